This design comes from an exercise in tuning for small area, a short achievable clock period and few clock cycles per item on the open sky130 flow, not from production work.
Where RTL was checked, it was by simulation tests only, not by an equivalence proof against the original.
The runs stand in the order in which they began. Some may have run side by side, so a run need not build on the results above it, and the first need not be the original design.
Some runs may be left out. An edit can pass the tests and still lose a function that they never use.
The RTL of runs 3, 4, 10, 14, 15, 18, 19, 29 and 41 was laid out without a check of its function.
Power and IR drop assume default switching activity.

### flow/run.sh
#!/bin/bash
# synth_recipe.tcl (not shown) runs the flow's synth.tcl, then flattens the netlist and writes it again
# the make line also repeats each setting of config.mk as NAME=value (left out here)
make -C /OpenROAD-flow-scripts/flow DESIGN_CONFIG=/design/flow/config.mk WORK_HOME=/design/flow/orfs CLKGATE_MAP_FILE= SYNTH_SCRIPT=/design/flow/synth_recipe.tcl finish
### flow/constraint.sdc
create_clock -name core_clock -period 4.5 [get_ports {update}]
set_input_delay 0.9000 -clock core_clock [delete_from_list [all_inputs] [get_ports {update}]]
set_output_delay 0.9000 -clock core_clock [all_outputs]
set_load 0.01 [all_outputs]
### flow/config.mk
export PLATFORM = sky130hd
export DESIGN_NAME = cakeField
export DESIGN_NICKNAME = cakeField
export VERILOG_FILES = /design/flow/design.v
export SDC_FILE = /design/flow/constraint.sdc
export NUM_CORES = 4
export LEC_CHECK = 0
export CAP_MARGIN = 20
export CORE_MARGIN = 2
export CORE_UTILIZATION = 40
export SLEW_MARGIN = 20
### flow/design.v
module cakeLane
#(
	parameter bit FallsDown = 1'b1,
	parameter logic [1:0] Speed = 2'd1,
	parameter logic [53:0] StartY = '0
)(
	input logic update,
	input logic rst,
	input logic step,
	output logic [53:0] cakeY
);
	localparam int CakesPerLane = 6;
	localparam int IdxW = $clog2(CakesPerLane);
	localparam logic [8:0] ScreenBottom = 9'd480;
	localparam logic [8:0] ScreenTop = 9'd0;
	localparam logic [8:0] ReentryY = FallsDown ? ScreenTop : ScreenBottom;
	logic [CakesPerLane-1:0] atEdge;
	logic wrapAny;
	logic [IdxW-1:0] wrapIdx;
	always_comb
	begin
		for (int i = 0; i < CakesPerLane; i++)
		begin
			if (FallsDown)
				atEdge[i] = (cakeY[9*i +: 9] >= ScreenBottom);
			else
				atEdge[i] = (cakeY[9*i +: 9] == ScreenTop);
		end
	end
	always_comb
	begin
		wrapAny = 1'b0;
		wrapIdx = '0;
		for (int i = CakesPerLane - 1; i >= 0; i--)
		begin
			if (atEdge[i])
			begin
				wrapAny = 1'b1;
				wrapIdx = IdxW'(i);
			end
		end
	end
	always_ff @(posedge update)
	begin
		if (rst)
			cakeY <= StartY;
		else if (step)
		begin
			if (wrapAny)
			begin
				for (int i = 0; i < CakesPerLane; i++)
					if (wrapIdx == IdxW'(i))
						cakeY[9*i +: 9] <= ReentryY;
			end
			else
			begin
				for (int i = 0; i < CakesPerLane; i++)
				begin
					if (FallsDown)
						cakeY[9*i +: 9] <= cakeY[9*i +: 9] + 9'(Speed);
					else
						cakeY[9*i +: 9] <= cakeY[9*i +: 9] - 9'(Speed);
				end
			end
		end
	end
endmodule
module pixelQueryFifo
#(
	parameter int QueryDepth = 4
)(
	input logic update,
	input logic rst,
	input logic pixelReq,
	input logic [9:0] pixelX,
	input logic [9:0] pixelY,
	output logic pixelAck,
	output logic qValid,
	output logic [9:0] qX,
	output logic [9:0] qY,
	input logic qPop
);
	localparam int PtrW = $clog2(QueryDepth);
	logic [9:0] memX [QueryDepth];
	logic [9:0] memY [QueryDepth];
	logic [PtrW-1:0] wrPtr;
	logic [PtrW-1:0] rdPtr;
	logic [PtrW:0] count;
	logic full;
	logic push;
	logic pop;
	assign full = (count == (PtrW + 1)'(QueryDepth));
	assign qValid = (count != '0);
	assign push = pixelReq && !pixelAck && !full;
	assign pop = qPop && qValid;
	assign qX = memX[rdPtr];
	assign qY = memY[rdPtr];
	always_ff @(posedge update)
	begin
		if (rst)
			pixelAck <= 1'b0;
		else if (push)
			pixelAck <= 1'b1;
		else if (!pixelReq)
			pixelAck <= 1'b0;
	end
	always_ff @(posedge update)
	begin
		if (push)
		begin
			memX[wrPtr] <= pixelX;
			memY[wrPtr] <= pixelY;
		end
	end
	always_ff @(posedge update)
	begin
		if (rst)
		begin
			wrPtr <= '0;
			rdPtr <= '0;
		end
		else
		begin
			if (push)
				wrPtr <= wrPtr + PtrW'(1);
			if (pop)
				rdPtr <= rdPtr + PtrW'(1);
		end
	end
	always_ff @(posedge update)
	begin
		if (rst)
			count <= '0;
		else
		begin
			case ({push, pop})
				2'b10: count <= count + (PtrW + 1)'(1);
				2'b01: count <= count - (PtrW + 1)'(1);
				default: count <= count;
			endcase
		end
	end
endmodule
module cakeHitTester
(
	input logic update,
	input logic rst,
	input logic qValid,
	input logic [9:0] qX,
	input logic [9:0] qY,
	output logic qPop,
	input logic [215:0] laneY,
	output logic hitReq,
	output logic [23:0] hitMask,
	input logic hitAck
);
	localparam int NumLanes = 4;
	localparam int CakesPerLane = 6;
	localparam int unsigned CakeSize = 20;
	localparam logic [39:0] LaneX = {10'd510, 10'd240, 10'd100, 10'd65};
	typedef enum logic [1:0] {
		stIdle,
		stHeld,
		stAckDrop
	} testState_t;
	testState_t state;
	logic [23:0] hitNow;
	function automatic logic insideSpan(input logic [9:0] pos, input logic [9:0] lo);
		logic [10:0] hi;
		hi = {1'b0, lo} + 11'(CakeSize);
		insideSpan = (pos > lo) && ({1'b0, pos} < hi);
	endfunction
	always_comb
	begin
		for (int l = 0; l < NumLanes; l++)
		begin
			for (int c = 0; c < CakesPerLane; c++)
			begin
				hitNow[l * CakesPerLane + c] = insideSpan(qX, LaneX[10*l +: 10])
					&& insideSpan(qY, {1'b0, laneY[9*(l*CakesPerLane+c) +: 9]});
			end
		end
	end
	always_ff @(posedge update)
	begin
		if (rst)
		begin
			state <= stIdle;
			qPop <= 1'b0;
			hitReq <= 1'b0;
			hitMask <= '0;
		end
		else
		begin
			qPop <= 1'b0;
			case (state)
				stIdle:
				begin
					if (qPop)
					begin
						hitMask <= hitNow;
						hitReq <= 1'b1;
						state <= stHeld;
					end
					else if (qValid)
						qPop <= 1'b1;
				end
				stHeld:
				begin
					if (hitAck)
					begin
						hitReq <= 1'b0;
						state <= stAckDrop;
					end
				end
				stAckDrop:
				begin
					if (!hitAck)
						state <= stIdle;
				end
				default: state <= stIdle;
			endcase
		end
	end
endmodule
module cakeField
#(
	parameter int QueryDepth = 4
)(
	input logic update,
	input logic rst,
	input logic step,
	input logic pixelReq,
	input logic [9:0] pixelX,
	input logic [9:0] pixelY,
	output logic pixelAck,
	output logic hitReq,
	output logic [23:0] hitMask,
	input logic hitAck
);
	localparam int NumLanes = 4;
	localparam int CakesPerLane = 6;
	localparam logic [3:0] LaneFallsDown = 4'b1001;
	localparam logic [7:0] LaneSpeed = {2'd1, 2'd2, 2'd1, 2'd1};
	localparam logic [215:0] LaneStartY = {
		{9'd400, 9'd330, 9'd255, 9'd200, 9'd100, 9'd20},
		{9'd375, 9'd350, 9'd210, 9'd180, 9'd75, 9'd25},
		{9'd440, 9'd340, 9'd290, 9'd220, 9'd150, 9'd50},
		{9'd450, 9'd370, 9'd290, 9'd200, 9'd150, 9'd70}
	};
	logic [215:0] laneY;
	logic qValid;
	logic [9:0] qX;
	logic [9:0] qY;
	logic qPop;
	for (genvar g = 0; g < NumLanes; g++)
	begin : gLane
		cakeLane #(
			.FallsDown(LaneFallsDown[g]),
			.Speed(LaneSpeed[2*g +: 2]),
			.StartY(LaneStartY[54*g +: 54])
		) lane (
			.update(update),
			.rst(rst),
			.step(step),
			.cakeY(laneY[54*g +: 54])
		);
	end
	pixelQueryFifo #(
		.QueryDepth(QueryDepth)
	) queryFifo (
		.update(update),
		.rst(rst),
		.pixelReq(pixelReq),
		.pixelX(pixelX),
		.pixelY(pixelY),
		.pixelAck(pixelAck),
		.qValid(qValid),
		.qX(qX),
		.qY(qY),
		.qPop(qPop)
	);
	cakeHitTester hitTester (
		.update(update),
		.rst(rst),
		.qValid(qValid),
		.qX(qX),
		.qY(qY),
		.qPop(qPop),
		.laneY(laneY),
		.hitReq(hitReq),
		.hitMask(hitMask),
		.hitAck(hitAck)
	);
endmodule
==> results of run 1 <==
## cell type report
| cell class | count | area, um^2 |
|---|---|---|
| Sequential cell | 331 | 7430 |
| Multi-Input combinational cell | 2396 | 17900 |
| Tap cell | 864 | 1080 |
| Clock inverter | 23 | 330 |
| Timing Repair Buffer | 92 | 852 |
| Fill cell | 6448 | 36000 |
| Clock buffer | 53 | 1190 |
| Inverter | 275 | 1030 |
## cells in the final DEF (no fill, tap or decap), drive strengths merged, types with 6 or more instances in the layout
cell type / instances
bufinv: 6
clkbuf: 53
or4: 9
and4: 15
or3: 15
clkinv: 17
or2: 20
nor2b: 21
a2111oi: 17
nor4: 31
nand3b: 15
mux4: 19
clkdlybuf4s50: 49
nor3: 118
o21bai: 23
o31ai: 16
a211oi: 51
nand2b: 21
dfxtp: 251
nand4: 85
and3: 22
nor2: 217
a21oi: 217
nand3: 88
and2: 11
a31oi: 43
o21ai: 207
xor2: 27
ha: 510
a311oi: 18
inv: 273
o2111ai: 17
a211o: 10
o211ai: 30
xnor2: 152
edfxtp: 80
buf: 43
nand2: 193
o311ai: 17
a21o: 77
## Yosys cell counts (15+ instances only)
cell / number / area share [%]
sky130_fd_sc_hd__ha_1: 510 / 24
sky130_fd_sc_hd__inv_1: 272 / 3.8
sky130_fd_sc_hd__dfxtp_1: 251 / 19
sky130_fd_sc_hd__a21oi_1: 217 / 4.1
sky130_fd_sc_hd__nor2_1: 217 / 3.1
sky130_fd_sc_hd__o21ai_0: 204 / 3.8
sky130_fd_sc_hd__nand2_1: 193 / 2.7
sky130_fd_sc_hd__xnor2_1: 152 / 5.0
sky130_fd_sc_hd__nor3_1: 118 / 2.2
sky130_fd_sc_hd__nand3_1: 88 / 1.6
sky130_fd_sc_hd__nand4_1: 85 / 2.0
sky130_fd_sc_hd__edfxtp_1: 80 / 9.0
sky130_fd_sc_hd__a21o_1: 77 / 2.2
sky130_fd_sc_hd__clkbuf_1: 63 / 0.89
sky130_fd_sc_hd__a211oi_1: 51 / 1.4
sky130_fd_sc_hd__a31oi_1: 43 / 1.0
sky130_fd_sc_hd__o211ai_1: 30 / 0.84
sky130_fd_sc_hd__xor2_1: 27 / 0.89
sky130_fd_sc_hd__nor4_1: 26 / 0.61
sky130_fd_sc_hd__o21bai_1: 23 / 0.65
sky130_fd_sc_hd__and3_1: 22 / 0.52
sky130_fd_sc_hd__nand2b_1: 21 / 0.49
sky130_fd_sc_hd__nor2b_1: 21 / 0.49
sky130_fd_sc_hd__a311oi_1: 18 / 0.59
sky130_fd_sc_hd__mux4_2: 18 / 1.5
sky130_fd_sc_hd__or2_2: 18 / 0.42
sky130_fd_sc_hd__a2111oi_0: 17 / 0.56
sky130_fd_sc_hd__o2111ai_1: 17 / 0.56
sky130_fd_sc_hd__o311ai_0: 16 / 0.52
sky130_fd_sc_hd__and4_1: 15 / 0.49
sky130_fd_sc_hd__nand3b_1: 15 / 0.42
sky130_fd_sc_hd__or3_1: 15 / 0.35
## worst min-delay path by stage
stage | slack [ns] | to | start | depth (start not counted)
final | 0.45 | hitTester.hitMask[8]$_SDFFE_PP0P_ | hitTester.hitMask[8]$_SDFFE_PP0P_ | 2
after global routing | 0.50 | hitTester.hitMask[10]$_SDFFE_PP0P_ | hitTester.hitMask[10]$_SDFFE_PP0P_ | 2
after CTS | 0.46 | hitTester.hitMask[8]$_SDFFE_PP0P_ | hitTester.hitMask[8]$_SDFFE_PP0P_ | 2
after detailed placement | 0.45 | hitTester.hitMask[8]$_SDFFE_PP0P_ | hitTester.hitMask[8]$_SDFFE_PP0P_ | 2
after global placement | 0.44 | hitTester.hitMask[2]$_SDFFE_PP0P_ | hitTester.hitMask[2]$_SDFFE_PP0P_ | 2
after floorplan | 0.45 | gLane[2].lane.cakeY[0]$_SDFFE_PP1P_ | gLane[2].lane.cakeY[0]$_SDFFE_PP1P_ | 1
## report_power, final
group | leakage [nW] | switching (W) | internal (W)
registers | 2.78 | 0.000188 | 0.00321
logic | 9.28 | 0.00163 | 0.00110
clock network | 0.744 | 0.00145 | 0.00224
total | 12.8 | 0.00327 | 0.00655
## state kept, by name (all words and copies together) (netlist names), named ones only
signal and count:
gLane.lane.cakeY 213, hitTester.hitMask 24, hitTester.hitReq 1, hitTester.qPop 1, hitTester.state 2, queryFifo.count 3, queryFifo.memX 40, queryFifo.memY 40
queryFifo.pixelAck 1, queryFifo.rdPtr 2, queryFifo.wrPtr 2
## through the flow
| step | cell area (um^2) | power [W] | hold slack (ns) |
|---|---|---|---|
| final | 29800 | 0.00982 | 0.454 |
| after global placement | 28300 | 0.00614 | 0.442 |
| after detailed placement | 28300 | 0.00617 | 0.450 |
| after global routing | 29800 | 0.0104 | 0.499 |
| after CTS | 29800 | 0.00990 | 0.463 |
| after floorplan | 26700 | 0.00539 | 0.446 |
## cell families (layout without fill, tap and decap cells)
family                   count (synthesis)  after routing  share of synthesized area [%]
AO/OA/AOI/OAI                          787            787                           18.6
multiplexers                            25             25                           1.86
flip-flops                             331            331                           27.8
adder cells (fa/ha/maj)                511            511                           24.0
buffers and inverters                  359            443                           5.16
AND/OR/NAND/NOR                        894            894                           16.7
XOR/XNOR                               179            179                           5.87
## worst register-to-register path: stages (launching register included)
cell and delay [ns]:
sky130_fd_sc_hd__dfxtp_1 0.72, sky130_fd_sc_hd__mux4_2 1.09, sky130_fd_sc_hd__ha_1 0.53, sky130_fd_sc_hd__nor2b_1 0.15, sky130_fd_sc_hd__o211ai_1 0.16, sky130_fd_sc_hd__a31oi_1 0.11, sky130_fd_sc_hd__a2111oi_0 0.49, sky130_fd_sc_hd__a211oi_1 0.09
sky130_fd_sc_hd__o21ai_0 0.16, sky130_fd_sc_hd__o21ai_0 0.09
## metal layers
metal / track usage [%] / vias to the layer above / part of all wire (%)
li1: - / 11400 / -
met1: 28.7 / 10600 / 49
met2: 32.3 / 446 / 44
met3: 2.47 / 101 / 4.4
met4: 5.31 / 0 / 2.3
met5: 0 / - / 0
==> impl_summary.txt, run 1 <==
----------------------------------------------------
[Timing]
  Transition time of the tightest slew-check pin ... between 1 and 1.5 ns
  Number of setup violations in the final report ... 0
  Post-layout min period ... around 3.7 ns
  Aggregate negative setup slack ... 0 ns
  Slew Viols, Final ... 0
  Number of hold violations in the final report ... 0
  Clk_skew ... 0.0376 ns
  Fin crit share ... between 80% and 90%
  Worst slew margin ... between 20% and 30%
  RSZ-0062 raised after global routing ... no
  Setup slack of the critical path after layout ... roughly 0.76 ns
  Peak Freq ... 267 MHz

[Worst setup path]
  Buffers and inverters on the worst path ... 0
  Worst Reg2Reg Path Length in Cells ... 9
  Critical Path Stages ... 9
  Required time of the critical path ... slightly below 5 ns
  Startpoint Class ... flop
  Ordered list of cells on the worst path ... mux4_2 -> ha_1 -> nor2b_1 -> o211ai_1 -> a31oi_1 -> a2111oi_0 -> a211oi_1 -> o21ai_0 -> o21ai_0
  Endpoint of the worst-slack reg-to-reg timing path ... hitTester.hitMask[8]$_SDFFE_PP0P_
  Critical-path cell with the highest stage delay ... sky130_fd_sc_hd__mux4_2
  Arrival time reported for the critical path endpoint ... 4.19 ns
  Worst stage delay on the critical path ... roughly 1.1 ns
  Endpoint class of the critical path ... flop
  R2R setup slack ... between 0.7 and 0.8 ns
  Cell type with the highest occurrence count on the critical path ... sky130_fd_sc_hd__o21ai_0
  Maximum fanout count along the critical path ... 24
  Timing endpoint of the critical path ... hitTester.hitMask[8]$_SDFFE_PP0P_
  Crit Path Class ... reg2reg
  Cell class contributing the biggest share of worst-path delay ... compound AO/OA/AOI/OAI gates

[Floorplan]
  Total number of placement rows ... 94
  Chip height ... 262 um
  Placeable Area ... 0.0659 mm^2
  Initial standard-cell utilization of the core ... about 40%
  Full die area ... 0.0688 mm^2
  DIE WIDTH ... 262 um
  Top-Level Pins ... 51

[CTS]
  Post-CTS Setup Repair Bufs ... 0
  Maximum number of buffers from clock root to sink ... 3
  CTS hold repair buffers ... 0
  Clock buffer count from CTS ... 42
  Post-cts gate resize count ... 0
  Later-pin clock latency in the skew report ... approximately 0.60 ns
  Clock transition at path regs ... about 0.060 ns
  CTS tree ... done
  Root Buffer Master ... sky130_fd_sc_hd__clkbuf_16
  CTS H-Tree Depth ... 2
  Clock Sinks ... between 300 and 400

[Routing]
  WL per Instance ... about 18 um
  Number of design-rule violations left by the first detailed-router iteration ... roughly 1400
  Routed wire length ... approximately 71000 um
  Via count ... 22500
  Antenna-violating nets left ... 0
  Via-per-instance ratio ... 5.59
  Post-route DRC violation count ... 0
  First-pass DRT Iterations ... 5

[Synthesis]
  Number of enable flip-flop cells after synthesis ... 80
  Mean cell area of the mapped netlist ... between 8 and 9 um^2
  Netlist area before placement ... ~0.027 mm^2
  Cell count after synthesis ... slightly above 3000
  Synth unique cells ... 77
  Main flop type after synthesis ... sky130_fd_sc_hd__dfxtp_1
  Proportion of register bits with asynchronous set or reset after synthesis ... 0%
  Post-synthesis sequential element count ... around 330
  Number of warnings reported in the yosys synthesis log ... 6
  Syn_nets ... 3622
  Sequential element share of the synthesized area ... 27.8%

[Power and ir drop]
  Leakage Power ... between 10 and 15 nW
  Worst supply voltage drop on vdd ... ~0.26 mV
  Power density over the cells ... ~330 mW/mm^2

[Placement]
  Routability-driven placement congestion ratio ... about 0.84
  Buffers added on ports ... 50
  Half-perimeter wire length after detailed placement ... 49300 um
  Pre-CTS setup slack ... roughly 0.76 ns
  Cell total after placement ... roughly 4000

[Global routing]
  Pin count of the biggest net entering global routing ... 63
  Final global-route overflow total ... 0
  Global-route wire length before repair ... 115000 um
  Vias in the first global route ... ~21000
  Number of antenna violations at the first check in global routing ... 0
  Total routing usage reported by global routing ... 20.2%

[Finish]
  Layout net count ... between 3000 and 4000
  Fin cells ... around 4000
  Share of cells above drive strength 1 ... approximately 5.5%
  Relative area change from synthesis to final layout ... 11.8%
  Final standard cell utilization of the core ... a little under half
  Antenna cells ... 0

[Outcome]
  Run status ... finished clean

[Run]
  Max cap viols ... 0

[Hold path]
  Type of the most critical hold path ... reg2reg

----------------------------------------------------
Testbench counts, summed over its fixed seeds: cycles 12,856, queries 3,072.
==> inputs of run 2 (changes only) <==
==> flow/design.v (replaced) <==
module cakeLane
#(
	parameter bit FallsDown = 1'b1,
	parameter logic [1:0] Speed = 2'd1,
	parameter logic [53:0] StartY = '0,
	parameter int NumWrap = 6,
	parameter logic [17:0] WrapOrder = '0
)(
	input logic update,
	input logic rst,
	input logic step,
	input logic [9:0] qY,
	output logic [5:0] rowHit
);
	localparam int CakesPerLane = 6;
	localparam int Ring = 480 / Speed;
	localparam int CakeSize = 20;
	logic [8:0] moves;
	logic [7:0] drift;
	logic [2:0] nextWrap;
	logic [CakesPerLane-1:0] onRing;
	logic [CakesPerLane-1:0] isNext;
	logic [CakesPerLane-1:0] atSlotZero;
	logic [CakesPerLane-1:0] pastZero;
	logic atEdge;
	logic signed [11:0] ringY;
	logic signed [11:0] driftY;
	assign ringY = FallsDown ? 12'(qY) - 12'(moves) * 12'(Speed) : 12'(qY) + 12'(moves) * 12'(Speed);
	assign driftY = 12'(qY) + {3'b0, drift, 1'b0};
	function automatic logic inSpan(input logic signed [11:0] pos, input int lo);
		inSpan = (pos > 12'(lo)) && (pos < 12'(lo + CakeSize));
	endfunction
	always_comb
	begin
		for (int c = 0; c < CakesPerLane; c++)
		begin
			int s;
			int k;
			s = int'(StartY[9*c +: 9]);
			k = s / int'(Speed);
			onRing[c] = (Speed == 2'd1) || (s % 2 == 0);
			isNext[c] = 1'b0;
			for (int w = 0; w < NumWrap; w++)
				if (nextWrap == 3'(w) && WrapOrder[3*w +: 3] == 3'(c))
					isNext[c] = 1'b1;
			if (FallsDown)
			begin
				atSlotZero[c] = (moves == 9'(Ring - k));
				pastZero[c] = (moves > 9'(Ring - k));
			end
			else
			begin
				atSlotZero[c] = (moves == 9'(k));
				pastZero[c] = (moves > 9'(k));
			end
			if (!onRing[c])
				rowHit[c] = ({drift, 1'b0} > 9'(s)) ? inSpan(driftY, s + 512) : inSpan(driftY, s);
			else if (pastZero[c] || (atSlotZero[c] && !isNext[c]))
				rowHit[c] = inSpan(ringY, FallsDown ? s - 480 : s + 480);
			else
				rowHit[c] = inSpan(ringY, s);
		end
	end
	assign atEdge = |(isNext & atSlotZero & onRing);
	always_ff @(posedge update)
	begin
		if (rst)
		begin
			moves <= '0;
			drift <= '0;
			nextWrap <= '0;
		end
		else if (step)
		begin
			if (atEdge)
				nextWrap <= (nextWrap == 3'(NumWrap - 1)) ? '0 : nextWrap + 3'd1;
			else
			begin
				moves <= (moves == 9'(Ring - 1)) ? '0 : moves + 9'd1;
				drift <= drift + 8'd1;
			end
		end
	end
endmodule
module pixelQueryFifo
(
	input logic update,
	input logic rst,
	input logic pixelReq,
	output logic pixelAck,
	output logic hitReq,
	input logic hitAck,
	output logic take
);
	assign take = pixelReq && !pixelAck && !hitReq && !hitAck;
	always_ff @(posedge update)
	begin
		if (rst)
		begin
			pixelAck <= 1'b0;
			hitReq <= 1'b0;
		end
		else
		begin
			if (take)
				pixelAck <= 1'b1;
			else if (!pixelReq)
				pixelAck <= 1'b0;
			if (take)
				hitReq <= 1'b1;
			else if (hitAck)
				hitReq <= 1'b0;
		end
	end
endmodule
module cakeHitTester
(
	input logic [9:0] qX,
	input logic [23:0] rowHit,
	output logic [23:0] hitNow
);
	localparam int NumLanes = 4;
	localparam int CakesPerLane = 6;
	localparam int unsigned CakeSize = 20;
	localparam logic [39:0] LaneX = {10'd510, 10'd240, 10'd100, 10'd65};
	always_comb
	begin
		for (int l = 0; l < NumLanes; l++)
			for (int c = 0; c < CakesPerLane; c++)
				hitNow[l * CakesPerLane + c] = rowHit[l * CakesPerLane + c]
					&& (qX > LaneX[10*l +: 10])
					&& ({1'b0, qX} < {1'b0, LaneX[10*l +: 10]} + 11'(CakeSize));
	end
endmodule
module cakeField
(
	input logic update,
	input logic rst,
	input logic step,
	input logic pixelReq,
	input logic [9:0] pixelX,
	input logic [9:0] pixelY,
	output logic pixelAck,
	output logic hitReq,
	output logic [23:0] hitMask,
	input logic hitAck
);
	localparam int NumLanes = 4;
	localparam logic [3:0] LaneFallsDown = 4'b1001;
	localparam logic [7:0] LaneSpeed = {2'd1, 2'd2, 2'd1, 2'd1};
	localparam logic [215:0] LaneStartY = {
		{9'd400, 9'd330, 9'd255, 9'd200, 9'd100, 9'd20},
		{9'd375, 9'd350, 9'd210, 9'd180, 9'd75, 9'd25},
		{9'd440, 9'd340, 9'd290, 9'd220, 9'd150, 9'd50},
		{9'd450, 9'd370, 9'd290, 9'd200, 9'd150, 9'd70}
	};
	localparam logic [15:0] LaneNumWrap = {4'd6, 4'd3, 4'd6, 4'd6};
	localparam logic [71:0] LaneWrapOrder = {
		{3'd0, 3'd1, 3'd2, 3'd3, 3'd4, 3'd5},
		{3'd0, 3'd0, 3'd0, 3'd4, 3'd3, 3'd2},
		{3'd5, 3'd4, 3'd3, 3'd2, 3'd1, 3'd0},
		{3'd0, 3'd1, 3'd2, 3'd3, 3'd4, 3'd5}
	};
	logic [23:0] rowHit;
	for (genvar g = 0; g < NumLanes; g++)
	begin : gLane
		cakeLane #(
			.FallsDown(LaneFallsDown[g]),
			.Speed(LaneSpeed[2*g +: 2]),
			.StartY(LaneStartY[54*g +: 54]),
			.NumWrap(int'(LaneNumWrap[4*g +: 4])),
			.WrapOrder(LaneWrapOrder[18*g +: 18])
		) lane (
			.update(update),
			.rst(rst),
			.step(step),
			.qY(pixelY),
			.rowHit(rowHit[6*g +: 6])
		);
	end
	logic take;
	logic [23:0] hitNow;
	cakeHitTester hitTester (
		.qX(pixelX),
		.rowHit(rowHit),
		.hitNow(hitNow)
	);
	pixelQueryFifo queryFifo (
		.update(update),
		.rst(rst),
		.pixelReq(pixelReq),
		.pixelAck(pixelAck),
		.hitReq(hitReq),
		.hitAck(hitAck),
		.take(take)
	);
	always_ff @(posedge update)
	begin
		if (take)
			hitMask <= hitNow;
	end
endmodule
==> impl_summary.txt, run 2 <==
----------------------------------------------------
[Synthesis]
  Most instantiated library cell after synthesis ... sky130_fd_sc_hd__nor2_1
  Main flop type after synthesis ... sky130_fd_sc_hd__dfxtp_1
  Mean cell area of the mapped netlist ... ~7.6 um^2
  Post-synthesis sequential element count ... slightly above 80
  Area share of the leading cell type in the synthesized netlist ... approximately 14%
  Syn_nets ... around 1200
  Sequential element share of the synthesized area ... between 20% and 30%
  Cell count after synthesis ... 1125
  Number of enable flip-flop cells after synthesis ... 24
  Synth unique cells ... 85
  Proportion of register bits with asynchronous set or reset after synthesis ... 0%
  Leading area contributor after synthesis ... sky130_fd_sc_hd__dfxtp_1
  Number of warnings reported in the yosys synthesis log ... 7
  Netlist area before placement ... ~0.0086 mm^2
  Most area-consuming cells after synthesis ... sky130_fd_sc_hd__dfxtp_1, sky130_fd_sc_hd__ha_1, sky130_fd_sc_hd__edfxtp_1, sky130_fd_sc_hd__nor2_1, sky130_fd_sc_hd__xnor2_1
  Most frequent cells after synthesis ... sky130_fd_sc_hd__nor2_1, sky130_fd_sc_hd__a21oi_1, sky130_fd_sc_hd__nand2_1, sky130_fd_sc_hd__o21ai_0, sky130_fd_sc_hd__ha_1

[Timing]
  Number of hold violations in the final report ... 0
  Clk_skew ... between 0.01 and 0.015 ns
  Peak Freq ... between 200 and 250 MHz
  RSZ-0062 raised after global routing ... no
  Transition time of the tightest slew-check pin ... 0.760 ns
  Worst slew margin ... roughly 50%
  Fin crit share ... around nine tenths
  Post-layout min period ... around 4 ns
  Number of setup violations in the final report ... 0
  Aggregate negative setup slack ... 0 ns
  Slew Viols, Final ... 0

[Power and ir drop]
  Power density over the cells ... between 200 and 250 mW/mm^2
  Switching share of power ... roughly 33%
  Share of power burned in combinational logic ... about 28%
  Fraction of power consumed by the clock network ... between 30 and 40%
  Cell-internal power ... around 0.0014 W
  Switching component of the power ... just over 0.0007 W
  Leakage Power ... between 3 and 4 nW
  Seq pwr share ... 38.1%
  Worst supply voltage drop on vdd ... between 0.15 and 0.2 mV

[Worst setup path]
  Worst stage delay on the critical path ... roughly 0.5 ns
  Arrival time reported for the critical path endpoint ... 4.20 ns
  Endpoint class of the critical path ... flop
  Required time of the critical path ... 4.69 ns
  Ordered list of cells on the worst path ... clkdlybuf4s50_1 -> ha_1 -> fa_1 -> a21oi_1 -> o2111ai_1 -> a21bo_2 -> a311oi_1 -> nor4b_1 -> nand3_1 -> a22oi_1
  Cell class contributing the biggest share of worst-path delay ... compound AO/OA/AOI/OAI gates
  Maximum fanout count along the critical path ... 4
  Crit Path Class ... in2reg
  Buffers and inverters on the worst path ... 1
  Critical-path cell with the highest stage delay ... sky130_fd_sc_hd__a311oi_1
  Startpoint Class ... input pin

[CTS]
  CTS tree ... done
  Post-cts gate resize count ... 0
  Root Buffer Master ... sky130_fd_sc_hd__clkbuf_16
  Maximum number of buffers from clock root to sink ... 2
  Clock transition at path regs ... ~0.06 ns
  Later-pin clock latency in the skew report ... 0.36 ns
  Post-CTS Setup Repair Bufs ... 0
  Clock Sinks ... between 80 and 90
  CTS H-Tree Depth ... 3
  Clock buffer count from CTS ... 9
  CTS hold repair buffers ... 0

[Outcome]
  Run status ... finished clean

[Finish]
  Antenna cells ... 0
  Register ranked first by flip-flop count ... gLane.lane.moves
  Final standard cell utilization of the core ... a little under half
  Share of cells above drive strength 1 ... 7.06%
  Layout net count ... around 1300
  Most frequent standard cell in the layout excluding fill and tap cells ... sky130_fd_sc_hd__nor2_1
  Leading registers by flop count ... gLane.lane.moves x36, hitMask x24, gLane.lane.nextWrap x12
  Largest register FFs ... 36
  Leading cell types in the layout, fill and taps excluded ... sky130_fd_sc_hd__nor2_1, sky130_fd_sc_hd__a21oi_1, sky130_fd_sc_hd__nand2_1, sky130_fd_sc_hd__o21ai_0, sky130_fd_sc_hd__ha_1
  Relative area change from synthesis to final layout ... 13.7%

[Routing]
  Via-per-instance ratio ... roughly 5.9
  Routed wire length ... 24500 um
  Post-route DRC violation count ... 0
  Via count ... between 8000 and 9000
  Number of design-rule violations left by the first detailed-router iteration ... roughly 580
  First-pass DRT Iterations ... 5
  Antenna-violating nets left ... 0
  WL per Instance ... about 17 um

[Global routing]
  Total routing usage reported by global routing ... between 20% and 30%
  Number of antenna violations at the first check in global routing ... 0
  Global-route track usage on met1 ... approximately 29%
  Final global-route overflow total ... 0
  Global-route wire length before repair ... approximately 40000 um
  Grt met2 use ... 37.4%
  Routing layer with the top usage in global route ... met2
  Pin count of the biggest net entering global routing ... 43
  Global-route met3 utilization ... between 2 and 2.5%
  Vias in the first global route ... 7954

[Floorplan]
  Top-Level Pins ... 51
  Total number of placement rows ... 53
  Full die area ... between 0.02 and 0.025 mm^2
  Chip height ... between 150 and 200 um
  DIE WIDTH ... 151 um
  Placeable Area ... 0.0210 mm^2
  Initial standard-cell utilization of the core ... 40.9%

[Placement]
  Buffers added on ports ... 50
  Routability-driven placement congestion ratio ... 0.888
  Half-perimeter wire length after detailed placement ... approximately 19000 um

[Hold path]
  Type of the most critical hold path ... reg2reg

[Run]
  Max cap viols ... 0

----------------------------------------------------
run 2: changes by cell type in the layout (fill, tap and decap cells not counted), sizes merged, moves of 56 or more:
cell / delta
nor2: -87
xnor2: -112
o21ai: -144
nor3: -65
nand2: -131
a21o: -66
dfxtp: -193
inv: -215
ha: -451
a21oi: -149
edfxtp: -56
run 2: kinds of logic after synthesis:
family / Yosys count / share of synthesized area, %
AND/OR/NAND/NOR: 505 / 31.6
AO/OA/AOI/OAI: 280 / 22.5
buffers and inverters: 102 / 4.49
flip-flops: 82 / 21.9
XOR/XNOR: 74 / 7.54
adder cells (fa/ha/maj): 64 / 9.76
multiplexers: 18 / 2.14
run 2: worst paths after layout:
check                                          from                                endpoint  slack (ns)  cells after the start
max                                       pixelY[0]                    hitMask[8]$_DFFE_PP_        0.49                     10
max reg2reg     gLane[1].lane.moves[0]$_SDFFE_PP0P_                    hitMask[8]$_DFFE_PP_        1.09                      9
min          gLane[2].lane.nextWrap[1]$_SDFFE_PP0P_  gLane[2].lane.nextWrap[1]$_SDFFE_PP0P_        0.49                      2
min reg2reg  gLane[2].lane.nextWrap[1]$_SDFFE_PP0P_  gLane[2].lane.nextWrap[1]$_SDFFE_PP0P_        0.49                      2
run 2: area by class of cell:
| type | instances | area (um^2) |
|---|---|---|
| Clock inverter | 4 | 25.0 |
| Multi-Input combinational cell | 941 | 6320 |
| Fill cell | 2130 | 11300 |
| Timing Repair Buffer | 81 | 733 |
| Tap cell | 275 | 344 |
| Inverter | 56 | 210 |
| Sequential cell | 82 | 1880 |
| Clock buffer | 12 | 246 |
run 2: per-stage QoR:
step                      instances  power, W  cell area (um^2)  setup slack (ns)  hold WS [ns]
after floorplan                1125   0.00121              8590             0.905         0.448
after global placement         1435   0.00139              9490             0.206         0.479
after detailed placement       1435   0.00139              9490             0.136         0.484
after CTS                      1451   0.00212              9760             0.523         0.494
after global routing           1451   0.00222              9760             0.190         0.520
final                          1451   0.00210              9760             0.493         0.495
run 2: tightest hold or removal path, cell delays in order (launching register included):
cell and delay [ns]:
sky130_fd_sc_hd__dfxtp_1 0.33, sky130_fd_sc_hd__nand2_1 0.06, sky130_fd_sc_hd__a21oi_1 0.05
run 2: power groups by stage:
stage	clock (W)	combinational [W]	sequential, W
CTS	0.000747	0.000575	0.000801
finish	0.000722	0.000580	0.000802
global route	0.000774	0.000643	0.000805
floorplan	0	0.000394	0.000812
detailed placement	0	0.000573	0.000818
global placement	0	0.000571	0.000818
run 2: per-layer routing:
metal  part of all wire (%)  vias up
met5                      0        -
met4                    2.2        0
met3                    4.2       38
met2                     47      196
met1                     46     4045
li1                       -     4341
Testbench counts for the RTL of run 2, summed over its fixed seeds: cycles 6,712, queries 3,072.
==> inputs of run 3 (changes only) <==
--- a/flow/design.v
+++ b/flow/design.v
@@ -26,6 +26,16 @@
 	logic signed [11:0] ringY;
 	logic signed [11:0] driftY;
-	assign ringY = FallsDown ? 12'(qY) - 12'(moves) * 12'(Speed) : 12'(qY) + 12'(moves) * 12'(Speed);
-	assign driftY = 12'(qY) + {3'b0, drift, 1'b0};
+	cakeRowAdd #(.W(12)) ringAdd (
+		.a(12'(qY)),
+		.b(FallsDown ? ~(12'(moves) * 12'(Speed)) : 12'(moves) * 12'(Speed)),
+		.cin(FallsDown),
+		.sum(ringY)
+	);
+	cakeRowAdd #(.W(12)) driftAdd (
+		.a(12'(qY)),
+		.b({3'b0, drift, 1'b0}),
+		.cin(1'b0),
+		.sum(driftY)
+	);
 	function automatic logic inSpan(input logic signed [11:0] pos, input int lo);
 		inSpan = (pos > 12'(lo)) && (pos < 12'(lo + CakeSize));
@@ -81,4 +91,36 @@
 			end
 		end
+	end
+endmodule
+module cakeRowAdd
+#(
+	parameter int W = 12
+)(
+	input logic [W-1:0] a,
+	input logic [W-1:0] b,
+	input logic cin,
+	output logic [W-1:0] sum
+);
+	logic [W-1:0] p0;
+	logic [W-1:0] g;
+	logic [W-1:0] p;
+	always_comb
+	begin
+		p0 = a ^ b;
+		g = a & b;
+		p = p0;
+		g[0] = g[0] | (p0[0] & cin);
+		for (int lvl = 0; (1 << lvl) < W; lvl++)
+			for (int i = 0; i < W; i++)
+				if (((i >> lvl) & 1) == 1)
+				begin
+					int j;
+					j = ((i >> lvl) << lvl) - 1;
+					g[i] = g[i] | (p[i] & g[j]);
+					p[i] = p[i] & p[j];
+				end
+		sum[0] = p0[0] ^ cin;
+		for (int i = 1; i < W; i++)
+			sum[i] = p0[i] ^ g[i-1];
 	end
 endmodule
--- a/flow/config.mk
+++ b/flow/config.mk
@@ -9,3 +9,4 @@
 export CORE_MARGIN = 2
 export CORE_UTILIZATION = 40
+export SETUP_SLACK_MARGIN = 2.5
 export SLEW_MARGIN = 20
==> impl_summary.txt, run 3 <==
----------------------------------------------------
[Outcome]
  Run status ... finished clean

[Synthesis]
  Most frequent cells after synthesis ... sky130_fd_sc_hd__nor2_1, sky130_fd_sc_hd__nand2_1, sky130_fd_sc_hd__a21oi_1, sky130_fd_sc_hd__inv_1, sky130_fd_sc_hd__dfxtp_1
  Post-synthesis sequential element count ... 82
  Synth unique cells ... 101
  Cell count after synthesis ... about 1100
  Syn_nets ... 1174
  Main flop type after synthesis ... sky130_fd_sc_hd__dfxtp_1
  Netlist area before placement ... about 0.0086 mm^2
  Mean cell area of the mapped netlist ... 8.01 um^2
  Sequential element share of the synthesized area ... between 20% and 30%
  Proportion of register bits with asynchronous set or reset after synthesis ... 0%
  Leading area contributor after synthesis ... sky130_fd_sc_hd__dfxtp_1
  Most instantiated library cell after synthesis ... sky130_fd_sc_hd__nor2_1
  Area share of the leading cell type in the synthesized netlist ... ~13%
  Number of enable flip-flop cells after synthesis ... 24
  Number of warnings reported in the yosys synthesis log ... 8
  Most area-consuming cells after synthesis ... sky130_fd_sc_hd__dfxtp_1, sky130_fd_sc_hd__edfxtp_1, sky130_fd_sc_hd__ha_1, sky130_fd_sc_hd__fa_1, sky130_fd_sc_hd__a21oi_1

[Timing]
  Worst hold margin ... 0.513 ns
  Fin crit share ... 84.1%
  RSZ-0062 raised after global routing ... yes
  Worst slew margin ... between 50% and 60%
  Number of setup violations in the final report ... 0
  Transition time of the tightest slew-check pin ... ~0.71 ns
  Post-layout min period ... around 3.8 ns
  Clk_skew ... 0.00906 ns
  Slew Viols, Final ... 0
  Number of hold violations in the final report ... 0
  Peak Freq ... ~260 MHz

[Worst setup path]
  Worst stage delay on the critical path ... 0.63 ns
  Endpoint class of the critical path ... flop
  Arrival time reported for the critical path endpoint ... 3.98 ns
  Critical-path cell with the highest stage delay ... sky130_fd_sc_hd__fa_2
  Startpoint Class ... input pin
  Buffers and inverters on the worst path ... 4
  Cell class contributing the biggest share of worst-path delay ... adder cells
  Cell type with the highest occurrence count on the critical path ... sky130_fd_sc_hd__fa_2
  Maximum fanout count along the critical path ... 4
  R2R setup slack ... between 0.9 and 1 ns
  Ordered list of cells on the worst path ... buf_8 -> buf_12 -> inv_16 -> ha_4 -> inv_2 -> fa_2 -> a211oi_4 -> o21ai_2 -> and2_4 -> a21o_1 -> fa_2 -> o31ai_1 -> nand2b_1 -> a31oi_1 -> or4b_1 -> a211oi_2
  Crit Path Class ... in2reg
  Required time of the critical path ... between 4 and 5 ns

[Finish]
  Antenna cells ... 0
  Leading cell types in the layout, fill and taps excluded ... sky130_fd_sc_hd__buf_4, sky130_fd_sc_hd__nor2_1, sky130_fd_sc_hd__nand2_1, sky130_fd_sc_hd__inv_1, sky130_fd_sc_hd__a21oi_1
  Fin cells ... between 1500 and 2000
  Footprint of the flip-flops and latches ... 0.00194 mm^2
  Most frequent standard cell in the layout excluding fill and tap cells ... sky130_fd_sc_hd__buf_4
  Final standard cell utilization of the core ... roughly 58%
  Leading registers by flop count ... gLane.lane.moves x36, hitMask x24, gLane.lane.nextWrap x12
  Largest register FFs ... 36
  Combined area of the multi-input logic cells ... about 0.0076 mm^2
  Share of cells above drive strength 1 ... about a third
  Layout net count ... between 1000 and 1500
  Register ranked first by flip-flop count ... gLane.lane.moves
  Relative area change from synthesis to final layout ... 42.7%
  Fill count ... between 1500 and 2000

[Power and ir drop]
  Worst supply voltage drop on vdd ... between 0.15 and 0.2 mV
  PnR Total Power ... between 0.002 and 0.0025 W
  Leakage Power ... 4.37 nW
  Power density over the cells ... around 200 mW/mm^2

[Run]
  Max cap viols ... 0

[Routing]
  Via count ... a little over 9000
  Post-route DRC violation count ... 0
  First-pass DRT Iterations ... 5
  Via-per-instance ratio ... approximately 6.0
  Number of design-rule violations left by the first detailed-router iteration ... about 530
  Routed wire length ... slightly below 30000 um
  WL per Instance ... approximately 19 um
  Antenna-violating nets left ... 0

[Global routing]
  Final global-route overflow total ... 0
  Vias in the first global route ... roughly 8600
  Number of antenna violations at the first check in global routing ... 0
  Pin count of the biggest net entering global routing ... between 50 and 60
  Global-route wire length before repair ... about 44000 um
  Total routing usage reported by global routing ... 24.0%

[Floorplan]
  Initial standard-cell utilization of the core ... between 40% and 50%
  Chip height ... 151 um
  Total number of placement rows ... 53
  Placeable Area ... 0.0211 mm^2
  DIE WIDTH ... roughly 150 um
  Top-Level Pins ... 51
  Full die area ... between 0.02 and 0.025 mm^2

[Placement]
  Half-perimeter wire length after detailed placement ... ~19000 um
  Buffers added on ports ... 50
  Cell total after placement ... between 1000 and 1500
  Routability-driven placement congestion ratio ... between 0.9 and 1

[CTS]
  Maximum number of buffers from clock root to sink ... 2
  Root Buffer Master ... sky130_fd_sc_hd__clkbuf_16
  Clock transition at path regs ... ~0.06 ns
  CTS H-Tree Depth ... 3
  CTS tree ... done
  Later-pin clock latency in the skew report ... ~0.35 ns
  Clock Sinks ... 82
  Clock buffer count from CTS ... 9

[Hold path]
  Type of the most critical hold path ... reg2reg

----------------------------------------------------
[run 3: kinds of logic after synthesis]
group	count (synthesis)	share of synthesized area [%]
AOI/OAI and AO/OA	283	23.7
xor gates and xnor gates	48	4.97
adders and majority gates	74	12.3
buffers and inverters	118	5.84
DFF	82	21.9
muxes	10	1.16
and+or+nand+nor	460	30.2
[run 3: timing repair]
action,4_1_cts,5_1_grt
gates cloned,3,3
gates resized for setup,199,135
setup endpoints to repair,128,99
hold buffers,0,0
setup buffers,62,30
pin swaps,69,65
[run 3: final timing paths]
| kind | from | to | depth (start not counted) |
|---|---|---|---|
| worst max-delay path | pixelY[0] | hitMask[18]$_DFFE_PP_ | 16 |
| worst min-delay path | gLane[0].lane.nextWrap[2]$_SDFFE_PP0P_ | gLane[0].lane.nextWrap[2]$_SDFFE_PP0P_ | 2 |
| worst max register to register | gLane[3].lane.moves[5]$_SDFFE_PP0P_ | hitMask[18]$_DFFE_PP_ | 12 |
| worst min register to register | gLane[0].lane.nextWrap[2]$_SDFFE_PP0P_ | gLane[0].lane.nextWrap[2]$_SDFFE_PP0P_ | 2 |
[run 3: routing by layer]
metal | vias up | share of wire (%) | wire, um | global-route usage, %
met2 | 281 | 49 | 14200 | 39.9
met1 | 4439 | 44 | 12800 | 31.7
met4 | 0 | 3.2 | 922 | 9.49
met3 | 68 | 4.2 | 1220 | 3.06
li1 | 4416 | - | - | -
met5 | - | 0 | 0 | 0
[run 3: worst min-delay path: stages, from the launching register on]
cell and delay, ns:
sky130_fd_sc_hd__dfxtp_2 0.36, sky130_fd_sc_hd__nand2_1 0.06, sky130_fd_sc_hd__a21oi_1 0.05
[run 3: power breakdown]
group	switching, W	total (W)	internal, W
clock network	0.000331	0.000852	0.000521
registers	0.0000189	0.000791	0.000772
logic	0.000440	0.000806	0.000366
total	0.000790	0.00245	0.00166
[run 3: cell type report]
class,count,share of cell area (%)
sequential,82,15.8
clock buffer,12,2.10
inverter,64,2.25
clock inverter,4,0.581
multi-input combinational,881,61.6
timing repair buffer,204,14.8
tap,275,2.80
[run 3: per-stage QoR]
step | setup slack [ns] | instance area (um^2) | TNS (ns)
after detailed placement | -0.125 | 10000 | -0.397
final | 0.716 | 12300 | 0
after floorplan | 0.601 | 9030 | 0
after CTS | 0.756 | 11400 | 0
after global routing | 0.632 | 12300 | 0
after global placement | -0.0871 | 10000 | -0.147
==> inputs of run 4 (changes only) <==
--- a/flow/config.mk
+++ b/flow/config.mk
@@ -9,4 +9,4 @@
 export CORE_MARGIN = 2
 export CORE_UTILIZATION = 40
-export SETUP_SLACK_MARGIN = 2.5
+export SETUP_SLACK_MARGIN = 1.5
 export SLEW_MARGIN = 20
==> impl_summary.txt, run 4 <==
----------------------------------------------------
[Synthesis]
  Portion of netlist area occupied by mux cells ... under 10%
  Most frequent cells after synthesis ... sky130_fd_sc_hd__nor2_1, sky130_fd_sc_hd__nand2_1, sky130_fd_sc_hd__a21oi_1, sky130_fd_sc_hd__inv_1, sky130_fd_sc_hd__dfxtp_1
  Post-synthesis sequential element count ... between 80 and 90
  Fraction of the mapped netlist area in adder cells ... 12.3%
  Cell count after synthesis ... roughly 1100
  Most area-consuming cells after synthesis ... sky130_fd_sc_hd__dfxtp_1, sky130_fd_sc_hd__edfxtp_1, sky130_fd_sc_hd__ha_1, sky130_fd_sc_hd__fa_1, sky130_fd_sc_hd__a21oi_1
  Fraction of the mapped netlist area in simple logic gates ... 30.2%
  Compound-cell area share of the yosys netlist ... between 20% and 30%
  Number of enable flip-flop cells after synthesis ... 24
  Number of warnings reported in the yosys synthesis log ... 8
  Syn_nets ... between 1000 and 1500
  Synthesized-area fraction occupied by xor and xnor cells ... 4.97%
  Netlist area before placement ... between 0.008 and 0.009 mm^2
  Main combinational cell family by area after synthesis ... simple AND/OR/NAND/NOR gates
  Proportion of register bits with asynchronous set or reset after synthesis ... 0%
  Area share of the leading cell type in the synthesized netlist ... approximately 13%
  Leading area contributor after synthesis ... sky130_fd_sc_hd__dfxtp_1
  Sequential element share of the synthesized area ... between 20% and 30%
  Mean cell area of the mapped netlist ... between 8 and 9 um^2
  Most instantiated library cell after synthesis ... sky130_fd_sc_hd__nor2_1
  Synth unique cells ... roughly 100
  Main flop type after synthesis ... sky130_fd_sc_hd__dfxtp_1

[Timing]
  Setup slack of the critical path after layout ... 0.747 ns
  Post-layout min period ... ~3.8 ns
  Clk_skew ... roughly 0.012 ns
  RSZ-0062 raised after global routing ... yes
  Fin crit share ... 83.4%
  Worst hold margin ... slightly above 0.5 ns
  Peak Freq ... roughly 270 MHz
  Transition time of the tightest slew-check pin ... slightly below 1 ns
  Worst slew margin ... roughly a third
  Number of setup violations in the final report ... 0
  Slew Viols, Final ... 0
  Number of hold violations in the final report ... 0

[Routing]
  WL per Instance ... approximately 18 um
  First-pass DRT Iterations ... 4
  Number of design-rule violations left by the first detailed-router iteration ... roughly 610
  Antenna-violating nets left ... 0
  Routed wire length ... 26800 um
  Via-per-instance ratio ... approximately 6
  Post-route DRC violation count ... 0
  Via count ... 8783

[Power and ir drop]
  Leakage Power ... 3.93 nW
  Power density over the cells ... about 210 mW/mm^2
  Worst supply voltage drop on vdd ... slightly below 0.2 mV

[Floorplan]
  Chip height ... between 150 and 200 um
  Placeable Area ... approximately 0.021 mm^2
  DIE WIDTH ... 151 um
  Total number of placement rows ... between 50 and 60
  Full die area ... around 0.023 mm^2
  Initial standard-cell utilization of the core ... between 40% and 50%
  Top-Level Pins ... 51

[Placement]
  Buffers added on ports ... 50
  Pre-CTS setup slack ... -0.125 ns
  Placed cell areas ... between 0.009 and 0.01 mm^2
  Routability-driven placement congestion ratio ... between 0.9 and 1
  Cell total after placement ... approximately 1400
  Half-perimeter wire length after detailed placement ... roughly 19000 um

[Finish]
  Leading cell types in the layout, fill and taps excluded ... sky130_fd_sc_hd__nor2_1, sky130_fd_sc_hd__buf_4, sky130_fd_sc_hd__nand2_1, sky130_fd_sc_hd__a21oi_1, sky130_fd_sc_hd__dfxtp_1
  Final standard cell area without fillers ... about 0.011 mm^2
  Antenna cells ... 0
  Register ranked first by flip-flop count ... gLane.lane.moves
  Fill count ... between 1500 and 2000
  Most frequent standard cell in the layout excluding fill and tap cells ... sky130_fd_sc_hd__nor2_1
  Largest register FFs ... 36
  Leading registers by flop count ... gLane.lane.moves x36, hitMask x24, gLane.lane.nextWrap x12
  Relative area change from synthesis to final layout ... 29.9%
  Final standard cell utilization of the core ... 53.0%
  Layout net count ... approximately 1300
  Share of cells above drive strength 1 ... between 20% and 30%
  Fin cells ... around 1500

[Worst setup path]
  Required time of the critical path ... 4.70 ns
  Arrival time reported for the critical path endpoint ... 3.95 ns
  Maximum fanout count along the critical path ... 4
  Worst Reg2Reg Path Length in Cells ... 12
  Crit Path Class ... in2reg
  Critical-path cell with the highest stage delay ... sky130_fd_sc_hd__fa_2
  Worst stage delay on the critical path ... 0.64 ns
  R2R setup slack ... about 0.91 ns
  Ordered list of cells on the worst path ... buf_6 -> buf_12 -> inv_16 -> ha_4 -> inv_2 -> fa_2 -> a211oi_4 -> o21ai_2 -> and2_4 -> a21o_1 -> fa_2 -> o31ai_2 -> nand2b_1 -> a31oi_1 -> or4b_1 -> a211oi_2
  Cell type with the highest occurrence count on the critical path ... sky130_fd_sc_hd__fa_2
  Endpoint class of the critical path ... flop
  Startpoint Class ... input pin

[Global routing]
  Final global-route overflow total ... 0
  Pin count of the biggest net entering global routing ... 54
  Total routing usage reported by global routing ... 23.6%
  Global-route wire length before repair ... approximately 43000 um
  Global-route track usage on met1 ... a little under a third
  Number of antenna violations at the first check in global routing ... 0
  Routing layer with the top usage in global route ... met2
  Global-route met3 utilization ... between 3 and 4%
  Grt met2 use ... 39.9%
  Vias in the first global route ... 8436

[CTS]
  CTS hold repair buffers ... 0
  CTS tree ... done
  Clock buffer count from CTS ... 9
  Later-pin clock latency in the skew report ... between 0.3 and 0.4 ns
  Root Buffer Master ... sky130_fd_sc_hd__clkbuf_16
  CTS H-Tree Depth ... 3
  Clock transition at path regs ... 0.07 ns
  Clock Sinks ... just over 80
  Maximum number of buffers from clock root to sink ... 2

[Hold path]
  Type of the most critical hold path ... reg2reg
  Hold-critical path depth ... 1

[Run]
  Max cap viols ... 0

[Outcome]
  Run status ... finished clean

----------------------------------------------------
[run 4: per-stage QoR]
step / setup TNS [ns] / total power, W
after floorplan: 0 / 0.00120
after global placement: -0.0922 / 0.00141
after detailed placement: -0.427 / 0.00141
after CTS: 0 / 0.00230
after global routing: 0 / 0.00245
final: 0 / 0.00234
[run 4: worst paths after layout]
kind | from | end
min reg2reg | gLane[2].lane.nextWrap[2]$_SDFFE_PP0P_ | gLane[2].lane.nextWrap[2]$_SDFFE_PP0P_
max reg2reg | gLane[3].lane.moves[1]$_SDFFE_PP0P_ | hitMask[18]$_DFFE_PP_
min | gLane[2].lane.nextWrap[2]$_SDFFE_PP0P_ | gLane[2].lane.nextWrap[2]$_SDFFE_PP0P_
max | pixelY[0] | hitMask[18]$_DFFE_PP_
[run 4: power by group]
| group | leakage, nW | switching, W | internal, W |
|---|---|---|---|
| combinational | 3.06 | 0.000402 | 0.000321 |
| clock | 0.161 | 0.000336 | 0.000481 |
| sequential | 0.709 | 0.0000229 | 0.000774 |
[run 4: worst max-delay path, delay by kind of cell]
kind | cells | cell delay (ns)
AO/OA/AOI/OAI | 6 | 0.86
AND/OR/NAND/NOR | 3 | 0.76
buffers and inverters | 4 | 0.31
adder cells (fa/ha/maj) | 3 | 1.11
[run 4: cells by family (layout without fill, tap and decap cells)]
family	count (synthesis)	in the layout
AOI/OAI and AO/OA	283	283
and+or+nand+nor	460	460
buffers and inverters	118	232
muxes	10	10
DFF	82	82
xor gates and xnor gates	48	48
adders and majority gates	74	74
[run 4: per-layer routing]
layer | vias up | share of wire [%]
li1 | 4272 | -
met1 | 4214 | 46
met2 | 254 | 47
met3 | 43 | 4.7
met4 | 0 | 2.3
met5 | - | 0
[run 4: final cells by class]
cell class                 count  area (um^2)  share of cell area, %
multi-input combinational    875         7020                   62.8
clock inverter                 5         58.8                  0.526
clock buffer                  11          264                   2.36
sequential                    82         1880                   16.8
inverter                      64          259                   2.32
tap                          275          344                   3.08
timing repair buffer         152         1360                   12.1
[run 4: timing repair]
item | 4_1_cts | 5_1_grt
pin swaps | 42 | 44
setup endpoints to repair | 24 | 27
resized for setup | 97 | 51
setup buffers | 26 | 14
==> inputs of run 5 (changes only) <==
--- a/flow/design.v
+++ b/flow/design.v
@@ -16,5 +16,6 @@
 	localparam int Ring = 480 / Speed;
 	localparam int CakeSize = 20;
-	logic [8:0] moves;
+	localparam int MovesW = $clog2(Ring);
+	logic [MovesW-1:0] moves;
 	logic [7:0] drift;
 	logic [2:0] nextWrap;
@@ -24,20 +25,37 @@
 	logic [CakesPerLane-1:0] pastZero;
 	logic atEdge;
-	logic signed [11:0] ringY;
-	logic signed [11:0] driftY;
-	cakeRowAdd #(.W(12)) ringAdd (
-		.a(12'(qY)),
-		.b(FallsDown ? ~(12'(moves) * 12'(Speed)) : 12'(moves) * 12'(Speed)),
+	logic [8:0] ringY;
+	logic [9:0] driftY;
+	cakeRowAdd #(.W(9)) ringAdd (
+		.a(qY[8:0]),
+		.b(FallsDown ? ~(9'(moves) * 9'(Speed)) : 9'(moves) * 9'(Speed)),
 		.cin(FallsDown),
 		.sum(ringY)
 	);
-	cakeRowAdd #(.W(12)) driftAdd (
-		.a(12'(qY)),
-		.b({3'b0, drift, 1'b0}),
+	cakeRowAdd #(.W(10)) driftAdd (
+		.a(qY),
+		.b({1'b0, drift, 1'b0}),
 		.cin(1'b0),
 		.sum(driftY)
 	);
-	function automatic logic inSpan(input logic signed [11:0] pos, input int lo);
-		inSpan = (pos > 12'(lo)) && (pos < 12'(lo + CakeSize));
+	function automatic logic inWindow9(input logic [8:0] pos, input int lo);
+		int a;
+		int b;
+		a = (lo + 1) % 512;
+		b = (lo + CakeSize - 1) % 512;
+		if (a <= b)
+			inWindow9 = (pos >= 9'(a)) && (pos <= 9'(b));
+		else
+			inWindow9 = (pos >= 9'(a)) || (pos <= 9'(b));
+	endfunction
+	function automatic logic inWindow10(input logic [9:0] pos, input int lo);
+		int a;
+		int b;
+		a = (lo + 1) % 1024;
+		b = (lo + CakeSize - 1) % 1024;
+		if (a <= b)
+			inWindow10 = (pos >= 10'(a)) && (pos <= 10'(b));
+		else
+			inWindow10 = (pos >= 10'(a)) || (pos <= 10'(b));
 	endfunction
 	always_comb
@@ -56,18 +74,18 @@
 			if (FallsDown)
 			begin
-				atSlotZero[c] = (moves == 9'(Ring - k));
-				pastZero[c] = (moves > 9'(Ring - k));
+				atSlotZero[c] = (9'(moves) == 9'(Ring - k));
+				pastZero[c] = (9'(moves) > 9'(Ring - k));
 			end
 			else
 			begin
-				atSlotZero[c] = (moves == 9'(k));
-				pastZero[c] = (moves > 9'(k));
+				atSlotZero[c] = (9'(moves) == 9'(k));
+				pastZero[c] = (9'(moves) > 9'(k));
 			end
 			if (!onRing[c])
-				rowHit[c] = ({drift, 1'b0} > 9'(s)) ? inSpan(driftY, s + 512) : inSpan(driftY, s);
+				rowHit[c] = ({drift, 1'b0} > 9'(s)) ? inWindow10(driftY, s + 512) : inWindow10(driftY, s);
 			else if (pastZero[c] || (atSlotZero[c] && !isNext[c]))
-				rowHit[c] = inSpan(ringY, FallsDown ? s - 480 : s + 480);
+				rowHit[c] = !qY[9] && inWindow9(ringY, FallsDown ? s + 32 : s + 512 - 32);
 			else
-				rowHit[c] = inSpan(ringY, s);
+				rowHit[c] = !qY[9] && inWindow9(ringY, s);
 		end
 	end
@@ -87,5 +105,5 @@
 			else
 			begin
-				moves <= (moves == 9'(Ring - 1)) ? '0 : moves + 9'd1;
+				moves <= (moves == MovesW'(Ring - 1)) ? '0 : moves + MovesW'(1);
 				drift <= drift + 8'd1;
 			end
--- a/flow/config.mk
+++ b/flow/config.mk
@@ -9,4 +9,3 @@
 export CORE_MARGIN = 2
 export CORE_UTILIZATION = 40
-export SETUP_SLACK_MARGIN = 1.5
 export SLEW_MARGIN = 20
==> impl_summary.txt, run 5 <==
----------------------------------------------------
[Finish]
  Leading registers by flop count ... gLane.lane.moves x35, hitMask x24, gLane.lane.nextWrap x12
  Fin cells ... between 1000 and 1500
  Register ranked first by flip-flop count ... gLane.lane.moves
  Antenna cells ... 0
  Most frequent standard cell in the layout excluding fill and tap cells ... sky130_fd_sc_hd__nand2_1
  Relative area change from synthesis to final layout ... 14.3%
  Share of cells above drive strength 1 ... 5.34%
  Layout net count ... 1097
  Leading cell types in the layout, fill and taps excluded ... sky130_fd_sc_hd__nand2_1, sky130_fd_sc_hd__nor2_1, sky130_fd_sc_hd__a21oi_1, sky130_fd_sc_hd__dfxtp_1, sky130_fd_sc_hd__inv_1
  Largest register FFs ... 35

[Power and ir drop]
  Leakage Power ... between 3 and 4 nW
  Worst supply voltage drop on vdd ... about 0.18 mV
  PnR Total Power ... slightly below 0.002 W
  Power density over the cells ... ~230 mW/mm^2

[Worst setup path]
  Reg2Reg Launch Point ... gLane[2].lane.drift[1]$_SDFFE_PP0P_
  Crit path from ... pixelY[2]
  Endpoint class of the critical path ... flop
  Crit Path Class ... in2reg
  Timing endpoint of the critical path ... hitMask[17]$_DFFE_PP_
  Required time of the critical path ... between 4 and 5 ns
  Endpoint of the worst-slack reg-to-reg timing path ... hitMask[17]$_DFFE_PP_
  Maximum fanout count along the critical path ... 3
  Arrival time reported for the critical path endpoint ... approximately 4.1 ns
  R2R setup slack ... 1.01 ns
  Startpoint Class ... input pin
  Worst Reg2Reg Path Length in Cells ... 12

[Synthesis]
  Mean cell area of the mapped netlist ... ~7.8 um^2
  Area share of the leading cell type in the synthesized netlist ... between 10% and 20%
  Post-synthesis sequential element count ... 81
  Syn_nets ... 1054
  Most area-consuming cells after synthesis ... sky130_fd_sc_hd__dfxtp_1, sky130_fd_sc_hd__edfxtp_1, sky130_fd_sc_hd__ha_1, sky130_fd_sc_hd__xnor2_1, sky130_fd_sc_hd__nand2_1
  Proportion of register bits with asynchronous set or reset after synthesis ... 0%
  Number of warnings reported in the yosys synthesis log ... 9
  Leading area contributor after synthesis ... sky130_fd_sc_hd__dfxtp_1
  Main flop type after synthesis ... sky130_fd_sc_hd__dfxtp_1
  Cell count after synthesis ... roughly 960
  Number of enable flip-flop cells after synthesis ... 24
  Synth unique cells ... 77
  Most frequent cells after synthesis ... sky130_fd_sc_hd__nand2_1, sky130_fd_sc_hd__nor2_1, sky130_fd_sc_hd__a21oi_1, sky130_fd_sc_hd__dfxtp_1, sky130_fd_sc_hd__inv_1
  Sequential element share of the synthesized area ... 24.6%
  Most instantiated library cell after synthesis ... sky130_fd_sc_hd__nand2_1
  Netlist area before placement ... 0.00755 mm^2

[Global routing]
  Final global-route overflow total ... 0
  Vias in the first global route ... 6389
  Global-route wire length before repair ... roughly 32000 um
  Total routing usage reported by global routing ... around a fifth
  Pin count of the biggest net entering global routing ... 43
  Number of antenna violations at the first check in global routing ... 0

[Routing]
  Antenna-violating nets left ... 0
  Via-per-instance ratio ... 5.78
  First-pass DRT Iterations ... 7
  Via count ... 7197
  Routed wire length ... between 20000 and 25000 um
  Number of design-rule violations left by the first detailed-router iteration ... 706
  WL per Instance ... about 16 um
  Post-route DRC violation count ... 0

[CTS]
  CTS tree ... done
  Later-pin clock latency in the skew report ... 0.36 ns
  Root Buffer Master ... sky130_fd_sc_hd__clkbuf_16
  Clock Sinks ... 81
  Clock buffer count from CTS ... 9
  Clock transition at path regs ... roughly 0.070 ns
  Post-CTS Setup Repair Bufs ... 0
  CTS H-Tree Depth ... 3
  CTS hold repair buffers ... 0
  Post-cts gate resize count ... 0
  Maximum number of buffers from clock root to sink ... 2

[Floorplan]
  Total number of placement rows ... 50
  Initial standard-cell utilization of the core ... 40.5%
  DIE WIDTH ... 141 um
  Chip height ... around 140 um
  Top-Level Pins ... roughly 50
  Full die area ... approximately 0.02 mm^2
  Placeable Area ... between 0.015 and 0.02 mm^2

[Placement]
  Half-perimeter wire length after detailed placement ... approximately 15000 um
  Routability-driven placement congestion ratio ... roughly 0.89
  Cell total after placement ... between 1000 and 1500
  Buffers added on ports ... 50

[Timing]
  Aggregate negative setup slack ... 0 ns
  Fin crit share ... just under 90%
  RSZ-0062 raised after global routing ... no
  Worst slew margin ... 53.6%
  Clk_skew ... about 0.0097 ns
  Peak Freq ... ~250 MHz
  Post-layout min period ... about 4.0 ns
  Slew Viols, Final ... 0
  Number of setup violations in the final report ... 0
  Transition time of the tightest slew-check pin ... ~0.69 ns
  Worst hold margin ... 0.470 ns
  Number of hold violations in the final report ... 0

[Hold path]
  Hold wc startpoint ... gLane[2].lane.nextWrap[2]$_SDFFE_PP0P_
  Type of the most critical hold path ... reg2reg

[Outcome]
  Run status ... finished clean

[Run]
  Max cap viols ... 0

----------------------------------------------------
## run 5: changes by cell type after synthesis, moves of 7 or more
| cell | before | now |
|---|---|---|
| sky130_fd_sc_hd__nand2_1 | 81 | 88 |
| sky130_fd_sc_hd__clkbuf_1 | 24 | 36 |
| sky130_fd_sc_hd__o21ai_0 | 42 | 50 |
| sky130_fd_sc_hd__buf_2 | 21 | 6 |
| sky130_fd_sc_hd__nor3_1 | 42 | 31 |
| sky130_fd_sc_hd__o211ai_1 | 19 | 7 |
| sky130_fd_sc_hd__a21o_1 | 19 | 11 |
| sky130_fd_sc_hd__xor2_1 | 19 | 36 |
| sky130_fd_sc_hd__buf_4 | 7 | 0 |
| sky130_fd_sc_hd__nand4_1 | 34 | 23 |
| sky130_fd_sc_hd__a31oi_1 | 8 | 17 |
| sky130_fd_sc_hd__xnor2_1 | 28 | 42 |
| sky130_fd_sc_hd__inv_1 | 62 | 55 |
## run 5: how the worst min path moves through the flow
stage / slack (ns) / depth (start not counted) / end
floorplan: 0.44 / 2 / gLane[2].lane.nextWrap[2]$_SDFFE_PP0P_
global placement: 0.46 / 2 / gLane[2].lane.nextWrap[2]$_SDFFE_PP0P_
CTS: 0.48 / 2 / gLane[2].lane.nextWrap[2]$_SDFFE_PP0P_
detailed placement: 0.47 / 2 / gLane[2].lane.nextWrap[2]$_SDFFE_PP0P_
finish: 0.47 / 2 / gLane[2].lane.nextWrap[2]$_SDFFE_PP0P_
global route: 0.51 / 2 / gLane[2].lane.nextWrap[2]$_SDFFE_PP0P_
## run 5: routing by layer
metal | track usage, % | part of all wire (%)
met2 | 32.5 | 45
met1 | 27.8 | 48
met5 | 0 | 0
met4 | 5.21 | 0.99
met3 | 3.31 | 5.6
## run 5: worst max-delay path, stage by stage
cell and delay (ns):
sky130_fd_sc_hd__clkdlybuf4s50_1 0.45, sky130_fd_sc_hd__ha_1 0.31, sky130_fd_sc_hd__a21o_1 0.16, sky130_fd_sc_hd__a21oi_1 0.23, sky130_fd_sc_hd__o211ai_1 0.17, sky130_fd_sc_hd__a21o_1 0.23, sky130_fd_sc_hd__a21oi_1 0.21, sky130_fd_sc_hd__fa_1 0.48
sky130_fd_sc_hd__o21a_1 0.18, sky130_fd_sc_hd__o21ai_0 0.16, sky130_fd_sc_hd__and3_1 0.18, sky130_fd_sc_hd__nand3_1 0.07, sky130_fd_sc_hd__a2111oi_0 0.39
## run 5: final cells by class
class                      count  area [um^2]
multi-input combinational    785         5320
clock inverter                 5         32.5
fill                        1867        10000
timing repair buffer          75          688
inverter                      55          206
tap                          234          293
clock buffer                  11          233
sequential                    81         1860
## run 5: cell families (layout without fill, tap and decap cells)
kind of cell | count (synthesis) | count (layout) | share of synthesized area, %
AOI/OAI and AO/OA | 222 | 222 | 18.8
xor gates and xnor gates | 78 | 78 | 9.04
adders and majority gates | 65 | 65 | 12.2
buffers and inverters | 98 | 146 | 4.97
DFF | 81 | 81 | 24.6
muxes | 16 | 16 | 2.15
and+or+nand+nor | 404 | 404 | 28.2
## run 5: through the flow
stage | util (%) | worst slack (ns) | instance area, um^2
3_3_place_gp | 44.9 | 0.194 | 8370
2_1_floorplan | - | 0.899 | 7550
4_1_cts | 46.3 | 0.526 | 8630
5_1_grt | 46.3 | 0.230 | 8640
3_5_place_dp | 44.9 | 0.157 | 8370
6_report | 46.3 | 0.523 | 8640
## run 5: power by group
part	leakage [nW]	switching (W)	total, W	internal [W]
combinational	2.17	0.000279	0.000477	0.000198
sequential	0.708	0.0000234	0.000788	0.000765
clock	0.130	0.000329	0.000703	0.000374
Testbench counts for the RTL of run 5, summed over its fixed seeds: cycles 6,712, queries 3,072.
==> inputs of run 6 (changes only) <==
--- a/flow/design.v
+++ b/flow/design.v
@@ -148,10 +148,24 @@
 	input logic rst,
 	input logic pixelReq,
+	input logic [9:0] pixelX,
+	input logic [9:0] pixelY,
 	output logic pixelAck,
-	output logic hitReq,
-	input logic hitAck,
-	output logic take
-);
-	assign take = pixelReq && !pixelAck && !hitReq && !hitAck;
+	output logic qValid,
+	output logic [3:0] qLane,
+	output logic [9:0] qY,
+	input logic qPop
+);
+	localparam int CakeSize = 20;
+	localparam logic [39:0] LaneX = {10'd510, 10'd240, 10'd100, 10'd65};
+	logic room;
+	logic push;
+	logic [3:0] inLane;
+	assign room = !qValid || qPop;
+	assign push = pixelReq && !pixelAck && room;
+	always_comb
+	begin
+		for (int l = 0; l < 4; l++)
+			inLane[l] = (pixelX > LaneX[10*l +: 10]) && ({1'b0, pixelX} < {1'b0, LaneX[10*l +: 10]} + 11'(CakeSize));
+	end
 	always_ff @(posedge update)
 	begin
@@ -159,16 +173,24 @@
 		begin
 			pixelAck <= 1'b0;
-			hitReq <= 1'b0;
+			qValid <= 1'b0;
 		end
 		else
 		begin
-			if (take)
+			if (push)
 				pixelAck <= 1'b1;
 			else if (!pixelReq)
 				pixelAck <= 1'b0;
-			if (take)
-				hitReq <= 1'b1;
-			else if (hitAck)
-				hitReq <= 1'b0;
+			if (push)
+				qValid <= 1'b1;
+			else if (qPop)
+				qValid <= 1'b0;
+		end
+	end
+	always_ff @(posedge update)
+	begin
+		if (room)
+		begin
+			qLane <= inLane;
+			qY <= pixelY;
 		end
 	end
@@ -176,19 +198,37 @@
 module cakeHitTester
 (
-	input logic [9:0] qX,
+	input logic update,
+	input logic rst,
+	input logic qValid,
+	input logic [3:0] qLane,
+	output logic qPop,
 	input logic [23:0] rowHit,
-	output logic [23:0] hitNow
+	output logic hitReq,
+	output logic [23:0] hitMask,
+	input logic hitAck
 );
 	localparam int NumLanes = 4;
 	localparam int CakesPerLane = 6;
-	localparam int unsigned CakeSize = 20;
-	localparam logic [39:0] LaneX = {10'd510, 10'd240, 10'd100, 10'd65};
+	logic [23:0] hitNow;
 	always_comb
 	begin
 		for (int l = 0; l < NumLanes; l++)
 			for (int c = 0; c < CakesPerLane; c++)
-				hitNow[l * CakesPerLane + c] = rowHit[l * CakesPerLane + c]
-					&& (qX > LaneX[10*l +: 10])
-					&& ({1'b0, qX} < {1'b0, LaneX[10*l +: 10]} + 11'(CakeSize));
+				hitNow[l * CakesPerLane + c] = qLane[l] && rowHit[l * CakesPerLane + c];
+	end
+	assign qPop = qValid && !hitReq && !hitAck;
+	always_ff @(posedge update)
+	begin
+		if (rst)
+			hitReq <= 1'b0;
+		else if (qPop)
+			hitReq <= 1'b1;
+		else if (hitAck)
+			hitReq <= 1'b0;
+	end
+	always_ff @(posedge update)
+	begin
+		if (!hitReq)
+			hitMask <= hitNow;
 	end
 endmodule
@@ -235,28 +275,34 @@
 			.rst(rst),
 			.step(step),
-			.qY(pixelY),
+			.qY(qY),
 			.rowHit(rowHit[6*g +: 6])
 		);
 	end
-	logic take;
-	logic [23:0] hitNow;
-	cakeHitTester hitTester (
-		.qX(pixelX),
-		.rowHit(rowHit),
-		.hitNow(hitNow)
-	);
+	logic qValid;
+	logic [3:0] qLane;
+	logic [9:0] qY;
+	logic qPop;
 	pixelQueryFifo queryFifo (
 		.update(update),
 		.rst(rst),
 		.pixelReq(pixelReq),
+		.pixelX(pixelX),
+		.pixelY(pixelY),
 		.pixelAck(pixelAck),
+		.qValid(qValid),
+		.qLane(qLane),
+		.qY(qY),
+		.qPop(qPop)
+	);
+	cakeHitTester hitTester (
+		.update(update),
+		.rst(rst),
+		.qValid(qValid),
+		.qLane(qLane),
+		.qPop(qPop),
+		.rowHit(rowHit),
 		.hitReq(hitReq),
-		.hitAck(hitAck),
-		.take(take)
+		.hitMask(hitMask),
+		.hitAck(hitAck)
 	);
-	always_ff @(posedge update)
-	begin
-		if (take)
-			hitMask <= hitNow;
-	end
-endmodule
+endmodule
==> impl_summary.txt, run 6 <==
----------------------------------------------------
[Outcome]
  Run status ... finished clean

[Finish]
  Fill count ... around 2100
  Leading registers by flop count ... gLane.lane.moves x35, hitTester.hitMask x24, gLane.lane.nextWrap x12
  Final standard cell area without fillers ... 0.00944 mm^2
  Largest register FFs ... 35
  Layout net count ... approximately 1100
  Relative area change from synthesis to final layout ... 12.2%
  Most frequent standard cell in the layout excluding fill and tap cells ... sky130_fd_sc_hd__nor2_1
  Footprint of the flip-flops and latches ... ~0.0023 mm^2
  Combined area of the multi-input logic cells ... between 0.005 and 0.006 mm^2
  Leading cell types in the layout, fill and taps excluded ... sky130_fd_sc_hd__nor2_1, sky130_fd_sc_hd__nand2_1, sky130_fd_sc_hd__inv_1, sky130_fd_sc_hd__dfxtp_1, sky130_fd_sc_hd__a21oi_1
  Register ranked first by flip-flop count ... gLane.lane.moves
  Share of cells above drive strength 1 ... between 3 and 4%
  Final standard cell utilization of the core ... a little under half
  Antenna cells ... 0

[Synthesis]
  Main flop type after synthesis ... sky130_fd_sc_hd__dfxtp_1
  Synth unique cells ... a little under 80
  Leading area contributor after synthesis ... sky130_fd_sc_hd__dfxtp_1
  Area share of the leading cell type in the synthesized netlist ... 13.8%
  Most instantiated library cell after synthesis ... sky130_fd_sc_hd__nor2_1
  Number of enable flip-flop cells after synthesis ... 38
  Mean cell area of the mapped netlist ... between 8 and 9 um^2
  Syn_nets ... 1105
  Most area-consuming cells after synthesis ... sky130_fd_sc_hd__dfxtp_1, sky130_fd_sc_hd__edfxtp_1, sky130_fd_sc_hd__ha_1, sky130_fd_sc_hd__xnor2_1, sky130_fd_sc_hd__nor2_1
  Netlist area before placement ... between 0.008 and 0.009 mm^2
  Cell count after synthesis ... 1015
  Post-synthesis sequential element count ... 96
  Most frequent cells after synthesis ... sky130_fd_sc_hd__nor2_1, sky130_fd_sc_hd__nand2_1, sky130_fd_sc_hd__inv_1, sky130_fd_sc_hd__dfxtp_1, sky130_fd_sc_hd__a21oi_1
  Proportion of register bits with asynchronous set or reset after synthesis ... 0%
  Number of warnings reported in the yosys synthesis log ... 8
  Sequential element share of the synthesized area ... a little over a quarter

[Timing]
  Worst hold margin ... 0.468 ns
  Clk_skew ... roughly 0.012 ns
  Number of setup violations in the final report ... 0
  Slew Viols, Final ... 0
  Post-layout min period ... between 3 and 4 ns
  Number of hold violations in the final report ... 0
  Aggregate negative setup slack ... 0 ns
  RSZ-0062 raised after global routing ... no
  Worst slew margin ... between 30% and 40%
  Fin crit share ... a little under nine tenths
  Peak Freq ... about 260 MHz
  Transition time of the tightest slew-check pin ... just under 1 ns

[Routing]
  Post-route DRC violation count ... 0
  Via count ... around 7800
  First-pass DRT Iterations ... 5
  Number of design-rule violations left by the first detailed-router iteration ... 598
  Antenna-violating nets left ... 0
  Via-per-instance ratio ... between 5 and 6
  Routed wire length ... around 23000 um
  WL per Instance ... 17.2 um

[Global routing]
  Global-route wire length before repair ... 37100 um
  Routing layer with the top usage in global route ... met2
  Number of antenna violations at the first check in global routing ... 0
  Global-route met3 utilization ... 2.72%
  Pin count of the biggest net entering global routing ... 55
  Total routing usage reported by global routing ... roughly a fifth
  Final global-route overflow total ... 0
  Grt met2 use ... approximately a third
  Vias in the first global route ... ~7200
  Global-route track usage on met1 ... a little under 30%

[Power and ir drop]
  Worst supply voltage drop on vdd ... 0.164 mV
  Leakage Power ... 3.38 nW
  Share of power burned in combinational logic ... a little under a quarter
  PnR Total Power ... ~0.0024 W
  Switching component of the power ... between 0.0007 and 0.0008 W
  Switching share of power ... a little under a third
  Power density over the cells ... between 200 and 300 mW/mm^2
  Seq pwr share ... between 40% and 50%
  Cell-internal power ... between 0.0015 and 0.002 W
  Fraction of power consumed by the clock network ... between 30% and 40%

[Run]
  Max cap viols ... 0

[Placement]
  Routability-driven placement congestion ratio ... 0.867
  Placed cell areas ... between 0.009 and 0.01 mm^2
  Buffers added on ports ... 50
  Half-perimeter wire length after detailed placement ... 16700 um

[Worst setup path]
  Worst stage delay on the critical path ... 0.65 ns
  Buffers and inverters on the worst path ... 2
  Endpoint class of the critical path ... flop
  Cell class contributing the biggest share of worst-path delay ... adder cells
  Maximum fanout count along the critical path ... 17
  Crit path from ... queryFifo.qY[0]$_DFFE_PN_
  Reg2Reg Launch Point ... queryFifo.qY[0]$_DFFE_PN_
  Ordered list of cells on the worst path ... inv_1 -> ha_1 -> inv_1 -> fa_1 -> a21o_1 -> a21oi_1 -> fa_1 -> a311o_1 -> nor4_1 -> o21ai_1 -> a2111oi_0
  Required time of the critical path ... about 4.6 ns
  Startpoint Class ... flop
  Arrival time reported for the critical path endpoint ... ~4.0 ns
  Crit Path Class ... reg2reg
  Critical-path cell with the highest stage delay ... sky130_fd_sc_hd__fa_1

[Floorplan]
  Initial standard-cell utilization of the core ... roughly two fifths
  Top-Level Pins ... just over 50
  Total number of placement rows ... 53
  Full die area ... ~0.022 mm^2
  Chip height ... around 150 um
  Placeable Area ... 0.0208 mm^2
  DIE WIDTH ... 149 um

[CTS]
  Clock transition at path regs ... around 0.07 ns
  Post-CTS Setup Repair Bufs ... 0
  CTS tree ... done
  Clock Sinks ... 96
  Later-pin clock latency in the skew report ... 0.36 ns
  Post-cts gate resize count ... 0
  Root Buffer Master ... sky130_fd_sc_hd__clkbuf_16
  CTS H-Tree Depth ... 3
  Clock buffer count from CTS ... 9
  Maximum number of buffers from clock root to sink ... 2
  CTS hold repair buffers ... 0

[Hold path]
  Type of the most critical hold path ... reg2reg
  Hold wc startpoint ... gLane[2].lane.nextWrap[2]$_SDFFE_PP0P_

----------------------------------------------------
[run 6: layout make-up]
class                           count  area share (%)
Inverter                           63            2.50
Multi-Input combinational cell    812            60.4
Tap cell                          275            3.64
Timing Repair Buffer               56            5.72
Clock inverter                      6           0.689
Clock buffer                       10            2.65
Sequential cell                    96            24.4
[run 6: layer usage]
layer / vias up / share of wire [%]
met1: 3659 / 47
met4: 0 / 1.3
met3: 21 / 6.0
met5: - / 0
met2: 228 / 46
li1: 3858 / -
[run 6: worst paths after layout]
path,end,cells past startpoint,slack (ns)
min reg2reg,gLane[2].lane.nextWrap[2]$_SDFFE_PP0P_,2,0.47
max reg2reg,hitTester.hitMask[5]$_DFFE_PN_,11,0.61
min,gLane[2].lane.nextWrap[2]$_SDFFE_PP0P_,2,0.47
max,hitTester.hitMask[5]$_DFFE_PN_,11,0.61
[run 6: tightest hold or removal path, stage by stage (launching register included)]
cell                      delay [ns]
sky130_fd_sc_hd__dfxtp_1        0.32
sky130_fd_sc_hd__inv_1          0.06
sky130_fd_sc_hd__nor2_1         0.04
[run 6: kinds of logic (layout without fill, tap and decap cells)]
logic type | after synthesis | in the layout | synth area share, %
AND/OR/NAND/NOR | 411 | 411 | 27.0
adder cells (fa/ha/maj) | 65 | 65 | 10.9
AO/OA/AOI/OAI | 261 | 261 | 21.9
multiplexers | 8 | 8 | 0.952
XOR/XNOR | 67 | 67 | 6.97
flip-flops | 96 | 96 | 27.4
buffers and inverters | 107 | 135 | 4.86
[run 6: power by group through the flow]
stage / combinational (W) / sequential, W / clock [W]
global placement: 0.000545 / 0.000997 / 0
CTS: 0.000548 / 0.000977 / 0.000861
finish: 0.000552 / 0.000977 / 0.000838
detailed placement: 0.000544 / 0.000998 / 0
global route: 0.000615 / 0.000982 / 0.000890
floorplan: 0.000402 / 0.000980 / 0
[run 6: stage by stage]
stage,std cells,setup WS [ns]
6_report,1318,0.614
5_1_grt,1318,0.411
4_1_cts,1318,0.606
3_5_place_dp,1302,0.644
3_3_place_gp,1302,0.782
2_1_floorplan,1015,1.26
Testbench counts for the RTL of run 6, summed over its fixed seeds: cycles 6,904, queries 3,072.
==> inputs of run 7 (changes only) <==
--- a/flow/design.v
+++ b/flow/design.v
@@ -10,5 +10,7 @@
 	input logic rst,
 	input logic step,
-	input logic [9:0] qY,
+	input logic [9:0] pixelY,
+	input logic qLoad,
+	input logic qYHigh,
 	output logic [5:0] rowHit
 );
@@ -19,24 +21,31 @@
 	logic [MovesW-1:0] moves;
 	logic [7:0] drift;
-	logic [2:0] nextWrap;
-	logic [CakesPerLane-1:0] onRing;
-	logic [CakesPerLane-1:0] isNext;
-	logic [CakesPerLane-1:0] atSlotZero;
-	logic [CakesPerLane-1:0] pastZero;
+	logic [2:0] wraps;
+	logic [CakesPerLane-1:0] wrapped;
 	logic atEdge;
 	logic [8:0] ringY;
 	logic [9:0] driftY;
+	logic [8:0] ringYNext;
+	logic [9:0] driftYNext;
 	cakeRowAdd #(.W(9)) ringAdd (
-		.a(qY[8:0]),
+		.a(pixelY[8:0]),
 		.b(FallsDown ? ~(9'(moves) * 9'(Speed)) : 9'(moves) * 9'(Speed)),
 		.cin(FallsDown),
-		.sum(ringY)
+		.sum(ringYNext)
 	);
 	cakeRowAdd #(.W(10)) driftAdd (
-		.a(qY),
+		.a(pixelY),
 		.b({1'b0, drift, 1'b0}),
 		.cin(1'b0),
-		.sum(driftY)
+		.sum(driftYNext)
 	);
+	always_ff @(posedge update)
+	begin
+		if (qLoad)
+		begin
+			ringY <= ringYNext;
+			driftY <= driftYNext;
+		end
+	end
 	function automatic logic inWindow9(input logic [8:0] pos, input int lo);
 		int a;
@@ -59,4 +68,22 @@
 			inWindow10 = (pos >= 10'(a)) || (pos <= 10'(b));
 	endfunction
+	function automatic int edgeMoves(input int w);
+		int k;
+		k = int'(StartY[9*WrapOrder[3*w +: 3] +: 9]) / int'(Speed);
+		edgeMoves = FallsDown ? Ring - k : k;
+	endfunction
+	function automatic int wrapRank(input int c);
+		wrapRank = CakesPerLane;
+		for (int w = 0; w < NumWrap; w++)
+			if (int'(WrapOrder[3*w +: 3]) == c)
+				wrapRank = w;
+	endfunction
+	always_comb
+	begin
+		atEdge = 1'b0;
+		for (int w = 0; w < NumWrap; w++)
+			if (wraps == 3'(w) && moves == MovesW'(edgeMoves(w)))
+				atEdge = 1'b1;
+	end
 	always_comb
 	begin
@@ -64,31 +91,14 @@
 		begin
 			int s;
-			int k;
 			s = int'(StartY[9*c +: 9]);
-			k = s / int'(Speed);
-			onRing[c] = (Speed == 2'd1) || (s % 2 == 0);
-			isNext[c] = 1'b0;
-			for (int w = 0; w < NumWrap; w++)
-				if (nextWrap == 3'(w) && WrapOrder[3*w +: 3] == 3'(c))
-					isNext[c] = 1'b1;
-			if (FallsDown)
-			begin
-				atSlotZero[c] = (9'(moves) == 9'(Ring - k));
-				pastZero[c] = (9'(moves) > 9'(Ring - k));
-			end
-			else
-			begin
-				atSlotZero[c] = (9'(moves) == 9'(k));
-				pastZero[c] = (9'(moves) > 9'(k));
-			end
-			if (!onRing[c])
+			wrapped[c] = (wraps > 3'(wrapRank(c)));
+			if (Speed != 2'd1 && s % 2 == 1)
 				rowHit[c] = ({drift, 1'b0} > 9'(s)) ? inWindow10(driftY, s + 512) : inWindow10(driftY, s);
-			else if (pastZero[c] || (atSlotZero[c] && !isNext[c]))
-				rowHit[c] = !qY[9] && inWindow9(ringY, FallsDown ? s + 32 : s + 512 - 32);
+			else if (wrapped[c])
+				rowHit[c] = !qYHigh && inWindow9(ringY, FallsDown ? s + 32 : s + 512 - 32);
 			else
-				rowHit[c] = !qY[9] && inWindow9(ringY, s);
+				rowHit[c] = !qYHigh && inWindow9(ringY, s);
 		end
 	end
-	assign atEdge = |(isNext & atSlotZero & onRing);
 	always_ff @(posedge update)
 	begin
@@ -97,13 +107,19 @@
 			moves <= '0;
 			drift <= '0;
-			nextWrap <= '0;
+			wraps <= '0;
 		end
 		else if (step)
 		begin
 			if (atEdge)
-				nextWrap <= (nextWrap == 3'(NumWrap - 1)) ? '0 : nextWrap + 3'd1;
+				wraps <= wraps + 3'd1;
 			else
 			begin
-				moves <= (moves == MovesW'(Ring - 1)) ? '0 : moves + MovesW'(1);
+				if (moves == MovesW'(Ring - 1))
+				begin
+					moves <= '0;
+					wraps <= '0;
+				end
+				else
+					moves <= moves + MovesW'(1);
 				drift <= drift + 8'd1;
 			end
@@ -129,13 +145,10 @@
 		p = p0;
 		g[0] = g[0] | (p0[0] & cin);
-		for (int lvl = 0; (1 << lvl) < W; lvl++)
-			for (int i = 0; i < W; i++)
-				if (((i >> lvl) & 1) == 1)
-				begin
-					int j;
-					j = ((i >> lvl) << lvl) - 1;
-					g[i] = g[i] | (p[i] & g[j]);
-					p[i] = p[i] & p[j];
-				end
+		for (int d = 1; d < W; d = 2 * d)
+			for (int i = W - 1; i >= d; i--)
+			begin
+				g[i] = g[i] | (p[i] & g[i-d]);
+				p[i] = p[i] & p[i-d];
+			end
 		sum[0] = p0[0] ^ cin;
 		for (int i = 1; i < W; i++)
@@ -153,14 +166,14 @@
 	output logic qValid,
 	output logic [3:0] qLane,
-	output logic [9:0] qY,
+	output logic qYHigh,
+	output logic qLoad,
 	input logic qPop
 );
 	localparam int CakeSize = 20;
 	localparam logic [39:0] LaneX = {10'd510, 10'd240, 10'd100, 10'd65};
-	logic room;
 	logic push;
 	logic [3:0] inLane;
-	assign room = !qValid || qPop;
-	assign push = pixelReq && !pixelAck && room;
+	assign qLoad = !qValid;
+	assign push = pixelReq && !pixelAck && qLoad;
 	always_comb
 	begin
@@ -189,8 +202,8 @@
 	always_ff @(posedge update)
 	begin
-		if (room)
+		if (qLoad)
 		begin
 			qLane <= inLane;
-			qY <= pixelY;
+			qYHigh <= pixelY[9];
 		end
 	end
@@ -263,4 +276,9 @@
 	};
 	logic [23:0] rowHit;
+	logic qValid;
+	logic [3:0] qLane;
+	logic qYHigh;
+	logic qLoad;
+	logic qPop;
 	for (genvar g = 0; g < NumLanes; g++)
 	begin : gLane
@@ -275,12 +293,10 @@
 			.rst(rst),
 			.step(step),
-			.qY(qY),
+			.pixelY(pixelY),
+			.qLoad(qLoad),
+			.qYHigh(qYHigh),
 			.rowHit(rowHit[6*g +: 6])
 		);
 	end
-	logic qValid;
-	logic [3:0] qLane;
-	logic [9:0] qY;
-	logic qPop;
 	pixelQueryFifo queryFifo (
 		.update(update),
@@ -292,5 +308,6 @@
 		.qValid(qValid),
 		.qLane(qLane),
-		.qY(qY),
+		.qYHigh(qYHigh),
+		.qLoad(qLoad),
 		.qPop(qPop)
 	);
==> impl_summary.txt, run 7 <==
----------------------------------------------------
[Routing]
  Via count ... ~7600
  WL per Instance ... around 16 um
  Routed wire length ... about 22000 um
  Via-per-instance ratio ... ~5.6
  Antenna-violating nets left ... 0
  Number of design-rule violations left by the first detailed-router iteration ... 440
  Post-route DRC violation count ... 0
  First-pass DRT Iterations ... 5

[Synthesis]
  Mean cell area of the mapped netlist ... 8.89 um^2
  Most area-consuming cells after synthesis ... sky130_fd_sc_hd__edfxtp_1, sky130_fd_sc_hd__dfxtp_1, sky130_fd_sc_hd__ha_1, sky130_fd_sc_hd__xnor2_1, sky130_fd_sc_hd__nor2_1
  Number of enable flip-flop cells after synthesis ... between 70 and 80
  Post-synthesis sequential element count ... 132
  Leading area contributor after synthesis ... sky130_fd_sc_hd__edfxtp_1
  Sequential element share of the synthesized area ... around 37%
  Proportion of register bits with asynchronous set or reset after synthesis ... 0%
  Synth unique cells ... between 70 and 80
  Syn_nets ... roughly 1100
  Cell count after synthesis ... 1029
  Most instantiated library cell after synthesis ... sky130_fd_sc_hd__nor2_1
  Most frequent cells after synthesis ... sky130_fd_sc_hd__nor2_1, sky130_fd_sc_hd__nand2_1, sky130_fd_sc_hd__edfxtp_1, sky130_fd_sc_hd__ha_1, sky130_fd_sc_hd__inv_1
  Area share of the leading cell type in the synthesized netlist ... around 24%
  Netlist area before placement ... ~0.009 mm^2
  Number of warnings reported in the yosys synthesis log ... 8
  Main flop type after synthesis ... sky130_fd_sc_hd__edfxtp_1

[CTS]
  CTS hold repair buffers ... 0
  Root Buffer Master ... sky130_fd_sc_hd__clkbuf_16
  Later-pin clock latency in the skew report ... about 0.42 ns
  CTS H-Tree Depth ... 4
  Post-cts gate resize count ... 0
  CTS tree ... done
  Clock buffer count from CTS ... 17
  Maximum number of buffers from clock root to sink ... 2
  Post-CTS Setup Repair Bufs ... 0
  Clock transition at path regs ... approximately 0.06 ns
  Clock Sinks ... between 100 and 150

[Floorplan]
  Chip height ... 155 um
  Initial standard-cell utilization of the core ... between 40% and 50%
  Top-Level Pins ... 51
  Total number of placement rows ... 55
  Full die area ... about 0.024 mm^2
  DIE WIDTH ... about 160 um
  Placeable Area ... approximately 0.023 mm^2

[Hold path]
  Type of the most critical hold path ... reg2reg
  Hold wc startpoint ... queryFifo.qValid$_SDFFE_PP0P_

[Timing]
  Number of setup violations in the final report ... 0
  Fin crit share ... between 60% and 70%
  Worst slew margin ... between 30% and 40%
  RSZ-0062 raised after global routing ... no
  Peak Freq ... 319 MHz
  Post-layout min period ... 3.13 ns
  Number of hold violations in the final report ... 0
  Transition time of the tightest slew-check pin ... ~0.95 ns
  Slew Viols, Final ... 0
  Clk_skew ... about 0.0076 ns
  Aggregate negative setup slack ... 0 ns

[Worst setup path]
  Crit Path Class ... in2reg
  Startpoint Class ... input pin
  Cell class contributing the biggest share of worst-path delay ... buffers and inverters
  Critical Path Stages ... 10
  Endpoint of the worst-slack reg-to-reg timing path ... gLane[0].lane.moves[0]$_SDFFE_PP0P_
  Ordered list of cells on the worst path ... clkdlybuf4s50_1 -> ha_1 -> inv_1 -> fa_1 -> inv_1 -> a21o_1 -> a21oi_1 -> o21ai_1 -> o41a_1 -> xor2_1
  Endpoint class of the critical path ... flop
  Worst Reg2Reg Path Length in Cells ... 8
  Critical-path cell with the highest stage delay ... sky130_fd_sc_hd__clkdlybuf4s50_1
  R2R setup slack ... 2.08 ns
  Cell type with the highest occurrence count on the critical path ... sky130_fd_sc_hd__inv_1
  Maximum fanout count along the critical path ... 8
  Buffers and inverters on the worst path ... 3
  Crit path from ... pixelY[1]
  Required time of the critical path ... 4.67 ns
  Reg2Reg Launch Point ... gLane[0].lane.wraps[1]$_SDFFE_PP0P_
  Arrival time reported for the critical path endpoint ... approximately 3.3 ns
  Worst stage delay on the critical path ... 0.71 ns
  Timing endpoint of the critical path ... gLane[2].lane.driftY[9]$_DFFE_PN_

[Finish]
  Share of cells above drive strength 1 ... under 10%
  Leading cell types in the layout, fill and taps excluded ... sky130_fd_sc_hd__nor2_1, sky130_fd_sc_hd__nand2_1, sky130_fd_sc_hd__edfxtp_1, sky130_fd_sc_hd__ha_1, sky130_fd_sc_hd__inv_1
  Relative area change from synthesis to final layout ... 14.8%
  Leading registers by flop count ... gLane.lane.moves x35, gLane.lane.ringY x35, hitTester.hitMask x24
  Most frequent standard cell in the layout excluding fill and tap cells ... sky130_fd_sc_hd__nor2_1
  Layout net count ... between 1000 and 1500
  Antenna cells ... 0

[Power and ir drop]
  Switching component of the power ... about 0.00092 W
  Leakage Power ... a little under 4 nW
  Power density over the cells ... ~330 mW/mm^2
  Cell-internal power ... ~0.0025 W
  Seq pwr share ... between 40 and 50%
  Fraction of power consumed by the clock network ... ~43%
  Switching share of power ... between 20% and 30%
  Worst supply voltage drop on vdd ... about 0.23 mV
  Share of power burned in combinational logic ... 12.9%
  PnR Total Power ... 0.00343 W

[Placement]
  Buffers added on ports ... 50
  Half-perimeter wire length after detailed placement ... roughly 16000 um
  Routability-driven placement congestion ratio ... 0.867

[Global routing]
  Total routing usage reported by global routing ... a little under a fifth
  Vias in the first global route ... around 7000
  Final global-route overflow total ... 0
  Number of antenna violations at the first check in global routing ... 0
  Pin count of the biggest net entering global routing ... 46
  Global-route wire length before repair ... around 36000 um

[Run]
  Max cap viols ... 0

[Outcome]
  Run status ... finished clean

----------------------------------------------------
-- run 7: area by class of cell --
class                   instances  area (um^2)
fillers                      2183        12100
multi-input cells             779         5320
flip-flops and latches        132         3380
repair buffers                 56          558
clock buffers                  18          439
well taps                     285          357
inverters                      70          263
clock inverters                14          185
-- run 7: worst min path at each step --
stage	to	slack, ns	cells after the start
floorplan	queryFifo.qValid$_SDFFE_PP0P_	0.45	2
global placement	queryFifo.qValid$_SDFFE_PP0P_	0.48	2
detailed placement	queryFifo.qValid$_SDFFE_PP0P_	0.49	2
CTS	queryFifo.qValid$_SDFFE_PP0P_	0.50	2
global route	queryFifo.qValid$_SDFFE_PP0P_	0.54	2
finish	queryFifo.qValid$_SDFFE_PP0P_	0.49	2
-- run 7: routing by layer --
metal | vias up | GRT usage (%) | wire (um)
met5 | - | 0 | 0
met4 | 0 | 6.25 | 407
met3 | 24 | 3.37 | 953
met2 | 170 | 29.2 | 9970
met1 | 3559 | 25.5 | 10700
li1 | 3853 | - | -
-- run 7: cell families after synthesis --
kind of cell,synth area share [%]
compound gates,17.3
xor+xnor,6.03
fa+ha+maj,10.9
buf+inv,4.92
flops,37.0
mux,1.33
simple gates,22.5
-- run 7: tightest hold or removal path, delay by kind of cell (launching register included) --
kind / cells / cell delay (ns)
flops: 1 / 0.32
compound gates: 2 / 0.13
-- run 7: power groups by stage --
stage	logic [W]	registers (W)	clock network, W
final	0.000444	0.00151	0.00148
after global routing	0.000496	0.00152	0.00156
after CTS	0.000443	0.00150	0.00151
after detailed placement	0.000440	0.00153	0
after global placement	0.000435	0.00153	0
after floorplan	0.000352	0.00146	0
-- run 7: metrics by stage --
step	instance area [um^2]	setup WS (ns)	hold slack [ns]	util [%]	cells
floorplan	9150	1.82	0.450	-	1029
global placement	9850	0.959	0.476	43.7	1321
detailed placement	9850	0.950	0.489	43.7	1321
CTS	10500	1.37	0.497	46.4	1353
global route	10500	1.25	0.542	46.5	1354
finish	10500	1.37	0.495	46.5	1354
Testbench counts for the RTL of run 7, summed over its fixed seeds: cycles 6,904, queries 3,072.
==> inputs of run 8 (changes only) <==
--- a/flow/design.v
+++ b/flow/design.v
@@ -10,7 +10,5 @@
 	input logic rst,
 	input logic step,
-	input logic [9:0] pixelY,
-	input logic qLoad,
-	input logic qYHigh,
+	input logic [9:0] qY,
 	output logic [5:0] rowHit
 );
@@ -26,26 +24,16 @@
 	logic [8:0] ringY;
 	logic [9:0] driftY;
-	logic [8:0] ringYNext;
-	logic [9:0] driftYNext;
 	cakeRowAdd #(.W(9)) ringAdd (
-		.a(pixelY[8:0]),
+		.a(qY[8:0]),
 		.b(FallsDown ? ~(9'(moves) * 9'(Speed)) : 9'(moves) * 9'(Speed)),
 		.cin(FallsDown),
-		.sum(ringYNext)
+		.sum(ringY)
 	);
 	cakeRowAdd #(.W(10)) driftAdd (
-		.a(pixelY),
+		.a(qY),
 		.b({1'b0, drift, 1'b0}),
 		.cin(1'b0),
-		.sum(driftYNext)
-	);
-	always_ff @(posedge update)
-	begin
-		if (qLoad)
-		begin
-			ringY <= ringYNext;
-			driftY <= driftYNext;
-		end
-	end
+		.sum(driftY)
+	);
 	function automatic logic inWindow9(input logic [8:0] pos, input int lo);
 		int a;
@@ -96,7 +84,7 @@
 				rowHit[c] = ({drift, 1'b0} > 9'(s)) ? inWindow10(driftY, s + 512) : inWindow10(driftY, s);
 			else if (wrapped[c])
-				rowHit[c] = !qYHigh && inWindow9(ringY, FallsDown ? s + 32 : s + 512 - 32);
+				rowHit[c] = !qY[9] && inWindow9(ringY, FallsDown ? s + 32 : s + 512 - 32);
 			else
-				rowHit[c] = !qYHigh && inWindow9(ringY, s);
+				rowHit[c] = !qY[9] && inWindow9(ringY, s);
 		end
 	end
@@ -145,10 +133,13 @@
 		p = p0;
 		g[0] = g[0] | (p0[0] & cin);
-		for (int d = 1; d < W; d = 2 * d)
-			for (int i = W - 1; i >= d; i--)
-			begin
-				g[i] = g[i] | (p[i] & g[i-d]);
-				p[i] = p[i] & p[i-d];
-			end
+		for (int lvl = 0; (1 << lvl) < W; lvl++)
+			for (int i = 0; i < W; i++)
+				if (((i >> lvl) & 1) == 1)
+				begin
+					int j;
+					j = ((i >> lvl) << lvl) - 1;
+					g[i] = g[i] | (p[i] & g[j]);
+					p[i] = p[i] & p[j];
+				end
 		sum[0] = p0[0] ^ cin;
 		for (int i = 1; i < W; i++)
@@ -161,24 +152,10 @@
 	input logic rst,
 	input logic pixelReq,
-	input logic [9:0] pixelX,
-	input logic [9:0] pixelY,
 	output logic pixelAck,
-	output logic qValid,
-	output logic [3:0] qLane,
-	output logic qYHigh,
-	output logic qLoad,
-	input logic qPop
-);
-	localparam int CakeSize = 20;
-	localparam logic [39:0] LaneX = {10'd510, 10'd240, 10'd100, 10'd65};
-	logic push;
-	logic [3:0] inLane;
-	assign qLoad = !qValid;
-	assign push = pixelReq && !pixelAck && qLoad;
-	always_comb
-	begin
-		for (int l = 0; l < 4; l++)
-			inLane[l] = (pixelX > LaneX[10*l +: 10]) && ({1'b0, pixelX} < {1'b0, LaneX[10*l +: 10]} + 11'(CakeSize));
-	end
+	output logic hitReq,
+	input logic hitAck,
+	output logic take
+);
+	assign take = pixelReq && !pixelAck && !hitReq && !hitAck;
 	always_ff @(posedge update)
 	begin
@@ -186,24 +163,16 @@
 		begin
 			pixelAck <= 1'b0;
-			qValid <= 1'b0;
+			hitReq <= 1'b0;
 		end
 		else
 		begin
-			if (push)
+			if (take)
 				pixelAck <= 1'b1;
 			else if (!pixelReq)
 				pixelAck <= 1'b0;
-			if (push)
-				qValid <= 1'b1;
-			else if (qPop)
-				qValid <= 1'b0;
-		end
-	end
-	always_ff @(posedge update)
-	begin
-		if (qLoad)
-		begin
-			qLane <= inLane;
-			qYHigh <= pixelY[9];
+			if (take)
+				hitReq <= 1'b1;
+			else if (hitAck)
+				hitReq <= 1'b0;
 		end
 	end
@@ -211,37 +180,19 @@
 module cakeHitTester
 (
-	input logic update,
-	input logic rst,
-	input logic qValid,
-	input logic [3:0] qLane,
-	output logic qPop,
+	input logic [9:0] qX,
 	input logic [23:0] rowHit,
-	output logic hitReq,
-	output logic [23:0] hitMask,
-	input logic hitAck
+	output logic [23:0] hitNow
 );
 	localparam int NumLanes = 4;
 	localparam int CakesPerLane = 6;
-	logic [23:0] hitNow;
+	localparam int unsigned CakeSize = 20;
+	localparam logic [39:0] LaneX = {10'd510, 10'd240, 10'd100, 10'd65};
 	always_comb
 	begin
 		for (int l = 0; l < NumLanes; l++)
 			for (int c = 0; c < CakesPerLane; c++)
-				hitNow[l * CakesPerLane + c] = qLane[l] && rowHit[l * CakesPerLane + c];
-	end
-	assign qPop = qValid && !hitReq && !hitAck;
-	always_ff @(posedge update)
-	begin
-		if (rst)
-			hitReq <= 1'b0;
-		else if (qPop)
-			hitReq <= 1'b1;
-		else if (hitAck)
-			hitReq <= 1'b0;
-	end
-	always_ff @(posedge update)
-	begin
-		if (!hitReq)
-			hitMask <= hitNow;
+				hitNow[l * CakesPerLane + c] = rowHit[l * CakesPerLane + c]
+					&& (qX > LaneX[10*l +: 10])
+					&& ({1'b0, qX} < {1'b0, LaneX[10*l +: 10]} + 11'(CakeSize));
 	end
 endmodule
@@ -276,9 +227,4 @@
 	};
 	logic [23:0] rowHit;
-	logic qValid;
-	logic [3:0] qLane;
-	logic qYHigh;
-	logic qLoad;
-	logic qPop;
 	for (genvar g = 0; g < NumLanes; g++)
 	begin : gLane
@@ -293,33 +239,28 @@
 			.rst(rst),
 			.step(step),
-			.pixelY(pixelY),
-			.qLoad(qLoad),
-			.qYHigh(qYHigh),
+			.qY(pixelY),
 			.rowHit(rowHit[6*g +: 6])
 		);
 	end
+	logic take;
+	logic [23:0] hitNow;
+	cakeHitTester hitTester (
+		.qX(pixelX),
+		.rowHit(rowHit),
+		.hitNow(hitNow)
+	);
 	pixelQueryFifo queryFifo (
 		.update(update),
 		.rst(rst),
 		.pixelReq(pixelReq),
-		.pixelX(pixelX),
-		.pixelY(pixelY),
 		.pixelAck(pixelAck),
-		.qValid(qValid),
-		.qLane(qLane),
-		.qYHigh(qYHigh),
-		.qLoad(qLoad),
-		.qPop(qPop)
-	);
-	cakeHitTester hitTester (
-		.update(update),
-		.rst(rst),
-		.qValid(qValid),
-		.qLane(qLane),
-		.qPop(qPop),
-		.rowHit(rowHit),
 		.hitReq(hitReq),
-		.hitMask(hitMask),
-		.hitAck(hitAck)
-	);
-endmodule
+		.hitAck(hitAck),
+		.take(take)
+	);
+	always_ff @(posedge update)
+	begin
+		if (take)
+			hitMask <= hitNow;
+	end
+endmodule
==> impl_summary.txt, run 8 <==
----------------------------------------------------
[Outcome]
  Run status ... finished clean

[Floorplan]
  Placeable Area ... about 0.018 mm^2
  Initial standard-cell utilization of the core ... roughly two fifths
  Top-Level Pins ... 51
  DIE WIDTH ... approximately 140 um
  Full die area ... about 0.020 mm^2
  Chip height ... 140 um
  Total number of placement rows ... 49

[Routing]
  Via count ... a little under 7000
  First-pass DRT Iterations ... 23
  Routed wire length ... a little under 20000 um
  Via-per-instance ratio ... about 5.7
  Post-route DRC violation count ... 0
  Antenna-violating nets left ... 0
  Number of design-rule violations left by the first detailed-router iteration ... 456
  WL per Instance ... 16.3 um

[Timing]
  RSZ-0062 raised after global routing ... no
  Number of setup violations in the final report ... 0
  Worst slew margin ... 51.9%
  Slew Viols, Final ... 0
  Transition time of the tightest slew-check pin ... 0.722 ns
  Post-layout min period ... between 4 and 5 ns
  Peak Freq ... roughly 250 MHz
  Number of hold violations in the final report ... 0
  Aggregate negative setup slack ... 0 ns
  Clk_skew ... ~0.0071 ns
  Fin crit share ... between 80% and 90%
  Worst hold margin ... between 0.5 and 0.6 ns

[CTS]
  Post-cts gate resize count ... 0
  Clock Sinks ... between 80 and 90
  CTS tree ... done
  CTS hold repair buffers ... 0
  Clock transition at path regs ... about 0.070 ns
  Maximum number of buffers from clock root to sink ... 2
  CTS H-Tree Depth ... 3
  Root Buffer Master ... sky130_fd_sc_hd__clkbuf_16
  Post-CTS Setup Repair Bufs ... 0
  Clock buffer count from CTS ... 9
  Later-pin clock latency in the skew report ... between 0.3 and 0.4 ns

[Finish]
  Leading registers by flop count ... gLane.lane.moves x35, hitMask x24, gLane.lane.wraps x12
  Antenna cells ... 0
  Register ranked first by flip-flop count ... gLane.lane.moves
  Largest register FFs ... 35
  Layout net count ... 1056
  Final standard cell utilization of the core ... a little under half
  Fill count ... 1772
  Most frequent standard cell in the layout excluding fill and tap cells ... sky130_fd_sc_hd__ha_1
  Relative area change from synthesis to final layout ... 15.0%
  Leading cell types in the layout, fill and taps excluded ... sky130_fd_sc_hd__ha_1, sky130_fd_sc_hd__nor2_1, sky130_fd_sc_hd__inv_1, sky130_fd_sc_hd__nand2_1, sky130_fd_sc_hd__a21oi_1
  Final standard cell area without fillers ... about 0.0085 mm^2
  Share of cells above drive strength 1 ... under 10%

[Global routing]
  Pin count of the biggest net entering global routing ... 42
  Total routing usage reported by global routing ... 19.9%
  Number of antenna violations at the first check in global routing ... 0
  Vias in the first global route ... ~6200
  Global-route wire length before repair ... 31500 um
  Final global-route overflow total ... 0

[Worst setup path]
  Endpoint class of the critical path ... flop
  Required time of the critical path ... 4.66 ns
  R2R setup slack ... 1.11 ns
  Crit Path Class ... in2reg
  Startpoint Class ... input pin
  Arrival time reported for the critical path endpoint ... ~4.2 ns
  Reg2Reg Launch Point ... gLane[1].lane.moves[0]$_SDFFE_PP0P_
  Endpoint of the worst-slack reg-to-reg timing path ... hitMask[8]$_DFFE_PP_
  Worst Reg2Reg Path Length in Cells ... 12
  Maximum fanout count along the critical path ... 3

[Hold path]
  Type of the most critical hold path ... reg2reg
  Hold-critical path depth ... 2
  Hold wc startpoint ... queryFifo.hitReq$_SDFFE_PP0P_
  Worst hold path endpoint ... queryFifo.hitReq$_SDFFE_PP0P_

[Power and ir drop]
  Fraction of power consumed by the clock network ... 39.8%
  Switching share of power ... between 20% and 30%
  Cell-internal power ... between 0.001 and 0.0015 W
  Switching component of the power ... around 0.00061 W
  Power density over the cells ... around 240 mW/mm^2
  Leakage Power ... about 3 nW
  Worst supply voltage drop on vdd ... about 0.17 mV
  Share of power burned in combinational logic ... a little over a fifth
  Seq pwr share ... 38.3%

[Placement]
  Placed cell areas ... 0.00821 mm^2
  Half-perimeter wire length after detailed placement ... between 10000 and 15000 um
  Buffers added on ports ... 50
  Routability-driven placement congestion ratio ... slightly below 0.9

[Synthesis]
  Area share of the leading cell type in the synthesized netlist ... 15.4%
  Synth unique cells ... 78
  Number of warnings reported in the yosys synthesis log ... 9
  Netlist area before placement ... about 0.0074 mm^2
  Sequential element share of the synthesized area ... 25.1%
  Most instantiated library cell after synthesis ... sky130_fd_sc_hd__ha_1
  Syn_nets ... ~1000
  Leading area contributor after synthesis ... sky130_fd_sc_hd__dfxtp_1
  Mean cell area of the mapped netlist ... 8.29 um^2
  Post-synthesis sequential element count ... around 80
  Most frequent cells after synthesis ... sky130_fd_sc_hd__ha_1, sky130_fd_sc_hd__nor2_1, sky130_fd_sc_hd__inv_1, sky130_fd_sc_hd__nand2_1, sky130_fd_sc_hd__a21oi_1
  Main flop type after synthesis ... sky130_fd_sc_hd__dfxtp_1
  Number of enable flip-flop cells after synthesis ... 24
  Most area-consuming cells after synthesis ... sky130_fd_sc_hd__dfxtp_1, sky130_fd_sc_hd__ha_1, sky130_fd_sc_hd__edfxtp_1, sky130_fd_sc_hd__xnor2_1, sky130_fd_sc_hd__a21oi_1
  Cell count after synthesis ... about 900
  Proportion of register bits with asynchronous set or reset after synthesis ... 0%

[Run]
  Max cap viols ... 0

----------------------------------------------------
==> run 8: cell types whose count changed in the layout (fill, tap and decap cells not counted), moves of 9 or more <==
cell | before | now
sky130_fd_sc_hd__fa_1 | 5 | 14
sky130_fd_sc_hd__nor2_1 | 89 | 67
sky130_fd_sc_hd__nand2_1 | 75 | 65
sky130_fd_sc_hd__edfxtp_1 | 74 | 24
sky130_fd_sc_hd__o21ai_1 | 22 | 2
sky130_fd_sc_hd__or3_1 | 6 | 17
sky130_fd_sc_hd__or4_1 | 1 | 15
sky130_fd_sc_hd__buf_4 | 5 | 21
sky130_fd_sc_hd__xor2_1 | 18 | 29
sky130_fd_sc_hd__clkbuf_16 | 18 | 9
sky130_fd_sc_hd__nor3_1 | 51 | 29
sky130_fd_sc_hd__o21ai_0 | 26 | 35
sky130_fd_sc_hd__xnor2_1 | 45 | 35
==> run 8: per-stage QoR <==
stage	instances	power [W]	worst slack [ns]
finish	1183	0.00205	0.458
global placement	1167	0.00125	0.151
detailed placement	1167	0.00125	0.0758
global route	1183	0.00215	0.243
CTS	1183	0.00207	0.450
floorplan	894	0.00110	0.723
==> run 8: power by group through the flow <==
stage / logic [W] / registers (W) / clock network [W]
3_5_place_dp: 0.000447 / 0.000802 / 0
5_1_grt: 0.000504 / 0.000788 / 0.000861
4_1_cts: 0.000449 / 0.000786 / 0.000834
2_1_floorplan: 0.000299 / 0.000801 / 0
3_3_place_gp: 0.000445 / 0.000802 / 0
6_report: 0.000451 / 0.000786 / 0.000816
==> run 8: worst max path at each step <==
stage,start,endpoint,slack (ns),cells past startpoint
after floorplan,pixelY[0],hitMask[18]$_DFFE_PP_,0.72,11
after global placement,pixelY[0],hitMask[18]$_DFFE_PP_,0.15,11
after detailed placement,pixelY[0],hitMask[18]$_DFFE_PP_,0.08,11
after CTS,pixelY[0],hitMask[18]$_DFFE_PP_,0.45,11
after global routing,pixelY[0],hitMask[18]$_DFFE_PP_,0.24,13
final,pixelY[0],hitMask[18]$_DFFE_PP_,0.46,11
==> run 8: worst max-delay path: stages <==
cell and delay [ns]:
sky130_fd_sc_hd__clkdlybuf4s50_1 0.50, sky130_fd_sc_hd__inv_1 0.17, sky130_fd_sc_hd__ha_1 0.16, sky130_fd_sc_hd__inv_1 0.05, sky130_fd_sc_hd__fa_1 0.43, sky130_fd_sc_hd__a211o_1 0.29
sky130_fd_sc_hd__o21ai_0 0.13, sky130_fd_sc_hd__fa_1 0.49, sky130_fd_sc_hd__or4_1 0.55, sky130_fd_sc_hd__a21o_1 0.18, sky130_fd_sc_hd__a2111oi_2 0.36
==> run 8: per-layer routing <==
metal / up-vias / wire length, um / global-route usage [%]
met5: - / 0 / 0
met4: 0 / 467 / 8.24
met3: 25 / 649 / 2.70
met2: 136 / 9030 / 32.3
met1: 3164 / 9190 / 26.8
li1: 3407 / - / -
==> run 8: cell families (layout without fill, tap and decap cells) <==
logic type                 Yosys count  in the layout  synth area share [%]
AOI/OAI and AO/OA                  202            202                  18.2
adders and majority gates           82             82                  15.3
buffers and inverters               95            155                  5.47
muxes                               18             18                  2.46
and+or+nand+nor                    352            352                  25.9
DFF                                 81             81                  25.1
xor gates and xnor gates            64             64                  7.56
==> run 8: cell type report <==
class                           instances  area, um^2  share of cell area (%)
Tap cell                              229         287                    3.36
Clock buffer                            9         225                    2.64
Multi-Input combinational cell        718        5150                    60.4
Timing Repair Buffer                   71         658                    7.72
Sequential cell                        81        1860                    21.8
Clock inverter                          7        93.8                    1.10
Inverter                               68         255                    2.99
Testbench counts for the RTL of run 8, summed over its fixed seeds: cycles 6,712, queries 3,072.
==> inputs of run 9 (changes only) <==
==> flow/design.v: back to that of run 7 <==
==> flow/flow/run.sh (new file) <==
#!/bin/bash
# Own layout flow: the standard flow, with the port buffers made from
# plain buffers (the standard flow picks a slow delay cell for them) and
# with the resizer free to swap a cell for one of another footprint.
# Synthesis is the standard one, run unchanged.
set -euo pipefail
bash standard.sh synth > synth.log 2>&1
bash standard.sh \
	"BUFFER_PORTS_ARGS=-buffer_cell sky130_fd_sc_hd__buf_4" \
	MATCH_CELL_FOOTPRINT=0 \
	finish > layout.log 2>&1
==> flow/standard.sh (new file) <==
#!/bin/bash
# synth_recipe.tcl (not shown) runs the flow's synth.tcl, then flattens the netlist and writes it again
# the make line also repeats each setting of config.mk as NAME=value (left out here)
make -C /OpenROAD-flow-scripts/flow DESIGN_CONFIG=/design/flow/config.mk WORK_HOME=/design/flow/orfs CLKGATE_MAP_FILE= SYNTH_SCRIPT=/design/flow/synth_recipe.tcl "${@:-finish}"
--- a/flow/config.mk
+++ b/flow/config.mk
@@ -9,3 +9,4 @@
 export CORE_MARGIN = 2
 export CORE_UTILIZATION = 40
+export SETUP_SLACK_MARGIN = 0
 export SLEW_MARGIN = 20
removed: flow/run.sh
==> impl_summary.txt, run 9 <==
----------------------------------------------------
[Global routing]
  Global-route track usage on met1 ... 25.2%
  Vias in the first global route ... roughly 7000
  Total routing usage reported by global routing ... between 10% and 20%
  Final global-route overflow total ... 0
  Pin count of the biggest net entering global routing ... 60
  Grt met2 use ... between 20% and 30%
  Number of antenna violations at the first check in global routing ... 0
  Global-route met3 utilization ... under 10%
  Routing layer with the top usage in global route ... met2
  Global-route wire length before repair ... 35300 um

[Synthesis]
  Post-synthesis sequential element count ... around 130
  Most area-consuming cells after synthesis ... sky130_fd_sc_hd__edfxtp_1, sky130_fd_sc_hd__dfxtp_1, sky130_fd_sc_hd__ha_1, sky130_fd_sc_hd__xnor2_1, sky130_fd_sc_hd__nor2_1
  Synthesized-area fraction occupied by xor and xnor cells ... about 6%
  Fraction of the mapped netlist area in simple logic gates ... between 20 and 25%
  Portion of netlist area occupied by mux cells ... around 1.3%
  Main combinational cell family by area after synthesis ... simple AND/OR/NAND/NOR gates
  Compound-cell area share of the yosys netlist ... between 10% and 20%
  Mean cell area of the mapped netlist ... between 8 and 9 um^2
  Main flop type after synthesis ... sky130_fd_sc_hd__edfxtp_1
  Netlist area before placement ... a little over 0.009 mm^2
  Most instantiated library cell after synthesis ... sky130_fd_sc_hd__nor2_1
  Proportion of register bits with asynchronous set or reset after synthesis ... 0%
  Sequential element share of the synthesized area ... roughly 37%
  Number of warnings reported in the yosys synthesis log ... 8
  Fraction of the mapped netlist area in adder cells ... 10.9%
  Cell count after synthesis ... about 1000
  Number of enable flip-flop cells after synthesis ... 74
  Syn_nets ... about 1100
  Area share of the leading cell type in the synthesized netlist ... around 24%
  Leading area contributor after synthesis ... sky130_fd_sc_hd__edfxtp_1
  Most frequent cells after synthesis ... sky130_fd_sc_hd__nor2_1, sky130_fd_sc_hd__nand2_1, sky130_fd_sc_hd__edfxtp_1, sky130_fd_sc_hd__ha_1, sky130_fd_sc_hd__inv_1
  Synth unique cells ... 74

[Timing]
  Post-layout min period ... between 2 and 3 ns
  RSZ-0062 raised after global routing ... no
  Peak Freq ... 382 MHz
  Transition time of the tightest slew-check pin ... 0.881 ns
  Worst hold margin ... 0.487 ns
  Fin crit share ... ~58%
  Slew Viols, Final ... 0
  Number of setup violations in the final report ... 0
  Number of hold violations in the final report ... 0
  Clk_skew ... 0.0112 ns
  Worst slew margin ... between 40 and 50%
  Aggregate negative setup slack ... 0 ns

[Finish]
  Share of cells above drive strength 1 ... approximately 8.5%
  Antenna cells ... 0
  Final standard cell utilization of the core ... 45.6%
  Relative area change from synthesis to final layout ... 12.4%
  Fin cells ... approximately 1400
  Final standard cell area without fillers ... about 0.010 mm^2
  Layout net count ... approximately 1200
  Most frequent standard cell in the layout excluding fill and tap cells ... sky130_fd_sc_hd__nor2_1
  Leading cell types in the layout, fill and taps excluded ... sky130_fd_sc_hd__nor2_1, sky130_fd_sc_hd__nand2_1, sky130_fd_sc_hd__edfxtp_1, sky130_fd_sc_hd__ha_1, sky130_fd_sc_hd__inv_1
  Leading registers by flop count ... gLane.lane.moves x35, gLane.lane.ringY x35, hitTester.hitMask x24

[Power and ir drop]
  Worst supply voltage drop on vdd ... between 0.2 and 0.25 mV
  Leakage Power ... a little under 4 nW
  Power density over the cells ... approximately 320 mW/mm^2

[Routing]
  Via count ... about 7600
  Via-per-instance ratio ... approximately 5.7
  Antenna-violating nets left ... 0
  Routed wire length ... about 22000 um
  Post-route DRC violation count ... 0
  WL per Instance ... between 15 and 20 um
  First-pass DRT Iterations ... 5
  Number of design-rule violations left by the first detailed-router iteration ... between 400 and 500

[Worst setup path]
  Ordered list of cells on the worst path ... buf_4 -> inv_1 -> ha_1 -> inv_1 -> fa_1 -> a21o_1 -> a21oi_1 -> o21ai_1 -> o41ai_1 -> xnor2_1
  Cell type with the highest occurrence count on the critical path ... sky130_fd_sc_hd__inv_1
  Startpoint Class ... input pin
  Maximum fanout count along the critical path ... 3
  Required time of the critical path ... between 4 and 5 ns
  Worst stage delay on the critical path ... around 0.42 ns
  Crit Path Class ... in2reg
  Endpoint class of the critical path ... flop
  R2R setup slack ... around 2.1 ns
  Buffers and inverters on the worst path ... 3
  Cell class contributing the biggest share of worst-path delay ... compound AO/OA/AOI/OAI gates
  Arrival time reported for the critical path endpoint ... ~2.8 ns
  Critical-path cell with the highest stage delay ... sky130_fd_sc_hd__fa_1

[CTS]
  CTS tree ... done
  CTS H-Tree Depth ... 4
  Root Buffer Master ... sky130_fd_sc_hd__clkbuf_16
  Clock Sinks ... approximately 130
  CTS hold repair buffers ... 0
  Post-cts gate resize count ... 0
  Clock transition at path regs ... 0.06 ns
  Clock buffer count from CTS ... 17
  Maximum number of buffers from clock root to sink ... 2
  Post-CTS Setup Repair Bufs ... 0
  Later-pin clock latency in the skew report ... ~0.42 ns

[Outcome]
  Run status ... finished clean

[Floorplan]
  Initial standard-cell utilization of the core ... around two fifths
  DIE WIDTH ... between 150 and 200 um
  Full die area ... 0.0241 mm^2
  Total number of placement rows ... between 50 and 60
  Placeable Area ... around 0.023 mm^2
  Chip height ... ~160 um
  Top-Level Pins ... 51

[Run]
  Max cap viols ... 0

[Placement]
  Buffers added on ports ... 50
  Placed cell areas ... just under 0.01 mm^2
  Cell total after placement ... between 1000 and 1500
  Routability-driven placement congestion ratio ... between 0.8 and 0.9
  Half-perimeter wire length after detailed placement ... ~15000 um

[Hold path]
  Type of the most critical hold path ... reg2reg

----------------------------------------------------
[run 9: changes by cell type after synthesis, moves of 11 or more]
cell,before,now
sky130_fd_sc_hd__or4_1,15,1
sky130_fd_sc_hd__or3_1,17,6
sky130_fd_sc_hd__edfxtp_1,24,74
sky130_fd_sc_hd__nor3_1,29,51
sky130_fd_sc_hd__nor2_1,67,89
sky130_fd_sc_hd__clkbuf_1,9,42
sky130_fd_sc_hd__o21ai_1,2,22
sky130_fd_sc_hd__xor2_1,29,18
[run 9: kinds of logic after synthesis]
logic type      Yosys count
buf+inv                 118
flops                   132
simple gates            391
fa+ha+maj                77
compound gates          236
xor+xnor                 63
mux                      12
[run 9: final timing paths]
kind                                       startpoint                                  end  cells past startpoint
hold reg to reg         queryFifo.qValid$_SDFFE_PP0P_        queryFifo.qValid$_SDFFE_PP0P_                      2
setup reg to reg  gLane[0].lane.wraps[1]$_SDFFE_PP0P_  gLane[0].lane.moves[0]$_SDFFE_PP0P_                      8
setup / recovery                            pixelY[0]     gLane[0].lane.ringY[8]$_DFFE_PN_                     10
hold / removal          queryFifo.qValid$_SDFFE_PP0P_        queryFifo.qValid$_SDFFE_PP0P_                      2
[run 9: area by class of cell]
| cell class | instances | area, um^2 |
|---|---|---|
| multi-input cells | 779 | 5330 |
| inverters | 70 | 264 |
| well taps | 285 | 357 |
| clock buffers | 30 | 557 |
| repair buffers | 52 | 390 |
| flip-flops and latches | 132 | 3380 |
| clock inverters | 2 | 10.0 |
| fillers | 2192 | 12300 |
[run 9: where the power goes]
part,leakage [nW],switching [W],internal [W]
clock,0.279,0.000504,0.000829
sequential,1.28,0.000135,0.00137
combinational,2.36,0.000237,0.000191
total,3.92,0.000877,0.00239
[run 9: layer usage]
layer  wire length, um  part of all wire [%]  vias up
li1                  -                     -     3857
met1             10300                    48     3571
met2              9810                    46      185
met3               851                   4.0       33
met4               506                   2.4        0
met5                 0                     0        -
[run 9: stage by stage]
step	power [W]	worst slack (ns)
final	0.00327	1.88
after global routing	0.00342	1.79
after CTS	0.00330	1.94
after detailed placement	0.00196	1.51
after global placement	0.00195	1.55
after floorplan	0.00181	1.82
[run 9: worst min-delay path, delay by kind of cell, from the launching register on]
family         cells  cell delay, ns
AO/OA/AOI/OAI      2            0.13
flip-flops         1            0.31
Testbench counts for the RTL of run 9, summed over its fixed seeds: cycles 6,904, queries 3,072.
==> inputs of run 10 (changes only) <==
--- a/flow/design.v
+++ b/flow/design.v
@@ -11,5 +11,8 @@
 	input logic step,
 	input logic [9:0] pixelY,
-	input logic qLoad,
+	output logic [8:0] ringYNext,
+	output logic [9:0] driftYNext,
+	input logic [8:0] ringY,
+	input logic [9:0] driftY,
 	input logic qYHigh,
 	output logic [5:0] rowHit
@@ -24,8 +27,4 @@
 	logic [CakesPerLane-1:0] wrapped;
 	logic atEdge;
-	logic [8:0] ringY;
-	logic [9:0] driftY;
-	logic [8:0] ringYNext;
-	logic [9:0] driftYNext;
 	cakeRowAdd #(.W(9)) ringAdd (
 		.a(pixelY[8:0]),
@@ -40,12 +39,4 @@
 		.sum(driftYNext)
 	);
-	always_ff @(posedge update)
-	begin
-		if (qLoad)
-		begin
-			ringY <= ringYNext;
-			driftY <= driftYNext;
-		end
-	end
 	function automatic logic inWindow9(input logic [8:0] pos, input int lo);
 		int a;
@@ -164,8 +155,11 @@
 	input logic [9:0] pixelY,
 	output logic pixelAck,
+	input logic [35:0] laneRingYNext,
+	input logic [9:0] driftYNext,
 	output logic qValid,
 	output logic [3:0] qLane,
 	output logic qYHigh,
-	output logic qLoad,
+	output logic [8:0] qRingY,
+	output logic [9:0] qDriftY,
 	input logic qPop
 );
@@ -174,10 +168,14 @@
 	logic push;
 	logic [3:0] inLane;
-	assign qLoad = !qValid;
-	assign push = pixelReq && !pixelAck && qLoad;
+	logic [8:0] ringYNext;
+	assign push = pixelReq && !pixelAck && !qValid;
 	always_comb
 	begin
+		ringYNext = '0;
 		for (int l = 0; l < 4; l++)
+		begin
 			inLane[l] = (pixelX > LaneX[10*l +: 10]) && ({1'b0, pixelX} < {1'b0, LaneX[10*l +: 10]} + 11'(CakeSize));
+			ringYNext = ringYNext | (inLane[l] ? laneRingYNext[9*l +: 9] : 9'd0);
+		end
 	end
 	always_ff @(posedge update)
@@ -202,8 +200,10 @@
 	always_ff @(posedge update)
 	begin
-		if (qLoad)
+		if (!qValid)
 		begin
 			qLane <= inLane;
 			qYHigh <= pixelY[9];
+			qRingY <= ringYNext;
+			qDriftY <= driftYNext;
 		end
 	end
@@ -223,10 +223,12 @@
 	localparam int NumLanes = 4;
 	localparam int CakesPerLane = 6;
-	logic [23:0] hitNow;
+	logic [5:0] cakeNow;
+	logic [3:0] hitLane;
+	logic [5:0] hitCake;
 	always_comb
 	begin
+		cakeNow = '0;
 		for (int l = 0; l < NumLanes; l++)
-			for (int c = 0; c < CakesPerLane; c++)
-				hitNow[l * CakesPerLane + c] = qLane[l] && rowHit[l * CakesPerLane + c];
+			cakeNow = cakeNow | (qLane[l] ? rowHit[l * CakesPerLane +: CakesPerLane] : '0);
 	end
 	assign qPop = qValid && !hitReq && !hitAck;
@@ -243,5 +245,13 @@
 	begin
 		if (!hitReq)
-			hitMask <= hitNow;
+		begin
+			hitLane <= qLane;
+			hitCake <= cakeNow;
+		end
+	end
+	always_comb
+	begin
+		for (int l = 0; l < NumLanes; l++)
+			hitMask[l * CakesPerLane +: CakesPerLane] = hitLane[l] ? hitCake : '0;
 	end
 endmodule
@@ -279,6 +289,9 @@
 	logic [3:0] qLane;
 	logic qYHigh;
-	logic qLoad;
 	logic qPop;
+	logic [35:0] laneRingYNext;
+	logic [39:0] laneDriftYNext;
+	logic [8:0] qRingY;
+	logic [9:0] qDriftY;
 	for (genvar g = 0; g < NumLanes; g++)
 	begin : gLane
@@ -294,5 +307,8 @@
 			.step(step),
 			.pixelY(pixelY),
-			.qLoad(qLoad),
+			.ringYNext(laneRingYNext[9*g +: 9]),
+			.driftYNext(laneDriftYNext[10*g +: 10]),
+			.ringY(qRingY),
+			.driftY(qDriftY),
 			.qYHigh(qYHigh),
 			.rowHit(rowHit[6*g +: 6])
@@ -306,8 +322,11 @@
 		.pixelY(pixelY),
 		.pixelAck(pixelAck),
+		.laneRingYNext(laneRingYNext),
+		.driftYNext(laneDriftYNext[20 +: 10]),
 		.qValid(qValid),
 		.qLane(qLane),
 		.qYHigh(qYHigh),
-		.qLoad(qLoad),
+		.qRingY(qRingY),
+		.qDriftY(qDriftY),
 		.qPop(qPop)
 	);
==> impl_summary.txt, run 10 <==
----------------------------------------------------
[Outcome]
  Run status ... finished clean

[Synthesis]
  Most frequent cells after synthesis ... sky130_fd_sc_hd__nor2_1, sky130_fd_sc_hd__ha_1, sky130_fd_sc_hd__nand2_1, sky130_fd_sc_hd__inv_1, sky130_fd_sc_hd__o21ai_0
  Number of warnings reported in the yosys synthesis log ... 8
  Synth unique cells ... 89
  Main flop type after synthesis ... sky130_fd_sc_hd__dfxtp_1
  Leading area contributor after synthesis ... sky130_fd_sc_hd__dfxtp_1
  Most area-consuming cells after synthesis ... sky130_fd_sc_hd__dfxtp_1, sky130_fd_sc_hd__edfxtp_1, sky130_fd_sc_hd__ha_1, sky130_fd_sc_hd__nor2_1, sky130_fd_sc_hd__o21ai_0
  Post-synthesis sequential element count ... 92
  Number of enable flip-flop cells after synthesis ... 34
  Proportion of register bits with asynchronous set or reset after synthesis ... 0%
  Netlist area before placement ... around 0.0086 mm^2
  Mean cell area of the mapped netlist ... 8.13 um^2
  Syn_nets ... about 1200
  Area share of the leading cell type in the synthesized netlist ... between 10% and 20%
  Sequential element share of the synthesized area ... around 25%
  Cell count after synthesis ... 1053
  Most instantiated library cell after synthesis ... sky130_fd_sc_hd__nor2_1

[Routing]
  Uppermost layer routed ... met4
  Via count ... 8218
  Routed wire length ... about 25000 um
  WL per Instance ... between 15 and 20 um
  Sum of met3 wire segment lengths after detailed routing ... approximately 1400 um
  Antenna-violating nets left ... 0
  Post-route DRC violation count ... 0
  Via-per-instance ratio ... ~6.1
  Detailed route wirelength on metal2 ... about 11000 um
  Wire length on met1 ... 11700 um
  Number of design-rule violations left by the first detailed-router iteration ... about 830
  First-pass DRT Iterations ... 6

[Worst setup path]
  Worst Reg2Reg Path Length in Cells ... 7
  Critical-path cell with the highest stage delay ... sky130_fd_sc_hd__nor4bb_1
  Ordered list of cells on the worst path ... buf_4 -> nor4bb_1 -> a2bb2oi_1 -> o21ai_0 -> nand4b_1 -> a41o_1 -> o41ai_1
  R2R setup slack ... approximately 1.5 ns
  Endpoint of the worst-slack reg-to-reg timing path ... hitTester.hitCake[1]$_DFFE_PN_
  Startpoint Class ... flop
  Maximum fanout count along the critical path ... 20
  Arrival time reported for the critical path endpoint ... 3.09 ns
  Worst stage delay on the critical path ... between 0.8 and 0.9 ns
  Required time of the critical path ... 4.62 ns
  Reg2Reg Launch Point ... queryFifo.qRingY[5]$_DFFE_PN_
  Endpoint class of the critical path ... flop
  Crit Path Class ... reg2reg

[Finish]
  Leading registers by flop count ... gLane.lane.moves x35, gLane.lane.wraps x12, queryFifo.qDriftY x10
  Fill count ... ~2100
  Share of cells above drive strength 1 ... 8.90%
  Largest register FFs ... 35
  Layout net count ... around 1200
  Leading cell types in the layout, fill and taps excluded ... sky130_fd_sc_hd__nor2_1, sky130_fd_sc_hd__ha_1, sky130_fd_sc_hd__nand2_1, sky130_fd_sc_hd__inv_1, sky130_fd_sc_hd__o21ai_0
  Most frequent standard cell in the layout excluding fill and tap cells ... sky130_fd_sc_hd__nor2_1
  Register ranked first by flip-flop count ... gLane.lane.moves
  Fin cells ... around 1300
  Final standard cell area without fillers ... between 0.009 and 0.01 mm^2
  Relative area change from synthesis to final layout ... 9.30%
  Antenna cells ... 0

[Timing]
  RSZ-0062 raised after global routing ... no
  Transition time of the tightest slew-check pin ... between 1 and 1.5 ns
  Slew Viols, Final ... 0
  Peak Freq ... 336 MHz
  Fin crit share ... about 66%
  Number of setup violations in the final report ... 0
  Aggregate negative setup slack ... 0 ns
  Worst hold margin ... just under 0.5 ns
  Post-layout min period ... ~3.0 ns
  Clk_skew ... around 0.0097 ns
  Worst slew margin ... a little over a quarter
  Number of hold violations in the final report ... 0
  Setup slack of the critical path after layout ... roughly 1.5 ns

[Floorplan]
  Chip height ... ~150 um
  Full die area ... between 0.02 and 0.025 mm^2
  Total number of placement rows ... between 50 and 60
  DIE WIDTH ... approximately 150 um
  Top-Level Pins ... 51
  Placeable Area ... 0.0210 mm^2
  Initial standard-cell utilization of the core ... between 40 and 50%

[Placement]
  Half-perimeter wire length after detailed placement ... 19000 um
  Pre-CTS setup slack ... between 1 and 1.5 ns
  Placed cell areas ... about 0.0091 mm^2
  Cell total after placement ... 1327
  Routability-driven placement congestion ratio ... 0.960
  Buffers added on ports ... 50

[CTS]
  Maximum number of buffers from clock root to sink ... 2
  Clock buffer count from CTS ... 9
  CTS H-Tree Depth ... 3
  Post-CTS Setup Repair Bufs ... 0
  Root Buffer Master ... sky130_fd_sc_hd__clkbuf_16
  CTS hold repair buffers ... 0
  Post-cts gate resize count ... 0
  Later-pin clock latency in the skew report ... about 0.36 ns
  Clock Sinks ... 92
  CTS tree ... done
  Clock transition at path regs ... about 0.07 ns

[Hold path]
  Worst hold path endpoint ... queryFifo.qValid$_SDFFE_PP0P_
  Hold-critical path depth ... 2
  Type of the most critical hold path ... reg2reg
  Hold wc startpoint ... queryFifo.qValid$_SDFFE_PP0P_

[Power and ir drop]
  Worst supply voltage drop on vdd ... about 0.19 mV
  Power density over the cells ... about 230 mW/mm^2
  Leakage Power ... 3.44 nW

[Global routing]
  Total routing usage reported by global routing ... a little under a quarter
  Global-route wire length before repair ... between 40000 and 50000 um
  Final global-route overflow total ... 0
  Pin count of the biggest net entering global routing ... 74
  Vias in the first global route ... between 7000 and 8000
  Number of antenna violations at the first check in global routing ... 0

[Run]
  Max cap viols ... 0

----------------------------------------------------
==> run 10: cell types whose count changed after synthesis, sizes merged, moves of 8 or more <==
cell    previous run  this run
buf                6        15
nor2              89        81
edfxtp            74        34
xnor2             45        30
or4                1        11
nor3              51        41
nand2             76        66
o21ai             48        63
and2               6        32
==> run 10: per-layer routing <==
metal  vias up  track usage (%)
met2       310             34.8
met5         -                0
met4         0             9.67
li1       4008                -
met3        53             3.24
met1      3847             31.7
==> run 10: cell families after synthesis <==
group	Yosys count	synth area share, %
xor gates and xnor gates	45	4.61
DFF	92	25.5
muxes	17	2.02
and+or+nand+nor	409	26.3
buffers and inverters	122	5.92
AOI/OAI and AO/OA	291	24.0
adders and majority gates	77	11.7
==> run 10: worst max-delay path, delay by kind of cell (launching register included) <==
kind	cells	cell delay (ns)
AO/OA/AOI/OAI	4	0.66
buffers and inverters	1	0.34
flip-flops	1	0.73
AND/OR/NAND/NOR	2	0.99
==> run 10: power breakdown <==
part / switching [W] / internal [W] / total, W
logic: 0.000239 / 0.000160 / 0.000400
clock network: 0.000347 / 0.000430 / 0.000777
registers: 0.0000862 / 0.000908 / 0.000995
total: 0.000672 / 0.00150 / 0.00217
==> run 10: layout make-up <==
type / count / area, um^2 / share of cell area (%)
sequential: 92 / 2180 / 23.3
clock inverter: 6 / 65.1 / 0.696
inverter: 65 / 244 / 2.61
timing repair buffer: 56 / 420 / 4.49
clock buffer: 10 / 229 / 2.45
tap: 275 / 344 / 3.68
multi-input combinational: 839 / 5870 / 62.7
==> run 10: metrics by stage <==
step                      total power [W]  util [%]
final                             0.00217      44.5
after global routing              0.00226      44.5
after CTS                         0.00218      44.5
after detailed placement          0.00140      43.1
after global placement            0.00141      43.1
after floorplan                   0.00126         -
==> run 10: worst max-delay path by stage <==
stage / cells past startpoint / slack [ns] / endpoint / from
2_1_floorplan: 10 / 1.61 / queryFifo.qRingY[8]$_DFFE_PN_ / pixelY[0]
3_3_place_gp: 11 / 1.34 / queryFifo.qRingY[6]$_DFFE_PN_ / pixelY[0]
3_5_place_dp: 11 / 1.33 / queryFifo.qRingY[8]$_DFFE_PN_ / pixelY[0]
4_1_cts: 8 / 1.66 / gLane[2].lane.drift[7]$_SDFFE_PP0P_ / gLane[2].lane.wraps[0]$_SDFFE_PP0P_
5_1_grt: 5 / 1.42 / hitTester.hitCake[1]$_DFFE_PN_ / queryFifo.qRingY[7]$_DFFE_PN_
6_report: 7 / 1.53 / hitTester.hitCake[1]$_DFFE_PN_ / queryFifo.qRingY[5]$_DFFE_PN_
==> inputs of run 11 (changes only) <==
==> flow/design.v: back to that of run 7 <==
--- a/flow/config.mk
+++ b/flow/config.mk
@@ -9,4 +9,4 @@
 export CORE_MARGIN = 2
 export CORE_UTILIZATION = 40
-export SETUP_SLACK_MARGIN = 0
+export SETUP_SLACK_MARGIN = 1.5
 export SLEW_MARGIN = 20
==> impl_summary.txt, run 11 <==
----------------------------------------------------
[CTS]
  Maximum number of buffers from clock root to sink ... 2
  Clock buffer count from CTS ... 17
  Later-pin clock latency in the skew report ... approximately 0.42 ns
  Root Buffer Master ... sky130_fd_sc_hd__clkbuf_16
  Clock Sinks ... 132
  CTS tree ... done
  Post-cts gate resize count ... 0
  Post-CTS Setup Repair Bufs ... 0
  Clock transition at path regs ... 0.06 ns
  CTS hold repair buffers ... 0
  CTS H-Tree Depth ... 4

[Synthesis]
  Most area-consuming cells after synthesis ... sky130_fd_sc_hd__edfxtp_1, sky130_fd_sc_hd__dfxtp_1, sky130_fd_sc_hd__ha_1, sky130_fd_sc_hd__xnor2_1, sky130_fd_sc_hd__nor2_1
  Post-synthesis sequential element count ... between 100 and 150
  Main flop type after synthesis ... sky130_fd_sc_hd__edfxtp_1
  Number of enable flip-flop cells after synthesis ... 74
  Leading area contributor after synthesis ... sky130_fd_sc_hd__edfxtp_1
  Most instantiated library cell after synthesis ... sky130_fd_sc_hd__nor2_1
  Sequential element share of the synthesized area ... a little under two fifths
  Most frequent cells after synthesis ... sky130_fd_sc_hd__nor2_1, sky130_fd_sc_hd__nand2_1, sky130_fd_sc_hd__edfxtp_1, sky130_fd_sc_hd__ha_1, sky130_fd_sc_hd__inv_1
  Number of warnings reported in the yosys synthesis log ... 8
  Proportion of register bits with asynchronous set or reset after synthesis ... 0%
  Synth unique cells ... 74
  Syn_nets ... 1131
  Area share of the leading cell type in the synthesized netlist ... 24.3%
  Cell count after synthesis ... 1029
  Netlist area before placement ... between 0.009 and 0.01 mm^2
  Mean cell area of the mapped netlist ... between 8 and 9 um^2

[Timing]
  Post-layout min period ... around 2.6 ns
  Transition time of the tightest slew-check pin ... a little under 0.9 ns
  Clk_skew ... about 0.011 ns
  Aggregate negative setup slack ... 0 ns
  Peak Freq ... between 300 and 400 MHz
  Worst slew margin ... approximately two fifths
  RSZ-0062 raised after global routing ... no
  Number of setup violations in the final report ... 0
  Fin crit share ... between 50 and 60%
  Worst hold margin ... approximately 0.5 ns
  Slew Viols, Final ... 0
  Number of hold violations in the final report ... 0

[Worst setup path]
  Endpoint class of the critical path ... flop
  Critical-path cell with the highest stage delay ... sky130_fd_sc_hd__fa_1
  Cell class contributing the biggest share of worst-path delay ... compound AO/OA/AOI/OAI gates
  Worst Reg2Reg Path Length in Cells ... 8
  Maximum fanout count along the critical path ... 3
  Startpoint Class ... input pin
  Worst stage delay on the critical path ... ~0.42 ns
  Arrival time reported for the critical path endpoint ... approximately 2.8 ns
  Ordered list of cells on the worst path ... buf_4 -> inv_1 -> ha_1 -> inv_1 -> fa_1 -> a21o_1 -> a21oi_1 -> o21ai_1 -> o41ai_1 -> xnor2_1
  Required time of the critical path ... about 4.7 ns
  Crit Path Class ... in2reg
  R2R setup slack ... roughly 2.1 ns
  Endpoint of the worst-slack reg-to-reg timing path ... gLane[0].lane.moves[0]$_SDFFE_PP0P_
  Cell type with the highest occurrence count on the critical path ... sky130_fd_sc_hd__inv_1
  Reg2Reg Launch Point ... gLane[0].lane.wraps[1]$_SDFFE_PP0P_
  Buffers and inverters on the worst path ... 3

[Hold path]
  Hold-critical path depth ... 2
  Type of the most critical hold path ... reg2reg
  Hold wc startpoint ... queryFifo.qValid$_SDFFE_PP0P_
  Worst hold path endpoint ... queryFifo.qValid$_SDFFE_PP0P_

[Finish]
  Share of cells above drive strength 1 ... 8.45%
  Antenna cells ... 0
  Fill count ... approximately 2200
  Leading cell types in the layout, fill and taps excluded ... sky130_fd_sc_hd__nor2_1, sky130_fd_sc_hd__nand2_1, sky130_fd_sc_hd__edfxtp_1, sky130_fd_sc_hd__ha_1, sky130_fd_sc_hd__inv_1
  Layout net count ... around 1200
  Most frequent standard cell in the layout excluding fill and tap cells ... sky130_fd_sc_hd__nor2_1
  Leading registers by flop count ... gLane.lane.moves x35, gLane.lane.ringY x35, hitTester.hitMask x24
  Relative area change from synthesis to final layout ... 12.4%

[Power and ir drop]
  Power density over the cells ... between 300 and 400 mW/mm^2
  Worst supply voltage drop on vdd ... 0.248 mV
  Leakage Power ... between 3 and 4 nW

[Routing]
  Via-per-instance ratio ... approximately 5.7
  Number of design-rule violations left by the first detailed-router iteration ... roughly 470
  Antenna-violating nets left ... 0
  Post-route DRC violation count ... 0
  Routed wire length ... between 20000 and 25000 um
  WL per Instance ... ~16 um
  First-pass DRT Iterations ... 5
  Via count ... roughly 7600

[Run]
  Max cap viols ... 0

[Floorplan]
  Full die area ... 0.0241 mm^2
  Chip height ... ~160 um
  Initial standard-cell utilization of the core ... a little over 40%
  DIE WIDTH ... around 160 um
  Top-Level Pins ... 51
  Placeable Area ... ~0.023 mm^2
  Total number of placement rows ... 55

[Placement]
  Buffers added on ports ... 50
  Routability-driven placement congestion ratio ... between 0.8 and 0.9
  Half-perimeter wire length after detailed placement ... roughly 15000 um

[Global routing]
  Number of antenna violations at the first check in global routing ... 0
  Vias in the first global route ... ~7000
  Global-route wire length before repair ... around 35000 um
  Pin count of the biggest net entering global routing ... 60
  Final global-route overflow total ... 0
  Total routing usage reported by global routing ... ~18%

[Outcome]
  Run status ... finished clean

----------------------------------------------------
[run 11: cells by family (layout without fill, tap and decap cells)]
logic type | count (synthesis) | after routing | share of synthesized area (%)
buf+inv | 118 | 154 | 4.92
mux | 12 | 12 | 1.33
compound gates | 236 | 236 | 17.3
xor+xnor | 63 | 63 | 6.03
fa+ha+maj | 77 | 77 | 10.9
simple gates | 391 | 391 | 22.5
flops | 132 | 132 | 37.0
[run 11: metal layers]
layer / track usage, % / part of all wire, % / vias to the layer above
met4: 6.95 / 2.4 / 0
li1: - / - / 3857
met2: 28.8 / 46 / 185
met5: 0 / 0 / -
met1: 25.2 / 48 / 3571
met3: 3.12 / 4.0 / 33
[run 11: area by class of cell]
| class | count | area, um^2 | share of cell area [%] |
|---|---|---|---|
| tap | 285 | 357 | 3.47 |
| inverter | 70 | 264 | 2.57 |
| timing repair buffer | 52 | 390 | 3.80 |
| sequential | 132 | 3380 | 32.9 |
| clock buffer | 30 | 557 | 5.41 |
| clock inverter | 2 | 10.0 | 0.0973 |
| multi-input combinational | 779 | 5330 | 51.8 |
[run 11: worst max-delay path by stage]
stage | cells after the start | from | to | slack [ns]
2_1_floorplan | 9 | pixelY[0] | gLane[3].lane.ringY[8]$_DFFE_PN_ | 1.82
3_3_place_gp | 10 | pixelY[0] | gLane[3].lane.ringY[8]$_DFFE_PN_ | 1.55
3_5_place_dp | 10 | pixelY[0] | gLane[3].lane.ringY[8]$_DFFE_PN_ | 1.51
4_1_cts | 10 | pixelY[0] | gLane[0].lane.ringY[8]$_DFFE_PN_ | 1.94
5_1_grt | 10 | pixelY[0] | gLane[3].lane.ringY[8]$_DFFE_PN_ | 1.79
6_report | 10 | pixelY[0] | gLane[0].lane.ringY[8]$_DFFE_PN_ | 1.88
[run 11: power by group]
| group | internal (W) | switching (W) |
|---|---|---|
| Combinational | 0.000191 | 0.000237 |
| Sequential | 0.00137 | 0.000135 |
| Clock | 0.000829 | 0.000504 |
[run 11: tightest hold or removal path, stage by stage (launching register included)]
cell and delay (ns):
sky130_fd_sc_hd__dfxtp_1 0.31, sky130_fd_sc_hd__o21ai_0 0.07, sky130_fd_sc_hd__a21oi_1 0.06
[run 11: metrics by stage]
stage               utilization (%)  setup WS [ns]  cell area, um^2  cells  total power, W
floorplan                         -           1.82             9150   1029         0.00181
global placement               43.0           1.55             9710   1318         0.00195
detailed placement             43.0           1.51             9710   1318         0.00196
CTS                            45.5           1.94            10300   1350         0.00330
global route                   45.6           1.79            10300   1350         0.00342
finish                         45.6           1.88            10300   1350         0.00327
Testbench counts for the RTL of run 11, summed over its fixed seeds: cycles 6,904, queries 3,072.
==> inputs of run 12 (changes only) <==
--- a/flow/config.mk
+++ b/flow/config.mk
@@ -9,4 +9,4 @@
 export CORE_MARGIN = 2
 export CORE_UTILIZATION = 40
-export SETUP_SLACK_MARGIN = 1.5
+export SETUP_SLACK_MARGIN = 2.8
 export SLEW_MARGIN = 20
==> impl_summary.txt, run 12 <==
----------------------------------------------------
[Global routing]
  Total routing usage reported by global routing ... between 20% and 30%
  Global-route wire length before repair ... roughly 40000 um
  Final global-route overflow total ... 0
  Number of antenna violations at the first check in global routing ... 0
  Vias in the first global route ... about 8000
  Pin count of the biggest net entering global routing ... 60

[Placement]
  Half-perimeter wire length after detailed placement ... about 16000 um
  Buffers added on ports ... 50
  Routability-driven placement congestion ratio ... 0.869
  Placed cell areas ... a little over 0.01 mm^2

[Synthesis]
  Post-synthesis sequential element count ... ~130
  Syn_nets ... approximately 1100
  Number of warnings reported in the yosys synthesis log ... 8
  Area share of the leading cell type in the synthesized netlist ... 24.3%
  Synthesized-area fraction occupied by xor and xnor cells ... between 6 and 7%
  Netlist area before placement ... a little over 0.009 mm^2
  Main combinational cell family by area after synthesis ... simple AND/OR/NAND/NOR gates
  Portion of netlist area occupied by mux cells ... roughly 1.3%
  Number of enable flip-flop cells after synthesis ... 74
  Fraction of the mapped netlist area in adder cells ... 10.9%
  Most area-consuming cells after synthesis ... sky130_fd_sc_hd__edfxtp_1, sky130_fd_sc_hd__dfxtp_1, sky130_fd_sc_hd__ha_1, sky130_fd_sc_hd__xnor2_1, sky130_fd_sc_hd__nor2_1
  Synth unique cells ... 74
  Proportion of register bits with asynchronous set or reset after synthesis ... 0%
  Cell count after synthesis ... between 1000 and 1500
  Compound-cell area share of the yosys netlist ... 17.3%
  Fraction of the mapped netlist area in simple logic gates ... 22.5%
  Most instantiated library cell after synthesis ... sky130_fd_sc_hd__nor2_1
  Most frequent cells after synthesis ... sky130_fd_sc_hd__nor2_1, sky130_fd_sc_hd__nand2_1, sky130_fd_sc_hd__edfxtp_1, sky130_fd_sc_hd__ha_1, sky130_fd_sc_hd__inv_1
  Leading area contributor after synthesis ... sky130_fd_sc_hd__edfxtp_1
  Mean cell area of the mapped netlist ... 8.89 um^2
  Main flop type after synthesis ... sky130_fd_sc_hd__edfxtp_1
  Sequential element share of the synthesized area ... 37.0%

[CTS]
  CTS H-Tree Depth ... 4
  Later-pin clock latency in the skew report ... 0.42 ns
  CTS tree ... done
  Clock transition at path regs ... around 0.060 ns
  Clock Sinks ... about 130
  Maximum number of buffers from clock root to sink ... 2
  Clock buffer count from CTS ... 17
  Root Buffer Master ... sky130_fd_sc_hd__clkbuf_16

[Timing]
  Clk_skew ... between 0.007 and 0.008 ns
  RSZ-0062 raised after global routing ... yes
  Peak Freq ... 449 MHz
  Slew Viols, Final ... 0
  Number of setup violations in the final report ... 0
  Post-layout min period ... 2.23 ns
  Number of hold violations in the final report ... 0
  Fin crit share ... 49.5%
  Worst slew margin ... around two thirds
  Aggregate negative setup slack ... 0 ns
  Transition time of the tightest slew-check pin ... roughly 0.5 ns
  Worst hold margin ... slightly above 0.5 ns

[Floorplan]
  Full die area ... between 0.02 and 0.025 mm^2
  Top-Level Pins ... 51
  Total number of placement rows ... 55
  Initial standard-cell utilization of the core ... 40.5%
  Placeable Area ... about 0.023 mm^2
  DIE WIDTH ... about 160 um
  Chip height ... between 150 and 200 um

[Finish]
  Most frequent standard cell in the layout excluding fill and tap cells ... sky130_fd_sc_hd__buf_4
  Share of cells above drive strength 1 ... about two fifths
  Leading cell types in the layout, fill and taps excluded ... sky130_fd_sc_hd__buf_4, sky130_fd_sc_hd__nor2_1, sky130_fd_sc_hd__edfxtp_1, sky130_fd_sc_hd__nand2_1, sky130_fd_sc_hd__buf_6
  Final standard cell area without fillers ... roughly 0.013 mm^2
  Fill count ... between 1500 and 2000
  Relative area change from synthesis to final layout ... 44.2%
  Layout net count ... 1307
  Leading registers by flop count ... gLane.lane.moves x35, gLane.lane.ringY x35, hitTester.hitMask x24
  Antenna cells ... 0

[Power and ir drop]
  Worst supply voltage drop on vdd ... about 0.23 mV
  Leakage Power ... 5.07 nW
  Power density over the cells ... around 280 mW/mm^2

[Worst setup path]
  Arrival time reported for the critical path endpoint ... 2.39 ns
  Maximum fanout count along the critical path ... 5
  Critical-path cell with the highest stage delay ... sky130_fd_sc_hd__a2bb2oi_2
  Buffers and inverters on the worst path ... 4
  R2R setup slack ... 2.44 ns
  Ordered list of cells on the worst path ... buf_16 -> buf_12 -> buf_4 -> buf_6 -> ha_4 -> a21o_1 -> a21oi_2 -> a2bb2oi_2 -> a211oi_2 -> xnor2_1
  Crit Path Class ... in2reg
  Startpoint Class ... input pin
  Endpoint class of the critical path ... flop
  Cell class contributing the biggest share of worst-path delay ... compound AO/OA/AOI/OAI gates
  Worst stage delay on the critical path ... around 0.22 ns
  Required time of the critical path ... roughly 4.7 ns

[Routing]
  Via-per-instance ratio ... approximately 5.7
  Via count ... around 8500
  Antenna-violating nets left ... 0
  Number of design-rule violations left by the first detailed-router iteration ... 672
  WL per Instance ... between 15 and 20 um
  First-pass DRT Iterations ... 5
  Routed wire length ... about 26000 um
  Post-route DRC violation count ... 0

[Run]
  Max cap viols ... 0

[Hold path]
  Type of the most critical hold path ... reg2reg

[Outcome]
  Run status ... finished clean

----------------------------------------------------
[run 12: cell counts after synthesis]
Identical to the previous run, type by type.
[run 12: per-stage QoR]
step | power, W | instances | util (%) | worst slack (ns)
final | 0.00372 | 1503 | 58.5 | 2.27
after CTS | 0.00362 | 1440 | 54.5 | 2.32
after floorplan | 0.00184 | 1029 | - | 2.00
after global routing | 0.00387 | 1503 | 58.5 | 2.18
after global placement | 0.00199 | 1318 | 45.7 | 1.73
after detailed placement | 0.00200 | 1319 | 45.7 | 1.70
[run 12: cells by family (layout without fill, tap and decap cells)]
family / count (synthesis) / count (layout)
buffers and inverters: 118 / 306
AOI/OAI and AO/OA: 236 / 236
adders and majority gates: 77 / 77
and+or+nand+nor: 391 / 392
muxes: 12 / 12
DFF: 132 / 132
xor gates and xnor gates: 63 / 63
[run 12: metal layers]
metal,share of wire [%],global-route usage [%],vias up
met4,3.0,8.56,0
li1,-,-,4159
met3,3.6,3.04,50
met1,44,25.9,4063
met2,50,36.7,248
met5,0,0,-
[run 12: power by group]
| part | internal, W | total (W) | switching, W |
|---|---|---|---|
| logic | 0.000353 | 0.000705 | 0.000352 |
| clock network | 0.000983 | 0.00153 | 0.000549 |
| registers | 0.00136 | 0.00148 | 0.000116 |
[run 12: worst paths after layout]
path	to	cells after the start	startpoint
hold reg to reg	gLane[0].lane.moves[1]$_SDFFE_PP0P_	2	gLane[0].lane.moves[1]$_SDFFE_PP0P_
hold / removal	gLane[0].lane.moves[1]$_SDFFE_PP0P_	2	gLane[0].lane.moves[1]$_SDFFE_PP0P_
setup / recovery	gLane[3].lane.ringY[7]$_DFFE_PN_	10	pixelY[1]
setup reg to reg	gLane[1].lane.moves[5]$_SDFFE_PP0P_	10	gLane[1].lane.wraps[0]$_SDFFE_PP0P_
[run 12: worst register-to-register path, delay by kind of cell, from the launching register on]
| family | cells | cell delay [ns] |
|---|---|---|
| AOI/OAI and AO/OA | 3 | 0.47 |
| adders and majority gates | 2 | 0.30 |
| buffers and inverters | 2 | 0.31 |
| DFF | 1 | 0.37 |
| and+or+nand+nor | 3 | 0.48 |
[run 12: cell type report]
| class | count | area, um^2 | area share (%) |
|---|---|---|---|
| well taps | 285 | 357 | 2.70 |
| clock buffers | 19 | 433 | 3.28 |
| flip-flops and latches | 132 | 3480 | 26.4 |
| repair buffers | 204 | 1820 | 13.8 |
| inverters | 70 | 323 | 2.45 |
| clock inverters | 13 | 206 | 1.56 |
| multi-input cells | 780 | 6580 | 49.8 |
[run 12: what timing repair did]
item	in CTS	in global routing
hold buffers	0	0
pin swaps	88	71
endpoints found under the hold margin	0	0
setup endpoints to repair	114	123
gates resized for setup	157	100
setup buffers	86	63
cloned	3	0
==> inputs of run 13 (changes only) <==
--- a/flow/config.mk
+++ b/flow/config.mk
@@ -9,4 +9,4 @@
 export CORE_MARGIN = 2
 export CORE_UTILIZATION = 40
-export SETUP_SLACK_MARGIN = 2.8
+export SETUP_SLACK_MARGIN = 2.3
 export SLEW_MARGIN = 20
==> impl_summary.txt, run 13 <==
----------------------------------------------------
[Worst setup path]
  Ordered list of cells on the worst path ... buf_12 -> clkinv_16 -> ha_4 -> inv_2 -> fa_2 -> a21o_1 -> a21oi_2 -> o21ai_2 -> o41ai_2 -> xnor2_1
  Maximum fanout count along the critical path ... 3
  Arrival time reported for the critical path endpoint ... 2.41 ns
  Endpoint class of the critical path ... flop
  Crit Path Class ... in2reg
  Worst stage delay on the critical path ... ~0.33 ns
  Startpoint Class ... input pin
  Critical-path cell with the highest stage delay ... sky130_fd_sc_hd__fa_2
  Required time of the critical path ... between 4 and 5 ns

[Timing]
  Post-layout min period ... 2.25 ns
  Aggregate negative setup slack ... 0 ns
  Peak Freq ... ~440 MHz
  Transition time of the tightest slew-check pin ... between 0.7 and 0.8 ns
  RSZ-0062 raised after global routing ... yes
  Clk_skew ... between 0.007 and 0.008 ns
  Number of hold violations in the final report ... 0
  Worst slew margin ... approximately 53%
  Number of setup violations in the final report ... 0
  Fin crit share ... 50.0%
  Slew Viols, Final ... 0

[Floorplan]
  DIE WIDTH ... ~160 um
  Total number of placement rows ... 55
  Placeable Area ... roughly 0.023 mm^2
  Chip height ... ~160 um
  Full die area ... roughly 0.024 mm^2
  Initial standard-cell utilization of the core ... between 40% and 50%
  Top-Level Pins ... between 50 and 60

[Outcome]
  Run status ... finished clean

[Synthesis]
  Fraction of the mapped netlist area in adder cells ... between 10% and 20%
  Portion of netlist area occupied by mux cells ... 1.33%
  Fraction of the mapped netlist area in simple logic gates ... between 20 and 25%
  Syn_nets ... roughly 1100
  Area share of the leading cell type in the synthesized netlist ... about 24%
  Main combinational cell family by area after synthesis ... simple AND/OR/NAND/NOR gates
  Proportion of register bits with asynchronous set or reset after synthesis ... 0%
  Post-synthesis sequential element count ... between 100 and 150
  Most frequent cells after synthesis ... sky130_fd_sc_hd__nor2_1, sky130_fd_sc_hd__nand2_1, sky130_fd_sc_hd__edfxtp_1, sky130_fd_sc_hd__ha_1, sky130_fd_sc_hd__inv_1
  Cell count after synthesis ... 1029
  Most area-consuming cells after synthesis ... sky130_fd_sc_hd__edfxtp_1, sky130_fd_sc_hd__dfxtp_1, sky130_fd_sc_hd__ha_1, sky130_fd_sc_hd__xnor2_1, sky130_fd_sc_hd__nor2_1
  Netlist area before placement ... roughly 0.009 mm^2
  Compound-cell area share of the yosys netlist ... roughly 17%
  Sequential element share of the synthesized area ... 37.0%
  Synthesized-area fraction occupied by xor and xnor cells ... around 6.0%
  Synth unique cells ... 74
  Most instantiated library cell after synthesis ... sky130_fd_sc_hd__nor2_1
  Main flop type after synthesis ... sky130_fd_sc_hd__edfxtp_1
  Leading area contributor after synthesis ... sky130_fd_sc_hd__edfxtp_1
  Number of enable flip-flop cells after synthesis ... 74
  Mean cell area of the mapped netlist ... between 8 and 9 um^2
  Number of warnings reported in the yosys synthesis log ... 8

[Routing]
  Via count ... between 7000 and 8000
  Via-per-instance ratio ... 5.68
  Post-route DRC violation count ... 0
  First-pass DRT Iterations ... 5
  Antenna-violating nets left ... 0
  Routed wire length ... between 20000 and 25000 um
  Number of design-rule violations left by the first detailed-router iteration ... about 600
  WL per Instance ... around 17 um

[Global routing]
  Pin count of the biggest net entering global routing ... 60
  Vias in the first global route ... approximately 7400
  Grt met2 use ... between 20% and 30%
  Final global-route overflow total ... 0
  Global-route met3 utilization ... about 3.3%
  Routing layer with the top usage in global route ... met2
  Global-route wire length before repair ... 36800 um
  Total routing usage reported by global routing ... 19.0%
  Global-route track usage on met1 ... a little over a quarter
  Number of antenna violations at the first check in global routing ... 0

[Power and ir drop]
  Seq pwr share ... a little over two fifths
  Power density over the cells ... ~320 mW/mm^2
  Fraction of power consumed by the clock network ... between 40% and 50%
  Share of power burned in combinational logic ... roughly an eighth
  Worst supply voltage drop on vdd ... about 0.18 mV
  Switching component of the power ... between 0.0009 and 0.001 W
  Switching share of power ... roughly a quarter
  Cell-internal power ... roughly 0.0026 W
  Leakage Power ... between 4 and 5 nW

[Hold path]
  Type of the most critical hold path ... reg2reg

[Finish]
  Layout net count ... 1177
  Final standard cell area without fillers ... around 0.011 mm^2
  Share of cells above drive strength 1 ... between 15 and 20%
  Most frequent standard cell in the layout excluding fill and tap cells ... sky130_fd_sc_hd__nor2_1
  Leading registers by flop count ... gLane.lane.moves x35, gLane.lane.ringY x35, hitTester.hitMask x24
  Relative area change from synthesis to final layout ... 20.5%
  Leading cell types in the layout, fill and taps excluded ... sky130_fd_sc_hd__nor2_1, sky130_fd_sc_hd__nand2_1, sky130_fd_sc_hd__edfxtp_1, sky130_fd_sc_hd__buf_4, sky130_fd_sc_hd__ha_1
  Antenna cells ... 0

[Placement]
  Half-perimeter wire length after detailed placement ... about 16000 um
  Placed cell areas ... ~0.0099 mm^2
  Buffers added on ports ... 50
  Routability-driven placement congestion ratio ... 0.868

[Run]
  Max cap viols ... 0

[CTS]
  Clock buffer count from CTS ... 17
  Maximum number of buffers from clock root to sink ... 2
  Clock transition at path regs ... roughly 0.060 ns
  CTS tree ... done
  CTS hold repair buffers ... 0
  CTS H-Tree Depth ... 4
  Later-pin clock latency in the skew report ... between 0.4 and 0.5 ns
  Clock Sinks ... 132
  Root Buffer Master ... sky130_fd_sc_hd__clkbuf_16

----------------------------------------------------
[run 13: power by group through the flow]
stage          Sequential, W  Clock, W  Combinational [W]
2_1_floorplan        0.00146         0           0.000363
3_3_place_gp         0.00153         0           0.000440
3_5_place_dp         0.00153         0           0.000446
4_1_cts              0.00150   0.00159           0.000457
5_1_grt              0.00152   0.00163           0.000524
6_report             0.00151   0.00156           0.000467
[run 13: final timing paths]
check / from / to / slack, ns / cells after the start
min reg2reg: queryFifo.qValid$_SDFFE_PP0P_ / queryFifo.qValid$_SDFFE_PP0P_ / 0.51 / 2
max: pixelY[0] / gLane[3].lane.ringY[8]$_DFFE_PN_ / 2.25 / 10
max reg2reg: gLane[1].lane.wraps[1]$_SDFFE_PP0P_ / gLane[1].lane.moves[0]$_SDFFE_PP0P_ / 2.32 / 8
min: queryFifo.qValid$_SDFFE_PP0P_ / queryFifo.qValid$_SDFFE_PP0P_ / 0.51 / 2
[run 13: logic make-up after synthesis]
family	count (synthesis)
AOI/OAI and AO/OA	236
xor gates and xnor gates	63
muxes	12
buffers and inverters	118
adders and majority gates	77
DFF	132
and+or+nand+nor	391
[run 13: layout make-up]
type / instances / area [um^2]
Clock inverter: 13 / 205
Inverter: 70 / 297
Fill cell: 2119 / 11500
Tap cell: 285 / 357
Clock buffer: 19 / 453
Multi-Input combinational cell: 780 / 5680
Sequential cell: 132 / 3420
Timing Repair Buffer: 74 / 609
[run 13: metal layers]
layer  vias to the layer above  wire length [um]
met5                         -                 0
met4                         0               628
met3                        40              1060
met2                       209             10300
met1                      3658             11000
li1                       3895                 -
[run 13: repair_timing]
item,in CTS,in global routing
resized for setup,17,58
pin swaps,13,20
setup endpoints to repair,49,50
cloned,0,1
setup buffers,7,14
[run 13: critical path, delay by kind of cell]
family	cells	cell delay [ns]
xor+xnor	1	0.12
fa+ha+maj	2	0.44
compound gates	4	0.73
buf+inv	3	0.20
[run 13: stage by stage]
| step | std cells | setup slack, ns | utilization, % | power (W) | hold WS (ns) |
|---|---|---|---|---|---|
| floorplan | 1029 | 1.99 | - | 0.00182 | 0.450 |
| global placement | 1319 | 1.72 | 43.8 | 0.00197 | 0.471 |
| detailed placement | 1319 | 1.69 | 43.8 | 0.00198 | 0.490 |
| CTS | 1358 | 2.29 | 47.3 | 0.00355 | 0.498 |
| global route | 1373 | 2.20 | 48.8 | 0.00368 | 0.528 |
| finish | 1373 | 2.25 | 48.8 | 0.00353 | 0.506 |
==> inputs of run 14 (changes only) <==
--- a/flow/design.v
+++ b/flow/design.v
@@ -24,4 +24,7 @@
 	logic [CakesPerLane-1:0] wrapped;
 	logic atEdge;
+	logic roundEnd;
+	logic [MovesW-1:0] movesUp;
+	logic [7:0] driftUp;
 	logic [8:0] ringY;
 	logic [9:0] driftY;
@@ -79,10 +82,13 @@
 				wrapRank = w;
 	endfunction
-	always_comb
-	begin
-		atEdge = 1'b0;
-		for (int w = 0; w < NumWrap; w++)
-			if (wraps == 3'(w) && moves == MovesW'(edgeMoves(w)))
-				atEdge = 1'b1;
+	assign movesUp[0] = !moves[0];
+	for (genvar i = 1; i < MovesW; i++)
+	begin : gMovesUp
+		assign movesUp[i] = moves[i] ^ (&moves[i-1:0]);
+	end
+	assign driftUp[0] = !drift[0];
+	for (genvar i = 1; i < 8; i++)
+	begin : gDriftUp
+		assign driftUp[i] = drift[i] ^ (&drift[i-1:0]);
 	end
 	always_comb
@@ -108,12 +114,17 @@
 			drift <= '0;
 			wraps <= '0;
+			atEdge <= 1'b0;
+			roundEnd <= 1'b0;
 		end
 		else if (step)
 		begin
 			if (atEdge)
+			begin
 				wraps <= wraps + 3'd1;
+				atEdge <= 1'b0;
+			end
 			else
 			begin
-				if (moves == MovesW'(Ring - 1))
+				if (roundEnd)
 				begin
 					moves <= '0;
@@ -121,6 +132,11 @@
 				end
 				else
-					moves <= moves + MovesW'(1);
-				drift <= drift + 8'd1;
+					moves <= movesUp;
+				drift <= driftUp;
+				atEdge <= 1'b0;
+				for (int w = 0; w < NumWrap; w++)
+					if (!roundEnd && wraps == 3'(w) && moves == MovesW'(edgeMoves(w) - 1))
+						atEdge <= 1'b1;
+				roundEnd <= !roundEnd && (moves == MovesW'(Ring - 2));
 			end
 		end
@@ -223,10 +239,12 @@
 	localparam int NumLanes = 4;
 	localparam int CakesPerLane = 6;
-	logic [23:0] hitNow;
+	logic [5:0] cakeNow;
+	logic [3:0] hitLane;
+	logic [5:0] hitCake;
 	always_comb
 	begin
+		cakeNow = '0;
 		for (int l = 0; l < NumLanes; l++)
-			for (int c = 0; c < CakesPerLane; c++)
-				hitNow[l * CakesPerLane + c] = qLane[l] && rowHit[l * CakesPerLane + c];
+			cakeNow = cakeNow | (qLane[l] ? rowHit[l * CakesPerLane +: CakesPerLane] : '0);
 	end
 	assign qPop = qValid && !hitReq && !hitAck;
@@ -243,5 +261,13 @@
 	begin
 		if (!hitReq)
-			hitMask <= hitNow;
+		begin
+			hitLane <= qLane;
+			hitCake <= cakeNow;
+		end
+	end
+	always_comb
+	begin
+		for (int l = 0; l < NumLanes; l++)
+			hitMask[l * CakesPerLane +: CakesPerLane] = hitLane[l] ? hitCake : '0;
 	end
 endmodule
==> impl_summary.txt, run 14 <==
----------------------------------------------------
[Timing]
  Clk_skew ... ~0.007 ns
  Setup slack of the critical path after layout ... approximately 2.3 ns
  Post-layout min period ... 2.21 ns
  Slew Viols, Final ... 0
  Transition time of the tightest slew-check pin ... 0.727 ns
  Number of setup violations in the final report ... 0
  Peak Freq ... approximately 450 MHz
  Number of hold violations in the final report ... 0
  Worst slew margin ... just over 50%
  Aggregate negative setup slack ... 0 ns
  RSZ-0062 raised after global routing ... yes
  Fin crit share ... roughly 49%
  Worst hold margin ... slightly below 0.5 ns

[Global routing]
  Grt met2 use ... between 30% and 40%
  Global-route met3 utilization ... about 3.6%
  Global-route wire length before repair ... between 30000 and 40000 um
  Final global-route overflow total ... 0
  Vias in the first global route ... about 7200
  Total routing usage reported by global routing ... 19.4%
  Number of antenna violations at the first check in global routing ... 0
  Global-route track usage on met1 ... about a quarter
  Pin count of the biggest net entering global routing ... 54
  Routing layer with the top usage in global route ... met2

[Placement]
  Half-perimeter wire length after detailed placement ... around 17000 um
  Buffers added on ports ... 50
  Pre-CTS setup slack ... approximately 1.7 ns
  Routability-driven placement congestion ratio ... 0.833

[Routing]
  Via count ... ~8100
  Number of design-rule violations left by the first detailed-router iteration ... roughly 680
  Via-per-instance ratio ... about 5.6
  Routed wire length ... around 24000 um
  First-pass DRT Iterations ... 5
  Antenna-violating nets left ... 0
  WL per Instance ... ~16 um
  Post-route DRC violation count ... 0

[Power and ir drop]
  Worst supply voltage drop on vdd ... 0.260 mV
  Fraction of power consumed by the clock network ... 42.1%
  Switching component of the power ... between 0.0009 and 0.001 W
  Switching share of power ... 27.9%
  Seq pwr share ... between 40% and 50%
  Cell-internal power ... around 0.0025 W
  Leakage Power ... between 4 and 5 nW
  Share of power burned in combinational logic ... 16.4%
  Power density over the cells ... around 310 mW/mm^2

[CTS]
  CTS hold repair buffers ... 0
  CTS H-Tree Depth ... 4
  Clock Sinks ... roughly 130
  CTS tree ... done
  Root Buffer Master ... sky130_fd_sc_hd__clkbuf_16
  Maximum number of buffers from clock root to sink ... 2
  Later-pin clock latency in the skew report ... around 0.43 ns
  Clock transition at path regs ... around 0.060 ns
  Clock buffer count from CTS ... 17

[Finish]
  Combined area of the multi-input logic cells ... 0.00588 mm^2
  Footprint of the flip-flops and latches ... 0.00313 mm^2
  Antenna cells ... 0
  Leading registers by flop count ... gLane.lane.moves x35, gLane.lane.ringY x35, gLane.lane.wraps x12
  Share of cells above drive strength 1 ... between 15 and 20%
  Fill count ... 2202
  Layout net count ... between 1000 and 1500
  Leading cell types in the layout, fill and taps excluded ... sky130_fd_sc_hd__nor2_1, sky130_fd_sc_hd__nand2_1, sky130_fd_sc_hd__buf_4, sky130_fd_sc_hd__ha_1, sky130_fd_sc_hd__a21oi_1
  Most frequent standard cell in the layout excluding fill and tap cells ... sky130_fd_sc_hd__nor2_1
  Relative area change from synthesis to final layout ... 19.1%

[Synthesis]
  Number of warnings reported in the yosys synthesis log ... 8
  Most area-consuming cells after synthesis ... sky130_fd_sc_hd__edfxtp_1, sky130_fd_sc_hd__dfxtp_1, sky130_fd_sc_hd__ha_1, sky130_fd_sc_hd__nor2_1, sky130_fd_sc_hd__xnor2_1
  Netlist area before placement ... 0.00922 mm^2
  Most frequent cells after synthesis ... sky130_fd_sc_hd__nor2_1, sky130_fd_sc_hd__nand2_1, sky130_fd_sc_hd__ha_1, sky130_fd_sc_hd__a21oi_1, sky130_fd_sc_hd__inv_1
  Syn_nets ... roughly 1200
  Proportion of register bits with asynchronous set or reset after synthesis ... 0%
  Most instantiated library cell after synthesis ... sky130_fd_sc_hd__nor2_1
  Synth unique cells ... 80
  Post-synthesis sequential element count ... ~130
  Sequential element share of the synthesized area ... between 30% and 40%
  Main flop type after synthesis ... sky130_fd_sc_hd__dfxtp_1
  Leading area contributor after synthesis ... sky130_fd_sc_hd__edfxtp_1
  Area share of the leading cell type in the synthesized netlist ... about a fifth
  Number of enable flip-flop cells after synthesis ... 60
  Mean cell area of the mapped netlist ... 8.52 um^2
  Cell count after synthesis ... about 1100

[Worst setup path]
  Ordered list of cells on the worst path ... buf_8 -> ha_4 -> inv_2 -> fa_2 -> inv_1 -> a21o_1 -> a21oi_2 -> o21ai_2 -> o41a_1 -> xor2_1
  Crit Path Class ... in2reg
  Critical-path cell with the highest stage delay ... sky130_fd_sc_hd__o41a_1
  Startpoint Class ... input pin
  Maximum fanout count along the critical path ... 6
  Required time of the critical path ... 4.68 ns
  Endpoint class of the critical path ... flop
  Arrival time reported for the critical path endpoint ... around 2.4 ns
  Worst stage delay on the critical path ... 0.32 ns

[Floorplan]
  Initial standard-cell utilization of the core ... 40.7%
  Top-Level Pins ... 51
  Placeable Area ... approximately 0.023 mm^2
  Chip height ... 156 um
  Full die area ... between 0.02 and 0.025 mm^2
  Total number of placement rows ... between 50 and 60
  DIE WIDTH ... 156 um

[Hold path]
  Type of the most critical hold path ... reg2reg

[Outcome]
  Run status ... finished clean

[Run]
  Max cap viols ... 0

----------------------------------------------------
run 14: cell count changes after synthesis, sizes merged, moves of 9 or more:
cell	change
edfxtp	-14
nand2	+20
nor2	+34
and2	+20
buf	+9
a21oi	+25
clkbuf	-13
nor3	-24
ha	+11
run 14: kinds of logic after synthesis:
group / count (synthesis) / synth area share (%)
compound gates: 244 / 17.4
xor+xnor: 68 / 6.46
fa+ha+maj: 88 / 12.3
buf+inv: 117 / 5.20
flops: 126 / 33.9
mux: 8 / 0.923
simple gates: 431 / 23.8
run 14: critical path, delay by kind of cell:
kind,cells,cell delay [ns]
buffers and inverters,3,0.22
adders and majority gates,2,0.37
AOI/OAI and AO/OA,4,0.72
xor gates and xnor gates,1,0.16
run 14: path summary, 6_finish.rpt:
kind                                       start                                 to  slack (ns)  depth (start not counted)
max                                    pixelY[1]  gLane[2].lane.driftY[9]$_DFFE_PN_        2.29                         10
min                queryFifo.qValid$_SDFFE_PP0P_      queryFifo.qValid$_SDFFE_PP0P_        0.49                          2
max reg2reg  gLane[3].lane.wraps[0]$_SDFFE_PP0P_     hitTester.hitCake[5]$_DFFE_PN_        2.36                          8
min reg2reg        queryFifo.qValid$_SDFFE_PP0P_      queryFifo.qValid$_SDFFE_PP0P_        0.49                          2
run 14: power by group through the flow:
stage | logic [W] | registers (W) | clock network (W)
after floorplan | 0.000403 | 0.00138 | 0
after global placement | 0.000451 | 0.00147 | 0
after detailed placement | 0.000453 | 0.00147 | 0
after CTS | 0.000465 | 0.00145 | 0.00148
after global routing | 0.000622 | 0.00144 | 0.00153
final | 0.000565 | 0.00143 | 0.00145
run 14: layer usage:
metal | vias up | part of all wire, %
met5 | - | 0
met4 | 0 | 2.2
met3 | 44 | 5.5
met2 | 257 | 45
met1 | 3764 | 48
li1 | 4047 | -
run 14: what timing repair did:
item                       4_1_cts  5_1_grt
gates resized for setup         11       13
pin swaps                        7        7
setup buffers                    4       34
setup endpoints to repair        7       10
run 14: final cells by class:
class	count	share of cell area, %
repair buffers	91	6.32
well taps	285	3.25
clock inverters	15	1.79
flip-flops and latches	126	28.5
inverters	73	2.77
multi-input cells	839	53.5
clock buffers	17	3.87
run 14: metrics by stage:
step	cell area [um^2]	util [%]	power, W	cells
after floorplan	9430	-	0.00178	1082
after global placement	9980	44.1	0.00192	1376
after detailed placement	9980	44.1	0.00192	1376
after CTS	10700	47.2	0.00340	1412
after global routing	11000	48.5	0.00360	1446
final	11000	48.5	0.00344	1446
==> inputs of run 15 (changes only) <==
--- a/flow/design.v
+++ b/flow/design.v
@@ -11,5 +11,8 @@
 	input logic step,
 	input logic [9:0] pixelY,
-	input logic qLoad,
+	output logic [8:0] ringYNext,
+	output logic [9:0] driftYNext,
+	input logic [8:0] ringY,
+	input logic [9:0] driftY,
 	input logic qYHigh,
 	output logic [5:0] rowHit
@@ -27,8 +30,4 @@
 	logic [MovesW-1:0] movesUp;
 	logic [7:0] driftUp;
-	logic [8:0] ringY;
-	logic [9:0] driftY;
-	logic [8:0] ringYNext;
-	logic [9:0] driftYNext;
 	cakeRowAdd #(.W(9)) ringAdd (
 		.a(pixelY[8:0]),
@@ -43,12 +42,4 @@
 		.sum(driftYNext)
 	);
-	always_ff @(posedge update)
-	begin
-		if (qLoad)
-		begin
-			ringY <= ringYNext;
-			driftY <= driftYNext;
-		end
-	end
 	function automatic logic inWindow9(input logic [8:0] pos, input int lo);
 		int a;
@@ -180,8 +171,11 @@
 	input logic [9:0] pixelY,
 	output logic pixelAck,
+	input logic [35:0] laneRingYNext,
+	input logic [9:0] driftYNext,
 	output logic qValid,
 	output logic [3:0] qLane,
 	output logic qYHigh,
-	output logic qLoad,
+	output logic [8:0] qRingY,
+	output logic [9:0] qDriftY,
 	input logic qPop
 );
@@ -190,10 +184,14 @@
 	logic push;
 	logic [3:0] inLane;
-	assign qLoad = !qValid;
-	assign push = pixelReq && !pixelAck && qLoad;
+	logic [8:0] ringYNext;
+	assign push = pixelReq && !pixelAck && !qValid;
 	always_comb
 	begin
+		ringYNext = '0;
 		for (int l = 0; l < 4; l++)
+		begin
 			inLane[l] = (pixelX > LaneX[10*l +: 10]) && ({1'b0, pixelX} < {1'b0, LaneX[10*l +: 10]} + 11'(CakeSize));
+			ringYNext = ringYNext | (inLane[l] ? laneRingYNext[9*l +: 9] : 9'd0);
+		end
 	end
 	always_ff @(posedge update)
@@ -218,8 +216,10 @@
 	always_ff @(posedge update)
 	begin
-		if (qLoad)
+		if (!qValid)
 		begin
 			qLane <= inLane;
 			qYHigh <= pixelY[9];
+			qRingY <= ringYNext;
+			qDriftY <= driftYNext;
 		end
 	end
@@ -305,6 +305,9 @@
 	logic [3:0] qLane;
 	logic qYHigh;
-	logic qLoad;
 	logic qPop;
+	logic [35:0] laneRingYNext;
+	logic [39:0] laneDriftYNext;
+	logic [8:0] qRingY;
+	logic [9:0] qDriftY;
 	for (genvar g = 0; g < NumLanes; g++)
 	begin : gLane
@@ -320,5 +323,8 @@
 			.step(step),
 			.pixelY(pixelY),
-			.qLoad(qLoad),
+			.ringYNext(laneRingYNext[9*g +: 9]),
+			.driftYNext(laneDriftYNext[10*g +: 10]),
+			.ringY(qRingY),
+			.driftY(qDriftY),
 			.qYHigh(qYHigh),
 			.rowHit(rowHit[6*g +: 6])
@@ -332,8 +338,11 @@
 		.pixelY(pixelY),
 		.pixelAck(pixelAck),
+		.laneRingYNext(laneRingYNext),
+		.driftYNext(laneDriftYNext[20 +: 10]),
 		.qValid(qValid),
 		.qLane(qLane),
 		.qYHigh(qYHigh),
-		.qLoad(qLoad),
+		.qRingY(qRingY),
+		.qDriftY(qDriftY),
 		.qPop(qPop)
 	);
==> impl_summary.txt, run 15 <==
----------------------------------------------------
[Power and ir drop]
  Cell-internal power ... around 0.0016 W
  Worst supply voltage drop on vdd ... between 0.2 and 0.25 mV
  Leakage Power ... 3.83 nW
  Seq pwr share ... 43.7%
  Share of power burned in combinational logic ... 23.1%
  Power density over the cells ... roughly 230 mW/mm^2
  Fraction of power consumed by the clock network ... between 30% and 40%
  Switching share of power ... 31.5%
  Switching component of the power ... 0.000744 W

[Floorplan]
  Placeable Area ... a little over 0.02 mm^2
  DIE WIDTH ... 149 um
  Top-Level Pins ... a little over 50
  Total number of placement rows ... 52
  Chip height ... 149 um
  Initial standard-cell utilization of the core ... slightly above 40%
  Full die area ... roughly 0.022 mm^2

[Routing]
  Antenna-violating nets left ... 0
  Via-per-instance ratio ... a little under 6
  First-pass DRT Iterations ... 6
  Post-route DRC violation count ... 0
  Number of design-rule violations left by the first detailed-router iteration ... 795
  WL per Instance ... about 19 um
  Routed wire length ... around 26000 um
  Via count ... roughly 8200

[Worst setup path]
  Cell class contributing the biggest share of worst-path delay ... compound AO/OA/AOI/OAI gates
  Required time of the critical path ... 4.60 ns
  Maximum fanout count along the critical path ... 3
  Startpoint Class ... input pin
  Worst stage delay on the critical path ... ~0.40 ns
  Critical Path Stages ... 10
  Endpoint class of the critical path ... flop
  Buffers and inverters on the worst path ... 2
  Worst Reg2Reg Path Length in Cells ... 8
  Ordered list of cells on the worst path ... buf_8 -> inv_4 -> ha_4 -> fa_2 -> nor2b_1 -> o31a_1 -> o41a_1 -> or3_1 -> a32oi_1 -> o211ai_1
  Crit Path Class ... in2reg
  Arrival time reported for the critical path endpoint ... about 2.8 ns
  Critical-path cell with the highest stage delay ... sky130_fd_sc_hd__o41a_1

[Outcome]
  Run status ... finished clean

[Finish]
  Most frequent standard cell in the layout excluding fill and tap cells ... sky130_fd_sc_hd__nor2_1
  Register ranked first by flip-flop count ... gLane.lane.moves
  Largest register FFs ... 35
  Antenna cells ... 0
  Fill count ... 1945
  Final standard cell utilization of the core ... ~50%
  Layout net count ... about 1200
  Relative area change from synthesis to final layout ... 21.6%
  Fin cells ... approximately 1400
  Leading cell types in the layout, fill and taps excluded ... sky130_fd_sc_hd__nor2_1, sky130_fd_sc_hd__buf_4, sky130_fd_sc_hd__ha_1, sky130_fd_sc_hd__nand2_1, sky130_fd_sc_hd__a21oi_1
  Share of cells above drive strength 1 ... between 10% and 20%
  Leading registers by flop count ... gLane.lane.moves x35, gLane.lane.wraps x12, queryFifo.qDriftY x10
  Final standard cell area without fillers ... just over 0.01 mm^2

[Timing]
  Post-layout min period ... 2.66 ns
  Fin crit share ... 59.1%
  Worst slew margin ... 35.0%
  RSZ-0062 raised after global routing ... yes
  Worst hold margin ... between 0.4 and 0.5 ns
  Transition time of the tightest slew-check pin ... 0.969 ns
  Aggregate negative setup slack ... 0 ns
  Slew Viols, Final ... 0
  Number of setup violations in the final report ... 0
  Peak Freq ... roughly 380 MHz
  Number of hold violations in the final report ... 0
  Clk_skew ... around 0.011 ns

[Synthesis]
  Number of warnings reported in the yosys synthesis log ... 8
  Netlist area before placement ... 0.00837 mm^2
  Syn_nets ... about 1100
  Sequential element share of the synthesized area ... between 20 and 30%
  Post-synthesis sequential element count ... 100
  Synth unique cells ... just over 70
  Number of enable flip-flop cells after synthesis ... 34
  Leading area contributor after synthesis ... sky130_fd_sc_hd__dfxtp_1
  Most instantiated library cell after synthesis ... sky130_fd_sc_hd__nor2_1
  Area share of the leading cell type in the synthesized netlist ... between 15 and 20%
  Most area-consuming cells after synthesis ... sky130_fd_sc_hd__dfxtp_1, sky130_fd_sc_hd__ha_1, sky130_fd_sc_hd__edfxtp_1, sky130_fd_sc_hd__nor2_1, sky130_fd_sc_hd__a21oi_1
  Most frequent cells after synthesis ... sky130_fd_sc_hd__nor2_1, sky130_fd_sc_hd__ha_1, sky130_fd_sc_hd__a21oi_1, sky130_fd_sc_hd__nand2_1, sky130_fd_sc_hd__dfxtp_1
  Cell count after synthesis ... slightly above 1000
  Proportion of register bits with asynchronous set or reset after synthesis ... 0%
  Main flop type after synthesis ... sky130_fd_sc_hd__dfxtp_1
  Mean cell area of the mapped netlist ... 8.16 um^2

[CTS]
  Later-pin clock latency in the skew report ... 0.36 ns
  CTS H-Tree Depth ... 3
  Maximum number of buffers from clock root to sink ... 2
  Clock buffer count from CTS ... 9
  CTS hold repair buffers ... 0
  Clock Sinks ... 100
  Clock transition at path regs ... about 0.070 ns
  CTS tree ... done
  Root Buffer Master ... sky130_fd_sc_hd__clkbuf_16

[Global routing]
  Vias in the first global route ... around 7500
  Number of antenna violations at the first check in global routing ... 0
  Pin count of the biggest net entering global routing ... 52
  Total routing usage reported by global routing ... 23.5%
  Final global-route overflow total ... 0
  Global-route wire length before repair ... 41000 um

[Placement]
  Buffers added on ports ... 50
  Placed cell areas ... ~0.009 mm^2
  Routability-driven placement congestion ratio ... ~0.95
  Half-perimeter wire length after detailed placement ... 18700 um
  Cell total after placement ... 1311

[Hold path]
  Hold-critical path depth ... 1
  Type of the most critical hold path ... reg2reg

[Run]
  Max cap viols ... 0

----------------------------------------------------
-- run 15: cell count changes after synthesis, moves of 6 or more --
| cell | before | now |
|---|---|---|
| sky130_fd_sc_hd__nor3_1 | 27 | 21 |
| sky130_fd_sc_hd__edfxtp_1 | 60 | 34 |
| sky130_fd_sc_hd__xnor2_1 | 50 | 40 |
| sky130_fd_sc_hd__a21oi_1 | 80 | 72 |
| sky130_fd_sc_hd__or3_1 | 5 | 13 |
| sky130_fd_sc_hd__o21ai_0 | 42 | 61 |
| sky130_fd_sc_hd__nor2_1 | 123 | 102 |
| sky130_fd_sc_hd__inv_1 | 71 | 58 |
| sky130_fd_sc_hd__nand2_1 | 96 | 70 |
| sky130_fd_sc_hd__o211ai_1 | 4 | 11 |
| sky130_fd_sc_hd__buf_2 | 8 | 19 |
| sky130_fd_sc_hd__clkbuf_1 | 29 | 19 |
| sky130_fd_sc_hd__a22oi_1 | 4 | 10 |
-- run 15: layer usage --
| layer | GRT usage [%] | vias to the layer above | wire, um |
|---|---|---|---|
| li1 | - | 3962 | - |
| met1 | 33.0 | 3724 | 11600 |
| met2 | 35.9 | 399 | 11200 |
| met3 | 2.73 | 95 | 1950 |
| met4 | 11.5 | 0 | 1250 |
| met5 | 0 | - | 0 |
-- run 15: final timing paths --
check / slack (ns) / startpoint / to
worst max-delay path: 1.84 / pixelY[0] / queryFifo.qRingY[8]$_DFFE_PN_
worst min-delay path: 0.48 / queryFifo.qValid$_SDFFE_PP0P_ / queryFifo.pixelAck$_SDFFE_PP0P_
worst max register to register: 1.89 / gLane[3].lane.moves[2]$_SDFFE_PP0P_ / queryFifo.qRingY[8]$_DFFE_PN_
worst min register to register: 0.48 / queryFifo.qValid$_SDFFE_PP0P_ / queryFifo.pixelAck$_SDFFE_PP0P_
-- run 15: stage by stage --
stage          setup WS, ns  power, W
2_1_floorplan          1.70   0.00134
3_3_place_gp           1.43   0.00149
3_5_place_dp           1.43   0.00149
4_1_cts                1.85   0.00232
5_1_grt                1.73   0.00247
6_report               1.84   0.00236
-- run 15: what timing repair did --
action	in CTS	in global routing
setup endpoints to repair	19	24
pin swaps	23	38
cloned	1	1
setup buffers	28	23
gates resized for setup	36	67
-- run 15: power groups by stage --
stage               sequential, W  clock (W)  combinational (W)
floorplan                 0.00103          0           0.000308
global placement          0.00107          0           0.000421
detailed placement        0.00107          0           0.000417
CTS                       0.00103   0.000803           0.000484
global route              0.00104   0.000836           0.000593
finish                    0.00103   0.000786           0.000545
-- run 15: logic make-up after synthesis --
family	share of synthesized area, %
mux	0.239
buf+inv	4.90
flops	28.0
simple gates	25.1
fa+ha+maj	13.6
xor+xnor	6.07
compound gates	22.1
-- run 15: final cells by class --
type                    instances  area (um^2)  area share [%]
clock buffers                  12          258            2.53
clock inverters                 4         30.0           0.295
inverters                      60          241            2.37
multi-input cells             824         5960            58.6
flip-flops and latches        100         2360            23.2
well taps                     270          338            3.32
repair buffers                110          981            9.64
==> inputs of run 16 (changes only) <==
--- a/flow/design.v
+++ b/flow/design.v
@@ -10,7 +10,6 @@
 	input logic rst,
 	input logic step,
-	input logic [9:0] pixelY,
-	output logic [8:0] ringYNext,
-	output logic [9:0] driftYNext,
+	output logic [8:0] ringShift,
+	output logic [8:0] driftShift,
 	input logic [8:0] ringY,
 	input logic [9:0] driftY,
@@ -21,6 +20,6 @@
 	localparam int Ring = 480 / Speed;
 	localparam int CakeSize = 20;
-	localparam int MovesW = $clog2(Ring);
-	logic [MovesW-1:0] moves;
+	localparam int CountW = FallsDown ? 9 : $clog2(Ring);
+	logic [CountW-1:0] count;
 	logic [7:0] drift;
 	logic [2:0] wraps;
@@ -28,18 +27,15 @@
 	logic atEdge;
 	logic roundEnd;
-	logic [MovesW-1:0] movesUp;
+	logic [CountW-1:0] countNext;
 	logic [7:0] driftUp;
-	cakeRowAdd #(.W(9)) ringAdd (
-		.a(pixelY[8:0]),
-		.b(FallsDown ? ~(9'(moves) * 9'(Speed)) : 9'(moves) * 9'(Speed)),
-		.cin(FallsDown),
-		.sum(ringYNext)
-	);
-	cakeRowAdd #(.W(10)) driftAdd (
-		.a(pixelY),
-		.b({1'b0, drift, 1'b0}),
-		.cin(1'b0),
-		.sum(driftYNext)
-	);
+	if (Speed == 2'd2)
+	begin : gShift2
+		assign ringShift = 9'({count, 1'b0});
+	end
+	else
+	begin : gShift1
+		assign ringShift = 9'(count);
+	end
+	assign driftShift = {drift, 1'b0};
 	function automatic logic inWindow9(input logic [8:0] pos, input int lo);
 		int a;
@@ -62,4 +58,7 @@
 			inWindow10 = (pos >= 10'(a)) || (pos <= 10'(b));
 	endfunction
+	function automatic logic [CountW-1:0] countAt(input int m);
+		countAt = FallsDown ? CountW'((512 - m) % 512) : CountW'(m);
+	endfunction
 	function automatic int edgeMoves(input int w);
 		int k;
@@ -73,8 +72,11 @@
 				wrapRank = w;
 	endfunction
-	assign movesUp[0] = !moves[0];
-	for (genvar i = 1; i < MovesW; i++)
-	begin : gMovesUp
-		assign movesUp[i] = moves[i] ^ (&moves[i-1:0]);
+	assign countNext[0] = !count[0];
+	for (genvar i = 1; i < CountW; i++)
+	begin : gCountNext
+		if (FallsDown)
+			assign countNext[i] = count[i] ^ !(|count[i-1:0]);
+		else
+			assign countNext[i] = count[i] ^ (&count[i-1:0]);
 	end
 	assign driftUp[0] = !drift[0];
@@ -102,5 +104,5 @@
 		if (rst)
 		begin
-			moves <= '0;
+			count <= '0;
 			drift <= '0;
 			wraps <= '0;
@@ -119,15 +121,15 @@
 				if (roundEnd)
 				begin
-					moves <= '0;
+					count <= '0;
 					wraps <= '0;
 				end
 				else
-					moves <= movesUp;
+					count <= countNext;
 				drift <= driftUp;
 				atEdge <= 1'b0;
 				for (int w = 0; w < NumWrap; w++)
-					if (!roundEnd && wraps == 3'(w) && moves == MovesW'(edgeMoves(w) - 1))
+					if (!roundEnd && wraps == 3'(w) && count == countAt(edgeMoves(w) - 1))
 						atEdge <= 1'b1;
-				roundEnd <= !roundEnd && (moves == MovesW'(Ring - 2));
+				roundEnd <= !roundEnd && (count == countAt(Ring - 2));
 			end
 		end
@@ -171,6 +173,6 @@
 	input logic [9:0] pixelY,
 	output logic pixelAck,
-	input logic [35:0] laneRingYNext,
-	input logic [9:0] driftYNext,
+	input logic [35:0] laneRingShift,
+	input logic [8:0] driftShift,
 	output logic qValid,
 	output logic [3:0] qLane,
@@ -184,14 +186,15 @@
 	logic push;
 	logic [3:0] inLane;
+	logic takenValid;
+	logic [3:0] takenLane;
+	logic [9:0] takenY;
+	logic [8:0] shift;
 	logic [8:0] ringYNext;
-	assign push = pixelReq && !pixelAck && !qValid;
+	logic [9:0] driftYNext;
+	assign push = pixelReq && !pixelAck && !takenValid;
 	always_comb
 	begin
-		ringYNext = '0;
 		for (int l = 0; l < 4; l++)
-		begin
 			inLane[l] = (pixelX > LaneX[10*l +: 10]) && ({1'b0, pixelX} < {1'b0, LaneX[10*l +: 10]} + 11'(CakeSize));
-			ringYNext = ringYNext | (inLane[l] ? laneRingYNext[9*l +: 9] : 9'd0);
-		end
 	end
 	always_ff @(posedge update)
@@ -200,4 +203,5 @@
 		begin
 			pixelAck <= 1'b0;
+			takenValid <= 1'b0;
 			qValid <= 1'b0;
 		end
@@ -209,5 +213,9 @@
 				pixelAck <= 1'b0;
 			if (push)
-				qValid <= 1'b1;
+				takenValid <= 1'b1;
+			else if (!qValid)
+				takenValid <= 1'b0;
+			if (!qValid)
+				qValid <= takenValid;
 			else if (qPop)
 				qValid <= 1'b0;
@@ -216,8 +224,34 @@
 	always_ff @(posedge update)
 	begin
+		if (!takenValid)
+		begin
+			takenLane <= inLane;
+			takenY <= pixelY;
+		end
+	end
+	always_comb
+	begin
+		shift = '0;
+		for (int l = 0; l < 4; l++)
+			shift = shift | (takenLane[l] ? laneRingShift[9*l +: 9] : 9'd0);
+	end
+	cakeRowAdd #(.W(9)) ringAdd (
+		.a(takenY[8:0]),
+		.b(shift),
+		.cin(1'b0),
+		.sum(ringYNext)
+	);
+	cakeRowAdd #(.W(10)) driftAdd (
+		.a(takenY),
+		.b({1'b0, driftShift}),
+		.cin(1'b0),
+		.sum(driftYNext)
+	);
+	always_ff @(posedge update)
+	begin
 		if (!qValid)
 		begin
-			qLane <= inLane;
-			qYHigh <= pixelY[9];
+			qLane <= takenLane;
+			qYHigh <= takenY[9];
 			qRingY <= ringYNext;
 			qDriftY <= driftYNext;
@@ -306,6 +340,6 @@
 	logic qYHigh;
 	logic qPop;
-	logic [35:0] laneRingYNext;
-	logic [39:0] laneDriftYNext;
+	logic [35:0] laneRingShift;
+	logic [35:0] laneDriftShift;
 	logic [8:0] qRingY;
 	logic [9:0] qDriftY;
@@ -322,7 +356,6 @@
 			.rst(rst),
 			.step(step),
-			.pixelY(pixelY),
-			.ringYNext(laneRingYNext[9*g +: 9]),
-			.driftYNext(laneDriftYNext[10*g +: 10]),
+			.ringShift(laneRingShift[9*g +: 9]),
+			.driftShift(laneDriftShift[9*g +: 9]),
 			.ringY(qRingY),
 			.driftY(qDriftY),
@@ -338,6 +371,6 @@
 		.pixelY(pixelY),
 		.pixelAck(pixelAck),
-		.laneRingYNext(laneRingYNext),
-		.driftYNext(laneDriftYNext[20 +: 10]),
+		.laneRingShift(laneRingShift),
+		.driftShift(laneDriftShift[18 +: 9]),
 		.qValid(qValid),
 		.qLane(qLane),
==> impl_summary.txt, run 16 <==
----------------------------------------------------
[Timing]
  Fin crit share ... approximately half
  Post-layout min period ... approximately 2.3 ns
  Transition time of the tightest slew-check pin ... 1.05 ns
  Slew Viols, Final ... 0
  Number of hold violations in the final report ... 0
  Number of setup violations in the final report ... 0
  Peak Freq ... around 440 MHz
  Aggregate negative setup slack ... 0 ns
  Clk_skew ... 0.00956 ns
  RSZ-0062 raised after global routing ... yes
  Worst slew margin ... roughly 30%

[Synthesis]
  Post-synthesis sequential element count ... 115
  Cell count after synthesis ... ~980
  Mean cell area of the mapped netlist ... ~8.4 um^2
  Netlist area before placement ... 0.00818 mm^2
  Syn_nets ... 1066
  Sequential element share of the synthesized area ... between 30% and 40%
  Main flop type after synthesis ... sky130_fd_sc_hd__dfxtp_1
  Leading area contributor after synthesis ... sky130_fd_sc_hd__edfxtp_1
  Most instantiated library cell after synthesis ... sky130_fd_sc_hd__nor2_1
  Area share of the leading cell type in the synthesized netlist ... ~18%
  Synth unique cells ... 85
  Number of enable flip-flop cells after synthesis ... between 40 and 50
  Most frequent cells after synthesis ... sky130_fd_sc_hd__nor2_1, sky130_fd_sc_hd__nand2_1, sky130_fd_sc_hd__a21oi_1, sky130_fd_sc_hd__dfxtp_1, sky130_fd_sc_hd__ha_1
  Proportion of register bits with asynchronous set or reset after synthesis ... 0%
  Most area-consuming cells after synthesis ... sky130_fd_sc_hd__edfxtp_1, sky130_fd_sc_hd__dfxtp_1, sky130_fd_sc_hd__ha_1, sky130_fd_sc_hd__nor2_1, sky130_fd_sc_hd__a21oi_1
  Number of warnings reported in the yosys synthesis log ... 8

[Floorplan]
  Placeable Area ... 0.0202 mm^2
  Top-Level Pins ... slightly above 50
  DIE WIDTH ... around 150 um
  Full die area ... 0.0216 mm^2
  Initial standard-cell utilization of the core ... between 40 and 50%
  Total number of placement rows ... 52
  Chip height ... 147 um

[CTS]
  Clock Sinks ... about 120
  CTS H-Tree Depth ... 4
  Later-pin clock latency in the skew report ... around 0.42 ns
  Maximum number of buffers from clock root to sink ... 2
  Root Buffer Master ... sky130_fd_sc_hd__clkbuf_16
  CTS hold repair buffers ... 0
  CTS tree ... done
  Clock transition at path regs ... 0.06 ns
  Clock buffer count from CTS ... 17

[Worst setup path]
  Required time of the critical path ... 4.65 ns
  Startpoint Class ... flop
  Worst Reg2Reg Path Length in Cells ... 7
  Arrival time reported for the critical path endpoint ... about 2.5 ns
  Endpoint class of the critical path ... flop
  Crit Path Class ... reg2reg
  Maximum fanout count along the critical path ... 6

[Power and ir drop]
  Power density over the cells ... between 300 and 400 mW/mm^2
  Worst supply voltage drop on vdd ... slightly above 0.3 mV
  Leakage Power ... 3.88 nW

[Global routing]
  Global-route wire length before repair ... 39500 um
  Final global-route overflow total ... 0
  Total routing usage reported by global routing ... between 20% and 30%
  Pin count of the biggest net entering global routing ... 59
  Number of antenna violations at the first check in global routing ... 0
  Vias in the first global route ... 7114

[Finish]
  Combined area of the multi-input logic cells ... 0.00520 mm^2
  Most frequent standard cell in the layout excluding fill and tap cells ... sky130_fd_sc_hd__nor2_1
  Final standard cell utilization of the core ... around half
  Antenna cells ... 0
  Layout net count ... approximately 1100
  Fill count ... just under 2000
  Leading registers by flop count ... gLane.lane.count x35, gLane.lane.wraps x12
  Leading cell types in the layout, fill and taps excluded ... sky130_fd_sc_hd__nor2_1, sky130_fd_sc_hd__buf_4, sky130_fd_sc_hd__nand2_1, sky130_fd_sc_hd__a21oi_1, sky130_fd_sc_hd__dfxtp_1
  Largest register FFs ... 35
  Register ranked first by flip-flop count ... gLane.lane.count
  Footprint of the flip-flops and latches ... approximately 0.0028 mm^2
  Relative area change from synthesis to final layout ... 22.3%
  Final standard cell area without fillers ... approximately 0.010 mm^2
  Share of cells above drive strength 1 ... between 10% and 20%

[Routing]
  Via count ... between 7000 and 8000
  Antenna-violating nets left ... 0
  WL per Instance ... between 15 and 20 um
  First-pass DRT Iterations ... 5
  Via-per-instance ratio ... 5.91
  Routed wire length ... around 25000 um
  Number of design-rule violations left by the first detailed-router iteration ... 726
  Post-route DRC violation count ... 0

[Placement]
  Routability-driven placement congestion ratio ... approximately 0.99
  Buffers added on ports ... 50
  Placed cell areas ... between 0.008 and 0.009 mm^2
  Half-perimeter wire length after detailed placement ... ~18000 um

[Hold path]
  Type of the most critical hold path ... reg2reg
  Hold-critical path depth ... 1

[Run]
  Max cap viols ... 0

[Outcome]
  Run status ... finished clean

----------------------------------------------------
==> run 16: per-stage QoR <==
| stage | setup slack (ns) | cells | total power [W] | hold slack [ns] |
|---|---|---|---|---|
| 2_1_floorplan | 2.29 | 978 | 0.00193 | 0.424 |
| 3_3_place_gp | 1.81 | 1247 | 0.00220 | 0.494 |
| 4_1_cts | 2.13 | 1321 | 0.00370 | 0.497 |
| 3_5_place_dp | 1.78 | 1247 | 0.00218 | 0.489 |
| 5_1_grt | 2.09 | 1335 | 0.00399 | 0.518 |
| 6_report | 2.20 | 1335 | 0.00383 | 0.497 |
==> run 16: critical path, stage by stage (launching register included) <==
cell                       delay, ns
sky130_fd_sc_hd__edfxtp_1       0.40
sky130_fd_sc_hd__buf_4          0.19
sky130_fd_sc_hd__buf_6          0.12
sky130_fd_sc_hd__o21a_4         0.23
sky130_fd_sc_hd__o21a_1         0.23
sky130_fd_sc_hd__o311ai_2       0.22
sky130_fd_sc_hd__nand2_1        0.09
sky130_fd_sc_hd__or4_4          0.55
==> run 16: timing repair <==
| item | CTS | global route |
|---|---|---|
| setup buffers | 42 | 14 |
| pin swaps | 13 | 19 |
| gates resized for setup | 29 | 45 |
| endpoints found under the setup margin | 14 | 14 |
==> run 16: cell families after synthesis <==
| kind of cell | count (synthesis) | share of synthesized area (%) |
|---|---|---|
| buffers and inverters | 105 | 5.28 |
| AND/OR/NAND/NOR | 405 | 25.9 |
| AO/OA/AOI/OAI | 252 | 20.9 |
| XOR/XNOR | 35 | 3.75 |
| adder cells (fa/ha/maj) | 63 | 9.82 |
| multiplexers | 3 | 0.383 |
| flip-flops | 115 | 34.0 |
==> run 16: per-layer routing <==
layer	GRT usage, %	vias to the layer above	part of all wire, %
met5	0	-	0
met4	11.7	0	4.6
met3	5.62	92	8.1
met2	34.3	373	43
met1	31.7	3660	44
li1	-	3759	-
==> run 16: report_power, final <==
part           switching, W  total [W]  internal (W)  leakage, nW
registers          0.000148    0.00135       0.00120         1.07
clock network      0.000521    0.00138      0.000859        0.304
logic              0.000654    0.00111      0.000453         2.51
==> run 16: area by class of cell <==
cell class                 count  share of cell area [%]
sequential                   115                    27.9
multi-input combinational    758                    52.0
inverter                      50                    1.91
timing repair buffer         110                    8.68
clock buffer                  23                    5.42
clock inverter                 9                   0.763
tap                          270                    3.38
==> run 16: worst paths after layout <==
check                                      from                             end  slack [ns]
hold reg to reg     queryFifo.qValid$_SDFF_PP0_     queryFifo.qValid$_SDFF_PP0_        0.50
setup reg to reg  queryFifo.qRingY[1]$_DFFE_PN_  hitTester.hitCake[0]$_DFFE_PN_        2.20
setup / recovery  queryFifo.qRingY[1]$_DFFE_PN_  hitTester.hitCake[0]$_DFFE_PN_        2.20
hold / removal      queryFifo.qValid$_SDFF_PP0_     queryFifo.qValid$_SDFF_PP0_        0.50
Testbench counts for the RTL of run 16, summed over its fixed seeds: cycles 7,096, queries 3,072.
==> inputs of run 17 (changes only) <==
--- a/flow/config.mk
+++ b/flow/config.mk
@@ -8,5 +8,5 @@
 export CAP_MARGIN = 20
 export CORE_MARGIN = 2
-export CORE_UTILIZATION = 40
+export CORE_UTILIZATION = 60
 export SETUP_SLACK_MARGIN = 2.3
 export SLEW_MARGIN = 20
==> impl_summary.txt, run 17 <==
----------------------------------------------------
[Synthesis]
  Most frequent cells after synthesis ... sky130_fd_sc_hd__nor2_1, sky130_fd_sc_hd__nand2_1, sky130_fd_sc_hd__a21oi_1, sky130_fd_sc_hd__dfxtp_1, sky130_fd_sc_hd__ha_1
  Main flop type after synthesis ... sky130_fd_sc_hd__dfxtp_1
  Most instantiated library cell after synthesis ... sky130_fd_sc_hd__nor2_1
  Sequential element share of the synthesized area ... between 30 and 40%
  Netlist area before placement ... 0.00818 mm^2
  Number of warnings reported in the yosys synthesis log ... 8
  Syn_nets ... about 1100
  Post-synthesis sequential element count ... around 120
  Cell count after synthesis ... 978
  Mean cell area of the mapped netlist ... 8.36 um^2
  Synth unique cells ... between 80 and 90
  Proportion of register bits with asynchronous set or reset after synthesis ... 0%
  Most area-consuming cells after synthesis ... sky130_fd_sc_hd__edfxtp_1, sky130_fd_sc_hd__dfxtp_1, sky130_fd_sc_hd__ha_1, sky130_fd_sc_hd__nor2_1, sky130_fd_sc_hd__a21oi_1
  Number of enable flip-flop cells after synthesis ... 48
  Leading area contributor after synthesis ... sky130_fd_sc_hd__edfxtp_1
  Area share of the leading cell type in the synthesized netlist ... around 18%

[Hold path]
  Type of the most critical hold path ... reg2reg

[Finish]
  Share of cells above drive strength 1 ... between 20% and 30%
  Layout net count ... between 1000 and 1500
  Relative area change from synthesis to final layout ... 26.2%
  Leading registers by flop count ... gLane.lane.count x35, gLane.lane.wraps x12
  Leading cell types in the layout, fill and taps excluded ... sky130_fd_sc_hd__buf_4, sky130_fd_sc_hd__nor2_1, sky130_fd_sc_hd__nand2_1, sky130_fd_sc_hd__dfxtp_1, sky130_fd_sc_hd__a21oi_1
  Largest register FFs ... 35
  Antenna cells ... 0
  Most frequent standard cell in the layout excluding fill and tap cells ... sky130_fd_sc_hd__buf_4
  Register ranked first by flip-flop count ... gLane.lane.count

[Global routing]
  Routing layer with the top usage in global route ... met2
  Final global-route overflow total ... 0
  Number of antenna violations at the first check in global routing ... 0
  Pin count of the biggest net entering global routing ... slightly below 60
  Grt met2 use ... a little over three fifths
  Total routing usage reported by global routing ... 38.4%
  Vias in the first global route ... a little over 8000
  Global-route met3 utilization ... approximately 8.5%
  Global-route wire length before repair ... about 43000 um
  Global-route track usage on met1 ... 46.4%

[Floorplan]
  Total number of placement rows ... between 40 and 50
  Top-Level Pins ... between 50 and 60
  Full die area ... ~0.015 mm^2
  Placeable Area ... around 0.013 mm^2
  Chip height ... between 100 and 150 um
  DIE WIDTH ... around 120 um
  Initial standard-cell utilization of the core ... roughly three fifths

[Outcome]
  Run status ... finished clean

[CTS]
  Later-pin clock latency in the skew report ... about 0.42 ns
  Clock Sinks ... roughly 120
  Clock transition at path regs ... about 0.06 ns
  CTS tree ... done
  CTS H-Tree Depth ... 4
  Maximum number of buffers from clock root to sink ... 2
  Clock buffer count from CTS ... 17
  Root Buffer Master ... sky130_fd_sc_hd__clkbuf_16

[Worst setup path]
  Startpoint Class ... flop
  Maximum fanout count along the critical path ... 8
  Critical-path cell with the highest stage delay ... sky130_fd_sc_hd__edfxtp_1
  Arrival time reported for the critical path endpoint ... around 2.7 ns
  Required time of the critical path ... 4.66 ns
  Cell type with the highest occurrence count on the critical path ... sky130_fd_sc_hd__o21ai_2
  Endpoint class of the critical path ... flop
  Crit Path Class ... reg2reg
  Worst stage delay on the critical path ... 0.49 ns
  Ordered list of cells on the worst path ... buf_4 -> a22oi_1 -> nand2_1 -> ha_1 -> nor2b_1 -> o21ai_2 -> a21boi_2 -> o21ai_2 -> a21oi_2 -> xnor2_1

[Placement]
  Routability-driven placement congestion ratio ... roughly 1.0
  Buffers added on ports ... 50
  Half-perimeter wire length after detailed placement ... approximately 18000 um

[Power and ir drop]
  Leakage Power ... 4.11 nW
  Worst supply voltage drop on vdd ... around 0.36 mV
  Power density over the cells ... approximately 380 mW/mm^2

[Routing]
  Post-route DRC violation count ... 0
  Antenna-violating nets left ... 0
  Via-per-instance ratio ... about 7
  Via count ... roughly 9000
  Routed wire length ... approximately 29000 um
  First-pass DRT Iterations ... 6
  Number of design-rule violations left by the first detailed-router iteration ... roughly 1400
  WL per Instance ... between 20 and 25 um

[Timing]
  Post-layout min period ... 2.55 ns
  Number of hold violations in the final report ... 0
  Aggregate negative setup slack ... 0 ns
  RSZ-0062 raised after global routing ... yes
  Worst slew margin ... 37.8%
  Transition time of the tightest slew-check pin ... roughly 0.93 ns
  Fin crit share ... a little under three fifths
  Peak Freq ... roughly 390 MHz
  Worst hold margin ... between 0.5 and 0.6 ns
  Clk_skew ... 0.00770 ns
  Number of setup violations in the final report ... 0
  Slew Viols, Final ... 0

[Run]
  Max cap viols ... 0

----------------------------------------------------
## run 17: cell counts after synthesis
No cell type changed its count.
## run 17: what timing repair did
item / in CTS / in global routing
hold buffers: 0 / 0
gates resized for setup: 45 / 65
setup buffers: 58 / 31
cloned: 1 / 3
pin swaps: 22 / 32
setup endpoints to repair: 14 / 14
## run 17: path summary, 6_finish.rpt
check                                                          from  depth (start not counted)                                   to  slack [ns]
worst max-delay path               queryFifo.takenLane[3]$_DFFE_PN_                         10        queryFifo.qRingY[8]$_DFFE_PN_        1.95
worst min-delay path            gLane[2].lane.count[1]$_SDFFE_PP0P_                          2  gLane[2].lane.count[1]$_SDFFE_PP0P_        0.51
worst max register to register     queryFifo.takenLane[3]$_DFFE_PN_                         10        queryFifo.qRingY[8]$_DFFE_PN_        1.95
worst min register to register  gLane[2].lane.count[1]$_SDFFE_PP0P_                          2  gLane[2].lane.count[1]$_SDFFE_PP0P_        0.51
## run 17: worst max-delay path: cells and delay by family (launching register included)
family          cells  cell delay (ns)
compound gates      5             0.77
xor+xnor            1             0.08
fa+ha+maj           1             0.38
buf+inv             1             0.22
flops               1             0.49
simple gates        2             0.34
## run 17: final cells by class
cell class | count | area [um^2]
clock buffers | 21 | 460
clock inverters | 11 | 104
fillers | 870 | 2980
inverters | 50 | 191
multi-input cells | 758 | 5310
flip-flops and latches | 115 | 2790
well taps | 176 | 220
repair buffers | 147 | 1250
## run 17: per-layer routing
layer	vias to the layer above	part of all wire, %
met4	0	7.6
met3	197	10
met5	-	0
li1	3823	-
met1	4058	37
met2	671	46
## run 17: cell families (layout without fill, tap and decap cells)
family	count (synthesis)	in the layout	synth area share (%)
multiplexers	3	3	0.383
AND/OR/NAND/NOR	405	405	25.9
buffers and inverters	105	229	5.28
AO/OA/AOI/OAI	252	252	20.9
flip-flops	115	115	34.0
adder cells (fa/ha/maj)	63	63	9.82
XOR/XNOR	35	35	3.75
## run 17: where the power goes
part	switching (W)	internal (W)	total, W
Combinational	0.000753	0.000576	0.00133
Sequential	0.000159	0.00120	0.00136
Clock	0.000493	0.000790	0.00128
Total	0.00141	0.00256	0.00397
## run 17: stage by stage
stage / power [W] / std cells / setup WS (ns) / cell area [um^2] / utilization [%]
finish: 0.00397 / 1278 / 1.95 / 10300 / 77.6
global route: 0.00408 / 1278 / 1.89 / 10300 / 77.6
CTS: 0.00370 / 1244 / 2.00 / 9770 / 73.5
detailed placement: 0.00219 / 1153 / 1.76 / 8560 / 64.4
global placement: 0.00217 / 1153 / 1.76 / 8560 / 64.4
floorplan: 0.00193 / 978 / 2.29 / 8190 / -
==> inputs of run 18 (changes only) <==
--- a/flow/design.v
+++ b/flow/design.v
@@ -143,5 +143,6 @@
 	input logic [W-1:0] b,
 	input logic cin,
-	output logic [W-1:0] sum
+	output logic [W-1:0] sum,
+	output logic carry5
 );
 	logic [W-1:0] p0;
@@ -160,4 +161,5 @@
 				p[i] = p[i] & p[i-d];
 			end
+		carry5 = g[4];
 		sum[0] = p0[0] ^ cin;
 		for (int i = 1; i < W; i++)
@@ -178,5 +180,5 @@
 	output logic [3:0] qLane,
 	output logic qYHigh,
-	output logic [8:0] qRingY,
+	output logic [35:0] qRingY,
 	output logic [9:0] qDriftY,
 	input logic qPop
@@ -190,6 +192,9 @@
 	logic [9:0] takenY;
 	logic [8:0] shift;
-	logic [8:0] ringYNext;
-	logic [9:0] driftYNext;
+	logic [9:0] frameNext;
+	logic carry5;
+	logic [3:0] ring2HighNext;
+	logic [9:0] frame;
+	logic [3:0] ring2High;
 	assign push = pixelReq && !pixelAck && !takenValid;
 	always_comb
@@ -234,18 +239,18 @@
 		shift = '0;
 		for (int l = 0; l < 4; l++)
-			shift = shift | (takenLane[l] ? laneRingShift[9*l +: 9] : 9'd0);
+			shift = shift | (takenLane[l] ? ((l == 2) ? driftShift : laneRingShift[9*l +: 9]) : 9'd0);
 	end
-	cakeRowAdd #(.W(9)) ringAdd (
-		.a(takenY[8:0]),
-		.b(shift),
-		.cin(1'b0),
-		.sum(ringYNext)
-	);
-	cakeRowAdd #(.W(10)) driftAdd (
+	cakeRowAdd #(.W(10)) frameAdd (
 		.a(takenY),
-		.b({1'b0, driftShift}),
+		.b({1'b0, shift}),
 		.cin(1'b0),
-		.sum(driftYNext)
+		.sum(frameNext),
+		.carry5(carry5)
 	);
+	logic [3:0] ring2High0;
+	logic [3:0] ring2High1;
+	assign ring2High0 = takenY[8:5] + laneRingShift[18+5 +: 4];
+	assign ring2High1 = takenY[8:5] + laneRingShift[18+5 +: 4] + 4'd1;
+	assign ring2HighNext = carry5 ? ring2High1 : ring2High0;
 	always_ff @(posedge update)
 	begin
@@ -254,8 +259,13 @@
 			qLane <= takenLane;
 			qYHigh <= takenY[9];
-			qRingY <= ringYNext;
-			qDriftY <= driftYNext;
+			frame <= frameNext;
+			ring2High <= ring2HighNext;
 		end
 	end
+	always_comb
+	begin
+		qRingY = {frame[8:0], {ring2High, frame[4:0]}, frame[8:0], frame[8:0]};
+		qDriftY = frame;
+	end
 endmodule
 module cakeHitTester
@@ -342,5 +352,5 @@
 	logic [35:0] laneRingShift;
 	logic [35:0] laneDriftShift;
-	logic [8:0] qRingY;
+	logic [35:0] qRingY;
 	logic [9:0] qDriftY;
 	for (genvar g = 0; g < NumLanes; g++)
@@ -358,5 +368,5 @@
 			.ringShift(laneRingShift[9*g +: 9]),
 			.driftShift(laneDriftShift[9*g +: 9]),
-			.ringY(qRingY),
+			.ringY(qRingY[9*g +: 9]),
 			.driftY(qDriftY),
 			.qYHigh(qYHigh),
--- a/flow/config.mk
+++ b/flow/config.mk
@@ -8,5 +8,5 @@
 export CAP_MARGIN = 20
 export CORE_MARGIN = 2
-export CORE_UTILIZATION = 60
+export CORE_UTILIZATION = 40
 export SETUP_SLACK_MARGIN = 2.3
 export SLEW_MARGIN = 20
==> impl_summary.txt, run 18 <==
----------------------------------------------------
[Global routing]
  Global-route wire length before repair ... roughly 35000 um
  Final global-route overflow total ... 0
  Number of antenna violations at the first check in global routing ... 0
  Pin count of the biggest net entering global routing ... 54
  Vias in the first global route ... around 6700
  Total routing usage reported by global routing ... between 20% and 30%

[Synthesis]
  Area share of the leading cell type in the synthesized netlist ... between 15 and 20%
  Sequential element share of the synthesized area ... roughly a third
  Number of enable flip-flop cells after synthesis ... 43
  Leading area contributor after synthesis ... sky130_fd_sc_hd__dfxtp_1
  Netlist area before placement ... a little under 0.008 mm^2
  Post-synthesis sequential element count ... 110
  Most frequent cells after synthesis ... sky130_fd_sc_hd__nor2_1, sky130_fd_sc_hd__nand2_1, sky130_fd_sc_hd__dfxtp_1, sky130_fd_sc_hd__a21oi_1, sky130_fd_sc_hd__ha_1
  Number of warnings reported in the yosys synthesis log ... 7
  Most instantiated library cell after synthesis ... sky130_fd_sc_hd__nor2_1
  Most area-consuming cells after synthesis ... sky130_fd_sc_hd__dfxtp_1, sky130_fd_sc_hd__edfxtp_1, sky130_fd_sc_hd__ha_1, sky130_fd_sc_hd__nor2_1, sky130_fd_sc_hd__a21oi_1
  Main flop type after synthesis ... sky130_fd_sc_hd__dfxtp_1
  Cell count after synthesis ... ~930
  Proportion of register bits with asynchronous set or reset after synthesis ... 0%
  Mean cell area of the mapped netlist ... 8.40 um^2
  Syn_nets ... roughly 1000
  Synth unique cells ... slightly above 80

[Timing]
  Transition time of the tightest slew-check pin ... around 0.75 ns
  Worst hold margin ... between 0.4 and 0.5 ns
  Worst slew margin ... roughly 50%
  Peak Freq ... approximately 370 MHz
  Number of setup violations in the final report ... 0
  Fin crit share ... just under 60%
  RSZ-0062 raised after global routing ... yes
  Slew Viols, Final ... 0
  Clk_skew ... 0.00665 ns
  Post-layout min period ... 2.67 ns
  Number of hold violations in the final report ... 0
  Aggregate negative setup slack ... 0 ns

[CTS]
  CTS H-Tree Depth ... 3
  Clock buffer count from CTS ... 9
  Maximum number of buffers from clock root to sink ... 2
  Clock Sinks ... 110
  Later-pin clock latency in the skew report ... about 0.36 ns
  Root Buffer Master ... sky130_fd_sc_hd__clkbuf_16
  CTS hold repair buffers ... 0
  Clock transition at path regs ... 0.08 ns
  CTS tree ... done

[Routing]
  Post-route DRC violation count ... 0
  Number of design-rule violations left by the first detailed-router iteration ... 850
  WL per Instance ... 17.8 um
  Routed wire length ... about 22000 um
  Via count ... between 7000 and 8000
  Via-per-instance ratio ... between 5 and 6
  Antenna-violating nets left ... 0
  First-pass DRT Iterations ... 6

[Finish]
  Relative area change from synthesis to final layout ... 18.0%
  Combined area of the multi-input logic cells ... just under 0.005 mm^2
  Antenna cells ... 0
  Share of cells above drive strength 1 ... between 15 and 20%
  Register ranked first by flip-flop count ... gLane.lane.count
  Most frequent standard cell in the layout excluding fill and tap cells ... sky130_fd_sc_hd__nor2_1
  Largest register FFs ... 35
  Layout net count ... between 1000 and 1500
  Leading registers by flop count ... gLane.lane.count x35, gLane.lane.wraps x12
  Fill count ... around 1900
  Footprint of the flip-flops and latches ... ~0.0026 mm^2
  Leading cell types in the layout, fill and taps excluded ... sky130_fd_sc_hd__nor2_1, sky130_fd_sc_hd__buf_4, sky130_fd_sc_hd__nand2_1, sky130_fd_sc_hd__dfxtp_1, sky130_fd_sc_hd__a21oi_1

[Placement]
  Half-perimeter wire length after detailed placement ... around 16000 um
  Buffers added on ports ... 50
  Routability-driven placement congestion ratio ... between 0.9 and 1

[Worst setup path]
  Maximum fanout count along the critical path ... 2
  Startpoint Class ... flop
  Arrival time reported for the critical path endpoint ... roughly 2.8 ns
  Required time of the critical path ... 4.61 ns
  Endpoint class of the critical path ... flop
  Crit Path Class ... reg2reg

[Floorplan]
  Total number of placement rows ... around 50
  Chip height ... 144 um
  Initial standard-cell utilization of the core ... 40.4%
  DIE WIDTH ... roughly 140 um
  Placeable Area ... about 0.019 mm^2
  Full die area ... 0.0206 mm^2
  Top-Level Pins ... 51

[Power and ir drop]
  Worst supply voltage drop on vdd ... between 0.15 and 0.2 mV
  Leakage Power ... 3.54 nW
  Power density over the cells ... between 300 and 400 mW/mm^2

[Hold path]
  Type of the most critical hold path ... reg2reg

[Run]
  Max cap viols ... 0

[Outcome]
  Run status ... finished clean

----------------------------------------------------
==> run 18: cell count changes after synthesis, moves of 5 or more <==
| cell | delta |
|---|---|
| sky130_fd_sc_hd__nor4_1 | +7 |
| sky130_fd_sc_hd__nand2_1 | +8 |
| sky130_fd_sc_hd__nor4b_1 | -7 |
| sky130_fd_sc_hd__nor2b_1 | -7 |
| sky130_fd_sc_hd__nand3_1 | -5 |
| sky130_fd_sc_hd__nor2_1 | -12 |
| sky130_fd_sc_hd__o211ai_1 | -8 |
| sky130_fd_sc_hd__edfxtp_1 | -5 |
| sky130_fd_sc_hd__o21ai_0 | -15 |
| sky130_fd_sc_hd__buf_2 | -7 |
| sky130_fd_sc_hd__clkbuf_1 | -5 |
| sky130_fd_sc_hd__inv_1 | -6 |
==> run 18: what timing repair did <==
action	CTS	global route
endpoints found under the setup margin	16	22
pin swaps	6	10
resized for setup	5	48
setup buffers	33	10
gates cloned	0	1
==> run 18: final cells by class <==
| class | count | share of cell area [%] |
|---|---|---|
| flip-flops and latches | 110 | 28.7 |
| inverters | 44 | 1.84 |
| multi-input cells | 725 | 53.8 |
| repair buffers | 97 | 8.95 |
| clock inverters | 7 | 0.695 |
| well taps | 265 | 3.61 |
| clock buffers | 9 | 2.45 |
==> run 18: cells by family (layout without fill, tap and decap cells) <==
kind of cell	after synthesis	in the layout	synth area share (%)
compound gates	236	236	20.8
xor+xnor	35	35	3.94
fa+ha+maj	60	60	9.83
buf+inv	92	157	5.19
flops	110	110	33.8
mux	9	9	1.24
simple gates	385	385	25.3
==> run 18: per-stage QoR <==
step                instance area (um^2)  cells  util (%)  power, W  setup slack (ns)
global route                        9190   1257      47.7   0.00325              1.69
global placement                    8310   1197      43.1   0.00213              1.79
detailed placement                  8310   1197      43.1   0.00211              1.75
CTS                                 8880   1246      46.1   0.00300              1.97
finish                              9190   1257      47.7   0.00310              1.83
floorplan                           7840    927         -   0.00190              1.93
==> run 18: layer usage <==
layer / vias up / GRT usage, % / part of all wire (%)
li1: 3542 / - / -
met1: 3345 / 30.6 / 45
met2: 390 / 33.0 / 43
met3: 107 / 3.47 / 7.8
met4: 0 / 11.1 / 5.1
met5: - / 0 / 0
==> run 18: worst paths after layout <==
kind / start / to / slack, ns / cells after the start
max: queryFifo.takenLane[3]$_DFFE_PN_ / queryFifo.frame[8]$_DFFE_PN_ / 1.83 / 10
min: gLane[2].lane.count[1]$_SDFFE_PP0P_ / gLane[2].lane.count[1]$_SDFFE_PP0P_ / 0.49 / 2
max reg2reg: queryFifo.takenLane[3]$_DFFE_PN_ / queryFifo.frame[8]$_DFFE_PN_ / 1.83 / 10
min reg2reg: gLane[2].lane.count[1]$_SDFFE_PP0P_ / gLane[2].lane.count[1]$_SDFFE_PP0P_ / 0.49 / 2
==> run 18: worst max-delay path, cell delays in order (launching register included) <==
cell and delay, ns:
sky130_fd_sc_hd__edfxtp_1 0.43, sky130_fd_sc_hd__a222oi_1 0.41, sky130_fd_sc_hd__inv_1 0.11, sky130_fd_sc_hd__ha_2 0.21, sky130_fd_sc_hd__fa_2 0.34, sky130_fd_sc_hd__a21o_1 0.17
sky130_fd_sc_hd__a21oi_2 0.18, sky130_fd_sc_hd__nand2b_4 0.17, sky130_fd_sc_hd__a21boi_2 0.07, sky130_fd_sc_hd__o41ai_2 0.24, sky130_fd_sc_hd__xnor2_1 0.10
==> run 18: power breakdown <==
part / leakage [nW] / internal (W) / switching, W / total (W)
combinational: 2.39 / 0.000436 / 0.000619 / 0.00105
clock: 0.138 / 0.000389 / 0.000383 / 0.000772
sequential: 1.01 / 0.00114 / 0.000137 / 0.00128
total: 3.54 / 0.00196 / 0.00114 / 0.00310
==> inputs of run 19 (changes only) <==
--- a/flow/design.v
+++ b/flow/design.v
@@ -143,6 +143,5 @@
 	input logic [W-1:0] b,
 	input logic cin,
-	output logic [W-1:0] sum,
-	output logic carry5
+	output logic [W-1:0] sum
 );
 	logic [W-1:0] p0;
@@ -161,5 +160,4 @@
 				p[i] = p[i] & p[i-d];
 			end
-		carry5 = g[4];
 		sum[0] = p0[0] ^ cin;
 		for (int i = 1; i < W; i++)
@@ -180,5 +178,5 @@
 	output logic [3:0] qLane,
 	output logic qYHigh,
-	output logic [35:0] qRingY,
+	output logic [8:0] qRingY,
 	output logic [9:0] qDriftY,
 	input logic qPop
@@ -191,13 +189,17 @@
 	logic [3:0] takenLane;
 	logic [9:0] takenY;
+	logic [8:0] shiftNow;
 	logic [8:0] shift;
-	logic [9:0] frameNext;
-	logic carry5;
-	logic [3:0] ring2HighNext;
-	logic [9:0] frame;
-	logic [3:0] ring2High;
+	logic [8:0] ringYNext;
+	logic [9:0] driftYNext;
 	assign push = pixelReq && !pixelAck && !takenValid;
 	always_comb
 	begin
+		shiftNow = '0;
+		for (int l = 0; l < 4; l++)
+			shiftNow = shiftNow | (inLane[l] ? laneRingShift[9*l +: 9] : 9'd0);
+	end
+	always_comb
+	begin
 		for (int l = 0; l < 4; l++)
 			inLane[l] = (pixelX > LaneX[10*l +: 10]) && ({1'b0, pixelX} < {1'b0, LaneX[10*l +: 10]} + 11'(CakeSize));
@@ -233,24 +235,19 @@
 			takenLane <= inLane;
 			takenY <= pixelY;
+			shift <= shiftNow;
 		end
 	end
-	always_comb
-	begin
-		shift = '0;
-		for (int l = 0; l < 4; l++)
-			shift = shift | (takenLane[l] ? ((l == 2) ? driftShift : laneRingShift[9*l +: 9]) : 9'd0);
-	end
-	cakeRowAdd #(.W(10)) frameAdd (
+	cakeRowAdd #(.W(9)) ringAdd (
+		.a(takenY[8:0]),
+		.b(shift),
+		.cin(1'b0),
+		.sum(ringYNext)
+	);
+	cakeRowAdd #(.W(10)) driftAdd (
 		.a(takenY),
-		.b({1'b0, shift}),
+		.b({1'b0, driftShift}),
 		.cin(1'b0),
-		.sum(frameNext),
-		.carry5(carry5)
+		.sum(driftYNext)
 	);
-	logic [3:0] ring2High0;
-	logic [3:0] ring2High1;
-	assign ring2High0 = takenY[8:5] + laneRingShift[18+5 +: 4];
-	assign ring2High1 = takenY[8:5] + laneRingShift[18+5 +: 4] + 4'd1;
-	assign ring2HighNext = carry5 ? ring2High1 : ring2High0;
 	always_ff @(posedge update)
 	begin
@@ -259,13 +256,8 @@
 			qLane <= takenLane;
 			qYHigh <= takenY[9];
-			frame <= frameNext;
-			ring2High <= ring2HighNext;
+			qRingY <= ringYNext;
+			qDriftY <= driftYNext;
 		end
 	end
-	always_comb
-	begin
-		qRingY = {frame[8:0], {ring2High, frame[4:0]}, frame[8:0], frame[8:0]};
-		qDriftY = frame;
-	end
 endmodule
 module cakeHitTester
@@ -352,5 +344,5 @@
 	logic [35:0] laneRingShift;
 	logic [35:0] laneDriftShift;
-	logic [35:0] qRingY;
+	logic [8:0] qRingY;
 	logic [9:0] qDriftY;
 	for (genvar g = 0; g < NumLanes; g++)
@@ -368,5 +360,5 @@
 			.ringShift(laneRingShift[9*g +: 9]),
 			.driftShift(laneDriftShift[9*g +: 9]),
-			.ringY(qRingY[9*g +: 9]),
+			.ringY(qRingY),
 			.driftY(qDriftY),
 			.qYHigh(qYHigh),
==> impl_summary.txt, run 19 <==
----------------------------------------------------
[Power and ir drop]
  Leakage Power ... around 3.8 nW
  Worst supply voltage drop on vdd ... 0.279 mV
  PnR Total Power ... 0.00364 W
  Power density over the cells ... between 300 and 400 mW/mm^2

[Worst setup path]
  Crit Path Class ... reg2reg
  Endpoint class of the critical path ... flop
  Cell class contributing the biggest share of worst-path delay ... simple AND/OR/NAND/NOR gates
  Reg2Reg Launch Point ... queryFifo.qRingY[7]$_DFFE_PN_
  Arrival time reported for the critical path endpoint ... 2.51 ns
  Required time of the critical path ... approximately 4.8 ns
  Critical-path cell with the highest stage delay ... sky130_fd_sc_hd__or4b_2
  Worst Reg2Reg Path Length in Cells ... 7
  Buffers and inverters on the worst path ... 1
  Endpoint of the worst-slack reg-to-reg timing path ... hitTester.hitCake[1]$_DFFE_PN_
  Startpoint Class ... flop
  R2R setup slack ... about 2.2 ns
  Maximum fanout count along the critical path ... 12
  Ordered list of cells on the worst path ... buf_4 -> nand2b_4 -> or4b_2 -> a21oi_1 -> a2bb2oi_1 -> a2111oi_0 -> o21ai_1
  Worst stage delay on the critical path ... approximately 0.62 ns

[Outcome]
  Run status ... finished clean

[CTS]
  Maximum number of buffers from clock root to sink ... 2
  Clock transition at path regs ... about 0.07 ns
  Clock buffer count from CTS ... 17
  CTS H-Tree Depth ... 4
  Root Buffer Master ... sky130_fd_sc_hd__clkbuf_16
  Later-pin clock latency in the skew report ... between 0.4 and 0.5 ns
  CTS hold repair buffers ... 0
  CTS tree ... done
  Clock Sinks ... ~120

[Synthesis]
  Netlist area before placement ... about 0.0083 mm^2
  Most instantiated library cell after synthesis ... sky130_fd_sc_hd__nor2_1
  Sequential element share of the synthesized area ... a little under two fifths
  Number of enable flip-flop cells after synthesis ... 57
  Cell count after synthesis ... between 900 and 1000
  Proportion of register bits with asynchronous set or reset after synthesis ... 0%
  Leading area contributor after synthesis ... sky130_fd_sc_hd__edfxtp_1
  Syn_nets ... 1060
  Number of warnings reported in the yosys synthesis log ... 8
  Mean cell area of the mapped netlist ... 8.51 um^2
  Most frequent cells after synthesis ... sky130_fd_sc_hd__nor2_1, sky130_fd_sc_hd__nand2_1, sky130_fd_sc_hd__a21oi_1, sky130_fd_sc_hd__dfxtp_1, sky130_fd_sc_hd__ha_1
  Main flop type after synthesis ... sky130_fd_sc_hd__dfxtp_1
  Synth unique cells ... 79
  Post-synthesis sequential element count ... 124
  Most area-consuming cells after synthesis ... sky130_fd_sc_hd__edfxtp_1, sky130_fd_sc_hd__dfxtp_1, sky130_fd_sc_hd__ha_1, sky130_fd_sc_hd__nor2_1, sky130_fd_sc_hd__a21oi_1
  Area share of the leading cell type in the synthesized netlist ... between 20% and 30%

[Floorplan]
  Initial standard-cell utilization of the core ... 40.9%
  Chip height ... between 100 and 150 um
  Top-Level Pins ... 51
  Placeable Area ... 0.0202 mm^2
  DIE WIDTH ... 148 um
  Full die area ... about 0.022 mm^2
  Total number of placement rows ... 52

[Hold path]
  Type of the most critical hold path ... reg2reg
  Worst hold path endpoint ... queryFifo.qLane[3]$_DFFE_PN_
  Hold-critical path depth ... 0
  Hold wc startpoint ... queryFifo.takenLane[3]$_DFFE_PN_

[Timing]
  Worst slew margin ... 34.6%
  Slew Viols, Final ... 0
  Clk_skew ... between 0.008 and 0.009 ns
  RSZ-0062 raised after global routing ... yes
  Peak Freq ... approximately 440 MHz
  Fin crit share ... 50.2%
  Number of hold violations in the final report ... 0
  Number of setup violations in the final report ... 0
  Post-layout min period ... approximately 2.3 ns
  Aggregate negative setup slack ... 0 ns
  Transition time of the tightest slew-check pin ... ~0.98 ns

[Global routing]
  Vias in the first global route ... slightly above 7000
  Final global-route overflow total ... 0
  Pin count of the biggest net entering global routing ... 56
  Total routing usage reported by global routing ... 22.0%
  Number of antenna violations at the first check in global routing ... 0
  Global-route wire length before repair ... approximately 38000 um

[Finish]
  Antenna cells ... 0
  Register ranked first by flip-flop count ... gLane.lane.count
  Layout net count ... 1117
  Leading registers by flop count ... gLane.lane.count x35, gLane.lane.wraps x12
  Most frequent standard cell in the layout excluding fill and tap cells ... sky130_fd_sc_hd__nor2_1
  Relative area change from synthesis to final layout ... 19.0%
  Final standard cell area without fillers ... around 0.01 mm^2
  Leading cell types in the layout, fill and taps excluded ... sky130_fd_sc_hd__nor2_1, sky130_fd_sc_hd__nand2_1, sky130_fd_sc_hd__buf_4, sky130_fd_sc_hd__a21oi_1, sky130_fd_sc_hd__dfxtp_1
  Largest register FFs ... 35
  Share of cells above drive strength 1 ... between 10% and 20%

[Routing]
  Post-route DRC violation count ... 0
  Via count ... about 7600
  WL per Instance ... 18.2 um
  Antenna-violating nets left ... 0
  Number of design-rule violations left by the first detailed-router iteration ... between 900 and 1000
  Routed wire length ... about 24000 um
  First-pass DRT Iterations ... 9
  Via-per-instance ratio ... between 5 and 6

[Placement]
  Placed cell areas ... around 0.0088 mm^2
  Buffers added on ports ... 50
  Routability-driven placement congestion ratio ... approximately 1.0
  Half-perimeter wire length after detailed placement ... approximately 17000 um

[Run]
  Max cap viols ... 0

----------------------------------------------------
-- run 19: report_power, final --
part / switching, W / total [W] / internal (W)
combinational: 0.000516 / 0.000872 / 0.000357
sequential: 0.000143 / 0.00143 / 0.00129
clock: 0.000546 / 0.00134 / 0.000789
-- run 19: cell type report --
class                   count  area, um^2
well taps                 270         338
multi-input cells         750        5010
clock buffers              19         453
repair buffers             89         692
fillers                  1888       10400
flip-flops and latches    124        3060
inverters                  47         176
clock inverters            13         113
-- run 19: per-layer routing --
metal	part of all wire [%]	up-vias	track usage [%]
met5	0	-	0
met4	4.2	0	9.71
met3	7.2	88	4.85
met2	44	406	33.6
met1	45	3500	30.1
li1	-	3646	-
-- run 19: kinds of logic after synthesis --
kind of cell	share of synthesized area, %
AND/OR/NAND/NOR	25.9
adder cells (fa/ha/maj)	9.71
buffers and inverters	4.78
flip-flops	36.9
XOR/XNOR	3.92
multiplexers	0.908
AO/OA/AOI/OAI	17.8
-- run 19: worst max-delay path by stage --
stage	start	endpoint	depth (start not counted)
finish	queryFifo.qRingY[7]$_DFFE_PN_	hitTester.hitCake[1]$_DFFE_PN_	7
global route	queryFifo.qRingY[7]$_DFFE_PN_	hitTester.hitCake[1]$_DFFE_PN_	7
CTS	queryFifo.qRingY[3]$_DFFE_PN_	hitTester.hitCake[4]$_DFFE_PN_	7
detailed placement	pixelX[9]	queryFifo.shift[5]$_DFFE_PN_	7
global placement	pixelX[9]	queryFifo.shift[4]$_DFFE_PN_	7
floorplan	pixelX[4]	queryFifo.shift[1]$_DFFE_PN_	6
-- run 19: repair_timing --
| item | in CTS | in global routing |
|---|---|---|
| setup buffers | 25 | 6 |
| endpoints found under the setup margin | 17 | 18 |
| gates resized for setup | 9 | 42 |
| pin swaps | 2 | 12 |
-- run 19: stage by stage --
step,hold slack [ns],worst slack [ns],utilization [%],cells
6_report,0.427,2.24,48.6,1312
5_1_grt,0.436,2.13,48.6,1312
4_1_cts,0.430,2.26,47.6,1306
3_5_place_dp,0.413,1.76,43.6,1249
3_3_place_gp,0.402,1.73,43.6,1249
2_1_floorplan,0.400,2.31,-,972
-- run 19: worst register-to-register path, cell delays in order (launching register included) --
cell	delay [ns]
sky130_fd_sc_hd__edfxtp_1	0.48
sky130_fd_sc_hd__buf_4	0.27
sky130_fd_sc_hd__nand2b_4	0.08
sky130_fd_sc_hd__or4b_2	0.62
sky130_fd_sc_hd__a21oi_1	0.16
sky130_fd_sc_hd__a2bb2oi_1	0.17
sky130_fd_sc_hd__a2111oi_0	0.09
sky130_fd_sc_hd__o21ai_1	0.23
==> inputs of run 20 (changes only) <==
--- a/flow/design.v
+++ b/flow/design.v
@@ -143,5 +143,6 @@
 	input logic [W-1:0] b,
 	input logic cin,
-	output logic [W-1:0] sum
+	output logic [W-1:0] sum,
+	output logic carry5
 );
 	logic [W-1:0] p0;
@@ -160,4 +161,5 @@
 				p[i] = p[i] & p[i-d];
 			end
+		carry5 = g[4];
 		sum[0] = p0[0] ^ cin;
 		for (int i = 1; i < W; i++)
@@ -178,5 +180,5 @@
 	output logic [3:0] qLane,
 	output logic qYHigh,
-	output logic [8:0] qRingY,
+	output logic [35:0] qRingY,
 	output logic [9:0] qDriftY,
 	input logic qPop
@@ -191,6 +193,9 @@
 	logic [8:0] shiftNow;
 	logic [8:0] shift;
-	logic [8:0] ringYNext;
-	logic [9:0] driftYNext;
+	logic [9:0] frameNext;
+	logic carry5;
+	logic [3:0] ring2HighNext;
+	logic [9:0] frame;
+	logic [3:0] ring2High;
 	assign push = pixelReq && !pixelAck && !takenValid;
 	always_comb
@@ -198,5 +203,5 @@
 		shiftNow = '0;
 		for (int l = 0; l < 4; l++)
-			shiftNow = shiftNow | (inLane[l] ? laneRingShift[9*l +: 9] : 9'd0);
+			shiftNow = shiftNow | (inLane[l] ? ((l == 2) ? driftShift : laneRingShift[9*l +: 9]) : 9'd0);
 	end
 	always_comb
@@ -238,16 +243,16 @@
 		end
 	end
-	cakeRowAdd #(.W(9)) ringAdd (
-		.a(takenY[8:0]),
-		.b(shift),
-		.cin(1'b0),
-		.sum(ringYNext)
-	);
-	cakeRowAdd #(.W(10)) driftAdd (
+	cakeRowAdd #(.W(10)) frameAdd (
 		.a(takenY),
-		.b({1'b0, driftShift}),
+		.b({1'b0, shift}),
 		.cin(1'b0),
-		.sum(driftYNext)
+		.sum(frameNext),
+		.carry5(carry5)
 	);
+	logic [3:0] ring2High0;
+	logic [3:0] ring2High1;
+	assign ring2High0 = takenY[8:5] + laneRingShift[18+5 +: 4];
+	assign ring2High1 = takenY[8:5] + laneRingShift[18+5 +: 4] + 4'd1;
+	assign ring2HighNext = carry5 ? ring2High1 : ring2High0;
 	always_ff @(posedge update)
 	begin
@@ -256,8 +261,13 @@
 			qLane <= takenLane;
 			qYHigh <= takenY[9];
-			qRingY <= ringYNext;
-			qDriftY <= driftYNext;
+			frame <= frameNext;
+			ring2High <= ring2HighNext;
 		end
 	end
+	always_comb
+	begin
+		qRingY = {frame[8:0], {ring2High, frame[4:0]}, frame[8:0], frame[8:0]};
+		qDriftY = frame;
+	end
 endmodule
 module cakeHitTester
@@ -344,5 +354,5 @@
 	logic [35:0] laneRingShift;
 	logic [35:0] laneDriftShift;
-	logic [8:0] qRingY;
+	logic [35:0] qRingY;
 	logic [9:0] qDriftY;
 	for (genvar g = 0; g < NumLanes; g++)
@@ -360,5 +370,5 @@
 			.ringShift(laneRingShift[9*g +: 9]),
 			.driftShift(laneDriftShift[9*g +: 9]),
-			.ringY(qRingY),
+			.ringY(qRingY[9*g +: 9]),
 			.driftY(qDriftY),
 			.qYHigh(qYHigh),
==> impl_summary.txt, run 20 <==
----------------------------------------------------
[Outcome]
  Run status ... finished clean

[Worst setup path]
  Crit Path Class ... reg2reg
  R2R setup slack ... about 2.3 ns
  Worst Reg2Reg Path Length in Cells ... 7
  Reg2Reg Launch Point ... queryFifo.frame[1]$_DFFE_PN_
  Arrival time reported for the critical path endpoint ... ~2.5 ns
  Startpoint Class ... flop
  Endpoint of the worst-slack reg-to-reg timing path ... hitTester.hitCake[2]$_DFFE_PN_
  Crit path from ... queryFifo.frame[1]$_DFFE_PN_
  Endpoint class of the critical path ... flop
  Maximum fanout count along the critical path ... 7
  Required time of the critical path ... approximately 4.8 ns

[Routing]
  First-pass DRT Iterations ... 7
  Sum of met3 wire segment lengths after detailed routing ... 1230 um
  Via count ... 7285
  Uppermost layer routed ... met4
  Routed wire length ... between 20000 and 25000 um
  Post-route DRC violation count ... 0
  Wire length on met1 ... about 10000 um
  Via-per-instance ratio ... 5.71
  Number of design-rule violations left by the first detailed-router iteration ... 842
  WL per Instance ... roughly 18 um
  Antenna-violating nets left ... 0
  Detailed route wirelength on metal2 ... roughly 10000 um

[Finish]
  Share of cells above drive strength 1 ... between 10% and 20%
  Most frequent standard cell in the layout excluding fill and tap cells ... sky130_fd_sc_hd__nor2_1
  Leading cell types in the layout, fill and taps excluded ... sky130_fd_sc_hd__nor2_1, sky130_fd_sc_hd__nand2_1, sky130_fd_sc_hd__buf_4, sky130_fd_sc_hd__dfxtp_1
  Register ranked first by flip-flop count ... gLane.lane.count
  Fill count ... around 1900
  Relative area change from synthesis to final layout ... 20.7%
  Largest register FFs ... 35
  Antenna cells ... 0
  Layout net count ... around 1100
  Leading registers by flop count ... gLane.lane.count x35, gLane.lane.wraps x12

[Global routing]
  Vias in the first global route ... around 6700
  Final global-route overflow total ... 0
  Total routing usage reported by global routing ... between 20% and 30%
  Pin count of the biggest net entering global routing ... 56
  Number of antenna violations at the first check in global routing ... 0
  Global-route wire length before repair ... roughly 36000 um

[Synthesis]
  Area share of the leading cell type in the synthesized netlist ... between 10% and 20%
  Main flop type after synthesis ... sky130_fd_sc_hd__dfxtp_1
  Number of warnings reported in the yosys synthesis log ... 7
  Most instantiated library cell after synthesis ... sky130_fd_sc_hd__nor2_1
  Most area-consuming cells after synthesis ... sky130_fd_sc_hd__edfxtp_1, sky130_fd_sc_hd__dfxtp_1, sky130_fd_sc_hd__ha_1, sky130_fd_sc_hd__nor2_1, sky130_fd_sc_hd__nand2_1
  Post-synthesis sequential element count ... 119
  Number of enable flip-flop cells after synthesis ... between 50 and 60
  Syn_nets ... 1024
  Netlist area before placement ... roughly 0.008 mm^2
  Sequential element share of the synthesized area ... a little over a third
  Proportion of register bits with asynchronous set or reset after synthesis ... 0%
  Leading area contributor after synthesis ... sky130_fd_sc_hd__edfxtp_1
  Mean cell area of the mapped netlist ... 8.51 um^2
  Most frequent cells after synthesis ... sky130_fd_sc_hd__nor2_1, sky130_fd_sc_hd__nand2_1, sky130_fd_sc_hd__dfxtp_1, sky130_fd_sc_hd__a21oi_1, sky130_fd_sc_hd__ha_1
  Cell count after synthesis ... around 940
  Synth unique cells ... 73

[CTS]
  CTS hold repair buffers ... 0
  Clock transition at path regs ... about 0.060 ns
  Maximum number of buffers from clock root to sink ... 2
  Clock buffer count from CTS ... 17
  Root Buffer Master ... sky130_fd_sc_hd__clkbuf_16
  Later-pin clock latency in the skew report ... 0.42 ns
  CTS tree ... done
  CTS H-Tree Depth ... 4
  Clock Sinks ... between 100 and 150

[Timing]
  Number of hold violations in the final report ... 0
  Transition time of the tightest slew-check pin ... approximately 0.99 ns
  Slew Viols, Final ... 0
  Clk_skew ... around 0.011 ns
  Peak Freq ... 449 MHz
  Aggregate negative setup slack ... 0 ns
  Worst slew margin ... 33.6%
  Number of setup violations in the final report ... 0
  RSZ-0062 raised after global routing ... yes
  Fin crit share ... 49.4%
  Post-layout min period ... between 2 and 2.5 ns

[Power and ir drop]
  Power density over the cells ... a little under 400 mW/mm^2
  Leakage Power ... 3.70 nW
  PnR Total Power ... about 0.0038 W
  Worst supply voltage drop on vdd ... 0.245 mV

[Placement]
  Routability-driven placement congestion ratio ... just over 0.9
  Buffers added on ports ... 50
  Half-perimeter wire length after detailed placement ... about 16000 um

[Hold path]
  Hold wc startpoint ... queryFifo.takenLane[0]$_DFFE_PN_
  Worst hold path endpoint ... queryFifo.qLane[0]$_DFFE_PN_
  Type of the most critical hold path ... reg2reg
  Hold-critical path depth ... 0

[Floorplan]
  Top-Level Pins ... 51
  Initial standard-cell utilization of the core ... ~40%
  Full die area ... between 0.02 and 0.025 mm^2
  Total number of placement rows ... 51
  Placeable Area ... 0.0195 mm^2
  Chip height ... 145 um
  DIE WIDTH ... 145 um

[Run]
  Max cap viols ... 0

----------------------------------------------------
## run 20: how the worst max path moves through the flow
stage                                endpoint  slack [ns]  depth (start not counted)
2_1_floorplan    queryFifo.shift[1]$_DFFE_PN_        2.32                          5
3_3_place_gp     queryFifo.shift[1]$_DFFE_PN_        1.93                          6
3_5_place_dp     queryFifo.shift[1]$_DFFE_PN_        1.90                          6
4_1_cts        hitTester.hitCake[2]$_DFFE_PN_        2.28                          7
5_1_grt        hitTester.hitCake[4]$_DFFE_PN_        2.22                          7
6_report       hitTester.hitCake[2]$_DFFE_PN_        2.27                          7
## run 20: kinds of logic after synthesis
logic type                 count (synthesis)  share of synthesized area (%)
muxes                                      8                           1.10
and+or+nand+nor                          408                           26.6
DFF                                      119                           36.3
buffers and inverters                     98                           4.84
xor gates and xnor gates                  36                           3.95
AOI/OAI and AO/OA                        210                           17.6
adders and majority gates                 60                           9.59
## run 20: power by group
part	internal (W)	switching, W	total [W]
Clock	0.000973	0.000492	0.00146
Sequential	0.00124	0.000147	0.00138
Combinational	0.000385	0.000521	0.000906
## run 20: stage by stage
| stage | area [um^2] | cells | hold slack, ns | utilization [%] | setup WS, ns |
|---|---|---|---|---|---|
| after global routing | 9640 | 1275 | 0.422 | 49.4 | 2.22 |
| after global placement | 8510 | 1206 | 0.405 | 43.6 | 1.93 |
| after detailed placement | 8510 | 1206 | 0.405 | 43.6 | 1.90 |
| after CTS | 9320 | 1259 | 0.418 | 47.7 | 2.28 |
| after floorplan | 7990 | 939 | 0.400 | - | 2.32 |
| final | 9640 | 1275 | 0.411 | 49.4 | 2.27 |
## run 20: layout make-up
| class | instances | area (um^2) | area share [%] |
|---|---|---|---|
| Multi-Input combinational cell | 722 | 4880 | 50.6 |
| Sequential cell | 119 | 2900 | 30.1 |
| Timing Repair Buffer | 91 | 716 | 7.42 |
| Clock buffer | 17 | 425 | 4.41 |
| Tap cell | 265 | 332 | 3.44 |
| Clock inverter | 15 | 209 | 2.17 |
| Inverter | 46 | 173 | 1.79 |
## run 20: metal layers
metal / GRT usage [%] / vias to the layer above
met2: 33.1 / 247
met5: 0 / -
met1: 28.9 / 3439
li1: - / 3559
met3: 3.46 / 40
met4: 7.79 / 0
## run 20: repair_timing
item / CTS / global route
endpoints found under the setup margin: 8 / 22
hold endpoints to repair: 0 / 0
pin swaps: 0 / 8
resized for setup: 6 / 41
setup buffers: 21 / 16
## run 20: worst max-delay path, cell delays in order (launching register included)
cell and delay, ns:
sky130_fd_sc_hd__edfxtp_1 0.36, sky130_fd_sc_hd__buf_4 0.19, sky130_fd_sc_hd__buf_4 0.15, sky130_fd_sc_hd__or3_1 0.12, sky130_fd_sc_hd__a21oi_2 0.07, sky130_fd_sc_hd__nor4b_1 0.65, sky130_fd_sc_hd__o211ai_1 0.29, sky130_fd_sc_hd__a41oi_2 0.25
Testbench counts for the RTL of run 20, summed over its fixed seeds: cycles 7,096, queries 3,072.
==> inputs of run 21 (changes only) <==
--- a/flow/config.mk
+++ b/flow/config.mk
@@ -9,4 +9,4 @@
 export CORE_MARGIN = 2
 export CORE_UTILIZATION = 40
-export SETUP_SLACK_MARGIN = 2.3
+export SETUP_SLACK_MARGIN = 2.6
 export SLEW_MARGIN = 20
==> impl_summary.txt, run 21 <==
----------------------------------------------------
[Timing]
  Aggregate negative setup slack ... 0 ns
  Fin crit share ... 48.0%
  Peak Freq ... about 460 MHz
  Worst hold margin ... slightly above 0.4 ns
  Post-layout min period ... approximately 2.2 ns
  RSZ-0062 raised after global routing ... yes
  Number of hold violations in the final report ... 0
  Transition time of the tightest slew-check pin ... roughly 0.96 ns
  Slew Viols, Final ... 0
  Worst slew margin ... 36.3%
  Clk_skew ... approximately 0.010 ns
  Number of setup violations in the final report ... 0

[Worst setup path]
  Reg2Reg Launch Point ... queryFifo.frame[8]$_DFFE_PN_
  Timing endpoint of the critical path ... hitTester.hitCake[2]$_DFFE_PN_
  Endpoint class of the critical path ... flop
  Required time of the critical path ... roughly 4.8 ns
  Buffers and inverters on the worst path ... 1
  Startpoint Class ... flop
  Worst Reg2Reg Path Length in Cells ... 7
  Maximum fanout count along the critical path ... 3
  Endpoint of the worst-slack reg-to-reg timing path ... hitTester.hitCake[2]$_DFFE_PN_
  Critical Path Stages ... 7
  Crit path from ... queryFifo.frame[8]$_DFFE_PN_
  Worst stage delay on the critical path ... 0.48 ns
  Arrival time reported for the critical path endpoint ... roughly 2.4 ns
  Crit Path Class ... reg2reg
  Cell class contributing the biggest share of worst-path delay ... simple AND/OR/NAND/NOR gates
  Critical-path cell with the highest stage delay ... sky130_fd_sc_hd__or4b_4
  Ordered list of cells on the worst path ... buf_6 -> nand4bb_4 -> o221ai_2 -> nand2b_1 -> mux2_2 -> or4b_4 -> a41oi_2
  R2R setup slack ... approximately 2.3 ns

[CTS]
  Clock Sinks ... approximately 120
  Later-pin clock latency in the skew report ... 0.42 ns
  Clock buffer count from CTS ... 17
  CTS hold repair buffers ... 0
  Clock transition at path regs ... 0.05 ns
  CTS H-Tree Depth ... 4
  Root Buffer Master ... sky130_fd_sc_hd__clkbuf_16
  Maximum number of buffers from clock root to sink ... 2
  CTS tree ... done

[Routing]
  First-pass DRT Iterations ... 6
  Detailed route wirelength on metal2 ... ~11000 um
  Uppermost layer routed ... met4
  Sum of met3 wire segment lengths after detailed routing ... around 1600 um
  Via-per-instance ratio ... a little under 6
  Routed wire length ... approximately 24000 um
  Number of design-rule violations left by the first detailed-router iteration ... slightly below 800
  WL per Instance ... ~18 um
  Wire length on met1 ... 10300 um
  Via count ... 7560
  Antenna-violating nets left ... 0
  Post-route DRC violation count ... 0

[Power and ir drop]
  Worst supply voltage drop on vdd ... ~0.28 mV
  Power density over the cells ... between 300 and 400 mW/mm^2
  Leakage Power ... slightly below 4 nW
  PnR Total Power ... between 0.003 and 0.004 W

[Global routing]
  Number of antenna violations at the first check in global routing ... 0
  Pin count of the biggest net entering global routing ... 56
  Vias in the first global route ... just over 7000
  Global-route wire length before repair ... between 30000 and 40000 um
  Final global-route overflow total ... 0
  Total routing usage reported by global routing ... roughly 22%

[Synthesis]
  Mean cell area of the mapped netlist ... between 8 and 9 um^2
  Sequential element share of the synthesized area ... between 30% and 40%
  Cell count after synthesis ... around 940
  Netlist area before placement ... approximately 0.0080 mm^2
  Leading area contributor after synthesis ... sky130_fd_sc_hd__edfxtp_1
  Post-synthesis sequential element count ... between 100 and 150
  Number of warnings reported in the yosys synthesis log ... 7
  Area share of the leading cell type in the synthesized netlist ... between 15 and 20%
  Synth unique cells ... 73
  Most instantiated library cell after synthesis ... sky130_fd_sc_hd__nor2_1
  Syn_nets ... 1024
  Most area-consuming cells after synthesis ... sky130_fd_sc_hd__edfxtp_1, sky130_fd_sc_hd__dfxtp_1, sky130_fd_sc_hd__ha_1, sky130_fd_sc_hd__nor2_1, sky130_fd_sc_hd__nand2_1
  Most frequent cells after synthesis ... sky130_fd_sc_hd__nor2_1, sky130_fd_sc_hd__nand2_1, sky130_fd_sc_hd__dfxtp_1, sky130_fd_sc_hd__a21oi_1, sky130_fd_sc_hd__ha_1
  Proportion of register bits with asynchronous set or reset after synthesis ... 0%
  Main flop type after synthesis ... sky130_fd_sc_hd__dfxtp_1
  Number of enable flip-flop cells after synthesis ... 52

[Placement]
  Half-perimeter wire length after detailed placement ... 15700 um
  Buffers added on ports ... 50
  Routability-driven placement congestion ratio ... slightly below 1

[Floorplan]
  Initial standard-cell utilization of the core ... about two fifths
  Placeable Area ... slightly below 0.02 mm^2
  Top-Level Pins ... around 50
  DIE WIDTH ... approximately 150 um
  Total number of placement rows ... 51
  Chip height ... 145 um
  Full die area ... 0.0211 mm^2

[Finish]
  Layout net count ... between 1000 and 1500
  Relative area change from synthesis to final layout ... 30.0%
  Largest register FFs ... 35
  Register ranked first by flip-flop count ... gLane.lane.count
  Share of cells above drive strength 1 ... 25.8%
  Leading registers by flop count ... gLane.lane.count x35, gLane.lane.wraps x12
  Leading cell types in the layout, fill and taps excluded ... sky130_fd_sc_hd__nor2_1, sky130_fd_sc_hd__nand2_1, sky130_fd_sc_hd__buf_4, sky130_fd_sc_hd__dfxtp_1, sky130_fd_sc_hd__a21oi_1
  Most frequent standard cell in the layout excluding fill and tap cells ... sky130_fd_sc_hd__nor2_1
  Antenna cells ... 0

[Outcome]
  Run status ... finished clean

[Hold path]
  Type of the most critical hold path ... reg2reg

[Run]
  Max cap viols ... 0

----------------------------------------------------
run 21: cell families (layout without fill, tap and decap cells):
logic type      Yosys count  count (layout)  synth area share (%)
simple gates            408             409                  26.6
compound gates          210             210                  17.6
flops                   119             119                  36.3
buf+inv                  98             201                  4.84
fa+ha+maj                60              60                  9.59
xor+xnor                 36              36                  3.95
mux                       8               8                  1.10
run 21: cell type report:
cell class	instances	area (um^2)
multi-input combinational	723	5330
clock inverter	6	27.5
clock buffer	26	479
inverter	46	180
sequential	119	2920
tap	265	332
fill	1788	9140
timing repair buffer	123	1110
run 21: worst min-delay path by stage:
stage                                      from                            to  slack (ns)  cells after the start
6_report       queryFifo.takenLane[1]$_DFFE_PN_  queryFifo.qLane[1]$_DFFE_PN_        0.42                      0
5_1_grt        queryFifo.takenLane[1]$_DFFE_PN_  queryFifo.qLane[1]$_DFFE_PN_        0.43                      0
4_1_cts        queryFifo.takenLane[0]$_DFFE_PN_  queryFifo.qLane[0]$_DFFE_PN_        0.42                      0
3_5_place_dp   queryFifo.takenLane[0]$_DFFE_PN_  queryFifo.qLane[0]$_DFFE_PN_        0.41                      0
3_3_place_gp   queryFifo.takenLane[1]$_DFFE_PN_  queryFifo.qLane[1]$_DFFE_PN_        0.41                      0
2_1_floorplan  queryFifo.takenLane[0]$_DFFE_PN_  queryFifo.qLane[0]$_DFFE_PN_        0.40                      0
run 21: layer usage:
layer  global-route usage [%]  up-vias
met2                     33.6      332
met1                     29.6     3546
li1                         -     3618
met4                     9.85        0
met3                     3.84       64
met5                        0        -
run 21: power breakdown:
group / leakage [nW] / switching [W] / internal, W
logic: 2.59 / 0.000605 / 0.000503
clock network: 0.251 / 0.000455 / 0.000723
registers: 1.12 / 0.000149 / 0.00124
total: 3.97 / 0.00121 / 0.00246
run 21: per-stage QoR:
stage | std cells | setup slack, ns | util (%) | instance area [um^2]
2_1_floorplan | 939 | 2.36 | - | 8070
3_3_place_gp | 1206 | 1.86 | 43.9 | 8570
3_5_place_dp | 1206 | 1.83 | 43.9 | 8570
4_1_cts | 1286 | 2.35 | 50.2 | 9810
5_1_grt | 1308 | 2.25 | 53.2 | 10400
6_report | 1308 | 2.34 | 53.2 | 10400
run 21: repair_timing:
action,4_1_cts,5_1_grt
gates cloned,2,0
setup buffers,46,22
hold endpoints to repair,0,0
setup endpoints to repair,56,52
pin swaps,35,52
resized for setup,85,96
==> inputs of run 22 (changes only) <==
--- a/flow/config.mk
+++ b/flow/config.mk
@@ -9,4 +9,4 @@
 export CORE_MARGIN = 2
 export CORE_UTILIZATION = 40
-export SETUP_SLACK_MARGIN = 2.6
+export SETUP_SLACK_MARGIN = 2.0
 export SLEW_MARGIN = 20
==> impl_summary.txt, run 22 <==
----------------------------------------------------
[Placement]
  Buffers added on ports ... 50
  Placed cell areas ... around 0.0085 mm^2
  Half-perimeter wire length after detailed placement ... between 15000 and 20000 um
  Routability-driven placement congestion ratio ... ~0.95

[Timing]
  Number of hold violations in the final report ... 0
  Transition time of the tightest slew-check pin ... 0.965 ns
  Fin crit share ... between 50 and 60%
  RSZ-0062 raised after global routing ... no
  Post-layout min period ... ~2.4 ns
  Worst slew margin ... 35.6%
  Clk_skew ... roughly 0.013 ns
  Number of setup violations in the final report ... 0
  Slew Viols, Final ... 0
  Aggregate negative setup slack ... 0 ns
  Peak Freq ... 417 MHz

[Global routing]
  Total routing usage reported by global routing ... roughly a fifth
  Final global-route overflow total ... 0
  Vias in the first global route ... 6468
  Number of antenna violations at the first check in global routing ... 0
  Global-route wire length before repair ... about 35000 um
  Pin count of the biggest net entering global routing ... 56

[Routing]
  Routed wire length ... roughly 22000 um
  Number of design-rule violations left by the first detailed-router iteration ... 700
  Via count ... a little over 7000
  Via-per-instance ratio ... between 5 and 6
  First-pass DRT Iterations ... 5
  Post-route DRC violation count ... 0
  WL per Instance ... between 15 and 20 um
  Antenna-violating nets left ... 0

[Finish]
  Register ranked first by flip-flop count ... gLane.lane.count
  Share of cells above drive strength 1 ... 11.0%
  Antenna cells ... 0
  Relative area change from synthesis to final layout ... 15.6%
  Final standard cell utilization of the core ... between 40% and 50%
  Layout net count ... 1055
  Leading cell types in the layout, fill and taps excluded ... sky130_fd_sc_hd__nor2_1, sky130_fd_sc_hd__nand2_1, sky130_fd_sc_hd__dfxtp_1, sky130_fd_sc_hd__buf_4, sky130_fd_sc_hd__a21oi_1
  Largest register FFs ... 35
  Final standard cell area without fillers ... just over 0.009 mm^2
  Most frequent standard cell in the layout excluding fill and tap cells ... sky130_fd_sc_hd__nor2_1
  Leading registers by flop count ... gLane.lane.count x35, gLane.lane.wraps x12

[Synthesis]
  Proportion of register bits with asynchronous set or reset after synthesis ... 0%
  Most frequent cells after synthesis ... sky130_fd_sc_hd__nor2_1, sky130_fd_sc_hd__nand2_1, sky130_fd_sc_hd__dfxtp_1, sky130_fd_sc_hd__a21oi_1, sky130_fd_sc_hd__ha_1
  Mean cell area of the mapped netlist ... between 8 and 9 um^2
  Area share of the leading cell type in the synthesized netlist ... 19.5%
  Most instantiated library cell after synthesis ... sky130_fd_sc_hd__nor2_1
  Synth unique cells ... 73
  Most area-consuming cells after synthesis ... sky130_fd_sc_hd__edfxtp_1, sky130_fd_sc_hd__dfxtp_1, sky130_fd_sc_hd__ha_1, sky130_fd_sc_hd__nor2_1, sky130_fd_sc_hd__nand2_1
  Sequential element share of the synthesized area ... roughly 36%
  Leading area contributor after synthesis ... sky130_fd_sc_hd__edfxtp_1
  Number of warnings reported in the yosys synthesis log ... 7
  Number of enable flip-flop cells after synthesis ... 52
  Syn_nets ... 1024
  Netlist area before placement ... ~0.008 mm^2
  Post-synthesis sequential element count ... about 120
  Cell count after synthesis ... ~940
  Main flop type after synthesis ... sky130_fd_sc_hd__dfxtp_1

[CTS]
  Clock buffer count from CTS ... 17
  CTS hold repair buffers ... 0
  CTS tree ... done
  CTS H-Tree Depth ... 4
  Maximum number of buffers from clock root to sink ... 2
  Root Buffer Master ... sky130_fd_sc_hd__clkbuf_16
  Clock Sinks ... 119
  Later-pin clock latency in the skew report ... between 0.4 and 0.5 ns
  Clock transition at path regs ... 0.05 ns

[Run]
  Max cap viols ... 0

[Hold path]
  Type of the most critical hold path ... reg2reg

[Worst setup path]
  Critical-path cell with the highest stage delay ... sky130_fd_sc_hd__edfxtp_1
  Ordered list of cells on the worst path ... nand4bb_1 -> o221ai_1 -> nand2b_1 -> mux2_2 -> or4b_1 -> a41oi_1
  Required time of the critical path ... around 4.8 ns
  Worst stage delay on the critical path ... between 0.6 and 0.7 ns
  Arrival time reported for the critical path endpoint ... ~2.7 ns
  Endpoint class of the critical path ... flop
  Cell class contributing the biggest share of worst-path delay ... simple AND/OR/NAND/NOR gates
  Startpoint Class ... flop
  Crit Path Class ... reg2reg
  Maximum fanout count along the critical path ... 16
  Buffers and inverters on the worst path ... 0

[Power and ir drop]
  Leakage Power ... 3.55 nW
  Worst supply voltage drop on vdd ... ~0.27 mV
  Power density over the cells ... between 300 and 400 mW/mm^2

[Floorplan]
  Placeable Area ... just under 0.02 mm^2
  DIE WIDTH ... 145 um
  Top-Level Pins ... between 50 and 60
  Total number of placement rows ... 51
  Initial standard-cell utilization of the core ... between 40% and 50%
  Chip height ... about 150 um
  Full die area ... 0.0211 mm^2

[Outcome]
  Run status ... finished clean

----------------------------------------------------
-- run 22: cell counts after synthesis --
Identical to the previous run, type by type.
-- run 22: kinds of logic after synthesis --
logic type	synth area share (%)
mux	1.10
flops	36.3
fa+ha+maj	9.59
xor+xnor	3.95
compound gates	17.6
simple gates	26.6
buf+inv	4.84
-- run 22: power by group --
part | switching [W] | internal, W | leakage, nW | total, W
registers | 0.000177 | 0.00124 | 1.12 | 0.00142
clock network | 0.000469 | 0.000961 | 0.324 | 0.00143
logic | 0.000441 | 0.000293 | 2.11 | 0.000734
total | 0.00109 | 0.00249 | 3.55 | 0.00358
-- run 22: stage by stage --
stage | power [W] | cells | hold slack, ns | setup WS, ns
6_report | 0.00358 | 1248 | 0.415 | 2.10
5_1_grt | 0.00375 | 1248 | 0.425 | 2.00
4_1_cts | 0.00357 | 1241 | 0.417 | 2.02
3_5_place_dp | 0.00211 | 1205 | 0.405 | 1.88
3_3_place_gp | 0.00212 | 1205 | 0.404 | 1.92
2_1_floorplan | 0.00190 | 939 | 0.400 | 2.20
-- run 22: cell type report --
| class | count | area, um^2 |
|---|---|---|
| inverters | 46 | 173 |
| flip-flops and latches | 119 | 2900 |
| clock buffers | 28 | 601 |
| fillers | 1914 | 10300 |
| repair buffers | 64 | 480 |
| clock inverters | 4 | 46.3 |
| multi-input cells | 722 | 4700 |
| well taps | 265 | 332 |
-- run 22: path summary, 6_finish.rpt --
| kind | cells after the start | endpoint | slack, ns | startpoint |
|---|---|---|---|---|
| max | 6 | hitTester.hitCake[2]$_DFFE_PN_ | 2.10 | queryFifo.frame[8]$_DFFE_PN_ |
| min | 0 | queryFifo.qLane[2]$_DFFE_PN_ | 0.42 | queryFifo.takenLane[2]$_DFFE_PN_ |
| max reg2reg | 6 | hitTester.hitCake[2]$_DFFE_PN_ | 2.10 | queryFifo.frame[8]$_DFFE_PN_ |
| min reg2reg | 0 | queryFifo.qLane[2]$_DFFE_PN_ | 0.42 | queryFifo.takenLane[2]$_DFFE_PN_ |
-- run 22: layer usage --
metal	GRT usage (%)	wire, um
met1	28.0	10000
met2	30.9	9570
met3	3.90	1400
met4	10.3	823
met5	0	0
-- run 22: timing repair --
item / 4_1_cts / 5_1_grt
setup endpoints to repair: 2 / 4
setup buffers: 4 / 7
hold endpoints to repair: 0 / 0
gates resized for setup: 0 / 2
==> inputs of run 23 (changes only) <==
--- a/flow/config.mk
+++ b/flow/config.mk
@@ -9,4 +9,4 @@
 export CORE_MARGIN = 2
 export CORE_UTILIZATION = 40
-export SETUP_SLACK_MARGIN = 2.0
+export SETUP_SLACK_MARGIN = 2.15
 export SLEW_MARGIN = 20
==> impl_summary.txt, run 23 <==
----------------------------------------------------
[Finish]
  Relative area change from synthesis to final layout ... 17.4%
  Share of cells above drive strength 1 ... between 10 and 15%
  Most frequent standard cell in the layout excluding fill and tap cells ... sky130_fd_sc_hd__nor2_1
  Fin cells ... roughly 1300
  Leading registers by flop count ... gLane.lane.count x35, gLane.lane.wraps x12
  Leading cell types in the layout, fill and taps excluded ... sky130_fd_sc_hd__nor2_1, sky130_fd_sc_hd__nand2_1, sky130_fd_sc_hd__buf_4, sky130_fd_sc_hd__dfxtp_1, sky130_fd_sc_hd__a21oi_1
  Register ranked first by flip-flop count ... gLane.lane.count
  Fill count ... approximately 1900
  Antenna cells ... 0
  Layout net count ... about 1100
  Largest register FFs ... 35

[Timing]
  Post-layout min period ... approximately 2.3 ns
  Slew Viols, Final ... 0
  Fin crit share ... 50.1%
  Number of setup violations in the final report ... 0
  Transition time of the tightest slew-check pin ... between 0.9 and 1 ns
  RSZ-0062 raised after global routing ... yes
  Peak Freq ... between 400 and 500 MHz
  Worst slew margin ... a little over a third
  Clk_skew ... between 0.01 and 0.015 ns
  Aggregate negative setup slack ... 0 ns
  Number of hold violations in the final report ... 0

[Global routing]
  Total routing usage reported by global routing ... 20.6%
  Number of antenna violations at the first check in global routing ... 0
  Global-route wire length before repair ... approximately 35000 um
  Vias in the first global route ... 6528
  Pin count of the biggest net entering global routing ... 56
  Final global-route overflow total ... 0

[Synthesis]
  Post-synthesis sequential element count ... ~120
  Cell count after synthesis ... 939
  Area share of the leading cell type in the synthesized netlist ... between 10% and 20%
  Number of warnings reported in the yosys synthesis log ... 7
  Netlist area before placement ... 0.00799 mm^2
  Most instantiated library cell after synthesis ... sky130_fd_sc_hd__nor2_1
  Main flop type after synthesis ... sky130_fd_sc_hd__dfxtp_1
  Syn_nets ... slightly above 1000
  Leading area contributor after synthesis ... sky130_fd_sc_hd__edfxtp_1
  Mean cell area of the mapped netlist ... 8.51 um^2
  Most area-consuming cells after synthesis ... sky130_fd_sc_hd__edfxtp_1, sky130_fd_sc_hd__dfxtp_1, sky130_fd_sc_hd__ha_1, sky130_fd_sc_hd__nor2_1, sky130_fd_sc_hd__nand2_1
  Sequential element share of the synthesized area ... a little over a third
  Most frequent cells after synthesis ... sky130_fd_sc_hd__nor2_1, sky130_fd_sc_hd__nand2_1, sky130_fd_sc_hd__dfxtp_1, sky130_fd_sc_hd__a21oi_1, sky130_fd_sc_hd__ha_1
  Proportion of register bits with asynchronous set or reset after synthesis ... 0%
  Synth unique cells ... 73
  Number of enable flip-flop cells after synthesis ... 52

[Power and ir drop]
  Seq pwr share ... a little under two fifths
  Fraction of power consumed by the clock network ... 39.4%
  Worst supply voltage drop on vdd ... between 0.2 and 0.3 mV
  Power density over the cells ... roughly 390 mW/mm^2
  Switching share of power ... 30.4%
  Leakage Power ... between 3 and 4 nW
  Switching component of the power ... between 0.001 and 0.0015 W
  Cell-internal power ... around 0.0025 W
  Share of power burned in combinational logic ... about 22%

[Worst setup path]
  Crit path from ... queryFifo.frame[2]$_DFFE_PN_
  R2R setup slack ... ~2.2 ns
  Critical-path cell with the highest stage delay ... sky130_fd_sc_hd__edfxtp_1
  Reg2Reg Launch Point ... queryFifo.frame[2]$_DFFE_PN_
  Timing endpoint of the critical path ... hitTester.hitCake[2]$_DFFE_PN_
  Startpoint Class ... flop
  Worst Reg2Reg Path Length in Cells ... 6
  Ordered list of cells on the worst path ... o2111ai_1 -> o221ai_1 -> nand2b_1 -> mux2_2 -> or4b_1 -> a41oi_1
  Arrival time reported for the critical path endpoint ... around 2.5 ns
  Worst stage delay on the critical path ... ~0.56 ns
  Required time of the critical path ... between 4 and 5 ns
  Endpoint class of the critical path ... flop
  Critical Path Stages ... 6
  Maximum fanout count along the critical path ... 11
  Endpoint of the worst-slack reg-to-reg timing path ... hitTester.hitCake[2]$_DFFE_PN_
  Crit Path Class ... reg2reg
  Cell class contributing the biggest share of worst-path delay ... compound AO/OA/AOI/OAI gates
  Buffers and inverters on the worst path ... 0

[Outcome]
  Run status ... finished clean

[CTS]
  Later-pin clock latency in the skew report ... roughly 0.42 ns
  Root Buffer Master ... sky130_fd_sc_hd__clkbuf_16
  Clock Sinks ... about 120
  Clock buffer count from CTS ... 17
  Clock transition at path regs ... approximately 0.050 ns
  CTS H-Tree Depth ... 4
  CTS tree ... done
  Maximum number of buffers from clock root to sink ... 2

[Routing]
  Antenna-violating nets left ... 0
  Routed wire length ... 22000 um
  Post-route DRC violation count ... 0
  Via-per-instance ratio ... around 5.7
  Via count ... 7236
  WL per Instance ... between 15 and 20 um
  First-pass DRT Iterations ... 6
  Number of design-rule violations left by the first detailed-router iteration ... roughly 770

[Hold path]
  Type of the most critical hold path ... reg2reg
  Hold wc startpoint ... queryFifo.takenLane[2]$_DFFE_PN_

[Placement]
  Cell total after placement ... about 1200
  Routability-driven placement congestion ratio ... 0.948
  Half-perimeter wire length after detailed placement ... roughly 16000 um
  Buffers added on ports ... 50

[Floorplan]
  Total number of placement rows ... a little over 50
  Full die area ... roughly 0.021 mm^2
  Initial standard-cell utilization of the core ... about 41%
  Top-Level Pins ... between 50 and 60
  DIE WIDTH ... between 100 and 150 um
  Chip height ... 145 um
  Placeable Area ... 0.0195 mm^2

[Run]
  Max cap viols ... 0

----------------------------------------------------
run 23: cell counts after synthesis:
No cell type changed its count.
run 23: metal layers:
| layer | track usage, % | part of all wire, % |
|---|---|---|
| met5 | 0 | 0 |
| met4 | 9.36 | 3.8 |
| met3 | 4.03 | 6.2 |
| met2 | 31.8 | 44 |
| met1 | 28.0 | 46 |
run 23: power groups by stage:
stage | clock (W) | combinational [W] | sequential (W)
3_3_place_gp | 0 | 0.000634 | 0.00148
5_1_grt | 0.00151 | 0.000885 | 0.00141
2_1_floorplan | 0 | 0.000579 | 0.00132
3_5_place_dp | 0 | 0.000627 | 0.00148
6_report | 0.00144 | 0.000812 | 0.00139
4_1_cts | 0.00146 | 0.000708 | 0.00142
run 23: worst min-delay path by stage:
stage	endpoint	slack, ns	cells past startpoint
2_1_floorplan	queryFifo.qLane[0]$_DFFE_PN_	0.40	0
3_3_place_gp	queryFifo.qLane[2]$_DFFE_PN_	0.40	0
3_5_place_dp	queryFifo.qLane[2]$_DFFE_PN_	0.40	0
4_1_cts	queryFifo.qLane[2]$_DFFE_PN_	0.42	0
5_1_grt	queryFifo.qLane[2]$_DFFE_PN_	0.43	0
6_report	queryFifo.qLane[2]$_DFFE_PN_	0.41	0
run 23: repair_timing:
| item | 4_1_cts | 5_1_grt |
|---|---|---|
| hold buffers | 0 | 0 |
| resized for setup | 0 | 6 |
| setup buffers | 11 | 17 |
| setup endpoints to repair | 6 | 14 |
run 23: layout make-up:
type / count / area (um^2) / share of cell area (%)
Clock inverter: 4 / 46.3 / 0.494
Inverter: 46 / 173 / 1.84
Multi-Input combinational cell: 722 / 4720 / 50.3
Sequential cell: 119 / 2900 / 31.0
Tap cell: 265 / 332 / 3.54
Timing Repair Buffer: 81 / 608 / 6.48
Clock buffer: 28 / 601 / 6.40
run 23: cells by family (layout without fill, tap and decap cells):
logic type      after synthesis  count (layout)  synth area share [%]
compound gates              210             210                  17.6
xor+xnor                     36              36                  3.95
fa+ha+maj                    60              60                  9.59
buf+inv                      98             159                  4.84
flops                       119             119                  36.3
mux                           8               8                  1.10
simple gates                408             408                  26.6
run 23: worst reg2reg max path, delay by kind of cell (launching register included):
family,cells,cell delay (ns)
mux,1,0.26
compound gates,3,0.70
flops,1,0.56
simple gates,2,0.57
run 23: metrics by stage:
stage               utilization [%]  hold WS (ns)  area [um^2]  power (W)  setup slack (ns)
finish                         48.0         0.415         9380    0.00364              2.24
CTS                            47.3         0.417         9230    0.00359              2.16
global route                   48.0         0.425         9380    0.00380              2.09
detailed placement             43.5         0.405         8500    0.00211              1.88
floorplan                         -         0.400         7990    0.00190              2.20
global placement               43.5         0.404         8500    0.00212              1.92
==> inputs of run 24 (changes only) <==
==> flow/flow/run.sh (replaced) <==
#!/bin/bash
# Own layout flow: the standard flow, with the port buffers made from
# plain buffers (the standard flow picks a slow delay cell for them) and
# with the resizer free to swap a cell for one of another footprint.
# After global routing the resizer gives back area on gates off the
# critical paths (RECOVER_POWER). Synthesis is the standard one, run unchanged.
set -euo pipefail
bash standard.sh synth > synth.log 2>&1
bash standard.sh \
	"BUFFER_PORTS_ARGS=-buffer_cell sky130_fd_sc_hd__buf_4" \
	MATCH_CELL_FOOTPRINT=0 \
	RECOVER_POWER=100 \
	finish > layout.log 2>&1
--- a/flow/config.mk
+++ b/flow/config.mk
@@ -9,4 +9,4 @@
 export CORE_MARGIN = 2
 export CORE_UTILIZATION = 40
-export SETUP_SLACK_MARGIN = 2.15
+export SETUP_SLACK_MARGIN = 2.3
 export SLEW_MARGIN = 20
==> impl_summary.txt, run 24 <==
----------------------------------------------------
[Outcome]
  Run status ... finished clean

[Routing]
  First-pass DRT Iterations ... 5
  Antenna-violating nets left ... 0
  Routed wire length ... 22700 um
  Via-per-instance ratio ... between 5 and 6
  Via count ... between 7000 and 8000
  Number of design-rule violations left by the first detailed-router iteration ... 795
  Post-route DRC violation count ... 0
  WL per Instance ... between 15 and 20 um

[CTS]
  Root Buffer Master ... sky130_fd_sc_hd__clkbuf_16
  Maximum number of buffers from clock root to sink ... 2
  CTS H-Tree Depth ... 4
  Clock transition at path regs ... roughly 0.050 ns
  Later-pin clock latency in the skew report ... ~0.42 ns
  CTS tree ... done
  CTS hold repair buffers ... 0
  Clock buffer count from CTS ... 17
  Clock Sinks ... around 120

[Finish]
  Largest register FFs ... 35
  Register ranked first by flip-flop count ... gLane.lane.count
  Leading cell types in the layout, fill and taps excluded ... sky130_fd_sc_hd__nor2_1, sky130_fd_sc_hd__nand2_1, sky130_fd_sc_hd__dfxtp_1, sky130_fd_sc_hd__a21oi_1, sky130_fd_sc_hd__ha_1
  Share of cells above drive strength 1 ... roughly an eighth
  Leading registers by flop count ... gLane.lane.count x35, gLane.lane.wraps x12
  Antenna cells ... 0
  Relative area change from synthesis to final layout ... 19.1%
  Fill count ... 1950
  Most frequent standard cell in the layout excluding fill and tap cells ... sky130_fd_sc_hd__nor2_1
  Layout net count ... 1082
  Final standard cell utilization of the core ... 48.7%

[Synthesis]
  Sequential element share of the synthesized area ... 36.3%
  Most instantiated library cell after synthesis ... sky130_fd_sc_hd__nor2_1
  Mean cell area of the mapped netlist ... between 8 and 9 um^2
  Proportion of register bits with asynchronous set or reset after synthesis ... 0%
  Synth unique cells ... 73
  Main flop type after synthesis ... sky130_fd_sc_hd__dfxtp_1
  Most frequent cells after synthesis ... sky130_fd_sc_hd__nor2_1, sky130_fd_sc_hd__nand2_1, sky130_fd_sc_hd__dfxtp_1, sky130_fd_sc_hd__a21oi_1, sky130_fd_sc_hd__ha_1
  Cell count after synthesis ... 939
  Most area-consuming cells after synthesis ... sky130_fd_sc_hd__edfxtp_1, sky130_fd_sc_hd__dfxtp_1, sky130_fd_sc_hd__ha_1, sky130_fd_sc_hd__nor2_1, sky130_fd_sc_hd__nand2_1
  Syn_nets ... between 1000 and 1500
  Post-synthesis sequential element count ... 119
  Number of enable flip-flop cells after synthesis ... 52
  Netlist area before placement ... approximately 0.008 mm^2
  Leading area contributor after synthesis ... sky130_fd_sc_hd__edfxtp_1
  Number of warnings reported in the yosys synthesis log ... 7
  Area share of the leading cell type in the synthesized netlist ... between 10% and 20%

[Hold path]
  Type of the most critical hold path ... reg2reg
  Worst hold path endpoint ... queryFifo.qLane[3]$_DFFE_PN_
  Hold wc startpoint ... queryFifo.takenLane[3]$_DFFE_PN_
  Hold-critical path depth ... 0

[Timing]
  Fin crit share ... approximately two thirds
  Number of hold violations in the final report ... 0
  Post-layout min period ... between 3 and 4 ns
  Transition time of the tightest slew-check pin ... about 1.2 ns
  Aggregate negative setup slack ... 0 ns
  Peak Freq ... between 300 and 400 MHz
  RSZ-0062 raised after global routing ... yes
  Number of setup violations in the final report ... 0
  Clk_skew ... between 0.01 and 0.015 ns
  Worst slew margin ... between 10% and 20%
  Slew Viols, Final ... 0

[Placement]
  Half-perimeter wire length after detailed placement ... between 15000 and 20000 um
  Buffers added on ports ... 50
  Routability-driven placement congestion ratio ... between 0.9 and 1

[Floorplan]
  Top-Level Pins ... between 50 and 60
  Placeable Area ... a little under 0.02 mm^2
  Initial standard-cell utilization of the core ... about two fifths
  Total number of placement rows ... 51
  Chip height ... around 150 um
  DIE WIDTH ... 145 um
  Full die area ... about 0.021 mm^2

[Worst setup path]
  Cell type with the highest occurrence count on the critical path ... sky130_fd_sc_hd__or3_1
  Worst stage delay on the critical path ... 0.87 ns
  Buffers and inverters on the worst path ... 1
  Arrival time reported for the critical path endpoint ... 3.38 ns
  Startpoint Class ... input pin
  Crit Path Class ... in2reg
  Worst Reg2Reg Path Length in Cells ... 8
  Reg2Reg Launch Point ... queryFifo.frame[6]$_DFFE_PN_
  Endpoint of the worst-slack reg-to-reg timing path ... hitTester.hitCake[0]$_DFFE_PN_
  Required time of the critical path ... 4.82 ns
  Endpoint class of the critical path ... flop
  Maximum fanout count along the critical path ... 28
  R2R setup slack ... roughly 1.9 ns
  Cell class contributing the biggest share of worst-path delay ... simple AND/OR/NAND/NOR gates
  Critical-path cell with the highest stage delay ... sky130_fd_sc_hd__clkbuf_1
  Ordered list of cells on the worst path ... clkbuf_1 -> nand2b_1 -> or3_1 -> or3_1 -> a221oi_1

[Global routing]
  Final global-route overflow total ... 0
  Pin count of the biggest net entering global routing ... 56
  Number of antenna violations at the first check in global routing ... 0
  Global-route wire length before repair ... around 36000 um
  Vias in the first global route ... between 6000 and 7000
  Total routing usage reported by global routing ... 20.9%

[Power and ir drop]
  Fraction of power consumed by the clock network ... about two fifths
  Switching share of power ... 31.1%
  Share of power burned in combinational logic ... a little under a quarter
  Leakage Power ... approximately 3.6 nW
  Worst supply voltage drop on vdd ... about 0.25 mV
  Switching component of the power ... roughly 0.0012 W
  Cell-internal power ... between 0.002 and 0.003 W
  Seq pwr share ... between 30% and 40%
  Power density over the cells ... around 390 mW/mm^2

[Run]
  Max cap viols ... 0

----------------------------------------------------
## run 24: cell type report
class	instances	area (um^2)	area share (%)
Clock inverter	15	209	2.20
Timing Repair Buffer	91	633	6.66
Sequential cell	119	2900	30.5
Multi-Input combinational cell	722	4840	50.8
Tap cell	265	332	3.49
Inverter	46	173	1.82
Clock buffer	17	425	4.47
## run 24: kinds of logic (layout without fill, tap and decap cells)
group	Yosys count	after routing	share of synthesized area (%)
AND/OR/NAND/NOR	408	408	26.6
AO/OA/AOI/OAI	210	210	17.6
flip-flops	119	119	36.3
buffers and inverters	98	169	4.84
adder cells (fa/ha/maj)	60	60	9.59
XOR/XNOR	36	36	3.95
multiplexers	8	8	1.10
## run 24: worst max-delay path by stage
stage / startpoint / to / cells after the start
after floorplan: pixelX[1] / queryFifo.shift[1]$_DFFE_PN_ / 5
after global placement: pixelX[9] / queryFifo.shift[1]$_DFFE_PN_ / 6
after detailed placement: pixelX[9] / queryFifo.shift[1]$_DFFE_PN_ / 6
after CTS: queryFifo.frame[4]$_DFFE_PN_ / hitTester.hitCake[2]$_DFFE_PN_ / 7
after global routing: step / gLane[3].lane.count[8]$_SDFFE_PP0P_ / 5
final: step / gLane[3].lane.count[8]$_SDFFE_PP0P_ / 5
## run 24: layer usage
layer  vias up  GRT usage (%)  share of wire (%)
met5         -              0                  0
met2       274           33.1                 46
li1       3560              -                  -
met1      3425           28.9                 46
met3        40           3.46                5.7
met4         0           7.79                2.4
## run 24: worst reg2reg max path, cell delays in order, from the launching register on
cell	delay, ns
sky130_fd_sc_hd__edfxtp_1	0.34
sky130_fd_sc_hd__clkbuf_1	0.27
sky130_fd_sc_hd__clkbuf_1	0.48
sky130_fd_sc_hd__nand2b_1	0.18
sky130_fd_sc_hd__or3_4	0.41
sky130_fd_sc_hd__o21ai_0	0.20
sky130_fd_sc_hd__nand2_1	0.12
sky130_fd_sc_hd__o31a_1	0.25
sky130_fd_sc_hd__a41oi_1	0.19
## run 24: metrics by stage
step                hold slack, ns  instances  worst slack, ns  total power, W  cell area (um^2)
floorplan                    0.400        939             2.32         0.00190              7990
global placement             0.405       1206             1.93         0.00211              8510
detailed placement           0.405       1206             1.90         0.00211              8510
CTS                          0.418       1259             2.28         0.00366              9320
global route                 0.422       1275             1.23         0.00390              9510
finish                       0.417       1275             1.44         0.00374              9510
## run 24: power groups by stage
stage          clock network (W)  registers (W)  logic [W]
3_5_place_dp                   0        0.00147   0.000648
2_1_floorplan                  0        0.00132   0.000579
6_report                 0.00147        0.00138   0.000888
3_3_place_gp                   0        0.00146   0.000651
5_1_grt                  0.00154        0.00140   0.000967
4_1_cts                  0.00149        0.00139   0.000771
## run 24: what timing repair did
action                                  CTS  global route
endpoints found under the setup margin    8            22
pin swaps                                 0             8
gates resized for setup                   6            41
setup buffers                            21            16
==> inputs of run 25 (changes only) <==
==> flow/flow/run.sh (replaced) <==
#!/bin/bash
# Own layout flow: the standard flow, with the port buffers made from
# plain buffers (the standard flow picks a slow delay cell for them) and
# with the resizer free to swap a cell for one of another footprint.
# Synthesis is the standard one, run unchanged.
set -euo pipefail
bash standard.sh synth > synth.log 2>&1
bash standard.sh \
	"BUFFER_PORTS_ARGS=-buffer_cell sky130_fd_sc_hd__buf_2" \
	MATCH_CELL_FOOTPRINT=0 \
	finish > layout.log 2>&1
--- a/flow/config.mk
+++ b/flow/config.mk
@@ -9,4 +9,5 @@
 export CORE_MARGIN = 2
 export CORE_UTILIZATION = 40
-export SETUP_SLACK_MARGIN = 2.3
+export CTS_BUF_LIST = sky130_fd_sc_hd__clkbuf_4 sky130_fd_sc_hd__clkbuf_8
+export SETUP_SLACK_MARGIN = 2.2
 export SLEW_MARGIN = 20
==> impl_summary.txt, run 25 <==
----------------------------------------------------
[Routing]
  Routed wire length ... ~22000 um
  Via count ... between 7000 and 8000
  First-pass DRT Iterations ... 8
  Antenna-violating nets left ... 0
  WL per Instance ... around 17 um
  Number of design-rule violations left by the first detailed-router iteration ... 691
  Post-route DRC violation count ... 0
  Via-per-instance ratio ... 5.72

[Floorplan]
  Top-Level Pins ... 51
  Placeable Area ... 0.0195 mm^2
  Full die area ... around 0.021 mm^2
  Chip height ... between 100 and 150 um
  Total number of placement rows ... 51
  DIE WIDTH ... roughly 150 um
  Initial standard-cell utilization of the core ... 40.9%

[Finish]
  Register ranked first by flip-flop count ... gLane.lane.count
  Leading registers by flop count ... gLane.lane.count x35, gLane.lane.wraps x12
  Final standard cell area without fillers ... between 0.009 and 0.01 mm^2
  Relative area change from synthesis to final layout ... 13.3%
  Antenna cells ... 0
  Most frequent standard cell in the layout excluding fill and tap cells ... sky130_fd_sc_hd__nor2_1
  Fill count ... a little under 2000
  Largest register FFs ... 35
  Layout net count ... about 1100
  Leading cell types in the layout, fill and taps excluded ... sky130_fd_sc_hd__nor2_1, sky130_fd_sc_hd__nand2_1, sky130_fd_sc_hd__dfxtp_1, sky130_fd_sc_hd__a21oi_1, sky130_fd_sc_hd__ha_1
  Share of cells above drive strength 1 ... between 10% and 20%

[Worst setup path]
  Cell class contributing the biggest share of worst-path delay ... compound AO/OA/AOI/OAI gates
  Crit Path Class ... reg2reg
  Arrival time reported for the critical path endpoint ... about 2.4 ns
  Buffers and inverters on the worst path ... 1
  Endpoint class of the critical path ... flop
  Worst stage delay on the critical path ... roughly 0.52 ns
  Startpoint Class ... flop
  Ordered list of cells on the worst path ... buf_4 -> nor2_1 -> a32oi_1 -> nand4bb_1 -> o21ai_0 -> a31oi_1 -> o2111ai_1
  Maximum fanout count along the critical path ... 7
  Critical-path cell with the highest stage delay ... sky130_fd_sc_hd__edfxtp_1
  Required time of the critical path ... ~4.7 ns
  R2R setup slack ... approximately 2.2 ns

[Synthesis]
  Post-synthesis sequential element count ... about 120
  Most instantiated library cell after synthesis ... sky130_fd_sc_hd__nor2_1
  Netlist area before placement ... about 0.008 mm^2
  Leading area contributor after synthesis ... sky130_fd_sc_hd__edfxtp_1
  Cell count after synthesis ... roughly 940
  Number of warnings reported in the yosys synthesis log ... 7
  Mean cell area of the mapped netlist ... ~8.5 um^2
  Sequential element share of the synthesized area ... 36.3%
  Most frequent cells after synthesis ... sky130_fd_sc_hd__nor2_1, sky130_fd_sc_hd__nand2_1, sky130_fd_sc_hd__dfxtp_1, sky130_fd_sc_hd__a21oi_1, sky130_fd_sc_hd__ha_1
  Syn_nets ... 1024
  Synth unique cells ... 73
  Most area-consuming cells after synthesis ... sky130_fd_sc_hd__edfxtp_1, sky130_fd_sc_hd__dfxtp_1, sky130_fd_sc_hd__ha_1, sky130_fd_sc_hd__nor2_1, sky130_fd_sc_hd__nand2_1
  Main flop type after synthesis ... sky130_fd_sc_hd__dfxtp_1
  Area share of the leading cell type in the synthesized netlist ... 19.5%
  Proportion of register bits with asynchronous set or reset after synthesis ... 0%
  Number of enable flip-flop cells after synthesis ... 52

[Timing]
  RSZ-0062 raised after global routing ... yes
  Fin crit share ... 50.9%
  Number of hold violations in the final report ... 0
  Aggregate negative setup slack ... 0 ns
  Slew Viols, Final ... 0
  Clk_skew ... about 0.012 ns
  Number of setup violations in the final report ... 0
  Worst slew margin ... between 30% and 40%
  Peak Freq ... 437 MHz
  Transition time of the tightest slew-check pin ... 0.977 ns
  Post-layout min period ... around 2.3 ns

[Outcome]
  Run status ... finished clean

[CTS]
  Later-pin clock latency in the skew report ... roughly 0.45 ns
  CTS H-Tree Depth ... 4
  Clock transition at path regs ... ~0.07 ns
  CTS hold repair buffers ... 0
  CTS tree ... done
  Maximum number of buffers from clock root to sink ... 2
  Clock buffer count from CTS ... 17
  Root Buffer Master ... sky130_fd_sc_hd__clkbuf_8
  Clock Sinks ... approximately 120

[Run]
  Max cap viols ... 0

[Global routing]
  Global-route wire length before repair ... roughly 35000 um
  Total routing usage reported by global routing ... approximately 20%
  Pin count of the biggest net entering global routing ... 55
  Final global-route overflow total ... 0
  Number of antenna violations at the first check in global routing ... 0
  Vias in the first global route ... roughly 6600

[Placement]
  Half-perimeter wire length after detailed placement ... ~16000 um
  Routability-driven placement congestion ratio ... approximately 0.9
  Buffers added on ports ... 50
  Placed cell areas ... ~0.0084 mm^2

[Power and ir drop]
  Worst supply voltage drop on vdd ... around 0.19 mV
  Leakage Power ... 3.50 nW
  Power density over the cells ... ~360 mW/mm^2

[Hold path]
  Type of the most critical hold path ... reg2reg

----------------------------------------------------
==> run 25: power breakdown <==
group          internal [W]  leakage [nW]  switching, W  total (W)
combinational      0.000321          2.17      0.000475   0.000796
sequential          0.00124          1.12      0.000159    0.00140
clock              0.000650         0.216      0.000437    0.00109
==> run 25: cell families (layout without fill, tap and decap cells) <==
family	count (synthesis)	in the layout	synth area share, %
AOI/OAI and AO/OA	210	210	17.6
xor gates and xnor gates	36	36	3.95
adders and majority gates	60	60	9.59
buffers and inverters	98	158	4.84
DFF	119	119	36.3
muxes	8	8	1.10
and+or+nand+nor	408	408	26.6
==> run 25: timing repair <==
item | in CTS | in global routing
setup buffers | 19 | 7
pin swaps | 0 | 1
setup endpoints to repair | 5 | 21
gates resized for setup | 1 | 10
==> run 25: layer usage <==
layer	track usage [%]	up-vias	share of wire, %
met5	0	-	0
met4	10.4	0	4.1
li1	-	3533	-
met2	31.4	328	44
met1	28.0	3298	45
met3	3.84	65	6.8
==> run 25: metrics by stage <==
step / hold WS [ns] / power (W) / std cells / worst slack, ns / util (%)
after floorplan: 0.400 / 0.00190 / 939 / 2.27 / -
after global placement: 0.401 / 0.00211 / 1206 / 1.77 / 42.9
after detailed placement: 0.417 / 0.00209 / 1206 / 1.75 / 42.9
after CTS: 0.434 / 0.00325 / 1257 / 2.19 / 45.9
after global routing: 0.443 / 0.00343 / 1264 / 2.08 / 46.3
final: 0.432 / 0.00328 / 1264 / 2.21 / 46.3
==> run 25: layout make-up <==
| class | instances | area, um^2 | area share (%) |
|---|---|---|---|
| timing repair buffer | 80 | 475 | 5.25 |
| tap | 265 | 332 | 3.66 |
| inverter | 46 | 173 | 1.91 |
| clock buffer | 17 | 234 | 2.59 |
| multi-input combinational | 722 | 4720 | 52.2 |
| clock inverter | 15 | 209 | 2.31 |
| sequential | 119 | 2900 | 32.1 |
==> run 25: worst paths after layout <==
kind,cells after the start,from,end
max,7,queryFifo.frame[4]$_DFFE_PN_,hitTester.hitCake[5]$_DFFE_PN_
min reg2reg,0,queryFifo.takenLane[1]$_DFFE_PN_,queryFifo.qLane[1]$_DFFE_PN_
max reg2reg,7,queryFifo.frame[4]$_DFFE_PN_,hitTester.hitCake[5]$_DFFE_PN_
min,0,queryFifo.takenLane[1]$_DFFE_PN_,queryFifo.qLane[1]$_DFFE_PN_
==> inputs of run 26 (changes only) <==
--- a/flow/flow/run.sh
+++ b/flow/flow/run.sh
@@ -7,5 +7,5 @@
 bash standard.sh synth > synth.log 2>&1
 bash standard.sh \
-	"BUFFER_PORTS_ARGS=-buffer_cell sky130_fd_sc_hd__buf_2" \
+	"BUFFER_PORTS_ARGS=-buffer_cell sky130_fd_sc_hd__buf_4" \
 	MATCH_CELL_FOOTPRINT=0 \
 	finish > layout.log 2>&1
--- a/flow/config.mk
+++ b/flow/config.mk
@@ -9,5 +9,5 @@
 export CORE_MARGIN = 2
 export CORE_UTILIZATION = 40
-export CTS_BUF_LIST = sky130_fd_sc_hd__clkbuf_4 sky130_fd_sc_hd__clkbuf_8
+export CTS_BUF_LIST = sky130_fd_sc_hd__clkbuf_8
 export SETUP_SLACK_MARGIN = 2.2
 export SLEW_MARGIN = 20
==> impl_summary.txt, run 26 <==
----------------------------------------------------
[Outcome]
  Run status ... finished clean

[Routing]
  Post-route DRC violation count ... 0
  Via count ... 7189
  WL per Instance ... 17.2 um
  Routed wire length ... 21600 um
  Antenna-violating nets left ... 0
  Number of design-rule violations left by the first detailed-router iteration ... about 810
  First-pass DRT Iterations ... 8
  Via-per-instance ratio ... around 5.7

[Power and ir drop]
  Share of power burned in combinational logic ... 24.8%
  Fraction of power consumed by the clock network ... a little under a third
  Seq pwr share ... 44.7%
  Power density over the cells ... between 300 and 400 mW/mm^2
  Switching component of the power ... roughly 0.0010 W
  Leakage Power ... ~3.5 nW
  Cell-internal power ... between 0.002 and 0.0025 W
  Switching share of power ... between 30% and 40%
  Worst supply voltage drop on vdd ... between 0.15 and 0.2 mV

[Timing]
  Number of setup violations in the final report ... 0
  Worst slew margin ... approximately a third
  Slew Viols, Final ... 0
  Post-layout min period ... between 2 and 2.5 ns
  Peak Freq ... approximately 440 MHz
  Number of hold violations in the final report ... 0
  Worst hold margin ... ~0.42 ns
  Clk_skew ... a little over 0.009 ns
  Aggregate negative setup slack ... 0 ns
  Fin crit share ... about half
  RSZ-0062 raised after global routing ... yes
  Transition time of the tightest slew-check pin ... 1.00 ns

[Finish]
  Most frequent standard cell in the layout excluding fill and tap cells ... sky130_fd_sc_hd__nor2_1
  Fin cells ... ~1300
  Share of cells above drive strength 1 ... between 10% and 20%
  Layout net count ... about 1100
  Final standard cell utilization of the core ... between 40 and 50%
  Antenna cells ... 0
  Register ranked first by flip-flop count ... gLane.lane.count
  Largest register FFs ... 35
  Leading registers by flop count ... gLane.lane.count x35, gLane.lane.wraps x12
  Leading cell types in the layout, fill and taps excluded ... sky130_fd_sc_hd__nor2_1, sky130_fd_sc_hd__nand2_1, sky130_fd_sc_hd__buf_4, sky130_fd_sc_hd__dfxtp_1, sky130_fd_sc_hd__a21oi_1
  Relative area change from synthesis to final layout ... 13.4%

[Worst setup path]
  Required time of the critical path ... 4.79 ns
  Worst stage delay on the critical path ... just under 0.6 ns
  Timing endpoint of the critical path ... hitTester.hitCake[2]$_DFFE_PN_
  R2R setup slack ... about 2.2 ns
  Arrival time reported for the critical path endpoint ... ~2.6 ns
  Worst Reg2Reg Path Length in Cells ... 6
  Crit Path Class ... reg2reg
  Startpoint Class ... flop
  Cell class contributing the biggest share of worst-path delay ... simple AND/OR/NAND/NOR gates
  Reg2Reg Launch Point ... queryFifo.frame[6]$_DFFE_PN_
  Endpoint class of the critical path ... flop
  Critical-path cell with the highest stage delay ... sky130_fd_sc_hd__edfxtp_1
  Critical Path Stages ... 6
  Maximum fanout count along the critical path ... 11
  Ordered list of cells on the worst path ... nand4bb_1 -> o221ai_1 -> nand2b_1 -> mux2_2 -> or4b_1 -> a41oi_1
  Endpoint of the worst-slack reg-to-reg timing path ... hitTester.hitCake[2]$_DFFE_PN_
  Crit path from ... queryFifo.frame[6]$_DFFE_PN_
  Buffers and inverters on the worst path ... 0

[Synthesis]
  Area share of the leading cell type in the synthesized netlist ... between 10% and 20%
  Cell count after synthesis ... approximately 940
  Post-synthesis sequential element count ... ~120
  Netlist area before placement ... approximately 0.008 mm^2
  Synth unique cells ... 73
  Mean cell area of the mapped netlist ... approximately 8.5 um^2
  Most instantiated library cell after synthesis ... sky130_fd_sc_hd__nor2_1
  Most area-consuming cells after synthesis ... sky130_fd_sc_hd__edfxtp_1, sky130_fd_sc_hd__dfxtp_1, sky130_fd_sc_hd__ha_1, sky130_fd_sc_hd__nor2_1, sky130_fd_sc_hd__nand2_1
  Number of warnings reported in the yosys synthesis log ... 7
  Number of enable flip-flop cells after synthesis ... 52
  Proportion of register bits with asynchronous set or reset after synthesis ... 0%
  Main flop type after synthesis ... sky130_fd_sc_hd__dfxtp_1
  Sequential element share of the synthesized area ... a little over a third
  Leading area contributor after synthesis ... sky130_fd_sc_hd__edfxtp_1
  Syn_nets ... about 1000
  Most frequent cells after synthesis ... sky130_fd_sc_hd__nor2_1, sky130_fd_sc_hd__nand2_1, sky130_fd_sc_hd__dfxtp_1, sky130_fd_sc_hd__a21oi_1, sky130_fd_sc_hd__ha_1

[CTS]
  Root Buffer Master ... sky130_fd_sc_hd__clkbuf_8
  Clock buffer count from CTS ... 17
  CTS H-Tree Depth ... 4
  Later-pin clock latency in the skew report ... 0.45 ns
  Clock Sinks ... approximately 120
  Maximum number of buffers from clock root to sink ... 2
  Clock transition at path regs ... ~0.070 ns
  CTS tree ... done
  CTS hold repair buffers ... 0

[Floorplan]
  Initial standard-cell utilization of the core ... 40.9%
  Placeable Area ... about 0.020 mm^2
  Top-Level Pins ... 51
  Chip height ... about 150 um
  Total number of placement rows ... 51
  Full die area ... around 0.021 mm^2
  DIE WIDTH ... between 100 and 150 um

[Global routing]
  Global-route wire length before repair ... 34400 um
  Vias in the first global route ... roughly 6400
  Final global-route overflow total ... 0
  Pin count of the biggest net entering global routing ... 56
  Total routing usage reported by global routing ... about a fifth
  Number of antenna violations at the first check in global routing ... 0

[Hold path]
  Hold wc startpoint ... queryFifo.takenLane[2]$_DFFE_PN_
  Type of the most critical hold path ... reg2reg

[Run]
  Max cap viols ... 0

[Placement]
  Routability-driven placement congestion ratio ... 0.966
  Half-perimeter wire length after detailed placement ... 15800 um
  Buffers added on ports ... 50
  Cell total after placement ... 1206

----------------------------------------------------
[run 26: cell count changes in the layout (fill, tap and decap cells not counted), sizes merged]
cell	previous run	this run
bufinv	5	3
buf	77	69
inv	46	49
clkbuf	20	21
clkinvlp	3	1
clkinv	7	8
[run 26: power groups by stage]
stage	clock [W]	combinational, W	sequential (W)
floorplan	0	0.000579	0.00132
global placement	0	0.000645	0.00147
detailed placement	0	0.000639	0.00147
CTS	0.000980	0.000714	0.00140
global route	0.00103	0.000852	0.00141
finish	0.000953	0.000775	0.00140
[run 26: worst min path at each step]
stage               depth (start not counted)                            to  slack (ns)
floorplan                                   0  queryFifo.qLane[0]$_DFFE_PN_        0.40
global placement                            0  queryFifo.qLane[3]$_DFFE_PN_        0.40
detailed placement                          0  queryFifo.qLane[2]$_DFFE_PN_        0.40
CTS                                         0  queryFifo.qLane[2]$_DFFE_PN_        0.42
global route                                0  queryFifo.qLane[2]$_DFFE_PN_        0.44
finish                                      0  queryFifo.qLane[2]$_DFFE_PN_        0.42
[run 26: layout make-up]
cell class | count | area, um^2
Timing Repair Buffer | 73 | 552
Clock buffer | 17 | 234
Inverter | 46 | 173
Fill cell | 1946 | 10500
Clock inverter | 15 | 145
Sequential cell | 119 | 2900
Multi-Input combinational cell | 722 | 4720
Tap cell | 265 | 332
[run 26: logic make-up after synthesis]
group	after synthesis	synth area share (%)
xor gates and xnor gates	36	3.95
AOI/OAI and AO/OA	210	17.6
muxes	8	1.10
adders and majority gates	60	9.59
and+or+nand+nor	408	26.6
DFF	119	36.3
buffers and inverters	98	4.84
[run 26: routing by layer]
metal | up-vias | track usage, % | part of all wire (%)
met5 | - | 0 | 0
met2 | 313 | 29.9 | 43
met1 | 3309 | 27.7 | 46
met4 | 0 | 10.6 | 4.1
li1 | 3510 | - | -
met3 | 57 | 4.21 | 6.9
[run 26: timing repair]
action / in CTS / in global routing
gates resized for setup: 1 / 8
hold endpoints to repair: 0 / 0
pin swaps: 0 / 1
gates cloned: 0 / 0
setup buffers: 10 / 9
setup endpoints to repair: 5 / 11
[run 26: metrics by stage]
step                power [W]  area (um^2)  setup WS, ns
floorplan             0.00190         7990          2.27
global placement      0.00211         8510          1.93
detailed placement    0.00211         8510          1.85
CTS                   0.00310         8960          2.15
global route          0.00329         9060          2.10
finish                0.00313         9060          2.21
==> inputs of run 27 (changes only) <==
--- a/flow/flow/run.sh
+++ b/flow/flow/run.sh
@@ -7,5 +7,5 @@
 bash standard.sh synth > synth.log 2>&1
 bash standard.sh \
-	"BUFFER_PORTS_ARGS=-buffer_cell sky130_fd_sc_hd__buf_4" \
+	"BUFFER_PORTS_ARGS=-buffer_cell sky130_fd_sc_hd__buf_2" \
 	MATCH_CELL_FOOTPRINT=0 \
 	finish > layout.log 2>&1
--- a/flow/config.mk
+++ b/flow/config.mk
@@ -9,5 +9,4 @@
 export CORE_MARGIN = 2
 export CORE_UTILIZATION = 40
-export CTS_BUF_LIST = sky130_fd_sc_hd__clkbuf_8
 export SETUP_SLACK_MARGIN = 2.2
 export SLEW_MARGIN = 20
==> impl_summary.txt, run 27 <==
----------------------------------------------------
[Synthesis]
  Portion of netlist area occupied by mux cells ... 1.10%
  Synthesized-area fraction occupied by xor and xnor cells ... 3.95%
  Most frequent cells after synthesis ... sky130_fd_sc_hd__nor2_1, sky130_fd_sc_hd__nand2_1, sky130_fd_sc_hd__dfxtp_1, sky130_fd_sc_hd__a21oi_1, sky130_fd_sc_hd__ha_1
  Sequential element share of the synthesized area ... between 30% and 40%
  Syn_nets ... between 1000 and 1500
  Compound-cell area share of the yosys netlist ... between 10% and 20%
  Fraction of the mapped netlist area in adder cells ... a little under a tenth
  Synth unique cells ... between 70 and 80
  Netlist area before placement ... about 0.0080 mm^2
  Leading area contributor after synthesis ... sky130_fd_sc_hd__edfxtp_1
  Most instantiated library cell after synthesis ... sky130_fd_sc_hd__nor2_1
  Fraction of the mapped netlist area in simple logic gates ... 26.6%
  Main flop type after synthesis ... sky130_fd_sc_hd__dfxtp_1
  Most area-consuming cells after synthesis ... sky130_fd_sc_hd__edfxtp_1, sky130_fd_sc_hd__dfxtp_1, sky130_fd_sc_hd__ha_1, sky130_fd_sc_hd__nor2_1, sky130_fd_sc_hd__nand2_1
  Mean cell area of the mapped netlist ... between 8 and 9 um^2
  Number of enable flip-flop cells after synthesis ... 52
  Cell count after synthesis ... about 940
  Post-synthesis sequential element count ... between 100 and 150
  Proportion of register bits with asynchronous set or reset after synthesis ... 0%
  Main combinational cell family by area after synthesis ... simple AND/OR/NAND/NOR gates
  Number of warnings reported in the yosys synthesis log ... 7
  Area share of the leading cell type in the synthesized netlist ... a little under 20%

[Worst setup path]
  Critical-path cell with the highest stage delay ... sky130_fd_sc_hd__a2111oi_0
  Endpoint of the worst-slack reg-to-reg timing path ... hitTester.hitCake[4]$_DFFE_PN_
  Cell class contributing the biggest share of worst-path delay ... compound AO/OA/AOI/OAI gates
  Ordered list of cells on the worst path ... buf_4 -> nand2_1 -> a21o_1 -> a2111oi_0 -> a211oi_1 -> a41oi_1
  R2R setup slack ... 2.27 ns
  Worst Reg2Reg Path Length in Cells ... 6
  Endpoint class of the critical path ... flop
  Required time of the critical path ... 4.75 ns
  Reg2Reg Launch Point ... queryFifo.frame[0]$_DFFE_PN_
  Maximum fanout count along the critical path ... 10
  Crit Path Class ... reg2reg
  Startpoint Class ... flop
  Arrival time reported for the critical path endpoint ... roughly 2.5 ns
  Buffers and inverters on the worst path ... 1
  Worst stage delay on the critical path ... between 0.5 and 0.6 ns

[Timing]
  Worst hold margin ... between 0.4 and 0.5 ns
  Post-layout min period ... around 2.2 ns
  Worst slew margin ... 34.5%
  Slew Viols, Final ... 0
  Peak Freq ... around 450 MHz
  Number of hold violations in the final report ... 0
  Transition time of the tightest slew-check pin ... 0.981 ns
  Number of setup violations in the final report ... 0
  Clk_skew ... approximately 0.013 ns
  RSZ-0062 raised after global routing ... yes
  Aggregate negative setup slack ... 0 ns
  Fin crit share ... 49.5%

[Power and ir drop]
  Share of power burned in combinational logic ... around 23%
  Leakage Power ... 3.64 nW
  Cell-internal power ... roughly 0.0026 W
  Fraction of power consumed by the clock network ... between 30% and 40%
  Switching component of the power ... 0.00113 W
  Power density over the cells ... about 400 mW/mm^2
  Worst supply voltage drop on vdd ... 0.384 mV
  Switching share of power ... between 30% and 40%
  Seq pwr share ... between 30% and 40%

[Placement]
  Cell total after placement ... 1206
  Routability-driven placement congestion ratio ... 0.913
  Buffers added on ports ... 50
  Half-perimeter wire length after detailed placement ... 15700 um

[Finish]
  Fin cells ... between 1000 and 1500
  Combined area of the multi-input logic cells ... ~0.0048 mm^2
  Largest register FFs ... 35
  Share of cells above drive strength 1 ... 14.3%
  Fill count ... roughly 1900
  Register ranked first by flip-flop count ... gLane.lane.count
  Layout net count ... between 1000 and 1500
  Antenna cells ... 0
  Most frequent standard cell in the layout excluding fill and tap cells ... sky130_fd_sc_hd__nor2_1
  Leading registers by flop count ... gLane.lane.count x35, gLane.lane.wraps x12
  Relative area change from synthesis to final layout ... 17.2%
  Footprint of the flip-flops and latches ... 0.00290 mm^2
  Final standard cell utilization of the core ... between 40% and 50%
  Leading cell types in the layout, fill and taps excluded ... sky130_fd_sc_hd__nor2_1, sky130_fd_sc_hd__nand2_1, sky130_fd_sc_hd__dfxtp_1, sky130_fd_sc_hd__a21oi_1, sky130_fd_sc_hd__ha_1

[CTS]
  CTS hold repair buffers ... 0
  Later-pin clock latency in the skew report ... 0.43 ns
  CTS tree ... done
  CTS H-Tree Depth ... 4
  Maximum number of buffers from clock root to sink ... 2
  Clock buffer count from CTS ... 17
  Clock Sinks ... 119
  Clock transition at path regs ... approximately 0.050 ns
  Root Buffer Master ... sky130_fd_sc_hd__clkbuf_16

[Global routing]
  Total routing usage reported by global routing ... 20.7%
  Vias in the first global route ... 6594
  Pin count of the biggest net entering global routing ... between 50 and 60
  Global-route wire length before repair ... roughly 35000 um
  Number of antenna violations at the first check in global routing ... 0
  Final global-route overflow total ... 0

[Floorplan]
  Chip height ... about 150 um
  Total number of placement rows ... 51
  Top-Level Pins ... a little over 50
  Full die area ... 0.0211 mm^2
  Placeable Area ... ~0.020 mm^2
  Initial standard-cell utilization of the core ... between 40% and 50%
  DIE WIDTH ... between 100 and 150 um

[Routing]
  Number of design-rule violations left by the first detailed-router iteration ... 655
  Via count ... 7258
  Post-route DRC violation count ... 0
  Via-per-instance ratio ... 5.70
  Routed wire length ... around 22000 um
  First-pass DRT Iterations ... 6
  Antenna-violating nets left ... 0
  WL per Instance ... around 17 um

[Outcome]
  Run status ... finished clean

[Hold path]
  Worst hold path endpoint ... queryFifo.qLane[2]$_DFFE_PN_
  Type of the most critical hold path ... reg2reg
  Hold-critical path depth ... 0
  Hold wc startpoint ... queryFifo.takenLane[2]$_DFFE_PN_

[Run]
  Max cap viols ... 0

----------------------------------------------------
-- run 27: cell count changes in the layout (fill, tap and decap cells not counted), moves of 2 or more --
| cell | delta |
|---|---|
| sky130_fd_sc_hd__bufinv_16 | +2 |
| sky130_fd_sc_hd__clkbuf_16 | +17 |
| sky130_fd_sc_hd__buf_4 | -35 |
| sky130_fd_sc_hd__o21ai_1 | -2 |
| sky130_fd_sc_hd__inv_1 | -3 |
| sky130_fd_sc_hd__clkinvlp_4 | +2 |
| sky130_fd_sc_hd__clkbuf_8 | -17 |
| sky130_fd_sc_hd__buf_2 | +50 |
-- run 27: logic make-up after synthesis --
kind of cell | Yosys count
compound gates | 210
xor+xnor | 36
fa+ha+maj | 60
buf+inv | 98
flops | 119
mux | 8
simple gates | 408
-- run 27: worst max-delay path by stage --
stage,start,slack (ns),end,depth (start not counted)
2_1_floorplan,step,2.27,gLane[1].lane.count[8]$_SDFFE_PP0P_,8
3_3_place_gp,step,1.77,gLane[3].lane.count[8]$_SDFFE_PP0P_,5
3_5_place_dp,step,1.75,gLane[3].lane.count[8]$_SDFFE_PP0P_,5
4_1_cts,queryFifo.frame[8]$_DFFE_PN_,2.15,hitTester.hitCake[2]$_DFFE_PN_,6
5_1_grt,queryFifo.frame[8]$_DFFE_PN_,2.13,hitTester.hitCake[2]$_DFFE_PN_,6
6_report,queryFifo.frame[0]$_DFFE_PN_,2.27,hitTester.hitCake[4]$_DFFE_PN_,6
-- run 27: worst reg2reg max path, cell delays in order, from the launching register on --
cell and delay [ns]:
sky130_fd_sc_hd__edfxtp_1 0.53, sky130_fd_sc_hd__buf_4 0.25, sky130_fd_sc_hd__nand2_1 0.13, sky130_fd_sc_hd__a21o_1 0.22
sky130_fd_sc_hd__a2111oi_0 0.54, sky130_fd_sc_hd__a211oi_1 0.15, sky130_fd_sc_hd__a41oi_1 0.24
-- run 27: layer usage --
metal | wire (um) | up-vias | GRT usage, %
met4 | 977 | 0 | 10.6
met5 | 0 | - | 0
met2 | 9710 | 292 | 31.4
met3 | 1260 | 71 | 3.74
met1 | 10100 | 3342 | 28.2
li1 | - | 3553 | -
-- run 27: final cells by class --
cell class,instances,area share (%)
Inverter,46,1.85
Sequential cell,119,31.0
Clock buffer,17,4.55
Tap cell,265,3.54
Timing Repair Buffer,89,5.91
Clock inverter,15,2.23
Multi-Input combinational cell,722,50.9
-- run 27: stage by stage --
stage / cell area, um^2 / worst slack, ns / total power (W)
6_report: 9360 / 2.27 / 0.00369
5_1_grt: 9360 / 2.13 / 0.00385
4_1_cts: 9140 / 2.15 / 0.00361
3_5_place_dp: 8390 / 1.75 / 0.00209
3_3_place_gp: 8390 / 1.77 / 0.00211
2_1_floorplan: 7990 / 2.27 / 0.00190
-- run 27: power by group through the flow --
stage	registers [W]	clock network, W	logic, W
floorplan	0.00132	0	0.000579
global placement	0.00149	0	0.000619
detailed placement	0.00148	0	0.000611
CTS	0.00141	0.00148	0.000722
global route	0.00141	0.00152	0.000918
finish	0.00139	0.00146	0.000837
-- run 27: repair_timing --
item	CTS	global route
endpoints found under the setup margin	6	18
setup buffers	16	19
pin swaps	0	2
gates resized for setup	2	18
==> inputs of run 28 (changes only) <==
==> flow/flow/run.sh (replaced) <==
#!/bin/bash
# Own layout flow: the standard flow, with the port buffers made from
# plain buffers (the standard flow picks a slow delay cell for them) and
# with the resizer free to swap a cell for one of another footprint.
# Synthesis is the standard one except that it leaves adders to ABC
# instead of mapping them to the library's full/half adder cells
# (ADDER_MAP_FILE empty); registers and their names are unchanged.
set -euo pipefail
bash standard.sh ADDER_MAP_FILE= synth > synth.log 2>&1
bash standard.sh \
	ADDER_MAP_FILE= \
	"BUFFER_PORTS_ARGS=-buffer_cell sky130_fd_sc_hd__buf_4" \
	MATCH_CELL_FOOTPRINT=0 \
	finish > layout.log 2>&1
==> impl_summary.txt, run 28 <==
----------------------------------------------------
[Outcome]
  Run status ... finished clean

[Floorplan]
  Initial standard-cell utilization of the core ... between 40% and 50%
  Chip height ... ~140 um
  DIE WIDTH ... 139 um
  Placeable Area ... between 0.015 and 0.02 mm^2
  Full die area ... 0.0194 mm^2
  Total number of placement rows ... 49
  Top-Level Pins ... 51

[Synthesis]
  Mean cell area of the mapped netlist ... ~8.4 um^2
  Most instantiated library cell after synthesis ... sky130_fd_sc_hd__nor2_1
  Number of warnings reported in the yosys synthesis log ... 7
  Leading area contributor after synthesis ... sky130_fd_sc_hd__edfxtp_1
  Synth unique cells ... 84
  Area share of the leading cell type in the synthesized netlist ... about a fifth
  Post-synthesis sequential element count ... ~120
  Netlist area before placement ... roughly 0.0073 mm^2
  Most area-consuming cells after synthesis ... sky130_fd_sc_hd__edfxtp_1, sky130_fd_sc_hd__dfxtp_1, sky130_fd_sc_hd__nor2_1, sky130_fd_sc_hd__nand2_1, sky130_fd_sc_hd__xnor2_1
  Main flop type after synthesis ... sky130_fd_sc_hd__dfxtp_1
  Syn_nets ... roughly 900
  Number of enable flip-flop cells after synthesis ... 52
  Cell count after synthesis ... ~870
  Proportion of register bits with asynchronous set or reset after synthesis ... 0%
  Most frequent cells after synthesis ... sky130_fd_sc_hd__nor2_1, sky130_fd_sc_hd__nand2_1, sky130_fd_sc_hd__dfxtp_1, sky130_fd_sc_hd__clkbuf_1, sky130_fd_sc_hd__edfxtp_1
  Sequential element share of the synthesized area ... 39.6%

[Run]
  Max cap viols ... 0

[Finish]
  Most frequent standard cell in the layout excluding fill and tap cells ... sky130_fd_sc_hd__nor2_1
  Share of cells above drive strength 1 ... between 10% and 20%
  Layout net count ... ~940
  Antenna cells ... 0
  Footprint of the flip-flops and latches ... approximately 0.0029 mm^2
  Largest register FFs ... 35
  Fill count ... 1691
  Register ranked first by flip-flop count ... gLane.lane.count
  Fin cells ... 1161
  Leading registers by flop count ... gLane.lane.count x35, gLane.lane.wraps x12
  Relative area change from synthesis to final layout ... 21.1%
  Combined area of the multi-input logic cells ... ~0.0043 mm^2
  Final standard cell utilization of the core ... 49.4%
  Leading cell types in the layout, fill and taps excluded ... sky130_fd_sc_hd__nor2_1, sky130_fd_sc_hd__nand2_1, sky130_fd_sc_hd__buf_4, sky130_fd_sc_hd__dfxtp_1, sky130_fd_sc_hd__edfxtp_1
  Final standard cell area without fillers ... approximately 0.0089 mm^2

[Placement]
  Cell total after placement ... between 1000 and 1500
  Buffers added on ports ... 50
  Routability-driven placement congestion ratio ... roughly 0.9
  Placed cell areas ... just under 0.008 mm^2
  Half-perimeter wire length after detailed placement ... around 14000 um

[Worst setup path]
  Maximum fanout count along the critical path ... 21
  Required time of the critical path ... 4.76 ns
  Worst stage delay on the critical path ... around 0.5 ns
  Buffers and inverters on the worst path ... 1
  Crit path from ... queryFifo.frame[4]$_DFFE_PN_
  Endpoint class of the critical path ... flop
  Reg2Reg Launch Point ... queryFifo.frame[4]$_DFFE_PN_
  Arrival time reported for the critical path endpoint ... about 2.6 ns
  Cell class contributing the biggest share of worst-path delay ... simple AND/OR/NAND/NOR gates
  Critical-path cell with the highest stage delay ... sky130_fd_sc_hd__or4b_4
  Ordered list of cells on the worst path ... buf_6 -> and2b_2 -> nand3_1 -> or4b_4 -> a221oi_2 -> o221a_1 -> a221oi_1 -> o22ai_1
  Startpoint Class ... flop
  Crit Path Class ... reg2reg

[Timing]
  Clk_skew ... around 0.0085 ns
  Transition time of the tightest slew-check pin ... between 0.9 and 1 ns
  Peak Freq ... approximately 430 MHz
  Post-layout min period ... 2.34 ns
  Aggregate negative setup slack ... 0 ns
  Worst hold margin ... ~0.42 ns
  Number of setup violations in the final report ... 0
  Fin crit share ... between 50% and 60%
  RSZ-0062 raised after global routing ... yes
  Slew Viols, Final ... 0
  Number of hold violations in the final report ... 0
  Worst slew margin ... between 30% and 40%

[Global routing]
  Pin count of the biggest net entering global routing ... 36
  Number of antenna violations at the first check in global routing ... 0
  Vias in the first global route ... 6140
  Total routing usage reported by global routing ... around a fifth
  Final global-route overflow total ... 0
  Global-route wire length before repair ... 32400 um

[CTS]
  Maximum number of buffers from clock root to sink ... 2
  CTS H-Tree Depth ... 4
  Clock buffer count from CTS ... 17
  Later-pin clock latency in the skew report ... approximately 0.42 ns
  Clock transition at path regs ... around 0.06 ns
  Clock Sinks ... ~120
  CTS tree ... done
  Root Buffer Master ... sky130_fd_sc_hd__clkbuf_16

[Routing]
  First-pass DRT Iterations ... 7
  Via-per-instance ratio ... ~6
  Post-route DRC violation count ... 0
  Routed wire length ... 20700 um
  Number of design-rule violations left by the first detailed-router iteration ... 700
  Antenna-violating nets left ... 0
  Via count ... 6844
  WL per Instance ... approximately 18 um

[Power and ir drop]
  Share of power burned in combinational logic ... between 20% and 30%
  Worst supply voltage drop on vdd ... between 0.2 and 0.3 mV
  Switching share of power ... a little under a third
  Fraction of power consumed by the clock network ... approximately two fifths
  Seq pwr share ... roughly 38%
  Switching component of the power ... about 0.0011 W
  Power density over the cells ... about 410 mW/mm^2
  Leakage Power ... 3.16 nW
  Cell-internal power ... between 0.002 and 0.003 W

[Hold path]
  Hold wc startpoint ... queryFifo.takenLane[0]$_DFFE_PN_
  Type of the most critical hold path ... reg2reg

----------------------------------------------------
run 28: changes by cell type after synthesis, sizes merged, moves of 8 or more:
cell / previous run / this run
xnor2: 17 / 35
o21ai: 41 / 55
xor2: 19 / 27
inv: 46 / 13
nand4b: 15 / 7
ha: 58 / 0
clkbuf: 36 / 54
a21oi: 60 / 50
run 28: repair_timing:
| action | 4_1_cts | 5_1_grt |
|---|---|---|
| pin swaps | 6 | 11 |
| hold buffers | 0 | 0 |
| endpoints found under the setup margin | 11 | 12 |
| cloned | 0 | 0 |
| setup buffers | 24 | 15 |
| resized for setup | 22 | 28 |
run 28: layout make-up:
class                   instances  area share [%]
well taps                     229            3.23
clock buffers                  20            5.04
flip-flops and latches        119            32.7
multi-input cells             674            48.3
clock inverters                12            1.97
inverters                      15           0.677
repair buffers                 92            8.04
run 28: path summary, 6_finish.rpt:
check	end	slack [ns]	depth (start not counted)
worst min-delay path	queryFifo.qLane[0]$_DFFE_PN_	0.42	0
worst max register to register	hitTester.hitCake[5]$_DFFE_PN_	2.16	8
worst min register to register	queryFifo.qLane[0]$_DFFE_PN_	0.42	0
worst max-delay path	hitTester.hitCake[5]$_DFFE_PN_	2.16	8
run 28: cell families (layout without fill, tap and decap cells):
logic type      after synthesis  in the layout  synth area share [%]
simple gates                383            383                  27.4
compound gates              217            217                  19.7
flops                       119            119                  39.6
buf+inv                      78            139                  4.25
xor+xnor                     62             62                  7.41
mux                           7              7                  1.02
fa+ha+maj                     5              5                 0.683
run 28: power by group through the flow:
| stage | sequential [W] | clock, W | combinational [W] |
|---|---|---|---|
| 4_1_cts | 0.00140 | 0.00146 | 0.000719 |
| 2_1_floorplan | 0.00132 | 0 | 0.000551 |
| 3_5_place_dp | 0.00147 | 0 | 0.000592 |
| 6_report | 0.00139 | 0.00144 | 0.000821 |
| 5_1_grt | 0.00140 | 0.00152 | 0.000881 |
| 3_3_place_gp | 0.00147 | 0 | 0.000598 |
run 28: metrics by stage:
stage	worst slack, ns	power, W
floorplan	1.98	0.00187
global placement	1.62	0.00206
detailed placement	1.60	0.00206
CTS	2.19	0.00358
global route	2.06	0.00380
finish	2.16	0.00365
run 28: per-layer routing:
layer,routed length (um),GRT usage [%],vias up
met3,1340,4.03,56
met4,754,10.6,0
met2,9410,32.7,309
li1,-,-,3316
met5,0,0,-
met1,9210,27.7,3163
==> inputs of run 29 (changes only) <==
--- a/flow/design.v
+++ b/flow/design.v
@@ -23,5 +23,6 @@
 	logic [CountW-1:0] count;
 	logic [7:0] drift;
-	logic [2:0] wraps;
+	localparam int WrapsW = $clog2(NumWrap + 1);
+	logic [WrapsW-1:0] wraps;
 	logic [CakesPerLane-1:0] wrapped;
 	logic atEdge;
@@ -91,5 +92,5 @@
 			int s;
 			s = int'(StartY[9*c +: 9]);
-			wrapped[c] = (wraps > 3'(wrapRank(c)));
+			wrapped[c] = (wraps > WrapsW'(wrapRank(c)));
 			if (Speed != 2'd1 && s % 2 == 1)
 				rowHit[c] = ({drift, 1'b0} > 9'(s)) ? inWindow10(driftY, s + 512) : inWindow10(driftY, s);
@@ -114,5 +115,5 @@
 			if (atEdge)
 			begin
-				wraps <= wraps + 3'd1;
+				wraps <= wraps + WrapsW'(1);
 				atEdge <= 1'b0;
 			end
@@ -129,5 +130,5 @@
 				atEdge <= 1'b0;
 				for (int w = 0; w < NumWrap; w++)
-					if (!roundEnd && wraps == 3'(w) && count == countAt(edgeMoves(w) - 1))
+					if (!roundEnd && wraps == WrapsW'(w) && count == countAt(edgeMoves(w) - 1))
 						atEdge <= 1'b1;
 				roundEnd <= !roundEnd && (count == countAt(Ring - 2));
--- a/flow/flow/run.sh
+++ b/flow/flow/run.sh
@@ -10,5 +10,5 @@
 bash standard.sh \
 	ADDER_MAP_FILE= \
-	"BUFFER_PORTS_ARGS=-buffer_cell sky130_fd_sc_hd__buf_4" \
+	"BUFFER_PORTS_ARGS=-buffer_cell sky130_fd_sc_hd__buf_2" \
 	MATCH_CELL_FOOTPRINT=0 \
 	finish > layout.log 2>&1
--- a/flow/config.mk
+++ b/flow/config.mk
@@ -9,4 +9,5 @@
 export CORE_MARGIN = 2
 export CORE_UTILIZATION = 40
+export CTS_BUF_LIST = sky130_fd_sc_hd__clkbuf_4 sky130_fd_sc_hd__clkbuf_8
 export SETUP_SLACK_MARGIN = 2.2
 export SLEW_MARGIN = 20
==> impl_summary.txt, run 29 <==
----------------------------------------------------
[Outcome]
  Run status ... finished clean

[Routing]
  Routed wire length ... between 20000 and 25000 um
  Post-route DRC violation count ... 0
  Uppermost layer routed ... met4
  Detailed route wirelength on metal2 ... a little under 10000 um
  Sum of met3 wire segment lengths after detailed routing ... about 1700 um
  First-pass DRT Iterations ... 9
  Antenna-violating nets left ... 0
  Via count ... 7172
  Via-per-instance ratio ... between 6 and 7
  Number of design-rule violations left by the first detailed-router iteration ... 860
  Wire length on met1 ... ~9200 um
  WL per Instance ... approximately 18 um

[CTS]
  Clock Sinks ... between 100 and 150
  Maximum number of buffers from clock root to sink ... 2
  Clock buffer count from CTS ... 17
  Root Buffer Master ... sky130_fd_sc_hd__clkbuf_8
  Later-pin clock latency in the skew report ... approximately 0.45 ns
  CTS H-Tree Depth ... 4
  CTS tree ... done
  Clock transition at path regs ... 0.07 ns

[Power and ir drop]
  Leakage Power ... 3.14 nW
  Power density over the cells ... approximately 380 mW/mm^2
  Worst supply voltage drop on vdd ... roughly 0.18 mV

[Floorplan]
  Chip height ... ~140 um
  Full die area ... slightly below 0.02 mm^2
  Top-Level Pins ... 51
  Initial standard-cell utilization of the core ... between 40% and 50%
  Placeable Area ... 0.0181 mm^2
  DIE WIDTH ... between 100 and 150 um
  Total number of placement rows ... 49

[Synthesis]
  Area share of the leading cell type in the synthesized netlist ... 21.1%
  Synth unique cells ... 75
  Post-synthesis sequential element count ... between 100 and 150
  Cell count after synthesis ... between 800 and 900
  Proportion of register bits with asynchronous set or reset after synthesis ... 0%
  Sequential element share of the synthesized area ... between 30% and 40%
  Number of enable flip-flop cells after synthesis ... 52
  Most frequent cells after synthesis ... sky130_fd_sc_hd__nor2_1, sky130_fd_sc_hd__nand2_1, sky130_fd_sc_hd__dfxtp_1, sky130_fd_sc_hd__o21ai_0, sky130_fd_sc_hd__edfxtp_1
  Mean cell area of the mapped netlist ... 8.25 um^2
  Number of warnings reported in the yosys synthesis log ... 7
  Most area-consuming cells after synthesis ... sky130_fd_sc_hd__edfxtp_1, sky130_fd_sc_hd__dfxtp_1, sky130_fd_sc_hd__nor2_1, sky130_fd_sc_hd__nand2_1, sky130_fd_sc_hd__xnor2_1
  Main flop type after synthesis ... sky130_fd_sc_hd__dfxtp_1
  Leading area contributor after synthesis ... sky130_fd_sc_hd__edfxtp_1
  Syn_nets ... around 920
  Netlist area before placement ... 0.00740 mm^2
  Most instantiated library cell after synthesis ... sky130_fd_sc_hd__nor2_1

[Finish]
  Fill count ... 1731
  Antenna cells ... 0
  Register ranked first by flip-flop count ... gLane.lane.count
  Leading registers by flop count ... gLane.lane.count x35, gLane.lane.wraps x11
  Layout net count ... 973
  Leading cell types in the layout, fill and taps excluded ... sky130_fd_sc_hd__nor2_1, sky130_fd_sc_hd__nand2_1, sky130_fd_sc_hd__dfxtp_1, sky130_fd_sc_hd__edfxtp_1, sky130_fd_sc_hd__buf_2
  Final standard cell utilization of the core ... a little under half
  Footprint of the flip-flops and latches ... approximately 0.0029 mm^2
  Combined area of the multi-input logic cells ... 0.00438 mm^2
  Largest register FFs ... 35
  Most frequent standard cell in the layout excluding fill and tap cells ... sky130_fd_sc_hd__nor2_1
  Share of cells above drive strength 1 ... between 15 and 20%
  Relative area change from synthesis to final layout ... 16.1%

[Timing]
  Fin crit share ... 53.0%
  Peak Freq ... around 420 MHz
  Slew Viols, Final ... 0
  Post-layout min period ... between 2 and 2.5 ns
  RSZ-0062 raised after global routing ... yes
  Number of setup violations in the final report ... 0
  Clk_skew ... 0.0114 ns
  Number of hold violations in the final report ... 0
  Aggregate negative setup slack ... 0 ns
  Worst slew margin ... between 30% and 40%
  Transition time of the tightest slew-check pin ... 0.939 ns

[Worst setup path]
  Endpoint class of the critical path ... flop
  Arrival time reported for the critical path endpoint ... between 2 and 3 ns
  Maximum fanout count along the critical path ... 8
  Worst Reg2Reg Path Length in Cells ... 7
  Crit path from ... queryFifo.frame[2]$_DFFE_PN_
  Required time of the critical path ... about 4.7 ns
  Startpoint Class ... flop
  Crit Path Class ... reg2reg
  Reg2Reg Launch Point ... queryFifo.frame[2]$_DFFE_PN_
  Endpoint of the worst-slack reg-to-reg timing path ... hitTester.hitCake[3]$_DFFE_PN_
  Timing endpoint of the critical path ... hitTester.hitCake[3]$_DFFE_PN_
  R2R setup slack ... approximately 2.1 ns

[Run]
  Max cap viols ... 0

[Global routing]
  Final global-route overflow total ... 0
  Global-route wire length before repair ... about 34000 um
  Vias in the first global route ... just over 6000
  Number of antenna violations at the first check in global routing ... 0
  Pin count of the biggest net entering global routing ... 34
  Total routing usage reported by global routing ... 21.5%

[Placement]
  Routability-driven placement congestion ratio ... ~1
  Buffers added on ports ... 50
  Half-perimeter wire length after detailed placement ... ~15000 um

[Hold path]
  Type of the most critical hold path ... reg2reg

----------------------------------------------------
## run 29: final cells by class
type	instances	share of cell area, %
timing repair buffer	89	6.48
multi-input combinational	697	50.9
clock inverter	10	1.24
sequential	118	33.6
tap	229	3.33
clock buffer	22	3.30
inverter	25	1.09
## run 29: worst max-delay path: stages (launching register included)
cell                       delay, ns
sky130_fd_sc_hd__edfxtp_1       0.55
sky130_fd_sc_hd__buf_4          0.18
sky130_fd_sc_hd__a211o_1        0.24
sky130_fd_sc_hd__nor3_1         0.07
sky130_fd_sc_hd__a311o_1        0.31
sky130_fd_sc_hd__and3_1         0.16
sky130_fd_sc_hd__o21ai_0        0.45
sky130_fd_sc_hd__a21oi_1        0.13
## run 29: worst min path at each step
| stage | endpoint | slack (ns) | depth (start not counted) | startpoint |
|---|---|---|---|---|
| floorplan | queryFifo.qLane[0]$_DFFE_PN_ | 0.40 | 0 | queryFifo.takenLane[0]$_DFFE_PN_ |
| global placement | queryFifo.qLane[1]$_DFFE_PN_ | 0.40 | 0 | queryFifo.takenLane[1]$_DFFE_PN_ |
| detailed placement | queryFifo.qLane[1]$_DFFE_PN_ | 0.41 | 0 | queryFifo.takenLane[1]$_DFFE_PN_ |
| CTS | queryFifo.qLane[3]$_DFFE_PN_ | 0.42 | 0 | queryFifo.takenLane[3]$_DFFE_PN_ |
| global route | queryFifo.qLane[3]$_DFFE_PN_ | 0.43 | 0 | queryFifo.takenLane[3]$_DFFE_PN_ |
| finish | queryFifo.qLane[3]$_DFFE_PN_ | 0.42 | 0 | queryFifo.takenLane[3]$_DFFE_PN_ |
## run 29: where the power goes
part	internal (W)	switching, W	total (W)
logic	0.000375	0.000548	0.000923
clock network	0.000533	0.000425	0.000958
registers	0.00123	0.000155	0.00138
## run 29: what timing repair did
| action | CTS | global route |
|---|---|---|
| pin swaps | 3 | 6 |
| hold buffers | 0 | 0 |
| gates resized for setup | 15 | 38 |
| setup buffers | 28 | 8 |
| setup endpoints to repair | 11 | 27 |
## run 29: kinds of logic after synthesis
logic type	after synthesis	share of synthesized area, %
AND/OR/NAND/NOR	417	28.8
adder cells (fa/ha/maj)	1	0.135
multiplexers	3	0.406
XOR/XNOR	63	7.45
flip-flops	118	38.9
buffers and inverters	82	4.73
AO/OA/AOI/OAI	213	19.6
## run 29: per-layer routing
metal	global-route usage (%)	up-vias
li1	-	3396
met3	4.55	103
met2	33.2	403
met4	12.4	0
met5	0	-
met1	28.0	3270
## run 29: stage by stage
| step | cell area, um^2 | hold WS, ns | power, W | setup WS [ns] | cells |
|---|---|---|---|---|---|
| floorplan | 7450 | 0.400 | 0.00191 | 2.03 | 897 |
| global placement | 7740 | 0.402 | 0.00214 | 1.64 | 1122 |
| detailed placement | 7740 | 0.406 | 0.00212 | 1.60 | 1122 |
| CTS | 8390 | 0.422 | 0.00318 | 2.17 | 1182 |
| global route | 8600 | 0.426 | 0.00341 | 2.03 | 1190 |
| finish | 8600 | 0.421 | 0.00327 | 2.11 | 1190 |
==> inputs of run 30 (changes only) <==
--- a/flow/design.v
+++ b/flow/design.v
@@ -23,6 +23,5 @@
 	logic [CountW-1:0] count;
 	logic [7:0] drift;
-	localparam int WrapsW = $clog2(NumWrap + 1);
-	logic [WrapsW-1:0] wraps;
+	logic [2:0] wraps;
 	logic [CakesPerLane-1:0] wrapped;
 	logic atEdge;
@@ -92,5 +91,5 @@
 			int s;
 			s = int'(StartY[9*c +: 9]);
-			wrapped[c] = (wraps > WrapsW'(wrapRank(c)));
+			wrapped[c] = (wraps > 3'(wrapRank(c)));
 			if (Speed != 2'd1 && s % 2 == 1)
 				rowHit[c] = ({drift, 1'b0} > 9'(s)) ? inWindow10(driftY, s + 512) : inWindow10(driftY, s);
@@ -115,5 +114,5 @@
 			if (atEdge)
 			begin
-				wraps <= wraps + WrapsW'(1);
+				wraps <= wraps + 3'd1;
 				atEdge <= 1'b0;
 			end
@@ -130,5 +129,5 @@
 				atEdge <= 1'b0;
 				for (int w = 0; w < NumWrap; w++)
-					if (!roundEnd && wraps == WrapsW'(w) && count == countAt(edgeMoves(w) - 1))
+					if (!roundEnd && wraps == 3'(w) && count == countAt(edgeMoves(w) - 1))
 						atEdge <= 1'b1;
 				roundEnd <= !roundEnd && (count == countAt(Ring - 2));
==> impl_summary.txt, run 30 <==
----------------------------------------------------
[Outcome]
  Run status ... finished clean

[Finish]
  Largest register FFs ... 35
  Antenna cells ... 0
  Combined area of the multi-input logic cells ... between 0.004 and 0.005 mm^2
  Fill count ... between 1500 and 2000
  Footprint of the flip-flops and latches ... 0.00290 mm^2
  Leading registers by flop count ... gLane.lane.count x35, gLane.lane.wraps x12
  Relative area change from synthesis to final layout ... 17.6%
  Final standard cell area without fillers ... between 0.008 and 0.009 mm^2
  Most frequent standard cell in the layout excluding fill and tap cells ... sky130_fd_sc_hd__nor2_1
  Leading cell types in the layout, fill and taps excluded ... sky130_fd_sc_hd__nor2_1, sky130_fd_sc_hd__nand2_1, sky130_fd_sc_hd__dfxtp_1, sky130_fd_sc_hd__edfxtp_1
  Layout net count ... approximately 950
  Register ranked first by flip-flop count ... gLane.lane.count
  Share of cells above drive strength 1 ... 19.7%

[Placement]
  Placed cell areas ... roughly 0.0077 mm^2
  Half-perimeter wire length after detailed placement ... approximately 14000 um
  Routability-driven placement congestion ratio ... roughly 0.97
  Pre-CTS setup slack ... between 1 and 1.5 ns
  Buffers added on ports ... 50

[Routing]
  Via count ... between 6000 and 7000
  WL per Instance ... approximately 18 um
  First-pass DRT Iterations ... 6
  Routed wire length ... between 20000 and 25000 um
  Post-route DRC violation count ... 0
  Antenna-violating nets left ... 0
  Number of design-rule violations left by the first detailed-router iteration ... between 800 and 900
  Via-per-instance ratio ... 5.86

[Worst setup path]
  Worst stage delay on the critical path ... between 0.5 and 0.6 ns
  Endpoint class of the critical path ... flop
  Buffers and inverters on the worst path ... 0
  Crit Path Class ... reg2reg
  R2R setup slack ... around 2.2 ns
  Reg2Reg Launch Point ... queryFifo.frame[1]$_DFFE_PN_
  Worst Reg2Reg Path Length in Cells ... 6
  Arrival time reported for the critical path endpoint ... approximately 2.6 ns
  Endpoint of the worst-slack reg-to-reg timing path ... hitTester.hitCake[4]$_DFFE_PN_
  Maximum fanout count along the critical path ... 8
  Required time of the critical path ... ~4.8 ns
  Critical-path cell with the highest stage delay ... sky130_fd_sc_hd__edfxtp_1
  Critical Path Stages ... 6
  Ordered list of cells on the worst path ... o2111ai_1 -> o21ai_0 -> nor2b_1 -> o41ai_1 -> nand3b_1 -> a41oi_1
  Startpoint Class ... flop
  Cell class contributing the biggest share of worst-path delay ... compound AO/OA/AOI/OAI gates

[Global routing]
  Final global-route overflow total ... 0
  Vias in the first global route ... between 6000 and 7000
  Total routing usage reported by global routing ... 21.0%
  Pin count of the biggest net entering global routing ... 35
  Number of antenna violations at the first check in global routing ... 0
  Global-route wire length before repair ... 32700 um

[Timing]
  Number of hold violations in the final report ... 0
  Fin crit share ... about half
  Clk_skew ... 0.0179 ns
  Setup slack of the critical path after layout ... roughly 2.2 ns
  Number of setup violations in the final report ... 0
  RSZ-0062 raised after global routing ... yes
  Post-layout min period ... about 2.3 ns
  Aggregate negative setup slack ... 0 ns
  Peak Freq ... 432 MHz
  Worst slew margin ... between 30% and 40%
  Transition time of the tightest slew-check pin ... about 1.0 ns
  Slew Viols, Final ... 0

[Synthesis]
  Main flop type after synthesis ... sky130_fd_sc_hd__dfxtp_1
  Post-synthesis sequential element count ... 119
  Synthesized-area fraction occupied by xor and xnor cells ... roughly 7.4%
  Netlist area before placement ... 0.00733 mm^2
  Number of warnings reported in the yosys synthesis log ... 7
  Cell count after synthesis ... around 870
  Syn_nets ... 896
  Synth unique cells ... 84
  Portion of netlist area occupied by mux cells ... under 10%
  Proportion of register bits with asynchronous set or reset after synthesis ... 0%
  Fraction of the mapped netlist area in simple logic gates ... between 20 and 30%
  Fraction of the mapped netlist area in adder cells ... 0.683%
  Most instantiated library cell after synthesis ... sky130_fd_sc_hd__nor2_1
  Mean cell area of the mapped netlist ... approximately 8.4 um^2
  Most frequent cells after synthesis ... sky130_fd_sc_hd__nor2_1, sky130_fd_sc_hd__nand2_1, sky130_fd_sc_hd__dfxtp_1, sky130_fd_sc_hd__clkbuf_1, sky130_fd_sc_hd__edfxtp_1
  Most area-consuming cells after synthesis ... sky130_fd_sc_hd__edfxtp_1, sky130_fd_sc_hd__dfxtp_1, sky130_fd_sc_hd__nor2_1, sky130_fd_sc_hd__nand2_1, sky130_fd_sc_hd__xnor2_1
  Main combinational cell family by area after synthesis ... simple AND/OR/NAND/NOR gates
  Sequential element share of the synthesized area ... around two fifths
  Leading area contributor after synthesis ... sky130_fd_sc_hd__edfxtp_1
  Number of enable flip-flop cells after synthesis ... 52
  Compound-cell area share of the yosys netlist ... between 10% and 20%
  Area share of the leading cell type in the synthesized netlist ... a little over a fifth

[CTS]
  Maximum number of buffers from clock root to sink ... 2
  Later-pin clock latency in the skew report ... 0.44 ns
  Root Buffer Master ... sky130_fd_sc_hd__clkbuf_8
  CTS H-Tree Depth ... 4
  CTS tree ... done
  Clock buffer count from CTS ... 17
  Clock Sinks ... approximately 120
  Clock transition at path regs ... 0.07 ns

[Floorplan]
  DIE WIDTH ... around 140 um
  Top-Level Pins ... approximately 50
  Total number of placement rows ... a little under 50
  Full die area ... 0.0194 mm^2
  Chip height ... between 100 and 150 um
  Initial standard-cell utilization of the core ... about two fifths
  Placeable Area ... 0.0180 mm^2

[Hold path]
  Hold wc startpoint ... queryFifo.takenLane[0]$_DFFE_PN_
  Hold-critical path depth ... 0
  Worst hold path endpoint ... queryFifo.qLane[0]$_DFFE_PN_
  Type of the most critical hold path ... reg2reg

[Run]
  Max cap viols ... 0

[Power and ir drop]
  Leakage Power ... just over 3 nW
  Power density over the cells ... 380 mW/mm^2
  Worst supply voltage drop on vdd ... between 0.15 and 0.2 mV

----------------------------------------------------
==> run 30: cell count changes in the layout (fill, tap and decap cells not counted), sizes merged, moves of 8 or more <==
cell    change
inv        -11
a21oi      +14
nand2b      -9
nor2        -8
==> run 30: timing repair <==
action / CTS / global route
pin swaps: 5 / 12
gates cloned: 0 / 1
endpoints found under the setup margin: 11 / 10
hold endpoints to repair: 0 / 0
hold buffers: 0 / 0
setup buffers: 25 / 14
resized for setup: 24 / 30
==> run 30: routing by layer <==
metal	track usage, %	routed length, um	share of wire [%]	vias to the layer above
li1	-	-	-	3316
met1	28.2	9280	45	3150
met2	32.6	9260	45	292
met3	3.92	1270	6.1	65
met4	9.99	824	4.0	0
met5	0	0	0	-
==> run 30: cells by family (layout without fill, tap and decap cells) <==
| kind of cell | Yosys count | count (layout) |
|---|---|---|
| AOI/OAI and AO/OA | 217 | 217 |
| xor gates and xnor gates | 62 | 62 |
| adders and majority gates | 5 | 5 |
| buffers and inverters | 78 | 143 |
| DFF | 119 | 119 |
| muxes | 7 | 7 |
| and+or+nand+nor | 383 | 383 |
==> run 30: layout make-up <==
class,count,area share (%)
flip-flops and latches,119,33.7
multi-input cells,674,49.7
repair buffers,96,7.67
clock inverters,9,1.44
inverters,15,0.654
clock buffers,23,3.46
well taps,229,3.33
==> run 30: worst max path at each step <==
stage | startpoint | endpoint
floorplan | step | gLane[0].lane.count[8]$_SDFFE_PP0P_
global placement | step | gLane[0].lane.count[8]$_SDFFE_PP0P_
detailed placement | step | gLane[0].lane.count[8]$_SDFFE_PP0P_
CTS | queryFifo.frame[4]$_DFFE_PN_ | hitTester.hitCake[5]$_DFFE_PN_
global route | queryFifo.frame[1]$_DFFE_PN_ | hitTester.hitCake[4]$_DFFE_PN_
finish | queryFifo.frame[1]$_DFFE_PN_ | hitTester.hitCake[4]$_DFFE_PN_
==> run 30: metrics by stage <==
step                      total power, W  util (%)  hold WS, ns  cells
after global placement           0.00205      42.6        0.406   1093
after global routing             0.00342      47.9        0.435   1165
after detailed placement         0.00205      42.6        0.411   1093
after CTS                        0.00316      46.5        0.425   1150
after floorplan                  0.00187         -        0.400    871
final                            0.00327      47.9        0.424   1165
==> run 30: worst reg2reg max path, cell delays in order, from the launching register on <==
cell and delay [ns]:
sky130_fd_sc_hd__edfxtp_1 0.52, sky130_fd_sc_hd__o2111ai_1 0.48, sky130_fd_sc_hd__o21ai_0 0.17, sky130_fd_sc_hd__nor2b_1 0.16
sky130_fd_sc_hd__o41ai_1 0.43, sky130_fd_sc_hd__nand3b_1 0.15, sky130_fd_sc_hd__a41oi_1 0.24
==> run 30: power breakdown <==
group	internal (W)	leakage, nW	switching [W]
logic	0.000361	1.78	0.000475
registers	0.00123	1.12	0.000162
clock network	0.000607	0.220	0.000432
Testbench counts for the RTL of run 30, summed over its fixed seeds: cycles 7,096, queries 3,072.
==> inputs of run 31 (changes only) <==
--- a/flow/design.v
+++ b/flow/design.v
@@ -172,4 +172,5 @@
 	input logic rst,
 	input logic pixelReq,
+	input logic stepLate,
 	input logic [9:0] pixelX,
 	input logic [9:0] pixelY,
@@ -198,5 +199,5 @@
 	logic [9:0] frame;
 	logic [3:0] ring2High;
-	assign push = pixelReq && !pixelAck && !takenValid;
+	assign push = pixelReq && !pixelAck && !takenValid && !stepLate;
 	always_comb
 	begin
@@ -285,12 +286,10 @@
 	localparam int NumLanes = 4;
 	localparam int CakesPerLane = 6;
-	logic [5:0] cakeNow;
-	logic [3:0] hitLane;
-	logic [5:0] hitCake;
+	logic [23:0] hitNow;
 	always_comb
 	begin
-		cakeNow = '0;
 		for (int l = 0; l < NumLanes; l++)
-			cakeNow = cakeNow | (qLane[l] ? rowHit[l * CakesPerLane +: CakesPerLane] : '0);
+			for (int c = 0; c < CakesPerLane; c++)
+				hitNow[l * CakesPerLane + c] = qLane[l] && rowHit[l * CakesPerLane + c];
 	end
 	assign qPop = qValid && !hitReq && !hitAck;
@@ -307,13 +306,5 @@
 	begin
 		if (!hitReq)
-		begin
-			hitLane <= qLane;
-			hitCake <= cakeNow;
-		end
-	end
-	always_comb
-	begin
-		for (int l = 0; l < NumLanes; l++)
-			hitMask[l * CakesPerLane +: CakesPerLane] = hitLane[l] ? hitCake : '0;
+			hitMask <= hitNow;
 	end
 endmodule
@@ -356,4 +347,12 @@
 	logic [35:0] qRingY;
 	logic [9:0] qDriftY;
+	logic stepLate;
+	always_ff @(posedge update)
+	begin
+		if (rst)
+			stepLate <= 1'b0;
+		else
+			stepLate <= step;
+	end
 	for (genvar g = 0; g < NumLanes; g++)
 	begin : gLane
@@ -367,5 +366,5 @@
 			.update(update),
 			.rst(rst),
-			.step(step),
+			.step(stepLate),
 			.ringShift(laneRingShift[9*g +: 9]),
 			.driftShift(laneDriftShift[9*g +: 9]),
@@ -380,4 +379,5 @@
 		.rst(rst),
 		.pixelReq(pixelReq),
+		.stepLate(stepLate),
 		.pixelX(pixelX),
 		.pixelY(pixelY),
--- a/flow/config.mk
+++ b/flow/config.mk
@@ -10,4 +10,4 @@
 export CORE_UTILIZATION = 40
 export CTS_BUF_LIST = sky130_fd_sc_hd__clkbuf_4 sky130_fd_sc_hd__clkbuf_8
-export SETUP_SLACK_MARGIN = 2.2
+export SETUP_SLACK_MARGIN = 2.4
 export SLEW_MARGIN = 20
==> impl_summary.txt, run 31 <==
----------------------------------------------------
[Power and ir drop]
  Leakage Power ... between 3 and 4 nW
  Worst supply voltage drop on vdd ... about 0.21 mV
  PnR Total Power ... between 0.003 and 0.004 W
  Power density over the cells ... 370 mW/mm^2

[CTS]
  CTS tree ... done
  CTS H-Tree Depth ... 4
  Maximum number of buffers from clock root to sink ... 2
  Root Buffer Master ... sky130_fd_sc_hd__clkbuf_8
  Later-pin clock latency in the skew report ... between 0.4 and 0.5 ns
  Clock buffer count from CTS ... 17
  Clock transition at path regs ... 0.08 ns
  Clock Sinks ... about 130
  CTS hold repair buffers ... 0

[Global routing]
  Total routing usage reported by global routing ... roughly a fifth
  Global-route wire length before repair ... 30900 um
  Vias in the first global route ... about 5800
  Pin count of the biggest net entering global routing ... 33
  Number of antenna violations at the first check in global routing ... 0
  Final global-route overflow total ... 0

[Synthesis]
  Synth unique cells ... 68
  Mean cell area of the mapped netlist ... just under 9 um^2
  Netlist area before placement ... 0.00737 mm^2
  Main flop type after synthesis ... sky130_fd_sc_hd__dfxtp_1
  Most area-consuming cells after synthesis ... sky130_fd_sc_hd__edfxtp_1, sky130_fd_sc_hd__dfxtp_1, sky130_fd_sc_hd__nor2_1, sky130_fd_sc_hd__xnor2_1, sky130_fd_sc_hd__nand2_1
  Number of enable flip-flop cells after synthesis ... 66
  Leading area contributor after synthesis ... sky130_fd_sc_hd__edfxtp_1
  Post-synthesis sequential element count ... approximately 130
  Most instantiated library cell after synthesis ... sky130_fd_sc_hd__nor2_1
  Proportion of register bits with asynchronous set or reset after synthesis ... 0%
  Number of warnings reported in the yosys synthesis log ... 8
  Syn_nets ... between 800 and 900
  Sequential element share of the synthesized area ... between 40% and 50%
  Most frequent cells after synthesis ... sky130_fd_sc_hd__nor2_1, sky130_fd_sc_hd__nand2_1, sky130_fd_sc_hd__dfxtp_1, sky130_fd_sc_hd__edfxtp_1, sky130_fd_sc_hd__clkbuf_1
  Area share of the leading cell type in the synthesized netlist ... between 20% and 30%
  Cell count after synthesis ... around 830

[Finish]
  Leading registers by flop count ... gLane.lane.count x35, hitTester.hitMask x24, gLane.lane.wraps x12
  Largest register FFs ... 35
  Fill count ... approximately 1700
  Layout net count ... approximately 900
  Relative area change from synthesis to final layout ... 16.3%
  Register ranked first by flip-flop count ... gLane.lane.count
  Footprint of the flip-flops and latches ... ~0.0033 mm^2
  Combined area of the multi-input logic cells ... slightly below 0.004 mm^2
  Leading cell types in the layout, fill and taps excluded ... sky130_fd_sc_hd__nor2_1, sky130_fd_sc_hd__nand2_1, sky130_fd_sc_hd__edfxtp_1, sky130_fd_sc_hd__dfxtp_1, sky130_fd_sc_hd__buf_2
  Most frequent standard cell in the layout excluding fill and tap cells ... sky130_fd_sc_hd__nor2_1
  Antenna cells ... 0
  Share of cells above drive strength 1 ... approximately 18%

[Routing]
  Wire length on met1 ... about 9000 um
  Via count ... about 6500
  Antenna-violating nets left ... 0
  Number of design-rule violations left by the first detailed-router iteration ... approximately 840
  Post-route DRC violation count ... 0
  Detailed route wirelength on metal2 ... roughly 8900 um
  Via-per-instance ratio ... roughly 5.8
  Sum of met3 wire segment lengths after detailed routing ... 1340 um
  Uppermost layer routed ... met4
  WL per Instance ... between 15 and 20 um
  First-pass DRT Iterations ... 7
  Routed wire length ... about 20000 um

[Timing]
  Peak Freq ... around 430 MHz
  Transition time of the tightest slew-check pin ... slightly above 1 ns
  RSZ-0062 raised after global routing ... yes
  Aggregate negative setup slack ... 0 ns
  Post-layout min period ... 2.30 ns
  Worst slew margin ... a little under a third
  Number of hold violations in the final report ... 0
  Slew Viols, Final ... 0
  Setup slack of the critical path after layout ... about 2.2 ns
  Clk_skew ... about 0.0089 ns
  Worst hold margin ... between 0.4 and 0.5 ns
  Number of setup violations in the final report ... 0
  Fin crit share ... approximately 50%

[Hold path]
  Hold wc startpoint ... queryFifo.takenLane[2]$_DFFE_PN_
  Type of the most critical hold path ... reg2reg
  Hold-critical path depth ... 0
  Worst hold path endpoint ... queryFifo.qLane[2]$_DFFE_PN_

[Placement]
  Buffers added on ports ... 50
  Half-perimeter wire length after detailed placement ... between 10000 and 15000 um
  Pre-CTS setup slack ... about 2.0 ns
  Routability-driven placement congestion ratio ... approximately 0.95

[Worst setup path]
  Maximum fanout count along the critical path ... 4
  Crit Path Class ... reg2reg
  Required time of the critical path ... between 4 and 5 ns
  Reg2Reg Launch Point ... queryFifo.shift[2]$_DFFE_PN_
  Startpoint Class ... flop
  Endpoint class of the critical path ... flop
  Endpoint of the worst-slack reg-to-reg timing path ... queryFifo.ring2High[3]$_DFFE_PN_
  Worst Reg2Reg Path Length in Cells ... 7
  Arrival time reported for the critical path endpoint ... 2.52 ns
  R2R setup slack ... about 2.2 ns

[Floorplan]
  Top-Level Pins ... 51
  Total number of placement rows ... 49
  Placeable Area ... 0.0180 mm^2
  Chip height ... about 140 um
  DIE WIDTH ... 140 um
  Initial standard-cell utilization of the core ... between 40% and 50%
  Full die area ... 0.0195 mm^2

[Run]
  Max cap viols ... 0

[Outcome]
  Run status ... finished clean

----------------------------------------------------
-- run 31: cell types whose count changed after synthesis, moves of 5 or more --
cell and delta:
sky130_fd_sc_hd__nor4_1 +7, sky130_fd_sc_hd__nand2_1 -8, sky130_fd_sc_hd__clkbuf_1 -5, sky130_fd_sc_hd__a21oi_1 -8, sky130_fd_sc_hd__xnor2_1 +7, sky130_fd_sc_hd__mux2i_1 +7
sky130_fd_sc_hd__edfxtp_1 +14, sky130_fd_sc_hd__nor3_1 +6, sky130_fd_sc_hd__nor2_1 +9, sky130_fd_sc_hd__o21ai_0 -12, sky130_fd_sc_hd__nand4_1 -11, sky130_fd_sc_hd__and2_1 -19
sky130_fd_sc_hd__nand3b_1 -8
-- run 31: layout make-up --
type / count / area share, %
Multi-Input combinational cell: 621 / 45.9
Timing Repair Buffer: 83 / 6.07
Sequential cell: 134 / 39.1
Clock buffer: 17 / 2.73
Tap cell: 229 / 3.34
Inverter: 17 / 0.788
Clock inverter: 15 / 2.09
-- run 31: how the worst max path moves through the flow --
stage,startpoint,cells past startpoint,end
final,queryFifo.shift[2]$_DFFE_PN_,7,queryFifo.ring2High[3]$_DFFE_PN_
after CTS,queryFifo.shift[2]$_DFFE_PN_,7,queryFifo.ring2High[3]$_DFFE_PN_
after floorplan,queryFifo.shift[2]$_DFFE_PN_,7,queryFifo.ring2High[3]$_DFFE_PN_
after detailed placement,pixelX[9],6,queryFifo.shift[4]$_DFFE_PN_
after global placement,pixelX[9],6,queryFifo.shift[4]$_DFFE_PN_
after global routing,queryFifo.takenY[2]$_DFFE_PN_,7,queryFifo.ring2High[3]$_DFFE_PN_
-- run 31: worst max-delay path, cell delays in order, from the launching register on --
cell	delay [ns]
sky130_fd_sc_hd__edfxtp_1	0.43
sky130_fd_sc_hd__and2_4	0.16
sky130_fd_sc_hd__maj3_2	0.31
sky130_fd_sc_hd__nor2_4	0.24
sky130_fd_sc_hd__a31oi_4	0.13
sky130_fd_sc_hd__maj3_2	0.34
sky130_fd_sc_hd__maj3_2	0.32
sky130_fd_sc_hd__xnor2_1	0.13
-- run 31: per-layer routing --
| layer | vias up | global-route usage (%) |
|---|---|---|
| met5 | - | 0 |
| met2 | 264 | 30.4 |
| li1 | 3108 | - |
| met1 | 3034 | 27.1 |
| met3 | 50 | 4.37 |
| met4 | 0 | 8.79 |
-- run 31: kinds of logic after synthesis --
kind of cell,Yosys count,synth area share (%)
AO/OA/AOI/OAI,175,15.7
XOR/XNOR,66,7.84
adder cells (fa/ha/maj),5,0.713
buffers and inverters,73,3.82
flip-flops,134,45.4
multiplexers,11,1.51
AND/OR/NAND/NOR,364,25.0
-- run 31: power breakdown --
part	total, W	internal [W]	switching (W)
Sequential	0.00150	0.00136	0.000137
Clock	0.00105	0.000549	0.000503
Combinational	0.000615	0.000258	0.000357
Total	0.00317	0.00217	0.000996
-- run 31: through the flow --
stage	cells	utilization [%]	area (um^2)
final	1116	47.5	8570
after global routing	1116	47.5	8570
after CTS	1097	46.1	8310
after floorplan	828	-	7410
after global placement	1055	43.0	7760
after detailed placement	1055	43.0	7760
-- run 31: timing repair --
action / 4_1_cts / 5_1_grt
setup buffers: 10 / 18
endpoints found under the setup margin: 21 / 33
pin swaps: 7 / 6
resized for setup: 19 / 21
Testbench counts for the RTL of run 31, summed over its fixed seeds: cycles 7,096, queries 3,072.
==> inputs of run 32 (changes only) <==
--- a/flow/config.mk
+++ b/flow/config.mk
@@ -10,4 +10,4 @@
 export CORE_UTILIZATION = 40
 export CTS_BUF_LIST = sky130_fd_sc_hd__clkbuf_4 sky130_fd_sc_hd__clkbuf_8
-export SETUP_SLACK_MARGIN = 2.4
+export SETUP_SLACK_MARGIN = 2.2
 export SLEW_MARGIN = 20
==> impl_summary.txt, run 32 <==
----------------------------------------------------
[Outcome]
  Run status ... finished clean

[Worst setup path]
  Endpoint class of the critical path ... flop
  Arrival time reported for the critical path endpoint ... 2.45 ns
  Worst stage delay on the critical path ... roughly 0.45 ns
  Startpoint Class ... flop
  Crit Path Class ... reg2reg
  Maximum fanout count along the critical path ... 4
  Ordered list of cells on the worst path ... a31oi_1 -> nor3_1 -> nor2_4 -> o211a_1 -> a2111oi_2 -> o41ai_2 -> xnor2_1
  Required time of the critical path ... about 4.7 ns
  Critical-path cell with the highest stage delay ... sky130_fd_sc_hd__edfxtp_1

[Power and ir drop]
  Power density over the cells ... approximately 380 mW/mm^2
  Switching share of power ... between 20 and 30%
  Worst supply voltage drop on vdd ... about 0.27 mV
  Cell-internal power ... ~0.0022 W
  Seq pwr share ... between 40 and 50%
  Fraction of power consumed by the clock network ... roughly 34%
  Leakage Power ... between 3 and 4 nW
  Share of power burned in combinational logic ... 16.2%
  Switching component of the power ... just over 0.0009 W

[Finish]
  Most frequent standard cell in the layout excluding fill and tap cells ... sky130_fd_sc_hd__nor2_1
  Share of cells above drive strength 1 ... 13.3%
  Largest register FFs ... 35
  Relative area change from synthesis to final layout ... 12.2%
  Antenna cells ... 0
  Leading registers by flop count ... gLane.lane.count x35, hitTester.hitMask x24, gLane.lane.wraps x12
  Layout net count ... 877
  Register ranked first by flip-flop count ... gLane.lane.count
  Leading cell types in the layout, fill and taps excluded ... sky130_fd_sc_hd__nor2_1, sky130_fd_sc_hd__nand2_1, sky130_fd_sc_hd__dfxtp_1, sky130_fd_sc_hd__edfxtp_1, sky130_fd_sc_hd__buf_2
  Fill count ... approximately 1800

[CTS]
  Clock transition at path regs ... 0.08 ns
  Root Buffer Master ... sky130_fd_sc_hd__clkbuf_8
  CTS hold repair buffers ... 0
  Clock buffer count from CTS ... 17
  CTS H-Tree Depth ... 4
  Later-pin clock latency in the skew report ... between 0.4 and 0.5 ns
  CTS tree ... done
  Maximum number of buffers from clock root to sink ... 2
  Clock Sinks ... between 100 and 150

[Placement]
  Half-perimeter wire length after detailed placement ... roughly 13000 um
  Routability-driven placement congestion ratio ... about 0.96
  Buffers added on ports ... 50

[Synthesis]
  Mean cell area of the mapped netlist ... 8.90 um^2
  Syn_nets ... 853
  Netlist area before placement ... around 0.0074 mm^2
  Leading area contributor after synthesis ... sky130_fd_sc_hd__edfxtp_1
  Proportion of register bits with asynchronous set or reset after synthesis ... 0%
  Post-synthesis sequential element count ... ~130
  Cell count after synthesis ... between 800 and 900
  Most frequent cells after synthesis ... sky130_fd_sc_hd__nor2_1, sky130_fd_sc_hd__nand2_1, sky130_fd_sc_hd__dfxtp_1, sky130_fd_sc_hd__edfxtp_1, sky130_fd_sc_hd__clkbuf_1
  Main flop type after synthesis ... sky130_fd_sc_hd__dfxtp_1
  Most instantiated library cell after synthesis ... sky130_fd_sc_hd__nor2_1
  Number of enable flip-flop cells after synthesis ... 66
  Most area-consuming cells after synthesis ... sky130_fd_sc_hd__edfxtp_1, sky130_fd_sc_hd__dfxtp_1, sky130_fd_sc_hd__nor2_1, sky130_fd_sc_hd__xnor2_1, sky130_fd_sc_hd__nand2_1
  Synth unique cells ... 68
  Area share of the leading cell type in the synthesized netlist ... 26.9%
  Number of warnings reported in the yosys synthesis log ... 8
  Sequential element share of the synthesized area ... 45.4%

[Routing]
  Via count ... ~6300
  Number of design-rule violations left by the first detailed-router iteration ... around 740
  Via-per-instance ratio ... between 5 and 6
  Antenna-violating nets left ... 0
  Routed wire length ... 18500 um
  WL per Instance ... 17.0 um
  First-pass DRT Iterations ... 6
  Post-route DRC violation count ... 0

[Global routing]
  Global-route wire length before repair ... 29800 um
  Vias in the first global route ... between 5000 and 6000
  Total routing usage reported by global routing ... about a fifth
  Final global-route overflow total ... 0
  Pin count of the biggest net entering global routing ... 39
  Number of antenna violations at the first check in global routing ... 0

[Run]
  Max cap viols ... 0

[Timing]
  Worst slew margin ... about a third
  Peak Freq ... ~440 MHz
  Number of hold violations in the final report ... 0
  Worst hold margin ... roughly 0.43 ns
  Slew Viols, Final ... 0
  Transition time of the tightest slew-check pin ... approximately 1 ns
  RSZ-0062 raised after global routing ... yes
  Number of setup violations in the final report ... 0
  Aggregate negative setup slack ... 0 ns
  Post-layout min period ... between 2 and 2.5 ns
  Fin crit share ... 50.2%
  Clk_skew ... around 0.013 ns

[Floorplan]
  Total number of placement rows ... 49
  Top-Level Pins ... 51
  Placeable Area ... about 0.018 mm^2
  Full die area ... between 0.015 and 0.02 mm^2
  Chip height ... around 140 um
  DIE WIDTH ... ~140 um
  Initial standard-cell utilization of the core ... 40.9%

[Hold path]
  Type of the most critical hold path ... reg2reg

----------------------------------------------------
[run 32: cell counts after synthesis]
No cell type changed its count.
[run 32: cell families (layout without fill, tap and decap cells)]
kind of cell / Yosys count / in the layout / synth area share (%)
fa+ha+maj: 5 / 5 / 0.713
xor+xnor: 66 / 66 / 7.84
simple gates: 364 / 364 / 25.0
buf+inv: 73 / 110 / 3.82
mux: 11 / 11 / 1.51
flops: 134 / 134 / 45.4
compound gates: 175 / 175 / 15.7
[run 32: through the flow]
stage	utilization [%]	setup slack [ns]	power (W)	cells	area, um^2
6_report	45.9	2.24	0.00311	1094	8270
5_1_grt	45.9	2.18	0.00325	1094	8270
4_1_cts	45.3	2.20	0.00310	1089	8170
3_5_place_dp	42.7	1.90	0.00202	1053	7700
3_3_place_gp	42.7	1.89	0.00202	1053	7700
2_1_floorplan	-	2.25	0.00186	828	7370
[run 32: path summary, 6_finish.rpt]
kind,cells after the start,slack [ns],end,startpoint
setup / recovery,7,2.24,queryFifo.frame[9]$_DFFE_PN_,queryFifo.shift[0]$_DFFE_PN_
hold / removal,0,0.43,queryFifo.qLane[1]$_DFFE_PN_,queryFifo.takenLane[1]$_DFFE_PN_
setup reg to reg,7,2.24,queryFifo.frame[9]$_DFFE_PN_,queryFifo.shift[0]$_DFFE_PN_
hold reg to reg,0,0.43,queryFifo.qLane[1]$_DFFE_PN_,queryFifo.takenLane[1]$_DFFE_PN_
[run 32: power by group through the flow]
stage / clock, W / sequential, W / combinational [W]
after detailed placement: 0 / 0.00157 / 0.000447
final: 0.00107 / 0.00153 / 0.000504
after global routing: 0.00115 / 0.00155 / 0.000555
after floorplan: 0 / 0.00144 / 0.000421
after CTS: 0.00109 / 0.00153 / 0.000479
after global placement: 0 / 0.00157 / 0.000448
[run 32: critical path: cells and delay by family, from the launching register on]
kind / cells / cell delay (ns)
AND/OR/NAND/NOR: 2 / 0.45
flip-flops: 1 / 0.45
XOR/XNOR: 1 / 0.15
AO/OA/AOI/OAI: 4 / 0.96
[run 32: area by class of cell]
| cell class | count | area [um^2] | area share [%] |
|---|---|---|---|
| clock buffer | 21 | 264 | 3.19 |
| timing repair buffer | 61 | 337 | 4.07 |
| sequential | 134 | 3350 | 40.5 |
| tap | 229 | 287 | 3.47 |
| multi-input combinational | 621 | 3810 | 46.1 |
| clock inverter | 11 | 156 | 1.89 |
| inverter | 17 | 67.6 | 0.817 |
[run 32: per-layer routing]
metal / wire, um / vias to the layer above / global-route usage (%)
met4: 478 / 0 / 6.68
met5: 0 / - / 0
met1: 8360 / 2955 / 25.8
met3: 1100 / 34 / 4.27
li1: - / 3078 / -
met2: 8610 / 225 / 30.2
[run 32: timing repair]
| action | CTS | global route |
|---|---|---|
| setup endpoints to repair | 14 | 17 |
| setup buffers | 4 | 5 |
| pin swaps | 0 | 3 |
| gates resized for setup | 4 | 14 |
==> inputs of run 33 (changes only) <==
--- a/flow/config.mk
+++ b/flow/config.mk
@@ -10,4 +10,4 @@
 export CORE_UTILIZATION = 40
 export CTS_BUF_LIST = sky130_fd_sc_hd__clkbuf_4 sky130_fd_sc_hd__clkbuf_8
-export SETUP_SLACK_MARGIN = 2.2
+export SETUP_SLACK_MARGIN = 2.1
 export SLEW_MARGIN = 20
==> impl_summary.txt, run 33 <==
----------------------------------------------------
[Routing]
  Via count ... between 6000 and 7000
  Detailed route wirelength on metal2 ... between 8000 and 9000 um
  Number of design-rule violations left by the first detailed-router iteration ... about 670
  Routed wire length ... approximately 18000 um
  Antenna-violating nets left ... 0
  Uppermost layer routed ... met4
  Sum of met3 wire segment lengths after detailed routing ... approximately 1000 um
  Post-route DRC violation count ... 0
  Via-per-instance ratio ... roughly 5.7
  WL per Instance ... between 15 and 20 um
  First-pass DRT Iterations ... 5
  Wire length on met1 ... about 8400 um

[Finish]
  Fin cells ... 1091
  Largest register FFs ... 35
  Register ranked first by flip-flop count ... gLane.lane.count
  Footprint of the flip-flops and latches ... roughly 0.0033 mm^2
  Most frequent standard cell in the layout excluding fill and tap cells ... sky130_fd_sc_hd__nor2_1
  Share of cells above drive strength 1 ... approximately an eighth
  Antenna cells ... 0
  Combined area of the multi-input logic cells ... approximately 0.0038 mm^2
  Leading registers by flop count ... gLane.lane.count x35, hitTester.hitMask x24, gLane.lane.wraps x12
  Fill count ... about 1800
  Leading cell types in the layout, fill and taps excluded ... sky130_fd_sc_hd__nor2_1, sky130_fd_sc_hd__nand2_1, sky130_fd_sc_hd__dfxtp_1, sky130_fd_sc_hd__edfxtp_1, sky130_fd_sc_hd__buf_2
  Layout net count ... about 870
  Relative area change from synthesis to final layout ... 11.3%

[Timing]
  Number of setup violations in the final report ... 0
  Number of hold violations in the final report ... 0
  Worst slew margin ... around a third
  Aggregate negative setup slack ... 0 ns
  Peak Freq ... ~430 MHz
  Clk_skew ... roughly 0.014 ns
  Slew Viols, Final ... 0
  Transition time of the tightest slew-check pin ... slightly above 1 ns
  Fin crit share ... a little over half
  Post-layout min period ... 2.35 ns
  RSZ-0062 raised after global routing ... yes
  Setup slack of the critical path after layout ... about 2.2 ns
  Worst hold margin ... approximately 0.43 ns

[Synthesis]
  Main flop type after synthesis ... sky130_fd_sc_hd__dfxtp_1
  Most instantiated library cell after synthesis ... sky130_fd_sc_hd__nor2_1
  Most frequent cells after synthesis ... sky130_fd_sc_hd__nor2_1, sky130_fd_sc_hd__nand2_1, sky130_fd_sc_hd__dfxtp_1, sky130_fd_sc_hd__edfxtp_1, sky130_fd_sc_hd__clkbuf_1
  Number of enable flip-flop cells after synthesis ... 66
  Number of warnings reported in the yosys synthesis log ... 8
  Most area-consuming cells after synthesis ... sky130_fd_sc_hd__edfxtp_1, sky130_fd_sc_hd__dfxtp_1, sky130_fd_sc_hd__nor2_1, sky130_fd_sc_hd__xnor2_1, sky130_fd_sc_hd__nand2_1
  Netlist area before placement ... 0.00737 mm^2
  Cell count after synthesis ... 828
  Sequential element share of the synthesized area ... 45.4%
  Mean cell area of the mapped netlist ... just under 9 um^2
  Leading area contributor after synthesis ... sky130_fd_sc_hd__edfxtp_1
  Post-synthesis sequential element count ... 134
  Synth unique cells ... 68
  Proportion of register bits with asynchronous set or reset after synthesis ... 0%
  Syn_nets ... approximately 850
  Area share of the leading cell type in the synthesized netlist ... 26.9%

[CTS]
  Clock transition at path regs ... about 0.080 ns
  CTS hold repair buffers ... 0
  CTS H-Tree Depth ... 4
  Clock buffer count from CTS ... 17
  Root Buffer Master ... sky130_fd_sc_hd__clkbuf_8
  CTS tree ... done
  Maximum number of buffers from clock root to sink ... 2
  Clock Sinks ... around 130
  Later-pin clock latency in the skew report ... around 0.44 ns

[Worst setup path]
  Crit Path Class ... reg2reg
  Endpoint class of the critical path ... flop
  Arrival time reported for the critical path endpoint ... 2.54 ns
  Startpoint Class ... flop
  Required time of the critical path ... around 4.7 ns
  Maximum fanout count along the critical path ... 4

[Run]
  Max cap viols ... 0

[Power and ir drop]
  Worst supply voltage drop on vdd ... 0.271 mV
  Power density over the cells ... approximately 380 mW/mm^2
  Leakage Power ... roughly 3.0 nW

[Global routing]
  Pin count of the biggest net entering global routing ... 39
  Vias in the first global route ... around 5600
  Global-route wire length before repair ... 29600 um
  Number of antenna violations at the first check in global routing ... 0
  Total routing usage reported by global routing ... 18.9%
  Final global-route overflow total ... 0

[Floorplan]
  Total number of placement rows ... 49
  Top-Level Pins ... 51
  Initial standard-cell utilization of the core ... 40.9%
  Full die area ... around 0.020 mm^2
  DIE WIDTH ... 140 um
  Placeable Area ... ~0.018 mm^2
  Chip height ... between 100 and 150 um

[Placement]
  Half-perimeter wire length after detailed placement ... 13100 um
  Routability-driven placement congestion ratio ... 0.964
  Pre-CTS setup slack ... about 1.9 ns
  Cell total after placement ... ~1100
  Buffers added on ports ... 50

[Hold path]
  Type of the most critical hold path ... reg2reg

[Outcome]
  Run status ... finished clean

----------------------------------------------------
## run 33: cell counts after synthesis
Identical to the previous run, type by type.
## run 33: worst max-delay path, cell delays in order, from the launching register on
cell and delay [ns]:
sky130_fd_sc_hd__edfxtp_1 0.45, sky130_fd_sc_hd__a31oi_1 0.14, sky130_fd_sc_hd__nor3_1 0.35, sky130_fd_sc_hd__nor2_4 0.10, sky130_fd_sc_hd__o211a_1 0.26, sky130_fd_sc_hd__a2111oi_1 0.46, sky130_fd_sc_hd__o41ai_2 0.18, sky130_fd_sc_hd__xnor2_1 0.16
## run 33: final cells by class
cell class	count	share of cell area [%]
flip-flops and latches	134	40.8
multi-input cells	621	45.9
well taps	229	3.49
clock inverters	11	1.91
clock buffers	21	3.22
repair buffers	58	3.83
inverters	17	0.824
## run 33: what timing repair did
item | 4_1_cts | 5_1_grt
setup buffers | 0 | 6
setup endpoints to repair | 5 | 10
gates resized for setup | 1 | 7
## run 33: layer usage
layer	track usage (%)	up-vias
li1	-	3062
met1	25.6	2921
met2	29.6	228
met3	4.34	35
met4	7.26	0
met5	0	-
## run 33: stage by stage
step	power, W	util [%]	cell area [um^2]
after floorplan	0.00186	-	7370
after global placement	0.00202	42.7	7700
after detailed placement	0.00202	42.7	7700
after CTS	0.00309	45.1	8130
after global routing	0.00323	45.5	8200
final	0.00309	45.5	8200
## run 33: final timing paths
kind	from	endpoint	slack (ns)	depth (start not counted)
max	queryFifo.shift[0]$_DFFE_PN_	queryFifo.frame[9]$_DFFE_PN_	2.15	7
min	queryFifo.takenLane[1]$_DFFE_PN_	queryFifo.qLane[1]$_DFFE_PN_	0.43	0
max reg2reg	queryFifo.shift[0]$_DFFE_PN_	queryFifo.frame[9]$_DFFE_PN_	2.15	7
min reg2reg	queryFifo.takenLane[1]$_DFFE_PN_	queryFifo.qLane[1]$_DFFE_PN_	0.43	0
## run 33: where the power goes
part / internal [W] / switching, W
registers: 0.00137 / 0.000166
logic: 0.000205 / 0.000290
clock network: 0.000621 / 0.000446
## run 33: cells by family after synthesis
group | share of synthesized area, %
buffers and inverters | 3.82
AOI/OAI and AO/OA | 15.7
and+or+nand+nor | 25.0
DFF | 45.4
xor gates and xnor gates | 7.84
muxes | 1.51
adders and majority gates | 0.713
==> inputs of run 34 (changes only) <==
--- a/flow/config.mk
+++ b/flow/config.mk
@@ -10,4 +10,4 @@
 export CORE_UTILIZATION = 40
 export CTS_BUF_LIST = sky130_fd_sc_hd__clkbuf_4 sky130_fd_sc_hd__clkbuf_8
-export SETUP_SLACK_MARGIN = 2.1
+export SETUP_SLACK_MARGIN = 2.0
 export SLEW_MARGIN = 20
==> impl_summary.txt, run 34 <==
----------------------------------------------------
[Routing]
  Number of design-rule violations left by the first detailed-router iteration ... roughly 670
  Detailed route wirelength on metal2 ... between 8000 and 9000 um
  Post-route DRC violation count ... 0
  First-pass DRT Iterations ... 5
  Sum of met3 wire segment lengths after detailed routing ... 952 um
  Uppermost layer routed ... met4
  Routed wire length ... around 18000 um
  Wire length on met1 ... between 8000 and 9000 um
  Via count ... between 6000 and 7000
  Antenna-violating nets left ... 0
  Via-per-instance ratio ... between 5 and 6
  WL per Instance ... approximately 17 um

[Timing]
  Setup slack of the critical path after layout ... between 2 and 2.5 ns
  Transition time of the tightest slew-check pin ... 1.01 ns
  Number of setup violations in the final report ... 0
  Fin crit share ... roughly 53%
  Number of hold violations in the final report ... 0
  Clk_skew ... 0.0125 ns
  Post-layout min period ... approximately 2.4 ns
  Worst slew margin ... between 30 and 40%
  Aggregate negative setup slack ... 0 ns
  RSZ-0062 raised after global routing ... no
  Peak Freq ... approximately 420 MHz
  Slew Viols, Final ... 0

[Floorplan]
  Placeable Area ... roughly 0.018 mm^2
  Initial standard-cell utilization of the core ... approximately 41%
  DIE WIDTH ... approximately 140 um
  Full die area ... just under 0.02 mm^2
  Total number of placement rows ... ~50
  Chip height ... approximately 140 um
  Top-Level Pins ... just over 50

[Synthesis]
  Proportion of register bits with asynchronous set or reset after synthesis ... 0%
  Sequential element share of the synthesized area ... a little under half
  Fraction of the mapped netlist area in simple logic gates ... roughly 25%
  Synth unique cells ... 68
  Main combinational cell family by area after synthesis ... simple AND/OR/NAND/NOR gates
  Synthesized-area fraction occupied by xor and xnor cells ... between 7 and 8%
  Fraction of the mapped netlist area in adder cells ... less than 1%
  Syn_nets ... around 850
  Compound-cell area share of the yosys netlist ... roughly 16%
  Number of enable flip-flop cells after synthesis ... 66
  Cell count after synthesis ... ~830
  Area share of the leading cell type in the synthesized netlist ... between 20% and 30%
  Mean cell area of the mapped netlist ... about 9 um^2
  Main flop type after synthesis ... sky130_fd_sc_hd__dfxtp_1
  Portion of netlist area occupied by mux cells ... roughly 1.5%
  Leading area contributor after synthesis ... sky130_fd_sc_hd__edfxtp_1
  Most frequent cells after synthesis ... sky130_fd_sc_hd__nor2_1, sky130_fd_sc_hd__nand2_1, sky130_fd_sc_hd__dfxtp_1, sky130_fd_sc_hd__edfxtp_1, sky130_fd_sc_hd__clkbuf_1
  Netlist area before placement ... approximately 0.0074 mm^2
  Number of warnings reported in the yosys synthesis log ... 8
  Most area-consuming cells after synthesis ... sky130_fd_sc_hd__edfxtp_1, sky130_fd_sc_hd__dfxtp_1, sky130_fd_sc_hd__nor2_1, sky130_fd_sc_hd__xnor2_1, sky130_fd_sc_hd__nand2_1
  Most instantiated library cell after synthesis ... sky130_fd_sc_hd__nor2_1
  Post-synthesis sequential element count ... roughly 130

[Power and ir drop]
  Worst supply voltage drop on vdd ... between 0.2 and 0.3 mV
  Power density over the cells ... 378 mW/mm^2
  Leakage Power ... just under 3 nW

[Finish]
  Largest register FFs ... 35
  Footprint of the flip-flops and latches ... 0.00334 mm^2
  Layout net count ... between 800 and 900
  Fill count ... 1787
  Leading cell types in the layout, fill and taps excluded ... sky130_fd_sc_hd__nor2_1, sky130_fd_sc_hd__nand2_1, sky130_fd_sc_hd__dfxtp_1, sky130_fd_sc_hd__edfxtp_1, sky130_fd_sc_hd__buf_2
  Register ranked first by flip-flop count ... gLane.lane.count
  Most frequent standard cell in the layout excluding fill and tap cells ... sky130_fd_sc_hd__nor2_1
  Leading registers by flop count ... gLane.lane.count x35, hitTester.hitMask x24, gLane.lane.wraps x12
  Share of cells above drive strength 1 ... approximately 11%
  Antenna cells ... 0
  Relative area change from synthesis to final layout ... 10.5%
  Combined area of the multi-input logic cells ... between 0.003 and 0.004 mm^2

[CTS]
  Clock transition at path regs ... ~0.08 ns
  CTS H-Tree Depth ... 4
  Root Buffer Master ... sky130_fd_sc_hd__clkbuf_8
  Clock buffer count from CTS ... 17
  Clock Sinks ... around 130
  Maximum number of buffers from clock root to sink ... 2
  CTS tree ... done
  Later-pin clock latency in the skew report ... 0.44 ns

[Global routing]
  Global-route wire length before repair ... 29600 um
  Number of antenna violations at the first check in global routing ... 0
  Vias in the first global route ... 5573
  Final global-route overflow total ... 0
  Total routing usage reported by global routing ... between 10% and 20%
  Pin count of the biggest net entering global routing ... 39

[Placement]
  Routability-driven placement congestion ratio ... roughly 0.96
  Pre-CTS setup slack ... 1.90 ns
  Half-perimeter wire length after detailed placement ... about 13000 um
  Buffers added on ports ... 50

[Worst setup path]
  Required time of the critical path ... between 4 and 5 ns
  Cell class contributing the biggest share of worst-path delay ... adder cells
  Worst stage delay on the critical path ... 0.46 ns
  Ordered list of cells on the worst path ... and2_1 -> maj3_2 -> nor2_2 -> a31oi_1 -> maj3_2 -> maj3_1 -> xnor2_1
  Critical-path cell with the highest stage delay ... sky130_fd_sc_hd__edfxtp_1
  Arrival time reported for the critical path endpoint ... about 2.6 ns
  Crit Path Class ... reg2reg
  R2R setup slack ... 2.12 ns
  Startpoint Class ... flop
  Cell type with the highest occurrence count on the critical path ... sky130_fd_sc_hd__maj3_2
  Endpoint class of the critical path ... flop
  Maximum fanout count along the critical path ... 4
  Buffers and inverters on the worst path ... 0

[Outcome]
  Run status ... finished clean

[Run]
  Max cap viols ... 0

[Hold path]
  Type of the most critical hold path ... reg2reg

----------------------------------------------------
## run 34: routing by layer
layer / vias to the layer above / GRT usage, %
li1: 3051 / -
met3: 41 / 4.34
met1: 2925 / 25.6
met4: 0 / 7.26
met2: 215 / 29.6
met5: - / 0
## run 34: layout make-up
cell class | instances | area share (%)
Sequential cell | 134 | 41.1
Multi-Input combinational cell | 621 | 46.0
Clock buffer | 21 | 3.24
Tap cell | 229 | 3.52
Timing Repair Buffer | 54 | 3.49
Clock inverter | 11 | 1.92
Inverter | 17 | 0.784
## run 34: stage by stage
stage                     area [um^2]  hold slack (ns)  power [W]  util (%)  cells
after floorplan                  7370            0.400    0.00186         -    828
after global routing             8140            0.432    0.00322      45.2   1087
after global placement           7700            0.403    0.00202      42.7   1053
after CTS                        8120            0.429    0.00309      45.1   1085
final                            8140            0.428    0.00308      45.2   1087
after detailed placement         7700            0.410    0.00202      42.7   1053
## run 34: report_power, final
part / internal (W) / leakage (nW) / switching, W / total, W
registers: 0.00137 / 1.30 / 0.000166 / 0.00153
clock network: 0.000621 / 0.220 / 0.000446 / 0.00107
logic: 0.000197 / 1.45 / 0.000286 / 0.000483
## run 34: cell families (layout without fill, tap and decap cells)
family          count (synthesis)  count (layout)
buf+inv                        73             103
fa+ha+maj                       5               5
compound gates                175             175
simple gates                  364             364
flops                         134             134
xor+xnor                       66              66
mux                            11              11
## run 34: final timing paths
path | from | endpoint | cells after the start
worst max-delay path | queryFifo.shift[2]$_DFFE_PN_ | queryFifo.ring2High[3]$_DFFE_PN_ | 7
worst max register to register | queryFifo.shift[2]$_DFFE_PN_ | queryFifo.ring2High[3]$_DFFE_PN_ | 7
worst min-delay path | queryFifo.takenLane[1]$_DFFE_PN_ | queryFifo.qLane[1]$_DFFE_PN_ | 0
worst min register to register | queryFifo.takenLane[1]$_DFFE_PN_ | queryFifo.qLane[1]$_DFFE_PN_ | 0
## run 34: worst reg2reg max path: cells and delay by family (launching register included)
| family | cells | cell delay, ns |
|---|---|---|
| fa+ha+maj | 3 | 1.03 |
| flops | 1 | 0.46 |
| simple gates | 2 | 0.36 |
| compound gates | 1 | 0.16 |
| xor+xnor | 1 | 0.13 |
## run 34: timing repair
item / 4_1_cts / 5_1_grt
setup buffers: 0 / 2
endpoints found under the setup margin: 0 / 11
gates resized for setup: 0 / 1
hold buffers: 0 / 0
==> inputs of run 35 (changes only) <==
--- a/flow/config.mk
+++ b/flow/config.mk
@@ -8,6 +8,6 @@
 export CAP_MARGIN = 20
 export CORE_MARGIN = 2
-export CORE_UTILIZATION = 40
+export CORE_UTILIZATION = 50
 export CTS_BUF_LIST = sky130_fd_sc_hd__clkbuf_4 sky130_fd_sc_hd__clkbuf_8
-export SETUP_SLACK_MARGIN = 2.0
+export SETUP_SLACK_MARGIN = 2.2
 export SLEW_MARGIN = 20
==> impl_summary.txt, run 35 <==
----------------------------------------------------
[Outcome]
  Run status ... finished clean

[Finish]
  Leading cell types in the layout, fill and taps excluded ... sky130_fd_sc_hd__nor2_1, sky130_fd_sc_hd__nand2_1, sky130_fd_sc_hd__dfxtp_1, sky130_fd_sc_hd__edfxtp_1, sky130_fd_sc_hd__buf_2
  Relative area change from synthesis to final layout ... 12.7%
  Share of cells above drive strength 1 ... 15.1%
  Leading registers by flop count ... gLane.lane.count x35, hitTester.hitMask x24, gLane.lane.wraps x12
  Footprint of the flip-flops and latches ... 0.00335 mm^2
  Most frequent standard cell in the layout excluding fill and tap cells ... sky130_fd_sc_hd__nor2_1
  Fill count ... 1303
  Final standard cell area without fillers ... 0.00831 mm^2
  Register ranked first by flip-flop count ... gLane.lane.count
  Layout net count ... between 800 and 900
  Largest register FFs ... 35
  Combined area of the multi-input logic cells ... between 0.003 and 0.004 mm^2
  Fin cells ... about 1100
  Antenna cells ... 0

[CTS]
  Clock Sinks ... 134
  Clock transition at path regs ... 0.08 ns
  Maximum number of buffers from clock root to sink ... 2
  CTS H-Tree Depth ... 4
  Later-pin clock latency in the skew report ... 0.45 ns
  Clock buffer count from CTS ... 17
  CTS tree ... done
  Root Buffer Master ... sky130_fd_sc_hd__clkbuf_8

[Synthesis]
  Cell count after synthesis ... about 830
  Sequential element share of the synthesized area ... between 40% and 50%
  Post-synthesis sequential element count ... between 100 and 150
  Area share of the leading cell type in the synthesized netlist ... 26.9%
  Syn_nets ... 853
  Most instantiated library cell after synthesis ... sky130_fd_sc_hd__nor2_1
  Most area-consuming cells after synthesis ... sky130_fd_sc_hd__edfxtp_1, sky130_fd_sc_hd__dfxtp_1, sky130_fd_sc_hd__nor2_1, sky130_fd_sc_hd__xnor2_1, sky130_fd_sc_hd__nand2_1
  Leading area contributor after synthesis ... sky130_fd_sc_hd__edfxtp_1
  Proportion of register bits with asynchronous set or reset after synthesis ... 0%
  Most frequent cells after synthesis ... sky130_fd_sc_hd__nor2_1, sky130_fd_sc_hd__nand2_1, sky130_fd_sc_hd__dfxtp_1, sky130_fd_sc_hd__edfxtp_1, sky130_fd_sc_hd__clkbuf_1
  Number of enable flip-flop cells after synthesis ... between 60 and 70
  Synth unique cells ... 68
  Number of warnings reported in the yosys synthesis log ... 8
  Main flop type after synthesis ... sky130_fd_sc_hd__dfxtp_1
  Netlist area before placement ... around 0.0074 mm^2
  Mean cell area of the mapped netlist ... slightly below 9 um^2

[Timing]
  Clk_skew ... about 0.011 ns
  Aggregate negative setup slack ... 0 ns
  RSZ-0062 raised after global routing ... yes
  Fin crit share ... between 50% and 60%
  Number of hold violations in the final report ... 0
  Post-layout min period ... between 2 and 2.5 ns
  Number of setup violations in the final report ... 0
  Transition time of the tightest slew-check pin ... about 1 ns
  Worst slew margin ... approximately a third
  Peak Freq ... about 440 MHz
  Slew Viols, Final ... 0

[Routing]
  Number of design-rule violations left by the first detailed-router iteration ... approximately 770
  Post-route DRC violation count ... 0
  WL per Instance ... 18.4 um
  Via count ... roughly 6500
  Antenna-violating nets left ... 0
  First-pass DRT Iterations ... 6
  Routed wire length ... approximately 19000 um
  Via-per-instance ratio ... slightly above 6

[Global routing]
  Vias in the first global route ... 6221
  Number of antenna violations at the first check in global routing ... 0
  Final global-route overflow total ... 0
  Global-route wire length before repair ... 31700 um
  Pin count of the biggest net entering global routing ... 39
  Total routing usage reported by global routing ... 25.2%

[Hold path]
  Hold-critical path depth ... 0
  Worst hold path endpoint ... queryFifo.qLane[3]$_DFFE_PN_
  Hold wc startpoint ... queryFifo.takenLane[3]$_DFFE_PN_
  Type of the most critical hold path ... reg2reg

[Placement]
  Placed cell areas ... around 0.0077 mm^2
  Half-perimeter wire length after detailed placement ... 13900 um
  Cell total after placement ... 1010
  Buffers added on ports ... 50
  Routability-driven placement congestion ratio ... 0.939

[Run]
  Max cap viols ... 0

[Floorplan]
  Total number of placement rows ... between 40 and 50
  Chip height ... roughly 130 um
  DIE WIDTH ... 125 um
  Initial standard-cell utilization of the core ... between 50% and 60%
  Full die area ... between 0.015 and 0.02 mm^2
  Top-Level Pins ... 51
  Placeable Area ... 0.0145 mm^2

[Power and ir drop]
  Leakage Power ... 3.06 nW
  Worst supply voltage drop on vdd ... between 0.2 and 0.25 mV
  Power density over the cells ... roughly 370 mW/mm^2

[Worst setup path]
  Reg2Reg Launch Point ... queryFifo.shift[2]$_DFFE_PN_
  Startpoint Class ... flop
  Maximum fanout count along the critical path ... 4
  Endpoint class of the critical path ... flop
  Endpoint of the worst-slack reg-to-reg timing path ... queryFifo.ring2High[3]$_DFFE_PN_
  Crit Path Class ... reg2reg
  R2R setup slack ... roughly 2.2 ns
  Required time of the critical path ... between 4 and 5 ns
  Worst Reg2Reg Path Length in Cells ... 7
  Arrival time reported for the critical path endpoint ... between 2 and 2.5 ns

----------------------------------------------------
run 35: changes by cell type in the layout (fill, tap and decap cells not counted), sizes merged:
cell      delta
buf         +18
bufinv       -2
clkinv       -1
clkinvlp     +2
inv          +1
run 35: per-layer routing:
layer  part of all wire (%)  up-vias  track usage (%)
li1                       -     3085                -
met3                    4.7       49             4.66
met5                      0        -                0
met2                     49      214             42.7
met4                    3.0        0             11.4
met1                     43     3112             31.5
run 35: timing repair:
item                                    CTS  global route
gates resized for setup                  12            11
pin swaps                                10             6
hold buffers                              0             0
setup buffers                             7            11
endpoints found under the setup margin   10            22
run 35: cells by family (layout without fill, tap and decap cells):
kind of cell	after synthesis	in the layout	share of synthesized area (%)
buf+inv	73	121	3.82
mux	11	11	1.51
fa+ha+maj	5	5	0.713
flops	134	134	45.4
xor+xnor	66	66	7.84
compound gates	175	175	15.7
simple gates	364	364	25.0
run 35: where the power goes:
| part | switching [W] | internal [W] |
|---|---|---|
| clock | 0.000471 | 0.000535 |
| sequential | 0.000143 | 0.00137 |
| combinational | 0.000337 | 0.000230 |
| total | 0.000951 | 0.00213 |
run 35: critical path: stages, from the launching register on:
cell and delay (ns):
sky130_fd_sc_hd__edfxtp_1 0.45, sky130_fd_sc_hd__and2_4 0.17, sky130_fd_sc_hd__maj3_2 0.31, sky130_fd_sc_hd__nor2_4 0.18, sky130_fd_sc_hd__a31oi_4 0.12, sky130_fd_sc_hd__maj3_2 0.34
sky130_fd_sc_hd__maj3_2 0.31, sky130_fd_sc_hd__xnor2_1 0.15
run 35: how the worst max path moves through the flow:
stage,from,slack (ns),endpoint
after floorplan,queryFifo.takenY[2]$_DFFE_PN_,2.25,queryFifo.ring2High[3]$_DFFE_PN_
after global placement,pixelX[9],1.99,queryFifo.shift[0]$_DFFE_PN_
after detailed placement,pixelX[9],1.93,queryFifo.shift[0]$_DFFE_PN_
after CTS,queryFifo.shift[2]$_DFFE_PN_,2.21,queryFifo.ring2High[3]$_DFFE_PN_
after global routing,queryFifo.takenY[2]$_DFFE_PN_,2.17,queryFifo.ring2High[3]$_DFFE_PN_
final,queryFifo.shift[2]$_DFFE_PN_,2.20,queryFifo.ring2High[3]$_DFFE_PN_
run 35: layout make-up:
| class | count | share of cell area, % |
|---|---|---|
| Clock buffer | 21 | 3.33 |
| Inverter | 17 | 0.813 |
| Sequential cell | 134 | 40.3 |
| Timing Repair Buffer | 72 | 5.00 |
| Clock inverter | 11 | 1.49 |
| Tap cell | 184 | 2.77 |
| Multi-Input combinational cell | 621 | 46.3 |
run 35: metrics by stage:
step / hold WS, ns / utilization (%) / worst slack (ns) / total power (W)
6_report: 0.433 / 57.4 / 2.20 / 0.00308
5_1_grt: 0.445 / 57.4 / 2.17 / 0.00322
4_1_cts: 0.433 / 56.4 / 2.21 / 0.00306
3_5_place_dp: 0.409 / 52.9 / 1.93 / 0.00203
3_3_place_gp: 0.405 / 52.9 / 1.99 / 0.00203
2_1_floorplan: 0.400 / - / 2.25 / 0.00186
==> inputs of run 36 (changes only) <==
--- a/flow/config.mk
+++ b/flow/config.mk
@@ -8,6 +8,7 @@
 export CAP_MARGIN = 20
 export CORE_MARGIN = 2
-export CORE_UTILIZATION = 50
+export CORE_UTILIZATION = 40
 export CTS_BUF_LIST = sky130_fd_sc_hd__clkbuf_4 sky130_fd_sc_hd__clkbuf_8
+export GPL_TIMING_DRIVEN = 1
 export SETUP_SLACK_MARGIN = 2.2
 export SLEW_MARGIN = 20
==> impl_summary.txt, run 36 <==
----------------------------------------------------
[Worst setup path]
  Arrival time reported for the critical path endpoint ... 2.45 ns
  Maximum fanout count along the critical path ... 4
  Endpoint of the worst-slack reg-to-reg timing path ... queryFifo.frame[9]$_DFFE_PN_
  Endpoint class of the critical path ... flop
  R2R setup slack ... between 2 and 2.5 ns
  Startpoint Class ... flop
  Crit Path Class ... reg2reg
  Crit path from ... queryFifo.shift[0]$_DFFE_PN_
  Required time of the critical path ... roughly 4.7 ns
  Reg2Reg Launch Point ... queryFifo.shift[0]$_DFFE_PN_
  Timing endpoint of the critical path ... queryFifo.frame[9]$_DFFE_PN_
  Worst Reg2Reg Path Length in Cells ... 7

[Hold path]
  Type of the most critical hold path ... reg2reg
  Hold-critical path depth ... 0
  Hold wc startpoint ... queryFifo.takenLane[1]$_DFFE_PN_

[Outcome]
  Run status ... finished clean

[Synthesis]
  Main combinational cell family by area after synthesis ... simple AND/OR/NAND/NOR gates
  Number of enable flip-flop cells after synthesis ... 66
  Post-synthesis sequential element count ... approximately 130
  Most instantiated library cell after synthesis ... sky130_fd_sc_hd__nor2_1
  Proportion of register bits with asynchronous set or reset after synthesis ... 0%
  Compound-cell area share of the yosys netlist ... 15.7%
  Number of warnings reported in the yosys synthesis log ... 8
  Area share of the leading cell type in the synthesized netlist ... 26.9%
  Syn_nets ... about 850
  Mean cell area of the mapped netlist ... roughly 8.9 um^2
  Portion of netlist area occupied by mux cells ... ~1.5%
  Main flop type after synthesis ... sky130_fd_sc_hd__dfxtp_1
  Cell count after synthesis ... 828
  Synth unique cells ... slightly below 70
  Fraction of the mapped netlist area in adder cells ... less than 1%
  Netlist area before placement ... between 0.007 and 0.008 mm^2
  Sequential element share of the synthesized area ... 45.4%
  Fraction of the mapped netlist area in simple logic gates ... 25.0%
  Most frequent cells after synthesis ... sky130_fd_sc_hd__nor2_1, sky130_fd_sc_hd__nand2_1, sky130_fd_sc_hd__dfxtp_1, sky130_fd_sc_hd__edfxtp_1, sky130_fd_sc_hd__clkbuf_1
  Most area-consuming cells after synthesis ... sky130_fd_sc_hd__edfxtp_1, sky130_fd_sc_hd__dfxtp_1, sky130_fd_sc_hd__nor2_1, sky130_fd_sc_hd__xnor2_1, sky130_fd_sc_hd__nand2_1
  Leading area contributor after synthesis ... sky130_fd_sc_hd__edfxtp_1
  Synthesized-area fraction occupied by xor and xnor cells ... under 10%

[CTS]
  CTS tree ... done
  Clock buffer count from CTS ... 17
  Clock transition at path regs ... 0.08 ns
  Root Buffer Master ... sky130_fd_sc_hd__clkbuf_8
  Later-pin clock latency in the skew report ... about 0.45 ns
  CTS hold repair buffers ... 0
  CTS H-Tree Depth ... 4
  Clock Sinks ... 134
  Maximum number of buffers from clock root to sink ... 2

[Timing]
  Number of setup violations in the final report ... 0
  Post-layout min period ... between 2 and 2.5 ns
  Number of hold violations in the final report ... 0
  Peak Freq ... approximately 440 MHz
  Clk_skew ... around 0.013 ns
  Transition time of the tightest slew-check pin ... ~1.0 ns
  Worst slew margin ... between 30% and 40%
  RSZ-0062 raised after global routing ... yes
  Worst hold margin ... between 0.4 and 0.5 ns
  Slew Viols, Final ... 0
  Fin crit share ... about half
  Setup slack of the critical path after layout ... about 2.2 ns
  Aggregate negative setup slack ... 0 ns

[Power and ir drop]
  Worst supply voltage drop on vdd ... between 0.2 and 0.3 mV
  Power density over the cells ... 376 mW/mm^2
  Leakage Power ... 3.01 nW
  PnR Total Power ... approximately 0.0031 W

[Global routing]
  Global-route wire length before repair ... roughly 30000 um
  Total routing usage reported by global routing ... 19.1%
  Final global-route overflow total ... 0
  Pin count of the biggest net entering global routing ... 39
  Vias in the first global route ... around 5600
  Number of antenna violations at the first check in global routing ... 0

[Routing]
  Via count ... between 6000 and 7000
  WL per Instance ... roughly 17 um
  Number of design-rule violations left by the first detailed-router iteration ... between 700 and 800
  Routed wire length ... ~19000 um
  Post-route DRC violation count ... 0
  Antenna-violating nets left ... 0
  Via-per-instance ratio ... approximately 5.8
  First-pass DRT Iterations ... 6

[Run]
  Max cap viols ... 0

[Floorplan]
  Full die area ... 0.0195 mm^2
  Top-Level Pins ... about 50
  Placeable Area ... 0.0180 mm^2
  Initial standard-cell utilization of the core ... 40.9%
  Chip height ... roughly 140 um
  DIE WIDTH ... roughly 140 um
  Total number of placement rows ... 49

[Finish]
  Layout net count ... approximately 880
  Leading cell types in the layout, fill and taps excluded ... sky130_fd_sc_hd__nor2_1, sky130_fd_sc_hd__nand2_1, sky130_fd_sc_hd__dfxtp_1, sky130_fd_sc_hd__edfxtp_1, sky130_fd_sc_hd__buf_2
  Most frequent standard cell in the layout excluding fill and tap cells ... sky130_fd_sc_hd__nor2_1
  Register ranked first by flip-flop count ... gLane.lane.count
  Relative area change from synthesis to final layout ... 12.2%
  Largest register FFs ... 35
  Share of cells above drive strength 1 ... a little over an eighth
  Leading registers by flop count ... gLane.lane.count x35, hitTester.hitMask x24, gLane.lane.wraps x12
  Antenna cells ... 0

[Placement]
  Routability-driven placement congestion ratio ... 0.964
  Half-perimeter wire length after detailed placement ... approximately 13000 um
  Pre-CTS setup slack ... between 1.5 and 2 ns
  Buffers added on ports ... 50

----------------------------------------------------
run 36: cell count changes in the layout (fill, tap and decap cells not counted), sizes merged:
cell / previous run / this run
buf: 72 / 61
bufinv: 2 / 4
inv: 18 / 16
clkinv: 6 / 7
clkinvlp: 2 / 1
run 36: timing repair:
action / in CTS / in global routing
pin swaps: 0 / 3
resized for setup: 4 / 14
setup endpoints to repair: 14 / 17
setup buffers: 4 / 5
run 36: metrics by stage:
step | area [um^2] | std cells | utilization (%)
after floorplan | 7370 | 828 | -
after CTS | 8170 | 1089 | 45.3
after global placement | 7700 | 1053 | 42.7
after detailed placement | 7700 | 1053 | 42.7
final | 8270 | 1094 | 45.9
after global routing | 8270 | 1094 | 45.9
run 36: power by group:
group          leakage [nW]  switching [W]  internal (W)
Clock                 0.220       0.000447      0.000621
Combinational          1.49       0.000295      0.000209
Sequential             1.30       0.000167       0.00137
Total                  3.01       0.000909       0.00220
run 36: kinds of logic after synthesis:
| logic type | count (synthesis) |
|---|---|
| XOR/XNOR | 66 |
| flip-flops | 134 |
| multiplexers | 11 |
| adder cells (fa/ha/maj) | 5 |
| buffers and inverters | 73 |
| AO/OA/AOI/OAI | 175 |
| AND/OR/NAND/NOR | 364 |
run 36: final cells by class:
type	instances	area, um^2
clock buffer	21	264
clock inverter	11	156
fill	1782	9760
inverter	17	67.6
multi-input combinational	621	3810
sequential	134	3350
tap	229	287
timing repair buffer	61	337
run 36: worst max-delay path, stage by stage, from the launching register on:
cell	delay (ns)
sky130_fd_sc_hd__edfxtp_1	0.45
sky130_fd_sc_hd__a31oi_1	0.14
sky130_fd_sc_hd__nor3_1	0.36
sky130_fd_sc_hd__nor2_4	0.09
sky130_fd_sc_hd__o211a_1	0.28
sky130_fd_sc_hd__a2111oi_2	0.38
sky130_fd_sc_hd__o41ai_2	0.16
sky130_fd_sc_hd__xnor2_1	0.15
run 36: layer usage:
metal | GRT usage (%) | share of wire (%) | wire (um) | vias to the layer above
li1 | - | - | - | 3078
met1 | 25.8 | 45 | 8360 | 2955
met2 | 30.2 | 46 | 8610 | 225
met3 | 4.27 | 5.9 | 1100 | 34
met4 | 6.68 | 2.6 | 478 | 0
met5 | 0 | 0 | 0 | -
run 36: worst min-delay path by stage:
stage,to
after floorplan,queryFifo.qLane[0]$_DFFE_PN_
after global placement,queryFifo.qLane[1]$_DFFE_PN_
after detailed placement,queryFifo.qLane[2]$_DFFE_PN_
after CTS,queryFifo.qLane[2]$_DFFE_PN_
after global routing,queryFifo.qLane[2]$_DFFE_PN_
final,queryFifo.qLane[1]$_DFFE_PN_
==> inputs of run 37 (changes only) <==
--- a/flow/design.v
+++ b/flow/design.v
@@ -188,4 +188,5 @@
 	localparam logic [39:0] LaneX = {10'd510, 10'd240, 10'd100, 10'd65};
 	logic push;
+	logic room;
 	logic [3:0] inLane;
 	logic takenValid;
@@ -199,5 +200,6 @@
 	logic [9:0] frame;
 	logic [3:0] ring2High;
-	assign push = pixelReq && !pixelAck && !takenValid && !stepLate;
+	assign room = !takenValid || qPop;
+	assign push = pixelReq && !pixelAck && room && !stepLate;
 	always_comb
 	begin
@@ -227,15 +229,12 @@
 			if (push)
 				takenValid <= 1'b1;
-			else if (!qValid)
-				takenValid <= 1'b0;
-			if (!qValid)
-				qValid <= takenValid;
 			else if (qPop)
-				qValid <= 1'b0;
+				takenValid <= 1'b0;
+			qValid <= takenValid && !qPop;
 		end
 	end
 	always_ff @(posedge update)
 	begin
-		if (!takenValid)
+		if (room)
 		begin
 			takenLane <= inLane;
@@ -258,11 +257,8 @@
 	always_ff @(posedge update)
 	begin
-		if (!qValid)
-		begin
-			qLane <= takenLane;
-			qYHigh <= takenY[9];
-			frame <= frameNext;
-			ring2High <= ring2HighNext;
-		end
+		qLane <= takenLane;
+		qYHigh <= takenY[9];
+		frame <= frameNext;
+		ring2High <= ring2HighNext;
 	end
 	always_comb
--- a/flow/config.mk
+++ b/flow/config.mk
@@ -10,5 +10,4 @@
 export CORE_UTILIZATION = 40
 export CTS_BUF_LIST = sky130_fd_sc_hd__clkbuf_4 sky130_fd_sc_hd__clkbuf_8
-export GPL_TIMING_DRIVEN = 1
 export SETUP_SLACK_MARGIN = 2.2
 export SLEW_MARGIN = 20
==> impl_summary.txt, run 37 <==
----------------------------------------------------
[Placement]
  Buffers added on ports ... 50
  Cell total after placement ... between 1000 and 1500
  Routability-driven placement congestion ratio ... around 0.9
  Half-perimeter wire length after detailed placement ... about 13000 um
  Placed cell areas ... about 0.0077 mm^2

[Routing]
  Routed wire length ... between 15000 and 20000 um
  Number of design-rule violations left by the first detailed-router iteration ... 660
  Via count ... about 6300
  Via-per-instance ratio ... 5.63
  First-pass DRT Iterations ... 9
  WL per Instance ... 16.5 um
  Antenna-violating nets left ... 0
  Post-route DRC violation count ... 0

[Worst setup path]
  Crit path from ... queryFifo.shift[0]$_DFFE_PN_
  Arrival time reported for the critical path endpoint ... 2.48 ns
  Worst Reg2Reg Path Length in Cells ... 6
  Worst stage delay on the critical path ... 0.49 ns
  Endpoint class of the critical path ... flop
  Cell type with the highest occurrence count on the critical path ... sky130_fd_sc_hd__maj3_1
  Maximum fanout count along the critical path ... 6
  Required time of the critical path ... approximately 4.8 ns
  Critical-path cell with the highest stage delay ... sky130_fd_sc_hd__maj3_1
  Crit Path Class ... reg2reg
  Reg2Reg Launch Point ... queryFifo.shift[0]$_DFFE_PN_
  Ordered list of cells on the worst path ... a31oi_1 -> or3_1 -> nand2_1 -> maj3_1 -> maj3_1 -> xor2_1
  Startpoint Class ... flop
  Timing endpoint of the critical path ... queryFifo.ring2High[1]$_DFF_P_
  R2R setup slack ... 2.34 ns
  Endpoint of the worst-slack reg-to-reg timing path ... queryFifo.ring2High[1]$_DFF_P_

[Global routing]
  Global-route track usage on met1 ... around a quarter
  Global-route wire length before repair ... around 30000 um
  Routing layer with the top usage in global route ... met2
  Total routing usage reported by global routing ... a little under a fifth
  Vias in the first global route ... roughly 5700
  Final global-route overflow total ... 0
  Pin count of the biggest net entering global routing ... 39
  Global-route met3 utilization ... 4.07%
  Grt met2 use ... between 20% and 30%
  Number of antenna violations at the first check in global routing ... 0

[Finish]
  Relative area change from synthesis to final layout ... 9.97%
  Antenna cells ... 0
  Layout net count ... 907
  Final standard cell area without fillers ... just over 0.008 mm^2
  Leading cell types in the layout, fill and taps excluded ... sky130_fd_sc_hd__nor2_1, sky130_fd_sc_hd__nand2_1, sky130_fd_sc_hd__dfxtp_1, sky130_fd_sc_hd__a21oi_1, sky130_fd_sc_hd__buf_2
  Largest register FFs ... 35
  Most frequent standard cell in the layout excluding fill and tap cells ... sky130_fd_sc_hd__nor2_1
  Share of cells above drive strength 1 ... ~13%
  Fin cells ... between 1000 and 1500
  Register ranked first by flip-flop count ... gLane.lane.count
  Leading registers by flop count ... gLane.lane.count x35, hitTester.hitMask x24, gLane.lane.wraps x12

[Floorplan]
  Placeable Area ... about 0.018 mm^2
  Initial standard-cell utilization of the core ... between 40% and 50%
  DIE WIDTH ... 140 um
  Full die area ... just under 0.02 mm^2
  Total number of placement rows ... slightly below 50
  Chip height ... approximately 140 um
  Top-Level Pins ... 51

[Timing]
  Post-layout min period ... 2.16 ns
  Peak Freq ... roughly 460 MHz
  Number of hold violations in the final report ... 0
  Aggregate negative setup slack ... 0 ns
  Slew Viols, Final ... 0
  RSZ-0062 raised after global routing ... yes
  Number of setup violations in the final report ... 0
  Fin crit share ... a little under half
  Worst slew margin ... a little over a third
  Clk_skew ... roughly 0.013 ns
  Transition time of the tightest slew-check pin ... just under 1 ns

[Power and ir drop]
  Power density over the cells ... approximately 380 mW/mm^2
  Worst supply voltage drop on vdd ... roughly 0.19 mV
  Leakage Power ... between 2 and 3 nW

[CTS]
  Maximum number of buffers from clock root to sink ... 2
  Post-CTS Setup Repair Bufs ... 0
  Root Buffer Master ... sky130_fd_sc_hd__clkbuf_8
  CTS H-Tree Depth ... 4
  Clock buffer count from CTS ... 17
  Later-pin clock latency in the skew report ... 0.44 ns
  CTS tree ... done
  Clock transition at path regs ... about 0.080 ns
  Clock Sinks ... 134

[Run]
  Max cap viols ... 0

[Synthesis]
  Number of enable flip-flop cells after synthesis ... 47
  Main flop type after synthesis ... sky130_fd_sc_hd__dfxtp_1
  Leading area contributor after synthesis ... sky130_fd_sc_hd__dfxtp_1
  Area share of the leading cell type in the synthesized netlist ... about a quarter
  Most area-consuming cells after synthesis ... sky130_fd_sc_hd__dfxtp_1, sky130_fd_sc_hd__edfxtp_1, sky130_fd_sc_hd__nor2_1, sky130_fd_sc_hd__a21oi_1, sky130_fd_sc_hd__nand2_1
  Proportion of register bits with asynchronous set or reset after synthesis ... 0%
  Number of warnings reported in the yosys synthesis log ... 8
  Synth unique cells ... a little over 70
  Post-synthesis sequential element count ... ~130
  Syn_nets ... about 900
  Cell count after synthesis ... 873
  Most frequent cells after synthesis ... sky130_fd_sc_hd__nor2_1, sky130_fd_sc_hd__nand2_1, sky130_fd_sc_hd__dfxtp_1, sky130_fd_sc_hd__a21oi_1, sky130_fd_sc_hd__edfxtp_1
  Sequential element share of the synthesized area ... between 40% and 50%
  Netlist area before placement ... 0.00739 mm^2
  Most instantiated library cell after synthesis ... sky130_fd_sc_hd__nor2_1
  Mean cell area of the mapped netlist ... between 8 and 9 um^2

[Outcome]
  Run status ... finished clean

[Hold path]
  Type of the most critical hold path ... reg2reg

----------------------------------------------------
-- run 37: cell count changes after synthesis, sizes merged, moves of 10 or more --
| cell | previous run | this run |
|---|---|---|
| a21oi | 42 | 73 |
| edfxtp | 66 | 47 |
| xnor2 | 42 | 32 |
| buf | 7 | 18 |
| nand2 | 82 | 94 |
| dfxtp | 68 | 87 |
-- run 37: cell families after synthesis --
kind of cell             Yosys count  share of synthesized area (%)
multiplexers                       8                           1.08
adder cells (fa/ha/maj)            6                          0.812
AO/OA/AOI/OAI                    198                           17.0
XOR/XNOR                          63                           7.46
buffers and inverters             77                           4.50
AND/OR/NAND/NOR                  387                           26.5
flip-flops                       134                           42.6
-- run 37: area by class of cell --
class,instances,area [um^2]
Sequential cell,134,3160
Timing Repair Buffer,54,284
Multi-Input combinational cell,662,3960
Tap cell,229,287
Inverter,13,48.8
Fill cell,1844,9890
Clock inverter,9,103
Clock buffer,23,285
-- run 37: worst max-delay path: cells and delay by family, from the launching register on --
family | cells | cell delay (ns)
AOI/OAI and AO/OA | 1 | 0.25
xor gates and xnor gates | 1 | 0.15
adders and majority gates | 2 | 0.89
DFF | 1 | 0.45
and+or+nand+nor | 2 | 0.29
-- run 37: how the worst min path moves through the flow --
stage                                                 from                         end  cells after the start
after global routing      queryFifo.takenLane[3]$_DFFE_PN_  queryFifo.qLane[3]$_DFF_P_                      0
final                     queryFifo.takenLane[3]$_DFFE_PN_  queryFifo.qLane[3]$_DFF_P_                      0
after CTS                 queryFifo.takenLane[3]$_DFFE_PN_  queryFifo.qLane[3]$_DFF_P_                      0
after floorplan           queryFifo.takenLane[0]$_DFFE_PN_  queryFifo.qLane[0]$_DFF_P_                      0
after global placement    queryFifo.takenLane[3]$_DFFE_PN_  queryFifo.qLane[3]$_DFF_P_                      0
after detailed placement  queryFifo.takenLane[3]$_DFFE_PN_  queryFifo.qLane[3]$_DFF_P_                      0
-- run 37: per-stage QoR --
step | utilization (%) | hold WS [ns] | worst slack [ns] | power [W]
after floorplan | - | 0.323 | 2.19 | 0.00194
after global placement | 42.6 | 0.327 | 1.78 | 0.00210
after detailed placement | 42.7 | 0.329 | 1.83 | 0.00209
after CTS | 44.8 | 0.353 | 2.21 | 0.00309
after global routing | 45.1 | 0.358 | 2.20 | 0.00324
final | 45.1 | 0.349 | 2.34 | 0.00308
-- run 37: timing repair --
action                     CTS  global route
resized for setup            3            11
hold endpoints to repair     0             0
setup endpoints to repair    4            17
hold buffers                 0             0
-- run 37: power by group --
group	leakage (nW)	total, W	internal (W)	switching [W]
registers	1.25	0.00151	0.00134	0.000177
clock network	0.198	0.000989	0.000533	0.000455
logic	1.49	0.000577	0.000232	0.000345
-- run 37: per-layer routing --
metal	vias up	wire, um
met4	0	264
met5	-	0
met1	2937	8830
met3	21	918
met2	191	8540
li1	3174	-
Testbench counts for the RTL of run 37, summed over its fixed seeds: cycles 7,096, queries 3,072.
==> inputs of run 38 (changes only) <==
--- a/flow/config.mk
+++ b/flow/config.mk
@@ -10,4 +10,4 @@
 export CORE_UTILIZATION = 40
 export CTS_BUF_LIST = sky130_fd_sc_hd__clkbuf_4 sky130_fd_sc_hd__clkbuf_8
-export SETUP_SLACK_MARGIN = 2.2
+export SETUP_SLACK_MARGIN = 2.35
 export SLEW_MARGIN = 20
==> impl_summary.txt, run 38 <==
----------------------------------------------------
[Worst setup path]
  Buffers and inverters on the worst path ... 0
  Timing endpoint of the critical path ... queryFifo.ring2High[1]$_DFF_P_
  Worst stage delay on the critical path ... approximately 0.45 ns
  Worst Reg2Reg Path Length in Cells ... 6
  Arrival time reported for the critical path endpoint ... 2.37 ns
  Startpoint Class ... flop
  Critical Path Stages ... 6
  Required time of the critical path ... 4.83 ns
  Ordered list of cells on the worst path ... a31oi_2 -> or3_1 -> nand2_1 -> maj3_2 -> maj3_1 -> xor2_1
  R2R setup slack ... approximately 2.5 ns
  Crit Path Class ... reg2reg
  Critical-path cell with the highest stage delay ... sky130_fd_sc_hd__edfxtp_1
  Cell class contributing the biggest share of worst-path delay ... adder cells
  Crit path from ... queryFifo.takenY[0]$_DFFE_PN_
  Endpoint of the worst-slack reg-to-reg timing path ... queryFifo.ring2High[1]$_DFF_P_
  Endpoint class of the critical path ... flop
  Reg2Reg Launch Point ... queryFifo.takenY[0]$_DFFE_PN_
  Maximum fanout count along the critical path ... 6

[Floorplan]
  Full die area ... 0.0196 mm^2
  Initial standard-cell utilization of the core ... ~40%
  Top-Level Pins ... between 50 and 60
  Chip height ... 140 um
  Placeable Area ... around 0.018 mm^2
  DIE WIDTH ... 140 um
  Total number of placement rows ... ~50

[Synthesis]
  Area share of the leading cell type in the synthesized netlist ... 23.6%
  Sequential element share of the synthesized area ... a little over two fifths
  Proportion of register bits with asynchronous set or reset after synthesis ... 0%
  Most instantiated library cell after synthesis ... sky130_fd_sc_hd__nor2_1
  Synth unique cells ... a little over 70
  Netlist area before placement ... 0.00739 mm^2
  Leading area contributor after synthesis ... sky130_fd_sc_hd__dfxtp_1
  Mean cell area of the mapped netlist ... between 8 and 9 um^2
  Main flop type after synthesis ... sky130_fd_sc_hd__dfxtp_1
  Number of warnings reported in the yosys synthesis log ... 8
  Most area-consuming cells after synthesis ... sky130_fd_sc_hd__dfxtp_1, sky130_fd_sc_hd__edfxtp_1, sky130_fd_sc_hd__nor2_1, sky130_fd_sc_hd__a21oi_1, sky130_fd_sc_hd__nand2_1
  Number of enable flip-flop cells after synthesis ... 47
  Syn_nets ... between 800 and 900
  Cell count after synthesis ... just under 900
  Post-synthesis sequential element count ... roughly 130
  Most frequent cells after synthesis ... sky130_fd_sc_hd__nor2_1, sky130_fd_sc_hd__nand2_1, sky130_fd_sc_hd__dfxtp_1, sky130_fd_sc_hd__a21oi_1, sky130_fd_sc_hd__edfxtp_1

[Power and ir drop]
  Leakage Power ... 2.95 nW
  Switching component of the power ... 0.00102 W
  Switching share of power ... 32.5%
  Worst supply voltage drop on vdd ... roughly 0.2 mV
  PnR Total Power ... 0.00314 W
  Fraction of power consumed by the clock network ... between 30% and 40%
  Cell-internal power ... 0.00212 W
  Seq pwr share ... roughly half
  Power density over the cells ... between 300 and 400 mW/mm^2
  Share of power burned in combinational logic ... around 18%

[Finish]
  Largest register FFs ... 35
  Share of cells above drive strength 1 ... 14.4%
  Layout net count ... a little over 900
  Footprint of the flip-flops and latches ... approximately 0.0032 mm^2
  Leading registers by flop count ... gLane.lane.count x35, hitTester.hitMask x24, gLane.lane.wraps x12
  Register ranked first by flip-flop count ... gLane.lane.count
  Relative area change from synthesis to final layout ... 11.1%
  Antenna cells ... 0
  Final standard cell area without fillers ... just over 0.008 mm^2
  Fill count ... about 1800
  Leading cell types in the layout, fill and taps excluded ... sky130_fd_sc_hd__nor2_1, sky130_fd_sc_hd__nand2_1, sky130_fd_sc_hd__dfxtp_1, sky130_fd_sc_hd__a21oi_1, sky130_fd_sc_hd__buf_2
  Most frequent standard cell in the layout excluding fill and tap cells ... sky130_fd_sc_hd__nor2_1
  Combined area of the multi-input logic cells ... ~0.0040 mm^2

[Timing]
  Clk_skew ... around 0.012 ns
  Fin crit share ... 45.3%
  Slew Viols, Final ... 0
  Post-layout min period ... 2.04 ns
  Number of setup violations in the final report ... 0
  Aggregate negative setup slack ... 0 ns
  RSZ-0062 raised after global routing ... yes
  Number of hold violations in the final report ... 0
  Transition time of the tightest slew-check pin ... between 0.9 and 1 ns
  Worst hold margin ... about 0.35 ns
  Worst slew margin ... 37.7%
  Peak Freq ... approximately 490 MHz

[Outcome]
  Run status ... finished clean

[Routing]
  Routed wire length ... ~19000 um
  Via-per-instance ratio ... roughly 5.7
  Post-route DRC violation count ... 0
  Antenna-violating nets left ... 0
  Number of design-rule violations left by the first detailed-router iteration ... 626
  WL per Instance ... 16.7 um
  First-pass DRT Iterations ... 6
  Via count ... around 6400

[Global routing]
  Global-route wire length before repair ... between 30000 and 40000 um
  Vias in the first global route ... between 5000 and 6000
  Final global-route overflow total ... 0
  Total routing usage reported by global routing ... between 10% and 20%
  Number of antenna violations at the first check in global routing ... 0
  Pin count of the biggest net entering global routing ... 39

[Placement]
  Routability-driven placement congestion ratio ... about 0.89
  Placed cell areas ... roughly 0.0077 mm^2
  Half-perimeter wire length after detailed placement ... around 13000 um
  Buffers added on ports ... 50

[CTS]
  Clock transition at path regs ... roughly 0.070 ns
  Root Buffer Master ... sky130_fd_sc_hd__clkbuf_8
  CTS hold repair buffers ... 0
  CTS tree ... done
  Maximum number of buffers from clock root to sink ... 2
  Later-pin clock latency in the skew report ... approximately 0.45 ns
  Clock buffer count from CTS ... 17
  CTS H-Tree Depth ... 4
  Clock Sinks ... approximately 130

[Run]
  Max cap viols ... 0

[Hold path]
  Type of the most critical hold path ... reg2reg

----------------------------------------------------
==> run 38: cell counts after synthesis <==
No cell type changed its count.
==> run 38: how the worst min path moves through the flow <==
stage	startpoint	endpoint	slack, ns	cells after the start
after global placement	queryFifo.takenLane[3]$_DFFE_PN_	queryFifo.qLane[3]$_DFF_P_	0.33	0
final	queryFifo.takenLane[3]$_DFFE_PN_	queryFifo.qLane[3]$_DFF_P_	0.35	0
after global routing	queryFifo.takenLane[3]$_DFFE_PN_	queryFifo.qLane[3]$_DFF_P_	0.38	0
after floorplan	queryFifo.takenLane[0]$_DFFE_PN_	queryFifo.qLane[0]$_DFF_P_	0.32	0
after detailed placement	queryFifo.takenLane[3]$_DFFE_PN_	queryFifo.qLane[3]$_DFF_P_	0.33	0
after CTS	queryFifo.takenLane[3]$_DFFE_PN_	queryFifo.qLane[3]$_DFF_P_	0.35	0
==> run 38: timing repair <==
action | CTS | global route
gates resized for setup | 15 | 10
setup buffers | 0 | 5
endpoints found under the setup margin | 36 | 18
pin swaps | 0 | 2
==> run 38: cells by family (layout without fill, tap and decap cells) <==
| group | count (synthesis) | in the layout | synth area share, % |
|---|---|---|---|
| buf+inv | 77 | 101 | 4.50 |
| xor+xnor | 63 | 63 | 7.46 |
| mux | 8 | 8 | 1.08 |
| compound gates | 198 | 198 | 17.0 |
| flops | 134 | 134 | 42.6 |
| simple gates | 387 | 387 | 26.5 |
| fa+ha+maj | 6 | 6 | 0.812 |
==> run 38: final cells by class <==
| type | count | area share, % |
|---|---|---|
| clock buffers | 18 | 2.94 |
| clock inverters | 14 | 1.94 |
| inverters | 13 | 0.640 |
| multi-input cells | 662 | 48.8 |
| flip-flops and latches | 134 | 38.6 |
| well taps | 229 | 3.49 |
| repair buffers | 56 | 3.60 |
==> run 38: per-layer routing <==
metal  vias to the layer above  global-route usage [%]  part of all wire, %
li1                       3163                       -                    -
met1                      2980                    26.3                   47
met2                       221                    30.2                   46
met3                        27                    4.03                  5.7
met4                         0                    7.00                  1.8
met5                         -                       0                    0
==> run 38: power by group through the flow <==
stage          Combinational (W)  Sequential (W)  Clock [W]
5_1_grt                 0.000631         0.00155    0.00112
3_3_place_gp            0.000543         0.00155          0
6_report                0.000568         0.00154    0.00104
4_1_cts                 0.000551         0.00153    0.00106
2_1_floorplan           0.000525         0.00141          0
3_5_place_dp            0.000543         0.00155          0
==> run 38: stage by stage <==
stage | util, % | cells | setup slack, ns
after global placement | 42.7 | 1089 | 2.01
after floorplan | - | 873 | 2.35
after detailed placement | 42.7 | 1089 | 1.88
after global routing | 45.6 | 1126 | 2.24
final | 45.6 | 1126 | 2.46
after CTS | 45.1 | 1121 | 2.39
==> inputs of run 39 (changes only) <==
--- a/flow/config.mk
+++ b/flow/config.mk
@@ -10,4 +10,4 @@
 export CORE_UTILIZATION = 40
 export CTS_BUF_LIST = sky130_fd_sc_hd__clkbuf_4 sky130_fd_sc_hd__clkbuf_8
-export SETUP_SLACK_MARGIN = 2.35
+export SETUP_SLACK_MARGIN = 2.5
 export SLEW_MARGIN = 20
==> impl_summary.txt, run 39 <==
----------------------------------------------------
[Run]
  Max cap viols ... 0

[Placement]
  Buffers added on ports ... 50
  Routability-driven placement congestion ratio ... 0.937
  Half-perimeter wire length after detailed placement ... 13300 um
  Cell total after placement ... roughly 1100

[Timing]
  RSZ-0062 raised after global routing ... yes
  Slew Viols, Final ... 0
  Clk_skew ... roughly 0.011 ns
  Number of setup violations in the final report ... 0
  Worst hold margin ... roughly 0.35 ns
  Worst slew margin ... between 30% and 40%
  Transition time of the tightest slew-check pin ... just over 0.9 ns
  Peak Freq ... 501 MHz
  Aggregate negative setup slack ... 0 ns
  Number of hold violations in the final report ... 0
  Fin crit share ... 44.3%
  Post-layout min period ... between 1.5 and 2 ns

[Power and ir drop]
  Share of power burned in combinational logic ... between 20% and 30%
  Cell-internal power ... roughly 0.0022 W
  Leakage Power ... roughly 3.1 nW
  Switching share of power ... a little under a third
  Fraction of power consumed by the clock network ... 33.4%
  PnR Total Power ... about 0.0032 W
  Switching component of the power ... 0.00102 W
  Seq pwr share ... approximately 46%
  Worst supply voltage drop on vdd ... 0.208 mV
  Power density over the cells ... 380 mW/mm^2

[Worst setup path]
  Buffers and inverters on the worst path ... 1
  Maximum fanout count along the critical path ... 5
  Ordered list of cells on the worst path ... or3b_4 -> or2_4 -> buf_4 -> or3_2 -> o21ai_0 -> a21oi_1
  Startpoint Class ... flop
  Endpoint class of the critical path ... flop
  Worst stage delay on the critical path ... about 0.43 ns
  Cell class contributing the biggest share of worst-path delay ... simple AND/OR/NAND/NOR gates
  Crit Path Class ... reg2reg
  Arrival time reported for the critical path endpoint ... 2.34 ns
  Required time of the critical path ... 4.85 ns
  Critical-path cell with the highest stage delay ... sky130_fd_sc_hd__or3b_4

[Finish]
  Largest register FFs ... 35
  Leading cell types in the layout, fill and taps excluded ... sky130_fd_sc_hd__nor2_1, sky130_fd_sc_hd__nand2_1, sky130_fd_sc_hd__dfxtp_1, sky130_fd_sc_hd__a21oi_1, sky130_fd_sc_hd__buf_2
  Antenna cells ... 0
  Fin cells ... between 1000 and 1500
  Register ranked first by flip-flop count ... gLane.lane.count
  Leading registers by flop count ... gLane.lane.count x35, hitTester.hitMask x24, gLane.lane.wraps x12
  Final standard cell utilization of the core ... between 40% and 50%
  Most frequent standard cell in the layout excluding fill and tap cells ... sky130_fd_sc_hd__nor2_1
  Relative area change from synthesis to final layout ... 15.3%
  Layout net count ... 933
  Share of cells above drive strength 1 ... 19.1%

[CTS]
  Root Buffer Master ... sky130_fd_sc_hd__clkbuf_8
  Maximum number of buffers from clock root to sink ... 2
  Clock buffer count from CTS ... 17
  Clock transition at path regs ... about 0.080 ns
  CTS tree ... done
  Clock Sinks ... 134
  Later-pin clock latency in the skew report ... 0.46 ns
  CTS H-Tree Depth ... 4

[Floorplan]
  Chip height ... 140 um
  DIE WIDTH ... between 100 and 150 um
  Full die area ... 0.0196 mm^2
  Initial standard-cell utilization of the core ... between 40% and 50%
  Total number of placement rows ... between 40 and 50
  Top-Level Pins ... 51
  Placeable Area ... 0.0180 mm^2

[Global routing]
  Final global-route overflow total ... 0
  Total routing usage reported by global routing ... roughly a fifth
  Number of antenna violations at the first check in global routing ... 0
  Pin count of the biggest net entering global routing ... 39
  Vias in the first global route ... between 5000 and 6000
  Global-route wire length before repair ... around 31000 um

[Routing]
  First-pass DRT Iterations ... 5
  Via-per-instance ratio ... 5.64
  Via count ... ~6500
  Routed wire length ... between 15000 and 20000 um
  WL per Instance ... ~17 um
  Post-route DRC violation count ... 0
  Number of design-rule violations left by the first detailed-router iteration ... a little over 600
  Antenna-violating nets left ... 0

[Hold path]
  Type of the most critical hold path ... reg2reg

[Synthesis]
  Netlist area before placement ... 0.00739 mm^2
  Sequential element share of the synthesized area ... 42.6%
  Number of enable flip-flop cells after synthesis ... between 40 and 50
  Synth unique cells ... 72
  Number of warnings reported in the yosys synthesis log ... 8
  Post-synthesis sequential element count ... 134
  Main flop type after synthesis ... sky130_fd_sc_hd__dfxtp_1
  Most frequent cells after synthesis ... sky130_fd_sc_hd__nor2_1, sky130_fd_sc_hd__nand2_1, sky130_fd_sc_hd__dfxtp_1, sky130_fd_sc_hd__a21oi_1, sky130_fd_sc_hd__edfxtp_1
  Most instantiated library cell after synthesis ... sky130_fd_sc_hd__nor2_1
  Cell count after synthesis ... around 870
  Leading area contributor after synthesis ... sky130_fd_sc_hd__dfxtp_1
  Most area-consuming cells after synthesis ... sky130_fd_sc_hd__dfxtp_1, sky130_fd_sc_hd__edfxtp_1, sky130_fd_sc_hd__nor2_1, sky130_fd_sc_hd__a21oi_1, sky130_fd_sc_hd__nand2_1
  Proportion of register bits with asynchronous set or reset after synthesis ... 0%
  Syn_nets ... approximately 900
  Mean cell area of the mapped netlist ... between 8 and 9 um^2
  Area share of the leading cell type in the synthesized netlist ... a little under a quarter

[Outcome]
  Run status ... finished clean

----------------------------------------------------
-- run 39: cell counts after synthesis --
Identical to the previous run, type by type.
-- run 39: routing by layer --
metal / wire [um] / GRT usage, % / vias up
li1: - / - / 3221
met1: 8950 / 26.1 / 3055
met2: 8940 / 31.0 / 182
met3: 930 / 4.34 / 32
met4: 446 / 7.89 / 0
met5: 0 / 0 / -
-- run 39: kinds of logic after synthesis --
family | after synthesis | share of synthesized area (%)
and+or+nand+nor | 387 | 26.5
AOI/OAI and AO/OA | 198 | 17.0
DFF | 134 | 42.6
buffers and inverters | 77 | 4.50
xor gates and xnor gates | 63 | 7.46
muxes | 8 | 1.08
adders and majority gates | 6 | 0.812
-- run 39: worst paths after layout --
| kind | start | end | slack (ns) | depth (start not counted) |
|---|---|---|---|---|
| setup reg to reg | gLane[0].lane.count[0]$_SDFFE_PP0P_ | gLane[0].lane.count[5]$_SDFFE_PP0P_ | 2.51 | 6 |
| hold reg to reg | queryFifo.takenLane[1]$_DFFE_PN_ | queryFifo.qLane[1]$_DFF_P_ | 0.35 | 0 |
| setup / recovery | gLane[0].lane.count[0]$_SDFFE_PP0P_ | gLane[0].lane.count[5]$_SDFFE_PP0P_ | 2.51 | 6 |
| hold / removal | queryFifo.takenLane[1]$_DFFE_PN_ | queryFifo.qLane[1]$_DFF_P_ | 0.35 | 0 |
-- run 39: worst register-to-register path, stage by stage (launching register included) --
cell and delay (ns):
sky130_fd_sc_hd__dfxtp_1 0.37, sky130_fd_sc_hd__or3b_4 0.43, sky130_fd_sc_hd__or2_4 0.29, sky130_fd_sc_hd__buf_4 0.14, sky130_fd_sc_hd__or3_2 0.41, sky130_fd_sc_hd__o21ai_0 0.16, sky130_fd_sc_hd__a21oi_1 0.08
-- run 39: per-stage QoR --
| stage | instance area [um^2] | worst slack, ns |
|---|---|---|
| 2_1_floorplan | 7450 | 2.35 |
| 3_3_place_gp | 7720 | 1.97 |
| 3_5_place_dp | 7720 | 1.87 |
| 4_1_cts | 8260 | 2.50 |
| 5_1_grt | 8530 | 2.35 |
| 6_report | 8530 | 2.51 |
-- run 39: power groups by stage --
stage               Clock (W)  Sequential, W  Combinational [W]
floorplan                   0        0.00141           0.000526
global placement            0        0.00151           0.000583
detailed placement          0        0.00151           0.000582
CTS                   0.00110        0.00149           0.000605
global route          0.00115        0.00151           0.000725
finish                0.00108        0.00150           0.000656
-- run 39: area by class of cell --
cell class	count	area [um^2]
Tap cell	229	287
Fill cell	1755	9500
Clock buffer	21	283
Timing Repair Buffer	80	480
Inverter	13	48.8
Multi-Input combinational cell	662	4100
Clock inverter	11	145
Sequential cell	134	3180
-- run 39: what timing repair did --
item                       in CTS  in global routing
resized for setup              20                 36
pin swaps                       1                 14
setup buffers                   8                 19
hold buffers                    0                  0
setup endpoints to repair      51                 31
==> inputs of run 40 (changes only) <==
--- a/flow/config.mk
+++ b/flow/config.mk
@@ -6,8 +6,8 @@
 export NUM_CORES = 4
 export LEC_CHECK = 0
-export CAP_MARGIN = 20
+export CAP_MARGIN = 5
 export CORE_MARGIN = 2
 export CORE_UTILIZATION = 40
 export CTS_BUF_LIST = sky130_fd_sc_hd__clkbuf_4 sky130_fd_sc_hd__clkbuf_8
-export SETUP_SLACK_MARGIN = 2.5
-export SLEW_MARGIN = 20
+export SETUP_SLACK_MARGIN = 2.35
+export SLEW_MARGIN = 5
==> impl_summary.txt, run 40 <==
----------------------------------------------------
[Outcome]
  Run status ... finished clean

[Floorplan]
  Total number of placement rows ... 49
  Chip height ... between 100 and 150 um
  DIE WIDTH ... 140 um
  Placeable Area ... between 0.015 and 0.02 mm^2
  Full die area ... between 0.015 and 0.02 mm^2
  Initial standard-cell utilization of the core ... 41.0%
  Top-Level Pins ... approximately 50

[Synthesis]
  Area share of the leading cell type in the synthesized netlist ... a little under a quarter
  Number of enable flip-flop cells after synthesis ... 47
  Sequential element share of the synthesized area ... between 40% and 50%
  Portion of netlist area occupied by mux cells ... 1.08%
  Number of warnings reported in the yosys synthesis log ... 8
  Most area-consuming cells after synthesis ... sky130_fd_sc_hd__dfxtp_1, sky130_fd_sc_hd__edfxtp_1, sky130_fd_sc_hd__nor2_1, sky130_fd_sc_hd__a21oi_1, sky130_fd_sc_hd__nand2_1
  Fraction of the mapped netlist area in adder cells ... less than 1%
  Main flop type after synthesis ... sky130_fd_sc_hd__dfxtp_1
  Synth unique cells ... 72
  Leading area contributor after synthesis ... sky130_fd_sc_hd__dfxtp_1
  Synthesized-area fraction occupied by xor and xnor cells ... ~7.5%
  Syn_nets ... 898
  Main combinational cell family by area after synthesis ... simple AND/OR/NAND/NOR gates
  Compound-cell area share of the yosys netlist ... approximately 17%
  Cell count after synthesis ... between 800 and 900
  Fraction of the mapped netlist area in simple logic gates ... around a quarter
  Most instantiated library cell after synthesis ... sky130_fd_sc_hd__nor2_1
  Proportion of register bits with asynchronous set or reset after synthesis ... 0%
  Most frequent cells after synthesis ... sky130_fd_sc_hd__nor2_1, sky130_fd_sc_hd__nand2_1, sky130_fd_sc_hd__dfxtp_1, sky130_fd_sc_hd__a21oi_1, sky130_fd_sc_hd__edfxtp_1
  Netlist area before placement ... around 0.0074 mm^2
  Post-synthesis sequential element count ... around 130
  Mean cell area of the mapped netlist ... between 8 and 9 um^2

[Global routing]
  Grt met2 use ... between 30% and 40%
  Vias in the first global route ... 5863
  Global-route wire length before repair ... approximately 30000 um
  Global-route track usage on met1 ... between 20% and 30%
  Pin count of the biggest net entering global routing ... 39
  Routing layer with the top usage in global route ... met2
  Total routing usage reported by global routing ... between 10% and 20%
  Global-route met3 utilization ... roughly 4.0%
  Final global-route overflow total ... 0
  Number of antenna violations at the first check in global routing ... 0

[Worst setup path]
  Cell class contributing the biggest share of worst-path delay ... adder cells
  Crit path from ... queryFifo.takenY[0]$_DFFE_PN_
  R2R setup slack ... around 2.5 ns
  Worst stage delay on the critical path ... 0.45 ns
  Maximum fanout count along the critical path ... 6
  Buffers and inverters on the worst path ... 0
  Endpoint class of the critical path ... flop
  Critical-path cell with the highest stage delay ... sky130_fd_sc_hd__edfxtp_1
  Crit Path Class ... reg2reg
  Ordered list of cells on the worst path ... a31oi_2 -> or3_1 -> nand2_1 -> maj3_2 -> maj3_1 -> xor2_1
  Required time of the critical path ... between 4 and 5 ns
  Endpoint of the worst-slack reg-to-reg timing path ... queryFifo.ring2High[1]$_DFF_P_
  Startpoint Class ... flop
  Worst Reg2Reg Path Length in Cells ... 6
  Reg2Reg Launch Point ... queryFifo.takenY[0]$_DFFE_PN_
  Arrival time reported for the critical path endpoint ... ~2.4 ns

[Finish]
  Layout net count ... 909
  Combined area of the multi-input logic cells ... around 0.004 mm^2
  Share of cells above drive strength 1 ... 14.3%
  Register ranked first by flip-flop count ... gLane.lane.count
  Footprint of the flip-flops and latches ... roughly 0.0032 mm^2
  Leading registers by flop count ... gLane.lane.count x35, hitTester.hitMask x24, gLane.lane.wraps x12
  Largest register FFs ... 35
  Fill count ... approximately 1800
  Relative area change from synthesis to final layout ... 11.0%
  Most frequent standard cell in the layout excluding fill and tap cells ... sky130_fd_sc_hd__nor2_1
  Antenna cells ... 0
  Fin cells ... between 1000 and 1500
  Leading cell types in the layout, fill and taps excluded ... sky130_fd_sc_hd__nor2_1, sky130_fd_sc_hd__nand2_1, sky130_fd_sc_hd__dfxtp_1, sky130_fd_sc_hd__a21oi_1, sky130_fd_sc_hd__buf_2

[Timing]
  Number of setup violations in the final report ... 0
  Post-layout min period ... 2.04 ns
  Worst hold margin ... roughly 0.35 ns
  Aggregate negative setup slack ... 0 ns
  Number of hold violations in the final report ... 0
  Worst slew margin ... 23.2%
  Peak Freq ... around 490 MHz
  Clk_skew ... ~0.012 ns
  Transition time of the tightest slew-check pin ... 1.15 ns
  Fin crit share ... 45.3%
  Slew Viols, Final ... 0
  RSZ-0062 raised after global routing ... yes

[CTS]
  CTS H-Tree Depth ... 4
  CTS hold repair buffers ... 0
  Root Buffer Master ... sky130_fd_sc_hd__clkbuf_8
  Maximum number of buffers from clock root to sink ... 2
  Clock buffer count from CTS ... 17
  Later-pin clock latency in the skew report ... around 0.45 ns
  Clock transition at path regs ... about 0.070 ns
  Clock Sinks ... around 130
  CTS tree ... done

[Routing]
  Via count ... 6401
  WL per Instance ... ~17 um
  First-pass DRT Iterations ... 6
  Number of design-rule violations left by the first detailed-router iteration ... approximately 630
  Post-route DRC violation count ... 0
  Via-per-instance ratio ... approximately 5.7
  Antenna-violating nets left ... 0
  Routed wire length ... around 19000 um

[Run]
  Max cap viols ... 0

[Placement]
  Half-perimeter wire length after detailed placement ... 13200 um
  Buffers added on ports ... 50
  Routability-driven placement congestion ratio ... around 0.89
  Cell total after placement ... around 1100

[Hold path]
  Hold-critical path depth ... 0
  Worst hold path endpoint ... queryFifo.qLane[3]$_DFF_P_
  Hold wc startpoint ... queryFifo.takenLane[3]$_DFFE_PN_
  Type of the most critical hold path ... reg2reg

[Power and ir drop]
  Power density over the cells ... 383 mW/mm^2
  Worst supply voltage drop on vdd ... 0.198 mV
  Leakage Power ... a little under 3 nW

----------------------------------------------------
run 40: cell counts after synthesis:
Identical to the previous run, type by type.
run 40: worst max-delay path by stage:
stage / end / slack [ns] / cells after the start
detailed placement: gLane[2].lane.drift[7]$_SDFFE_PP0P_ / 1.88 / 7
CTS: hitTester.hitMask[7]$_DFFE_PN_ / 2.39 / 7
floorplan: queryFifo.shift[5]$_DFFE_PN_ / 2.35 / 5
global placement: gLane[2].lane.drift[7]$_SDFFE_PP0P_ / 2.01 / 7
finish: queryFifo.ring2High[1]$_DFF_P_ / 2.46 / 6
global route: hitTester.hitMask[7]$_DFFE_PN_ / 2.24 / 7
run 40: logic make-up (layout without fill, tap and decap cells):
logic type      Yosys count  after routing
xor+xnor                 63             63
fa+ha+maj                 6              6
buf+inv                  77            101
simple gates            387            387
flops                   134            134
compound gates          198            198
mux                       8              8
run 40: cell type report:
cell class / instances / area share, %
tap: 229 / 3.49
timing repair buffer: 56 / 3.60
inverter: 13 / 0.640
clock buffer: 18 / 2.94
sequential: 134 / 38.6
clock inverter: 14 / 1.94
multi-input combinational: 662 / 48.8
run 40: layer usage:
metal / part of all wire [%] / wire length [um]
met4: 1.8 / 335
met1: 47 / 8830
met2: 46 / 8620
met3: 5.7 / 1070
met5: 0 / 0
run 40: repair_timing:
action                                  CTS  global route
pin swaps                                 0             2
endpoints found under the setup margin   36            18
setup buffers                             0             5
gates cloned                              0             0
gates resized for setup                  15            10
run 40: power by group:
part	total, W	switching [W]	internal (W)
Combinational	0.000568	0.000334	0.000234
Sequential	0.00154	0.000196	0.00134
Clock	0.00104	0.000490	0.000548
Total	0.00314	0.00102	0.00212
run 40: stage by stage:
| step | total power, W | instance area (um^2) | worst slack [ns] | util, % |
|---|---|---|---|---|
| floorplan | 0.00194 | 7440 | 2.35 | - |
| global placement | 0.00209 | 7690 | 2.01 | 42.7 |
| detailed placement | 0.00209 | 7690 | 1.88 | 42.7 |
| CTS | 0.00314 | 8130 | 2.39 | 45.1 |
| global route | 0.00330 | 8210 | 2.24 | 45.5 |
| finish | 0.00314 | 8210 | 2.46 | 45.5 |
==> inputs of run 41 (changes only) <==
--- a/flow/design.v
+++ b/flow/design.v
@@ -282,10 +282,12 @@
 	localparam int NumLanes = 4;
 	localparam int CakesPerLane = 6;
-	logic [23:0] hitNow;
+	logic [5:0] cakeNow;
+	logic [3:0] hitLane;
+	logic [5:0] hitCake;
 	always_comb
 	begin
+		cakeNow = '0;
 		for (int l = 0; l < NumLanes; l++)
-			for (int c = 0; c < CakesPerLane; c++)
-				hitNow[l * CakesPerLane + c] = qLane[l] && rowHit[l * CakesPerLane + c];
+			cakeNow = cakeNow | (qLane[l] ? rowHit[l * CakesPerLane +: CakesPerLane] : '0);
 	end
 	assign qPop = qValid && !hitReq && !hitAck;
@@ -302,5 +304,13 @@
 	begin
 		if (!hitReq)
-			hitMask <= hitNow;
+		begin
+			hitLane <= qLane;
+			hitCake <= cakeNow;
+		end
+	end
+	always_comb
+	begin
+		for (int l = 0; l < NumLanes; l++)
+			hitMask[l * CakesPerLane +: CakesPerLane] = hitLane[l] ? hitCake : '0;
 	end
 endmodule
--- a/flow/config.mk
+++ b/flow/config.mk
@@ -6,8 +6,8 @@
 export NUM_CORES = 4
 export LEC_CHECK = 0
-export CAP_MARGIN = 5
+export CAP_MARGIN = 20
 export CORE_MARGIN = 2
 export CORE_UTILIZATION = 40
 export CTS_BUF_LIST = sky130_fd_sc_hd__clkbuf_4 sky130_fd_sc_hd__clkbuf_8
 export SETUP_SLACK_MARGIN = 2.35
-export SLEW_MARGIN = 5
+export SLEW_MARGIN = 20
==> impl_summary.txt, run 41 <==
----------------------------------------------------
[Outcome]
  Run status ... finished clean

[CTS]
  Clock Sinks ... 120
  CTS H-Tree Depth ... 4
  Maximum number of buffers from clock root to sink ... 2
  CTS tree ... done
  Clock buffer count from CTS ... 17
  Root Buffer Master ... sky130_fd_sc_hd__clkbuf_8
  Later-pin clock latency in the skew report ... around 0.44 ns
  Clock transition at path regs ... ~0.070 ns

[Synthesis]
  Synth unique cells ... 71
  Number of enable flip-flop cells after synthesis ... 33
  Most frequent cells after synthesis ... sky130_fd_sc_hd__nor2_1, sky130_fd_sc_hd__nand2_1, sky130_fd_sc_hd__dfxtp_1, sky130_fd_sc_hd__o21ai_0, sky130_fd_sc_hd__a21oi_1
  Leading area contributor after synthesis ... sky130_fd_sc_hd__dfxtp_1
  Syn_nets ... approximately 960
  Area share of the leading cell type in the synthesized netlist ... a little under a quarter
  Most area-consuming cells after synthesis ... sky130_fd_sc_hd__dfxtp_1, sky130_fd_sc_hd__edfxtp_1, sky130_fd_sc_hd__nor2_1, sky130_fd_sc_hd__nand2_1, sky130_fd_sc_hd__o21ai_0
  Mean cell area of the mapped netlist ... between 7 and 8 um^2
  Main flop type after synthesis ... sky130_fd_sc_hd__dfxtp_1
  Cell count after synthesis ... 934
  Netlist area before placement ... about 0.0074 mm^2
  Post-synthesis sequential element count ... 120
  Number of warnings reported in the yosys synthesis log ... 8
  Sequential element share of the synthesized area ... a little under two fifths
  Most instantiated library cell after synthesis ... sky130_fd_sc_hd__nor2_1
  Proportion of register bits with asynchronous set or reset after synthesis ... 0%

[Power and ir drop]
  Share of power burned in combinational logic ... ~28%
  Switching component of the power ... about 0.0011 W
  Cell-internal power ... ~0.0021 W
  Power density over the cells ... 377 mW/mm^2
  Seq pwr share ... between 40% and 50%
  Leakage Power ... roughly 3.1 nW
  Fraction of power consumed by the clock network ... 29.5%
  Switching share of power ... around 36%
  Worst supply voltage drop on vdd ... approximately 0.16 mV

[Finish]
  Leading cell types in the layout, fill and taps excluded ... sky130_fd_sc_hd__nor2_1, sky130_fd_sc_hd__nand2_1, sky130_fd_sc_hd__dfxtp_1, sky130_fd_sc_hd__a21oi_1, sky130_fd_sc_hd__o21ai_0
  Final standard cell area without fillers ... around 0.0085 mm^2
  Most frequent standard cell in the layout excluding fill and tap cells ... sky130_fd_sc_hd__nor2_1
  Largest register FFs ... 35
  Antenna cells ... 0
  Relative area change from synthesis to final layout ... 15.5%
  Leading registers by flop count ... gLane.lane.count x35, gLane.lane.wraps x12
  Register ranked first by flip-flop count ... gLane.lane.count
  Fin cells ... 1203
  Layout net count ... 986
  Share of cells above drive strength 1 ... ~18%
  Final standard cell utilization of the core ... a little under half

[Floorplan]
  Chip height ... 140 um
  Placeable Area ... around 0.018 mm^2
  DIE WIDTH ... 140 um
  Initial standard-cell utilization of the core ... between 40% and 50%
  Top-Level Pins ... 51
  Total number of placement rows ... between 40 and 50
  Full die area ... slightly below 0.02 mm^2

[Timing]
  Worst hold margin ... ~0.35 ns
  Slew Viols, Final ... 0
  Worst slew margin ... between 40% and 50%
  Clk_skew ... roughly 0.010 ns
  Aggregate negative setup slack ... 0 ns
  Peak Freq ... 462 MHz
  Number of setup violations in the final report ... 0
  RSZ-0062 raised after global routing ... yes
  Fin crit share ... slightly below 50%
  Number of hold violations in the final report ... 0
  Post-layout min period ... 2.17 ns
  Transition time of the tightest slew-check pin ... 0.762 ns

[Worst setup path]
  Required time of the critical path ... 4.68 ns
  Startpoint Class ... flop
  Crit Path Class ... reg2reg
  Maximum fanout count along the critical path ... 16
  Arrival time reported for the critical path endpoint ... around 2.4 ns
  Endpoint class of the critical path ... flop

[Placement]
  Cell total after placement ... 1156
  Buffers added on ports ... 50
  Placed cell areas ... between 0.007 and 0.008 mm^2
  Routability-driven placement congestion ratio ... a little under 1
  Half-perimeter wire length after detailed placement ... ~16000 um

[Global routing]
  Global-route wire length before repair ... about 35000 um
  Number of antenna violations at the first check in global routing ... 0
  Vias in the first global route ... ~6600
  Final global-route overflow total ... 0
  Pin count of the biggest net entering global routing ... 40
  Total routing usage reported by global routing ... 22.6%

[Routing]
  Post-route DRC violation count ... 0
  Routed wire length ... ~22000 um
  Number of design-rule violations left by the first detailed-router iteration ... roughly 700
  Via-per-instance ratio ... between 5 and 6
  Antenna-violating nets left ... 0
  WL per Instance ... between 15 and 20 um
  First-pass DRT Iterations ... 7
  Via count ... roughly 7200

[Hold path]
  Type of the most critical hold path ... reg2reg

[Run]
  Max cap viols ... 0

----------------------------------------------------
## run 41: changes by cell type after synthesis, moves of 7 or more
cell / before / now
sky130_fd_sc_hd__clkbuf_1: 44 / 51
sky130_fd_sc_hd__a21oi_1: 73 / 60
sky130_fd_sc_hd__or3_1: 6 / 13
sky130_fd_sc_hd__nand3_1: 31 / 20
sky130_fd_sc_hd__nand2_1: 94 / 103
sky130_fd_sc_hd__o21ai_0: 38 / 63
sky130_fd_sc_hd__and2_1: 5 / 29
sky130_fd_sc_hd__nand4b_1: 2 / 9
sky130_fd_sc_hd__edfxtp_1: 47 / 33
## run 41: metal layers
metal	global-route usage [%]	routed length, um	vias to the layer above
met2	34.8	10100	334
met3	3.79	1410	92
met1	30.2	9650	3333
met4	13.0	1160	0
met5	0	0	-
li1	-	-	3455
## run 41: final timing paths
check                                                      start                        endpoint  slack (ns)  depth (start not counted)
worst min register to register  queryFifo.takenLane[3]$_DFFE_PN_      queryFifo.qLane[3]$_DFF_P_        0.35                          0
worst max-delay path                  queryFifo.frame[2]$_DFF_P_  hitTester.hitCake[5]$_DFFE_PN_        2.33                          8
worst min-delay path            queryFifo.takenLane[3]$_DFFE_PN_      queryFifo.qLane[3]$_DFF_P_        0.35                          0
worst max register to register        queryFifo.frame[2]$_DFF_P_  hitTester.hitCake[5]$_DFFE_PN_        2.33                          8
## run 41: through the flow
step                total power (W)  worst slack, ns
finish                      0.00322             2.33
global route                0.00337             2.29
CTS                         0.00313             2.31
detailed placement          0.00212             1.64
global placement            0.00214             1.71
floorplan                   0.00188             2.30
## run 41: power by group through the flow
stage          sequential [W]  combinational (W)  clock [W]
2_1_floorplan         0.00127           0.000602          0
3_3_place_gp          0.00139           0.000749          0
3_5_place_dp          0.00139           0.000729          0
4_1_cts               0.00137           0.000782   0.000979
5_1_grt               0.00139           0.000954    0.00103
6_report              0.00138           0.000890   0.000950
## run 41: worst max-delay path, cell delays in order, from the launching register on
cell                       delay [ns]
sky130_fd_sc_hd__dfxtp_1         0.30
sky130_fd_sc_hd__buf_4           0.18
sky130_fd_sc_hd__o41ai_2         0.46
sky130_fd_sc_hd__or2_2           0.18
sky130_fd_sc_hd__o41ai_1         0.11
sky130_fd_sc_hd__o21ai_0         0.19
sky130_fd_sc_hd__a21oi_1         0.08
sky130_fd_sc_hd__a311oi_2        0.29
sky130_fd_sc_hd__o32ai_2         0.12
## run 41: timing repair
item,CTS,global route
pin swaps,9,8
hold buffers,0,0
endpoints found under the setup margin,47,43
cloned,0,1
setup buffers,6,8
resized for setup,41,41
## run 41: logic make-up after synthesis
kind of cell / Yosys count / share of synthesized area [%]
XOR/XNOR: 62 / 7.35
buffers and inverters: 82 / 4.37
adder cells (fa/ha/maj): 3 / 0.406
flip-flops: 120 / 37.0
multiplexers: 5 / 0.694
AND/OR/NAND/NOR: 419 / 28.9
AO/OA/AOI/OAI: 243 / 21.3
## run 41: cell type report
cell class | instances | area [um^2]
repair buffers | 72 | 469
clock buffers | 25 | 325
fillers | 1822 | 9490
well taps | 229 | 287
multi-input cells | 732 | 4560
inverters | 18 | 67.6
clock inverters | 7 | 66.3
flip-flops and latches | 120 | 2760

## afterwards: timing with drivers on the ports
The results above use ideal ports. As a check the final layouts listed here were re-extracted and re-timed, cells and wires unchanged. Step 1 (the two cells are an assumption about what drives the block):
set clk [get_ports {update}]
set_driving_cell -lib_cell sky130_fd_sc_hd__clkbuf_16 $clk
set_driving_cell -lib_cell sky130_fd_sc_hd__buf_2 [delete_from_list [all_inputs] $clk]
Step 2 times the ports against the registers' clock, not the clock port: input delays grow and output delays shrink by t, the midpoint of the rising clock arrivals with the driver on. a / b / c = ideal / step 1 / step 2; a / b = the first two.
| run | t (ns) | setup WS [ns] | hold slack, ns | clock arrival spread, ns | slew at the worst register clock pin (ns) |
|---|---|---|---|---|---|
| run 1 | 0.639 | 0.760 / 0.760 / 0.727 | 0.454 / 0.454 / 0.454 | 0.041 / 0.041 | 0.07 / 0.07 |
| run 2 | 0.399 | 0.493 / 0.519 / 0.120 | 0.495 / 0.495 / 0.495 | 0.011 / 0.012 | 0.07 / 0.07 |
| run 3 | 0.396 | 0.716 / 0.724 / 0.328 | 0.513 / 0.513 / 0.513 | 0.010 / 0.010 | 0.07 / 0.07 |
| run 4 | 0.397 | 0.747 / 0.761 / 0.364 | 0.506 / 0.506 / 0.506 | 0.013 / 0.013 | 0.07 / 0.07 |
| run 5 | 0.392 | 0.523 / 0.536 / 0.145 | 0.470 / 0.470 / 0.470 | 0.015 / 0.015 | 0.07 / 0.07 |
| run 6 | 0.407 | 0.614 / 0.614 / 0.614 | 0.468 / 0.468 / 0.468 | 0.011 / 0.012 | 0.07 / 0.07 |
| run 7 | 0.463 | 1.369 / 1.386 / 0.923 | 0.495 / 0.495 / 0.495 | 0.007 / 0.008 | 0.06 / 0.06 |
| run 8 | 0.399 | 0.458 / 0.484 / 0.085 | 0.524 / 0.524 / 0.524 | 0.008 / 0.008 | 0.07 / 0.07 |
| run 9 | 0.459 | 1.883 / 1.902 / 1.443 | 0.487 / 0.487 / 0.487 | 0.013 / 0.014 | 0.06 / 0.06 |
| run 10 | 0.397 | 1.525 / 1.525 / 1.293 | 0.482 / 0.482 / 0.482 | 0.010 / 0.010 | 0.07 / 0.07 |
| run 11 | 0.459 | 1.883 / 1.902 / 1.443 | 0.487 / 0.487 / 0.487 | 0.013 / 0.014 | 0.06 / 0.06 |
| run 12 | 0.468 | 2.275 / 2.262 / 1.794 | 0.505 / 0.505 / 0.505 | 0.010 / 0.010 | 0.06 / 0.06 |
| run 13 | 0.465 | 2.251 / 2.253 / 1.788 | 0.506 / 0.506 / 0.506 | 0.008 / 0.008 | 0.06 / 0.06 |
| run 14 | 0.470 | 2.286 / 2.279 / 1.810 | 0.488 / 0.488 / 0.488 | 0.007 / 0.007 | 0.06 / 0.06 |
| run 15 | 0.394 | 1.841 / 1.841 / 1.448 | 0.475 / 0.475 / 0.475 | 0.012 / 0.011 | 0.08 / 0.08 |
| run 16 | 0.466 | 2.201 / 2.201 / 1.937 | 0.497 / 0.497 / 0.497 | 0.011 / 0.011 | 0.06 / 0.06 |
| run 17 | 0.465 | 1.954 / 1.954 / 1.949 | 0.511 / 0.511 / 0.511 | 0.008 / 0.009 | 0.06 / 0.06 |
| run 18 | 0.397 | 1.829 / 1.829 / 1.829 | 0.491 / 0.491 / 0.491 | 0.008 / 0.008 | 0.08 / 0.08 |
| run 19 | 0.462 | 2.241 / 2.241 / 1.949 | 0.427 / 0.427 / 0.427 | 0.009 / 0.009 | 0.07 / 0.07 |
| run 20 | 0.459 | 2.275 / 2.275 / 1.955 | 0.411 / 0.411 / 0.411 | 0.012 / 0.012 | 0.06 / 0.06 |
| run 21 | 0.464 | 2.340 / 2.316 / 2.010 | 0.415 / 0.415 / 0.415 | 0.012 / 0.012 | 0.06 / 0.06 |
| run 22 | 0.459 | 2.103 / 2.103 / 1.831 | 0.415 / 0.415 / 0.415 | 0.014 / 0.014 | 0.06 / 0.06 |
| run 23 | 0.461 | 2.244 / 2.244 / 1.919 | 0.415 / 0.415 / 0.415 | 0.011 / 0.012 | 0.06 / 0.06 |
| run 24 | 0.460 | 1.442 / 1.449 / 0.989 | 0.417 / 0.417 / 0.417 | 0.014 / 0.014 | 0.06 / 0.06 |
| run 25 | 0.480 | 2.212 / 2.212 / 1.814 | 0.432 / 0.432 / 0.432 | 0.015 / 0.015 | 0.07 / 0.07 |
| run 26 | 0.491 | 2.207 / 2.207 / 1.894 | 0.417 / 0.417 / 0.417 | 0.010 / 0.010 | 0.07 / 0.07 |
| run 27 | 0.467 | 2.271 / 2.271 / 1.847 | 0.426 / 0.426 / 0.426 | 0.013 / 0.013 | 0.06 / 0.06 |
| run 28 | 0.459 | 2.165 / 2.165 / 1.732 | 0.418 / 0.418 / 0.418 | 0.009 / 0.008 | 0.06 / 0.06 |
| run 29 | 0.475 | 2.114 / 2.114 / 1.869 | 0.421 / 0.421 / 0.421 | 0.011 / 0.012 | 0.07 / 0.07 |
| run 30 | 0.472 | 2.183 / 2.183 / 1.742 | 0.424 / 0.424 / 0.424 | 0.018 / 0.018 | 0.08 / 0.08 |
| run 31 | 0.498 | 2.197 / 2.197 / 2.078 | 0.422 / 0.422 / 0.422 | 0.009 / 0.010 | 0.08 / 0.08 |
| run 32 | 0.481 | 2.242 / 2.242 / 1.902 | 0.428 / 0.428 / 0.428 | 0.013 / 0.013 | 0.08 / 0.08 |
| run 33 | 0.477 | 2.154 / 2.154 / 1.850 | 0.428 / 0.428 / 0.428 | 0.013 / 0.013 | 0.08 / 0.08 |
| run 34 | 0.477 | 2.120 / 2.120 / 1.838 | 0.428 / 0.428 / 0.428 | 0.012 / 0.012 | 0.08 / 0.08 |
| run 35 | 0.481 | 2.205 / 2.205 / 1.920 | 0.433 / 0.433 / 0.433 | 0.012 / 0.013 | 0.08 / 0.08 |
| run 36 | 0.481 | 2.242 / 2.242 / 1.902 | 0.428 / 0.428 / 0.428 | 0.013 / 0.013 | 0.08 / 0.08 |
| run 37 | 0.476 | 2.344 / 2.344 / 1.925 | 0.349 / 0.349 / 0.349 | 0.016 / 0.015 | 0.08 / 0.08 |
| run 38 | 0.480 | 2.460 / 2.460 / 2.016 | 0.353 / 0.353 / 0.353 | 0.013 / 0.013 | 0.08 / 0.08 |
| run 39 | 0.494 | 2.505 / 2.505 / 2.082 | 0.346 / 0.346 / 0.346 | 0.012 / 0.012 | 0.08 / 0.08 |
| run 40 | 0.480 | 2.460 / 2.460 / 2.035 | 0.353 / 0.353 / 0.353 | 0.013 / 0.013 | 0.08 / 0.08 |
| run 41 | 0.476 | 2.335 / 2.309 / 1.991 | 0.347 / 0.347 / 0.347 | 0.010 / 0.010 | 0.07 / 0.07 |
After both steps setup and hold are still met in every run listed. The setup slack of run 12, which loses most, moves by -0.013 ns with the drivers and by -0.481 ns with both steps.
